Source: an optimization exercise on an open RTL-to-GDS flow (aim: small area, a short achievable clock period and few clock cycles). Production flows keep margins and buffers that such runs may drop. At most, simulation tests tie the RTL to the original design; equivalence was not proved. Order is by start time. A run may have started before the one above it ended, and the first run may already hold edits. Not every run is shown, and edits may drop behaviour that the tests do not exercise. Function not checked in runs 7 to 9, 14, 15, 19 and 23: the RTL went through the layout flow alone. The clock input has no modelled driver; a real chip could not lean on it and would need a root buffer or a full tree. Power is estimated from default activity; no workload was simulated.

==> design.v <==
package fpa_pkg;
	localparam int WORD_W  = 32;                          
	localparam int EXP_W   = 8;                           
	localparam int FRAC_W  = 23;                          
	localparam int MANT_W  = FRAC_W + 1;                  
	localparam int GUARD_W = 3;                           
	localparam int SUM_W   = MANT_W + GUARD_W + 1;        
	localparam logic [EXP_W-1:0]  EXP_MAX    = '1;        
	localparam logic [WORD_W-1:0] CANON_QNAN = 32'h7FC0_0000;
	typedef struct packed {
		logic              sign;
		logic [EXP_W-1:0]  exp;
		logic [FRAC_W-1:0] frac;
	} fp32_fields_t;
	typedef union packed {
		logic [WORD_W-1:0] raw;
		fp32_fields_t      fields;
	} fp32_u;
	typedef struct packed {
		logic is_zero;    
		logic is_inf;
		logic is_nan;
	} fp_class_t;
	typedef struct packed {
		logic              sign;
		logic [EXP_W-1:0]  exp;
		logic [MANT_W-1:0] mant;   
	} fp_unpacked_t;
	typedef struct packed {
		logic             sign;
		logic [EXP_W-1:0] exp_big;
		logic             eff_sub;
		logic [SUM_W-1:0] sum;
		fp_class_t        class_a;
		fp_class_t        class_b;
		fp32_u            op_a;
		fp32_u            op_b;
	} add_stage_t;
endpackage
`timescale 1ns/1ps
module fpa_classify (
	input  fpa_pkg::fp32_u        i_op,
	output fpa_pkg::fp_unpacked_t o_unp,
	output fpa_pkg::fp_class_t    o_class
);
	logic exp_zero;    
	logic exp_ones;    
	logic frac_nz;     
	assign exp_zero = ~|i_op.fields.exp;
	assign exp_ones = &i_op.fields.exp;
	assign frac_nz  = |i_op.fields.frac;
	assign o_class.is_zero = exp_zero;
	assign o_class.is_inf  = exp_ones & ~frac_nz;
	assign o_class.is_nan  = exp_ones & frac_nz;
	assign o_unp.sign = i_op.fields.sign;    
	assign o_unp.exp  = i_op.fields.exp;
	assign o_unp.mant = exp_zero ? '0 : {1'b1, i_op.fields.frac};
endmodule
`timescale 1ns/1ps
module fpa_align_add (
	input  fpa_pkg::fp_unpacked_t          i_a,
	input  fpa_pkg::fp_unpacked_t          i_b,
	output logic                           o_sign,
	output logic [fpa_pkg::EXP_W-1:0]      o_exp_big,
	output logic                           o_eff_sub,
	output logic [fpa_pkg::SUM_W-1:0]      o_sum
);
	fpa_pkg::fp_unpacked_t       op_big;       
	fpa_pkg::fp_unpacked_t       op_small;     
	logic               a_ge_b;
	logic [fpa_pkg::EXP_W-1:0]   exp_diff;
	logic [fpa_pkg::EXP_W-1:0]   shift_amt;    
	logic [fpa_pkg::SUM_W-1:0]   big_ext;
	logic [fpa_pkg::SUM_W-1:0]   small_ext;
	logic [fpa_pkg::SUM_W-1:0]   small_al;     
	logic [2*fpa_pkg::SUM_W-1:0] shift_win;    
	logic               sticky;
	assign a_ge_b   = {i_a.exp, i_a.mant} >= {i_b.exp, i_b.mant};
	assign op_big   = a_ge_b ? i_a : i_b;
	assign op_small = a_ge_b ? i_b : i_a;
	assign exp_diff  = op_big.exp - op_small.exp;    
	assign shift_amt = (exp_diff > fpa_pkg::EXP_W'(fpa_pkg::SUM_W)) ? fpa_pkg::EXP_W'(fpa_pkg::SUM_W) : exp_diff;
	assign big_ext   = {1'b0, op_big.mant, {fpa_pkg::GUARD_W{1'b0}}};
	assign small_ext = {1'b0, op_small.mant, {fpa_pkg::GUARD_W{1'b0}}};
	assign shift_win = {small_ext, {fpa_pkg::SUM_W{1'b0}}} >> shift_amt;
	assign sticky    = |shift_win[fpa_pkg::SUM_W-1:0];    
	assign small_al  = {shift_win[2*fpa_pkg::SUM_W-1:fpa_pkg::SUM_W+1], shift_win[fpa_pkg::SUM_W] | sticky};
	assign o_eff_sub = i_a.sign ^ i_b.sign;
	assign o_sum = o_eff_sub ? (big_ext - small_al) : (big_ext + small_al);
	assign o_exp_big = op_big.exp;
	assign o_sign = (o_eff_sub && ~|o_sum) ? 1'b0 : op_big.sign;
endmodule
`timescale 1ns/1ps
module fpa_normalize (
	input  fpa_pkg::add_stage_t i_stage,
	output fpa_pkg::fp32_u      o_result
);
	localparam int LZ_W = $clog2(fpa_pkg::SUM_W);
	logic [LZ_W-1:0]         lz;            
	logic [fpa_pkg::SUM_W-2:0]        norm;          
	logic signed [fpa_pkg::EXP_W+1:0] exp_n;         
	logic signed [fpa_pkg::EXP_W+1:0] exp_r;         
	logic                    lsb_bit;
	logic                    guard_bit;
	logic                    round_bit;
	logic                    sticky_bit;
	logic                    round_inc;
	logic [fpa_pkg::MANT_W:0]         rounded;       
	logic [fpa_pkg::MANT_W-1:0]       mant_r;
	logic [fpa_pkg::EXP_W-1:0]        res_exp;
	logic [fpa_pkg::FRAC_W-1:0]       res_frac;
	function automatic logic [LZ_W-1:0] count_lz(input logic [fpa_pkg::SUM_W-2:0] v);
		logic [LZ_W-1:0] n;
		logic            found;
		n     = '0;
		found = 1'b0;
		for (int i = fpa_pkg::SUM_W - 2; i >= 0; i--) begin
			if (!found) begin
				if (v[i]) begin
					found = 1'b1;
				end else begin
					n = n + 1'b1;
				end
			end
		end
		count_lz = n;
	endfunction
	assign lz = count_lz(i_stage.sum[fpa_pkg::SUM_W-2:0]);
	always_comb begin
		if (i_stage.sum[fpa_pkg::SUM_W-1]) begin
			norm  = {i_stage.sum[fpa_pkg::SUM_W-1:2], i_stage.sum[1] | i_stage.sum[0]};
			exp_n = $signed({2'b00, i_stage.exp_big}) + 10'sd1;
		end else begin
			norm  = i_stage.sum[fpa_pkg::SUM_W-2:0] << lz;
			exp_n = $signed({2'b00, i_stage.exp_big}) - $signed({5'b00000, lz});
		end
	end
	assign lsb_bit    = norm[fpa_pkg::GUARD_W];
	assign guard_bit  = norm[fpa_pkg::GUARD_W-1];
	assign round_bit  = norm[fpa_pkg::GUARD_W-2];
	assign sticky_bit = norm[0];
	assign round_inc  = guard_bit & (round_bit | sticky_bit | lsb_bit);
	assign rounded = {1'b0, norm[fpa_pkg::SUM_W-2:fpa_pkg::GUARD_W]} + (fpa_pkg::MANT_W+1)'(round_inc);
	assign mant_r = rounded[fpa_pkg::MANT_W] ? rounded[fpa_pkg::MANT_W:1] : rounded[fpa_pkg::MANT_W-1:0];
	assign exp_r  = exp_n + $signed({{(fpa_pkg::EXP_W+1){1'b0}}, rounded[fpa_pkg::MANT_W]});
	always_comb begin
		if (~|i_stage.sum || exp_r <= 0) begin
			res_exp  = '0;                        
			res_frac = '0;
		end else if (exp_r >= $signed({2'b00, fpa_pkg::EXP_MAX})) begin
			res_exp  = fpa_pkg::EXP_MAX;                   
			res_frac = '0;
		end else begin
			res_exp  = exp_r[fpa_pkg::EXP_W-1:0];
			res_frac = mant_r[fpa_pkg::FRAC_W-1:0];        
		end
	end
	assign o_result.fields = {i_stage.sign, res_exp, res_frac};
endmodule
`timescale 1ns/1ps
module fpa_special (
	input  fpa_pkg::fp_class_t i_class_a,
	input  fpa_pkg::fp_class_t i_class_b,
	input  fpa_pkg::fp32_u     i_op_a,
	input  fpa_pkg::fp32_u     i_op_b,
	input  fpa_pkg::fp32_u     i_normal,
	output fpa_pkg::fp32_u     o_result
);
	logic sign_a;
	logic sign_b;
	assign sign_a = i_op_a.fields.sign;
	assign sign_b = i_op_b.fields.sign;
	always_comb begin
		if (i_class_a.is_nan || i_class_b.is_nan) begin
			o_result.raw = fpa_pkg::CANON_QNAN;
		end else if (i_class_a.is_inf && i_class_b.is_inf && (sign_a ^ sign_b)) begin
			o_result.raw = fpa_pkg::CANON_QNAN;                         
		end else if (i_class_a.is_inf) begin
			o_result = i_op_a;
		end else if (i_class_b.is_inf) begin
			o_result = i_op_b;
		end else if (i_class_a.is_zero && i_class_b.is_zero) begin
			o_result.raw = {sign_a & sign_b, {(fpa_pkg::WORD_W-1){1'b0}}};   
		end else if (i_class_a.is_zero) begin
			o_result = i_op_b;
		end else if (i_class_b.is_zero) begin
			o_result = i_op_a;
		end else if ((i_op_a.raw[fpa_pkg::WORD_W-2:0] == i_op_b.raw[fpa_pkg::WORD_W-2:0]) && (sign_a ^ sign_b)) begin
			o_result.raw = '0;                                 
		end else begin
			o_result = i_normal;
		end
	end
endmodule
`timescale 1ns/1ps
module fpa_adder (
	input  logic           i_clk,
	input  logic           i_arst_n,
	input  logic           i_valid,
	input  logic [31:0]     i_a,
	input  logic [31:0]     i_b,
	output logic           o_valid,
	output logic [31:0]     o_result
);
	fpa_pkg::fp_unpacked_t     unp_a;
	fpa_pkg::fp_unpacked_t     unp_b;
	fpa_pkg::fp_class_t        class_a;
	fpa_pkg::fp_class_t        class_b;
	logic             add_sign;
	logic [fpa_pkg::EXP_W-1:0] add_exp_big;
	logic             add_eff_sub;
	logic [fpa_pkg::SUM_W-1:0] add_sum;
	fpa_pkg::add_stage_t       stage_d;
	fpa_pkg::add_stage_t       stage_q;
	logic             stage_vld;      
	fpa_pkg::fp32_u            normal_res;
	fpa_pkg::fp32_u            final_res;
	fpa_classify u_classify_a (.i_op(i_a), .o_unp(unp_a), .o_class(class_a));
	fpa_classify u_classify_b (.i_op(i_b), .o_unp(unp_b), .o_class(class_b));
	fpa_align_add u_align_add (
		.i_a       (unp_a),
		.i_b       (unp_b),
		.o_sign    (add_sign),
		.o_exp_big (add_exp_big),
		.o_eff_sub (add_eff_sub),
		.o_sum     (add_sum)
	);
	always_comb begin
		stage_d.sign    = add_sign;
		stage_d.exp_big = add_exp_big;
		stage_d.eff_sub = add_eff_sub;
		stage_d.sum     = add_sum;
		stage_d.class_a = class_a;        
		stage_d.class_b = class_b;
		stage_d.op_a    = i_a;
		stage_d.op_b    = i_b;
	end
	always_ff @(posedge i_clk or negedge i_arst_n) begin
		if (!i_arst_n) begin
			stage_vld <= 1'b0;
			stage_q   <= '0;
		end else begin
			stage_vld <= i_valid;
			if (i_valid) begin
				stage_q <= stage_d;       
			end
		end
	end
	fpa_normalize u_normalize (.i_stage(stage_q), .o_result(normal_res));
	fpa_special u_special (
		.i_class_a (stage_q.class_a),
		.i_class_b (stage_q.class_b),
		.i_op_a    (stage_q.op_a),
		.i_op_b    (stage_q.op_b),
		.i_normal  (normal_res),
		.o_result  (final_res)
	);
	always_ff @(posedge i_clk or negedge i_arst_n) begin
		if (!i_arst_n) begin
			o_valid  <= 1'b0;
			o_result <= '0;
		end else begin
			o_valid <= stage_vld;
			if (stage_vld) begin
				o_result <= final_res;
			end
		end
	end
endmodule
==> run.sh <==
#!/bin/bash
# synth_recipe.tcl (not shown) runs the flow's synth.tcl, then flattens the netlist and writes it again
# the make line also repeats each setting of config.mk as NAME=value (left out here)
make -C /OpenROAD-flow-scripts/flow DESIGN_CONFIG=/design/flow/config.mk WORK_HOME=/design/flow/orfs CLKGATE_MAP_FILE= SYNTH_SCRIPT=/design/flow/synth_recipe.tcl finish
==> config.mk <==
export PLATFORM = sky130hd
export DESIGN_NAME = fpa_adder
export DESIGN_NICKNAME = fpa_adder
export VERILOG_FILES = /design/flow/design.v
export SDC_FILE = /design/flow/constraint.sdc
export NUM_CORES = 4
export LEC_CHECK = 0
export CAP_MARGIN = 20
export CORE_MARGIN = 2
export CORE_UTILIZATION = 40
export SLEW_MARGIN = 20
==> constraint.sdc <==
create_clock -name core_clock -period 17.0 [get_ports {i_clk}]
set_input_delay 3.4000 -clock core_clock [delete_from_list [all_inputs] [get_ports {i_clk}]]
set_output_delay 3.4000 -clock core_clock [all_outputs]
set_load 0.01 [all_outputs]
==> PnR_summary.wiki, run 1 <==
{| class="wikitable"
! Metric !! Value
|-
| Result of the run || finished clean
|-
| Worst Tran Pin Value || about 1.1 ns
|-
| Vias in the first global route || 20900
|-
| Avg Cell Area, Syn || between 7 and 8 um2
|-
| Clock tree skew after final layout || roughly 0.017 ns
|-
| Number of hold buffers added after cts || 0
|-
| Most used cell, CP || sky130_fd_sc_hd__ha_1
|-
| Crit path max fanout || 12
|-
| Final hold slack || about 0.5 ns
|-
| Final layout net count || approximately 3000
|-
| Final instance count without filler cells || approximately 3500
|-
| Area enclosed by the die boundary || 0.0528 mm2
|-
| Nets in the synthesized netlist || ~3000
|-
| End point of the critical path || o_result[1]
|-
| Fin Setup TNS || 0 ns
|-
| Number of clock sinks || 141
|-
| Worst Path Required || around 17 ns
|-
| Total of flip-flops plus latches after synthesis || between 100 and 150
|-
| Routed wl met3 || roughly 6600 um
|-
| Yosys synthesis warning count || 3
|-
| Half-perimeter wire length after placement || 65200 um
|-
| Clock power frac || between 10% and 20%
|-
| Fraction of post-synthesis cell area in the top cell type by area || roughly 17%
|-
| Number of max-cap violations || 0
|-
| Final critical-path setup slack || roughly 0.79 ns
|-
| Async set-reset flop share out of synthesis || between 90% and 100%
|-
| Routed wirelength normalized by instance count || approximately 24 um
|-
| Relative slew slack || approximately 28%
|-
| 1st-pass router iterations || 5
|-
| Later-pin clock latency in the skew report || roughly 0.46 ns
|-
| Largest stage delay on the critical path || ~0.58 ns
|-
| Layout overhead on the synthesized area || 12.7%
|-
| Buffer type at the clock tree root || sky130_fd_sc_hd__clkbuf_16
|-
| Class of the most critical setup path || flip-flop to flip-flop
|-
| Final setup viols || 0
|-
| # port buffers || 99
|-
| Largest vdd supply drop || approximately 0.000081 V
|-
| Capturing element type of the critical path || flip-flop
|-
| Min-Delay Path Class || flip-flop to flip-flop
|-
| Area of the mapped netlist || between 0.02 and 0.025 mm2
|-
| Most area-consuming cells after synthesis || sky130_fd_sc_hd__dfrtp_1 17%, sky130_fd_sc_hd__ha_1 7.1%, sky130_fd_sc_hd__nand2_1 5.9%
|-
| Final Max Slew Viols || 0
|-
| Uppermost routed layer || met4
|-
| Core Footprint || roughly 0.05 mm2
|-
| Final core area utilization || ~46%
|-
| Sequential element share of the synthesized area || between 10% and 20%
|-
| Number of cells on the worst reg-to-reg path || 84
|-
| Number of enable-type register cells in the synthesized netlist || 0
|-
| Worst slack at placement || -0.209 ns
|-
| DRC errors left || 0
|-
| Number of instances in the placed design || between 3000 and 4000
|-
| Critical-path top delay cell || sky130_fd_sc_hd__or4_4
|-
| Leading cell type by number of instances after synthesis || sky130_fd_sc_hd__nand2_1
|-
| Netlist cell types || between 100 and 150
|-
| Initial antenna violation count || 1
|-
| Final ANT Viol Nets || 0
|-
| Highest Clock Rate || a little over 60 MHz
|-
| Switching power || between 1 and 1.5 mW
|-
| Total length of routed wires || about 84000 um
|-
| Number of hold violations in the final report || 0
|-
| Commonest register cell after synthesis || sky130_fd_sc_hd__dfrtp_1
|-
| Power per cell area || around 97 mW/mm2
|-
| Die boundary height || 230 um
|-
| Num ports || 100
|-
| Sequential fraction of design power || between 20% and 30%
|-
| Routed vias/inst || 6.45
|-
| CTS H-Tree Depth || 4
|-
| Clock tree from TritonCTS || built
|-
| Most frequent cells after synthesis || 320 x sky130_fd_sc_hd__nand2_1, 244 x sky130_fd_sc_hd__nor2_1, 200 x sky130_fd_sc_hd__a21oi_1
|-
| Combinational cell fraction of total power || 58.0%
|-
| Number of placement rows || just over 80
|-
| Share of the clock period used by the worst path || 95.3%
|-
| Cell Area, Placed || between 0.02 and 0.025 mm2
|-
| M1 wire length || 36900 um
|-
| Final global-route overflow total || 0
|-
| Endpoint of the most critical register-to-register path || o_result[1]
|-
| Switching power share of the total || around half
|-
| Horizontal extent of the die || roughly 230 um
|-
| Share of layout cells above drive strength 1 || roughly a tenth
|-
| Bufs on Longest Clock Path || 2
|-
| Vias after detailed routing || 22500
|-
| Minimum period implied by the final worst setup slack || 16.21 ns
|-
| All-layer global routing usage || roughly 31%
|-
| Largest area contributor in the synthesized netlist || sky130_fd_sc_hd__dfrtp_1
|-
| Filler cells || between 5000 and 6000
|-
| Synthesized instance count || 2787
|-
| Start point of the critical path || stage_q[96]
|-
| Global placer's final weighted congestion || 1.01
|-
| Maximum number of pins on one net before global-route repair || 81
|-
| Design Area, Final || ~0.023 mm2
|-
| Launching element type of the critical path || flip-flop
|-
| Internal Dissipation || 1.12 mW
|-
| Worst reg-to-reg setup slack || slightly below 0.8 ns
|-
| Routed wl met2 || 37700 um
|-
| Final Power || 2.23 mW
|-
| Reg2reg start || stage_q[96]
|-
| Effective utilization at floorplan || about two fifths
|-
| Drt initial violations || about 2700
|-
| Leak || 9.29 nW
|-
| Inserted Clock Buffers || 17
|-
| Clock transition at the registers of the reported paths || 0.07 ns
|-
| Wire length of the first global-routing pass || roughly 130000 um
|-
| Worst EP arrival || about 17 ns
|}
-- cells by family (layout without fill, tap and decap cells) --
family,after synthesis,in the layout,synth area share [%]
and+or+nand+nor,1030,1030,24.9
adders and majority gates,122,122,7.50
other,0,2,0
DFF,141,141,17.3
xor gates and xnor gates,154,155,8.15
muxes,139,139,7.26
buffers and inverters,320,351,6.07
AOI/OAI and AO/OA,881,881,28.8
-- worst max-delay path, delay by kind of cell (launching register included) --
kind                       cells  cell delay [ns]
AOI/OAI and AO/OA             26             4.45
xor gates and xnor gates       3             0.88
adders and majority gates     12             3.33
buffers and inverters          5             0.65
DFF                            1             0.47
muxes                          3             0.50
and+or+nand+nor               35             5.86
-- metal layers --
layer / vias to the layer above / GRT usage (%)
met5: - / 0
met4: 0 / 10.3
met3: 152 / 4.13
met2: 1086 / 48.6
met1: 10900 / 42.8
li1: 10400 / -
-- what timing repair did --
action / 4_1_cts / 5_1_grt
hold endpoints to repair: 0 / 0
setup buffers: 0 / 10
cloned: 0 / 1
gates resized for setup: 3 / 49
pin swaps: 0 / 7
setup endpoints to repair: 12 / 31
-- sequential cells by signal, summed over array words and instances (netlist names) --
signal,flops
o_result,32
stage_q,107
stage_vld,1
o_valid,1
-- final cells by class --
type	instances	area, um2	area share, %
clock inverters	15	166	0.724
multi-input cells	2327	15900	69.1
repair buffers	181	1610	6.98
clock buffers	17	425	1.85
well taps	672	841	3.66
diodes	2	5.00	0.0218
inverters	138	520	2.26
flip-flops and latches	141	3530	15.4
-- power groups by stage --
stage | Sequential [mW] | Clock, mW | Combinational [mW]
floorplan | 0.464 | 0 | 0.844
global placement | 0.550 | 0 | 1.22
detailed placement | 0.551 | 0 | 1.22
CTS | 0.545 | 0.386 | 1.23
global route | 0.560 | 0.401 | 1.40
finish | 0.556 | 0.383 | 1.29
-- worst min path at each step --
stage / from / endpoint / cells after the start
floorplan: stage_vld / o_valid / 0
global placement: o_result[2] / o_result[2] / 2
detailed placement: o_result[31] / o_result[31] / 1
CTS: o_result[26] / o_result[26] / 1
global route: o_result[26] / o_result[26] / 1
finish: o_result[26] / o_result[26] / 1
-- layout by cell type (no fill, tap or decap), drive strengths merged, types with 23 or more instances in the layout --
cell type,synthesis,layout
nand2,320,320
nor2,246,246
a21oi,201,201
o21ai,189,189
inv,135,145
dfrtp,141,141
ha,115,115
xnor2,105,105
clkdlybuf4s50,0,97
buf,40,84
mux2i,77,77
nor3,69,69
nand3,68,68
mux2,61,61
nand4,50,50
a211oi,47,47
a31oi,45,45
and2,44,44
nor4,42,42
nand2b,40,40
nor2b,38,38
o22ai,37,37
a21o,33,33
o31ai,33,33
or3,30,30
xor2,28,28
a22oi,27,27
o211ai,23,23
Testbench counts, summed over its fixed seeds: cycles 12,008.
==> run 2, diff against run 1 <==
==> design.v (replaced) <==
package fpa_pkg;
	localparam bit CUT_A   = 1'b1;    
	localparam bit CUT_B   = 1'b0;    
	localparam bit CUT_C   = 1'b0;    
	localparam bit CUT_OUT = 1'b1;    
	localparam int LAT     = CUT_A + CUT_B + CUT_C + CUT_OUT;
	typedef struct packed {
		logic on;      
		logic sign;
		logic ones;    
		logic qbit;    
	} spec_t;
	typedef struct packed {
		spec_t       spec;
		logic        sign;        
		logic        eff_sub;
		logic [7:0]  exp;         
		logic [22:0] big_frac;
		logic [22:0] sml_frac;
		logic [4:0]  shamt;       
		logic        sml_live;    
	} st_a_t;
	typedef struct packed {
		spec_t       spec;
		logic        sign;
		logic [7:0]  exp;
		logic [27:0] sum;         
	} st_b_t;
	typedef struct packed {
		spec_t       spec;
		logic        sign;
		logic        zero;        
		logic signed [9:0] exp;   
		logic [26:0] norm;        
	} st_c_t;
endpackage
`timescale 1ns/1ps
module fpa_classify (
	input  logic [31:0]     i_a,
	input  logic [31:0]     i_b,
	output fpa_pkg::st_a_t  o_st
);
	logic [7:0] ea;
	logic [7:0] eb;
	logic       a_zero;
	logic       b_zero;
	logic       a_ones;
	logic       b_ones;
	logic       a_nan;
	logic       b_nan;
	logic       a_inf;
	logic       b_inf;
	logic       nan_res;
	logic       a_ge_b;
	logic [8:0] d_ab;
	logic [8:0] d_ba;
	logic [7:0] e_dist;
	assign ea = i_a[30:23];
	assign eb = i_b[30:23];
	assign a_zero = ~|ea;
	assign b_zero = ~|eb;
	assign a_ones = &ea;
	assign b_ones = &eb;
	assign a_nan  = a_ones & |i_a[22:0];
	assign b_nan  = b_ones & |i_b[22:0];
	assign a_inf  = a_ones & ~|i_a[22:0];
	assign b_inf  = b_ones & ~|i_b[22:0];
	assign nan_res = a_nan | b_nan | (a_inf & b_inf & (i_a[31] ^ i_b[31]));
	always_comb begin
		o_st.spec.on   = nan_res | a_inf | b_inf | (a_zero & b_zero);
		o_st.spec.ones = nan_res | a_inf | b_inf;
		o_st.spec.qbit = nan_res;
		if (nan_res)
			o_st.spec.sign = 1'b0;
		else if (a_inf)
			o_st.spec.sign = i_a[31];
		else if (b_inf)
			o_st.spec.sign = i_b[31];
		else
			o_st.spec.sign = i_a[31] & i_b[31];    
	end
	assign a_ge_b = i_a[30:0] >= i_b[30:0];
	assign o_st.sign     = a_ge_b ? i_a[31] : i_b[31];
	assign o_st.exp      = a_ge_b ? ea : eb;
	assign o_st.big_frac = a_ge_b ? i_a[22:0] : i_b[22:0];
	assign o_st.sml_frac = a_ge_b ? i_b[22:0] : i_a[22:0];
	assign o_st.eff_sub  = i_a[31] ^ i_b[31];
	assign d_ab = {1'b0, ea} - {1'b0, eb};
	assign d_ba = {1'b0, eb} - {1'b0, ea};
	assign e_dist = d_ab[8] ? d_ba[7:0] : d_ab[7:0];
	assign o_st.sml_live = ~(a_zero | b_zero);
	assign o_st.shamt    = (a_zero | b_zero | (e_dist > 8'd27)) ? 5'd27 : e_dist[4:0];
endmodule
`timescale 1ns/1ps
module fpa_align_add (
	input  fpa_pkg::st_a_t  i_st,
	output fpa_pkg::st_b_t  o_st
);
	logic [23:0] sml_m;
	logic [26:0] shifted;
	logic        sticky;
	logic [27:0] big_ext;
	logic [27:0] sml_al;
	assign sml_m   = {1'b1, i_st.sml_frac};
	assign shifted = {sml_m, 3'b000} >> i_st.shamt;
	always_comb begin
		sticky = 1'b0;
		for (int i = 0; i < 24; i++) begin
			if (i_st.shamt > 5'(i + 3)) sticky = sticky | sml_m[i];
		end
	end
	assign sml_al  = {1'b0, shifted[26:1], (shifted[0] | sticky) & i_st.sml_live};
	assign big_ext = {2'b01, i_st.big_frac, 3'b000};
	assign o_st.sum  = i_st.eff_sub ? (big_ext - sml_al) : (big_ext + sml_al);
	assign o_st.spec = i_st.spec;
	assign o_st.sign = i_st.sign;
	assign o_st.exp  = i_st.exp;
endmodule
`timescale 1ns/1ps
module fpa_normalize (
	input  fpa_pkg::st_b_t  i_st,
	output fpa_pkg::st_c_t  o_st
);
	logic [31:0] s0;
	logic [31:0] s1;
	logic [31:0] s2;
	logic [31:0] s3;
	logic [31:0] s4;
	logic [31:0] s5;
	logic [4:0]  lz;
	assign s0    = {i_st.sum, 4'b0000};
	assign lz[4] = ~|s0[31:16];
	assign s1    = lz[4] ? {s0[15:0], 16'h0} : s0;
	assign lz[3] = ~|s1[31:24];
	assign s2    = lz[3] ? {s1[23:0], 8'h0} : s1;
	assign lz[2] = ~|s2[31:28];
	assign s3    = lz[2] ? {s2[27:0], 4'h0} : s2;
	assign lz[1] = ~|s3[31:30];
	assign s4    = lz[1] ? {s3[29:0], 2'h0} : s3;
	assign lz[0] = ~s4[31];
	assign s5    = lz[0] ? {s4[30:0], 1'h0} : s4;
	assign o_st.norm = {s5[31:6], s5[5] | s5[4]};
	assign o_st.exp  = $signed({2'b00, i_st.exp}) + 10'sd1 - $signed({5'b00000, lz});
	assign o_st.zero = ~|i_st.sum;
	assign o_st.spec = i_st.spec;
	assign o_st.sign = i_st.sign;
endmodule
`timescale 1ns/1ps
module fpa_special (
	input  fpa_pkg::st_c_t  i_st,
	output logic [31:0]     o_result
);
	logic        round_inc;
	logic [24:0] rounded;
	logic signed [9:0] exp_r;
	assign round_inc = i_st.norm[2] & (i_st.norm[1] | i_st.norm[0] | i_st.norm[3]);
	assign rounded   = {1'b0, i_st.norm[26:3]} + 25'(round_inc);
	assign exp_r = i_st.exp + $signed({9'b0, rounded[24]});
	always_comb begin
		if (i_st.spec.on)
			o_result = {i_st.spec.sign, {8{i_st.spec.ones}}, i_st.spec.qbit, 22'h0};
		else if (i_st.zero)
			o_result = 32'h0;                               
		else if (exp_r <= 0)
			o_result = {i_st.sign, 31'h0};                  
		else if (exp_r >= 10'sd255)
			o_result = {i_st.sign, 8'hFF, 23'h0};           
		else
			o_result = {i_st.sign, exp_r[7:0], rounded[22:0]};
	end
endmodule
`timescale 1ns/1ps
module fpa_adder (
	input  logic           i_clk,
	input  logic           i_arst_n,
	input  logic           i_valid,
	input  logic [31:0]    i_a,
	input  logic [31:0]    i_b,
	output logic           o_valid,
	output logic [31:0]    o_result
);
	fpa_pkg::st_a_t  st_a_d;
	fpa_pkg::st_a_t  st_a_q;
	fpa_pkg::st_b_t  st_b_d;
	fpa_pkg::st_b_t  st_b_q;
	fpa_pkg::st_c_t  st_c_d;
	fpa_pkg::st_c_t  st_c_q;
	logic [31:0]     res_d;
	logic [fpa_pkg::LAT-1:0] vld;
	fpa_classify  u_classify  (.i_a(i_a), .i_b(i_b), .o_st(st_a_d));
	fpa_align_add u_align_add (.i_st(st_a_q), .o_st(st_b_d));
	fpa_normalize u_normalize (.i_st(st_b_q), .o_st(st_c_d));
	fpa_special   u_special   (.i_st(st_c_q), .o_result(res_d));
	generate
		if (fpa_pkg::CUT_A) begin : g_cut_a
			always_ff @(posedge i_clk) st_a_q <= st_a_d;
		end else begin : g_pass_a
			assign st_a_q = st_a_d;
		end
		if (fpa_pkg::CUT_B) begin : g_cut_b
			always_ff @(posedge i_clk) st_b_q <= st_b_d;
		end else begin : g_pass_b
			assign st_b_q = st_b_d;
		end
		if (fpa_pkg::CUT_C) begin : g_cut_c
			always_ff @(posedge i_clk) st_c_q <= st_c_d;
		end else begin : g_pass_c
			assign st_c_q = st_c_d;
		end
		if (fpa_pkg::CUT_OUT) begin : g_cut_out
			always_ff @(posedge i_clk) o_result <= res_d;
		end else begin : g_pass_out
			assign o_result = res_d;
		end
	endgenerate
	always_ff @(posedge i_clk or negedge i_arst_n) begin
		if (!i_arst_n)
			vld <= '0;
		else
			vld <= fpa_pkg::LAT'({vld, i_valid});
	end
	assign o_valid = vld[fpa_pkg::LAT-1];
endmodule
--- a/config.mk
+++ b/config.mk
@@ -5,6 +5,7 @@
 export SDC_FILE = /design/flow/constraint.sdc
 export NUM_CORES = 4
 export LEC_CHECK = 0
+export ABC_AREA = 1
 export CAP_MARGIN = 20
 export CORE_MARGIN = 2
 export CORE_UTILIZATION = 40
==> PnR_summary.wiki, run 2 <==
{| class="wikitable"
! Metric !! Value
|-
| Worst Tran Pin Value || 0.871 ns
|-
| Fin Setup TNS || 0 ns
|-
| Launching element type of the critical path || flip-flop
|-
| Clock tree skew after final layout || ~0.011 ns
|-
| Number of clock sinks || 100
|-
| Area enclosed by the die boundary || roughly 0.034 mm2
|-
| Capturing element type of the critical path || flip-flop
|-
| Highest Clock Rate || between 80 and 90 MHz
|-
| Number of placement rows || between 60 and 70
|-
| Global placer's final weighted congestion || between 1 and 1.5
|-
| Clock transition at the registers of the reported paths || 0.07 ns
|-
| Final setup viols || 0
|-
| Number of hold buffers added after cts || 0
|-
| Number of enable-type register cells in the synthesized netlist || 0
|-
| Min-Delay Path Class || flip-flop to flip-flop
|-
| DRC errors left || 0
|-
| Most frequent cells after synthesis || 602 x sky130_fd_sc_hd__nand2_1, 296 x sky130_fd_sc_hd__nand3_1, 293 x sky130_fd_sc_hd__inv_1
|-
| Effective utilization at floorplan || ~41%
|-
| Most common cell after layout, fill and taps aside || sky130_fd_sc_hd__nand2_1
|-
| Total of flip-flops plus latches after synthesis || 100
|-
| End point of the critical path || o_result[9]
|-
| Result of the run || finished clean
|-
| Flip-flop count of the largest register after layout || 66
|-
| Endpoint of the most critical register-to-register path || o_result[9]
|-
| Largest stage delay on the critical path || roughly 0.47 ns
|-
| Minimum period implied by the final worst setup slack || approximately 12 ns
|-
| Number of hold violations in the final report || 0
|-
| Maximum number of pins on one net before global-route repair || ~110
|-
| Buffer type at the clock tree root || sky130_fd_sc_hd__clkbuf_16
|-
| Final hold slack || between 0.3 and 0.4 ns
|-
| Drt initial violations || approximately 1500
|-
| Number of cells on the worst reg-to-reg path || 63
|-
| Layout overhead on the synthesized area || 10.6%
|-
| Relative slew slack || between 40% and 50%
|-
| Async set-reset flop share out of synthesis || under 10%
|-
| Cts repair resizes || 0
|-
| Netlist cell types || 64
|-
| Routed vias/inst || between 5 and 6
|-
| CTS H-Tree Depth || 3
|-
| Commonest register cell after synthesis || sky130_fd_sc_hd__dfxtp_1
|-
| Class of the most critical setup path || flip-flop to flip-flop
|-
| Start point of the critical path || st_a_q[1]
|-
| Core Footprint || 0.0316 mm2
|-
| Half-perimeter wire length after placement || around 37000 um
|-
| Leak || between 7 and 8 nW
|-
| Yosys synthesis warning count || 11
|-
| Share of the clock period used by the worst path || between 70% and 80%
|-
| Bufs on Longest Clock Path || 2
|-
| Most frequent cells in the layout || 602 x sky130_fd_sc_hd__nand2_1, 296 x sky130_fd_sc_hd__nand3_1, 293 x sky130_fd_sc_hd__inv_1, 170 x sky130_fd_sc_hd__nor2_1, 137 x sky130_fd_sc_hd__o21ai_0
|-
| Power per cell area || 117 mW/mm2
|-
| Final ANT Viol Nets || 0
|-
| Leading cell type by number of instances after synthesis || sky130_fd_sc_hd__nand2_1
|-
| Nets in the synthesized netlist || around 2400
|-
| Number of max-cap violations || 0
|-
| Routed wirelength normalized by instance count || about 17 um
|-
| Sequential element share of the synthesized area || 15.7%
|-
| Inserted Clock Buffers || 9
|-
| Vias after detailed routing || between 10000 and 15000
|-
| Later-pin clock latency in the skew report || ~0.36 ns
|-
| Post-CTS repair timing setup buffer count || 0
|-
| Horizontal extent of the die || between 150 and 200 um
|-
| Final Max Slew Viols || 0
|-
| Synthesized instance count || 2219
|-
| Final global-route overflow total || 0
|-
| Final core area utilization || between 40 and 50%
|-
| Most used cell, CP || sky130_fd_sc_hd__nand2_1
|-
| Share of layout cells above drive strength 1 || between 5 and 6%
|-
| Largest vdd supply drop || roughly 0.000050 V
|-
| RSZ-0062 raised after global routing || false
|-
| Fraction of post-synthesis cell area in the top cell type by area || 17.6%
|-
| Area of the mapped netlist || ~0.013 mm2
|-
| Wire length of the first global-routing pass || about 72000 um
|-
| Reg with most FFs || st_a_q
|-
| Initial antenna violation count || 0
|-
| 1st-pass router iterations || 6
|-
| Total length of routed wires || 45300 um
|-
| Reg2reg start || st_a_q[1]
|-
| Final layout net count || 2431
|-
| Largest area contributor in the synthesized netlist || sky130_fd_sc_hd__nand2_1
|-
| Crit path max fanout || between 40 and 50
|-
| Die boundary height || about 180 um
|-
| Avg Cell Area, Syn || ~5.8 um2
|-
| Vias in the first global route || 13700
|-
| Critical-path top delay cell || sky130_fd_sc_hd__inv_1
|-
| Biggest regs || st_a_q: 66 flops, o_result: 32 flops, vld: 2 flops
|-
| Clock tree from TritonCTS || built
|-
| Worst Path Required || 17.29 ns
|-
| Worst reg-to-reg setup slack || just under 5 ns
|-
| Worst EP arrival || between 10 and 15 ns
|-
| All-layer global routing usage || between 20% and 30%
|-
| # port buffers || between 90 and 100
|-
| Most area-consuming cells after synthesis || sky130_fd_sc_hd__nand2_1 18%, sky130_fd_sc_hd__dfxtp_1 15%, sky130_fd_sc_hd__nand3_1 12%
|-
| Num ports || 100
|-
| Antenna diodes || 0
|}
## run 2: cell count changes in the layout (fill, tap and decap cells not counted), sizes merged, moves of 47 or more
cell   before  now
dfrtp     141    2
inv       145  311
nand3      68  307
buf        84    6
mux2       61    0
a21oi     201  124
dfxtp       0   98
mux2i      77    1
nor2      246  199
nand2     320  629
xnor2     105    4
## run 2: cell families after synthesis
group           share of synthesized area, %
compound gates                          15.6
fa+ha+maj                               10.6
flops                                   15.7
mux                                   0.0779
xor+xnor                                1.91
buf+inv                                 12.8
simple gates                            43.4
## run 2: worst min path at each step
stage | to | cells past startpoint | startpoint | slack [ns]
2_1_floorplan | vld[1] | 0 | vld[0] | 0.33
3_5_place_dp | vld[1] | 0 | vld[0] | 0.34
6_report | vld[1] | 0 | vld[0] | 0.35
3_3_place_gp | vld[1] | 0 | vld[0] | 0.34
4_1_cts | vld[1] | 0 | vld[0] | 0.35
5_1_grt | vld[1] | 0 | vld[0] | 0.37
## run 2: power by group
group / internal, mW / leakage [nW] / total, mW / switching, mW
registers: 0.290 / 0.843 / 0.322 / 0.0318
logic: 0.378 / 6.12 / 1.13 / 0.755
clock network: 0.116 / 0.145 / 0.213 / 0.0970
## run 2: metal layers
layer | track usage (%) | wire length [um] | share of wire, % | vias to the layer above
li1 | - | - | - | 7352
met1 | 37.2 | 20500 | 45 | 6631
met2 | 43.3 | 20000 | 44 | 643
met3 | 3.44 | 3530 | 7.8 | 70
met4 | 8.00 | 1220 | 2.7 | 0
met5 | 0 | 0 | 0 | -
## run 2: layout make-up
cell class	count	area [um2]
fill	3421	17400
multi-input combinational	1732	9190
sequential	100	2010
inverter	310	1170
timing repair buffer	105	1040
tap	402	503
clock buffer	10	229
clock inverter	6	71.3
## run 2: critical path, delay by kind of cell (launching register included)
family / cells / cell delay (ns)
buffers and inverters: 9 / 1.98
and+or+nand+nor: 32 / 4.83
xor gates and xnor gates: 1 / 0.23
DFF: 1 / 0.31
adders and majority gates: 5 / 1.49
AOI/OAI and AO/OA: 16 / 3.09
## run 2: metrics by stage
| stage | setup WS [ns] | cell area [um2] | power (mW) | std cells |
|---|---|---|---|---|
| after floorplan | 8.09 | 12900 | 1.12 | 2219 |
| after global placement | 5.50 | 13900 | 1.44 | 2649 |
| after detailed placement | 5.11 | 13900 | 1.43 | 2649 |
| after CTS | 5.08 | 14200 | 1.65 | 2665 |
| after global routing | 3.59 | 14200 | 1.82 | 2665 |
| final | 4.89 | 14200 | 1.67 | 2665 |
Testbench counts for the RTL of run 2, summed over its fixed seeds: cycles 12,008.
==> run 3, diff against run 2 <==
--- a/design.v
+++ b/design.v
@@ -1,9 +1,10 @@
 package fpa_pkg;
+	localparam bit CUT_IN  = 1'b1;    
 	localparam bit CUT_A   = 1'b1;    
-	localparam bit CUT_B   = 1'b0;    
-	localparam bit CUT_C   = 1'b0;    
+	localparam bit CUT_B   = 1'b1;    
+	localparam bit CUT_C   = 1'b1;    
 	localparam bit CUT_OUT = 1'b1;    
-	localparam int LAT     = CUT_A + CUT_B + CUT_C + CUT_OUT;
+	localparam int LAT     = CUT_IN + CUT_A + CUT_B + CUT_C + CUT_OUT;
 	typedef struct packed {
 		logic on;      
 		logic sign;
@@ -111,7 +112,7 @@
 	end
 	assign sml_al  = {1'b0, shifted[26:1], (shifted[0] | sticky) & i_st.sml_live};
 	assign big_ext = {2'b01, i_st.big_frac, 3'b000};
-	assign o_st.sum  = i_st.eff_sub ? (big_ext - sml_al) : (big_ext + sml_al);
+	assign o_st.sum  = big_ext + (sml_al ^ {28{i_st.eff_sub}}) + 28'(i_st.eff_sub);
 	assign o_st.spec = i_st.spec;
 	assign o_st.sign = i_st.sign;
 	assign o_st.exp  = i_st.exp;
@@ -179,6 +180,8 @@
 	output logic           o_valid,
 	output logic [31:0]    o_result
 );
+	logic [31:0]     op_a;
+	logic [31:0]     op_b;
 	fpa_pkg::st_a_t  st_a_d;
 	fpa_pkg::st_a_t  st_a_q;
 	fpa_pkg::st_b_t  st_b_d;
@@ -187,11 +190,20 @@
 	fpa_pkg::st_c_t  st_c_q;
 	logic [31:0]     res_d;
 	logic [fpa_pkg::LAT-1:0] vld;
-	fpa_classify  u_classify  (.i_a(i_a), .i_b(i_b), .o_st(st_a_d));
+	fpa_classify  u_classify  (.i_a(op_a), .i_b(op_b), .o_st(st_a_d));
 	fpa_align_add u_align_add (.i_st(st_a_q), .o_st(st_b_d));
 	fpa_normalize u_normalize (.i_st(st_b_q), .o_st(st_c_d));
 	fpa_special   u_special   (.i_st(st_c_q), .o_result(res_d));
 	generate
+		if (fpa_pkg::CUT_IN) begin : g_cut_in
+			always_ff @(posedge i_clk) begin
+				op_a <= i_a;
+				op_b <= i_b;
+			end
+		end else begin : g_pass_in
+			assign op_a = i_a;
+			assign op_b = i_b;
+		end
 		if (fpa_pkg::CUT_A) begin : g_cut_a
 			always_ff @(posedge i_clk) st_a_q <= st_a_d;
 		end else begin : g_pass_a
==> PnR_summary.wiki, run 3 <==
{| class="wikitable"
! Metric !! Value
|-
| Result of the run || finished clean
|-
| Total length of routed wires || 37400 um
|-
| Clock transition at the registers of the reported paths || about 0.060 ns
|-
| Yosys synthesis warning count || 11
|-
| Num ports || 100
|-
| Total of flip-flops plus latches after synthesis || roughly 250
|-
| Most common cell after layout, fill and taps aside || sky130_fd_sc_hd__nand2_1
|-
| Most area-consuming cells after synthesis || sky130_fd_sc_hd__dfxtp_1 35%, sky130_fd_sc_hd__nand2_1 14%, sky130_fd_sc_hd__inv_1 7.4%
|-
| Routed wirelength normalized by instance count || between 10 and 15 um
|-
| Worst slack at placement || about 12 ns
|-
| Leak || ~7.8 nW
|-
| Reg with most FFs || st_a_q
|-
| Fraction of post-synthesis cell area in the top cell type by area || 35.1%
|-
| Worst Path Required || about 17 ns
|-
| Capturing element type of the critical path || flip-flop
|-
| Power per cell area || roughly 150 mW/mm2
|-
| Avg Cell Area, Syn || approximately 7.0 um2
|-
| Layout overhead on the synthesized area || 15.6%
|-
| Share of the clock period used by the worst path || between 20% and 30%
|-
| Cts repair resizes || 0
|-
| Final layout net count || roughly 2200
|-
| Final Max Slew Viols || 0
|-
| Half-perimeter wire length after placement || approximately 30000 um
|-
| Commonest register cell after synthesis || sky130_fd_sc_hd__dfxtp_1
|-
| Bufs on Longest Clock Path || 3
|-
| Die boundary height || roughly 190 um
|-
| Area of the mapped netlist || between 0.01 and 0.015 mm2
|-
| Min-Delay Path Class || flip-flop to flip-flop
|-
| Number of placement rows || between 60 and 70
|-
| CTS H-Tree Depth || 1
|-
| Hold Path Depth || 0
|-
| Number of max-cap violations || 0
|-
| Highest Clock Rate || between 150 and 200 MHz
|-
| All-layer global routing usage || a little over a fifth
|-
| Flip-flop count of the largest register after layout || 66
|-
| Leading cell type by number of instances after synthesis || sky130_fd_sc_hd__nand2_1
|-
| Area enclosed by the die boundary || between 0.03 and 0.04 mm2
|-
| Clock tree skew after final layout || about 0.032 ns
|-
| Routed vias/inst || between 4 and 5
|-
| Vias in the first global route || between 10000 and 15000
|-
| Number of hold buffers added after cts || 0
|-
| DRC errors left || 0
|-
| Largest vdd supply drop || roughly 0.000094 V
|-
| Relative slew slack || a little over two fifths
|-
| Most frequent cells after synthesis || 506 x sky130_fd_sc_hd__nand2_1, 278 x sky130_fd_sc_hd__inv_1, 246 x sky130_fd_sc_hd__dfxtp_1
|-
| Effective utilization at floorplan || 40.6%
|-
| Most frequent cells in the layout || 506 x sky130_fd_sc_hd__nand2_1, 278 x sky130_fd_sc_hd__inv_1, 246 x sky130_fd_sc_hd__dfxtp_1, 164 x sky130_fd_sc_hd__o21ai_0, 140 x sky130_fd_sc_hd__nor2_1
|-
| Filler cells || between 3000 and 4000
|-
| Worst EP arrival || about 5.5 ns
|-
| Maximum number of pins on one net before global-route repair || between 80 and 90
|-
| Number of clock sinks || about 250
|-
| 1st-pass router iterations || 5
|-
| Netlist cell types || between 50 and 60
|-
| Class of the most critical setup path || flip-flop to flip-flop
|-
| Wire length of the first global-routing pass || approximately 61000 um
|-
| Post-CTS repair timing setup buffer count || 0
|-
| Number of cells on the worst reg-to-reg path || 23
|-
| Number of hold violations in the final report || 0
|-
| Biggest regs || st_a_q: 66 flops, st_c_q: 43 flops, st_b_q: 41 flops
|-
| Final ANT Viol Nets || 0
|-
| Final core area utilization || between 40% and 50%
|-
| Final global-route overflow total || 0
|-
| Core Footprint || roughly 0.035 mm2
|-
| Buffer type at the clock tree root || sky130_fd_sc_hd__clkbuf_16
|-
| Clock tree from TritonCTS || built
|-
| Share of layout cells above drive strength 1 || slightly above 6%
|-
| Minimum period implied by the final worst setup slack || just over 5 ns
|-
| Global placer's final weighted congestion || 0.961
|-
| Fin Setup TNS || 0 ns
|-
| # port buffers || 99
|-
| Launching element type of the critical path || flip-flop
|-
| Vias after detailed routing || 12500
|-
| Sequential element share of the synthesized area || a little over a third
|-
| Worst Tran Pin Value || approximately 0.87 ns
|-
| Crit path max fanout || 23
|-
| Final critical-path setup slack || approximately 12 ns
|-
| Antenna diodes || 0
|-
| Drt initial violations || 750
|-
| Later-pin clock latency in the skew report || around 0.57 ns
|-
| Async set-reset flop share out of synthesis || under 10%
|-
| Nets in the synthesized netlist || between 2000 and 2500
|-
| Horizontal extent of the die || between 150 and 200 um
|-
| Initial antenna violation count || 1
|-
| RSZ-0062 raised after global routing || false
|-
| Synthesized instance count || 1989
|-
| Largest area contributor in the synthesized netlist || sky130_fd_sc_hd__dfxtp_1
|-
| Inserted Clock Buffers || 28
|-
| Number of enable-type register cells in the synthesized netlist || 0
|-
| Final setup viols || 0
|}
-- run 3: cell count changes in the layout (fill, tap and decap cells not counted), sizes merged, moves of 7 or more --
cell    previous run  this run
inv              311       285
o21ai            159       204
ha               102        73
nand2            629       532
dfxtp             98       246
nand4             34        25
nand3            307       113
a21oi            124        93
clkbuf            10        36
xor2              24        70
a21boi             9         0
o21a              12         5
nor2             199       151
-- run 3: per-stage QoR --
| stage | power [mW] | cell area, um2 | std cells | hold WS (ns) |
|---|---|---|---|---|
| 2_1_floorplan | 1.57 | 14000 | 1989 | 0.310 |
| 3_3_place_gp | 1.86 | 15300 | 2486 | 0.311 |
| 3_5_place_dp | 1.87 | 15300 | 2486 | 0.312 |
| 4_1_cts | 2.48 | 16200 | 2536 | 0.325 |
| 5_1_grt | 2.66 | 16200 | 2536 | 0.331 |
| 6_report | 2.45 | 16200 | 2536 | 0.325 |
-- run 3: final cells by class --
class                      instances  area, um2  area share (%)
inverter                         284       1070            6.63
clock buffer                      36        782            4.83
sequential                       251       5050            31.2
timing repair buffer             105       1040            6.40
tap                              455        569            3.52
clock inverter                    14        141           0.873
multi-input combinational       1391       7540            46.6
-- run 3: kinds of logic (layout without fill, tap and decap cells) --
logic type | count (synthesis) | in the layout | share of synthesized area, %
and+or+nand+nor | 881 | 881 | 27.4
DFF | 251 | 251 | 36.0
adders and majority gates | 76 | 76 | 6.95
buffers and inverters | 347 | 439 | 10.2
xor gates and xnor gates | 79 | 79 | 4.94
AOI/OAI and AO/OA | 350 | 350 | 14.1
muxes | 5 | 5 | 0.357
-- run 3: power breakdown --
group	switching (mW)	total [mW]	internal, mW
sequential	0.0869	0.826	0.739
clock	0.244	0.599	0.355
combinational	0.653	1.03	0.375
total	0.983	2.45	1.47
-- run 3: worst paths after layout --
kind / start / endpoint / slack, ns
max: st_c_q[2] / o_result[0] / 11.93
min: st_b_q[36] / st_c_q[38] / 0.33
max reg2reg: st_c_q[2] / o_result[0] / 11.93
min reg2reg: st_b_q[36] / st_c_q[38] / 0.33
max in group asynchronous: i_arst_n / vld[4] / 13.73
min in group asynchronous: i_arst_n / vld[2] / 3.08
-- run 3: worst max-delay path, cell delays in order (launching register included) --
cell and delay, ns:
sky130_fd_sc_hd__dfxtp_1 0.32, sky130_fd_sc_hd__nand2_1 0.05, sky130_fd_sc_hd__inv_1 0.08, sky130_fd_sc_hd__ha_1 0.17, sky130_fd_sc_hd__nand2_1 0.07, sky130_fd_sc_hd__nor3_1 0.28
sky130_fd_sc_hd__nand3_1 0.16, sky130_fd_sc_hd__nor3_1 0.32, sky130_fd_sc_hd__nand3_1 0.18, sky130_fd_sc_hd__nor4_1 0.26, sky130_fd_sc_hd__and3_1 0.25, sky130_fd_sc_hd__and3_1 0.17
sky130_fd_sc_hd__nand3_1 0.12, sky130_fd_sc_hd__nor2_1 0.12, sky130_fd_sc_hd__ha_1 0.24, sky130_fd_sc_hd__ha_1 0.22, sky130_fd_sc_hd__nand3_1 0.12, sky130_fd_sc_hd__nand3b_1 0.21
sky130_fd_sc_hd__nand3b_1 0.19, sky130_fd_sc_hd__xor2_1 0.19, sky130_fd_sc_hd__o31ai_1 0.12, sky130_fd_sc_hd__nand2_1 0.09, sky130_fd_sc_hd__nand3_1 0.58, sky130_fd_sc_hd__a211oi_1 0.44
-- run 3: metal layers --
layer  share of wire (%)  wire length (um)  GRT usage, %  vias to the layer above
met5                   0                 0             0                        -
met4                 2.9              1070          6.72                        0
met3                 4.8              1810          2.35                       66
met2                  45             16900          35.1                      324
met1                  47             17500          27.9                     5570
li1                    -                 -             -                     6534
Testbench counts for the RTL of run 3, summed over its fixed seeds: cycles 12,032.
==> run 4, diff against run 3 <==
--- a/design.v
+++ b/design.v
@@ -30,9 +30,11 @@
 	typedef struct packed {
 		spec_t       spec;
 		logic        sign;
-		logic        zero;        
-		logic signed [9:0] exp;   
-		logic [26:0] norm;        
+		logic [7:0]  exp;         
+		logic [4:0]  lz;          
+		logic [22:0] frac;
+		logic        guard;
+		logic        sticky;      
 	} st_c_t;
 endpackage
 `timescale 1ns/1ps
@@ -80,17 +82,42 @@
 		else
 			o_st.spec.sign = i_a[31] & i_b[31];    
 	end
-	assign a_ge_b = i_a[30:0] >= i_b[30:0];
+	fpa_cmp_ge u_cmp (.i_a(i_a[30:0]), .i_b(i_b[30:0]), .o_ge(a_ge_b));
 	assign o_st.sign     = a_ge_b ? i_a[31] : i_b[31];
 	assign o_st.exp      = a_ge_b ? ea : eb;
 	assign o_st.big_frac = a_ge_b ? i_a[22:0] : i_b[22:0];
 	assign o_st.sml_frac = a_ge_b ? i_b[22:0] : i_a[22:0];
 	assign o_st.eff_sub  = i_a[31] ^ i_b[31];
-	assign d_ab = {1'b0, ea} - {1'b0, eb};
-	assign d_ba = {1'b0, eb} - {1'b0, ea};
+	assign d_ab   = {1'b0, ea} - {1'b0, eb};
+	assign d_ba   = {1'b0, eb} - {1'b0, ea};
 	assign e_dist = d_ab[8] ? d_ba[7:0] : d_ab[7:0];
 	assign o_st.sml_live = ~(a_zero | b_zero);
 	assign o_st.shamt    = (a_zero | b_zero | (e_dist > 8'd27)) ? 5'd27 : e_dist[4:0];
+endmodule
+module fpa_cmp_ge (
+	input  logic [30:0] i_a,
+	input  logic [30:0] i_b,
+	output logic        o_ge
+);
+	logic [62:0] gt;
+	logic [62:0] eq;
+	genvar k;
+	generate
+		for (k = 0; k < 32; k++) begin : g_leaf
+			if (k == 0) begin : g_pad
+				assign gt[31] = 1'b0;
+				assign eq[31] = 1'b1;
+			end else begin : g_bit
+				assign gt[31 + k] = i_a[31 - k] & ~i_b[31 - k];
+				assign eq[31 + k] = ~(i_a[31 - k] ^ i_b[31 - k]);
+			end
+		end
+		for (k = 0; k < 31; k++) begin : g_node
+			assign gt[k] = gt[2*k + 1] | (eq[2*k + 1] & gt[2*k + 2]);
+			assign eq[k] = eq[2*k + 1] & eq[2*k + 2];
+		end
+	endgenerate
+	assign o_ge = gt[0] | eq[0];
 endmodule
 `timescale 1ns/1ps
 module fpa_align_add (
@@ -112,39 +139,86 @@
 	end
 	assign sml_al  = {1'b0, shifted[26:1], (shifted[0] | sticky) & i_st.sml_live};
 	assign big_ext = {2'b01, i_st.big_frac, 3'b000};
-	assign o_st.sum  = big_ext + (sml_al ^ {28{i_st.eff_sub}}) + 28'(i_st.eff_sub);
+	fpa_add #(.N(28)) u_add (
+		.i_a   (big_ext),
+		.i_b   (sml_al ^ {28{i_st.eff_sub}}),
+		.i_cin (i_st.eff_sub),
+		.o_sum (o_st.sum)
+	);
 	assign o_st.spec = i_st.spec;
 	assign o_st.sign = i_st.sign;
 	assign o_st.exp  = i_st.exp;
 endmodule
+module fpa_add #(
+	parameter int N = 28
+) (
+	input  logic [N-1:0] i_a,
+	input  logic [N-1:0] i_b,
+	input  logic         i_cin,
+	output logic [N-1:0] o_sum
+);
+	logic [N:0] g;
+	logic [N:0] p;
+	logic [N:0] x;
+	always_comb begin
+		x = {i_a ^ i_b, 1'b0};
+		g = {i_a & i_b, i_cin};
+		p = x;
+		for (int d = 1; d <= N; d = d * 2) begin
+			for (int i = 2 * d - 1; i <= N; i = i + 2 * d) begin
+				g[i] = g[i] | (p[i] & g[i - d]);
+				p[i] = p[i] & p[i - d];
+			end
+		end
+		for (int d = 32; d >= 1; d = d / 2) begin
+			for (int i = 3 * d - 1; i <= N; i = i + 2 * d) begin
+				g[i] = g[i] | (p[i] & g[i - d]);
+				p[i] = p[i] & p[i - d];
+			end
+		end
+	end
+	assign o_sum = x[N:1] ^ g[N-1:0];
+endmodule
 `timescale 1ns/1ps
 module fpa_normalize (
 	input  fpa_pkg::st_b_t  i_st,
 	output fpa_pkg::st_c_t  o_st
 );
-	logic [31:0] s0;
-	logic [31:0] s1;
-	logic [31:0] s2;
-	logic [31:0] s3;
-	logic [31:0] s4;
-	logic [31:0] s5;
+	logic [27:0] s0;
+	logic [27:0] s1;
+	logic [27:0] s2;
+	logic [27:0] s3;
+	logic [27:0] s4;
+	logic [27:0] s5;
 	logic [4:0]  lz;
-	assign s0    = {i_st.sum, 4'b0000};
-	assign lz[4] = ~|s0[31:16];
-	assign s1    = lz[4] ? {s0[15:0], 16'h0} : s0;
-	assign lz[3] = ~|s1[31:24];
-	assign s2    = lz[3] ? {s1[23:0], 8'h0} : s1;
-	assign lz[2] = ~|s2[31:28];
-	assign s3    = lz[2] ? {s2[27:0], 4'h0} : s2;
-	assign lz[1] = ~|s3[31:30];
-	assign s4    = lz[1] ? {s3[29:0], 2'h0} : s3;
-	assign lz[0] = ~s4[31];
-	assign s5    = lz[0] ? {s4[30:0], 1'h0} : s4;
-	assign o_st.norm = {s5[31:6], s5[5] | s5[4]};
-	assign o_st.exp  = $signed({2'b00, i_st.exp}) + 10'sd1 - $signed({5'b00000, lz});
-	assign o_st.zero = ~|i_st.sum;
-	assign o_st.spec = i_st.spec;
-	assign o_st.sign = i_st.sign;
+	logic        zero;
+	assign s0    = i_st.sum;
+	assign lz[4] = ~|s0[27:12];
+	assign s1    = lz[4] ? {s0[11:0], 16'h0} : s0;
+	assign lz[3] = ~|s1[27:20];
+	assign s2    = lz[3] ? {s1[19:0], 8'h0} : s1;
+	assign lz[2] = ~|s2[27:24];
+	assign s3    = lz[2] ? {s2[23:0], 4'h0} : s2;
+	assign lz[1] = ~|s3[27:26];
+	assign s4    = lz[1] ? {s3[25:0], 2'h0} : s3;
+	assign lz[0] = ~s4[27];
+	assign s5    = lz[0] ? {s4[26:0], 1'h0} : s4;
+	assign zero = ~|i_st.sum;
+	assign o_st.frac   = s5[26:4];
+	assign o_st.guard  = s5[3];
+	assign o_st.sticky = |s5[2:0];
+	assign o_st.exp    = i_st.exp;
+	assign o_st.lz     = lz;
+	assign o_st.sign   = i_st.sign;
+	always_comb begin
+		o_st.spec = i_st.spec;
+		if (!i_st.spec.on && zero) begin
+			o_st.spec.on   = 1'b1;    
+			o_st.spec.sign = 1'b0;
+			o_st.spec.ones = 1'b0;
+			o_st.spec.qbit = 1'b0;
+		end
+	end
 endmodule
 `timescale 1ns/1ps
 module fpa_special (
@@ -152,22 +226,61 @@
 	output logic [31:0]     o_result
 );
 	logic        round_inc;
-	logic [24:0] rounded;
-	logic signed [9:0] exp_r;
-	assign round_inc = i_st.norm[2] & (i_st.norm[1] | i_st.norm[0] | i_st.norm[3]);
-	assign rounded   = {1'b0, i_st.norm[26:3]} + 25'(round_inc);
-	assign exp_r = i_st.exp + $signed({9'b0, rounded[24]});
-	always_comb begin
+	logic [23:0] carry;       
+	logic [22:0] frac_r;
+	logic        all_ones;
+	logic        mant_ovf;    
+	logic signed [9:0] exp_n;
+	logic        under0;      
+	logic        under1;      
+	logic        over0;       
+	logic        over1;       
+	logic        kill0;
+	logic        under;
+	logic        over;
+	logic [7:0]  exp_inc;
+	logic [7:0]  exp_out;
+	assign round_inc = i_st.guard & (i_st.sticky | i_st.frac[0]);
+	always_comb begin
+		logic [23:0] p;
+		p = {1'b1, i_st.frac};    
+		for (int d = 1; d < 24; d = d * 2) begin
+			for (int i = 2 * d - 1; i < 24; i = i + 2 * d) begin
+				p[i] = p[i] & p[i - d];
+			end
+		end
+		for (int d = 16; d >= 1; d = d / 2) begin
+			for (int i = 3 * d - 1; i < 24; i = i + 2 * d) begin
+				p[i] = p[i] & p[i - d];
+			end
+		end
+		carry = {p[22:0], 1'b1} & {24{round_inc}};
+	end
+	assign frac_r   = i_st.frac ^ carry[22:0];
+	assign all_ones = &i_st.frac;
+	assign mant_ovf = round_inc & all_ones;
+	assign exp_n  = $signed({2'b00, i_st.exp}) + 10'sd1 - $signed({5'b00000, i_st.lz});
+	assign under0 = exp_n <= 10'sd0;
+	assign under1 = exp_n <= -10'sd1;
+	assign over0  = exp_n >= 10'sd255;
+	assign over1  = exp_n >= 10'sd254;
+	assign exp_inc = exp_n[7:0] + 8'd1;
+	assign under   = mant_ovf ? under1 : under0;
+	assign over    = mant_ovf ? over1 : over0;
+	assign exp_out = mant_ovf ? exp_inc : exp_n[7:0];
+	assign kill0 = i_st.spec.on | under0 | over0;
+	always_comb begin
+		o_result[31] = i_st.spec.on ? i_st.spec.sign : i_st.sign;
 		if (i_st.spec.on)
-			o_result = {i_st.spec.sign, {8{i_st.spec.ones}}, i_st.spec.qbit, 22'h0};
-		else if (i_st.zero)
-			o_result = 32'h0;                               
-		else if (exp_r <= 0)
-			o_result = {i_st.sign, 31'h0};                  
-		else if (exp_r >= 10'sd255)
-			o_result = {i_st.sign, 8'hFF, 23'h0};           
+			o_result[30:23] = {8{i_st.spec.ones}};
+		else if (under)
+			o_result[30:23] = 8'h00;
+		else if (over)
+			o_result[30:23] = 8'hFF;
 		else
-			o_result = {i_st.sign, exp_r[7:0], rounded[22:0]};
+			o_result[30:23] = exp_out;
+		o_result[22]   = (frac_r[22] & ~kill0) | (i_st.spec.on & i_st.spec.qbit);
+		o_result[21:0] = frac_r[21:0] & {22{~kill0}};
 	end
 endmodule
 `timescale 1ns/1ps
==> PnR_summary.wiki, run 4 <==
{| class="wikitable"
! Metric !! Value
|-
| Final setup viols || 0
|-
| Number of cells on the worst reg-to-reg path || 20
|-
| Cell Area, Placed || roughly 0.015 mm2
|-
| Area of all sequential standard cells || between 0.005 and 0.006 mm2
|-
| Vias after detailed routing || approximately 12000
|-
| Endpoint of the worst hold-timing path || st_c_q[32]
|-
| Netlist cell types || 58
|-
| Sum of buffers and inverters on the critical path || 1
|-
| Number of hold buffers added after cts || 0
|-
| Num ports || 100
|-
| Nets in the synthesized netlist || roughly 2000
|-
| Total length of routed wires || approximately 34000 um
|-
| Leak || 7.48 nW
|-
| Filler cells || 3297
|-
| Routed wl met3 || about 1800 um
|-
| Vias in the first global route || ~11000
|-
| Number of clock sinks || between 200 and 300
|-
| Launching element type of the critical path || flip-flop
|-
| RSZ-0062 raised after global routing || false
|-
| Die boundary height || 186 um
|-
| Startpoint of the tightest hold check path || st_b_q[30]
|-
| Capturing element type of the critical path || primary output
|-
| Sequential element share of the synthesized area || 38.1%
|-
| Area taken by multi-input logic gates || between 0.006 and 0.007 mm2
|-
| Start point of the critical path || o_result[28]
|-
| Drt initial violations || approximately 740
|-
| Horizontal extent of the die || ~190 um
|-
| Most frequent cells after synthesis || 539 x sky130_fd_sc_hd__nand2_1, 246 x sky130_fd_sc_hd__dfxtp_1, 232 x sky130_fd_sc_hd__inv_1
|-
| Core Footprint || 0.0325 mm2
|-
| Global placer's final weighted congestion || between 0.9 and 1
|-
| Routed wirelength normalized by instance count || 14.2 um
|-
| Crit path max fanout || 1
|-
| Number of placement rows || 66
|-
| Endpoint of the most critical register-to-register path || st_b_q[25]
|-
| Reg2reg start || st_a_q[1]
|-
| Avg Cell Area, Syn || slightly above 7 um2
|-
| All-layer global routing usage || 19.3%
|-
| Area enclosed by the die boundary || between 0.03 and 0.04 mm2
|-
| Commonest register cell after synthesis || sky130_fd_sc_hd__dfxtp_1
|-
| M1 wire length || about 16000 um
|-
| Most common cell after layout, fill and taps aside || sky130_fd_sc_hd__nand2_1
|-
| Largest stage delay on the critical path || roughly 0.53 ns
|-
| CTS H-Tree Depth || 1
|-
| Buffer type at the clock tree root || sky130_fd_sc_hd__clkbuf_16
|-
| Synthesized instance count || roughly 1800
|-
| Final core area utilization || a little under half
|-
| Yosys synthesis warning count || 13
|-
| Biggest regs || st_a_q: 66 flops, st_c_q: 43 flops, st_b_q: 41 flops
|-
| Result of the run || finished clean
|-
| Number of hold violations in the final report || 0
|-
| Clock transition at the registers of the reported paths || roughly 0.06 ns
|-
| Number of max-cap violations || 0
|-
| Initial antenna violation count || 1
|-
| Maximum number of pins on one net before global-route repair || 94
|-
| Wire length of the first global-routing pass || approximately 53000 um
|-
| Class of the most critical setup path || flip-flop to primary output
|-
| Hold Path Depth || 0
|-
| Share of layout cells above drive strength 1 || 5.37%
|-
| # port buffers || between 90 and 100
|-
| Bufs on Longest Clock Path || 3
|-
| Total of flip-flops plus latches after synthesis || roughly 250
|-
| Final layout net count || roughly 2100
|-
| Routed wl met2 || 14700 um
|-
| Worst Tran Pin Value || 0.869 ns
|-
| Power per cell area || 147 mW/mm2
|-
| Worst reg-to-reg setup slack || roughly 12 ns
|-
| Area of the mapped netlist || around 0.013 mm2
|-
| Relative slew slack || 42.0%
|-
| Leading cell type by number of instances after synthesis || sky130_fd_sc_hd__nand2_1
|-
| Number of enable-type register cells in the synthesized netlist || 0
|-
| Kind of cell adding the most delay to the critical path || buffers and inverters
|-
| Most frequent cells in the layout || 538 x sky130_fd_sc_hd__nand2_1, 246 x sky130_fd_sc_hd__dfxtp_1, 232 x sky130_fd_sc_hd__inv_1, 125 x sky130_fd_sc_hd__nand3_1, 115 x sky130_fd_sc_hd__nor2_1
|-
| Most area-consuming cells after synthesis || sky130_fd_sc_hd__dfxtp_1 37%, sky130_fd_sc_hd__nand2_1 15%, sky130_fd_sc_hd__ha_1 7.0%
|-
| Clock tree skew after final layout || between 0.02 and 0.025 ns
|-
| Clock tree from TritonCTS || built
|-
| Cell Chain, Critical Path || clkdlybuf4s50_1
|-
| Post-CTS repair timing setup buffer count || 0
|-
| Cts repair resizes || 0
|-
| Critical-path top delay cell || sky130_fd_sc_hd__clkdlybuf4s50_1
|-
| Final ANT Viol Nets || 0
|-
| Async set-reset flop share out of synthesis || ~2%
|-
| Layout overhead on the synthesized area || 16.5%
|-
| Minimum period implied by the final worst setup slack || between 4 and 5 ns
|-
| Final Max Slew Viols || 0
|-
| Largest area contributor in the synthesized netlist || sky130_fd_sc_hd__dfxtp_1
|-
| Uppermost routed layer || met4
|-
| Inserted Clock Buffers || 27
|-
| Share of the clock period used by the worst path || 28.2%
|-
| DRC errors left || 0
|-
| 1st-pass router iterations || 5
|-
| Effective utilization at floorplan || 40.7%
|-
| Final Power || roughly 2.3 mW
|-
| Highest Clock Rate || about 210 MHz
|-
| Routed vias/inst || roughly 5
|-
| Worst Path Required || between 10 and 15 ns
|-
| Final global-route overflow total || 0
|-
| Half-perimeter wire length after placement || about 27000 um
|-
| Worst EP arrival || around 1.4 ns
|-
| Min-Delay Path Class || flip-flop to flip-flop
|-
| Antenna diodes || 0
|-
| Fraction of post-synthesis cell area in the top cell type by area || between 30% and 40%
|-
| Largest vdd supply drop || 0.0000806 V
|-
| Design Area, Final || around 0.015 mm2
|-
| Reg with most FFs || st_a_q
|-
| Later-pin clock latency in the skew report || 0.55 ns
|-
| Fin Setup TNS || 0 ns
|-
| Flip-flop count of the largest register after layout || 66
|}
==> run 4: cell count changes in the layout (fill, tap and decap cells not counted), sizes merged, moves of 7 or more <==
cell / previous run / this run
o21ai: 204 / 129
a21oi: 93 / 44
inv: 285 / 238
nor2: 151 / 123
nand2: 532 / 554
xor2: 70 / 48
nand3: 113 / 128
nand4: 25 / 38
fa: 3 / 15
xnor2: 9 / 18
nor3: 26 / 19
==> run 4: how the worst max path moves through the flow <==
stage,end,depth (start not counted)
3_3_place_gp,st_b_q[25],20
2_1_floorplan,o_valid,0
5_1_grt,st_b_q[25],20
3_5_place_dp,st_b_q[25],20
4_1_cts,o_result[28],1
6_report,o_result[28],1
==> run 4: final cells by class <==
class | instances | share of cell area [%]
sequential | 251 | 32.7
inverter | 239 | 5.83
multi-input combinational | 1273 | 45.3
clock inverter | 14 | 1.09
tap | 442 | 3.58
timing repair buffer | 107 | 6.81
clock buffer | 33 | 4.65
==> run 4: power by group <==
group	leakage, nW	internal (mW)	total (mW)	switching (mW)
Sequential	2.13	0.731	0.811	0.0800
Combinational	4.93	0.337	0.879	0.542
Clock	0.425	0.346	0.582	0.236
Total	7.48	1.41	2.27	0.858
==> run 4: through the flow <==
stage,cells,hold WS [ns],worst slack (ns)
4_1_cts,2359,0.312,12.17
2_1_floorplan,1821,0.310,13.22
6_report,2359,0.309,12.21
3_3_place_gp,2312,0.311,12.32
5_1_grt,2359,0.327,11.96
3_5_place_dp,2312,0.312,12.37
==> run 4: routing by layer <==
layer	vias to the layer above	global-route usage, %
met5	-	0
met4	0	6.58
met3	79	3.05
met2	314	30.8
met1	5144	26.3
li1	5997	-
==> run 4: logic make-up (layout without fill, tap and decap cells) <==
family	Yosys count	count (layout)	share of synthesized area, %
and+or+nand+nor	889	889	28.8
buffers and inverters	297	393	9.11
DFF	251	251	38.1
AOI/OAI and AO/OA	227	227	10.2
adders and majority gates	89	89	9.26
xor gates and xnor gates	66	66	4.37
muxes	2	2	0.151
Testbench counts for the RTL of run 4, summed over its fixed seeds: cycles 12,032.
==> run 5, diff against run 4 <==
--- a/config.mk
+++ b/config.mk
@@ -8,5 +8,5 @@
 export ABC_AREA = 1
 export CAP_MARGIN = 20
 export CORE_MARGIN = 2
-export CORE_UTILIZATION = 40
+export CORE_UTILIZATION = 65
 export SLEW_MARGIN = 20
==> PnR_summary.wiki, run 5 <==
{| class="wikitable"
! Metric !! Value
|-
| Result of the run || finished clean
|-
| Final global-route overflow total || 0
|-
| # port buffers || slightly below 100
|-
| Leading cell type by number of instances after synthesis || sky130_fd_sc_hd__nand2_1
|-
| Horizontal extent of the die || 147 um
|-
| Total of flip-flops plus latches after synthesis || ~250
|-
| Worst EP arrival || around 5.3 ns
|-
| Number of clock sinks || approximately 250
|-
| Total length of routed wires || 35000 um
|-
| Most frequent cells in the layout || 538 x sky130_fd_sc_hd__nand2_1, 246 x sky130_fd_sc_hd__dfxtp_1, 232 x sky130_fd_sc_hd__inv_1, 125 x sky130_fd_sc_hd__nand3_1, 115 x sky130_fd_sc_hd__nor2_1
|-
| Routed vias/inst || between 5 and 6
|-
| Drt initial violations || about 1000
|-
| Reg2reg start || st_a_q[4]
|-
| Sequential element share of the synthesized area || 38.1%
|-
| Number of hold buffers added after cts || 0
|-
| Most area-consuming cells after synthesis || sky130_fd_sc_hd__dfxtp_1 37%, sky130_fd_sc_hd__nand2_1 15%, sky130_fd_sc_hd__ha_1 7.0%
|-
| Buffer type at the clock tree root || sky130_fd_sc_hd__clkbuf_16
|-
| Num ports || 100
|-
| Worst Path Required || between 15 and 20 ns
|-
| Fraction of post-synthesis cell area in the top cell type by area || a little under two fifths
|-
| Final hold slack || approximately 0.32 ns
|-
| Yosys synthesis warning count || 13
|-
| Number of placement rows || between 50 and 60
|-
| Launching element type of the critical path || flip-flop
|-
| Antenna diodes || 0
|-
| Effective utilization at floorplan || about 66%
|-
| Initial antenna violation count || 1
|-
| Largest area contributor in the synthesized netlist || sky130_fd_sc_hd__dfxtp_1
|-
| Avg Cell Area, Syn || 7.27 um2
|-
| Post-CTS repair timing setup buffer count || 0
|-
| Share of the clock period used by the worst path || between 20% and 30%
|-
| Relative slew slack || between 30 and 40%
|-
| All-layer global routing usage || between 30% and 40%
|-
| Area enclosed by the die boundary || 0.0215 mm2
|-
| Number of enable-type register cells in the synthesized netlist || 0
|-
| Crit path max fanout || 14
|-
| Cts repair resizes || 0
|-
| Netlist cell types || just under 60
|-
| Filler cells || approximately 1500
|-
| Global placer's final weighted congestion || about 1.1
|-
| Biggest regs || st_a_q: 66 flops, st_c_q: 43 flops, st_b_q: 41 flops
|-
| Vias in the first global route || roughly 12000
|-
| Startpoint of the tightest hold check path || st_b_q[34]
|-
| Worst Tran Pin Value || around 0.94 ns
|-
| DRC errors left || 0
|-
| Area of the mapped netlist || 0.0132 mm2
|-
| Async set-reset flop share out of synthesis || between 1.5 and 2%
|-
| Min-Delay Path Class || flip-flop to flip-flop
|-
| Later-pin clock latency in the skew report || around 0.54 ns
|-
| Inserted Clock Buffers || 26
|-
| Leak || 7.46 nW
|-
| Vias after detailed routing || 12200
|-
| Final setup viols || 0
|-
| Number of max-cap violations || 0
|-
| Final ANT Viol Nets || 0
|-
| Most frequent cells after synthesis || 539 x sky130_fd_sc_hd__nand2_1, 246 x sky130_fd_sc_hd__dfxtp_1, 232 x sky130_fd_sc_hd__inv_1
|-
| Core Footprint || roughly 0.020 mm2
|-
| Synthesized instance count || about 1800
|-
| Wire length of the first global-routing pass || between 50000 and 60000 um
|-
| Clock tree from TritonCTS || built
|-
| Number of hold violations in the final report || 0
|-
| Share of layout cells above drive strength 1 || under 10%
|-
| 1st-pass router iterations || 8
|-
| RSZ-0062 raised after global routing || false
|-
| CTS H-Tree Depth || 1
|-
| Layout overhead on the synthesized area || 14.6%
|-
| Class of the most critical setup path || flip-flop to flip-flop
|-
| Flip-flop count of the largest register after layout || 66
|-
| Fin Setup TNS || 0 ns
|-
| Nets in the synthesized netlist || ~2000
|-
| Maximum number of pins on one net before global-route repair || 94
|-
| Power per cell area || approximately 150 mW/mm2
|-
| Largest vdd supply drop || approximately 0.00013 V
|-
| Half-perimeter wire length after placement || around 27000 um
|-
| Commonest register cell after synthesis || sky130_fd_sc_hd__dfxtp_1
|-
| Clock transition at the registers of the reported paths || roughly 0.06 ns
|-
| Clock tree skew after final layout || ~0.018 ns
|-
| Reg with most FFs || st_a_q
|-
| Start point of the critical path || st_a_q[4]
|-
| Die boundary height || 147 um
|-
| Minimum period implied by the final worst setup slack || around 5 ns
|-
| Final Max Slew Viols || 0
|-
| Most common cell after layout, fill and taps aside || sky130_fd_sc_hd__nand2_1
|-
| Highest Clock Rate || approximately 200 MHz
|-
| Capturing element type of the critical path || flip-flop
|-
| Bufs on Longest Clock Path || 3
|-
| Routed wirelength normalized by instance count || 16.0 um
|-
| Final layout net count || ~2100
|}
==> run 5: cell counts after synthesis <==
No cell type changed its count.
==> run 5: logic make-up (layout without fill, tap and decap cells) <==
group | Yosys count | in the layout | share of synthesized area [%]
buf+inv | 297 | 392 | 9.11
simple gates | 889 | 889 | 28.8
mux | 2 | 2 | 0.151
compound gates | 227 | 227 | 10.2
flops | 251 | 251 | 38.1
xor+xnor | 66 | 66 | 4.37
fa+ha+maj | 89 | 89 | 9.26
==> run 5: per-layer routing <==
layer | up-vias | share of wire [%] | global-route usage, %
li1 | 6004 | - | -
met1 | 5553 | 42 | 41.9
met2 | 554 | 46 | 53.8
met3 | 122 | 7.0 | 4.72
met4 | 2 | 4.4 | 13.6
met5 | - | 0.031 | 0
==> run 5: critical path, stage by stage, from the launching register on <==
cell and delay (ns):
sky130_fd_sc_hd__dfxtp_1 0.52, sky130_fd_sc_hd__clkinv_1 0.34, sky130_fd_sc_hd__nor2_1 0.80, sky130_fd_sc_hd__inv_1 0.30, sky130_fd_sc_hd__o311a_1 0.37, sky130_fd_sc_hd__a221oi_1 0.22
sky130_fd_sc_hd__nand2_1 0.08, sky130_fd_sc_hd__nor2_1 0.11, sky130_fd_sc_hd__o211ai_1 0.09, sky130_fd_sc_hd__o21ai_0 0.25, sky130_fd_sc_hd__ha_1 0.24, sky130_fd_sc_hd__nand4_1 0.12
sky130_fd_sc_hd__nand2_1 0.15, sky130_fd_sc_hd__nand2_1 0.07, sky130_fd_sc_hd__nand2_1 0.13, sky130_fd_sc_hd__nand2_1 0.08, sky130_fd_sc_hd__nand2_1 0.08, sky130_fd_sc_hd__inv_1 0.07
sky130_fd_sc_hd__o21a_1 0.19, sky130_fd_sc_hd__fa_1 0.41, sky130_fd_sc_hd__xnor2_1 0.16
==> run 5: worst paths after layout <==
kind / endpoint / slack (ns) / cells after the start
worst max register to register: st_b_q[26] / 12.10 / 20
max in group asynchronous: vld[0] / 13.73 / 1
worst min-delay path: st_c_q[36] / 0.32 / 0
min in group asynchronous: vld[2] / 3.08 / 1
worst min register to register: st_c_q[36] / 0.32 / 0
worst max-delay path: st_b_q[26] / 12.10 / 20
==> run 5: cell type report <==
type	instances	area, um2	area share (%)
multi-input cells	1273	6990	46.1
clock inverters	8	109	0.717
well taps	270	338	2.23
repair buffers	105	1040	6.83
clock buffers	40	753	4.96
inverters	239	900	5.93
flip-flops and latches	251	5050	33.3
==> run 5: through the flow <==
step	cell area, um2	setup slack [ns]	util (%)	instances	total power [mW]
floorplan	13200	13.22	-	1821	1.45
global placement	14300	12.51	71.2	2138	1.69
detailed placement	14300	12.34	71.2	2138	1.72
CTS	15200	12.17	75.5	2186	2.29
global route	15200	11.80	75.5	2186	2.45
finish	15200	12.10	75.5	2186	2.30
==> run 5: report_power, final <==
part	leakage, nW	switching [mW]	internal (mW)	total (mW)
registers	2.13	0.0824	0.731	0.814
logic	4.92	0.580	0.339	0.920
clock network	0.419	0.230	0.336	0.566
==> run 6, diff against run 5 <==
--- a/config.mk
+++ b/config.mk
@@ -9,4 +9,5 @@
 export CAP_MARGIN = 20
 export CORE_MARGIN = 2
 export CORE_UTILIZATION = 65
+export CTS_BUF_LIST = sky130_fd_sc_hd__clkbuf_4 sky130_fd_sc_hd__clkbuf_8
 export SLEW_MARGIN = 20
==> PnR_summary.wiki, run 6 <==
{| class="wikitable"
! Metric !! Value
|-
| Result of the run || finished clean
|-
| Final Max Slew Viols || 0
|-
| Capturing element type of the critical path || flip-flop
|-
| Final core area utilization || between 70% and 80%
|-
| Largest vdd supply drop || around 0.00009 V
|-
| Worst slack at placement || approximately 12 ns
|-
| Number of max-cap violations || 0
|-
| Kind of cell adding the most delay to the critical path || simple AND/OR/NAND/NOR gates
|-
| Final layout net count || roughly 2100
|-
| Leak || approximately 7.5 nW
|-
| Avg Cell Area, Syn || roughly 7.3 um2
|-
| Drt initial violations || around 1000
|-
| Total of flip-flops plus latches after synthesis || between 200 and 300
|-
| Layout overhead on the synthesized area || 14.5%
|-
| Cell Area, Placed || 0.0143 mm2
|-
| Final ANT Viol Nets || 0
|-
| Clock transition at the registers of the reported paths || roughly 0.060 ns
|-
| Number of enable-type register cells in the synthesized netlist || 0
|-
| Most area-consuming cells after synthesis || sky130_fd_sc_hd__dfxtp_1 37%, sky130_fd_sc_hd__nand2_1 15%, sky130_fd_sc_hd__ha_1 7.0%
|-
| Biggest regs || st_a_q: 66 flops, st_c_q: 43 flops, st_b_q: 41 flops
|-
| Most frequent cells after synthesis || 539 x sky130_fd_sc_hd__nand2_1, 246 x sky130_fd_sc_hd__dfxtp_1, 232 x sky130_fd_sc_hd__inv_1
|-
| Launching element type of the critical path || flip-flop
|-
| Half-perimeter wire length after placement || 26600 um
|-
| Commonest register cell after synthesis || sky130_fd_sc_hd__dfxtp_1
|-
| RSZ-0062 raised after global routing || false
|-
| Class of the most critical setup path || flip-flop to flip-flop
|-
| Number of placement rows || 52
|-
| Synthesized instance count || about 1800
|-
| # port buffers || roughly 100
|-
| Fraction of post-synthesis cell area in the top cell type by area || a little under two fifths
|-
| Share of the clock period used by the worst path || between 20 and 30%
|-
| Routed vias/inst || between 5 and 6
|-
| Relative slew slack || around 36%
|-
| Total length of routed wires || 35700 um
|-
| Crit path max fanout || 14
|-
| Sum of buffers and inverters on the critical path || 3
|-
| Area enclosed by the die boundary || 0.0215 mm2
|-
| Maximum number of pins on one net before global-route repair || 94
|-
| Netlist cell types || 58
|-
| Highest Clock Rate || 204 MHz
|-
| 1st-pass router iterations || 5
|-
| Later-pin clock latency in the skew report || 0.53 ns
|-
| Number of clock sinks || 251
|-
| Min-Delay Path Class || flip-flop to flip-flop
|-
| Vias in the first global route || roughly 12000
|-
| All-layer global routing usage || ~33%
|-
| Final setup viols || 0
|-
| Horizontal extent of the die || between 100 and 150 um
|-
| Worst EP arrival || roughly 5.3 ns
|-
| Effective utilization at floorplan || about two thirds
|-
| Leading cell type by number of instances after synthesis || sky130_fd_sc_hd__nand2_1
|-
| Routed wirelength normalized by instance count || 16.2 um
|-
| Sequential fraction of design power || between 30% and 40%
|-
| CTS H-Tree Depth || 2
|-
| Switching power || 892 uW
|-
| Global placer's final weighted congestion || between 1 and 1.5
|-
| Minimum period implied by the final worst setup slack || about 5 ns
|-
| Most used cell, CP || sky130_fd_sc_hd__nand2_1
|-
| Initial antenna violation count || 1
|-
| DRC errors left || 0
|-
| Worst Path Required || between 15 and 20 ns
|-
| Yosys synthesis warning count || 13
|-
| Clock power frac || a little under a quarter
|-
| Critical-path top delay cell || sky130_fd_sc_hd__nor2_1
|-
| Nets in the synthesized netlist || roughly 2000
|-
| Number of hold buffers added after cts || 0
|-
| Final Power || 2.27 mW
|-
| Sequential element share of the synthesized area || a little under two fifths
|-
| Design Area, Final || 0.0152 mm2
|-
| Fin Setup TNS || 0 ns
|-
| Clock tree from TritonCTS || built
|-
| Clock tree skew after final layout || 0.0344 ns
|-
| Die boundary height || approximately 150 um
|-
| Inserted Clock Buffers || 40
|-
| Post-CTS repair timing setup buffer count || 0
|-
| Async set-reset flop share out of synthesis || under 10%
|-
| Vias after detailed routing || 12400
|-
| Cell Chain, Critical Path || clkinv_1, nor2_1, inv_1, o311a_1, a221oi_1, nand2_1, nor2_1, o211ai_1, o21ai_0, ha_1, nand4_1, nand2_1, nand2_1, nand2_1, nand2_1, nand2_1, inv_1, o21a_1, fa_1, xnor2_1
|-
| Largest area contributor in the synthesized netlist || sky130_fd_sc_hd__dfxtp_1
|-
| Number of instances in the placed design || ~2100
|-
| Num ports || 100
|-
| Switching power share of the total || roughly 40%
|-
| Most common cell after layout, fill and taps aside || sky130_fd_sc_hd__nand2_1
|-
| Largest stage delay on the critical path || 0.81 ns
|-
| Power per cell area || between 100 and 150 mW/mm2
|-
| Wire length of the first global-routing pass || ~57000 um
|-
| Final hold slack || approximately 0.32 ns
|-
| Area of the mapped netlist || roughly 0.013 mm2
|-
| Combinational cell fraction of total power || around two fifths
|-
| Antenna diodes || 0
|-
| Cts repair resizes || 0
|-
| Buffer type at the clock tree root || sky130_fd_sc_hd__clkbuf_8
|-
| Final instance count without filler cells || 2204
|-
| Share of layout cells above drive strength 1 || approximately 6.4%
|-
| Core Footprint || 0.0201 mm2
|-
| Flip-flop count of the largest register after layout || 66
|-
| Most frequent cells in the layout || 538 x sky130_fd_sc_hd__nand2_1, 246 x sky130_fd_sc_hd__dfxtp_1, 232 x sky130_fd_sc_hd__inv_1, 125 x sky130_fd_sc_hd__nand3_1, 115 x sky130_fd_sc_hd__nor2_1
|-
| Reg with most FFs || st_a_q
|-
| Final global-route overflow total || 0
|-
| Final critical-path setup slack || roughly 12 ns
|-
| Bufs on Longest Clock Path || 3
|-
| Number of hold violations in the final report || 0
|-
| Internal Dissipation || approximately 1.4 mW
|-
| Worst Tran Pin Value || around 0.96 ns
|}
run 6: cell count changes in the layout (fill, tap and decap cells not counted), sizes merged:
cell	change
clkinvlp	+2
inv	-1
clkbuf	+20
bufinv	-1
clkinv	-2
run 6: power by group through the flow:
stage	logic [mW]	registers (mW)	clock network, mW
after global routing	1.02	0.825	0.571
after floorplan	0.635	0.813	0
final	0.919	0.815	0.538
after CTS	0.905	0.813	0.546
after global placement	0.872	0.819	0
after detailed placement	0.893	0.824	0
run 6: path summary, 6_finish.rpt:
kind / to / cells after the start / start / slack, ns
worst min register to register: st_c_q[36] / 0 / st_b_q[34] / 0.32
worst min-delay path: st_c_q[36] / 0 / st_b_q[34] / 0.32
worst max-delay path: st_b_q[26] / 20 / st_a_q[4] / 12.11
max in group asynchronous: vld[3] / 1 / i_arst_n / 13.74
worst max register to register: st_b_q[26] / 20 / st_a_q[4] / 12.11
min in group asynchronous: vld[0] / 1 / i_arst_n / 3.08
run 6: routing by layer:
layer,GRT usage [%],wire [um],share of wire [%],up-vias
li1,-,-,-,6028
met1,41.7,14600,41,5608
met2,54.1,16800,47,640
met3,5.75,2910,8.1,122
met4,14.7,1480,4.1,0
met5,0,0,0,-
run 6: cells by family after synthesis:
group / count (synthesis) / synth area share, %
simple gates: 889 / 28.8
buf+inv: 297 / 9.11
flops: 251 / 38.1
compound gates: 227 / 10.2
fa+ha+maj: 89 / 9.26
xor+xnor: 66 / 4.37
mux: 2 / 0.151
run 6: worst register-to-register path, cell delays in order, from the launching register on:
cell                       delay [ns]
sky130_fd_sc_hd__dfxtp_1         0.52
sky130_fd_sc_hd__clkinv_1        0.34
sky130_fd_sc_hd__nor2_1          0.81
sky130_fd_sc_hd__inv_1           0.30
sky130_fd_sc_hd__o311a_1         0.37
sky130_fd_sc_hd__a221oi_1        0.21
sky130_fd_sc_hd__nand2_1         0.08
sky130_fd_sc_hd__nor2_1          0.12
sky130_fd_sc_hd__o211ai_1        0.10
sky130_fd_sc_hd__o21ai_0         0.26
sky130_fd_sc_hd__ha_1            0.25
sky130_fd_sc_hd__nand4_1         0.12
sky130_fd_sc_hd__nand2_1         0.16
sky130_fd_sc_hd__nand2_1         0.07
sky130_fd_sc_hd__nand2_1         0.13
sky130_fd_sc_hd__nand2_1         0.07
sky130_fd_sc_hd__nand2_1         0.08
sky130_fd_sc_hd__inv_1           0.07
sky130_fd_sc_hd__o21a_1          0.19
sky130_fd_sc_hd__fa_1            0.38
sky130_fd_sc_hd__xnor2_1         0.13
run 6: final cells by class:
class	count	area, um2
repair buffers	105	1040
well taps	270	338
inverters	239	900
multi-input cells	1273	6990
fillers	1519	4940
clock inverters	6	62.6
flip-flops and latches	251	5050
clock buffers	60	788
==> run 7, diff against run 6 <==
--- a/design.v
+++ b/design.v
@@ -14,12 +14,11 @@
 	typedef struct packed {
 		spec_t       spec;
 		logic        sign;        
-		logic        eff_sub;
+		logic        neg_big;     
+		logic        neg_sml;     
 		logic [7:0]  exp;         
-		logic [22:0] big_frac;
-		logic [22:0] sml_frac;
-		logic [4:0]  shamt;       
-		logic        sml_live;    
+		logic [22:0] big_x;       
+		logic [26:0] sml_x;       
 	} st_a_t;
 	typedef struct packed {
 		spec_t       spec;
@@ -43,21 +42,33 @@
 	input  logic [31:0]     i_b,
 	output fpa_pkg::st_a_t  o_st
 );
-	logic [7:0] ea;
-	logic [7:0] eb;
-	logic       a_zero;
-	logic       b_zero;
-	logic       a_ones;
-	logic       b_ones;
-	logic       a_nan;
-	logic       b_nan;
-	logic       a_inf;
-	logic       b_inf;
-	logic       nan_res;
-	logic       a_ge_b;
-	logic [8:0] d_ab;
-	logic [8:0] d_ba;
-	logic [7:0] e_dist;
+	logic [7:0]  ea;
+	logic [7:0]  eb;
+	logic        a_zero;
+	logic        b_zero;
+	logic        a_ones;
+	logic        b_ones;
+	logic        a_nan;
+	logic        b_nan;
+	logic        a_inf;
+	logic        b_inf;
+	logic        nan_res;
+	logic        a_ge_b;      
+	logic        ea_ge;       
+	logic        eff_sub;
+	logic [8:0]  d_ab;
+	logic [8:0]  d_ba;
+	logic [7:0]  e_dist;
+	logic [4:0]  shamt;       
+	logic        sml_live;    
+	logic [22:0] sml_frac;
+	logic [22:0] big_frac;
+	logic [26:0] sml_al;
+	logic        neg_big;
+	logic        neg_sml;
+	logic [23:0] sml_m;
+	logic [26:0] shifted;
+	logic        sticky;
 	assign ea = i_a[30:23];
 	assign eb = i_b[30:23];
 	assign a_zero = ~|ea;
@@ -83,16 +94,32 @@
 			o_st.spec.sign = i_a[31] & i_b[31];    
 	end
 	fpa_cmp_ge u_cmp (.i_a(i_a[30:0]), .i_b(i_b[30:0]), .o_ge(a_ge_b));
-	assign o_st.sign     = a_ge_b ? i_a[31] : i_b[31];
-	assign o_st.exp      = a_ge_b ? ea : eb;
-	assign o_st.big_frac = a_ge_b ? i_a[22:0] : i_b[22:0];
-	assign o_st.sml_frac = a_ge_b ? i_b[22:0] : i_a[22:0];
-	assign o_st.eff_sub  = i_a[31] ^ i_b[31];
+	assign o_st.sign = a_ge_b ? i_a[31] : i_b[31];
+	assign eff_sub   = i_a[31] ^ i_b[31];
 	assign d_ab   = {1'b0, ea} - {1'b0, eb};
 	assign d_ba   = {1'b0, eb} - {1'b0, ea};
-	assign e_dist = d_ab[8] ? d_ba[7:0] : d_ab[7:0];
-	assign o_st.sml_live = ~(a_zero | b_zero);
-	assign o_st.shamt    = (a_zero | b_zero | (e_dist > 8'd27)) ? 5'd27 : e_dist[4:0];
+	assign ea_ge  = ~d_ab[8];
+	assign e_dist = ea_ge ? d_ab[7:0] : d_ba[7:0];
+	assign sml_live = ~(a_zero | b_zero);
+	assign shamt    = (a_zero | b_zero | (e_dist > 8'd27)) ? 5'd27 : e_dist[4:0];
+	assign o_st.exp      = ea_ge ? ea : eb;
+	assign big_frac      = ea_ge ? i_a[22:0] : i_b[22:0];
+	assign sml_frac      = ea_ge ? i_b[22:0] : i_a[22:0];
+	assign neg_big = eff_sub & ea_ge & ~a_ge_b;
+	assign neg_sml = eff_sub & ~(ea_ge & ~a_ge_b);
+	assign o_st.neg_big = neg_big;
+	assign o_st.neg_sml = neg_sml;
+	assign sml_m   = {1'b1, sml_frac};
+	assign shifted = {sml_m, 3'b000} >> shamt;
+	always_comb begin
+		sticky = 1'b0;
+		for (int i = 0; i < 24; i++) begin
+			if (shamt > 5'(i + 3)) sticky = sticky | sml_m[i];
+		end
+	end
+	assign sml_al = {shifted[26:1], (shifted[0] | sticky) & sml_live};
+	assign o_st.big_x = big_frac ^ {23{neg_big}};
+	assign o_st.sml_x = sml_al ^ {27{neg_sml}};
 endmodule
 module fpa_cmp_ge (
 	input  logic [30:0] i_a,
@@ -124,25 +151,14 @@
 	input  fpa_pkg::st_a_t  i_st,
 	output fpa_pkg::st_b_t  o_st
 );
-	logic [23:0] sml_m;
-	logic [26:0] shifted;
-	logic        sticky;
 	logic [27:0] big_ext;
-	logic [27:0] sml_al;
-	assign sml_m   = {1'b1, i_st.sml_frac};
-	assign shifted = {sml_m, 3'b000} >> i_st.shamt;
-	always_comb begin
-		sticky = 1'b0;
-		for (int i = 0; i < 24; i++) begin
-			if (i_st.shamt > 5'(i + 3)) sticky = sticky | sml_m[i];
-		end
-	end
-	assign sml_al  = {1'b0, shifted[26:1], (shifted[0] | sticky) & i_st.sml_live};
-	assign big_ext = {2'b01, i_st.big_frac, 3'b000};
+	logic [27:0] sml_ext;
+	assign big_ext = {i_st.neg_big, ~i_st.neg_big, i_st.big_x, {3{i_st.neg_big}}};
+	assign sml_ext = {i_st.neg_sml, i_st.sml_x};
 	fpa_add #(.N(28)) u_add (
 		.i_a   (big_ext),
-		.i_b   (sml_al ^ {28{i_st.eff_sub}}),
-		.i_cin (i_st.eff_sub),
+		.i_b   (sml_ext),
+		.i_cin (i_st.neg_big | i_st.neg_sml),
 		.o_sum (o_st.sum)
 	);
 	assign o_st.spec = i_st.spec;
==> flow/run.sh (new file) <==
#!/bin/bash
# The standard layout, with plain buffers (not delay cells) on the ports.
# make's output goes to make.log; each ORFS step also logs under orfs/logs/.
set -euo pipefail
bash standard.sh 'BUFFER_PORTS_ARGS=-buffer_cell sky130_fd_sc_hd__buf_2' finish > make.log 2>&1
==> standard.sh (new file) <==
#!/bin/bash
# synth_recipe.tcl (not shown) runs the flow's synth.tcl, then flattens the netlist and writes it again
# the make line also repeats each setting of config.mk as NAME=value (left out here)
make -C /OpenROAD-flow-scripts/flow DESIGN_CONFIG=/design/flow/config.mk WORK_HOME=/design/flow/orfs CLKGATE_MAP_FILE= SYNTH_SCRIPT=/design/flow/synth_recipe.tcl "${@:-finish}"
--- a/config.mk
+++ b/config.mk
@@ -8,6 +8,5 @@
 export ABC_AREA = 1
 export CAP_MARGIN = 20
 export CORE_MARGIN = 2
-export CORE_UTILIZATION = 65
-export CTS_BUF_LIST = sky130_fd_sc_hd__clkbuf_4 sky130_fd_sc_hd__clkbuf_8
+export CORE_UTILIZATION = 40
 export SLEW_MARGIN = 20
removed: run.sh
==> PnR_summary.wiki, run 7 <==
{| class="wikitable"
! Metric !! Value
|-
| Most used routing layer in global routing || met2
|-
| Share of the clock period used by the worst path || between 20% and 30%
|-
| Met1 track utilization from global routing || between 20% and 30%
|-
| Relative slew slack || between 30% and 40%
|-
| Async set-reset flop share out of synthesis || about 2%
|-
| # port buffers || slightly below 100
|-
| Die boundary height || ~190 um
|-
| Final instance count without filler cells || approximately 2500
|-
| Number of cells on the worst reg-to-reg path || 19
|-
| Leak || 7.87 nW
|-
| Highest Clock Rate || 217 MHz
|-
| Share of layout cells above drive strength 1 || under 10%
|-
| Routed wirelength normalized by instance count || ~15 um
|-
| Later-pin clock latency in the skew report || 0.57 ns
|-
| Area enclosed by the die boundary || between 0.03 and 0.04 mm2
|-
| Nets in the synthesized netlist || 2083
|-
| Maximum number of pins on one net before global-route repair || roughly 120
|-
| Hold Path Depth || 0
|-
| Most area-consuming cells after synthesis || sky130_fd_sc_hd__dfxtp_1 36%, sky130_fd_sc_hd__nand2_1 15%, sky130_fd_sc_hd__ha_1 6.9%
|-
| Switching power share of the total || approximately two fifths
|-
| Fraction of post-synthesis cell area in the top cell type by area || between 30% and 40%
|-
| Switching power || about 930 uW
|-
| Buffer type at the clock tree root || sky130_fd_sc_hd__clkbuf_16
|-
| Yosys synthesis warning count || 11
|-
| Reg with most FFs || st_a_q
|-
| Endpoint of the most critical register-to-register path || st_a_q[18]
|-
| Clock power frac || around a quarter
|-
| Layout overhead on the synthesized area || 12.3%
|-
| Drt initial violations || 771
|-
| Worst reg-to-reg setup slack || about 12 ns
|-
| Critical-path top delay cell || sky130_fd_sc_hd__o21ai_1
|-
| Area of the mapped netlist || around 0.014 mm2
|-
| Final ANT Viol Nets || 0
|-
| Kind of cell adding the most delay to the critical path || simple AND/OR/NAND/NOR gates
|-
| Antenna diodes || 0
|-
| Crit path max fanout || 117
|-
| Synthesized instance count || 1923
|-
| Power per cell area || between 150 and 200 mW/mm2
|-
| Largest area contributor in the synthesized netlist || sky130_fd_sc_hd__dfxtp_1
|-
| 1st-pass router iterations || 5
|-
| Vias after detailed routing || about 12000
|-
| Number of hold violations in the final report || 0
|-
| Endpoint of the worst hold-timing path || st_c_q[32]
|-
| Bufs on Longest Clock Path || 3
|-
| Sequential fraction of design power || 35.5%
|-
| Most frequent cells after synthesis || 563 x sky130_fd_sc_hd__nand2_1, 245 x sky130_fd_sc_hd__dfxtp_1, 237 x sky130_fd_sc_hd__inv_1
|-
| Combinational cell fraction of total power || between 30% and 40%
|-
| Launching element type of the critical path || flip-flop
|-
| Internal Dissipation || around 1.4 mW
|-
| Total of flip-flops plus latches after synthesis || 250
|-
| Number of max-cap violations || 0
|-
| Total length of routed wires || between 30000 and 40000 um
|-
| DRC errors left || 0
|-
| Most frequent cells in the layout || 563 x sky130_fd_sc_hd__nand2_1, 245 x sky130_fd_sc_hd__dfxtp_1, 237 x sky130_fd_sc_hd__inv_1, 162 x sky130_fd_sc_hd__nand3_1, 113 x sky130_fd_sc_hd__o21ai_0
|-
| Most common cell after layout, fill and taps aside || sky130_fd_sc_hd__nand2_1
|-
| Min-Delay Path Class || flip-flop to flip-flop
|-
| Cell Chain, Critical Path || inv_1, ha_1, inv_1, fa_1, nand3_1, nand2_2, nand2_1, nand2_4, o21ai_1, nand4_4, clkinv_2, nand3_1, o21ai_1, nand2_1, o21ai_1, nand2_1, nand2_1, nand2_1, xor2_1
|-
| Avg Cell Area, Syn || just over 7 um2
|-
| Num ports || 100
|-
| Number of clock sinks || between 200 and 300
|-
| Leading cell type by number of instances after synthesis || sky130_fd_sc_hd__nand2_1
|-
| Cts repair resizes || 0
|-
| Number of instances in the placed design || ~2400
|-
| Class of the most critical setup path || flip-flop to flip-flop
|-
| Startpoint of the tightest hold check path || st_b_q[30]
|-
| Final Max Slew Viols || 0
|-
| Biggest regs || st_a_q: 65 flops, st_c_q: 43 flops, st_b_q: 41 flops
|-
| Routed vias/inst || 4.89
|-
| Final global-route overflow total || 0
|-
| Commonest register cell after synthesis || sky130_fd_sc_hd__dfxtp_1
|-
| Worst Tran Pin Value || 0.952 ns
|-
| Worst Path Required || 17.41 ns
|-
| Vias in the first global route || 11800
|-
| Global placer's final weighted congestion || about 0.94
|-
| Reg2reg start || op_a[23]
|-
| Core Footprint || between 0.03 and 0.04 mm2
|-
| Number of hold buffers added after cts || 0
|-
| Met2 layer usage reported by global route || a little over a third
|-
| Number of placement rows || between 60 and 70
|-
| Largest stage delay on the critical path || around 0.67 ns
|-
| Sum of buffers and inverters on the critical path || 3
|-
| RSZ-0062 raised after global routing || false
|-
| Clock transition at the registers of the reported paths || 0.06 ns
|-
| Sequential element share of the synthesized area || between 30% and 40%
|-
| Fin Setup TNS || 0 ns
|-
| Clock tree from TritonCTS || built
|-
| Largest vdd supply drop || roughly 0.000090 V
|-
| Horizontal extent of the die || ~190 um
|-
| Most used cell, CP || sky130_fd_sc_hd__nand2_1
|-
| Final Power || 2.35 mW
|-
| Minimum period implied by the final worst setup slack || around 4.6 ns
|-
| Half-perimeter wire length after placement || about 29000 um
|-
| Number of enable-type register cells in the synthesized netlist || 0
|-
| Capturing element type of the critical path || flip-flop
|-
| Effective utilization at floorplan || roughly two fifths
|-
| Initial antenna violation count || 0
|-
| Inserted Clock Buffers || 28
|-
| GR Layer Usage met3 || 3.03%
|-
| Wire length of the first global-routing pass || 58800 um
|-
| All-layer global routing usage || around a fifth
|-
| Worst EP arrival || 5.03 ns
|-
| Result of the run || finished clean
|-
| Clock tree skew after final layout || about 0.0063 ns
|-
| Post-CTS repair timing setup buffer count || 0
|-
| Flip-flop count of the largest register after layout || 65
|-
| Netlist cell types || 55
|-
| CTS H-Tree Depth || 1
|-
| Final layout net count || approximately 2200
|-
| Final setup viols || 0
|}
==> run 7: changes by cell type after synthesis, moves of 7 or more <==
cell                       delta
sky130_fd_sc_hd__nor3b_1      +7
sky130_fd_sc_hd__o21ai_2     -11
sky130_fd_sc_hd__nor2_1      -12
sky130_fd_sc_hd__nand3_1     +37
sky130_fd_sc_hd__xor2_1      +21
sky130_fd_sc_hd__o21ai_1     +33
sky130_fd_sc_hd__o211ai_1     +9
sky130_fd_sc_hd__buf_2       +13
sky130_fd_sc_hd__nand2_1     +24
sky130_fd_sc_hd__nor3_1       +8
sky130_fd_sc_hd__clkbuf_1    -17
sky130_fd_sc_hd__a31oi_1      -9
sky130_fd_sc_hd__xnor2_1     -13
==> run 7: stage by stage <==
stage / utilization (%) / cell area, um2 / setup slack (ns) / hold WS, ns
after global placement: 42.5 / 14600 / 12.49 / 0.312
after floorplan: - / 13800 / 13.22 / 0.310
after detailed placement: 42.5 / 14600 / 12.45 / 0.312
after global routing: 45.2 / 15500 / 11.90 / 0.323
after CTS: 45.2 / 15500 / 12.43 / 0.323
final: 45.2 / 15500 / 12.38 / 0.324
==> run 7: power groups by stage <==
stage | registers [mW] | clock network [mW] | logic, mW
final | 0.835 | 0.598 | 0.922
after global routing | 0.851 | 0.642 | 1.06
after CTS | 0.835 | 0.618 | 0.925
after detailed placement | 0.848 | 0 | 0.920
after global placement | 0.846 | 0 | 0.910
after floorplan | 0.844 | 0 | 0.693
==> run 7: area by class of cell <==
type / count / area, um2
Clock buffer: 35 / 747
Clock inverter: 14 / 188
Fill cell: 3536 / 18800
Inverter: 250 / 940
Multi-Input combinational cell: 1368 / 7510
Sequential cell: 250 / 5030
Tap cell: 455 / 569
Timing Repair Buffer: 101 / 510
==> run 7: worst max path at each step <==
stage	slack (ns)	depth (start not counted)	start	to
5_1_grt	11.90	23	op_a[23]	st_a_q[7]
6_report	12.38	19	op_a[23]	st_a_q[18]
2_1_floorplan	13.22	0	vld[4]	o_valid
3_5_place_dp	12.45	22	op_a[23]	st_a_q[3]
4_1_cts	12.43	22	op_a[23]	st_a_q[3]
3_3_place_gp	12.49	22	op_a[23]	st_a_q[0]
==> run 7: cells by family (layout without fill, tap and decap cells) <==
group                    count (synthesis)  in the layout  share of synthesized area (%)
adder cells (fa/ha/maj)                 93             93                           9.36
buffers and inverters                  305            400                           9.12
flip-flops                             250            250                           36.4
multiplexers                             1              1                         0.0725
AO/OA/AOI/OAI                          237            237                           9.37
AND/OR/NAND/NOR                        963            963                           30.9
XOR/XNOR                                74             74                           4.70
==> run 7: layer usage <==
layer	part of all wire (%)	up-vias
li1	-	6340
met1	45	5357
met2	46	302
met3	4.5	94
met4	4.4	0
met5	0	-
==> run 8, diff against run 7 <==
--- a/design.v
+++ b/design.v
@@ -6,14 +6,8 @@
 	localparam bit CUT_OUT = 1'b1;    
 	localparam int LAT     = CUT_IN + CUT_A + CUT_B + CUT_C + CUT_OUT;
 	typedef struct packed {
-		logic on;      
-		logic sign;
-		logic ones;    
-		logic qbit;    
-	} spec_t;
-	typedef struct packed {
-		spec_t       spec;
-		logic        sign;        
+		logic        sign;
+		logic        nan;         
 		logic        neg_big;     
 		logic        neg_sml;     
 		logic [7:0]  exp;         
@@ -21,14 +15,14 @@
 		logic [26:0] sml_x;       
 	} st_a_t;
 	typedef struct packed {
-		spec_t       spec;
 		logic        sign;
+		logic        nan;
 		logic [7:0]  exp;
 		logic [27:0] sum;         
 	} st_b_t;
 	typedef struct packed {
-		spec_t       spec;
 		logic        sign;
+		logic        nan;
 		logic [7:0]  exp;         
 		logic [4:0]  lz;          
 		logic [22:0] frac;
@@ -40,6 +34,8 @@
 module fpa_classify (
 	input  logic [31:0]     i_a,
 	input  logic [31:0]     i_b,
+	input  logic            i_ea_ge,    
+	input  logic            i_ea_lt,    
 	output fpa_pkg::st_a_t  o_st
 );
 	logic [7:0]  ea;
@@ -55,6 +51,7 @@
 	logic        nan_res;
 	logic        a_ge_b;      
 	logic        ea_ge;       
+	logic        ea_lt;       
 	logic        eff_sub;
 	logic [8:0]  d_ab;
 	logic [8:0]  d_ba;
@@ -80,33 +77,29 @@
 	assign a_inf  = a_ones & ~|i_a[22:0];
 	assign b_inf  = b_ones & ~|i_b[22:0];
 	assign nan_res = a_nan | b_nan | (a_inf & b_inf & (i_a[31] ^ i_b[31]));
+	assign o_st.nan = nan_res;
+	fpa_cmp_ge #(.W(31)) u_cmp (.i_a(i_a[30:0]), .i_b(i_b[30:0]), .o_ge(a_ge_b));
 	always_comb begin
-		o_st.spec.on   = nan_res | a_inf | b_inf | (a_zero & b_zero);
-		o_st.spec.ones = nan_res | a_inf | b_inf;
-		o_st.spec.qbit = nan_res;
 		if (nan_res)
-			o_st.spec.sign = 1'b0;
-		else if (a_inf)
-			o_st.spec.sign = i_a[31];
-		else if (b_inf)
-			o_st.spec.sign = i_b[31];
+			o_st.sign = 1'b0;
+		else if (a_zero & b_zero)
+			o_st.sign = i_a[31] & i_b[31];
 		else
-			o_st.spec.sign = i_a[31] & i_b[31];    
+			o_st.sign = a_ge_b ? i_a[31] : i_b[31];
 	end
-	fpa_cmp_ge u_cmp (.i_a(i_a[30:0]), .i_b(i_b[30:0]), .o_ge(a_ge_b));
-	assign o_st.sign = a_ge_b ? i_a[31] : i_b[31];
 	assign eff_sub   = i_a[31] ^ i_b[31];
 	assign d_ab   = {1'b0, ea} - {1'b0, eb};
 	assign d_ba   = {1'b0, eb} - {1'b0, ea};
-	assign ea_ge  = ~d_ab[8];
-	assign e_dist = ea_ge ? d_ab[7:0] : d_ba[7:0];
+	assign ea_ge  = i_ea_ge;
+	assign ea_lt  = i_ea_lt;
+	assign e_dist = ea_lt ? d_ba[7:0] : d_ab[7:0];
 	assign sml_live = ~(a_zero | b_zero);
 	assign shamt    = (a_zero | b_zero | (e_dist > 8'd27)) ? 5'd27 : e_dist[4:0];
 	assign o_st.exp      = ea_ge ? ea : eb;
 	assign big_frac      = ea_ge ? i_a[22:0] : i_b[22:0];
-	assign sml_frac      = ea_ge ? i_b[22:0] : i_a[22:0];
-	assign neg_big = eff_sub & ea_ge & ~a_ge_b;
-	assign neg_sml = eff_sub & ~(ea_ge & ~a_ge_b);
+	assign sml_frac      = ea_lt ? i_a[22:0] : i_b[22:0];
+	assign neg_big = eff_sub & ~ea_lt & ~a_ge_b;
+	assign neg_sml = eff_sub & (ea_lt | a_ge_b);
 	assign o_st.neg_big = neg_big;
 	assign o_st.neg_sml = neg_sml;
 	assign sml_m   = {1'b1, sml_frac};
@@ -121,25 +114,28 @@
 	assign o_st.big_x = big_frac ^ {23{neg_big}};
 	assign o_st.sml_x = sml_al ^ {27{neg_sml}};
 endmodule
-module fpa_cmp_ge (
-	input  logic [30:0] i_a,
-	input  logic [30:0] i_b,
-	output logic        o_ge
+module fpa_cmp_ge #(
+	parameter int W = 31
+) (
+	input  logic [W-1:0] i_a,
+	input  logic [W-1:0] i_b,
+	output logic         o_ge
 );
-	logic [62:0] gt;
-	logic [62:0] eq;
+	localparam int L = W + 1;    
+	logic [2*L-2:0] gt;
+	logic [2*L-2:0] eq;
 	genvar k;
 	generate
-		for (k = 0; k < 32; k++) begin : g_leaf
+		for (k = 0; k < L; k++) begin : g_leaf
 			if (k == 0) begin : g_pad
-				assign gt[31] = 1'b0;
-				assign eq[31] = 1'b1;
+				assign gt[L - 1] = 1'b0;
+				assign eq[L - 1] = 1'b1;
 			end else begin : g_bit
-				assign gt[31 + k] = i_a[31 - k] & ~i_b[31 - k];
-				assign eq[31 + k] = ~(i_a[31 - k] ^ i_b[31 - k]);
+				assign gt[L - 1 + k] = i_a[W - k] & ~i_b[W - k];
+				assign eq[L - 1 + k] = ~(i_a[W - k] ^ i_b[W - k]);
 			end
 		end
-		for (k = 0; k < 31; k++) begin : g_node
+		for (k = 0; k < L - 1; k++) begin : g_node
 			assign gt[k] = gt[2*k + 1] | (eq[2*k + 1] & gt[2*k + 2]);
 			assign eq[k] = eq[2*k + 1] & eq[2*k + 2];
 		end
@@ -153,15 +149,17 @@
 );
 	logic [27:0] big_ext;
 	logic [27:0] sml_ext;
+	logic [27:0] sum;
 	assign big_ext = {i_st.neg_big, ~i_st.neg_big, i_st.big_x, {3{i_st.neg_big}}};
 	assign sml_ext = {i_st.neg_sml, i_st.sml_x};
 	fpa_add #(.N(28)) u_add (
 		.i_a   (big_ext),
 		.i_b   (sml_ext),
 		.i_cin (i_st.neg_big | i_st.neg_sml),
-		.o_sum (o_st.sum)
+		.o_sum (sum)
 	);
-	assign o_st.spec = i_st.spec;
+	assign o_st.sum  = sum;
+	assign o_st.nan  = i_st.nan;
 	assign o_st.sign = i_st.sign;
 	assign o_st.exp  = i_st.exp;
 endmodule
@@ -207,7 +205,7 @@
 	logic [27:0] s4;
 	logic [27:0] s5;
 	logic [4:0]  lz;
-	logic        zero;
+	logic        cancel;
 	assign s0    = i_st.sum;
 	assign lz[4] = ~|s0[27:12];
 	assign s1    = lz[4] ? {s0[11:0], 16'h0} : s0;
@@ -219,22 +217,14 @@
 	assign s4    = lz[1] ? {s3[25:0], 2'h0} : s3;
 	assign lz[0] = ~s4[27];
 	assign s5    = lz[0] ? {s4[26:0], 1'h0} : s4;
-	assign zero = ~|i_st.sum;
+	assign cancel = ~|i_st.sum & |i_st.exp & ~&i_st.exp;
 	assign o_st.frac   = s5[26:4];
 	assign o_st.guard  = s5[3];
 	assign o_st.sticky = |s5[2:0];
-	assign o_st.exp    = i_st.exp;
 	assign o_st.lz     = lz;
-	assign o_st.sign   = i_st.sign;
-	always_comb begin
-		o_st.spec = i_st.spec;
-		if (!i_st.spec.on && zero) begin
-			o_st.spec.on   = 1'b1;    
-			o_st.spec.sign = 1'b0;
-			o_st.spec.ones = 1'b0;
-			o_st.spec.qbit = 1'b0;
-		end
-	end
+	assign o_st.exp    = cancel ? 8'h00 : i_st.exp;
+	assign o_st.sign   = i_st.sign & ~cancel;
+	assign o_st.nan    = i_st.nan;
 endmodule
 `timescale 1ns/1ps
 module fpa_special (
@@ -256,6 +246,8 @@
 	logic        over;
 	logic [7:0]  exp_inc;
 	logic [7:0]  exp_out;
+	logic        spec;        
+	logic        ones;        
 	assign round_inc = i_st.guard & (i_st.sticky | i_st.frac[0]);
 	always_comb begin
 		logic [23:0] p;
@@ -284,18 +276,20 @@
 	assign under   = mant_ovf ? under1 : under0;
 	assign over    = mant_ovf ? over1 : over0;
 	assign exp_out = mant_ovf ? exp_inc : exp_n[7:0];
-	assign kill0 = i_st.spec.on | under0 | over0;
+	assign ones  = &i_st.exp;
+	assign spec  = ones | ~|i_st.exp;
+	assign kill0 = spec | under0 | over0;
 	always_comb begin
-		o_result[31] = i_st.spec.on ? i_st.spec.sign : i_st.sign;
-		if (i_st.spec.on)
-			o_result[30:23] = {8{i_st.spec.ones}};
+		o_result[31] = i_st.sign;
+		if (spec)
+			o_result[30:23] = {8{ones}};
 		else if (under)
 			o_result[30:23] = 8'h00;
 		else if (over)
 			o_result[30:23] = 8'hFF;
 		else
 			o_result[30:23] = exp_out;
-		o_result[22]   = (frac_r[22] & ~kill0) | (i_st.spec.on & i_st.spec.qbit);
+		o_result[22]   = (frac_r[22] & ~kill0) | i_st.nan;
 		o_result[21:0] = frac_r[21:0] & {22{~kill0}};
 	end
 endmodule
@@ -311,6 +305,9 @@
 );
 	logic [31:0]     op_a;
 	logic [31:0]     op_b;
+	logic            ea_ge;
+	logic            op_ea_ge;     
+	logic            op_ea_lt;     
 	fpa_pkg::st_a_t  st_a_d;
 	fpa_pkg::st_a_t  st_a_q;
 	fpa_pkg::st_b_t  st_b_d;
@@ -319,19 +316,24 @@
 	fpa_pkg::st_c_t  st_c_q;
 	logic [31:0]     res_d;
 	logic [fpa_pkg::LAT-1:0] vld;
-	fpa_classify  u_classify  (.i_a(op_a), .i_b(op_b), .o_st(st_a_d));
+	fpa_cmp_ge #(.W(15)) u_exp_cmp (.i_a({7'h0, i_a[30:23]}), .i_b({7'h0, i_b[30:23]}), .o_ge(ea_ge));
+	fpa_classify  u_classify  (.i_a(op_a), .i_b(op_b), .i_ea_ge(op_ea_ge), .i_ea_lt(op_ea_lt), .o_st(st_a_d));
 	fpa_align_add u_align_add (.i_st(st_a_q), .o_st(st_b_d));
 	fpa_normalize u_normalize (.i_st(st_b_q), .o_st(st_c_d));
 	fpa_special   u_special   (.i_st(st_c_q), .o_result(res_d));
 	generate
 		if (fpa_pkg::CUT_IN) begin : g_cut_in
 			always_ff @(posedge i_clk) begin
-				op_a <= i_a;
-				op_b <= i_b;
+				op_a     <= i_a;
+				op_b     <= i_b;
+				op_ea_ge <= ea_ge;
+				op_ea_lt <= ~ea_ge;
 			end
 		end else begin : g_pass_in
-			assign op_a = i_a;
-			assign op_b = i_b;
+			assign op_a     = i_a;
+			assign op_b     = i_b;
+			assign op_ea_ge = ea_ge;
+			assign op_ea_lt = ~ea_ge;
 		end
 		if (fpa_pkg::CUT_A) begin : g_cut_a
 			always_ff @(posedge i_clk) st_a_q <= st_a_d;
==> PnR_summary.wiki, run 8 <==
{| class="wikitable"
! Metric !! Value
|-
| Result of the run || finished clean
|-
| Leak || between 7 and 8 nW
|-
| Clock tree from TritonCTS || built
|-
| Most frequent cells in the layout || 543 x sky130_fd_sc_hd__nand2_1, 254 x sky130_fd_sc_hd__inv_1, 238 x sky130_fd_sc_hd__dfxtp_1, 158 x sky130_fd_sc_hd__nand3_1, 145 x sky130_fd_sc_hd__o21ai_0
|-
| Final hold slack || 0.326 ns
|-
| Largest vdd supply drop || approximately 0.00011 V
|-
| Worst Path Required || 17.52 ns
|-
| Synthesized instance count || a little under 2000
|-
| Launching element type of the critical path || flip-flop
|-
| Routed vias/inst || roughly 4.9
|-
| Most frequent cells after synthesis || 543 x sky130_fd_sc_hd__nand2_1, 254 x sky130_fd_sc_hd__inv_1, 238 x sky130_fd_sc_hd__dfxtp_1
|-
| Critical path depth in cells || 22
|-
| Switching power || 895 uW
|-
| Fin Setup TNS || 0 ns
|-
| Final global-route overflow total || 0
|-
| Crit path max fanout || 29
|-
| Most common cell after layout, fill and taps aside || sky130_fd_sc_hd__nand2_1
|-
| Most area-consuming cells after synthesis || sky130_fd_sc_hd__dfxtp_1 34%, sky130_fd_sc_hd__nand2_1 15%, sky130_fd_sc_hd__ha_1 7.7%
|-
| Clock power frac || roughly a quarter
|-
| Capturing element type of the critical path || flip-flop
|-
| Inserted Clock Buffers || 28
|-
| Minimum period implied by the final worst setup slack || 4.69 ns
|-
| Number of instances in the placed design || approximately 2500
|-
| Vias after detailed routing || 12200
|-
| Final instance count without filler cells || 2500
|-
| Worst reg-to-reg setup slack || ~12 ns
|-
| DRC errors left || 0
|-
| Share of layout cells above drive strength 1 || between 10 and 15%
|-
| Final Power || approximately 2.3 mW
|-
| All-layer global routing usage || 19.3%
|-
| Number of hold violations in the final report || 0
|-
| Leading cell type by number of instances after synthesis || sky130_fd_sc_hd__nand2_1
|-
| Power per cell area || about 150 mW/mm2
|-
| Die boundary height || between 150 and 200 um
|-
| Final ANT Viol Nets || 0
|-
| Switching power share of the total || 38.7%
|-
| Worst Tran Pin Value || about 1.0 ns
|-
| End point of the critical path || st_a_q[0]
|-
| Nets in the synthesized netlist || ~2100
|-
| Commonest register cell after synthesis || sky130_fd_sc_hd__dfxtp_1
|-
| Endpoint of the most critical register-to-register path || st_a_q[0]
|-
| Combinational cell fraction of total power || between 30% and 40%
|-
| Reg2reg start || op_a[25]
|-
| Critical-path top delay cell || sky130_fd_sc_hd__nand2_1
|-
| Bufs on Longest Clock Path || 3
|-
| Initial antenna violation count || 0
|-
| Yosys synthesis warning count || 9
|-
| Number of placement rows || 68
|-
| Min-Delay Path Class || flip-flop to flip-flop
|-
| Internal Dissipation || roughly 1.4 mW
|-
| Effective utilization at floorplan || around two fifths
|-
| Flip-flop count of the largest register after layout || 62
|-
| Layout overhead on the synthesized area || 12.3%
|-
| Sequential element share of the synthesized area || a little over a third
|-
| Avg Cell Area, Syn || around 7.1 um2
|-
| Worst EP arrival || 5.21 ns
|-
| Final Max Slew Viols || 0
|-
| Global placer's final weighted congestion || 0.903
|-
| Number of enable-type register cells in the synthesized netlist || 0
|-
| Vias in the first global route || approximately 12000
|-
| Class of the most critical setup path || flip-flop to flip-flop
|-
| Largest stage delay on the critical path || 0.75 ns
|-
| Area enclosed by the die boundary || around 0.036 mm2
|-
| Area of all sequential standard cells || slightly below 0.005 mm2
|-
| Buffer type at the clock tree root || sky130_fd_sc_hd__clkbuf_16
|-
| Share of the clock period used by the worst path || roughly 28%
|-
| # port buffers || 99
|-
| Filler cells || ~3600
|-
| Final layout net count || approximately 2200
|-
| Post-CTS repair timing setup buffer count || 0
|-
| Fraction of post-synthesis cell area in the top cell type by area || approximately a third
|-
| Total of flip-flops plus latches after synthesis || around 240
|-
| Area of the mapped netlist || between 0.01 and 0.015 mm2
|-
| Half-perimeter wire length after placement || between 20000 and 30000 um
|-
| Highest Clock Rate || ~210 MHz
|-
| Number of max-cap violations || 0
|-
| Total length of routed wires || roughly 34000 um
|-
| Number of hold buffers added after cts || 0
|-
| RSZ-0062 raised after global routing || false
|-
| Most used cell, CP || sky130_fd_sc_hd__nand2_1
|-
| CTS H-Tree Depth || 1
|-
| Start point of the critical path || op_a[25]
|-
| Relative slew slack || 30.6%
|-
| Clock transition at the registers of the reported paths || 0.07 ns
|-
| Num ports || 100
|-
| Number of clock sinks || 243
|-
| Wire length of the first global-routing pass || around 57000 um
|-
| Biggest regs || st_a_q: 62 flops, st_c_q: 40 flops, st_b_q: 38 flops
|-
| Number of cells on the worst reg-to-reg path || 22
|-
| Later-pin clock latency in the skew report || 0.57 ns
|-
| Area taken by multi-input logic gates || ~0.0076 mm2
|-
| Cell Chain, Critical Path || inv_1, ha_1, nand3_1, nand2_2, nand2_1, nand2_1, nand3_1, nand2_1, nand3_1, nor2_4, nand2_1, inv_1, nand2_1, inv_1, a21oi_1, a21oi_1, nand2_1, nor2_1, nand3_1, nand2_1, nand2_1, nand2_1
|-
| 1st-pass router iterations || 5
|-
| Async set-reset flop share out of synthesis || slightly above 2%
|-
| Final setup viols || 0
|-
| Sum of buffers and inverters on the critical path || 3
|-
| Maximum number of pins on one net before global-route repair || 63
|-
| Horizontal extent of the die || between 150 and 200 um
|-
| Antenna diodes || 0
|-
| Clock tree skew after final layout || 0.0212 ns
|-
| Routed wirelength normalized by instance count || 13.8 um
|-
| Reg with most FFs || st_a_q
|-
| Core Footprint || around 0.034 mm2
|-
| Cts repair resizes || 0
|-
| Drt initial violations || ~840
|-
| Largest area contributor in the synthesized netlist || sky130_fd_sc_hd__dfxtp_1
|-
| Netlist cell types || 58
|-
| Sequential fraction of design power || a little over a third
|-
| Kind of cell adding the most delay to the critical path || simple AND/OR/NAND/NOR gates
|}
## run 8: cell types whose count changed after synthesis, sizes merged, moves of 7 or more
cell    previous run  this run
nor2             116       128
a21oi             50        58
clkbuf            13        22
ha                76        85
dfxtp            245       238
nand2            576       558
nor3b              7         0
nor3              26        18
o21ai            155       168
inv              247       266
## run 8: cell families after synthesis
| logic type | after synthesis | synth area share (%) |
|---|---|---|
| flip-flops | 243 | 35.3 |
| XOR/XNOR | 72 | 4.60 |
| AO/OA/AOI/OAI | 262 | 10.4 |
| AND/OR/NAND/NOR | 945 | 29.8 |
| multiplexers | 1 | 0.0722 |
| buffers and inverters | 330 | 9.73 |
| adder cells (fa/ha/maj) | 102 | 10.1 |
## run 8: worst min-delay path by stage
stage,startpoint,to,slack [ns],depth (start not counted)
2_1_floorplan,st_c_q[39],o_result[31],0.31,0
3_3_place_gp,st_a_q[54],st_b_q[32],0.31,0
3_5_place_dp,st_a_q[54],st_b_q[32],0.31,0
4_1_cts,st_a_q[54],st_b_q[32],0.33,0
5_1_grt,st_a_q[56],st_b_q[34],0.33,0
6_report,st_a_q[57],st_b_q[35],0.33,0
## run 8: layout make-up
type,instances,share of cell area (%)
clock inverters,13,1.27
multi-input cells,1382,49.0
flip-flops and latches,243,31.4
inverters,268,6.49
well taps,455,3.65
repair buffers,102,3.32
clock buffers,37,4.91
## run 8: through the flow
step | util (%) | worst slack [ns] | instance area, um2
3_3_place_gp | 42.5 | 12.22 | 14600
4_1_cts | 45.3 | 12.37 | 15600
3_5_place_dp | 42.5 | 12.18 | 14600
2_1_floorplan | - | 12.46 | 13900
6_report | 45.3 | 12.31 | 15600
5_1_grt | 45.3 | 11.77 | 15600
## run 8: power by group through the flow
stage	registers, mW	logic, mW	clock network (mW)
2_1_floorplan	0.822	0.671	0
4_1_cts	0.814	0.890	0.631
3_5_place_dp	0.827	0.886	0
3_3_place_gp	0.823	0.872	0
5_1_grt	0.831	1.03	0.655
6_report	0.812	0.887	0.615
## run 8: per-layer routing
metal	GRT usage [%]	vias to the layer above	share of wire [%]
met5	0.687	-	0
met4	6.47	0	3.5
met3	2.54	76	4.5
met2	34.5	291	48
met1	23.7	5399	44
li1	-	6409	-
==> run 9, diff against run 8 <==
--- a/config.mk
+++ b/config.mk
@@ -9,4 +9,6 @@
 export CAP_MARGIN = 20
 export CORE_MARGIN = 2
 export CORE_UTILIZATION = 40
+export CTS_CLUSTER_DIAMETER = 100
+export CTS_CLUSTER_SIZE = 30
 export SLEW_MARGIN = 20
==> PnR_summary.wiki, run 9 <==
{| class="wikitable"
! Metric !! Value
|-
| Leak || 7.73 nW
|-
| Number of placement rows || just under 70
|-
| Avg Cell Area, Syn || ~7 um2
|-
| Routed wirelength normalized by instance count || about 14 um
|-
| Maximum number of pins on one net before global-route repair || 63
|-
| Cts repair resizes || 0
|-
| Crit path max fanout || 29
|-
| Area of the mapped netlist || around 0.014 mm2
|-
| Sequential fraction of design power || 38.6%
|-
| Worst Tran Pin Value || ~1 ns
|-
| DRC errors left || 0
|-
| Combinational cell fraction of total power || roughly 42%
|-
| Layout overhead on the synthesized area || 9.11%
|-
| Number of max-cap violations || 0
|-
| Final Power || 2.10 mW
|-
| Uppermost routed layer || met4
|-
| Commonest register cell after synthesis || sky130_fd_sc_hd__dfxtp_1
|-
| Number of enable-type register cells in the synthesized netlist || 0
|-
| Vias in the first global route || 11600
|-
| Clock tree from TritonCTS || built
|-
| Biggest regs || st_a_q: 62 flops, st_c_q: 40 flops, st_b_q: 38 flops
|-
| Async set-reset flop share out of synthesis || roughly 2.1%
|-
| Area taken by multi-input logic gates || ~0.0076 mm2
|-
| Final instance count without filler cells || ~2500
|-
| Antenna diodes || 0
|-
| Global placer's final weighted congestion || ~0.9
|-
| Flip-flop count of the largest register after layout || 62
|-
| M1 wire length || roughly 15000 um
|-
| Number of clock sinks || about 240
|-
| Largest vdd supply drop || 0.000102 V
|-
| Final global-route overflow total || 0
|-
| Drt initial violations || 762
|-
| Most frequent cells after synthesis || 543 x sky130_fd_sc_hd__nand2_1, 254 x sky130_fd_sc_hd__inv_1, 238 x sky130_fd_sc_hd__dfxtp_1
|-
| Area of all sequential standard cells || slightly below 0.005 mm2
|-
| Internal Dissipation || ~1.2 mW
|-
| Total length of routed wires || about 34000 um
|-
| Largest stage delay on the critical path || about 0.75 ns
|-
| Post-CTS repair timing setup buffer count || 0
|-
| Final layout net count || ~2200
|-
| 1st-pass router iterations || 6
|-
| Highest Clock Rate || about 210 MHz
|-
| Critical-path top delay cell || sky130_fd_sc_hd__nand2_1
|-
| Final ANT Viol Nets || 0
|-
| Number of hold buffers added after cts || 0
|-
| Effective utilization at floorplan || slightly above 40%
|-
| Fin Setup TNS || 0 ns
|-
| Reg with most FFs || st_a_q
|-
| Routed wl met2 || about 16000 um
|-
| Switching power || between 800 and 900 uW
|-
| CTS H-Tree Depth || 1
|-
| Worst EP arrival || between 5 and 6 ns
|-
| Horizontal extent of the die || 190 um
|-
| Final critical-path setup slack || 12.27 ns
|-
| Min-Delay Path Class || flip-flop to flip-flop
|-
| Relative slew slack || ~33%
|-
| Final setup viols || 0
|-
| Die boundary height || around 190 um
|-
| Sequential element share of the synthesized area || a little over a third
|-
| Vias after detailed routing || roughly 12000
|-
| Leading cell type by number of instances after synthesis || sky130_fd_sc_hd__nand2_1
|-
| Later-pin clock latency in the skew report || 0.51 ns
|-
| Yosys synthesis warning count || 9
|-
| Wire length of the first global-routing pass || about 57000 um
|-
| Routed vias/inst || 4.86
|-
| Synthesized instance count || approximately 2000
|-
| Filler cells || roughly 3600
|-
| Routed wl met3 || around 1500 um
|-
| Half-perimeter wire length after placement || approximately 28000 um
|-
| RSZ-0062 raised after global routing || false
|-
| Capturing element type of the critical path || flip-flop
|-
| Worst slack at placement || around 12 ns
|-
| Netlist cell types || 58
|-
| Bufs on Longest Clock Path || 3
|-
| Total of flip-flops plus latches after synthesis || ~240
|-
| Buffer type at the clock tree root || sky130_fd_sc_hd__clkbuf_16
|-
| Initial antenna violation count || 0
|-
| Most common cell after layout, fill and taps aside || sky130_fd_sc_hd__nand2_1
|-
| Minimum period implied by the final worst setup slack || roughly 4.7 ns
|-
| Worst Path Required || ~17 ns
|-
| Clock tree skew after final layout || between 0.02 and 0.025 ns
|-
| Nets in the synthesized netlist || about 2100
|-
| Area enclosed by the die boundary || 0.0362 mm2
|-
| Core Footprint || between 0.03 and 0.04 mm2
|-
| Largest area contributor in the synthesized netlist || sky130_fd_sc_hd__dfxtp_1
|-
| Switching power share of the total || 41.3%
|-
| Most used cell, CP || sky130_fd_sc_hd__nand2_1
|-
| Inserted Clock Buffers || 14
|-
| # port buffers || 99
|-
| Clock power frac || 19.3%
|-
| Share of layout cells above drive strength 1 || roughly a tenth
|-
| Launching element type of the critical path || flip-flop
|-
| Most area-consuming cells after synthesis || sky130_fd_sc_hd__dfxtp_1 34%, sky130_fd_sc_hd__nand2_1 15%, sky130_fd_sc_hd__ha_1 7.7%
|-
| Most frequent cells in the layout || 543 x sky130_fd_sc_hd__nand2_1, 254 x sky130_fd_sc_hd__inv_1, 238 x sky130_fd_sc_hd__dfxtp_1, 158 x sky130_fd_sc_hd__nand3_1, 145 x sky130_fd_sc_hd__o21ai_0
|-
| All-layer global routing usage || a little under a fifth
|-
| Cell Chain, Critical Path || inv_1, ha_1, nand3_1, nand2_2, nand2_1, nand2_1, nand3_1, nand2_1, nand3_1, nor2_4, nand2_1, inv_1, nand2_1, inv_1, a21oi_1, a21oi_1, nand2_1, nor2_1, nand3_1, nand2_1, nand2_1, nand2_1
|-
| Power per cell area || 139 mW/mm2
|-
| Result of the run || finished clean
|-
| Class of the most critical setup path || flip-flop to flip-flop
|-
| Number of instances in the placed design || 2450
|-
| Clock transition at the registers of the reported paths || 0.10 ns
|-
| Fraction of post-synthesis cell area in the top cell type by area || between 30% and 40%
|-
| Share of the clock period used by the worst path || around 28%
|-
| Final Max Slew Viols || 0
|-
| Number of hold violations in the final report || 0
|-
| Num ports || 100
|}
run 9: cell counts after synthesis:
No cell type changed its count.
run 9: path summary, 6_finish.rpt:
kind	startpoint	to	slack (ns)	cells past startpoint
worst min-delay path	st_a_q[57]	st_b_q[35]	0.34	0
worst max-delay path	op_a[25]	st_a_q[0]	12.27	22
min in group asynchronous	i_arst_n	vld[3]	2.68	1
worst min register to register	st_a_q[57]	st_b_q[35]	0.34	0
worst max register to register	op_a[25]	st_a_q[0]	12.27	22
max in group asynchronous	i_arst_n	vld[4]	14.19	1
run 9: final cells by class:
cell class                      instances  area share, %
Inverter                              268           6.68
Timing Repair Buffer                  102           3.42
Clock buffer                           17           2.60
Sequential cell                       243           32.3
Clock inverter                          7          0.810
Multi-Input combinational cell       1382           50.4
Tap cell                              455           3.76
run 9: cells by family (layout without fill, tap and decap cells):
logic type      count (synthesis)  in the layout  synth area share (%)
fa+ha+maj                     102            102                  10.1
simple gates                  945            945                  29.8
flops                         243            243                  35.3
buf+inv                       330            394                  9.73
compound gates                262            262                  10.4
xor+xnor                       72             72                  4.60
mux                             1              1                0.0722
run 9: power by group through the flow:
stage / Sequential [mW] / Clock (mW) / Combinational, mW
finish: 0.810 / 0.404 / 0.884
CTS: 0.813 / 0.420 / 0.889
detailed placement: 0.827 / 0 / 0.886
global route: 0.830 / 0.443 / 1.03
floorplan: 0.822 / 0 / 0.671
global placement: 0.823 / 0 / 0.872
run 9: metrics by stage:
stage / utilization [%] / instance area (um2) / hold WS, ns
floorplan: - / 13900 / 0.310
global placement: 42.5 / 14600 / 0.314
detailed placement: 42.5 / 14600 / 0.312
CTS: 44.0 / 15100 / 0.338
global route: 44.0 / 15100 / 0.349
finish: 44.0 / 15100 / 0.338
run 9: routing by layer:
| metal | vias up | track usage [%] |
|---|---|---|
| li1 | 6369 | - |
| met1 | 5315 | 23.8 |
| met2 | 284 | 34.0 |
| met3 | 68 | 2.15 |
| met4 | 0 | 6.32 |
| met5 | - | 0 |
run 9: critical path: cells and delay by family (launching register included):
kind / cells / cell delay, ns
AOI/OAI and AO/OA: 2 / 0.19
adders and majority gates: 1 / 0.54
buffers and inverters: 3 / 0.81
DFF: 1 / 0.37
and+or+nand+nor: 16 / 2.75
==> run 10, diff against run 9 <==
--- a/design.v
+++ b/design.v
@@ -50,6 +50,8 @@
 	logic        b_inf;
 	logic        nan_res;
 	logic        a_ge_b;      
+	logic        fa_ge;       
+	logic        e_eq;        
 	logic        ea_ge;       
 	logic        ea_lt;       
 	logic        eff_sub;
@@ -78,7 +80,9 @@
 	assign b_inf  = b_ones & ~|i_b[22:0];
 	assign nan_res = a_nan | b_nan | (a_inf & b_inf & (i_a[31] ^ i_b[31]));
 	assign o_st.nan = nan_res;
-	fpa_cmp_ge #(.W(31)) u_cmp (.i_a(i_a[30:0]), .i_b(i_b[30:0]), .o_ge(a_ge_b));
+	fpa_cmp_ge #(.W(31)) u_cmp (.i_a({8'h00, i_a[22:0]}), .i_b({8'h00, i_b[22:0]}), .o_ge(fa_ge));
+	assign e_eq   = ea == eb;
+	assign a_ge_b = ea_ge & (~e_eq | fa_ge);
 	always_comb begin
 		if (nan_res)
 			o_st.sign = 1'b0;
@@ -236,7 +240,8 @@
 	logic [22:0] frac_r;
 	logic        all_ones;
 	logic        mant_ovf;    
-	logic signed [9:0] exp_n;
+	logic [7:0]  exp_n;       
+	logic        e_small;     
 	logic        under0;      
 	logic        under1;      
 	logic        over0;       
@@ -267,15 +272,16 @@
 	assign frac_r   = i_st.frac ^ carry[22:0];
 	assign all_ones = &i_st.frac;
 	assign mant_ovf = round_inc & all_ones;
-	assign exp_n  = $signed({2'b00, i_st.exp}) + 10'sd1 - $signed({5'b00000, i_st.lz});
-	assign under0 = exp_n <= 10'sd0;
-	assign under1 = exp_n <= -10'sd1;
-	assign over0  = exp_n >= 10'sd255;
-	assign over1  = exp_n >= 10'sd254;
-	assign exp_inc = exp_n[7:0] + 8'd1;
+	assign exp_n   = i_st.exp + 8'd1 - {3'b000, i_st.lz};
+	assign exp_inc = exp_n + 8'd1;
+	assign e_small = ~|i_st.exp[7:5];
+	assign under0  = e_small & ({1'b0, i_st.lz} > {1'b0, i_st.exp[4:0]});
+	assign under1  = e_small & ({1'b0, i_st.lz} > {1'b0, i_st.exp[4:0]} + 6'd1);
+	assign over0   = (i_st.lz == 5'd0) & (&i_st.exp[7:1]);
+	assign over1   = ((i_st.lz == 5'd0) & (i_st.exp >= 8'd253)) | ((i_st.lz == 5'd1) & (&i_st.exp[7:1]));
 	assign under   = mant_ovf ? under1 : under0;
 	assign over    = mant_ovf ? over1 : over0;
-	assign exp_out = mant_ovf ? exp_inc : exp_n[7:0];
+	assign exp_out = mant_ovf ? exp_inc : exp_n;
 	assign ones  = &i_st.exp;
 	assign spec  = ones | ~|i_st.exp;
 	assign kill0 = spec | under0 | over0;
--- a/config.mk
+++ b/config.mk
@@ -6,9 +6,9 @@
 export NUM_CORES = 4
 export LEC_CHECK = 0
 export ABC_AREA = 1
-export CAP_MARGIN = 20
+export CAP_MARGIN = 50
 export CORE_MARGIN = 2
 export CORE_UTILIZATION = 40
 export CTS_CLUSTER_DIAMETER = 100
 export CTS_CLUSTER_SIZE = 30
-export SLEW_MARGIN = 20
+export SLEW_MARGIN = 80
==> PnR_summary.wiki, run 10 <==
{| class="wikitable"
! Metric !! Value
|-
| Vias after detailed routing || 11900
|-
| Netlist cell types || 59
|-
| Num ports || 100
|-
| Fin Setup TNS || 0 ns
|-
| Nets in the synthesized netlist || 2061
|-
| Number of enable-type register cells in the synthesized netlist || 0
|-
| Final instance count without filler cells || roughly 2400
|-
| All-layer global routing usage || between 10% and 20%
|-
| Worst EP arrival || 1.00 ns
|-
| Endpoint of the most critical register-to-register path || st_a_q[17]
|-
| Launching element type of the critical path || flip-flop
|-
| Synthesized instance count || between 1500 and 2000
|-
| Most area-consuming cells after synthesis || sky130_fd_sc_hd__dfxtp_1 35%, sky130_fd_sc_hd__nand2_1 13%, sky130_fd_sc_hd__ha_1 9.1%
|-
| Inserted Clock Buffers || 15
|-
| Core Footprint || 0.0336 mm2
|-
| Die boundary height || approximately 190 um
|-
| Number of max-cap violations || 0
|-
| Vias in the first global route || ~12000
|-
| Number of hold buffers added after cts || 0
|-
| Crit path max fanout || 1
|-
| Cts repair resizes || 0
|-
| Startpoint of the tightest hold check path || st_c_q[39]
|-
| Result of the run || finished clean
|-
| Number of clock sinks || 243
|-
| Share of layout cells above drive strength 1 || 13.5%
|-
| Final ANT Viol Nets || 0
|-
| Antenna diodes || 0
|-
| Highest Clock Rate || ~230 MHz
|-
| Final global-route overflow total || 0
|-
| Post-CTS repair timing setup buffer count || 0
|-
| Fraction of post-synthesis cell area in the top cell type by area || between 30% and 40%
|-
| Effective utilization at floorplan || about two fifths
|-
| Avg Cell Area, Syn || ~7.3 um2
|-
| Sum of buffers and inverters on the critical path || 1
|-
| Final Power || around 2.2 mW
|-
| Most common cell after layout, fill and taps aside || sky130_fd_sc_hd__nand2_1
|-
| Routed vias/inst || slightly below 5
|-
| Drt initial violations || 678
|-
| Total of flip-flops plus latches after synthesis || around 240
|-
| Worst Tran Pin Value || between 0.3 and 0.4 ns
|-
| Class of the most critical setup path || flip-flop to primary output
|-
| Clock transition at the registers of the reported paths || roughly 0.1 ns
|-
| Number of cells on the worst reg-to-reg path || 28
|-
| Half-perimeter wire length after placement || about 28000 um
|-
| Number of instances in the placed design || between 2000 and 2500
|-
| Maximum number of pins on one net before global-route repair || 38
|-
| Final setup viols || 0
|-
| Reg2reg start || op_b[23]
|-
| 1st-pass router iterations || 5
|-
| Horizontal extent of the die || about 190 um
|-
| Clock tree skew after final layout || 0.0338 ns
|-
| Number of hold violations in the final report || 0
|-
| Design Area, Final || approximately 0.016 mm2
|-
| DRC errors left || 0
|-
| Commonest register cell after synthesis || sky130_fd_sc_hd__dfxtp_1
|-
| Min-Delay Path Class || flip-flop to flip-flop
|-
| Cell Chain, Critical Path || buf_2
|-
| Worst Path Required || between 10 and 15 ns
|-
| Power per cell area || approximately 140 mW/mm2
|-
| Largest area contributor in the synthesized netlist || sky130_fd_sc_hd__dfxtp_1
|-
| Area enclosed by the die boundary || about 0.036 mm2
|-
| Final layout net count || around 2200
|-
| Final core area utilization || between 40 and 50%
|-
| CTS H-Tree Depth || 1
|-
| RSZ-0062 raised after global routing || false
|-
| Worst reg-to-reg setup slack || approximately 13 ns
|-
| Final Max Slew Viols || 0
|-
| Routed wirelength normalized by instance count || between 10 and 15 um
|-
| Wire length of the first global-routing pass || approximately 56000 um
|-
| Yosys synthesis warning count || 9
|-
| Cell Area, Placed || about 0.015 mm2
|-
| Most frequent cells after synthesis || 486 x sky130_fd_sc_hd__nand2_1, 253 x sky130_fd_sc_hd__inv_1, 238 x sky130_fd_sc_hd__dfxtp_1
|-
| Minimum period implied by the final worst setup slack || ~4.4 ns
|-
| Clock tree from TritonCTS || built
|-
| Largest vdd supply drop || ~0.00010 V
|-
| Total length of routed wires || approximately 34000 um
|-
| Later-pin clock latency in the skew report || about 0.53 ns
|-
| Global placer's final weighted congestion || just over 0.9
|-
| Leading cell type by number of instances after synthesis || sky130_fd_sc_hd__nand2_1
|-
| Most frequent cells in the layout || 481 x sky130_fd_sc_hd__nand2_1, 252 x sky130_fd_sc_hd__inv_1, 238 x sky130_fd_sc_hd__dfxtp_1, 146 x sky130_fd_sc_hd__nand3_1, 110 x sky130_fd_sc_hd__nor2_1
|-
| Share of the clock period used by the worst path || between 20 and 30%
|-
| Largest stage delay on the critical path || 0.37 ns
|-
| Async set-reset flop share out of synthesis || under 10%
|-
| Bufs on Longest Clock Path || 3
|-
| Buffer type at the clock tree root || sky130_fd_sc_hd__clkbuf_16
|-
| Kind of cell adding the most delay to the critical path || flip-flops
|-
| Area of the mapped netlist || 0.0137 mm2
|-
| Biggest regs || st_a_q: 62 flops, st_c_q: 40 flops, st_b_q: 38 flops
|-
| Initial antenna violation count || 0
|-
| Capturing element type of the critical path || primary output
|-
| Layout overhead on the synthesized area || 15.3%
|-
| Leak || about 7.9 nW
|-
| Number of placement rows || 67
|-
| Critical-path top delay cell || sky130_fd_sc_hd__dfrtp_1
|-
| # port buffers || 99
|-
| Hold Path Depth || 0
|-
| Relative slew slack || 79.3%
|-
| Reg with most FFs || st_a_q
|-
| Flip-flop count of the largest register after layout || 62
|-
| Sequential element share of the synthesized area || a little over a third
|-
| Endpoint of the worst hold-timing path || o_result[31]
|}
[run 10: worst max path at each step]
| stage | start | to | slack (ns) | cells past startpoint |
|---|---|---|---|---|
| after CTS | vld[4] | o_valid | 12.56 | 1 |
| after floorplan | i_b[23] | op_ea_ge | 12.46 | 10 |
| final | vld[4] | o_valid | 12.60 | 1 |
| after global routing | i_a[23] | op_ea_lt | 12.52 | 11 |
| after global placement | i_a[23] | op_ea_ge | 12.15 | 10 |
| after detailed placement | i_a[23] | op_ea_ge | 12.11 | 10 |
[run 10: cell families (layout without fill, tap and decap cells)]
| family | count (synthesis) | in the layout | share of synthesized area, % |
|---|---|---|---|
| AO/OA/AOI/OAI | 261 | 261 | 10.6 |
| XOR/XNOR | 67 | 67 | 4.34 |
| adder cells (fa/ha/maj) | 118 | 118 | 11.8 |
| buffers and inverters | 322 | 438 | 9.61 |
| flip-flops | 243 | 243 | 35.7 |
| multiplexers | 3 | 3 | 0.219 |
| AND/OR/NAND/NOR | 862 | 862 | 27.7 |
[run 10: area by class of cell]
class	count	area [um2]
Fill cell	3454	17800
Multi-Input combinational cell	1311	7920
Sequential cell	243	4890
Inverter	266	1020
Timing Repair Buffer	147	866
Tap cell	448	561
Clock buffer	16	389
Clock inverter	9	148
[run 10: layer usage]
metal  up-vias  routed length [um]  GRT usage [%]  share of wire, %
met5         -                  44           1.37              0.13
met4         2                1390           7.39               4.1
met3        64                1350           1.93               3.9
met2       280               16600           34.9                48
met1      5331               15000           23.5                44
li1       6262                   -              -                 -
[run 10: power by group]
part           switching (mW)  total, mW  internal (mW)
Sequential             0.0822      0.813          0.731
Combinational           0.613      0.967          0.354
Clock                   0.223      0.408          0.184
[run 10: stage by stage]
stage | setup WS (ns) | hold slack (ns)
detailed placement | 12.11 | 0.316
global route | 12.52 | 0.348
finish | 12.60 | 0.338
floorplan | 12.46 | 0.310
CTS | 12.56 | 0.341
global placement | 12.15 | 0.314
Testbench counts for the RTL of run 10, summed over its fixed seeds: cycles 12,032.
==> run 11, diff against run 10 <==
--- a/config.mk
+++ b/config.mk
@@ -6,9 +6,9 @@
 export NUM_CORES = 4
 export LEC_CHECK = 0
 export ABC_AREA = 1
-export CAP_MARGIN = 50
+export CAP_MARGIN = 20
 export CORE_MARGIN = 2
 export CORE_UTILIZATION = 40
 export CTS_CLUSTER_DIAMETER = 100
 export CTS_CLUSTER_SIZE = 30
-export SLEW_MARGIN = 80
+export SLEW_MARGIN = 60
==> PnR_summary.wiki, run 11 <==
{| class="wikitable"
! Metric !! Value
|-
| Share of the clock period used by the worst path || 25.9%
|-
| Post-CTS repair timing setup buffer count || 0
|-
| Clock tree from TritonCTS || built
|-
| Die boundary height || 189 um
|-
| Final global-route overflow total || 0
|-
| Reg with most FFs || st_a_q
|-
| Start point of the critical path || vld[4]
|-
| Largest area contributor in the synthesized netlist || sky130_fd_sc_hd__dfxtp_1
|-
| Maximum number of pins on one net before global-route repair || 64
|-
| Avg Cell Area, Syn || approximately 7.3 um2
|-
| Final layout net count || ~2100
|-
| Cts repair resizes || 0
|-
| Wire length of the first global-routing pass || 55400 um
|-
| Worst Path Required || roughly 14 ns
|-
| Sum of buffers and inverters on the critical path || 1
|-
| Share of synthesized area spent on multiplexers || less than 1%
|-
| Bufs on Longest Clock Path || 3
|-
| Largest vdd supply drop || between 0.0001 and 0.00015 V
|-
| Critical-path top delay cell || sky130_fd_sc_hd__dfrtp_1
|-
| Sequential element share of the synthesized area || between 30 and 40%
|-
| Number of hold violations in the final report || 0
|-
| Layout overhead on the synthesized area || 9.97%
|-
| Most frequent cells after synthesis || 486 x sky130_fd_sc_hd__nand2_1, 253 x sky130_fd_sc_hd__inv_1, 238 x sky130_fd_sc_hd__dfxtp_1
|-
| Number of cells on the worst reg-to-reg path || 25
|-
| Nets in the synthesized netlist || between 2000 and 2500
|-
| DRC errors left || 0
|-
| Endpoint of the most critical register-to-register path || st_a_q[0]
|-
| Simple-gate share of the synthesized area || 27.7%
|-
| Area enclosed by the die boundary || ~0.036 mm2
|-
| Number of max-cap violations || 0
|-
| Filler cells || approximately 3500
|-
| Min-Delay Path Class || flip-flop to flip-flop
|-
| Crit path max fanout || 1
|-
| Number of placement rows || 67
|-
| Launching element type of the critical path || flip-flop
|-
| Initial antenna violation count || 0
|-
| Half-perimeter wire length after placement || around 28000 um
|-
| Effective utilization at floorplan || 40.7%
|-
| Inserted Clock Buffers || 15
|-
| Final instance count without filler cells || around 2400
|-
| Core Footprint || between 0.03 and 0.04 mm2
|-
| Area of the mapped netlist || about 0.014 mm2
|-
| Synthesized instance count || approximately 1900
|-
| Routed vias/inst || 4.89
|-
| Result of the run || finished clean
|-
| Biggest regs || st_a_q: 62 flops, st_c_q: 40 flops, st_b_q: 38 flops
|-
| Global placer's final weighted congestion || between 0.9 and 1
|-
| Largest family of logic cells by synthesized area || simple AND/OR/NAND/NOR gates
|-
| # port buffers || between 90 and 100
|-
| Clock transition at the registers of the reported paths || roughly 0.1 ns
|-
| Worst slack at placement || roughly 12 ns
|-
| Clock tree skew after final layout || around 0.031 ns
|-
| End point of the critical path || o_valid
|-
| Capturing element type of the critical path || primary output
|-
| Minimum period implied by the final worst setup slack || between 4 and 5 ns
|-
| Power per cell area || around 140 mW/mm2
|-
| Leak || 7.64 nW
|-
| Routed wl met3 || about 1400 um
|-
| Yosys synthesis warning count || 9
|-
| Fin Setup TNS || 0 ns
|-
| Adder and majority gate portion of the synthesized area || a little under an eighth
|-
| RSZ-0062 raised after global routing || false
|-
| 1st-pass router iterations || 5
|-
| Leading cell type by number of instances after synthesis || sky130_fd_sc_hd__nand2_1
|-
| Final ANT Viol Nets || 0
|-
| Number of instances in the placed design || 2372
|-
| Async set-reset flop share out of synthesis || 2.06%
|-
| Drt initial violations || just over 700
|-
| M1 wire length || 14900 um
|-
| Routed wl met2 || around 16000 um
|-
| Class of the most critical setup path || flip-flop to primary output
|-
| Total length of routed wires || 33800 um
|-
| Share of layout cells above drive strength 1 || around a tenth
|-
| Commonest register cell after synthesis || sky130_fd_sc_hd__dfxtp_1
|-
| Final critical-path setup slack || approximately 13 ns
|-
| Worst reg-to-reg setup slack || ~13 ns
|-
| Highest Clock Rate || around 230 MHz
|-
| Netlist cell types || 59
|-
| Vias in the first global route || ~11000
|-
| Antenna diodes || 0
|-
| Fraction of post-synthesis cell area in the top cell type by area || a little over a third
|-
| Reg2reg start || op_b[23]
|-
| Horizontal extent of the die || approximately 190 um
|-
| Worst EP arrival || 1.00 ns
|-
| Worst Tran Pin Value || slightly below 0.6 ns
|-
| Number of clock sinks || about 240
|-
| Most area-consuming cells after synthesis || sky130_fd_sc_hd__dfxtp_1 35%, sky130_fd_sc_hd__nand2_1 13%, sky130_fd_sc_hd__ha_1 9.1%
|-
| Kind of cell adding the most delay to the critical path || flip-flops
|-
| Share of the synthesized area in compound gates (AO/OA/AOI/OAI) || between 10% and 20%
|-
| Relative slew slack || 60.4%
|-
| Later-pin clock latency in the skew report || approximately 0.50 ns
|-
| Total of flip-flops plus latches after synthesis || between 200 and 250
|-
| All-layer global routing usage || about a fifth
|-
| Buffer type at the clock tree root || sky130_fd_sc_hd__clkbuf_16
|-
| Num ports || 100
|-
| Critical path depth in cells || 1
|-
| Number of enable-type register cells in the synthesized netlist || 0
|-
| Largest stage delay on the critical path || between 0.3 and 0.4 ns
|-
| Routed wirelength normalized by instance count || between 10 and 15 um
|-
| Final Max Slew Viols || 0
|-
| Final setup viols || 0
|-
| XOR/XNOR share of the synthesized area || approximately 4.3%
|-
| Most common cell after layout, fill and taps aside || sky130_fd_sc_hd__nand2_1
|-
| Cell Chain, Critical Path || buf_2
|-
| Most frequent cells in the layout || 483 x sky130_fd_sc_hd__nand2_1, 253 x sky130_fd_sc_hd__inv_1, 238 x sky130_fd_sc_hd__dfxtp_1, 146 x sky130_fd_sc_hd__nand3_1, 123 x sky130_fd_sc_hd__o21ai_0
|-
| Uppermost routed layer || met4
|-
| CTS H-Tree Depth || 1
|-
| Number of hold buffers added after cts || 0
|-
| Vias after detailed routing || ~12000
|-
| Flip-flop count of the largest register after layout || between 60 and 70
|}
[run 11: worst min path at each step]
| stage | startpoint | endpoint | slack (ns) | depth (start not counted) |
|---|---|---|---|---|
| 6_report | st_a_q[57] | st_b_q[35] | 0.33 | 0 |
| 5_1_grt | st_a_q[57] | st_b_q[35] | 0.34 | 0 |
| 2_1_floorplan | st_c_q[39] | o_result[31] | 0.31 | 0 |
| 3_3_place_gp | st_a_q[54] | st_b_q[32] | 0.31 | 0 |
| 4_1_cts | st_a_q[57] | st_b_q[35] | 0.32 | 0 |
| 3_5_place_dp | st_a_q[57] | st_b_q[35] | 0.31 | 0 |
[run 11: cell type report]
class	count	area (um2)	area share, %
clock buffers	15	375	2.49
multi-input cells	1311	7550	50.2
well taps	448	561	3.72
inverters	266	998	6.63
repair buffers	106	561	3.72
flip-flops and latches	243	4890	32.5
clock inverters	8	119	0.789
[run 11: power breakdown]
part / switching (mW) / internal, mW / total [mW]
registers: 0.0785 / 0.731 / 0.809
clock network: 0.214 / 0.176 / 0.390
logic: 0.581 / 0.325 / 0.906
total: 0.874 / 1.23 / 2.11
[run 11: layer usage]
layer  GRT usage [%]  vias up
li1                -     6166
met1            23.3     5224
met2            33.8      249
met3            2.00       72
met4            8.35        0
met5               0        -
[run 11: cells by family after synthesis]
kind of cell    count (synthesis)
compound gates                261
xor+xnor                       67
simple gates                  862
mux                             3
fa+ha+maj                     118
flops                         243
buf+inv                       322
[run 11: through the flow]
step	util, %	power [mW]	instance area (um2)	hold slack [ns]
2_1_floorplan	-	1.50	13700	0.310
3_3_place_gp	43.0	1.71	14500	0.314
3_5_place_dp	43.2	1.73	14500	0.315
5_1_grt	44.8	2.30	15100	0.336
4_1_cts	44.7	2.12	15000	0.324
6_report	44.8	2.11	15100	0.330
==> run 12, diff against run 11 <==
--- a/config.mk
+++ b/config.mk
@@ -8,7 +8,7 @@
 export ABC_AREA = 1
 export CAP_MARGIN = 20
 export CORE_MARGIN = 2
-export CORE_UTILIZATION = 40
+export CORE_UTILIZATION = 70
 export CTS_CLUSTER_DIAMETER = 100
 export CTS_CLUSTER_SIZE = 30
 export SLEW_MARGIN = 60
==> PnR_summary.wiki, run 12 <==
{| class="wikitable"
! Metric !! Value
|-
| Largest stage delay on the critical path || ~0.37 ns
|-
| Largest area contributor in the synthesized netlist || sky130_fd_sc_hd__dfxtp_1
|-
| Final ANT Viol Nets || 0
|-
| All-layer global routing usage || around a third
|-
| Biggest regs || st_a_q: 62 flops, st_c_q: 40 flops, st_b_q: 38 flops
|-
| Switching power share of the total || 41.2%
|-
| Fin Setup TNS || 0 ns
|-
| Highest Clock Rate || 228 MHz
|-
| Power per cell area || 141 mW/mm2
|-
| Final Max Slew Viols || 0
|-
| Most frequent cells in the layout || 483 x sky130_fd_sc_hd__nand2_1, 253 x sky130_fd_sc_hd__inv_1, 238 x sky130_fd_sc_hd__dfxtp_1, 146 x sky130_fd_sc_hd__nand3_1, 123 x sky130_fd_sc_hd__o21ai_0
|-
| Capturing element type of the critical path || primary output
|-
| Post-CTS repair timing setup buffer count || 0
|-
| Netlist cell types || 59
|-
| Number of hold buffers added after cts || 0
|-
| Maximum number of pins on one net before global-route repair || 64
|-
| Number of placement rows || slightly above 50
|-
| Avg Cell Area, Syn || between 7 and 8 um2
|-
| Routed wirelength normalized by instance count || 14.9 um
|-
| 1st-pass router iterations || 5
|-
| Number of clock sinks || between 200 and 250
|-
| Total length of routed wires || 32900 um
|-
| Final Power || slightly above 2 mW
|-
| CTS H-Tree Depth || 1
|-
| Share of layout cells above drive strength 1 || under 10%
|-
| Relative slew slack || between 60% and 70%
|-
| Final layout net count || about 2100
|-
| Vias in the first global route || between 10000 and 15000
|-
| Nets in the synthesized netlist || between 2000 and 2500
|-
| Clock tree skew after final layout || 0.0216 ns
|-
| RSZ-0062 raised after global routing || false
|-
| Antenna diodes || 0
|-
| Final setup viols || 0
|-
| Horizontal extent of the die || 144 um
|-
| Kind of cell adding the most delay to the critical path || flip-flops
|-
| Worst Tran Pin Value || 0.586 ns
|-
| Cell Chain, Critical Path || buf_2
|-
| Min-Delay Path Class || flip-flop to flip-flop
|-
| Flip-flop count of the largest register after layout || between 60 and 70
|-
| Area taken by multi-input logic gates || around 0.0075 mm2
|-
| Final instance count without filler cells || roughly 2200
|-
| Routed vias/inst || around 5.5
|-
| Final global-route overflow total || 0
|-
| Leading cell type by number of instances after synthesis || sky130_fd_sc_hd__nand2_1
|-
| Filler cells || around 1500
|-
| Number of max-cap violations || 0
|-
| Clock power frac || 16.4%
|-
| Vias after detailed routing || about 12000
|-
| Sequential element share of the synthesized area || between 30% and 40%
|-
| Num ports || 100
|-
| Cts repair resizes || 0
|-
| Worst EP arrival || about 1 ns
|-
| Sequential fraction of design power || 39.2%
|-
| Drt initial violations || roughly 800
|-
| Total of flip-flops plus latches after synthesis || between 200 and 250
|-
| Global placer's final weighted congestion || ~1
|-
| Fraction of post-synthesis cell area in the top cell type by area || 34.8%
|-
| Launching element type of the critical path || flip-flop
|-
| Leak || 7.59 nW
|-
| Core Footprint || ~0.019 mm2
|-
| Clock transition at the registers of the reported paths || roughly 0.10 ns
|-
| Reg with most FFs || st_a_q
|-
| Number of instances in the placed design || 2189
|-
| Bufs on Longest Clock Path || 3
|-
| Area enclosed by the die boundary || between 0.02 and 0.025 mm2
|-
| Clock tree from TritonCTS || built
|-
| Most frequent cells after synthesis || 486 x sky130_fd_sc_hd__nand2_1, 253 x sky130_fd_sc_hd__inv_1, 238 x sky130_fd_sc_hd__dfxtp_1
|-
| Later-pin clock latency in the skew report || roughly 0.50 ns
|-
| Die boundary height || ~140 um
|-
| Initial antenna violation count || 0
|-
| Design Area, Final || around 0.015 mm2
|-
| Number of hold violations in the final report || 0
|-
| # port buffers || 99
|-
| Largest vdd supply drop || ~0.00011 V
|-
| Buffer type at the clock tree root || sky130_fd_sc_hd__clkbuf_16
|-
| Area of the mapped netlist || roughly 0.014 mm2
|-
| Async set-reset flop share out of synthesis || under 10%
|-
| Internal Dissipation || approximately 1.2 mW
|-
| Crit path max fanout || 1
|-
| Worst Path Required || around 14 ns
|-
| Critical-path top delay cell || sky130_fd_sc_hd__dfrtp_1
|-
| Number of enable-type register cells in the synthesized netlist || 0
|-
| DRC errors left || 0
|-
| Effective utilization at floorplan || 70.8%
|-
| Combinational cell fraction of total power || 44.4%
|-
| Commonest register cell after synthesis || sky130_fd_sc_hd__dfxtp_1
|-
| Class of the most critical setup path || flip-flop to primary output
|-
| Layout overhead on the synthesized area || 7.31%
|-
| Half-perimeter wire length after placement || about 26000 um
|-
| Share of the clock period used by the worst path || 25.8%
|-
| Yosys synthesis warning count || 9
|-
| Switching power || between 800 and 900 uW
|-
| Result of the run || finished clean
|-
| Synthesized instance count || 1876
|-
| Sum of buffers and inverters on the critical path || 1
|-
| Cell Area, Placed || about 0.014 mm2
|-
| Most common cell after layout, fill and taps aside || sky130_fd_sc_hd__nand2_1
|-
| Minimum period implied by the final worst setup slack || about 4.4 ns
|-
| Most area-consuming cells after synthesis || sky130_fd_sc_hd__dfxtp_1 35%, sky130_fd_sc_hd__nand2_1 13%, sky130_fd_sc_hd__ha_1 9.1%
|-
| Wire length of the first global-routing pass || between 50000 and 60000 um
|-
| Inserted Clock Buffers || 12
|-
| Area of all sequential standard cells || between 0.004 and 0.005 mm2
|}
## run 12: cell counts after synthesis
Identical to the previous run, type by type.
## run 12: through the flow
stage / hold WS (ns) / utilization (%) / setup WS (ns)
floorplan: 0.310 / - / 12.46
global placement: 0.311 / 73.6 / 12.23
detailed placement: 0.312 / 73.8 / 12.14
CTS: 0.338 / 75.8 / 12.60
global route: 0.347 / 76.0 / 12.55
finish: 0.336 / 76.0 / 12.61
## run 12: worst paths after layout
path                             from          to  slack [ns]  depth (start not counted)
setup / recovery               vld[4]     o_valid       12.61                          1
hold / removal             st_a_q[57]  st_b_q[35]        0.34                          0
setup reg to reg             op_a[24]   st_a_q[0]       12.89                         22
hold reg to reg            st_a_q[57]  st_b_q[35]        0.34                          0
max in group asynchronous    i_arst_n      vld[4]       14.17                          1
min in group asynchronous    i_arst_n      vld[2]        2.70                          1
## run 12: layout make-up
cell class | instances | share of cell area [%]
inverter | 266 | 6.80
clock buffer | 14 | 2.24
timing repair buffer | 105 | 3.72
tap | 265 | 2.26
multi-input combinational | 1311 | 51.3
sequential | 243 | 33.3
clock inverter | 3 | 0.426
## run 12: cell families after synthesis
logic type,count (synthesis),share of synthesized area (%)
muxes,3,0.219
adders and majority gates,118,11.8
and+or+nand+nor,862,27.7
DFF,243,35.7
buffers and inverters,322,9.61
xor gates and xnor gates,67,4.34
AOI/OAI and AO/OA,261,10.6
## run 12: power groups by stage
stage,clock [mW],combinational [mW],sequential [mW]
after floorplan,0,0.680,0.824
after global placement,0,0.858,0.816
after detailed placement,0,0.895,0.823
after CTS,0.343,0.904,0.811
after global routing,0.358,1.05,0.830
final,0.338,0.919,0.811
## run 12: per-layer routing
| layer | track usage, % | share of wire [%] | vias to the layer above |
|---|---|---|---|
| li1 | - | - | 6172 |
| met1 | 35.0 | 40 | 5503 |
| met2 | 58.3 | 50 | 426 |
| met3 | 3.73 | 4.8 | 118 |
| met4 | 17.2 | 5.9 | 0 |
| met5 | 0 | 0 | - |
==> run 13, diff against run 12 <==
==> flow/run.sh (replaced) <==
#!/bin/bash
# The standard layout, with plain buffers (not delay cells) on the ports
# and timing repair aimed 12.7 ns below the clock period.
# make's output goes to make.log; each ORFS step also logs under orfs/logs/.
set -euo pipefail
bash standard.sh 'BUFFER_PORTS_ARGS=-buffer_cell sky130_fd_sc_hd__buf_2' SETUP_SLACK_MARGIN=12.7 finish > make.log 2>&1
--- a/config.mk
+++ b/config.mk
@@ -8,7 +8,7 @@
 export ABC_AREA = 1
 export CAP_MARGIN = 20
 export CORE_MARGIN = 2
-export CORE_UTILIZATION = 70
+export CORE_UTILIZATION = 60
 export CTS_CLUSTER_DIAMETER = 100
 export CTS_CLUSTER_SIZE = 30
 export SLEW_MARGIN = 60
==> PnR_summary.wiki, run 13 <==
{| class="wikitable"
! Metric !! Value
|-
| Result of the run || finished clean
|-
| Final core area utilization || 66.0%
|-
| Routed wirelength normalized by instance count || between 10 and 15 um
|-
| Share of layout cells above drive strength 1 || between 10% and 20%
|-
| Min-Delay Path Class || flip-flop to flip-flop
|-
| Final ANT Viol Nets || 0
|-
| Most frequent cells in the layout || 481 x sky130_fd_sc_hd__nand2_1, 251 x sky130_fd_sc_hd__inv_1, 232 x sky130_fd_sc_hd__dfxtp_1, 146 x sky130_fd_sc_hd__nand3_1, 121 x sky130_fd_sc_hd__o21ai_0
|-
| Async set-reset flop share out of synthesis || under 10%
|-
| Effective utilization at floorplan || 60.8%
|-
| Vias in the first global route || between 10000 and 15000
|-
| Final global-route overflow total || 0
|-
| Final layout net count || between 2000 and 2500
|-
| Cell Area, Placed || 0.0143 mm2
|-
| Number of clock sinks || between 200 and 250
|-
| Half-perimeter wire length after placement || approximately 26000 um
|-
| Buffer type at the clock tree root || sky130_fd_sc_hd__clkbuf_16
|-
| Bufs on Longest Clock Path || 3
|-
| Nets in the synthesized netlist || around 2100
|-
| RSZ-0062 raised after global routing || true
|-
| Clock tree from TritonCTS || built
|-
| Reg with most FFs || st_a_q
|-
| Final Max Slew Viols || 0
|-
| Class of the most critical setup path || flip-flop to primary output
|-
| # port buffers || between 90 and 100
|-
| Clock transition at the registers of the reported paths || 0.11 ns
|-
| Reg2reg start || op_b[23]
|-
| Share of the clock period used by the worst path || 25.9%
|-
| Number of hold buffers added after cts || 0
|-
| Final instance count without filler cells || about 2200
|-
| Horizontal extent of the die || between 150 and 200 um
|-
| Highest Clock Rate || 228 MHz
|-
| Maximum number of pins on one net before global-route repair || between 60 and 70
|-
| Sum of buffers and inverters on the critical path || 1
|-
| Number of placement rows || 55
|-
| Total of flip-flops plus latches after synthesis || ~240
|-
| Final Power || about 2.1 mW
|-
| Clock tree skew after final layout || around 0.017 ns
|-
| Yosys synthesis warning count || 9
|-
| Capturing element type of the critical path || primary output
|-
| Drt initial violations || approximately 800
|-
| All-layer global routing usage || approximately a quarter
|-
| Most area-consuming cells after synthesis || sky130_fd_sc_hd__dfxtp_1 35%, sky130_fd_sc_hd__nand2_1 13%, sky130_fd_sc_hd__ha_1 9.1%
|-
| Kind of cell adding the most delay to the critical path || flip-flops
|-
| Met1 track utilization from global routing || between 30% and 40%
|-
| Leading cell type by number of instances after synthesis || sky130_fd_sc_hd__nand2_1
|-
| Antenna diodes || 0
|-
| Leak || between 7 and 8 nW
|-
| Area of the mapped netlist || 0.0137 mm2
|-
| Flip-flop count of the largest register after layout || 62
|-
| Crit path max fanout || 1
|-
| Core Footprint || 0.0225 mm2
|-
| Commonest register cell after synthesis || sky130_fd_sc_hd__dfxtp_1
|-
| Number of enable-type register cells in the synthesized netlist || 0
|-
| Fin Setup TNS || 0 ns
|-
| Cell Chain, Critical Path || buf_2
|-
| Number of hold violations in the final report || 0
|-
| GR Layer Usage met3 || around 2.7%
|-
| Synthesized instance count || 1876
|-
| Largest stage delay on the critical path || roughly 0.37 ns
|-
| Worst Path Required || roughly 14 ns
|-
| Biggest regs || st_a_q: 62 flops, st_c_q: 40 flops, st_b_q: 38 flops
|-
| Avg Cell Area, Syn || around 7.3 um2
|-
| Die boundary height || about 160 um
|-
| Number of instances in the placed design || 2207
|-
| Most common cell after layout, fill and taps aside || sky130_fd_sc_hd__nand2_1
|-
| Initial antenna violation count || 0
|-
| Minimum period implied by the final worst setup slack || ~4.4 ns
|-
| Power per cell area || approximately 140 mW/mm2
|-
| Number of max-cap violations || 0
|-
| Final setup viols || 0
|-
| Netlist cell types || a little under 60
|-
| Fraction of post-synthesis cell area in the top cell type by area || between 30% and 40%
|-
| Met2 layer usage reported by global route || roughly 48%
|-
| Design Area, Final || between 0.01 and 0.015 mm2
|-
| Most used routing layer in global routing || met2
|-
| Worst EP arrival || 1.00 ns
|-
| Relative slew slack || approximately three fifths
|-
| Routed vias/inst || approximately 5.3
|-
| Worst Tran Pin Value || about 0.62 ns
|-
| Start point of the critical path || vld[4]
|-
| Sequential element share of the synthesized area || about 36%
|-
| Later-pin clock latency in the skew report || about 0.50 ns
|-
| Critical-path top delay cell || sky130_fd_sc_hd__dfrtp_1
|-
| Inserted Clock Buffers || 12
|-
| DRC errors left || 0
|-
| Launching element type of the critical path || flip-flop
|-
| Wire length of the first global-routing pass || roughly 52000 um
|-
| Global placer's final weighted congestion || roughly 1.0
|-
| Layout overhead on the synthesized area || 8.54%
|-
| Largest vdd supply drop || roughly 0.00013 V
|-
| Most frequent cells after synthesis || 486 x sky130_fd_sc_hd__nand2_1, 253 x sky130_fd_sc_hd__inv_1, 238 x sky130_fd_sc_hd__dfxtp_1
|-
| Largest area contributor in the synthesized netlist || sky130_fd_sc_hd__dfxtp_1
|-
| CTS H-Tree Depth || 1
|-
| Startpoint of the tightest hold check path || st_c_q[39]
|-
| Total length of routed wires || roughly 32000 um
|-
| Area enclosed by the die boundary || approximately 0.024 mm2
|-
| 1st-pass router iterations || 7
|-
| Num ports || 100
|-
| Vias after detailed routing || ~12000
|}
-- run 13: cell counts after synthesis --
Identical to the previous run, type by type.
-- run 13: power by group --
group          internal (mW)  total (mW)  switching, mW  leakage (nW)
sequential             0.732       0.813         0.0809          2.06
clock                  0.149       0.328          0.179         0.184
combinational          0.341       0.922          0.581          5.38
total                   1.22        2.06          0.841          7.62
-- run 13: per-layer routing --
layer  wire length (um)  up-vias
li1                   -     6174
met1              13300     5281
met2              15600      363
met3               1510       79
met4               1520        0
met5                  0        -
-- run 13: metrics by stage --
step                      setup WS [ns]  hold WS [ns]
after floorplan                   12.57         0.310
after global placement            12.29         0.310
after detailed placement          12.22         0.312
after CTS                         12.59         0.341
after global routing              12.58         0.349
final                             12.60         0.333
-- run 13: timing repair --
item | 4_1_cts | 5_1_grt
gates resized for setup | 2 | 16
endpoints found under the setup margin | 33 | 51
pin swaps | 0 | 2
setup buffers | 0 | 7
-- run 13: path summary, 6_finish.rpt --
check,end,slack (ns),cells past startpoint
max,o_valid,12.60,1
min,o_result[31],0.33,0
max reg2reg,st_a_q[0],13.08,25
min reg2reg,o_result[31],0.33,0
max in group asynchronous,vld[0],14.19,1
min in group asynchronous,vld[4],2.69,1
-- run 13: kinds of logic after synthesis --
group                      synth area share (%)
and+or+nand+nor                            27.7
buffers and inverters                      9.61
AOI/OAI and AO/OA                          10.6
DFF                                        35.7
adders and majority gates                  11.8
xor gates and xnor gates                   4.34
muxes                                     0.219
-- run 13: final cells by class --
type / count / area (um2)
inverter: 266 / 1010
clock inverter: 2 / 28.8
multi-input combinational: 1311 / 7600
sequential: 243 / 4900
clock buffer: 16 / 347
timing repair buffer: 110 / 628
fill: 2030 / 7640
tap: 285 / 357
==> run 14, diff against run 13 <==
--- a/design.v
+++ b/design.v
@@ -1,10 +1,11 @@
 package fpa_pkg;
 	localparam bit CUT_IN  = 1'b1;    
 	localparam bit CUT_A   = 1'b1;    
-	localparam bit CUT_B   = 1'b1;    
-	localparam bit CUT_C   = 1'b1;    
+	localparam bit CUT_B   = 1'b0;    
+	localparam bit CUT_N   = 1'b1;    
+	localparam bit CUT_C   = 1'b0;    
 	localparam bit CUT_OUT = 1'b1;    
-	localparam int LAT     = CUT_IN + CUT_A + CUT_B + CUT_C + CUT_OUT;
+	localparam int LAT     = CUT_IN + CUT_A + CUT_B + CUT_N + CUT_C + CUT_OUT;
 	typedef struct packed {
 		logic        sign;
 		logic        nan;         
@@ -24,6 +25,13 @@
 		logic        sign;
 		logic        nan;
 		logic [7:0]  exp;         
+		logic        lz;          
+		logic [27:0] val;         
+	} st_n_t;
+	typedef struct packed {
+		logic        sign;
+		logic        nan;
+		logic [7:0]  exp;         
 		logic [4:0]  lz;          
 		logic [22:0] frac;
 		logic        guard;
@@ -198,21 +206,35 @@
 	assign o_sum = x[N:1] ^ g[N-1:0];
 endmodule
 `timescale 1ns/1ps
-module fpa_normalize (
+module fpa_norm_hi (
 	input  fpa_pkg::st_b_t  i_st,
-	output fpa_pkg::st_c_t  o_st
+	output fpa_pkg::st_n_t  o_st
 );
 	logic [27:0] s0;
 	logic [27:0] s1;
+	logic        lz;
+	logic        cancel;
+	assign s0    = i_st.sum;
+	assign lz    = ~|s0[27:12];
+	assign s1    = lz ? {s0[11:0], 16'h0} : s0;
+	assign cancel = ~|i_st.sum & |i_st.exp & ~&i_st.exp;
+	assign o_st.val  = s1;
+	assign o_st.lz   = lz;
+	assign o_st.exp  = cancel ? 8'h00 : i_st.exp;
+	assign o_st.sign = i_st.sign & ~cancel;
+	assign o_st.nan  = i_st.nan;
+endmodule
+module fpa_normalize (
+	input  fpa_pkg::st_n_t  i_st,
+	output fpa_pkg::st_c_t  o_st
+);
+	logic [27:0] s1;
 	logic [27:0] s2;
 	logic [27:0] s3;
 	logic [27:0] s4;
 	logic [27:0] s5;
-	logic [4:0]  lz;
-	logic        cancel;
-	assign s0    = i_st.sum;
-	assign lz[4] = ~|s0[27:12];
-	assign s1    = lz[4] ? {s0[11:0], 16'h0} : s0;
+	logic [3:0]  lz;
+	assign s1    = i_st.val;
 	assign lz[3] = ~|s1[27:20];
 	assign s2    = lz[3] ? {s1[19:0], 8'h0} : s1;
 	assign lz[2] = ~|s2[27:24];
@@ -221,13 +243,12 @@
 	assign s4    = lz[1] ? {s3[25:0], 2'h0} : s3;
 	assign lz[0] = ~s4[27];
 	assign s5    = lz[0] ? {s4[26:0], 1'h0} : s4;
-	assign cancel = ~|i_st.sum & |i_st.exp & ~&i_st.exp;
 	assign o_st.frac   = s5[26:4];
 	assign o_st.guard  = s5[3];
 	assign o_st.sticky = |s5[2:0];
-	assign o_st.lz     = lz;
-	assign o_st.exp    = cancel ? 8'h00 : i_st.exp;
-	assign o_st.sign   = i_st.sign & ~cancel;
+	assign o_st.lz     = {i_st.lz, lz};
+	assign o_st.exp    = i_st.exp;
+	assign o_st.sign   = i_st.sign;
 	assign o_st.nan    = i_st.nan;
 endmodule
 `timescale 1ns/1ps
@@ -318,6 +339,8 @@
 	fpa_pkg::st_a_t  st_a_q;
 	fpa_pkg::st_b_t  st_b_d;
 	fpa_pkg::st_b_t  st_b_q;
+	fpa_pkg::st_n_t  st_n_d;
+	fpa_pkg::st_n_t  st_n_q;
 	fpa_pkg::st_c_t  st_c_d;
 	fpa_pkg::st_c_t  st_c_q;
 	logic [31:0]     res_d;
@@ -325,7 +348,8 @@
 	fpa_cmp_ge #(.W(15)) u_exp_cmp (.i_a({7'h0, i_a[30:23]}), .i_b({7'h0, i_b[30:23]}), .o_ge(ea_ge));
 	fpa_classify  u_classify  (.i_a(op_a), .i_b(op_b), .i_ea_ge(op_ea_ge), .i_ea_lt(op_ea_lt), .o_st(st_a_d));
 	fpa_align_add u_align_add (.i_st(st_a_q), .o_st(st_b_d));
-	fpa_normalize u_normalize (.i_st(st_b_q), .o_st(st_c_d));
+	fpa_norm_hi   u_norm_hi   (.i_st(st_b_q), .o_st(st_n_d));
+	fpa_normalize u_normalize (.i_st(st_n_q), .o_st(st_c_d));
 	fpa_special   u_special   (.i_st(st_c_q), .o_result(res_d));
 	generate
 		if (fpa_pkg::CUT_IN) begin : g_cut_in
@@ -351,6 +375,11 @@
 		end else begin : g_pass_b
 			assign st_b_q = st_b_d;
 		end
+		if (fpa_pkg::CUT_N) begin : g_cut_n
+			always_ff @(posedge i_clk) st_n_q <= st_n_d;
+		end else begin : g_pass_n
+			assign st_n_q = st_n_d;
+		end
 		if (fpa_pkg::CUT_C) begin : g_cut_c
 			always_ff @(posedge i_clk) st_c_q <= st_c_d;
 		end else begin : g_pass_c
==> flow/run.sh (replaced) <==
#!/bin/bash
# The standard layout, with plain buffers (not delay cells) on the ports
# and timing repair aimed 12.6 ns below the clock period.
# make's output goes to make.log; each ORFS step also logs under orfs/logs/.
set -euo pipefail
bash standard.sh 'BUFFER_PORTS_ARGS=-buffer_cell sky130_fd_sc_hd__buf_2' SETUP_SLACK_MARGIN=12.6 finish > make.log 2>&1
==> PnR_summary.wiki, run 14 <==
{| class="wikitable"
! Metric !! Value
|-
| Total of flip-flops plus latches after synthesis || 203
|-
| Kind of cell adding the most delay to the critical path || flip-flops
|-
| Worst Path Required || about 14 ns
|-
| Total length of routed wires || approximately 38000 um
|-
| Initial antenna violation count || 0
|-
| Routed wirelength normalized by instance count || roughly 17 um
|-
| Worst EP arrival || 0.97 ns
|-
| Share of the clock period used by the worst path || between 20% and 30%
|-
| Final global-route overflow total || 0
|-
| Number of hold buffers added after cts || 0
|-
| Area of all sequential standard cells || just over 0.004 mm2
|-
| Inserted Clock Buffers || 11
|-
| Number of instances in the placed design || around 2200
|-
| Buffer type at the clock tree root || sky130_fd_sc_hd__clkbuf_16
|-
| Number of enable-type register cells in the synthesized netlist || 0
|-
| Drt initial violations || 1000
|-
| Fin Setup TNS || 0 ns
|-
| Flip-flop count of the largest register after layout || 62
|-
| Crit path max fanout || 1
|-
| Area enclosed by the die boundary || between 0.02 and 0.025 mm2
|-
| Later-pin clock latency in the skew report || 0.48 ns
|-
| Maximum number of pins on one net before global-route repair || 65
|-
| Minimum period implied by the final worst setup slack || between 4 and 5 ns
|-
| Final Max Slew Viols || 0
|-
| Final layout net count || ~2100
|-
| Wire length of the first global-routing pass || about 60000 um
|-
| Netlist cell types || 60
|-
| Final ANT Viol Nets || 0
|-
| Most frequent cells in the layout || 464 x sky130_fd_sc_hd__nand2_1, 223 x sky130_fd_sc_hd__inv_1, 195 x sky130_fd_sc_hd__dfxtp_1, 160 x sky130_fd_sc_hd__nand3_1, 132 x sky130_fd_sc_hd__o21ai_0
|-
| Die boundary height || around 150 um
|-
| Capturing element type of the critical path || primary output
|-
| CTS H-Tree Depth || 1
|-
| Highest Clock Rate || between 200 and 250 MHz
|-
| Final instance count without filler cells || between 2000 and 2500
|-
| Vias in the first global route || around 12000
|-
| Most common cell after layout, fill and taps aside || sky130_fd_sc_hd__nand2_1
|-
| Effective utilization at floorplan || 60.9%
|-
| Power per cell area || about 160 mW/mm2
|-
| Clock tree from TritonCTS || built
|-
| Leak || between 7 and 8 nW
|-
| Number of max-cap violations || 0
|-
| Largest area contributor in the synthesized netlist || sky130_fd_sc_hd__dfxtp_1
|-
| Leading cell type by number of instances after synthesis || sky130_fd_sc_hd__nand2_1
|-
| Half-perimeter wire length after placement || roughly 29000 um
|-
| Most area-consuming cells after synthesis || sky130_fd_sc_hd__dfxtp_1 30%, sky130_fd_sc_hd__nand2_1 13%, sky130_fd_sc_hd__ha_1 9.7%
|-
| Largest vdd supply drop || ~0.000078 V
|-
| # port buffers || ~100
|-
| Routed vias/inst || about 5.6
|-
| Number of hold violations in the final report || 0
|-
| Bufs on Longest Clock Path || 3
|-
| Num ports || 100
|-
| Core Footprint || roughly 0.022 mm2
|-
| Filler cells || 1975
|-
| Synthesized instance count || around 1900
|-
| RSZ-0062 raised after global routing || true
|-
| Number of clock sinks || ~200
|-
| Horizontal extent of the die || between 150 and 200 um
|-
| Antenna diodes || 0
|-
| All-layer global routing usage || 30.6%
|-
| Launching element type of the critical path || flip-flop
|-
| Clock transition at the registers of the reported paths || 0.11 ns
|-
| Reg with most FFs || st_a_q
|-
| Vias after detailed routing || 12600
|-
| Nets in the synthesized netlist || 2054
|-
| Uppermost routed layer || met4
|-
| Relative slew slack || between 40 and 50%
|-
| Share of layout cells above drive strength 1 || between 10 and 15%
|-
| Clock tree skew after final layout || 0.0246 ns
|-
| Commonest register cell after synthesis || sky130_fd_sc_hd__dfxtp_1
|-
| Class of the most critical setup path || flip-flop to primary output
|-
| Critical-path top delay cell || sky130_fd_sc_hd__dfxtp_1
|-
| M1 wire length || around 15000 um
|-
| DRC errors left || 0
|-
| Number of placement rows || between 50 and 60
|-
| Most frequent cells after synthesis || 475 x sky130_fd_sc_hd__nand2_1, 227 x sky130_fd_sc_hd__inv_1, 199 x sky130_fd_sc_hd__dfxtp_1
|-
| Min-Delay Path Class || flip-flop to flip-flop
|-
| Layout overhead on the synthesized area || 10.7%
|-
| Fraction of post-synthesis cell area in the top cell type by area || between 20 and 30%
|-
| Sum of buffers and inverters on the critical path || 1
|-
| Worst Tran Pin Value || 0.824 ns
|-
| Global placer's final weighted congestion || between 1 and 1.5
|-
| Avg Cell Area, Syn || ~7.1 um2
|-
| 1st-pass router iterations || 7
|-
| Final setup viols || 0
|-
| Async set-reset flop share out of synthesis || 1.97%
|-
| Sequential element share of the synthesized area || between 30% and 40%
|-
| Largest stage delay on the critical path || approximately 0.36 ns
|-
| Biggest regs || st_a_q: 62 flops, st_n_q: 39 flops
|-
| Result of the run || finished clean
|-
| Area of the mapped netlist || around 0.013 mm2
|-
| Routed wl met2 || ~19000 um
|-
| Area taken by multi-input logic gates || around 0.0083 mm2
|-
| Yosys synthesis warning count || 9
|-
| Routed wl met3 || 2140 um
|-
| Cell Chain, Critical Path || buf_2
|}
==> run 14: cell type report <==
class	instances	area share [%]
Timing Repair Buffer	127	5.00
Inverter	240	6.28
Tap cell	280	2.38
Sequential cell	203	27.9
Clock inverter	3	0.264
Multi-Input combinational cell	1366	56.2
Clock buffer	13	1.99
==> run 14: path summary, 6_finish.rpt <==
kind / cells past startpoint / slack (ns) / to / startpoint
worst min-delay path: 0 / 0.34 / st_n_q[37] / st_a_q[60]
worst min register to register: 0 / 0.34 / st_n_q[37] / st_a_q[60]
worst max register to register: 27 / 12.87 / st_n_q[33] / st_a_q[59]
max in group asynchronous: 1 / 14.18 / vld[0] / i_arst_n
worst max-delay path: 1 / 12.63 / o_result[20] / o_result[20]
min in group asynchronous: 1 / 2.71 / vld[1] / i_arst_n
==> run 14: report_power, final <==
group	leakage, nW	total, mW	internal [mW]	switching, mW
logic	5.60	1.40	0.465	0.933
registers	1.73	0.671	0.602	0.0695
clock network	0.160	0.287	0.129	0.159
total	7.48	2.36	1.20	1.16
==> run 14: repair_timing <==
item                       4_1_cts  5_1_grt
setup endpoints to repair       47       69
gates resized for setup          7       40
cloned                           1        4
pin swaps                        2       16
setup buffers                    1       21
==> run 14: logic make-up (layout without fill, tap and decap cells) <==
family | after synthesis | after routing | synth area share, %
simple gates | 903 | 908 | 31.3
buf+inv | 302 | 383 | 9.43
compound gates | 259 | 259 | 11.0
flops | 203 | 203 | 30.7
fa+ha+maj | 121 | 121 | 12.4
xor+xnor | 76 | 76 | 5.06
mux | 2 | 2 | 0.151
==> run 14: layer usage <==
layer	vias to the layer above	global-route usage (%)
met2	469	55.9
met3	113	3.09
met1	5754	37.1
met4	0	11.8
met5	-	0
li1	6263	-
==> run 14: through the flow <==
step	instance area, um2	hold WS, ns	power, mW	util (%)	setup slack, ns
after floorplan	13300	0.310	1.66	-	12.57
after global placement	13900	0.310	1.95	63.5	11.31
after detailed placement	13900	0.312	1.98	63.8	12.14
after CTS	14300	0.338	2.28	65.6	12.59
after global routing	14700	0.344	2.55	67.4	12.53
final	14700	0.338	2.36	67.4	12.63
==> run 15, diff against run 14 <==
==> flow/run.sh (replaced) <==
#!/bin/bash
# The standard layout, with plain buffers (not delay cells) on the ports.
# make's output goes to make.log; each ORFS step also logs under orfs/logs/.
set -euo pipefail
bash standard.sh 'BUFFER_PORTS_ARGS=-buffer_cell sky130_fd_sc_hd__buf_2' finish > make.log 2>&1
==> PnR_summary.wiki, run 15 <==
{| class="wikitable"
! Metric !! Value
|-
| Result of the run || finished clean
|-
| Avg Cell Area, Syn || between 7 and 8 um2
|-
| Share of the clock period used by the worst path || ~27%
|-
| Worst EP arrival || between 5 and 6 ns
|-
| Reg with most FFs || st_a_q
|-
| Fin Setup TNS || 0 ns
|-
| Minimum period implied by the final worst setup slack || between 4 and 5 ns
|-
| Most common cell after layout, fill and taps aside || sky130_fd_sc_hd__nand2_1
|-
| Relative slew slack || 58.8%
|-
| Final hold slack || around 0.34 ns
|-
| Final layout net count || around 2100
|-
| Inserted Clock Buffers || 11
|-
| Later-pin clock latency in the skew report || 0.47 ns
|-
| Worst reg-to-reg setup slack || roughly 12 ns
|-
| Netlist cell types || 60
|-
| Yosys synthesis warning count || 9
|-
| Final ANT Viol Nets || 0
|-
| Startpoint of the tightest hold check path || st_n_q[38]
|-
| # port buffers || 99
|-
| Vias in the first global route || roughly 12000
|-
| Drt initial violations || just over 900
|-
| Flip-flop count of the largest register after layout || 62
|-
| Final instance count without filler cells || between 2000 and 2500
|-
| Sum of buffers and inverters on the critical path || 3
|-
| Kind of cell adding the most delay to the critical path || simple AND/OR/NAND/NOR gates
|-
| Effective utilization at floorplan || slightly above 60%
|-
| Num ports || 100
|-
| Die boundary height || between 150 and 200 um
|-
| Layout overhead on the synthesized area || 7.27%
|-
| All-layer global routing usage || 29.8%
|-
| Routed wirelength normalized by instance count || between 15 and 20 um
|-
| Design Area, Final || between 0.01 and 0.015 mm2
|-
| Most frequent cells after synthesis || 475 x sky130_fd_sc_hd__nand2_1, 227 x sky130_fd_sc_hd__inv_1, 199 x sky130_fd_sc_hd__dfxtp_1
|-
| Number of hold violations in the final report || 0
|-
| Biggest regs || st_a_q: 62 flops, st_n_q: 39 flops
|-
| Leading cell type by number of instances after synthesis || sky130_fd_sc_hd__nand2_1
|-
| Bufs on Longest Clock Path || 3
|-
| Area enclosed by the die boundary || around 0.023 mm2
|-
| Final Max Slew Viols || 0
|-
| Total length of routed wires || 35300 um
|-
| Number of placement rows || 54
|-
| Number of instances in the placed design || between 2000 and 2500
|-
| Largest vdd supply drop || around 0.000091 V
|-
| Worst Tran Pin Value || approximately 0.61 ns
|-
| Vias after detailed routing || between 10000 and 15000
|-
| Min-Delay Path Class || flip-flop to flip-flop
|-
| RSZ-0062 raised after global routing || false
|-
| Routed vias/inst || approximately 5.6
|-
| Async set-reset flop share out of synthesis || between 1.5 and 2%
|-
| CTS H-Tree Depth || 1
|-
| Number of enable-type register cells in the synthesized netlist || 0
|-
| Most area-consuming cells after synthesis || sky130_fd_sc_hd__dfxtp_1 30%, sky130_fd_sc_hd__nand2_1 13%, sky130_fd_sc_hd__ha_1 9.7%
|-
| Leak || 7.36 nW
|-
| Sequential element share of the synthesized area || approximately 30%
|-
| Cell Area, Placed || 0.0139 mm2
|-
| Fraction of post-synthesis cell area in the top cell type by area || between 20% and 30%
|-
| Power per cell area || approximately 160 mW/mm2
|-
| Endpoint of the worst hold-timing path || o_result[31]
|-
| Final critical-path setup slack || roughly 12 ns
|-
| Most frequent cells in the layout || 475 x sky130_fd_sc_hd__nand2_1, 226 x sky130_fd_sc_hd__inv_1, 198 x sky130_fd_sc_hd__dfxtp_1, 162 x sky130_fd_sc_hd__nand3_1, 137 x sky130_fd_sc_hd__o21ai_0
|-
| Largest stage delay on the critical path || around 0.46 ns
|-
| Number of max-cap violations || 0
|-
| Final global-route overflow total || 0
|-
| Crit path max fanout || 12
|-
| Hold Path Depth || 0
|-
| Launching element type of the critical path || flip-flop
|-
| Clock tree skew after final layout || between 0.01 and 0.015 ns
|-
| 1st-pass router iterations || 7
|-
| Number of cells on the worst reg-to-reg path || 26
|-
| Critical-path top delay cell || sky130_fd_sc_hd__dfxtp_1
|-
| Cts repair resizes || 0
|-
| Half-perimeter wire length after placement || roughly 28000 um
|-
| Total of flip-flops plus latches after synthesis || about 200
|-
| Worst Path Required || 17.42 ns
|-
| Endpoint of the most critical register-to-register path || st_n_q[20]
|-
| Global placer's final weighted congestion || a little under 1
|-
| Share of layout cells above drive strength 1 || about 11%
|-
| Nets in the synthesized netlist || 2054
|-
| Reg2reg start || st_a_q[59]
|-
| Wire length of the first global-routing pass || approximately 57000 um
|-
| Clock tree from TritonCTS || built
|-
| Post-CTS repair timing setup buffer count || 0
|-
| Horizontal extent of the die || roughly 150 um
|-
| Largest area contributor in the synthesized netlist || sky130_fd_sc_hd__dfxtp_1
|-
| Synthesized instance count || approximately 1900
|-
| DRC errors left || 0
|-
| Area of the mapped netlist || 0.0133 mm2
|-
| Buffer type at the clock tree root || sky130_fd_sc_hd__clkbuf_16
|-
| Final setup viols || 0
|-
| Highest Clock Rate || between 200 and 250 MHz
|-
| Number of clock sinks || about 200
|-
| Class of the most critical setup path || flip-flop to flip-flop
|-
| Most used cell, CP || sky130_fd_sc_hd__nand2_1
|-
| Worst slack at placement || 12.05 ns
|-
| Core Footprint || 0.0218 mm2
|-
| Commonest register cell after synthesis || sky130_fd_sc_hd__dfxtp_1
|-
| Initial antenna violation count || 1
|-
| Filler cells || about 2000
|-
| Capturing element type of the critical path || flip-flop
|-
| Clock transition at the registers of the reported paths || around 0.11 ns
|-
| Number of hold buffers added after cts || 0
|-
| Maximum number of pins on one net before global-route repair || 65
|}
==> run 15: cell counts after synthesis <==
Identical to the previous run, type by type.
==> run 15: layer usage <==
layer,GRT usage [%],part of all wire [%],vias up
li1,-,-,6205
met1,35.4,40,5593
met2,54.0,48,515
met3,4.14,6.3,105
met4,12.8,4.9,0
met5,0,0,-
==> run 15: logic make-up after synthesis <==
group | after synthesis | synth area share [%]
buffers and inverters | 302 | 9.43
and+or+nand+nor | 903 | 31.3
DFF | 203 | 30.7
adders and majority gates | 121 | 12.4
xor gates and xnor gates | 76 | 5.06
AOI/OAI and AO/OA | 259 | 11.0
muxes | 2 | 0.151
==> run 15: worst max-delay path by stage <==
stage,startpoint,cells past startpoint,endpoint
2_1_floorplan,i_b[23],10,op_ea_ge
5_1_grt,st_a_q[59],26,st_n_q[25]
6_report,st_a_q[59],26,st_n_q[20]
4_1_cts,st_a_q[59],26,st_n_q[20]
3_3_place_gp,op_ea_lt,21,st_a_q[4]
3_5_place_dp,i_b[23],11,op_ea_ge
==> run 15: report_power, final <==
| part | leakage [nW] | switching (mW) | internal (mW) |
|---|---|---|---|
| Clock | 0.156 | 0.158 | 0.124 |
| Sequential | 1.72 | 0.0635 | 0.601 |
| Combinational | 5.48 | 0.890 | 0.432 |
==> run 15: metrics by stage <==
stage / util [%] / power, mW
floorplan: - / 1.66
global placement: 63.4 / 1.95
detailed placement: 63.7 / 1.98
CTS: 65.2 / 2.26
global route: 65.4 / 2.47
finish: 65.4 / 2.27
==> run 15: area by class of cell <==
type	instances	area [um2]	share of cell area (%)
antenna	1	2.50	0.0175
clock inverter	4	46.3	0.325
tap	280	350	2.46
timing repair buffer	106	568	3.98
sequential	203	4090	28.7
clock buffer	12	279	1.96
inverter	240	908	6.37
multi-input combinational	1361	8020	56.2
==> run 16, diff against run 15 <==
==> design.v: back to that of run 10 <==
==> PnR_summary.wiki, run 16 <==
{| class="wikitable"
! Metric !! Value
|-
| Maximum number of pins on one net before global-route repair || 64
|-
| Fraction of post-synthesis cell area in the top cell type by area || a little over a third
|-
| Nets in the synthesized netlist || about 2000
|-
| Minimum period implied by the final worst setup slack || 4.38 ns
|-
| Core Footprint || approximately 0.023 mm2
|-
| Routed vias/inst || around 5.3
|-
| Worst Path Required || between 10 and 15 ns
|-
| Worst Tran Pin Value || around 0.6 ns
|-
| Clock power frac || between 15 and 20%
|-
| Yosys synthesis warning count || 9
|-
| Most frequent cells after synthesis || 486 x sky130_fd_sc_hd__nand2_1, 253 x sky130_fd_sc_hd__inv_1, 238 x sky130_fd_sc_hd__dfxtp_1
|-
| Vias after detailed routing || around 12000
|-
| Number of enable-type register cells in the synthesized netlist || 0
|-
| Largest stage delay on the critical path || 0.37 ns
|-
| Sequential fraction of design power || about two fifths
|-
| DRC errors left || 0
|-
| Most common cell after layout, fill and taps aside || sky130_fd_sc_hd__nand2_1
|-
| Number of placement rows || 55
|-
| Power per cell area || 138 mW/mm2
|-
| Final global-route overflow total || 0
|-
| Bufs on Longest Clock Path || 3
|-
| Cell Chain, Critical Path || buf_2
|-
| Switching power share of the total || between 40% and 50%
|-
| Critical-path top delay cell || sky130_fd_sc_hd__dfrtp_1
|-
| All-layer global routing usage || between 20% and 30%
|-
| Kind of cell adding the most delay to the critical path || flip-flops
|-
| Largest area contributor in the synthesized netlist || sky130_fd_sc_hd__dfxtp_1
|-
| Initial antenna violation count || 0
|-
| Capturing element type of the critical path || primary output
|-
| Inserted Clock Buffers || 12
|-
| Final setup viols || 0
|-
| Avg Cell Area, Syn || approximately 7.3 um2
|-
| Clock tree from TritonCTS || built
|-
| Class of the most critical setup path || flip-flop to primary output
|-
| Cts repair resizes || 0
|-
| CTS H-Tree Depth || 1
|-
| Share of layout cells above drive strength 1 || 8.91%
|-
| Sum of buffers and inverters on the critical path || 1
|-
| Number of clock sinks || between 200 and 250
|-
| Wire length of the first global-routing pass || roughly 51000 um
|-
| Reg with most FFs || st_a_q
|-
| Biggest regs || st_a_q: 62 flops, st_c_q: 40 flops, st_b_q: 38 flops
|-
| Layout overhead on the synthesized area || 7.35%
|-
| Clock tree skew after final layout || between 0.015 and 0.02 ns
|-
| Cell Area, Placed || between 0.01 and 0.015 mm2
|-
| Internal Dissipation || 1.20 mW
|-
| Later-pin clock latency in the skew report || just under 0.5 ns
|-
| Most area-consuming cells after synthesis || sky130_fd_sc_hd__dfxtp_1 35%, sky130_fd_sc_hd__nand2_1 13%, sky130_fd_sc_hd__ha_1 9.1%
|-
| Final core area utilization || 65.3%
|-
| Flip-flop count of the largest register after layout || 62
|-
| Fin Setup TNS || 0 ns
|-
| Num ports || 100
|-
| Area of the mapped netlist || ~0.014 mm2
|-
| Final ANT Viol Nets || 0
|-
| Half-perimeter wire length after placement || 25600 um
|-
| Highest Clock Rate || 229 MHz
|-
| Total length of routed wires || about 32000 um
|-
| Final layout net count || around 2100
|-
| Number of max-cap violations || 0
|-
| Crit path max fanout || 1
|-
| Filler cells || ~2000
|-
| Sequential element share of the synthesized area || a little over a third
|-
| Launching element type of the critical path || flip-flop
|-
| Most frequent cells in the layout || 483 x sky130_fd_sc_hd__nand2_1, 253 x sky130_fd_sc_hd__inv_1, 238 x sky130_fd_sc_hd__dfxtp_1, 146 x sky130_fd_sc_hd__nand3_1, 123 x sky130_fd_sc_hd__o21ai_0
|-
| Netlist cell types || 59
|-
| Total of flip-flops plus latches after synthesis || 243
|-
| Worst EP arrival || around 1 ns
|-
| Die boundary height || 155 um
|-
| Synthesized instance count || around 1900
|-
| Largest vdd supply drop || 0.000108 V
|-
| Commonest register cell after synthesis || sky130_fd_sc_hd__dfxtp_1
|-
| Share of the clock period used by the worst path || about a quarter
|-
| Buffer type at the clock tree root || sky130_fd_sc_hd__clkbuf_16
|-
| Post-CTS repair timing setup buffer count || 0
|-
| Clock transition at the registers of the reported paths || 0.10 ns
|-
| Area of all sequential standard cells || 0.00489 mm2
|-
| Area enclosed by the die boundary || approximately 0.024 mm2
|-
| Relative slew slack || 59.8%
|-
| Switching power || around 830 uW
|-
| Number of hold buffers added after cts || 0
|-
| Vias in the first global route || ~11000
|-
| Number of hold violations in the final report || 0
|-
| Leading cell type by number of instances after synthesis || sky130_fd_sc_hd__nand2_1
|-
| # port buffers || a little under 100
|-
| Routed wirelength normalized by instance count || between 10 and 15 um
|-
| Min-Delay Path Class || flip-flop to flip-flop
|-
| Global placer's final weighted congestion || 0.987
|-
| Effective utilization at floorplan || around three fifths
|-
| Worst reg-to-reg setup slack || between 10 and 15 ns
|-
| Combinational cell fraction of total power || approximately 44%
|-
| 1st-pass router iterations || 5
|-
| Drt initial violations || slightly above 700
|-
| Leak || around 7.6 nW
|-
| Horizontal extent of the die || roughly 160 um
|-
| Result of the run || finished clean
|-
| Antenna diodes || 0
|-
| Design Area, Final || 0.0147 mm2
|-
| RSZ-0062 raised after global routing || false
|-
| Final Max Slew Viols || 0
|-
| Async set-reset flop share out of synthesis || around 2.1%
|-
| Area taken by multi-input logic gates || approximately 0.0075 mm2
|}
[run 16: cell types whose count changed after synthesis, sizes merged, moves of 5 or more]
cell,previous run,this run
inv,237,263
o211ai,11,5
nor3b,1,6
xnor2,20,7
nand3,172,150
nor2,117,126
o21bai,3,8
dfxtp,199,238
nand4,48,35
nand2,505,494
clkbuf,26,19
[run 16: path summary, 6_finish.rpt]
kind | start | endpoint | cells after the start
setup / recovery | vld[4] | o_valid | 1
hold / removal | st_a_q[61] | st_b_q[37] | 0
setup reg to reg | op_b[23] | st_a_q[0] | 24
hold reg to reg | st_a_q[61] | st_b_q[37] | 0
max in group asynchronous | i_arst_n | vld[4] | 1
min in group asynchronous | i_arst_n | vld[0] | 1
[run 16: power groups by stage]
| stage | clock network [mW] | registers (mW) | logic, mW |
|---|---|---|---|
| final | 0.321 | 0.811 | 0.896 |
| after detailed placement | 0 | 0.824 | 0.889 |
| after CTS | 0.333 | 0.811 | 0.893 |
| after global routing | 0.356 | 0.828 | 1.04 |
| after floorplan | 0 | 0.824 | 0.680 |
| after global placement | 0 | 0.820 | 0.870 |
[run 16: routing by layer]
layer | up-vias | wire [um] | track usage [%]
met1 | 5203 | 13300 | 31.1
met4 | 0 | 1670 | 12.8
met5 | - | 0 | 0
met3 | 81 | 1470 | 2.67
met2 | 336 | 15100 | 47.5
li1 | 6166 | - | -
[run 16: logic make-up (layout without fill, tap and decap cells)]
family | Yosys count | count (layout) | share of synthesized area, %
AOI/OAI and AO/OA | 261 | 261 | 10.6
xor gates and xnor gates | 67 | 67 | 4.34
adders and majority gates | 118 | 118 | 11.8
buffers and inverters | 322 | 388 | 9.61
DFF | 243 | 243 | 35.7
muxes | 3 | 3 | 0.219
and+or+nand+nor | 862 | 862 | 27.7
[run 16: cell type report]
class                           instances  area share (%)
Tap cell                              285            2.43
Clock inverter                          2           0.264
Timing Repair Buffer                  105            3.68
Clock buffer                           15            2.26
Sequential cell                       243            33.3
Inverter                              266            6.79
Multi-Input combinational cell       1311            51.3
[run 16: through the flow]
stage,hold WS [ns],power (mW),cells,setup slack (ns)
finish,0.336,2.03,2227,12.62
global route,0.349,2.22,2227,12.45
CTS,0.337,2.04,2226,12.60
detailed placement,0.312,1.71,2209,12.16
global placement,0.310,1.69,2209,12.20
floorplan,0.310,1.50,1876,12.46
Testbench counts for the RTL of run 16, summed over its fixed seeds: cycles 12,032.
==> run 17, diff against run 16 <==
--- a/config.mk
+++ b/config.mk
@@ -11,4 +11,4 @@
 export CORE_UTILIZATION = 60
 export CTS_CLUSTER_DIAMETER = 100
 export CTS_CLUSTER_SIZE = 30
-export SLEW_MARGIN = 60
+export SLEW_MARGIN = 40
==> PnR_summary.wiki, run 17 <==
{| class="wikitable"
! Metric !! Value
|-
| Final hold slack || ~0.34 ns
|-
| DRC errors left || 0
|-
| Vias after detailed routing || around 12000
|-
| Layout overhead on the synthesized area || 7.01%
|-
| Nets in the synthesized netlist || slightly above 2000
|-
| Post-CTS repair timing setup buffer count || 0
|-
| Kind of cell adding the most delay to the critical path || flip-flops
|-
| Initial antenna violation count || 0
|-
| Cts repair resizes || 0
|-
| Most frequent cells in the layout || 485 x sky130_fd_sc_hd__nand2_1, 253 x sky130_fd_sc_hd__inv_1, 238 x sky130_fd_sc_hd__dfxtp_1, 146 x sky130_fd_sc_hd__nand3_1, 126 x sky130_fd_sc_hd__o21ai_0
|-
| Fraction of post-synthesis cell area in the top cell type by area || 34.8%
|-
| Largest vdd supply drop || 0.000111 V
|-
| Reg with most FFs || st_a_q
|-
| Number of enable-type register cells in the synthesized netlist || 0
|-
| Share of layout cells above drive strength 1 || under 10%
|-
| Flip-flop count of the largest register after layout || 62
|-
| Leak || about 7.6 nW
|-
| Number of clock sinks || 243
|-
| Power per cell area || 138 mW/mm2
|-
| All-layer global routing usage || 26.4%
|-
| Largest stage delay on the critical path || 0.37 ns
|-
| Half-perimeter wire length after placement || roughly 26000 um
|-
| Clock tree from TritonCTS || built
|-
| Core Footprint || between 0.02 and 0.025 mm2
|-
| Commonest register cell after synthesis || sky130_fd_sc_hd__dfxtp_1
|-
| Horizontal extent of the die || approximately 160 um
|-
| Biggest regs || st_a_q: 62 flops, st_c_q: 40 flops, st_b_q: 38 flops
|-
| Capturing element type of the critical path || primary output
|-
| Synthesized instance count || 1876
|-
| Crit path max fanout || 1
|-
| Leading cell type by number of instances after synthesis || sky130_fd_sc_hd__nand2_1
|-
| Highest Clock Rate || 228 MHz
|-
| Antenna diodes || 0
|-
| Routed wirelength normalized by instance count || 14.1 um
|-
| RSZ-0062 raised after global routing || false
|-
| Final ANT Viol Nets || 0
|-
| Most area-consuming cells after synthesis || sky130_fd_sc_hd__dfxtp_1 35%, sky130_fd_sc_hd__nand2_1 13%, sky130_fd_sc_hd__ha_1 9.1%
|-
| Worst EP arrival || just under 1 ns
|-
| Sum of buffers and inverters on the critical path || 1
|-
| Netlist cell types || around 60
|-
| Result of the run || finished clean
|-
| Total length of routed wires || approximately 31000 um
|-
| Avg Cell Area, Syn || approximately 7.3 um2
|-
| Largest area contributor in the synthesized netlist || sky130_fd_sc_hd__dfxtp_1
|-
| 1st-pass router iterations || 5
|-
| Class of the most critical setup path || flip-flop to primary output
|-
| Maximum number of pins on one net before global-route repair || 64
|-
| Filler cells || approximately 2100
|-
| Number of max-cap violations || 0
|-
| Worst Tran Pin Value || between 0.6 and 0.7 ns
|-
| Wire length of the first global-routing pass || 52000 um
|-
| Most common cell after layout, fill and taps aside || sky130_fd_sc_hd__nand2_1
|-
| Routed vias/inst || 5.27
|-
| Inserted Clock Buffers || 12
|-
| Final global-route overflow total || 0
|-
| Worst Path Required || 13.60 ns
|-
| Effective utilization at floorplan || slightly above 60%
|-
| Fin Setup TNS || 0 ns
|-
| Async set-reset flop share out of synthesis || around 2%
|-
| Area enclosed by the die boundary || about 0.024 mm2
|-
| Final Max Slew Viols || 0
|-
| Total of flip-flops plus latches after synthesis || approximately 240
|-
| Cell Chain, Critical Path || buf_2
|-
| Num ports || 100
|-
| Clock transition at the registers of the reported paths || roughly 0.10 ns
|-
| Minimum period implied by the final worst setup slack || between 4 and 5 ns
|-
| Launching element type of the critical path || flip-flop
|-
| Die boundary height || about 160 um
|-
| Drt initial violations || slightly below 700
|-
| Final setup viols || 0
|-
| Final layout net count || 2123
|-
| Critical-path top delay cell || sky130_fd_sc_hd__dfrtp_1
|-
| Buffer type at the clock tree root || sky130_fd_sc_hd__clkbuf_16
|-
| Later-pin clock latency in the skew report || about 0.49 ns
|-
| Bufs on Longest Clock Path || 3
|-
| Min-Delay Path Class || flip-flop to flip-flop
|-
| Final core area utilization || between 60% and 70%
|-
| Clock tree skew after final layout || 0.0126 ns
|-
| Global placer's final weighted congestion || slightly below 1
|-
| Relative slew slack || a little under three fifths
|-
| CTS H-Tree Depth || 1
|-
| Most frequent cells after synthesis || 486 x sky130_fd_sc_hd__nand2_1, 253 x sky130_fd_sc_hd__inv_1, 238 x sky130_fd_sc_hd__dfxtp_1
|-
| Sequential element share of the synthesized area || 35.7%
|-
| Number of placement rows || 55
|-
| Number of hold buffers added after cts || 0
|-
| Vias in the first global route || about 11000
|-
| Design Area, Final || roughly 0.015 mm2
|-
| Number of hold violations in the final report || 0
|-
| # port buffers || just under 100
|-
| Share of the clock period used by the worst path || around 26%
|-
| Cell Area, Placed || roughly 0.014 mm2
|-
| Yosys synthesis warning count || 9
|-
| Area of the mapped netlist || 0.0137 mm2
|}
==> run 17: stage by stage <==
| step | cells | power [mW] | setup WS [ns] |
|---|---|---|---|
| 2_1_floorplan | 1876 | 1.50 | 12.46 |
| 3_3_place_gp | 2209 | 1.69 | 12.20 |
| 3_5_place_dp | 2209 | 1.71 | 12.17 |
| 4_1_cts | 2227 | 2.03 | 12.60 |
| 5_1_grt | 2227 | 2.22 | 12.45 |
| 6_report | 2227 | 2.02 | 12.62 |
==> run 17: where the power goes <==
group | switching [mW] | internal, mW
Sequential | 0.0780 | 0.731
Combinational | 0.569 | 0.321
Clock | 0.176 | 0.145
==> run 17: layout make-up <==
type                            instances  area, um2  share of cell area [%]
Sequential cell                       243       4890                    33.4
Clock buffer                           16        337                    2.30
Clock inverter                          2       37.5                   0.256
Inverter                              266        998                    6.82
Tap cell                              285        357                    2.43
Multi-Input combinational cell       1311       7500                    51.2
Timing Repair Buffer                  104        533                    3.64
==> run 17: per-layer routing <==
layer  global-route usage [%]  up-vias  share of wire, %
li1                         -     6160                 -
met1                     31.5     5220                42
met2                     47.8      270                48
met3                     2.81       82               3.9
met4                     12.4        0               5.2
met5                        0        -                 0
==> run 17: kinds of logic after synthesis <==
logic type / count (synthesis) / synth area share (%)
AOI/OAI and AO/OA: 261 / 10.6
xor gates and xnor gates: 67 / 4.34
adders and majority gates: 118 / 11.8
buffers and inverters: 322 / 9.61
DFF: 243 / 35.7
muxes: 3 / 0.219
and+or+nand+nor: 862 / 27.7
==> run 17: final timing paths <==
path,start,end,slack (ns),cells past startpoint
setup / recovery,vld[4],o_valid,12.62,1
setup reg to reg,op_a[24],st_a_q[1],12.96,20
max in group asynchronous,i_arst_n,vld[1],14.17,1
hold reg to reg,st_a_q[61],st_b_q[37],0.34,0
hold / removal,st_a_q[61],st_b_q[37],0.34,0
min in group asynchronous,i_arst_n,vld[0],2.70,1
==> run 18, diff against run 17 <==
--- a/config.mk
+++ b/config.mk
@@ -11,4 +11,5 @@
 export CORE_UTILIZATION = 60
 export CTS_CLUSTER_DIAMETER = 100
 export CTS_CLUSTER_SIZE = 30
-export SLEW_MARGIN = 40
+export PLACE_DENSITY = 0.8
+export SLEW_MARGIN = 60
==> PnR_summary.wiki, run 18 <==
{| class="wikitable"
! Metric !! Value
|-
| Leading cell type by number of instances after synthesis || sky130_fd_sc_hd__nand2_1
|-
| Layout overhead on the synthesized area || 7.59%
|-
| Largest vdd supply drop || approximately 0.00011 V
|-
| Final layout net count || ~2100
|-
| Most frequent cells in the layout || 483 x sky130_fd_sc_hd__nand2_1, 253 x sky130_fd_sc_hd__inv_1, 238 x sky130_fd_sc_hd__dfxtp_1, 146 x sky130_fd_sc_hd__nand3_1, 123 x sky130_fd_sc_hd__o21ai_0
|-
| Most common cell after layout, fill and taps aside || sky130_fd_sc_hd__nand2_1
|-
| Number of clock sinks || between 200 and 250
|-
| Final hold slack || 0.336 ns
|-
| Vias after detailed routing || 12000
|-
| Global placer's final weighted congestion || between 0.9 and 1
|-
| Cts repair resizes || 0
|-
| Internal Dissipation || 1.20 mW
|-
| Number of enable-type register cells in the synthesized netlist || 0
|-
| Design Area, Final || ~0.015 mm2
|-
| Half-perimeter wire length after placement || 25600 um
|-
| Bufs on Longest Clock Path || 3
|-
| Final Power || between 2 and 2.5 mW
|-
| All-layer global routing usage || 26.7%
|-
| Capturing element type of the critical path || primary output
|-
| Initial antenna violation count || 0
|-
| Netlist cell types || roughly 60
|-
| Area of the mapped netlist || approximately 0.014 mm2
|-
| Clock tree from TritonCTS || built
|-
| Switching power || around 830 uW
|-
| Class of the most critical setup path || flip-flop to primary output
|-
| Drt initial violations || about 830
|-
| Cell Area, Placed || approximately 0.014 mm2
|-
| Fin Setup TNS || 0 ns
|-
| Number of instances in the placed design || 2209
|-
| Vias in the first global route || roughly 11000
|-
| Num ports || 100
|-
| Reg with most FFs || st_a_q
|-
| Cell Chain, Critical Path || buf_2
|-
| Later-pin clock latency in the skew report || about 0.50 ns
|-
| Sum of buffers and inverters on the critical path || 1
|-
| Launching element type of the critical path || flip-flop
|-
| Power per cell area || about 140 mW/mm2
|-
| Clock tree skew after final layout || 0.0249 ns
|-
| Final instance count without filler cells || between 2000 and 2500
|-
| Final ANT Viol Nets || 0
|-
| Share of layout cells above drive strength 1 || slightly above 9%
|-
| # port buffers || just under 100
|-
| Routed wirelength normalized by instance count || roughly 14 um
|-
| Yosys synthesis warning count || 9
|-
| CTS H-Tree Depth || 1
|-
| Inserted Clock Buffers || 12
|-
| Routed vias/inst || 5.37
|-
| Horizontal extent of the die || 155 um
|-
| Async set-reset flop share out of synthesis || 2.06%
|-
| Commonest register cell after synthesis || sky130_fd_sc_hd__dfxtp_1
|-
| Clock power frac || between 15 and 20%
|-
| Core Footprint || ~0.023 mm2
|-
| Biggest regs || st_a_q: 62 flops, st_c_q: 40 flops, st_b_q: 38 flops
|-
| Most area-consuming cells after synthesis || sky130_fd_sc_hd__dfxtp_1 35%, sky130_fd_sc_hd__nand2_1 13%, sky130_fd_sc_hd__ha_1 9.1%
|-
| 1st-pass router iterations || 7
|-
| Die boundary height || ~160 um
|-
| Relative slew slack || around three fifths
|-
| Largest area contributor in the synthesized netlist || sky130_fd_sc_hd__dfxtp_1
|-
| Number of max-cap violations || 0
|-
| Crit path max fanout || 1
|-
| Most frequent cells after synthesis || 486 x sky130_fd_sc_hd__nand2_1, 253 x sky130_fd_sc_hd__inv_1, 238 x sky130_fd_sc_hd__dfxtp_1
|-
| Number of hold buffers added after cts || 0
|-
| Antenna diodes || 0
|-
| Kind of cell adding the most delay to the critical path || flip-flops
|-
| Worst EP arrival || 1.00 ns
|-
| Critical-path top delay cell || sky130_fd_sc_hd__dfrtp_1
|-
| Combinational cell fraction of total power || between 40 and 50%
|-
| Largest stage delay on the critical path || around 0.37 ns
|-
| Worst slack at placement || between 10 and 15 ns
|-
| Switching power share of the total || between 40% and 50%
|-
| Final Max Slew Viols || 0
|-
| Area enclosed by the die boundary || roughly 0.024 mm2
|-
| Worst Path Required || around 14 ns
|-
| Result of the run || finished clean
|-
| Fraction of post-synthesis cell area in the top cell type by area || about a third
|-
| Total length of routed wires || about 32000 um
|-
| Highest Clock Rate || around 230 MHz
|-
| Wire length of the first global-routing pass || 52700 um
|-
| Effective utilization at floorplan || roughly three fifths
|-
| RSZ-0062 raised after global routing || false
|-
| Sequential fraction of design power || just under 40%
|-
| Worst Tran Pin Value || between 0.6 and 0.7 ns
|-
| Total of flip-flops plus latches after synthesis || ~240
|-
| Min-Delay Path Class || flip-flop to flip-flop
|-
| Leak || roughly 7.6 nW
|-
| Flip-flop count of the largest register after layout || between 60 and 70
|-
| Number of placement rows || 55
|-
| Minimum period implied by the final worst setup slack || roughly 4.4 ns
|-
| Buffer type at the clock tree root || sky130_fd_sc_hd__clkbuf_16
|-
| Clock transition at the registers of the reported paths || 0.11 ns
|-
| Final setup viols || 0
|-
| Final critical-path setup slack || approximately 13 ns
|-
| DRC errors left || 0
|-
| Final global-route overflow total || 0
|-
| Maximum number of pins on one net before global-route repair || 64
|-
| Avg Cell Area, Syn || 7.30 um2
|-
| Nets in the synthesized netlist || about 2100
|-
| Final core area utilization || between 60% and 70%
|-
| Post-CTS repair timing setup buffer count || 0
|-
| Synthesized instance count || roughly 1900
|-
| Share of the clock period used by the worst path || 25.9%
|-
| Number of hold violations in the final report || 0
|-
| Sequential element share of the synthesized area || a little over a third
|}
==> run 18: power groups by stage <==
stage | clock [mW] | sequential, mW | combinational [mW]
finish | 0.322 | 0.808 | 0.902
global route | 0.354 | 0.825 | 1.04
CTS | 0.334 | 0.808 | 0.893
detailed placement | 0 | 0.821 | 0.890
global placement | 0 | 0.818 | 0.866
floorplan | 0 | 0.824 | 0.680
==> run 18: metal layers <==
metal	vias to the layer above	wire length (um)	GRT usage [%]
li1	6163	-	-
met4	0	1320	10.8
met1	5397	13300	32.0
met3	84	1420	2.73
met5	-	0	0
met2	330	15700	49.1
==> run 18: final cells by class <==
type	count	area (um2)
clock inverter	3	33.8
sequential	243	4890
clock buffer	15	333
fill	2073	7770
timing repair buffer	106	561
tap	285	357
inverter	266	998
multi-input combinational	1311	7560
==> run 18: final timing paths <==
kind | cells after the start | slack [ns] | from | endpoint
max | 1 | 12.60 | vld[4] | o_valid
min | 0 | 0.34 | st_c_q[39] | o_result[31]
max reg2reg | 23 | 12.77 | op_b[23] | st_a_q[1]
min reg2reg | 0 | 0.34 | st_c_q[39] | o_result[31]
max in group asynchronous | 1 | 14.18 | i_arst_n | vld[3]
min in group asynchronous | 1 | 2.69 | i_arst_n | vld[1]
==> run 18: worst reg2reg max path: cells and delay by family (launching register included) <==
family	cells	cell delay [ns]
and+or+nand+nor	14	1.89
AOI/OAI and AO/OA	2	0.42
buffers and inverters	5	1.01
DFF	1	0.34
adders and majority gates	2	0.53
==> run 18: kinds of logic (layout without fill, tap and decap cells) <==
logic type,count (synthesis),in the layout,synth area share (%)
AND/OR/NAND/NOR,862,862,27.7
buffers and inverters,322,390,9.61
AO/OA/AOI/OAI,261,261,10.6
flip-flops,243,243,35.7
adder cells (fa/ha/maj),118,118,11.8
XOR/XNOR,67,67,4.34
multiplexers,3,3,0.219
==> run 19, diff against run 18 <==
--- a/design.v
+++ b/design.v
@@ -8,10 +8,9 @@
 	typedef struct packed {
 		logic        sign;
 		logic        nan;         
-		logic        neg_big;     
 		logic        neg_sml;     
 		logic [7:0]  exp;         
-		logic [22:0] big_x;       
+		logic [22:0] big_frac;    
 		logic [26:0] sml_x;       
 	} st_a_t;
 	typedef struct packed {
@@ -34,8 +33,7 @@
 module fpa_classify (
 	input  logic [31:0]     i_a,
 	input  logic [31:0]     i_b,
-	input  logic            i_ea_ge,    
-	input  logic            i_ea_lt,    
+	input  logic [2:0]      i_e_cmp,    
 	output fpa_pkg::st_a_t  o_st
 );
 	logic [7:0]  ea;
@@ -53,7 +51,6 @@
 	logic        fa_ge;       
 	logic        e_eq;        
 	logic        ea_ge;       
-	logic        ea_lt;       
 	logic        eff_sub;
 	logic [8:0]  d_ab;
 	logic [8:0]  d_ba;
@@ -63,7 +60,6 @@
 	logic [22:0] sml_frac;
 	logic [22:0] big_frac;
 	logic [26:0] sml_al;
-	logic        neg_big;
 	logic        neg_sml;
 	logic [23:0] sml_m;
 	logic [26:0] shifted;
@@ -94,17 +90,14 @@
 	assign eff_sub   = i_a[31] ^ i_b[31];
 	assign d_ab   = {1'b0, ea} - {1'b0, eb};
 	assign d_ba   = {1'b0, eb} - {1'b0, ea};
-	assign ea_ge  = i_ea_ge;
-	assign ea_lt  = i_ea_lt;
-	assign e_dist = ea_lt ? d_ba[7:0] : d_ab[7:0];
+	assign ea_ge  = i_e_cmp[2] | (i_e_cmp[1] & i_e_cmp[0]);
+	assign e_dist = ea_ge ? d_ab[7:0] : d_ba[7:0];
 	assign sml_live = ~(a_zero | b_zero);
 	assign shamt    = (a_zero | b_zero | (e_dist > 8'd27)) ? 5'd27 : e_dist[4:0];
 	assign o_st.exp      = ea_ge ? ea : eb;
-	assign big_frac      = ea_ge ? i_a[22:0] : i_b[22:0];
-	assign sml_frac      = ea_lt ? i_a[22:0] : i_b[22:0];
-	assign neg_big = eff_sub & ~ea_lt & ~a_ge_b;
-	assign neg_sml = eff_sub & (ea_lt | a_ge_b);
-	assign o_st.neg_big = neg_big;
+	assign big_frac      = a_ge_b ? i_a[22:0] : i_b[22:0];
+	assign sml_frac      = a_ge_b ? i_b[22:0] : i_a[22:0];
+	assign neg_sml = eff_sub;
 	assign o_st.neg_sml = neg_sml;
 	assign sml_m   = {1'b1, sml_frac};
 	assign shifted = {sml_m, 3'b000} >> shamt;
@@ -115,7 +108,7 @@
 		end
 	end
 	assign sml_al = {shifted[26:1], (shifted[0] | sticky) & sml_live};
-	assign o_st.big_x = big_frac ^ {23{neg_big}};
+	assign o_st.big_frac = big_frac;
 	assign o_st.sml_x = sml_al ^ {27{neg_sml}};
 endmodule
 module fpa_cmp_ge #(
@@ -154,12 +147,12 @@
 	logic [27:0] big_ext;
 	logic [27:0] sml_ext;
 	logic [27:0] sum;
-	assign big_ext = {i_st.neg_big, ~i_st.neg_big, i_st.big_x, {3{i_st.neg_big}}};
+	assign big_ext = {2'b01, i_st.big_frac, 3'b000};
 	assign sml_ext = {i_st.neg_sml, i_st.sml_x};
 	fpa_add #(.N(28)) u_add (
 		.i_a   (big_ext),
 		.i_b   (sml_ext),
-		.i_cin (i_st.neg_big | i_st.neg_sml),
+		.i_cin (i_st.neg_sml),
 		.o_sum (sum)
 	);
 	assign o_st.sum  = sum;
@@ -311,9 +304,8 @@
 );
 	logic [31:0]     op_a;
 	logic [31:0]     op_b;
-	logic            ea_ge;
-	logic            op_ea_ge;     
-	logic            op_ea_lt;     
+	logic [2:0]      e_cmp;
+	logic [2:0]      op_e_cmp;     
 	fpa_pkg::st_a_t  st_a_d;
 	fpa_pkg::st_a_t  st_a_q;
 	fpa_pkg::st_b_t  st_b_d;
@@ -322,8 +314,8 @@
 	fpa_pkg::st_c_t  st_c_q;
 	logic [31:0]     res_d;
 	logic [fpa_pkg::LAT-1:0] vld;
-	fpa_cmp_ge #(.W(15)) u_exp_cmp (.i_a({7'h0, i_a[30:23]}), .i_b({7'h0, i_b[30:23]}), .o_ge(ea_ge));
-	fpa_classify  u_classify  (.i_a(op_a), .i_b(op_b), .i_ea_ge(op_ea_ge), .i_ea_lt(op_ea_lt), .o_st(st_a_d));
+	assign e_cmp = {i_a[30:27] > i_b[30:27], i_a[30:27] == i_b[30:27], i_a[26:23] >= i_b[26:23]};
+	fpa_classify  u_classify  (.i_a(op_a), .i_b(op_b), .i_e_cmp(op_e_cmp), .o_st(st_a_d));
 	fpa_align_add u_align_add (.i_st(st_a_q), .o_st(st_b_d));
 	fpa_normalize u_normalize (.i_st(st_b_q), .o_st(st_c_d));
 	fpa_special   u_special   (.i_st(st_c_q), .o_result(res_d));
@@ -332,14 +324,12 @@
 			always_ff @(posedge i_clk) begin
 				op_a     <= i_a;
 				op_b     <= i_b;
-				op_ea_ge <= ea_ge;
-				op_ea_lt <= ~ea_ge;
+				op_e_cmp <= e_cmp;
 			end
 		end else begin : g_pass_in
 			assign op_a     = i_a;
 			assign op_b     = i_b;
-			assign op_ea_ge = ea_ge;
-			assign op_ea_lt = ~ea_ge;
+			assign op_e_cmp = e_cmp;
 		end
 		if (fpa_pkg::CUT_A) begin : g_cut_a
 			always_ff @(posedge i_clk) st_a_q <= st_a_d;
--- a/config.mk
+++ b/config.mk
@@ -11,5 +11,4 @@
 export CORE_UTILIZATION = 60
 export CTS_CLUSTER_DIAMETER = 100
 export CTS_CLUSTER_SIZE = 30
-export PLACE_DENSITY = 0.8
 export SLEW_MARGIN = 60
==> PnR_summary.wiki, run 19 <==
{| class="wikitable"
! Metric !! Value
|-
| Result of the run || finished clean
|-
| Relative slew slack || 57.7%
|-
| Global placer's final weighted congestion || 1.09
|-
| Sequential element share of the synthesized area || a little over a third
|-
| Number of enable-type register cells in the synthesized netlist || 0
|-
| Vias in the first global route || about 11000
|-
| Post-CTS repair timing setup buffer count || 0
|-
| 1st-pass router iterations || 6
|-
| Number of hold buffers added after cts || 0
|-
| Worst reg-to-reg setup slack || 12.71 ns
|-
| Most frequent cells in the layout || 483 x sky130_fd_sc_hd__nand2_1, 238 x sky130_fd_sc_hd__dfxtp_1, 232 x sky130_fd_sc_hd__inv_1, 151 x sky130_fd_sc_hd__nand3_1, 134 x sky130_fd_sc_hd__o21ai_0
|-
| XOR/XNOR share of the synthesized area || ~3.0%
|-
| Hold Path Depth || 0
|-
| Largest stage delay on the critical path || roughly 0.37 ns
|-
| Adder and majority gate portion of the synthesized area || a little under an eighth
|-
| Half-perimeter wire length after placement || between 20000 and 30000 um
|-
| All-layer global routing usage || around 28%
|-
| Later-pin clock latency in the skew report || ~0.49 ns
|-
| Synthesized instance count || about 1900
|-
| Largest family of logic cells by synthesized area || simple AND/OR/NAND/NOR gates
|-
| Highest Clock Rate || approximately 230 MHz
|-
| Endpoint of the worst hold-timing path || st_b_q[28]
|-
| Layout overhead on the synthesized area || 7.68%
|-
| DRC errors left || 0
|-
| Largest area contributor in the synthesized netlist || sky130_fd_sc_hd__dfxtp_1
|-
| Largest vdd supply drop || between 0.0001 and 0.00015 V
|-
| Clock transition at the registers of the reported paths || ~0.11 ns
|-
| Horizontal extent of the die || around 150 um
|-
| Capturing element type of the critical path || primary output
|-
| Commonest register cell after synthesis || sky130_fd_sc_hd__dfxtp_1
|-
| Initial antenna violation count || 0
|-
| Core Footprint || approximately 0.022 mm2
|-
| Combinational cell fraction of total power || about 44%
|-
| Critical-path top delay cell || sky130_fd_sc_hd__dfrtp_1
|-
| Startpoint of the tightest hold check path || st_a_q[50]
|-
| Area enclosed by the die boundary || ~0.024 mm2
|-
| Number of clock sinks || 243
|-
| Most frequent cells after synthesis || 485 x sky130_fd_sc_hd__nand2_1, 238 x sky130_fd_sc_hd__dfxtp_1, 232 x sky130_fd_sc_hd__inv_1
|-
| Avg Cell Area, Syn || roughly 7.2 um2
|-
| Clock power frac || approximately 16%
|-
| Yosys synthesis warning count || 8
|-
| Final Max Slew Viols || 0
|-
| Effective utilization at floorplan || 61.3%
|-
| Routed wirelength normalized by instance count || 15.6 um
|-
| Area of the mapped netlist || about 0.013 mm2
|-
| Final core area utilization || 66.1%
|-
| Power per cell area || approximately 140 mW/mm2
|-
| Kind of cell adding the most delay to the critical path || flip-flops
|-
| M1 wire length || roughly 15000 um
|-
| Final setup viols || 0
|-
| Clock tree from TritonCTS || built
|-
| Maximum number of pins on one net before global-route repair || 70
|-
| Reg2reg start || op_a[23]
|-
| Vias after detailed routing || 12100
|-
| Clock tree skew after final layout || roughly 0.025 ns
|-
| Switching power || between 800 and 900 uW
|-
| Sum of buffers and inverters on the critical path || 1
|-
| Leading cell type by number of instances after synthesis || sky130_fd_sc_hd__nand2_1
|-
| Buffer type at the clock tree root || sky130_fd_sc_hd__clkbuf_16
|-
| Cts repair resizes || 0
|-
| Launching element type of the critical path || flip-flop
|-
| Share of synthesized area spent on multiplexers || 0.158%
|-
| Cell Chain, Critical Path || buf_2
|-
| Number of cells on the worst reg-to-reg path || 23
|-
| Total of flip-flops plus latches after synthesis || between 200 and 250
|-
| Final layout net count || 2101
|-
| Number of hold violations in the final report || 0
|-
| Class of the most critical setup path || flip-flop to primary output
|-
| Netlist cell types || between 50 and 60
|-
| Most common cell after layout, fill and taps aside || sky130_fd_sc_hd__nand2_1
|-
| Critical path depth in cells || 1
|-
| Number of max-cap violations || 0
|-
| Min-Delay Path Class || flip-flop to flip-flop
|-
| Uppermost routed layer || met4
|-
| Total length of routed wires || about 34000 um
|-
| Inserted Clock Buffers || 12
|-
| CTS H-Tree Depth || 1
|-
| Share of the synthesized area in compound gates (AO/OA/AOI/OAI) || 12.0%
|-
| Bufs on Longest Clock Path || 3
|-
| Simple-gate share of the synthesized area || between 20% and 30%
|-
| Number of placement rows || 54
|-
| Flip-flop count of the largest register after layout || slightly above 60
|-
| Fraction of post-synthesis cell area in the top cell type by area || a little over a third
|-
| Switching power share of the total || between 40% and 50%
|-
| Most area-consuming cells after synthesis || sky130_fd_sc_hd__dfxtp_1 35%, sky130_fd_sc_hd__nand2_1 14%, sky130_fd_sc_hd__ha_1 9.1%
|-
| Internal Dissipation || ~1.2 mW
|-
| Biggest regs || st_a_q: 61 flops, st_c_q: 40 flops, st_b_q: 38 flops
|-
| Endpoint of the most critical register-to-register path || st_a_q[0]
|-
| Worst Tran Pin Value || around 0.63 ns
|-
| Nets in the synthesized netlist || ~2000
|-
| Area of all sequential standard cells || between 0.004 and 0.005 mm2
|-
| Fin Setup TNS || 0 ns
|-
| # port buffers || between 90 and 100
|-
| Share of the clock period used by the worst path || about a quarter
|-
| Routed wl met3 || approximately 2800 um
|-
| Minimum period implied by the final worst setup slack || around 4.4 ns
|-
| Drt initial violations || between 1000 and 1500
|-
| Area taken by multi-input logic gates || between 0.007 and 0.008 mm2
|-
| Worst EP arrival || a little under 1 ns
|-
| Wire length of the first global-routing pass || 54600 um
|-
| Final ANT Viol Nets || 0
|-
| Routed vias/inst || 5.51
|-
| Share of layout cells above drive strength 1 || under 10%
|-
| Crit path max fanout || 1
|-
| Sequential fraction of design power || around two fifths
|-
| Async set-reset flop share out of synthesis || between 2 and 2.5%
|-
| Filler cells || between 2000 and 2500
|-
| Leak || around 7.4 nW
|-
| Num ports || 100
|-
| RSZ-0062 raised after global routing || false
|-
| Final global-route overflow total || 0
|-
| Die boundary height || ~150 um
|-
| Routed wl met2 || about 16000 um
|-
| Reg with most FFs || st_a_q
|-
| Worst Path Required || roughly 14 ns
|}
==> run 19: cell families (layout without fill, tap and decap cells) <==
family,count (synthesis),after routing
and+or+nand+nor,858,858
muxes,2,2
DFF,243,243
buffers and inverters,305,368
AOI/OAI and AO/OA,291,291
adders and majority gates,114,114
xor gates and xnor gates,46,46
other,0,2
==> run 19: layout make-up <==
type,count,share of cell area (%)
clock buffer,14,2.27
timing repair buffer,103,3.65
tap,280,2.42
antenna,2,0.0345
multi-input combinational,1311,51.2
inverter,249,6.46
clock inverter,2,0.242
sequential,243,33.7
==> run 19: how the worst max path moves through the flow <==
stage,start,slack [ns],to
6_report,vld[4],12.61,o_valid
3_5_place_dp,op_a[23],12.64,st_a_q[0]
2_1_floorplan,i_b[24],12.89,op_e_cmp[0]
5_1_grt,op_a[23],12.42,st_a_q[0]
4_1_cts,op_a[27],12.60,st_a_q[3]
3_3_place_gp,op_a[25],12.53,st_a_q[3]
==> run 19: power by group through the flow <==
stage	registers [mW]	clock network, mW	logic [mW]
after CTS	0.812	0.328	0.862
after floorplan	0.817	0	0.629
after global placement	0.822	0	0.843
after detailed placement	0.825	0	0.858
final	0.811	0.319	0.876
after global routing	0.825	0.349	0.991
==> run 19: per-stage QoR <==
stage	hold WS, ns	instance area (um2)	setup slack, ns	std cells	power [mW]
4_1_cts	0.335	14500	12.60	2200	2.00
5_1_grt	0.341	14500	12.42	2202	2.16
3_3_place_gp	0.311	14000	12.53	2184	1.66
3_5_place_dp	0.312	14100	12.64	2184	1.68
2_1_floorplan	0.310	13500	12.89	1859	1.45
6_report	0.329	14500	12.61	2204	2.01
==> run 19: per-layer routing <==
layer / vias up / track usage [%]
met5: - / 0
met3: 66 / 6.91
met2: 426 / 47.6
li1: 6147 / -
met1: 5500 / 36.7
met4: 0 / 7.57
==> run 20, diff against run 19 <==
--- a/design.v
+++ b/design.v
@@ -52,8 +52,8 @@
 	logic        e_eq;        
 	logic        ea_ge;       
 	logic        eff_sub;
-	logic [8:0]  d_ab;
-	logic [8:0]  d_ba;
+	logic [7:0]  e_big;
+	logic [7:0]  e_sml;
 	logic [7:0]  e_dist;
 	logic [4:0]  shamt;       
 	logic        sml_live;    
@@ -88,13 +88,13 @@
 			o_st.sign = a_ge_b ? i_a[31] : i_b[31];
 	end
 	assign eff_sub   = i_a[31] ^ i_b[31];
-	assign d_ab   = {1'b0, ea} - {1'b0, eb};
-	assign d_ba   = {1'b0, eb} - {1'b0, ea};
+	assign e_big  = ea_ge ? ea : eb;
+	assign e_sml  = ea_ge ? eb : ea;
 	assign ea_ge  = i_e_cmp[2] | (i_e_cmp[1] & i_e_cmp[0]);
-	assign e_dist = ea_ge ? d_ab[7:0] : d_ba[7:0];
+	assign e_dist = e_big - e_sml;
 	assign sml_live = ~(a_zero | b_zero);
 	assign shamt    = (a_zero | b_zero | (e_dist > 8'd27)) ? 5'd27 : e_dist[4:0];
-	assign o_st.exp      = ea_ge ? ea : eb;
+	assign o_st.exp      = e_big;
 	assign big_frac      = a_ge_b ? i_a[22:0] : i_b[22:0];
 	assign sml_frac      = a_ge_b ? i_b[22:0] : i_a[22:0];
 	assign neg_sml = eff_sub;
==> PnR_summary.wiki, run 20 <==
{| class="wikitable"
! Metric !! Value
|-
| Vias after detailed routing || ~12000
|-
| Final core area utilization || roughly 66%
|-
| Final hold slack || ~0.34 ns
|-
| Worst EP arrival || roughly 0.97 ns
|-
| Vias in the first global route || ~11000
|-
| Final instance count without filler cells || about 2200
|-
| Cts repair resizes || 0
|-
| Cell Area, Placed || 0.0139 mm2
|-
| Worst slack at placement || approximately 13 ns
|-
| All-layer global routing usage || approximately 27%
|-
| 1st-pass router iterations || 5
|-
| Cell Chain, Critical Path || buf_2
|-
| Clock transition at the registers of the reported paths || around 0.10 ns
|-
| Number of enable-type register cells in the synthesized netlist || 0
|-
| Number of placement rows || between 50 and 60
|-
| Design Area, Final || around 0.014 mm2
|-
| Launching element type of the critical path || flip-flop
|-
| Core Footprint || approximately 0.022 mm2
|-
| Initial antenna violation count || 0
|-
| Global placer's final weighted congestion || between 1 and 1.5
|-
| Area of all sequential standard cells || ~0.0049 mm2
|-
| Class of the most critical setup path || flip-flop to primary output
|-
| Leading cell type by number of instances after synthesis || sky130_fd_sc_hd__nand2_1
|-
| Flip-flop count of the largest register after layout || approximately 60
|-
| Inserted Clock Buffers || 12
|-
| Total length of routed wires || between 30000 and 40000 um
|-
| Routed vias/inst || between 5 and 6
|-
| Most frequent cells after synthesis || 450 x sky130_fd_sc_hd__nand2_1, 238 x sky130_fd_sc_hd__dfxtp_1, 222 x sky130_fd_sc_hd__inv_1
|-
| Highest Clock Rate || approximately 230 MHz
|-
| Number of clock sinks || around 240
|-
| Buffer type at the clock tree root || sky130_fd_sc_hd__clkbuf_16
|-
| Crit path max fanout || 1
|-
| Min-Delay Path Class || flip-flop to flip-flop
|-
| Worst Tran Pin Value || between 0.5 and 0.6 ns
|-
| Largest vdd supply drop || between 0.0001 and 0.00015 V
|-
| Fraction of post-synthesis cell area in the top cell type by area || a little over a third
|-
| Number of max-cap violations || 0
|-
| Capturing element type of the critical path || primary output
|-
| Wire length of the first global-routing pass || between 50000 and 60000 um
|-
| Post-CTS repair timing setup buffer count || 0
|-
| Layout overhead on the synthesized area || 7.93%
|-
| Final layout net count || 2063
|-
| Final Max Slew Viols || 0
|-
| Horizontal extent of the die || 153 um
|-
| Final critical-path setup slack || 12.63 ns
|-
| Antenna diodes || 0
|-
| Final global-route overflow total || 0
|-
| Relative slew slack || 61.5%
|-
| Result of the run || finished clean
|-
| Leak || about 7.2 nW
|-
| Worst Path Required || 13.60 ns
|-
| Largest area contributor in the synthesized netlist || sky130_fd_sc_hd__dfxtp_1
|-
| Later-pin clock latency in the skew report || around 0.49 ns
|-
| Critical-path top delay cell || sky130_fd_sc_hd__dfrtp_1
|-
| Number of hold violations in the final report || 0
|-
| Routed wirelength normalized by instance count || about 14 um
|-
| Die boundary height || ~150 um
|-
| DRC errors left || 0
|-
| Number of hold buffers added after cts || 0
|-
| Clock tree from TritonCTS || built
|-
| Most frequent cells in the layout || 449 x sky130_fd_sc_hd__nand2_1, 238 x sky130_fd_sc_hd__dfxtp_1, 221 x sky130_fd_sc_hd__inv_1, 138 x sky130_fd_sc_hd__nor2_1, 133 x sky130_fd_sc_hd__nand3_1
|-
| Total of flip-flops plus latches after synthesis || between 200 and 250
|-
| RSZ-0062 raised after global routing || false
|-
| Maximum number of pins on one net before global-route repair || 68
|-
| Sequential element share of the synthesized area || 36.8%
|-
| Final setup viols || 0
|-
| Kind of cell adding the most delay to the critical path || flip-flops
|-
| Async set-reset flop share out of synthesis || 2.06%
|-
| Area enclosed by the die boundary || between 0.02 and 0.025 mm2
|-
| Half-perimeter wire length after placement || 25600 um
|-
| Final Power || about 2 mW
|-
| Synthesized instance count || about 1800
|-
| Drt initial violations || between 600 and 700
|-
| Avg Cell Area, Syn || 7.26 um2
|-
| Clock tree skew after final layout || 0.0143 ns
|-
| Fin Setup TNS || 0 ns
|-
| Share of the clock period used by the worst path || 25.7%
|-
| Yosys synthesis warning count || 8
|-
| Minimum period implied by the final worst setup slack || 4.37 ns
|-
| Filler cells || 1958
|-
| Most area-consuming cells after synthesis || sky130_fd_sc_hd__dfxtp_1 36%, sky130_fd_sc_hd__nand2_1 13%, sky130_fd_sc_hd__ha_1 8.0%
|-
| Number of instances in the placed design || about 2200
|-
| Biggest regs || st_a_q: 61 flops, st_c_q: 40 flops, st_b_q: 38 flops
|-
| Nets in the synthesized netlist || approximately 2000
|-
| Final ANT Viol Nets || 0
|-
| # port buffers || 99
|-
| CTS H-Tree Depth || 1
|-
| Effective utilization at floorplan || roughly 61%
|-
| Sum of buffers and inverters on the critical path || 1
|-
| Power per cell area || approximately 140 mW/mm2
|-
| Commonest register cell after synthesis || sky130_fd_sc_hd__dfxtp_1
|-
| Area of the mapped netlist || ~0.013 mm2
|-
| Bufs on Longest Clock Path || 3
|-
| Largest stage delay on the critical path || between 0.3 and 0.4 ns
|-
| Reg with most FFs || st_a_q
|-
| Most common cell after layout, fill and taps aside || sky130_fd_sc_hd__nand2_1
|-
| Num ports || 100
|-
| Netlist cell types || a little under 60
|-
| Share of layout cells above drive strength 1 || a little over a tenth
|-
| Area taken by multi-input logic gates || 0.00724 mm2
|}
run 20: final cells by class:
| cell class | instances | share of cell area, % |
|---|---|---|
| Clock inverter | 3 | 0.401 |
| Tap cell | 280 | 2.44 |
| Inverter | 248 | 6.51 |
| Multi-Input combinational cell | 1288 | 50.5 |
| Clock buffer | 15 | 2.32 |
| Timing Repair Buffer | 104 | 3.77 |
| Sequential cell | 243 | 34.1 |
run 20: power by group:
group | switching [mW] | internal, mW | total (mW)
Clock | 0.174 | 0.159 | 0.332
Sequential | 0.0935 | 0.725 | 0.818
Combinational | 0.528 | 0.305 | 0.833
Total | 0.796 | 1.19 | 1.98
run 20: path summary, 6_finish.rpt:
check	startpoint	to	slack [ns]	cells past startpoint
min in group asynchronous	i_arst_n	vld[3]	2.71	1
worst max register to register	op_e_cmp[2]	st_a_q[0]	12.94	26
max in group asynchronous	i_arst_n	vld[0]	14.16	1
worst min-delay path	st_a_q[59]	st_b_q[36]	0.34	0
worst min register to register	st_a_q[59]	st_b_q[36]	0.34	0
worst max-delay path	vld[4]	o_valid	12.63	1
run 20: per-layer routing:
layer | GRT usage (%) | up-vias | wire length, um
li1 | - | 6075 | -
met1 | 32.1 | 5165 | 13200
met2 | 49.0 | 352 | 15400
met3 | 2.81 | 85 | 1550
met4 | 10.9 | 0 | 1370
met5 | 0 | - | 0
run 20: kinds of logic after synthesis:
logic type | synth area share [%]
muxes | 0.678
and+or+nand+nor | 27.9
buffers and inverters | 9.18
adders and majority gates | 10.1
DFF | 36.8
xor gates and xnor gates | 3.01
AOI/OAI and AO/OA | 12.3
Testbench counts for the RTL of run 20, summed over its fixed seeds: cycles 12,032.
==> run 21, diff against run 20 <==
==> flow/run.sh (replaced) <==
#!/bin/bash
# The standard layout, with plain buffers (not delay cells) on the ports
# and a clock tree one buffer level shallower (flow/post_cts.tcl).
# make's output goes to make.log; each ORFS step also logs under orfs/logs/.
set -euo pipefail
bash standard.sh 'BUFFER_PORTS_ARGS=-buffer_cell sky130_fd_sc_hd__buf_2' "POST_CTS_TCL=$PWD/flow/post_cts.tcl" finish > make.log 2>&1
==> flow/post_cts.tcl (new file) <==
# Clock tree with one buffer level less: the leaf buffers hang straight off
# the root buffer. The middle buffers go, their loads move to the root's net,
# and the balancing dummy loads, which drive nothing, go as well.
set block [ord::get_db_block]
set mids {}
set dummies {}
foreach inst [$block getInsts] {
  set name [$inst getName]
  if {[string match "clkbuf_1_*" $name]} { lappend mids $inst }
  if {[string match "clkload*" $name]} { lappend dummies $inst }
}
foreach inst $dummies {
  puts "post_cts: removing dummy load [$inst getName]"
  odb::dbInst_destroy $inst
}
foreach inst $mids {
  set in_net [[$inst findITerm A] getNet]
  set out_net [[$inst findITerm X] getNet]
  puts "post_cts: removing [$inst getName], loads of [$out_net getName] move to [$in_net getName]"
  set loads {}
  foreach it [$out_net getITerms] {
    if {[$it getInst] ne $inst} { lappend loads $it }
  }
  odb::dbInst_destroy $inst
  foreach it $loads {
    $it disconnect
    $it connect $in_net
  }
  odb::dbNet_destroy $out_net
}
==> PnR_summary.wiki, run 21 <==
{| class="wikitable"
! Metric !! Value
|-
| Core Footprint || roughly 0.022 mm2
|-
| Combinational cell fraction of total power || 43.5%
|-
| # port buffers || 99
|-
| Worst Tran Pin Value || ~0.59 ns
|-
| Capturing element type of the critical path || primary output
|-
| Number of max-cap violations || 0
|-
| Reg with most FFs || st_a_q
|-
| Most frequent cells after synthesis || 450 x sky130_fd_sc_hd__nand2_1, 238 x sky130_fd_sc_hd__dfxtp_1, 222 x sky130_fd_sc_hd__inv_1
|-
| Effective utilization at floorplan || between 60 and 70%
|-
| Number of instances in the placed design || 2162
|-
| Vias in the first global route || approximately 11000
|-
| Largest stage delay on the critical path || roughly 0.36 ns
|-
| Highest Clock Rate || 232 MHz
|-
| Later-pin clock latency in the skew report || around 0.42 ns
|-
| Minimum period implied by the final worst setup slack || 4.31 ns
|-
| Switching power || ~800 uW
|-
| Fin Setup TNS || 0 ns
|-
| Number of clock sinks || ~240
|-
| Critical-path top delay cell || sky130_fd_sc_hd__dfrtp_1
|-
| Worst Path Required || 13.60 ns
|-
| Horizontal extent of the die || roughly 150 um
|-
| Final Power || ~1.9 mW
|-
| 1st-pass router iterations || 5
|-
| Total of flip-flops plus latches after synthesis || around 240
|-
| Netlist cell types || just under 60
|-
| Routed wirelength normalized by instance count || around 14 um
|-
| Design Area, Final || around 0.014 mm2
|-
| Biggest regs || st_a_q: 61 flops, st_c_q: 40 flops, st_b_q: 38 flops
|-
| All-layer global routing usage || around 27%
|-
| Sum of buffers and inverters on the critical path || 1
|-
| Worst EP arrival || about 0.9 ns
|-
| Sequential element share of the synthesized area || ~37%
|-
| Global placer's final weighted congestion || between 1 and 1.5
|-
| Antenna diodes || 0
|-
| Area of the mapped netlist || between 0.01 and 0.015 mm2
|-
| Result of the run || finished clean
|-
| Total length of routed wires || between 30000 and 40000 um
|-
| Sequential fraction of design power || 42.8%
|-
| Most common cell after layout, fill and taps aside || sky130_fd_sc_hd__nand2_1
|-
| Layout overhead on the synthesized area || 6.88%
|-
| Wire length of the first global-routing pass || ~52000 um
|-
| Half-perimeter wire length after placement || ~26000 um
|-
| Kind of cell adding the most delay to the critical path || flip-flops
|-
| Switching power share of the total || roughly two fifths
|-
| Most frequent cells in the layout || 449 x sky130_fd_sc_hd__nand2_1, 238 x sky130_fd_sc_hd__dfxtp_1, 221 x sky130_fd_sc_hd__inv_1, 138 x sky130_fd_sc_hd__nor2_1, 133 x sky130_fd_sc_hd__nand3_1
|-
| Clock tree skew after final layout || 0.0292 ns
|-
| Final global-route overflow total || 0
|-
| Launching element type of the critical path || flip-flop
|-
| DRC errors left || 0
|-
| Die boundary height || approximately 150 um
|-
| Final instance count without filler cells || 2173
|-
| Final setup viols || 0
|-
| Initial antenna violation count || 0
|-
| RSZ-0062 raised after global routing || false
|-
| Final layout net count || 2061
|-
| Yosys synthesis warning count || 8
|-
| Relative slew slack || about three fifths
|-
| Async set-reset flop share out of synthesis || just over 2%
|-
| Clock transition at the registers of the reported paths || about 0.10 ns
|-
| Largest vdd supply drop || 0.000119 V
|-
| Number of placement rows || 54
|-
| Cell Chain, Critical Path || buf_2
|-
| Final Max Slew Viols || 0
|-
| Num ports || 100
|-
| Share of layout cells above drive strength 1 || roughly a tenth
|-
| Vias after detailed routing || 11600
|-
| Maximum number of pins on one net before global-route repair || 68
|-
| Internal Dissipation || ~1.1 mW
|-
| Leak || ~7 nW
|-
| Number of hold violations in the final report || 0
|-
| Most area-consuming cells after synthesis || sky130_fd_sc_hd__dfxtp_1 36%, sky130_fd_sc_hd__nand2_1 13%, sky130_fd_sc_hd__ha_1 8.0%
|-
| Final ANT Viol Nets || 0
|-
| Flip-flop count of the largest register after layout || 61
|-
| Power per cell area || around 130 mW/mm2
|-
| Routed vias/inst || 5.33
|-
| Final core area utilization || about two thirds
|-
| Crit path max fanout || 1
|-
| Class of the most critical setup path || flip-flop to primary output
|-
| Drt initial violations || roughly 640
|-
| Synthesized instance count || 1832
|-
| Min-Delay Path Class || flip-flop to flip-flop
|-
| Cell Area, Placed || around 0.014 mm2
|-
| Area enclosed by the die boundary || about 0.023 mm2
|-
| Number of enable-type register cells in the synthesized netlist || 0
|-
| Leading cell type by number of instances after synthesis || sky130_fd_sc_hd__nand2_1
|-
| Clock power frac || a little over an eighth
|-
| Fraction of post-synthesis cell area in the top cell type by area || 35.8%
|-
| Commonest register cell after synthesis || sky130_fd_sc_hd__dfxtp_1
|-
| Largest area contributor in the synthesized netlist || sky130_fd_sc_hd__dfxtp_1
|-
| Share of the clock period used by the worst path || about 25%
|-
| Avg Cell Area, Syn || between 7 and 8 um2
|-
| Nets in the synthesized netlist || 1998
|}
run 21: final timing paths:
kind	start	end	slack, ns	cells after the start
worst max-delay path	vld[4]	o_valid	12.69	1
worst min-delay path	st_a_q[59]	st_b_q[36]	0.34	0
worst max register to register	op_e_cmp[0]	st_a_q[0]	12.95	26
worst min register to register	st_a_q[59]	st_b_q[36]	0.34	0
max in group asynchronous	i_arst_n	vld[0]	14.10	1
min in group asynchronous	i_arst_n	vld[3]	2.77	1
run 21: worst register-to-register path, delay by kind of cell, from the launching register on:
kind	cells	cell delay, ns
and+or+nand+nor	22	2.67
buffers and inverters	3	0.76
DFF	1	0.34
adders and majority gates	1	0.18
run 21: cell type report:
cell class,count,area [um2]
multi-input combinational,1288,7240
timing repair buffer,104,541
clock buffer,10,250
inverter,248,933
sequential,243,4890
tap,280,350
fill,1975,7550
run 21: stage by stage:
step	hold WS (ns)	setup WS, ns
global placement	0.310	12.73
global route	0.343	12.57
floorplan	0.310	12.89
detailed placement	0.312	12.70
finish	0.338	12.69
run 21: routing by layer:
| metal | track usage, % | wire, um | vias to the layer above |
|---|---|---|---|
| met1 | 32.0 | 13200 | 5120 |
| met2 | 49.0 | 15400 | 340 |
| met5 | 0 | 0 | - |
| li1 | - | - | 6060 |
| met3 | 5.08 | 1580 | 70 |
| met4 | 11.8 | 1240 | 0 |
run 21: logic make-up after synthesis:
family / share of synthesized area [%]
and+or+nand+nor: 27.9
xor gates and xnor gates: 3.01
buffers and inverters: 9.18
muxes: 0.678
adders and majority gates: 10.1
AOI/OAI and AO/OA: 12.3
DFF: 36.8
run 21: power by group through the flow:
stage               combinational, mW  clock (mW)  sequential (mW)
floorplan                       0.611           0            0.823
global placement                0.804           0            0.827
detailed placement              0.822           0            0.832
global route                    0.955       0.291            0.836
finish                          0.833       0.262            0.819
==> run 22, diff against run 21 <==
==> flow/run.sh (replaced) <==
#!/bin/bash
# The standard layout with three changes:
#  - synthesis maps adders with the rest of the logic (no separate half and
#    full adder cell extraction); registers come out as in the standard synthesis
#  - plain buffers (not delay cells) on the ports
#  - a clock tree one buffer level shallower (flow/post_cts.tcl)
# make's output goes to make.log; each ORFS step also logs under orfs/logs/.
set -euo pipefail
bash standard.sh ADDER_MAP_FILE= 'BUFFER_PORTS_ARGS=-buffer_cell sky130_fd_sc_hd__buf_2' "POST_CTS_TCL=$PWD/flow/post_cts.tcl" finish > make.log 2>&1
==> PnR_summary.wiki, run 22 <==
{| class="wikitable"
! Metric !! Value
|-
| Result of the run || finished clean
|-
| End point of the critical path || o_result[19]
|-
| DRC errors left || 0
|-
| Number of cells on the worst reg-to-reg path || 17
|-
| Crit path max fanout || 1
|-
| Leading cell type by number of instances after synthesis || sky130_fd_sc_hd__nand2_1
|-
| Worst reg-to-reg setup slack || ~13 ns
|-
| Half-perimeter wire length after placement || 26700 um
|-
| Minimum period implied by the final worst setup slack || 4.30 ns
|-
| Reg2reg start || op_b[29]
|-
| Hold Path Depth || 0
|-
| Routed vias/inst || approximately 5.3
|-
| Final hold slack || 0.337 ns
|-
| Min-Delay Path Class || flip-flop to flip-flop
|-
| Final ANT Viol Nets || 0
|-
| # port buffers || just under 100
|-
| Power per cell area || around 130 mW/mm2
|-
| Clock tree skew after final layout || around 0.037 ns
|-
| All-layer global routing usage || between 20% and 30%
|-
| Fin Setup TNS || 0 ns
|-
| Flip-flop count of the largest register after layout || slightly above 60
|-
| Maximum number of pins on one net before global-route repair || 89
|-
| Largest stage delay on the critical path || 0.35 ns
|-
| Number of hold violations in the final report || 0
|-
| Worst Path Required || between 10 and 15 ns
|-
| Area of the mapped netlist || 0.0130 mm2
|-
| Die boundary height || around 150 um
|-
| Number of max-cap violations || 0
|-
| Avg Cell Area, Syn || between 6 and 7 um2
|-
| Yosys synthesis warning count || 8
|-
| Drt initial violations || slightly above 900
|-
| Sum of buffers and inverters on the critical path || 1
|-
| Layout overhead on the synthesized area || 7.03%
|-
| Most common cell after layout, fill and taps aside || sky130_fd_sc_hd__nand2_1
|-
| Most frequent cells after synthesis || 571 x sky130_fd_sc_hd__nand2_1, 249 x sky130_fd_sc_hd__inv_1, 238 x sky130_fd_sc_hd__dfxtp_1
|-
| Cell Chain, Critical Path || buf_2
|-
| Final global-route overflow total || 0
|-
| Worst Tran Pin Value || about 0.57 ns
|-
| Fraction of post-synthesis cell area in the top cell type by area || 36.7%
|-
| Number of placement rows || 53
|-
| Most frequent cells in the layout || 569 x sky130_fd_sc_hd__nand2_1, 249 x sky130_fd_sc_hd__inv_1, 238 x sky130_fd_sc_hd__dfxtp_1, 198 x sky130_fd_sc_hd__nor2_1, 144 x sky130_fd_sc_hd__nand3_1
|-
| Total of flip-flops plus latches after synthesis || 243
|-
| Num ports || 100
|-
| Largest vdd supply drop || between 0.0001 and 0.00015 V
|-
| RSZ-0062 raised after global routing || false
|-
| 1st-pass router iterations || 6
|-
| Vias in the first global route || ~11000
|-
| Class of the most critical setup path || flip-flop to primary output
|-
| Wire length of the first global-routing pass || between 50000 and 60000 um
|-
| Final layout net count || about 2100
|-
| Relative slew slack || between 60% and 70%
|-
| Core Footprint || 0.0212 mm2
|-
| Leak || roughly 7.1 nW
|-
| Antenna diodes || 0
|-
| Number of enable-type register cells in the synthesized netlist || 0
|-
| Async set-reset flop share out of synthesis || under 10%
|-
| Netlist cell types || 57
|-
| Largest area contributor in the synthesized netlist || sky130_fd_sc_hd__dfxtp_1
|-
| Clock transition at the registers of the reported paths || approximately 0.1 ns
|-
| Number of clock sinks || roughly 240
|-
| Kind of cell adding the most delay to the critical path || flip-flops
|-
| Endpoint of the most critical register-to-register path || st_a_q[5]
|-
| Initial antenna violation count || 0
|-
| Commonest register cell after synthesis || sky130_fd_sc_hd__dfxtp_1
|-
| Most area-consuming cells after synthesis || sky130_fd_sc_hd__dfxtp_1 37%, sky130_fd_sc_hd__nand2_1 17%, sky130_fd_sc_hd__inv_1 7.2%
|-
| Share of layout cells above drive strength 1 || roughly a tenth
|-
| Capturing element type of the critical path || primary output
|-
| Highest Clock Rate || 232 MHz
|-
| Nets in the synthesized netlist || 2053
|-
| Critical path depth in cells || 1
|-
| Horizontal extent of the die || 151 um
|-
| Synthesized instance count || just under 2000
|-
| Reg with most FFs || st_a_q
|-
| Final Max Slew Viols || 0
|-
| Later-pin clock latency in the skew report || between 0.4 and 0.5 ns
|-
| Launching element type of the critical path || flip-flop
|-
| Worst EP arrival || roughly 0.9 ns
|-
| Final setup viols || 0
|-
| Vias after detailed routing || around 12000
|-
| Critical-path top delay cell || sky130_fd_sc_hd__dfxtp_1
|-
| Share of the clock period used by the worst path || between 20% and 30%
|-
| Sequential element share of the synthesized area || ~38%
|-
| Biggest regs || st_a_q: 61 flops, st_c_q: 40 flops, st_b_q: 38 flops
|-
| Area enclosed by the die boundary || roughly 0.023 mm2
|-
| Total length of routed wires || between 30000 and 40000 um
|-
| Start point of the critical path || o_result[19]
|-
| Effective utilization at floorplan || between 60% and 70%
|-
| Routed wirelength normalized by instance count || around 14 um
|-
| Global placer's final weighted congestion || 1.00
|}
==> run 22: cell types whose count changed after synthesis, sizes merged, moves of 9 or more <==
cell,change
nand2,+131
fa,-14
xor2,+11
ha,-85
mux2i,-9
o21ai,+17
a21oi,-10
nor4,+10
nor2,+62
inv,+23
==> run 22: worst min-delay path by stage <==
| stage | startpoint | end |
|---|---|---|
| floorplan | st_c_q[39] | o_result[31] |
| global placement | st_c_q[39] | o_result[31] |
| detailed placement | st_a_q[53] | st_b_q[31] |
| global route | st_a_q[55] | st_b_q[33] |
| finish | st_a_q[51] | st_b_q[29] |
==> run 22: layout make-up <==
| class | count | area, um2 |
|---|---|---|
| clock buffers | 10 | 250 |
| inverters | 271 | 1020 |
| multi-input cells | 1418 | 6820 |
| flip-flops and latches | 243 | 4890 |
| fillers | 1941 | 7270 |
| repair buffers | 106 | 563 |
| well taps | 275 | 344 |
==> run 22: cells by family (layout without fill, tap and decap cells) <==
group	after synthesis	in the layout	share of synthesized area [%]
XOR/XNOR	57	57	3.85
AND/OR/NAND/NOR	1064	1064	35.4
AO/OA/AOI/OAI	297	297	12.8
buffers and inverters	325	387	10.2
flip-flops	243	243	37.7
==> run 22: per-stage QoR <==
step	instance area (um2)	power [mW]	utilization [%]	std cells	setup WS, ns
after detailed placement	13600	1.57	64.3	2312	12.55
after floorplan	13000	1.35	-	1986	12.78
final	13900	1.84	65.6	2323	12.70
after global placement	13500	1.55	64.0	2309	12.56
after global routing	13900	1.98	65.6	2323	12.64
==> run 22: report_power, final <==
part,switching (mW),internal [mW]
Sequential,0.0921,0.716
Clock,0.159,0.106
Combinational,0.502,0.262
==> run 22: per-layer routing <==
layer,track usage [%],up-vias,wire length (um)
li1,-,6452,-
met1,37.0,5452,14200
met4,12.2,0,1140
met3,5.24,72,2030
met5,0,-,0
met2,50.8,414,15900
==> run 23, diff against run 22 <==
--- a/design.v
+++ b/design.v
@@ -171,22 +171,39 @@
 	logic [N:0] g;
 	logic [N:0] p;
 	logic [N:0] x;
+	localparam int K  = 7;
+	localparam int NG = (N + K) / K;    
+	logic [NG-1:0] gg;
+	logic [NG-1:0] gp;
 	always_comb begin
 		x = {i_a ^ i_b, 1'b0};
 		g = {i_a & i_b, i_cin};
 		p = x;
-		for (int d = 1; d <= N; d = d * 2) begin
-			for (int i = 2 * d - 1; i <= N; i = i + 2 * d) begin
-				g[i] = g[i] | (p[i] & g[i - d]);
-				p[i] = p[i] & p[i - d];
+		for (int i = 1; i <= N; i++) begin
+			if (i % K != 0) begin
+				g[i] = g[i] | (p[i] & g[i - 1]);
+				p[i] = p[i] & p[i - 1];
 			end
 		end
-		for (int d = 32; d >= 1; d = d / 2) begin
-			for (int i = 3 * d - 1; i <= N; i = i + 2 * d) begin
-				g[i] = g[i] | (p[i] & g[i - d]);
-				p[i] = p[i] & p[i - d];
+		for (int j = 0; j < NG; j++) begin
+			gg[j] = g[(j * K + K - 1 > N) ? N : j * K + K - 1];
+			gp[j] = p[(j * K + K - 1 > N) ? N : j * K + K - 1];
+		end
+		for (int d = 1; d < NG; d = d * 2) begin
+			for (int i = 2 * d - 1; i < NG; i = i + 2 * d) begin
+				gg[i] = gg[i] | (gp[i] & gg[i - d]);
+				gp[i] = gp[i] & gp[i - d];
+			end
+		end
+		for (int d = 16; d >= 1; d = d / 2) begin
+			for (int i = 3 * d - 1; i < NG; i = i + 2 * d) begin
+				gg[i] = gg[i] | (gp[i] & gg[i - d]);
+				gp[i] = gp[i] & gp[i - d];
 			end
 		end
+		for (int i = K; i <= N; i++) begin
+			g[i] = g[i] | (p[i] & gg[i / K - 1]);
+		end
 	end
 	assign o_sum = x[N:1] ^ g[N-1:0];
 endmodule
==> PnR_summary.wiki, run 23 <==
{| class="wikitable"
! Metric !! Value
|-
| Class of the most critical setup path || flip-flop to primary output
|-
| Routed wl met2 || between 15000 and 20000 um
|-
| Reg with most FFs || st_a_q
|-
| Final critical-path setup slack || between 10 and 15 ns
|-
| Largest vdd supply drop || roughly 0.00012 V
|-
| Total of flip-flops plus latches after synthesis || ~240
|-
| Netlist cell types || 54
|-
| Reg2reg start || st_b_q[12]
|-
| Final instance count without filler cells || between 2000 and 2500
|-
| Filler cells || approximately 1900
|-
| Async set-reset flop share out of synthesis || under 10%
|-
| Number of placement rows || 53
|-
| Area enclosed by the die boundary || 0.0224 mm2
|-
| Internal Dissipation || ~1.1 mW
|-
| Maximum number of pins on one net before global-route repair || 76
|-
| Avg Cell Area, Syn || roughly 6.6 um2
|-
| Later-pin clock latency in the skew report || 0.43 ns
|-
| Clock power frac || 14.6%
|-
| Wire length of the first global-routing pass || ~54000 um
|-
| Final core area utilization || about two thirds
|-
| Synthesized instance count || 1928
|-
| Area of the mapped netlist || 0.0127 mm2
|-
| Global placer's final weighted congestion || ~1.0
|-
| Number of max-cap violations || 0
|-
| Horizontal extent of the die || between 100 and 150 um
|-
| Total length of routed wires || around 34000 um
|-
| Commonest register cell after synthesis || sky130_fd_sc_hd__dfxtp_1
|-
| RSZ-0062 raised after global routing || false
|-
| Num ports || 100
|-
| Worst reg-to-reg setup slack || between 10 and 15 ns
|-
| Cell Chain, Critical Path || buf_2
|-
| Sequential element share of the synthesized area || 38.4%
|-
| Launching element type of the critical path || flip-flop
|-
| Nets in the synthesized netlist || around 2000
|-
| Final Max Slew Viols || 0
|-
| Share of layout cells above drive strength 1 || a little under a tenth
|-
| Hold Path Depth || 0
|-
| Flip-flop count of the largest register after layout || 61
|-
| Worst EP arrival || 0.92 ns
|-
| Clock tree skew after final layout || ~0.06 ns
|-
| Effective utilization at floorplan || about 61%
|-
| Minimum period implied by the final worst setup slack || 4.32 ns
|-
| Largest area contributor in the synthesized netlist || sky130_fd_sc_hd__dfxtp_1
|-
| Biggest regs || st_a_q: 61 flops, st_c_q: 40 flops, st_b_q: 38 flops
|-
| Largest stage delay on the critical path || about 0.37 ns
|-
| Routed wirelength normalized by instance count || 14.8 um
|-
| Most frequent cells in the layout || 511 x sky130_fd_sc_hd__nand2_1, 238 x sky130_fd_sc_hd__dfxtp_1, 219 x sky130_fd_sc_hd__inv_1, 193 x sky130_fd_sc_hd__nor2_1, 177 x sky130_fd_sc_hd__nand3_1
|-
| Critical path depth in cells || 1
|-
| Drt initial violations || 860
|-
| Fin Setup TNS || 0 ns
|-
| Start point of the critical path || vld[4]
|-
| Worst Tran Pin Value || around 0.56 ns
|-
| Core Footprint || 0.0210 mm2
|-
| Number of instances in the placed design || 2257
|-
| Routed wl met3 || about 1900 um
|-
| Worst slack at placement || approximately 12 ns
|-
| Area of all sequential standard cells || slightly below 0.005 mm2
|-
| Die boundary height || roughly 150 um
|-
| Half-perimeter wire length after placement || approximately 27000 um
|-
| Routed vias/inst || roughly 5.4
|-
| Final setup viols || 0
|-
| Antenna diodes || 0
|-
| Sum of buffers and inverters on the critical path || 1
|-
| Power per cell area || 133 mW/mm2
|-
| Design Area, Final || ~0.014 mm2
|-
| Uppermost routed layer || met4
|-
| Combinational cell fraction of total power || 40.9%
|-
| Cell Area, Placed || around 0.013 mm2
|-
| Highest Clock Rate || approximately 230 MHz
|-
| Vias in the first global route || 11100
|-
| Switching power share of the total || between 40 and 50%
|-
| Leading cell type by number of instances after synthesis || sky130_fd_sc_hd__nand2_1
|-
| Min-Delay Path Class || flip-flop to flip-flop
|-
| Number of hold violations in the final report || 0
|-
| M1 wire length || about 15000 um
|-
| Switching power || around 740 uW
|-
| Final hold slack || approximately 0.34 ns
|-
| Kind of cell adding the most delay to the critical path || flip-flops
|-
| Number of cells on the worst reg-to-reg path || 19
|-
| # port buffers || between 90 and 100
|-
| DRC errors left || 0
|-
| Final Power || about 1.8 mW
|-
| Crit path max fanout || 1
|-
| Worst Path Required || around 14 ns
|-
| Leak || approximately 7 nW
|-
| Final global-route overflow total || 0
|-
| Area taken by multi-input logic gates || a little under 0.007 mm2
|-
| Critical-path top delay cell || sky130_fd_sc_hd__dfrtp_1
|-
| Share of the clock period used by the worst path || between 20% and 30%
|-
| All-layer global routing usage || a little under a third
|-
| Vias after detailed routing || between 10000 and 15000
|-
| Capturing element type of the critical path || primary output
|-
| Result of the run || finished clean
|-
| Endpoint of the most critical register-to-register path || st_c_q[1]
|-
| Number of clock sinks || 243
|-
| Final ANT Viol Nets || 0
|-
| Most area-consuming cells after synthesis || sky130_fd_sc_hd__dfxtp_1 37%, sky130_fd_sc_hd__nand2_1 15%, sky130_fd_sc_hd__nand3_1 7.0%
|-
| Fraction of post-synthesis cell area in the top cell type by area || 37.4%
|-
| Relative slew slack || 61.9%
|-
| 1st-pass router iterations || 6
|-
| Most common cell after layout, fill and taps aside || sky130_fd_sc_hd__nand2_1
|-
| Layout overhead on the synthesized area || 7.64%
|-
| Final layout net count || approximately 2000
|-
| End point of the critical path || o_valid
|-
| Sequential fraction of design power || around 45%
|-
| Most frequent cells after synthesis || 514 x sky130_fd_sc_hd__nand2_1, 238 x sky130_fd_sc_hd__dfxtp_1, 222 x sky130_fd_sc_hd__inv_1
|-
| Number of enable-type register cells in the synthesized netlist || 0
|-
| Clock transition at the registers of the reported paths || around 0.10 ns
|-
| Yosys synthesis warning count || 8
|-
| Initial antenna violation count || 0
|}
[run 23: cell types whose count changed in the layout (fill, tap and decap cells not counted), moves of 7 or more]
cell                      change
sky130_fd_sc_hd__nor3_1      +12
sky130_fd_sc_hd__o21ai_1     -31
sky130_fd_sc_hd__o21ai_0     +14
sky130_fd_sc_hd__inv_1       -30
sky130_fd_sc_hd__or2_1        -8
sky130_fd_sc_hd__a31oi_1      +9
sky130_fd_sc_hd__nor4_1      -11
sky130_fd_sc_hd__a21oi_1     +13
sky130_fd_sc_hd__nand3_1     +33
sky130_fd_sc_hd__mux2i_1      +7
sky130_fd_sc_hd__nand2_1     -58
[run 23: worst reg2reg max path, delay by kind of cell (launching register included)]
kind                   cells  cell delay (ns)
buffers and inverters      4             0.79
DFF                        1             0.33
AOI/OAI and AO/OA          5             1.12
and+or+nand+nor           10             1.82
[run 23: power by group through the flow]
stage	Sequential (mW)	Combinational (mW)	Clock, mW
6_report	0.811	0.745	0.266
5_1_grt	0.828	0.842	0.291
3_5_place_dp	0.823	0.733	0
3_3_place_gp	0.822	0.714	0
2_1_floorplan	0.812	0.528	0
[run 23: per-layer routing]
| layer | vias up | GRT usage (%) |
|---|---|---|
| li1 | 6364 | - |
| met1 | 5555 | 38.8 |
| met2 | 377 | 53.0 |
| met3 | 48 | 5.15 |
| met4 | 0 | 8.21 |
| met5 | - | 0 |
[run 23: layout make-up]
cell class	count	share of cell area, %
clock buffers	10	1.83
inverters	241	6.60
multi-input cells	1389	49.2
flip-flops and latches	243	35.7
well taps	275	2.51
repair buffers	109	4.22
[run 23: worst min-delay path by stage]
stage | slack [ns] | end | start
floorplan | 0.31 | o_result[31] | st_c_q[39]
global route | 0.35 | st_b_q[30] | st_a_q[52]
global placement | 0.31 | st_b_q[34] | st_a_q[56]
finish | 0.34 | st_b_q[32] | st_a_q[54]
detailed placement | 0.31 | o_result[31] | st_c_q[39]
[run 23: logic make-up after synthesis]
| kind of cell | share of synthesized area [%] |
|---|---|
| adders and majority gates | 0.0786 |
| AOI/OAI and AO/OA | 12.7 |
| and+or+nand+nor | 35.0 |
| buffers and inverters | 9.09 |
| DFF | 38.4 |
| xor gates and xnor gates | 4.19 |
| muxes | 0.550 |
==> run 24, diff against run 23 <==
--- a/design.v
+++ b/design.v
@@ -93,19 +93,24 @@
 	assign ea_ge  = i_e_cmp[2] | (i_e_cmp[1] & i_e_cmp[0]);
 	assign e_dist = e_big - e_sml;
 	assign sml_live = ~(a_zero | b_zero);
-	assign shamt    = (a_zero | b_zero | (e_dist > 8'd27)) ? 5'd27 : e_dist[4:0];
+	assign shamt    = e_dist[4:0] | {5{|e_dist[7:5] | a_zero | b_zero}};
 	assign o_st.exp      = e_big;
 	assign big_frac      = a_ge_b ? i_a[22:0] : i_b[22:0];
 	assign sml_frac      = a_ge_b ? i_b[22:0] : i_a[22:0];
 	assign neg_sml = eff_sub;
 	assign o_st.neg_sml = neg_sml;
 	assign sml_m   = {1'b1, sml_frac};
-	assign shifted = {sml_m, 3'b000} >> shamt;
 	always_comb begin
+		logic [26:0] v;
+		v      = {sml_m, 3'b000};
 		sticky = 1'b0;
-		for (int i = 0; i < 24; i++) begin
-			if (shamt > 5'(i + 3)) sticky = sticky | sml_m[i];
+		for (int k = 0; k < 5; k++) begin
+			if (shamt[k]) begin
+				sticky = sticky | |(v & ((27'd1 << (1 << k)) - 27'd1));
+				v      = v >> (1 << k);
+			end
 		end
+		shifted = v;
 	end
 	assign sml_al = {shifted[26:1], (shifted[0] | sticky) & sml_live};
 	assign o_st.big_frac = big_frac;
@@ -171,39 +176,22 @@
 	logic [N:0] g;
 	logic [N:0] p;
 	logic [N:0] x;
-	localparam int K  = 7;
-	localparam int NG = (N + K) / K;    
-	logic [NG-1:0] gg;
-	logic [NG-1:0] gp;
 	always_comb begin
 		x = {i_a ^ i_b, 1'b0};
 		g = {i_a & i_b, i_cin};
 		p = x;
-		for (int i = 1; i <= N; i++) begin
-			if (i % K != 0) begin
-				g[i] = g[i] | (p[i] & g[i - 1]);
-				p[i] = p[i] & p[i - 1];
+		for (int d = 1; d <= N; d = d * 2) begin
+			for (int i = 2 * d - 1; i <= N; i = i + 2 * d) begin
+				g[i] = g[i] | (p[i] & g[i - d]);
+				p[i] = p[i] & p[i - d];
 			end
 		end
-		for (int j = 0; j < NG; j++) begin
-			gg[j] = g[(j * K + K - 1 > N) ? N : j * K + K - 1];
-			gp[j] = p[(j * K + K - 1 > N) ? N : j * K + K - 1];
-		end
-		for (int d = 1; d < NG; d = d * 2) begin
-			for (int i = 2 * d - 1; i < NG; i = i + 2 * d) begin
-				gg[i] = gg[i] | (gp[i] & gg[i - d]);
-				gp[i] = gp[i] & gp[i - d];
+		for (int d = 32; d >= 1; d = d / 2) begin
+			for (int i = 3 * d - 1; i <= N; i = i + 2 * d) begin
+				g[i] = g[i] | (p[i] & g[i - d]);
+				p[i] = p[i] & p[i - d];
 			end
 		end
-		for (int d = 16; d >= 1; d = d / 2) begin
-			for (int i = 3 * d - 1; i < NG; i = i + 2 * d) begin
-				gg[i] = gg[i] | (gp[i] & gg[i - d]);
-				gp[i] = gp[i] & gp[i - d];
-			end
-		end
-		for (int i = K; i <= N; i++) begin
-			g[i] = g[i] | (p[i] & gg[i / K - 1]);
-		end
 	end
 	assign o_sum = x[N:1] ^ g[N-1:0];
 endmodule
--- a/config.mk
+++ b/config.mk
@@ -11,4 +11,4 @@
 export CORE_UTILIZATION = 60
 export CTS_CLUSTER_DIAMETER = 100
 export CTS_CLUSTER_SIZE = 30
-export SLEW_MARGIN = 60
+export SLEW_MARGIN = 40
==> PnR_summary.wiki, run 24 <==
{| class="wikitable"
! Metric !! Value
|-
| Share of the synthesized area in compound gates (AO/OA/AOI/OAI) || ~11%
|-
| # port buffers || 99
|-
| Vias after detailed routing || ~11000
|-
| Async set-reset flop share out of synthesis || around 2.1%
|-
| Final layout net count || between 1500 and 2000
|-
| Clock tree skew after final layout || 0.0425 ns
|-
| Leak || between 6 and 7 nW
|-
| Nets in the synthesized netlist || about 1900
|-
| Layout overhead on the synthesized area || 7.40%
|-
| Most frequent cells in the layout || 435 x sky130_fd_sc_hd__nand2_1, 238 x sky130_fd_sc_hd__dfxtp_1, 223 x sky130_fd_sc_hd__nand3_1, 203 x sky130_fd_sc_hd__inv_1, 195 x sky130_fd_sc_hd__nor2_1
|-
| Cell Area, Placed || around 0.013 mm2
|-
| Vias in the first global route || ~10000
|-
| Start point of the critical path || st_b_q[25]
|-
| Min-Delay Path Class || flip-flop to flip-flop
|-
| Most common cell after layout, fill and taps aside || sky130_fd_sc_hd__nand2_1
|-
| DRC errors left || 0
|-
| 1st-pass router iterations || 5
|-
| Number of clock sinks || 243
|-
| Launching element type of the critical path || flip-flop
|-
| Total length of routed wires || ~28000 um
|-
| Largest area contributor in the synthesized netlist || sky130_fd_sc_hd__dfxtp_1
|-
| Share of the clock period used by the worst path || 25.9%
|-
| XOR/XNOR share of the synthesized area || between 5 and 6%
|-
| Number of enable-type register cells in the synthesized netlist || 0
|-
| Worst Path Required || between 15 and 20 ns
|-
| Startpoint of the tightest hold check path || st_a_q[55]
|-
| Share of layout cells above drive strength 1 || between 8 and 9%
|-
| Synthesized instance count || around 1800
|-
| Fin Setup TNS || 0 ns
|-
| Core Footprint || roughly 0.020 mm2
|-
| Wire length of the first global-routing pass || 46100 um
|-
| Most frequent cells after synthesis || 437 x sky130_fd_sc_hd__nand2_1, 238 x sky130_fd_sc_hd__dfxtp_1, 223 x sky130_fd_sc_hd__nand3_1
|-
| Most area-consuming cells after synthesis || sky130_fd_sc_hd__dfxtp_1 39%, sky130_fd_sc_hd__nand2_1 13%, sky130_fd_sc_hd__nand3_1 9.2%
|-
| All-layer global routing usage || between 20% and 30%
|-
| Reg with most FFs || st_a_q
|-
| Simple-gate share of the synthesized area || about a third
|-
| Routed wirelength normalized by instance count || between 10 and 15 um
|-
| Later-pin clock latency in the skew report || between 0.4 and 0.5 ns
|-
| Final critical-path setup slack || between 10 and 15 ns
|-
| Most used routing layer in global routing || met2
|-
| Minimum period implied by the final worst setup slack || 4.40 ns
|-
| Die boundary height || between 100 and 150 um
|-
| Number of instances in the placed design || 2122
|-
| Final Max Slew Viols || 0
|-
| Commonest register cell after synthesis || sky130_fd_sc_hd__dfxtp_1
|-
| Clock transition at the registers of the reported paths || 0.10 ns
|-
| Maximum number of pins on one net before global-route repair || 71
|-
| Crit path max fanout || 35
|-
| Avg Cell Area, Syn || 6.76 um2
|-
| Final ANT Viol Nets || 0
|-
| Capturing element type of the critical path || flip-flop
|-
| Routed vias/inst || 5.31
|-
| Met2 layer usage reported by global route || 47.9%
|-
| Total of flip-flops plus latches after synthesis || roughly 240
|-
| Highest Clock Rate || between 200 and 250 MHz
|-
| Result of the run || finished clean
|-
| Fraction of post-synthesis cell area in the top cell type by area || between 30% and 40%
|-
| Worst Tran Pin Value || slightly below 0.7 ns
|-
| Share of synthesized area spent on multiplexers || less than 1%
|-
| Biggest regs || st_a_q: 61 flops, st_c_q: 40 flops, st_b_q: 38 flops
|-
| Class of the most critical setup path || flip-flop to flip-flop
|-
| Adder and majority gate portion of the synthesized area || less than 1%
|-
| GR Layer Usage met3 || approximately 5%
|-
| Antenna diodes || 0
|-
| Power per cell area || about 140 mW/mm2
|-
| Filler cells || between 1500 and 2000
|-
| Worst slack at placement || roughly 12 ns
|-
| Design Area, Final || between 0.01 and 0.015 mm2
|-
| Flip-flop count of the largest register after layout || between 60 and 70
|-
| Number of placement rows || 52
|-
| Number of max-cap violations || 0
|-
| Yosys synthesis warning count || 8
|-
| Global placer's final weighted congestion || ~0.96
|-
| RSZ-0062 raised after global routing || false
|-
| Horizontal extent of the die || between 100 and 150 um
|-
| Largest family of logic cells by synthesized area || simple AND/OR/NAND/NOR gates
|-
| Relative slew slack || 54.0%
|-
| Reg2reg start || st_b_q[25]
|-
| Initial antenna violation count || 0
|-
| Sequential element share of the synthesized area || about two fifths
|-
| Area of the mapped netlist || around 0.012 mm2
|-
| Half-perimeter wire length after placement || 22700 um
|-
| Largest vdd supply drop || 0.0000840 V
|-
| Worst EP arrival || 4.68 ns
|-
| Netlist cell types || between 50 and 60
|-
| Final global-route overflow total || 0
|-
| Effective utilization at floorplan || 60.6%
|-
| Drt initial violations || 675
|-
| Final instance count without filler cells || between 2000 and 2500
|-
| Num ports || 100
|-
| Number of hold violations in the final report || 0
|-
| Met1 track utilization from global routing || about a third
|-
| Leading cell type by number of instances after synthesis || sky130_fd_sc_hd__nand2_1
|-
| Area enclosed by the die boundary || 0.0215 mm2
|-
| Final setup viols || 0
|}
==> run 24: cell types whose count changed after synthesis, moves of 11 or more <==
cell | before | now
sky130_fd_sc_hd__a21oi_1 | 56 | 40
sky130_fd_sc_hd__buf_2 | 28 | 17
sky130_fd_sc_hd__inv_1 | 222 | 203
sky130_fd_sc_hd__nand2_1 | 514 | 437
sky130_fd_sc_hd__nand3_1 | 177 | 223
sky130_fd_sc_hd__nand4_1 | 38 | 23
sky130_fd_sc_hd__o21ai_0 | 155 | 142
sky130_fd_sc_hd__o21ai_1 | 26 | 11
sky130_fd_sc_hd__xor2_1 | 48 | 62
==> run 24: critical path, cell delays in order, from the launching register on <==
cell and delay (ns):
sky130_fd_sc_hd__dfxtp_1 0.32, sky130_fd_sc_hd__nor4_1 0.27, sky130_fd_sc_hd__and2_1 0.20, sky130_fd_sc_hd__nand2_2 0.14, sky130_fd_sc_hd__inv_2 0.26, sky130_fd_sc_hd__a21oi_1 0.15, sky130_fd_sc_hd__nand2_1 0.09, sky130_fd_sc_hd__nor2_1 0.05
sky130_fd_sc_hd__nand2_2 0.37, sky130_fd_sc_hd__o21ai_0 0.19, sky130_fd_sc_hd__nor2_1 0.13, sky130_fd_sc_hd__nand2_1 0.39, sky130_fd_sc_hd__o21ai_1 0.37, sky130_fd_sc_hd__inv_1 0.11, sky130_fd_sc_hd__a21oi_4 0.52, sky130_fd_sc_hd__inv_1 0.44
sky130_fd_sc_hd__nand2_1 0.17, sky130_fd_sc_hd__o21ai_0 0.08
==> run 24: where the power goes <==
group          internal [mW]  switching, mW  leakage, nW
sequential             0.719         0.0865         2.06
clock                  0.106          0.157        0.123
combinational          0.258          0.464         4.26
==> run 24: final cells by class <==
class                   instances  area, um2  area share, %
well taps                     270        338           2.58
inverters                     217        815           6.22
flip-flops and latches        243       4890           37.4
clock buffers                  10        250           1.91
multi-input cells            1288       6260           47.9
repair buffers                104        533           4.07
==> run 24: final timing paths <==
check | endpoint | slack (ns) | cells after the start
max in group asynchronous | vld[1] | 14.11 | 1
hold / removal | st_b_q[33] | 0.34 | 0
setup reg to reg | st_c_q[8] | 12.60 | 17
min in group asynchronous | vld[4] | 2.77 | 1
hold reg to reg | st_b_q[33] | 0.34 | 0
setup / recovery | st_c_q[8] | 12.60 | 17
==> run 24: kinds of logic after synthesis <==
family	after synthesis
fa+ha+maj	2
buf+inv	272
mux	7
flops	243
xor+xnor	72
simple gates	965
compound gates	242
==> run 24: per-layer routing <==
| layer | up-vias | share of wire [%] |
|---|---|---|
| met1 | 5029 | 43 |
| met2 | 276 | 50 |
| met4 | 0 | 2.5 |
| met5 | - | 0 |
| li1 | 5974 | - |
| met3 | 47 | 4.3 |
==> run 24: metrics by stage <==
step                      hold WS (ns)  utilization, %  total power, mW
after floorplan                  0.310               -             1.35
after global placement           0.311            63.7             1.52
after detailed placement         0.313            63.8             1.53
after global routing             0.344            65.1             1.94
final                            0.337            65.1             1.79
Testbench counts for the RTL of run 24, summed over its fixed seeds: cycles 12,032.
==> run 25, diff against run 24 <==
--- a/config.mk
+++ b/config.mk
@@ -11,4 +11,4 @@
 export CORE_UTILIZATION = 60
 export CTS_CLUSTER_DIAMETER = 100
 export CTS_CLUSTER_SIZE = 30
-export SLEW_MARGIN = 40
+export SLEW_MARGIN = 60
==> PnR_summary.wiki, run 25 <==
{| class="wikitable"
! Metric !! Value
|-
| Number of cells on the worst reg-to-reg path || 18
|-
| Netlist cell types || 57
|-
| Final layout net count || 1936
|-
| Met2 layer usage reported by global route || ~49%
|-
| Nets in the synthesized netlist || about 1900
|-
| Crit path max fanout || 1
|-
| Most area-consuming cells after synthesis || sky130_fd_sc_hd__dfxtp_1 39%, sky130_fd_sc_hd__nand2_1 13%, sky130_fd_sc_hd__nand3_1 9.2%
|-
| Flip-flop count of the largest register after layout || 61
|-
| Clock transition at the registers of the reported paths || about 0.11 ns
|-
| Clock tree skew after final layout || between 0.04 and 0.05 ns
|-
| All-layer global routing usage || approximately a quarter
|-
| Largest vdd supply drop || between 0.0001 and 0.00015 V
|-
| Most frequent cells in the layout || 434 x sky130_fd_sc_hd__nand2_1, 238 x sky130_fd_sc_hd__dfxtp_1, 223 x sky130_fd_sc_hd__nand3_1, 202 x sky130_fd_sc_hd__inv_1, 195 x sky130_fd_sc_hd__nor2_1
|-
| Area enclosed by the die boundary || 0.0215 mm2
|-
| Later-pin clock latency in the skew report || between 0.4 and 0.5 ns
|-
| Endpoint of the most critical register-to-register path || st_c_q[8]
|-
| Commonest register cell after synthesis || sky130_fd_sc_hd__dfxtp_1
|-
| Async set-reset flop share out of synthesis || around 2.1%
|-
| Wire length of the first global-routing pass || approximately 47000 um
|-
| Biggest regs || st_a_q: 61 flops, st_c_q: 40 flops, st_b_q: 38 flops
|-
| Leading cell type by number of instances after synthesis || sky130_fd_sc_hd__nand2_1
|-
| Startpoint of the tightest hold check path || st_a_q[53]
|-
| Hold Path Depth || 0
|-
| Drt initial violations || between 600 and 700
|-
| Leak || approximately 6.5 nW
|-
| Sum of buffers and inverters on the critical path || 1
|-
| Kind of cell adding the most delay to the critical path || flip-flops
|-
| Fraction of post-synthesis cell area in the top cell type by area || between 30% and 40%
|-
| Final Max Slew Viols || 0
|-
| Half-perimeter wire length after placement || between 20000 and 25000 um
|-
| Number of placement rows || 52
|-
| Share of the clock period used by the worst path || about a quarter
|-
| Worst Path Required || about 14 ns
|-
| GR Layer Usage met3 || 4.06%
|-
| Largest family of logic cells by synthesized area || simple AND/OR/NAND/NOR gates
|-
| Most frequent cells after synthesis || 437 x sky130_fd_sc_hd__nand2_1, 238 x sky130_fd_sc_hd__dfxtp_1, 223 x sky130_fd_sc_hd__nand3_1
|-
| Cell Area, Placed || 0.0129 mm2
|-
| DRC errors left || 0
|-
| 1st-pass router iterations || 5
|-
| Global placer's final weighted congestion || ~0.96
|-
| Routed wirelength normalized by instance count || 13.2 um
|-
| Fin Setup TNS || 0 ns
|-
| Final ANT Viol Nets || 0
|-
| Final Power || approximately 1.8 mW
|-
| Final setup viols || 0
|-
| Total of flip-flops plus latches after synthesis || 243
|-
| Class of the most critical setup path || flip-flop to primary output
|-
| Vias after detailed routing || 11300
|-
| Final core area utilization || between 60% and 70%
|-
| RSZ-0062 raised after global routing || false
|-
| Reg with most FFs || st_a_q
|-
| Power per cell area || about 140 mW/mm2
|-
| Synthesized instance count || ~1800
|-
| Vias in the first global route || 10300
|-
| Core Footprint || 0.0201 mm2
|-
| Antenna diodes || 0
|-
| Design Area, Final || between 0.01 and 0.015 mm2
|-
| Capturing element type of the critical path || primary output
|-
| Yosys synthesis warning count || 8
|-
| Largest stage delay on the critical path || about 0.37 ns
|-
| Routed vias/inst || about 5.3
|-
| Result of the run || finished clean
|-
| Number of clock sinks || approximately 240
|-
| Launching element type of the critical path || flip-flop
|-
| Cell Chain, Critical Path || buf_2
|-
| Initial antenna violation count || 0
|-
| Reg2reg start || st_b_q[25]
|-
| Share of the synthesized area in compound gates (AO/OA/AOI/OAI) || 11.0%
|-
| Relative slew slack || between 60 and 70%
|-
| Highest Clock Rate || between 200 and 250 MHz
|-
| Number of hold violations in the final report || 0
|-
| Area of the mapped netlist || roughly 0.012 mm2
|-
| Worst EP arrival || 0.91 ns
|-
| Number of max-cap violations || 0
|-
| Largest area contributor in the synthesized netlist || sky130_fd_sc_hd__dfxtp_1
|-
| Worst Tran Pin Value || between 0.5 and 0.6 ns
|-
| Critical-path top delay cell || sky130_fd_sc_hd__dfrtp_1
|-
| Num ports || 100
|-
| Sequential element share of the synthesized area || 40.1%
|-
| Effective utilization at floorplan || around three fifths
|-
| Met1 track utilization from global routing || between 30% and 40%
|-
| Min-Delay Path Class || flip-flop to flip-flop
|-
| Share of synthesized area spent on multiplexers || less than 1%
|-
| Share of layout cells above drive strength 1 || 8.52%
|-
| Endpoint of the worst hold-timing path || st_b_q[31]
|-
| Final global-route overflow total || 0
|-
| Layout overhead on the synthesized area || 8.09%
|-
| Avg Cell Area, Syn || 6.76 um2
|-
| Worst reg-to-reg setup slack || between 10 and 15 ns
|-
| Total length of routed wires || ~28000 um
|-
| Minimum period implied by the final worst setup slack || between 4 and 5 ns
|-
| Maximum number of pins on one net before global-route repair || 71
|-
| Most common cell after layout, fill and taps aside || sky130_fd_sc_hd__nand2_1
|-
| Adder and majority gate portion of the synthesized area || less than 1%
|-
| Horizontal extent of the die || 147 um
|-
| Number of enable-type register cells in the synthesized netlist || 0
|-
| Most used routing layer in global routing || met2
|-
| Die boundary height || roughly 150 um
|-
| # port buffers || between 90 and 100
|-
| XOR/XNOR share of the synthesized area || about 5.2%
|-
| Simple-gate share of the synthesized area || approximately a third
|}
run 25: cell types whose count changed in the layout (fill, tap and decap cells not counted), sizes merged:
cell and change:
clkbuf +1, buf +4
run 25: cell type report:
cell class	count	area, um2
Fill cell	1865	6930
Multi-Input combinational cell	1288	6300
Sequential cell	243	4890
Inverter	217	817
Timing Repair Buffer	109	583
Tap cell	270	338
Clock buffer	10	250
run 25: layer usage:
metal	routed length, um	part of all wire [%]	up-vias
met4	758	2.7	0
met5	0	0	-
met1	12000	43	5020
li1	-	-	5976
met2	14300	50	295
met3	1220	4.3	56
run 25: worst reg2reg max path, cell delays in order (launching register included):
cell	delay, ns
sky130_fd_sc_hd__dfxtp_1	0.33
sky130_fd_sc_hd__nor4_1	0.28
sky130_fd_sc_hd__and2_1	0.21
sky130_fd_sc_hd__nand2_2	0.15
sky130_fd_sc_hd__inv_2	0.27
sky130_fd_sc_hd__a21oi_1	0.14
sky130_fd_sc_hd__nand2_1	0.08
sky130_fd_sc_hd__nor2_1	0.05
sky130_fd_sc_hd__nand2_2	0.37
sky130_fd_sc_hd__o21ai_0	0.20
sky130_fd_sc_hd__nor2_1	0.16
sky130_fd_sc_hd__nand2_2	0.25
sky130_fd_sc_hd__o21ai_1	0.31
sky130_fd_sc_hd__inv_1	0.11
sky130_fd_sc_hd__a21oi_4	0.27
sky130_fd_sc_hd__clkbuf_8	0.26
sky130_fd_sc_hd__inv_1	0.26
sky130_fd_sc_hd__nand2_1	0.16
sky130_fd_sc_hd__o21ai_0	0.08
run 25: metrics by stage:
| stage | std cells | setup WS (ns) | hold slack (ns) |
|---|---|---|---|
| global placement | 2121 | 12.49 | 0.311 |
| finish | 2137 | 12.69 | 0.336 |
| detailed placement | 2123 | 12.46 | 0.313 |
| floorplan | 1803 | 12.63 | 0.310 |
| global route | 2137 | 12.40 | 0.348 |
run 25: power breakdown:
part           switching [mW]  internal [mW]
Sequential             0.0865          0.719
Combinational           0.464          0.263
Clock                   0.160          0.106
Total                   0.710           1.09
run 25: how the worst max path moves through the flow:
stage,start,end,slack [ns],cells past startpoint
finish,vld[4],o_valid,12.69,1
global route,st_b_q[25],st_c_q[10],12.40,18
detailed placement,i_b[24],op_e_cmp[0],12.46,6
global placement,i_a[24],op_e_cmp[0],12.49,5
floorplan,i_b[24],op_e_cmp[0],12.63,5
run 25: cells by family after synthesis:
| kind of cell | after synthesis |
|---|---|
| and+or+nand+nor | 965 |
| xor gates and xnor gates | 72 |
| buffers and inverters | 272 |
| muxes | 7 |
| DFF | 243 |
| adders and majority gates | 2 |
| AOI/OAI and AO/OA | 242 |
==> run 26, diff against run 25 <==
--- a/config.mk
+++ b/config.mk
@@ -10,5 +10,5 @@
 export CORE_MARGIN = 2
 export CORE_UTILIZATION = 60
 export CTS_CLUSTER_DIAMETER = 100
-export CTS_CLUSTER_SIZE = 30
+export CTS_CLUSTER_SIZE = 25
 export SLEW_MARGIN = 60
==> PnR_summary.wiki, run 26 <==
{| class="wikitable"
! Metric !! Value
|-
| Share of layout cells above drive strength 1 || ~8.6%
|-
| Routed wirelength normalized by instance count || between 10 and 15 um
|-
| Simple-gate share of the synthesized area || about 34%
|-
| Cell Chain, Critical Path || buf_2
|-
| Final layout net count || approximately 1900
|-
| Adder and majority gate portion of the synthesized area || 0.164%
|-
| Worst reg-to-reg setup slack || 12.97 ns
|-
| 1st-pass router iterations || 5
|-
| Relative slew slack || about three fifths
|-
| Avg Cell Area, Syn || 6.76 um2
|-
| Nets in the synthesized netlist || about 1900
|-
| Initial antenna violation count || 0
|-
| Final core area utilization || between 60% and 70%
|-
| Global placer's final weighted congestion || ~0.96
|-
| Critical-path top delay cell || sky130_fd_sc_hd__dfrtp_1
|-
| Most common cell after layout, fill and taps aside || sky130_fd_sc_hd__nand2_1
|-
| Most frequent cells after synthesis || 437 x sky130_fd_sc_hd__nand2_1, 238 x sky130_fd_sc_hd__dfxtp_1, 223 x sky130_fd_sc_hd__nand3_1
|-
| Class of the most critical setup path || flip-flop to primary output
|-
| Largest vdd supply drop || 0.0000991 V
|-
| Number of clock sinks || 243
|-
| Largest stage delay on the critical path || between 0.3 and 0.4 ns
|-
| Number of placement rows || 52
|-
| Final ANT Viol Nets || 0
|-
| Antenna diodes || 0
|-
| Biggest regs || st_a_q: 61 flops, st_c_q: 40 flops, st_b_q: 38 flops
|-
| Kind of cell adding the most delay to the critical path || flip-flops
|-
| Minimum period implied by the final worst setup slack || approximately 4.3 ns
|-
| Start point of the critical path || vld[4]
|-
| Maximum number of pins on one net before global-route repair || approximately 70
|-
| Commonest register cell after synthesis || sky130_fd_sc_hd__dfxtp_1
|-
| RSZ-0062 raised after global routing || false
|-
| Final setup viols || 0
|-
| Capturing element type of the critical path || primary output
|-
| Horizontal extent of the die || around 150 um
|-
| Min-Delay Path Class || flip-flop to flip-flop
|-
| Worst Path Required || around 14 ns
|-
| Sequential element share of the synthesized area || ~40%
|-
| Vias in the first global route || 10300
|-
| Area of the mapped netlist || 0.0122 mm2
|-
| Most area-consuming cells after synthesis || sky130_fd_sc_hd__dfxtp_1 39%, sky130_fd_sc_hd__nand2_1 13%, sky130_fd_sc_hd__nand3_1 9.2%
|-
| Largest area contributor in the synthesized netlist || sky130_fd_sc_hd__dfxtp_1
|-
| Drt initial violations || about 700
|-
| All-layer global routing usage || a little over a quarter
|-
| Launching element type of the critical path || flip-flop
|-
| Leading cell type by number of instances after synthesis || sky130_fd_sc_hd__nand2_1
|-
| Layout overhead on the synthesized area || 8.29%
|-
| Number of hold violations in the final report || 0
|-
| Fraction of post-synthesis cell area in the top cell type by area || between 30% and 40%
|-
| Final global-route overflow total || 0
|-
| Number of max-cap violations || 0
|-
| Area enclosed by the die boundary || around 0.021 mm2
|-
| Most frequent cells in the layout || 434 x sky130_fd_sc_hd__nand2_1, 238 x sky130_fd_sc_hd__dfxtp_1, 223 x sky130_fd_sc_hd__nand3_1, 202 x sky130_fd_sc_hd__inv_1, 195 x sky130_fd_sc_hd__nor2_1
|-
| Later-pin clock latency in the skew report || 0.42 ns
|-
| Leak || 6.50 nW
|-
| Num ports || 100
|-
| Share of synthesized area spent on multiplexers || less than 1%
|-
| Design Area, Final || 0.0132 mm2
|-
| Reg2reg start || st_b_q[25]
|-
| Result of the run || finished clean
|-
| Worst Tran Pin Value || a little under 0.6 ns
|-
| Share of the synthesized area in compound gates (AO/OA/AOI/OAI) || 11.0%
|-
| Half-perimeter wire length after placement || around 23000 um
|-
| Die boundary height || roughly 150 um
|-
| XOR/XNOR share of the synthesized area || roughly 5.2%
|-
| Reg with most FFs || st_a_q
|-
| Final Power || 1.81 mW
|-
| Routed vias/inst || roughly 5.3
|-
| Share of the clock period used by the worst path || roughly a quarter
|-
| Final Max Slew Viols || 0
|-
| Number of enable-type register cells in the synthesized netlist || 0
|-
| Total length of routed wires || between 20000 and 30000 um
|-
| Highest Clock Rate || around 230 MHz
|-
| Sum of buffers and inverters on the critical path || 1
|-
| Yosys synthesis warning count || 8
|-
| Synthesized instance count || ~1800
|-
| Flip-flop count of the largest register after layout || slightly above 60
|-
| DRC errors left || 0
|-
| Power per cell area || 137 mW/mm2
|-
| Vias after detailed routing || roughly 11000
|-
| Fin Setup TNS || 0 ns
|-
| Core Footprint || around 0.020 mm2
|-
| Worst EP arrival || 0.91 ns
|-
| Total of flip-flops plus latches after synthesis || between 200 and 250
|-
| Async set-reset flop share out of synthesis || between 2 and 2.5%
|-
| Clock tree skew after final layout || about 0.023 ns
|-
| Clock transition at the registers of the reported paths || around 0.09 ns
|-
| Endpoint of the most critical register-to-register path || st_c_q[18]
|-
| Cell Area, Placed || approximately 0.013 mm2
|-
| Effective utilization at floorplan || 60.6%
|-
| Netlist cell types || 57
|-
| # port buffers || a little under 100
|-
| Crit path max fanout || 1
|-
| End point of the critical path || o_valid
|-
| Critical path depth in cells || 1
|-
| Number of cells on the worst reg-to-reg path || 18
|-
| Wire length of the first global-routing pass || 46500 um
|-
| Largest family of logic cells by synthesized area || simple AND/OR/NAND/NOR gates
|}
-- run 26: changes by cell type in the layout (fill, tap and decap cells not counted), sizes merged --
cell	previous run	this run
clkbuf	11	12
-- run 26: per-stage QoR --
step	cells	hold slack [ns]	setup WS (ns)
floorplan	1803	0.310	12.63
global placement	2121	0.311	12.49
detailed placement	2123	0.313	12.46
global route	2138	0.324	12.40
finish	2138	0.318	12.69
-- run 26: layer usage --
metal / track usage (%) / vias up / routed length (um)
met5: 0 / - / 0
met4: 9.37 / 0 / 737
met3: 5.03 / 46 / 1150
met2: 48.5 / 241 / 14100
met1: 31.4 / 5020 / 12100
li1: - / 5977 / -
-- run 26: logic make-up (layout without fill, tap and decap cells) --
kind of cell / Yosys count / in the layout
simple gates: 965 / 965
buf+inv: 272 / 337
flops: 243 / 243
compound gates: 242 / 242
xor+xnor: 72 / 72
mux: 7 / 7
fa+ha+maj: 2 / 2
-- run 26: how the worst min path moves through the flow --
stage | start | endpoint | slack (ns) | depth (start not counted)
after global routing | st_a_q[55] | st_b_q[33] | 0.32 | 0
after floorplan | st_c_q[39] | o_result[31] | 0.31 | 0
final | st_a_q[53] | st_b_q[31] | 0.32 | 0
after global placement | st_c_q[39] | o_result[31] | 0.31 | 0
after detailed placement | st_a_q[59] | st_b_q[36] | 0.31 | 0
-- run 26: power by group --
group,internal (mW),switching (mW)
registers,0.719,0.0862
logic,0.263,0.463
clock network,0.116,0.162
total,1.10,0.711
-- run 26: area by class of cell --
class	count	area, um2
fillers	1855	6910
multi-input cells	1288	6300
flip-flops and latches	243	4890
inverters	217	817
repair buffers	109	583
well taps	270	338
clock buffers	11	275
==> run 27, diff against run 26 <==
--- a/config.mk
+++ b/config.mk
@@ -8,7 +8,7 @@
 export ABC_AREA = 1
 export CAP_MARGIN = 20
 export CORE_MARGIN = 2
-export CORE_UTILIZATION = 60
+export CORE_UTILIZATION = 70
 export CTS_CLUSTER_DIAMETER = 100
-export CTS_CLUSTER_SIZE = 25
+export CTS_CLUSTER_SIZE = 30
 export SLEW_MARGIN = 60
==> PnR_summary.wiki, run 27 <==
{| class="wikitable"
! Metric !! Value
|-
| Area enclosed by the die boundary || about 0.018 mm2
|-
| Largest vdd supply drop || between 0.0001 and 0.00015 V
|-
| Clock transition at the registers of the reported paths || 0.11 ns
|-
| Nets in the synthesized netlist || 1870
|-
| Final ANT Viol Nets || 0
|-
| 1st-pass router iterations || 6
|-
| Routed vias/inst || 5.65
|-
| Worst Path Required || roughly 14 ns
|-
| Final layout net count || roughly 1900
|-
| Yosys synthesis warning count || 8
|-
| Layout overhead on the synthesized area || 7.75%
|-
| Cell Chain, Critical Path || buf_2
|-
| Result of the run || finished clean
|-
| RSZ-0062 raised after global routing || false
|-
| Area of all sequential standard cells || around 0.0049 mm2
|-
| Final setup viols || 0
|-
| Power per cell area || 139 mW/mm2
|-
| Avg Cell Area, Syn || ~6.8 um2
|-
| Launching element type of the critical path || flip-flop
|-
| Area of the mapped netlist || ~0.012 mm2
|-
| Highest Clock Rate || around 230 MHz
|-
| All-layer global routing usage || 33.2%
|-
| Most common cell after layout, fill and taps aside || sky130_fd_sc_hd__nand2_1
|-
| Num ports || 100
|-
| Global placer's final weighted congestion || between 1 and 1.5
|-
| Minimum period implied by the final worst setup slack || ~4.3 ns
|-
| Core Footprint || 0.0172 mm2
|-
| Number of hold violations in the final report || 0
|-
| Crit path max fanout || 1
|-
| Worst EP arrival || between 0.9 and 1 ns
|-
| Share of the clock period used by the worst path || between 20% and 30%
|-
| Largest stage delay on the critical path || roughly 0.37 ns
|-
| Min-Delay Path Class || flip-flop to flip-flop
|-
| Routed wirelength normalized by instance count || 14.5 um
|-
| Number of enable-type register cells in the synthesized netlist || 0
|-
| Share of layout cells above drive strength 1 || 8.52%
|-
| Vias after detailed routing || between 10000 and 15000
|-
| Sequential element share of the synthesized area || about two fifths
|-
| Die boundary height || 136 um
|-
| Filler cells || around 1300
|-
| Total length of routed wires || about 30000 um
|-
| Class of the most critical setup path || flip-flop to primary output
|-
| Total of flip-flops plus latches after synthesis || 243
|-
| Sum of buffers and inverters on the critical path || 1
|-
| Kind of cell adding the most delay to the critical path || flip-flops
|-
| Leak || roughly 6.5 nW
|-
| Async set-reset flop share out of synthesis || 2.06%
|-
| Largest area contributor in the synthesized netlist || sky130_fd_sc_hd__dfxtp_1
|-
| Final hold slack || about 0.34 ns
|-
| Maximum number of pins on one net before global-route repair || slightly above 70
|-
| DRC errors left || 0
|-
| Final global-route overflow total || 0
|-
| Biggest regs || st_a_q: 61 flops, st_c_q: 40 flops, st_b_q: 38 flops
|-
| Flip-flop count of the largest register after layout || 61
|-
| Final core area utilization || between 70% and 80%
|-
| Critical-path top delay cell || sky130_fd_sc_hd__dfrtp_1
|-
| Area taken by multi-input logic gates || ~0.0063 mm2
|-
| Most frequent cells in the layout || 434 x sky130_fd_sc_hd__nand2_1, 238 x sky130_fd_sc_hd__dfxtp_1, 223 x sky130_fd_sc_hd__nand3_1, 202 x sky130_fd_sc_hd__inv_1, 195 x sky130_fd_sc_hd__nor2_1
|-
| Reg with most FFs || st_a_q
|-
| Number of clock sinks || between 200 and 250
|-
| Later-pin clock latency in the skew report || between 0.4 and 0.5 ns
|-
| Vias in the first global route || between 10000 and 15000
|-
| Fin Setup TNS || 0 ns
|-
| Number of placement rows || 48
|-
| Antenna diodes || 0
|-
| Final Power || approximately 1.8 mW
|-
| # port buffers || between 90 and 100
|-
| Leading cell type by number of instances after synthesis || sky130_fd_sc_hd__nand2_1
|-
| Half-perimeter wire length after placement || between 20000 and 25000 um
|-
| Effective utilization at floorplan || between 70 and 80%
|-
| Horizontal extent of the die || around 140 um
|-
| Most area-consuming cells after synthesis || sky130_fd_sc_hd__dfxtp_1 39%, sky130_fd_sc_hd__nand2_1 13%, sky130_fd_sc_hd__nand3_1 9.2%
|-
| Synthesized instance count || 1803
|-
| Relative slew slack || 62.2%
|-
| Wire length of the first global-routing pass || ~50000 um
|-
| Fraction of post-synthesis cell area in the top cell type by area || just under 40%
|-
| Worst Tran Pin Value || 0.561 ns
|-
| Drt initial violations || 1004
|-
| Capturing element type of the critical path || primary output
|-
| Commonest register cell after synthesis || sky130_fd_sc_hd__dfxtp_1
|-
| Number of max-cap violations || 0
|-
| Clock tree skew after final layout || about 0.066 ns
|-
| Netlist cell types || 57
|-
| Initial antenna violation count || 1
|-
| Final Max Slew Viols || 0
|-
| Most frequent cells after synthesis || 437 x sky130_fd_sc_hd__nand2_1, 238 x sky130_fd_sc_hd__dfxtp_1, 223 x sky130_fd_sc_hd__nand3_1
|}
run 27: final timing paths:
path | from | end | slack [ns] | cells past startpoint
worst max-delay path | vld[4] | o_valid | 12.68 | 1
worst min-delay path | st_a_q[56] | st_b_q[34] | 0.34 | 0
worst max register to register | st_b_q[21] | st_c_q[4] | 12.98 | 18
worst min register to register | st_a_q[56] | st_b_q[34] | 0.34 | 0
max in group asynchronous | i_arst_n | vld[1] | 14.08 | 1
min in group asynchronous | i_arst_n | vld[0] | 2.78 | 1
run 27: cell type report:
| cell class | instances | share of cell area [%] |
|---|---|---|
| clock buffer | 10 | 1.91 |
| inverter | 217 | 6.22 |
| multi-input combinational | 1288 | 48.1 |
| sequential | 243 | 37.2 |
| tap | 225 | 2.14 |
| timing repair buffer | 108 | 4.36 |
run 27: routing by layer:
| metal | GRT usage [%] | wire length, um |
|---|---|---|
| met5 | 0 | 0 |
| met4 | 16.2 | 1300 |
| met3 | 6.41 | 1800 |
| met2 | 60.0 | 15200 |
| met1 | 37.5 | 12100 |
run 27: through the flow:
step,instance area (um2),setup slack (ns),std cells
3_5_place_dp,12800,12.46,2076
2_1_floorplan,12200,12.63,1803
3_3_place_gp,12700,12.49,2074
5_1_grt,13100,12.41,2091
6_report,13100,12.68,2091
run 27: kinds of logic (layout without fill, tap and decap cells):
group	after synthesis	in the layout	synth area share [%]
AND/OR/NAND/NOR	965	965	34.3
buffers and inverters	272	335	8.67
flip-flops	243	243	40.1
AO/OA/AOI/OAI	242	242	11.0
XOR/XNOR	72	72	5.17
multiplexers	7	7	0.575
adder cells (fa/ha/maj)	2	2	0.164
run 27: power breakdown:
| part | switching (mW) | internal [mW] |
|---|---|---|
| Combinational | 0.480 | 0.262 |
| Sequential | 0.0900 | 0.719 |
| Clock | 0.163 | 0.106 |
| Total | 0.733 | 1.09 |
==> run 28, diff against run 27 <==
==> flow/run.sh (replaced) <==
#!/bin/bash
# The standard layout with three changes:
#  - synthesis maps adders with the rest of the logic (no separate half and
#    full adder cell extraction); registers come out as in the standard synthesis
#  - plain buffers (not delay cells) on the ports: buf_1 on the inputs,
#    buf_2 on the outputs (flow/post_gpl.tcl)
#  - a clock tree one buffer level shallower (flow/post_cts.tcl)
# make's output goes to make.log; each ORFS step also logs under orfs/logs/.
set -euo pipefail
bash standard.sh ADDER_MAP_FILE= 'BUFFER_PORTS_ARGS=-inputs -buffer_cell sky130_fd_sc_hd__buf_1' "POST_GLOBAL_PLACE_TCL=$PWD/flow/post_gpl.tcl" "POST_CTS_TCL=$PWD/flow/post_cts.tcl" finish > make.log 2>&1
==> flow/post_gpl.tcl (new file) <==
# The inputs got buf_1 buffers in global placement; the outputs, which drive
# the pins' load, get buf_2 buffers here, left for detailed placement to legalize.
buffer_ports -outputs -buffer_cell sky130_fd_sc_hd__buf_2
--- a/config.mk
+++ b/config.mk
@@ -8,7 +8,7 @@
 export ABC_AREA = 1
 export CAP_MARGIN = 20
 export CORE_MARGIN = 2
-export CORE_UTILIZATION = 70
+export CORE_UTILIZATION = 60
 export CTS_CLUSTER_DIAMETER = 100
 export CTS_CLUSTER_SIZE = 30
 export SLEW_MARGIN = 60
==> PnR_summary.wiki, run 28 <==
{| class="wikitable"
! Metric !! Value
|-
| Result of the run || finished clean
|-
| Horizontal extent of the die || about 150 um
|-
| Fraction of post-synthesis cell area in the top cell type by area || around 40%
|-
| Launching element type of the critical path || flip-flop
|-
| Drt initial violations || slightly below 800
|-
| Leading cell type by number of instances after synthesis || sky130_fd_sc_hd__nand2_1
|-
| Maximum number of pins on one net before global-route repair || between 70 and 80
|-
| Share of layout cells above drive strength 1 || roughly 5.1%
|-
| Relative slew slack || between 60 and 70%
|-
| Avg Cell Area, Syn || approximately 6.8 um2
|-
| Wire length of the first global-routing pass || roughly 48000 um
|-
| Yosys synthesis warning count || 8
|-
| Antenna diodes || 0
|-
| 1st-pass router iterations || 6
|-
| Number of hold violations in the final report || 0
|-
| Cell Chain, Critical Path || buf_2
|-
| Final Power || roughly 1.8 mW
|-
| Die boundary height || about 150 um
|-
| Async set-reset flop share out of synthesis || under 10%
|-
| Minimum period implied by the final worst setup slack || 4.33 ns
|-
| Vias after detailed routing || approximately 11000
|-
| Routed vias/inst || about 5.3
|-
| Total of flip-flops plus latches after synthesis || 243
|-
| Final ANT Viol Nets || 0
|-
| Worst slack at placement || approximately 12 ns
|-
| Share of the clock period used by the worst path || ~25%
|-
| Capturing element type of the critical path || primary output
|-
| Class of the most critical setup path || flip-flop to primary output
|-
| Most area-consuming cells after synthesis || sky130_fd_sc_hd__dfxtp_1 39%, sky130_fd_sc_hd__nand2_1 13%, sky130_fd_sc_hd__nand3_1 9.2%
|-
| Largest vdd supply drop || 0.0000883 V
|-
| Sum of buffers and inverters on the critical path || 1
|-
| Area of the mapped netlist || between 0.01 and 0.015 mm2
|-
| Reg with most FFs || st_a_q
|-
| Area taken by multi-input logic gates || around 0.0063 mm2
|-
| Highest Clock Rate || 231 MHz
|-
| Most common cell after layout, fill and taps aside || sky130_fd_sc_hd__nand2_1
|-
| Worst Tran Pin Value || between 0.5 and 0.6 ns
|-
| Final global-route overflow total || 0
|-
| Num ports || 100
|-
| Number of placement rows || 52
|-
| All-layer global routing usage || 27.4%
|-
| Filler cells || approximately 1900
|-
| Effective utilization at floorplan || between 60 and 70%
|-
| Number of enable-type register cells in the synthesized netlist || 0
|-
| Final layout net count || between 1500 and 2000
|-
| # port buffers || roughly 100
|-
| Largest area contributor in the synthesized netlist || sky130_fd_sc_hd__dfxtp_1
|-
| Clock transition at the registers of the reported paths || 0.11 ns
|-
| Final critical-path setup slack || around 13 ns
|-
| Nets in the synthesized netlist || between 1500 and 2000
|-
| Initial antenna violation count || 0
|-
| Area of all sequential standard cells || 0.00489 mm2
|-
| Commonest register cell after synthesis || sky130_fd_sc_hd__dfxtp_1
|-
| Final setup viols || 0
|-
| Crit path max fanout || 1
|-
| Total length of routed wires || around 29000 um
|-
| Worst Path Required || roughly 14 ns
|-
| Layout overhead on the synthesized area || 7.46%
|-
| Worst EP arrival || slightly above 0.9 ns
|-
| Netlist cell types || 57
|-
| Largest stage delay on the critical path || around 0.38 ns
|-
| Routed wirelength normalized by instance count || 13.6 um
|-
| Clock tree skew after final layout || 0.0465 ns
|-
| Leak || between 6 and 7 nW
|-
| DRC errors left || 0
|-
| Most frequent cells after synthesis || 437 x sky130_fd_sc_hd__nand2_1, 238 x sky130_fd_sc_hd__dfxtp_1, 223 x sky130_fd_sc_hd__nand3_1
|-
| Area enclosed by the die boundary || between 0.02 and 0.025 mm2
|-
| Later-pin clock latency in the skew report || 0.43 ns
|-
| Most frequent cells in the layout || 434 x sky130_fd_sc_hd__nand2_1, 238 x sky130_fd_sc_hd__dfxtp_1, 223 x sky130_fd_sc_hd__nand3_1, 201 x sky130_fd_sc_hd__inv_1, 195 x sky130_fd_sc_hd__nor2_1
|-
| Final Max Slew Viols || 0
|-
| Fin Setup TNS || 0 ns
|-
| Vias in the first global route || slightly above 10000
|-
| Kind of cell adding the most delay to the critical path || flip-flops
|-
| RSZ-0062 raised after global routing || false
|-
| Min-Delay Path Class || flip-flop to flip-flop
|-
| Synthesized instance count || roughly 1800
|-
| Number of clock sinks || approximately 240
|-
| Biggest regs || st_a_q: 61 flops, st_c_q: 40 flops, st_b_q: 38 flops
|-
| Final hold slack || between 0.3 and 0.4 ns
|-
| Number of max-cap violations || 0
|-
| Core Footprint || a little over 0.02 mm2
|-
| Power per cell area || around 140 mW/mm2
|-
| Critical-path top delay cell || sky130_fd_sc_hd__dfrtp_1
|-
| Sequential element share of the synthesized area || about two fifths
|-
| Half-perimeter wire length after placement || 23100 um
|-
| Flip-flop count of the largest register after layout || 61
|}
-- run 28: cell count changes in the layout (fill, tap and decap cells not counted), moves of 2 or more --
| cell | change |
|---|---|
| sky130_fd_sc_hd__buf_4 | +3 |
| sky130_fd_sc_hd__nor2_4 | -2 |
| sky130_fd_sc_hd__buf_2 | -66 |
| sky130_fd_sc_hd__nor2_2 | +2 |
| sky130_fd_sc_hd__buf_1 | +66 |
-- run 28: metal layers --
metal	track usage, %	vias to the layer above	wire length [um]
met5	0	-	0
met4	11.5	0	1010
met3	4.69	58	1310
met2	49.5	306	14400
met1	32.2	5080	12400
li1	-	5990	-
-- run 28: final timing paths --
path | from | to | slack [ns] | depth (start not counted)
worst max-delay path | vld[4] | o_valid | 12.67 | 1
min in group asynchronous | i_arst_n | vld[0] | 2.82 | 1
worst min register to register | st_a_q[52] | st_b_q[30] | 0.33 | 0
worst max register to register | op_e_cmp[1] | st_a_q[0] | 13.02 | 27
max in group asynchronous | i_arst_n | vld[1] | 13.96 | 1
worst min-delay path | st_a_q[52] | st_b_q[30] | 0.33 | 0
-- run 28: layout make-up --
| cell class | count | share of cell area [%] |
|---|---|---|
| Inverter | 217 | 6.23 |
| Sequential cell | 243 | 37.3 |
| Timing Repair Buffer | 110 | 3.83 |
| Clock buffer | 10 | 1.91 |
| Multi-Input combinational cell | 1288 | 48.1 |
| Tap cell | 270 | 2.58 |
-- run 28: cell families after synthesis --
logic type      synth area share, %
compound gates                 11.0
xor+xnor                       5.17
fa+ha+maj                     0.164
buf+inv                        8.67
flops                          40.1
mux                           0.575
simple gates                   34.3
-- run 28: stage by stage --
stage	util (%)	area [um2]	std cells
6_report	65.1	13100	2138
5_1_grt	65.1	13100	2138
3_5_place_dp	63.7	12800	2124
3_3_place_gp	62.5	12600	2089
2_1_floorplan	-	12200	1803
-- run 28: power by group --
part	internal, mW	total [mW]	switching (mW)
Sequential	0.719	0.807	0.0874
Combinational	0.261	0.731	0.470
Clock	0.106	0.269	0.163
-- run 28: worst register-to-register path, stage by stage, from the launching register on --
cell and delay, ns:
sky130_fd_sc_hd__dfxtp_1 0.32, sky130_fd_sc_hd__nand2_1 0.10, sky130_fd_sc_hd__nand2_4 0.40, sky130_fd_sc_hd__inv_1 0.17, sky130_fd_sc_hd__o21ai_1 0.14, sky130_fd_sc_hd__nand2_1 0.07
sky130_fd_sc_hd__nand2_1 0.14, sky130_fd_sc_hd__nand2_1 0.07, sky130_fd_sc_hd__nand2_1 0.10, sky130_fd_sc_hd__nand2_1 0.07, sky130_fd_sc_hd__nand3_1 0.08, sky130_fd_sc_hd__nand2_1 0.10
sky130_fd_sc_hd__nand4_1 0.33, sky130_fd_sc_hd__buf_2 0.29, sky130_fd_sc_hd__buf_2 0.25, sky130_fd_sc_hd__nand3_1 0.14, sky130_fd_sc_hd__nand3_1 0.12, sky130_fd_sc_hd__nand3_1 0.11
sky130_fd_sc_hd__nand3_1 0.14, sky130_fd_sc_hd__nand2_1 0.12, sky130_fd_sc_hd__nor2_1 0.10, sky130_fd_sc_hd__nand2_1 0.06, sky130_fd_sc_hd__nor2_1 0.08, sky130_fd_sc_hd__nand2_1 0.06
sky130_fd_sc_hd__nand2_1 0.05, sky130_fd_sc_hd__nand2_1 0.12, sky130_fd_sc_hd__nand3_1 0.09, sky130_fd_sc_hd__nand2_1 0.07

[afterwards: timing with drivers on the ports]
Ports are ideal in the flow. The routed layouts listed here were re-timed in OpenROAD. Step 1 sets driving cells, clkbuf_16 on the clock port and buf_2 on the other inputs (assumed; they add their load-dependent delay and slew). Step 2, shift: input delay + t, output delay - t, t = (earliest + latest rising clock arrival at the registers) / 2. This alone moves slack from input paths to output paths. a / b / c = ideal ports / drivers / drivers and shift; a / b = the first two.
run | t (ns) | setup WS [ns] | hold slack, ns | latest minus earliest clock arrival (ns)
run 1 | 0.498 | 0.794 / 0.794 / 0.662 | 0.501 / 0.501 / 0.501 | 0.017 / 0.017
run 2 | 0.406 | 4.890 / 4.890 / 4.890 | 0.348 / 0.348 / 0.348 | 0.012 / 0.011
run 3 | 0.602 | 11.934 / 11.934 / 11.934 | 0.325 / 0.325 / 0.325 | 0.032 / 0.032
run 4 | 0.587 | 12.208 / 12.157 / 12.241 | 0.309 / 0.309 / 0.309 | 0.024 / 0.023
run 5 | 0.577 | 12.098 / 12.098 / 12.098 | 0.320 / 0.320 / 0.320 | 0.022 / 0.021
run 6 | 0.562 | 12.107 / 12.107 / 12.107 | 0.320 / 0.320 / 0.320 | 0.035 / 0.034
run 7 | 0.614 | 12.384 / 12.384 / 12.384 | 0.324 / 0.324 / 0.324 | 0.008 / 0.008
run 8 | 0.613 | 12.311 / 12.311 / 12.175 | 0.326 / 0.326 / 0.326 | 0.022 / 0.022
run 9 | 0.553 | 12.270 / 12.270 / 12.185 | 0.338 / 0.338 / 0.338 | 0.022 / 0.022
run 10 | 0.560 | 12.599 / 12.547 / 12.158 | 0.338 / 0.338 / 0.338 | 0.035 / 0.035
run 11 | 0.540 | 12.597 / 12.545 / 12.160 | 0.330 / 0.330 / 0.330 | 0.032 / 0.032
run 12 | 0.533 | 12.609 / 12.560 / 12.140 | 0.336 / 0.336 / 0.336 | 0.022 / 0.022
run 13 | 0.530 | 12.605 / 12.562 / 12.300 | 0.333 / 0.333 / 0.333 | 0.016 / 0.017
run 14 | 0.518 | 12.627 / 12.581 / 12.216 | 0.338 / 0.338 / 0.338 | 0.025 / 0.025
run 15 | 0.512 | 12.336 / 12.336 / 12.057 | 0.343 / 0.343 / 0.343 | 0.015 / 0.015
run 16 | 0.530 | 12.624 / 12.576 / 12.203 | 0.336 / 0.336 / 0.336 | 0.020 / 0.020
run 17 | 0.532 | 12.619 / 12.568 / 12.197 | 0.336 / 0.336 / 0.336 | 0.013 / 0.013
run 18 | 0.536 | 12.603 / 12.554 / 12.150 | 0.336 / 0.336 / 0.336 | 0.025 / 0.025
run 19 | 0.525 | 12.613 / 12.566 / 12.709 | 0.329 / 0.329 / 0.329 | 0.030 / 0.030
run 20 | 0.526 | 12.626 / 12.578 / 12.727 | 0.339 / 0.339 / 0.339 | 0.016 / 0.015
run 21 | 0.452 | 12.688 / 12.639 / 12.713 | 0.338 / 0.338 / 0.338 | 0.031 / 0.030
run 22 | 0.444 | 12.698 / 12.650 / 12.568 | 0.337 / 0.337 / 0.337 | 0.037 / 0.036
run 23 | 0.453 | 12.680 / 12.632 / 12.416 | 0.335 / 0.335 / 0.335 | 0.061 / 0.062
run 24 | 0.447 | 12.603 / 12.603 / 12.494 | 0.337 / 0.337 / 0.337 | 0.043 / 0.043
run 25 | 0.442 | 12.687 / 12.641 / 12.488 | 0.336 / 0.336 / 0.336 | 0.051 / 0.050
run 26 | 0.459 | 12.695 / 12.646 / 12.462 | 0.318 / 0.318 / 0.318 | 0.023 / 0.024
run 27 | 0.432 | 12.681 / 12.633 / 12.499 | 0.337 / 0.337 / 0.337 | 0.067 / 0.067
run 28 | 0.450 | 12.675 / 12.626 / 12.451 | 0.331 / 0.331 / 0.331 | 0.047 / 0.046
After both steps setup and hold are still met in every run listed. For run 12, which loses most, drivers alone change the setup slack by -0.049 ns; drivers and shift together by -0.469 ns.
